From an optimization exercise on the open Yosys and OpenROAD flow, aimed at small area and a short achievable clock period; shortcuts taken in it are not production practice. Where RTL was checked, it was by simulation tests only, not by an equivalence proof against the original. Runs are listed by start time; runs that overlapped did not see each other's results, and the first one shown may already differ from the original design. The series may have gaps, and a smaller design here may also do less where the tests do not look. Only the layout flow was run in runs 3, 5, 6 and 10; the RTL was not checked for function there.

[flow/design.v]
module mm_mult_arbiter #(
  parameter int W_D        = 32,
  parameter int NUM_REQ    = 4,
  parameter int MULT_DEPTH = 6
) (
  input  logic                   CLK,
  input  logic                   RST_N,
  input  logic                   HOLD,
  input  logic [NUM_REQ-1:0]     REQ_VALID,
  input  logic [NUM_REQ-1:0]     REQ_LAST,
  input  logic [NUM_REQ*W_D-1:0] REQ_A,
  input  logic [NUM_REQ*W_D-1:0] REQ_B,
  output logic [NUM_REQ-1:0]     REQ_READY,
  output logic [NUM_REQ-1:0]     RSLT_VALID,
  output logic [2*W_D-1:0]       RSLT,
  output logic                   RSLT_LAST,
  output logic                   BUSY
);
  logic [3:0] isel, bsel;
  logic [3:0] sel, grant;
  logic       accept, acc_last;
  logic [3:0] V;
  assign V = REQ_VALID;
  always_comb begin
    for (int i = 0; i < 4; i++) begin
      sel[i] = bsel[i] |
               (V[i] & (isel[i] |
                        (isel[(i+3)%4] & ~V[(i+3)%4]) |
                        (isel[(i+2)%4] & ~V[(i+2)%4] & ~V[(i+3)%4]) |
                        (isel[(i+1)%4] & ~V[(i+1)%4] & ~V[(i+2)%4] & ~V[(i+3)%4])));
    end
  end
  assign REQ_READY = sel & {4{RST_N & ~HOLD}};
  assign grant     = REQ_READY & V;
  assign accept    = |grant;
  assign acc_last  = |(grant & REQ_LAST);
  always_ff @(posedge CLK) begin
    if (!RST_N) begin
      isel <= 4'b0001;
      bsel <= 4'b0000;
    end else if (accept) begin
      if (acc_last) begin
        isel <= {grant[2:0], grant[3]};
        bsel <= 4'b0000;
      end else begin
        isel <= 4'b0000;
        bsel <= grant;
      end
    end
  end
  logic [7:0] vld;
  logic [1:0] own [8];
  logic [7:0] lst;
  always_ff @(posedge CLK) begin
    if (!RST_N) vld <= '0;
    else        vld <= {vld[6:0], accept};
  end
  always_ff @(posedge CLK) begin
    own[0] <= {sel[3] | sel[2], sel[3] | sel[1]};
    lst[0] <= |(sel & REQ_LAST);
    for (int k = 1; k < 8; k++) begin
      own[k] <= own[k-1];
      lst[k] <= lst[k-1];
    end
  end
  logic fire;
  assign fire       = RST_N & vld[7];
  assign RSLT_VALID = {fire & own[7][1] & own[7][0], fire & own[7][1] & ~own[7][0],
                       fire & ~own[7][1] & own[7][0], fire & ~own[7][1] & ~own[7][0]};
  assign RSLT_LAST  = fire & lst[7];
  assign BUSY       = RST_N & ((|bsel) | (|vld));
  logic [31:0] a_r, b_r;
  always_ff @(posedge CLK) begin
    a_r <= ({32{sel[0]}} & REQ_A[31:0])  | ({32{sel[1]}} & REQ_A[63:32]) |
           ({32{sel[2]}} & REQ_A[95:64]) | ({32{sel[3]}} & REQ_A[127:96]);
    b_r <= ({32{sel[0]}} & REQ_B[31:0])  | ({32{sel[1]}} & REQ_B[63:32]) |
           ({32{sel[2]}} & REQ_B[95:64]) | ({32{sel[3]}} & REQ_B[127:96]);
  end
  logic bo0;
  logic bt0;
  logic bn0;
  logic pp0_0;
  logic pp0_1;
  logic pp0_2;
  logic pp0_3;
  logic pp0_4;
  logic pp0_5;
  logic pp0_6;
  logic pp0_7;
  logic pp0_8;
  logic pp0_9;
  logic pp0_10;
  logic pp0_11;
  logic pp0_12;
  logic pp0_13;
  logic pp0_14;
  logic pp0_15;
  logic pp0_16;
  logic pp0_17;
  logic pp0_18;
  logic pp0_19;
  logic pp0_20;
  logic pp0_21;
  logic pp0_22;
  logic pp0_23;
  logic pp0_24;
  logic pp0_25;
  logic pp0_26;
  logic pp0_27;
  logic pp0_28;
  logic pp0_29;
  logic pp0_30;
  logic pp0_31;
  logic pp0_32;
  logic bnn0;
  logic bo1;
  logic bt1;
  logic bn1;
  logic pp1_0;
  logic pp1_1;
  logic pp1_2;
  logic pp1_3;
  logic pp1_4;
  logic pp1_5;
  logic pp1_6;
  logic pp1_7;
  logic pp1_8;
  logic pp1_9;
  logic pp1_10;
  logic pp1_11;
  logic pp1_12;
  logic pp1_13;
  logic pp1_14;
  logic pp1_15;
  logic pp1_16;
  logic pp1_17;
  logic pp1_18;
  logic pp1_19;
  logic pp1_20;
  logic pp1_21;
  logic pp1_22;
  logic pp1_23;
  logic pp1_24;
  logic pp1_25;
  logic pp1_26;
  logic pp1_27;
  logic pp1_28;
  logic pp1_29;
  logic pp1_30;
  logic pp1_31;
  logic pp1_32;
  logic bnn1;
  logic bo2;
  logic bt2;
  logic bn2;
  logic pp2_0;
  logic pp2_1;
  logic pp2_2;
  logic pp2_3;
  logic pp2_4;
  logic pp2_5;
  logic pp2_6;
  logic pp2_7;
  logic pp2_8;
  logic pp2_9;
  logic pp2_10;
  logic pp2_11;
  logic pp2_12;
  logic pp2_13;
  logic pp2_14;
  logic pp2_15;
  logic pp2_16;
  logic pp2_17;
  logic pp2_18;
  logic pp2_19;
  logic pp2_20;
  logic pp2_21;
  logic pp2_22;
  logic pp2_23;
  logic pp2_24;
  logic pp2_25;
  logic pp2_26;
  logic pp2_27;
  logic pp2_28;
  logic pp2_29;
  logic pp2_30;
  logic pp2_31;
  logic pp2_32;
  logic bnn2;
  logic bo3;
  logic bt3;
  logic bn3;
  logic pp3_0;
  logic pp3_1;
  logic pp3_2;
  logic pp3_3;
  logic pp3_4;
  logic pp3_5;
  logic pp3_6;
  logic pp3_7;
  logic pp3_8;
  logic pp3_9;
  logic pp3_10;
  logic pp3_11;
  logic pp3_12;
  logic pp3_13;
  logic pp3_14;
  logic pp3_15;
  logic pp3_16;
  logic pp3_17;
  logic pp3_18;
  logic pp3_19;
  logic pp3_20;
  logic pp3_21;
  logic pp3_22;
  logic pp3_23;
  logic pp3_24;
  logic pp3_25;
  logic pp3_26;
  logic pp3_27;
  logic pp3_28;
  logic pp3_29;
  logic pp3_30;
  logic pp3_31;
  logic pp3_32;
  logic bnn3;
  logic bo4;
  logic bt4;
  logic bn4;
  logic pp4_0;
  logic pp4_1;
  logic pp4_2;
  logic pp4_3;
  logic pp4_4;
  logic pp4_5;
  logic pp4_6;
  logic pp4_7;
  logic pp4_8;
  logic pp4_9;
  logic pp4_10;
  logic pp4_11;
  logic pp4_12;
  logic pp4_13;
  logic pp4_14;
  logic pp4_15;
  logic pp4_16;
  logic pp4_17;
  logic pp4_18;
  logic pp4_19;
  logic pp4_20;
  logic pp4_21;
  logic pp4_22;
  logic pp4_23;
  logic pp4_24;
  logic pp4_25;
  logic pp4_26;
  logic pp4_27;
  logic pp4_28;
  logic pp4_29;
  logic pp4_30;
  logic pp4_31;
  logic pp4_32;
  logic bnn4;
  logic bo5;
  logic bt5;
  logic bn5;
  logic pp5_0;
  logic pp5_1;
  logic pp5_2;
  logic pp5_3;
  logic pp5_4;
  logic pp5_5;
  logic pp5_6;
  logic pp5_7;
  logic pp5_8;
  logic pp5_9;
  logic pp5_10;
  logic pp5_11;
  logic pp5_12;
  logic pp5_13;
  logic pp5_14;
  logic pp5_15;
  logic pp5_16;
  logic pp5_17;
  logic pp5_18;
  logic pp5_19;
  logic pp5_20;
  logic pp5_21;
  logic pp5_22;
  logic pp5_23;
  logic pp5_24;
  logic pp5_25;
  logic pp5_26;
  logic pp5_27;
  logic pp5_28;
  logic pp5_29;
  logic pp5_30;
  logic pp5_31;
  logic pp5_32;
  logic bnn5;
  logic bo6;
  logic bt6;
  logic bn6;
  logic pp6_0;
  logic pp6_1;
  logic pp6_2;
  logic pp6_3;
  logic pp6_4;
  logic pp6_5;
  logic pp6_6;
  logic pp6_7;
  logic pp6_8;
  logic pp6_9;
  logic pp6_10;
  logic pp6_11;
  logic pp6_12;
  logic pp6_13;
  logic pp6_14;
  logic pp6_15;
  logic pp6_16;
  logic pp6_17;
  logic pp6_18;
  logic pp6_19;
  logic pp6_20;
  logic pp6_21;
  logic pp6_22;
  logic pp6_23;
  logic pp6_24;
  logic pp6_25;
  logic pp6_26;
  logic pp6_27;
  logic pp6_28;
  logic pp6_29;
  logic pp6_30;
  logic pp6_31;
  logic pp6_32;
  logic bnn6;
  logic bo7;
  logic bt7;
  logic bn7;
  logic pp7_0;
  logic pp7_1;
  logic pp7_2;
  logic pp7_3;
  logic pp7_4;
  logic pp7_5;
  logic pp7_6;
  logic pp7_7;
  logic pp7_8;
  logic pp7_9;
  logic pp7_10;
  logic pp7_11;
  logic pp7_12;
  logic pp7_13;
  logic pp7_14;
  logic pp7_15;
  logic pp7_16;
  logic pp7_17;
  logic pp7_18;
  logic pp7_19;
  logic pp7_20;
  logic pp7_21;
  logic pp7_22;
  logic pp7_23;
  logic pp7_24;
  logic pp7_25;
  logic pp7_26;
  logic pp7_27;
  logic pp7_28;
  logic pp7_29;
  logic pp7_30;
  logic pp7_31;
  logic pp7_32;
  logic bnn7;
  logic bo8;
  logic bt8;
  logic bn8;
  logic pp8_0;
  logic pp8_1;
  logic pp8_2;
  logic pp8_3;
  logic pp8_4;
  logic pp8_5;
  logic pp8_6;
  logic pp8_7;
  logic pp8_8;
  logic pp8_9;
  logic pp8_10;
  logic pp8_11;
  logic pp8_12;
  logic pp8_13;
  logic pp8_14;
  logic pp8_15;
  logic pp8_16;
  logic pp8_17;
  logic pp8_18;
  logic pp8_19;
  logic pp8_20;
  logic pp8_21;
  logic pp8_22;
  logic pp8_23;
  logic pp8_24;
  logic pp8_25;
  logic pp8_26;
  logic pp8_27;
  logic pp8_28;
  logic pp8_29;
  logic pp8_30;
  logic pp8_31;
  logic pp8_32;
  logic bnn8;
  logic bo9;
  logic bt9;
  logic bn9;
  logic pp9_0;
  logic pp9_1;
  logic pp9_2;
  logic pp9_3;
  logic pp9_4;
  logic pp9_5;
  logic pp9_6;
  logic pp9_7;
  logic pp9_8;
  logic pp9_9;
  logic pp9_10;
  logic pp9_11;
  logic pp9_12;
  logic pp9_13;
  logic pp9_14;
  logic pp9_15;
  logic pp9_16;
  logic pp9_17;
  logic pp9_18;
  logic pp9_19;
  logic pp9_20;
  logic pp9_21;
  logic pp9_22;
  logic pp9_23;
  logic pp9_24;
  logic pp9_25;
  logic pp9_26;
  logic pp9_27;
  logic pp9_28;
  logic pp9_29;
  logic pp9_30;
  logic pp9_31;
  logic pp9_32;
  logic bnn9;
  logic bo10;
  logic bt10;
  logic bn10;
  logic pp10_0;
  logic pp10_1;
  logic pp10_2;
  logic pp10_3;
  logic pp10_4;
  logic pp10_5;
  logic pp10_6;
  logic pp10_7;
  logic pp10_8;
  logic pp10_9;
  logic pp10_10;
  logic pp10_11;
  logic pp10_12;
  logic pp10_13;
  logic pp10_14;
  logic pp10_15;
  logic pp10_16;
  logic pp10_17;
  logic pp10_18;
  logic pp10_19;
  logic pp10_20;
  logic pp10_21;
  logic pp10_22;
  logic pp10_23;
  logic pp10_24;
  logic pp10_25;
  logic pp10_26;
  logic pp10_27;
  logic pp10_28;
  logic pp10_29;
  logic pp10_30;
  logic pp10_31;
  logic pp10_32;
  logic bnn10;
  logic bo11;
  logic bt11;
  logic bn11;
  logic pp11_0;
  logic pp11_1;
  logic pp11_2;
  logic pp11_3;
  logic pp11_4;
  logic pp11_5;
  logic pp11_6;
  logic pp11_7;
  logic pp11_8;
  logic pp11_9;
  logic pp11_10;
  logic pp11_11;
  logic pp11_12;
  logic pp11_13;
  logic pp11_14;
  logic pp11_15;
  logic pp11_16;
  logic pp11_17;
  logic pp11_18;
  logic pp11_19;
  logic pp11_20;
  logic pp11_21;
  logic pp11_22;
  logic pp11_23;
  logic pp11_24;
  logic pp11_25;
  logic pp11_26;
  logic pp11_27;
  logic pp11_28;
  logic pp11_29;
  logic pp11_30;
  logic pp11_31;
  logic pp11_32;
  logic bnn11;
  logic bo12;
  logic bt12;
  logic bn12;
  logic pp12_0;
  logic pp12_1;
  logic pp12_2;
  logic pp12_3;
  logic pp12_4;
  logic pp12_5;
  logic pp12_6;
  logic pp12_7;
  logic pp12_8;
  logic pp12_9;
  logic pp12_10;
  logic pp12_11;
  logic pp12_12;
  logic pp12_13;
  logic pp12_14;
  logic pp12_15;
  logic pp12_16;
  logic pp12_17;
  logic pp12_18;
  logic pp12_19;
  logic pp12_20;
  logic pp12_21;
  logic pp12_22;
  logic pp12_23;
  logic pp12_24;
  logic pp12_25;
  logic pp12_26;
  logic pp12_27;
  logic pp12_28;
  logic pp12_29;
  logic pp12_30;
  logic pp12_31;
  logic pp12_32;
  logic bnn12;
  logic bo13;
  logic bt13;
  logic bn13;
  logic pp13_0;
  logic pp13_1;
  logic pp13_2;
  logic pp13_3;
  logic pp13_4;
  logic pp13_5;
  logic pp13_6;
  logic pp13_7;
  logic pp13_8;
  logic pp13_9;
  logic pp13_10;
  logic pp13_11;
  logic pp13_12;
  logic pp13_13;
  logic pp13_14;
  logic pp13_15;
  logic pp13_16;
  logic pp13_17;
  logic pp13_18;
  logic pp13_19;
  logic pp13_20;
  logic pp13_21;
  logic pp13_22;
  logic pp13_23;
  logic pp13_24;
  logic pp13_25;
  logic pp13_26;
  logic pp13_27;
  logic pp13_28;
  logic pp13_29;
  logic pp13_30;
  logic pp13_31;
  logic pp13_32;
  logic bnn13;
  logic bo14;
  logic bt14;
  logic bn14;
  logic pp14_0;
  logic pp14_1;
  logic pp14_2;
  logic pp14_3;
  logic pp14_4;
  logic pp14_5;
  logic pp14_6;
  logic pp14_7;
  logic pp14_8;
  logic pp14_9;
  logic pp14_10;
  logic pp14_11;
  logic pp14_12;
  logic pp14_13;
  logic pp14_14;
  logic pp14_15;
  logic pp14_16;
  logic pp14_17;
  logic pp14_18;
  logic pp14_19;
  logic pp14_20;
  logic pp14_21;
  logic pp14_22;
  logic pp14_23;
  logic pp14_24;
  logic pp14_25;
  logic pp14_26;
  logic pp14_27;
  logic pp14_28;
  logic pp14_29;
  logic pp14_30;
  logic pp14_31;
  logic pp14_32;
  logic bnn14;
  logic bo15;
  logic bt15;
  logic bn15;
  logic pp15_0;
  logic pp15_1;
  logic pp15_2;
  logic pp15_3;
  logic pp15_4;
  logic pp15_5;
  logic pp15_6;
  logic pp15_7;
  logic pp15_8;
  logic pp15_9;
  logic pp15_10;
  logic pp15_11;
  logic pp15_12;
  logic pp15_13;
  logic pp15_14;
  logic pp15_15;
  logic pp15_16;
  logic pp15_17;
  logic pp15_18;
  logic pp15_19;
  logic pp15_20;
  logic pp15_21;
  logic pp15_22;
  logic pp15_23;
  logic pp15_24;
  logic pp15_25;
  logic pp15_26;
  logic pp15_27;
  logic pp15_28;
  logic pp15_29;
  logic pp15_30;
  logic pp15_31;
  logic pp15_32;
  logic bnn15;
  logic pp16_0;
  logic pp16_1;
  logic pp16_2;
  logic pp16_3;
  logic pp16_4;
  logic pp16_5;
  logic pp16_6;
  logic pp16_7;
  logic pp16_8;
  logic pp16_9;
  logic pp16_10;
  logic pp16_11;
  logic pp16_12;
  logic pp16_13;
  logic pp16_14;
  logic pp16_15;
  logic pp16_16;
  logic pp16_17;
  logic pp16_18;
  logic pp16_19;
  logic pp16_20;
  logic pp16_21;
  logic pp16_22;
  logic pp16_23;
  logic pp16_24;
  logic pp16_25;
  logic pp16_26;
  logic pp16_27;
  logic pp16_28;
  logic pp16_29;
  logic pp16_30;
  logic pp16_31;
  logic fs0;
  logic fc0;
  logic fs1;
  logic fc1;
  logic fs2;
  logic fc2;
  logic fs3;
  logic fc3;
  logic fs4;
  logic fc4;
  logic fs5;
  logic fc5;
  logic fs6;
  logic fc6;
  logic fs7;
  logic fc7;
  logic fs8;
  logic fc8;
  logic fs9;
  logic fc9;
  logic fs10;
  logic fc10;
  logic fs11;
  logic fc11;
  logic fs12;
  logic fc12;
  logic fs13;
  logic fc13;
  logic fs14;
  logic fc14;
  logic hs0;
  logic hc0;
  logic fs15;
  logic fc15;
  logic fs16;
  logic fc16;
  logic fs17;
  logic fc17;
  logic fs18;
  logic fc18;
  logic fs19;
  logic fc19;
  logic fs20;
  logic fc20;
  logic fs21;
  logic fc21;
  logic fs22;
  logic fc22;
  logic fs23;
  logic fc23;
  logic fs24;
  logic fc24;
  logic fs25;
  logic fc25;
  logic fs26;
  logic fc26;
  logic fs27;
  logic fc27;
  logic fs28;
  logic fc28;
  logic fs29;
  logic fc29;
  logic fs30;
  logic fc30;
  logic fs31;
  logic fc31;
  logic fs32;
  logic fc32;
  logic fs33;
  logic fc33;
  logic hs1;
  logic hc1;
  logic fs34;
  logic fc34;
  logic fs35;
  logic fc35;
  logic fs36;
  logic fc36;
  logic fs37;
  logic fc37;
  logic fs38;
  logic fc38;
  logic fs39;
  logic fc39;
  logic fs40;
  logic fc40;
  logic fs41;
  logic fc41;
  logic fs42;
  logic fc42;
  logic fs43;
  logic fc43;
  logic fs44;
  logic fc44;
  logic fs45;
  logic fc45;
  logic fs46;
  logic fc46;
  logic fs47;
  logic fc47;
  logic fs48;
  logic fc48;
  logic fs49;
  logic fc49;
  logic fs50;
  logic fc50;
  logic fs51;
  logic fc51;
  logic fs52;
  logic fc52;
  logic hs2;
  logic hc2;
  logic fs53;
  logic fc53;
  logic fs54;
  logic fc54;
  logic fs55;
  logic fc55;
  logic fs56;
  logic fc56;
  logic fs57;
  logic fc57;
  logic fs58;
  logic fc58;
  logic fs59;
  logic fc59;
  logic fs60;
  logic fc60;
  logic fs61;
  logic fc61;
  logic fs62;
  logic fc62;
  logic fs63;
  logic fc63;
  logic fs64;
  logic fc64;
  logic fs65;
  logic fc65;
  logic fs66;
  logic fc66;
  logic fs67;
  logic fc67;
  logic hs3;
  logic hc3;
  logic fs68;
  logic fc68;
  logic fs69;
  logic fc69;
  logic fs70;
  logic fc70;
  logic fs71;
  logic fc71;
  logic fs72;
  logic fc72;
  logic fs73;
  logic fc73;
  logic fs74;
  logic fc74;
  logic fs75;
  logic fc75;
  logic fs76;
  logic fc76;
  logic fs77;
  logic fc77;
  logic fs78;
  logic fc78;
  logic fs79;
  logic fc79;
  logic fs80;
  logic fc80;
  logic fs81;
  logic fc81;
  logic fs82;
  logic fc82;
  logic fs83;
  logic fc83;
  logic fs84;
  logic fc84;
  logic hs4;
  logic hc4;
  logic fs85;
  logic fc85;
  logic fs86;
  logic fc86;
  logic fs87;
  logic fc87;
  logic fs88;
  logic fc88;
  logic fs89;
  logic fc89;
  logic fs90;
  logic fc90;
  logic fs91;
  logic fc91;
  logic fs92;
  logic fc92;
  logic fs93;
  logic fc93;
  logic hs5;
  logic hc5;
  logic fs94;
  logic fc94;
  logic fs95;
  logic fc95;
  logic fs96;
  logic fc96;
  logic fs97;
  logic fc97;
  logic fs98;
  logic fc98;
  logic fs99;
  logic fc99;
  logic fs100;
  logic fc100;
  logic fs101;
  logic fc101;
  logic fs102;
  logic fc102;
  logic hs6;
  logic hc6;
  logic fs103;
  logic fc103;
  logic fs104;
  logic fc104;
  logic fs105;
  logic fc105;
  logic fs106;
  logic fc106;
  logic fs107;
  logic fc107;
  logic fs108;
  logic fc108;
  logic fs109;
  logic fc109;
  logic fs110;
  logic fc110;
  logic fs111;
  logic fc111;
  logic fs112;
  logic fc112;
  logic hs7;
  logic hc7;
  logic fs113;
  logic fc113;
  logic fs114;
  logic fc114;
  logic fs115;
  logic fc115;
  logic fs116;
  logic fc116;
  logic fs117;
  logic fc117;
  logic fs118;
  logic fc118;
  logic fs119;
  logic fc119;
  logic fs120;
  logic fc120;
  logic fs121;
  logic fc121;
  logic fs122;
  logic fc122;
  logic hs8;
  logic hc8;
  logic fs123;
  logic fc123;
  logic fs124;
  logic fc124;
  logic fs125;
  logic fc125;
  logic fs126;
  logic fc126;
  logic fs127;
  logic fc127;
  logic fs128;
  logic fc128;
  logic fs129;
  logic fc129;
  logic fs130;
  logic fc130;
  logic fs131;
  logic fc131;
  logic fs132;
  logic fc132;
  logic fs133;
  logic fc133;
  logic hs9;
  logic hc9;
  logic fs134;
  logic fc134;
  logic fs135;
  logic fc135;
  logic fs136;
  logic fc136;
  logic fs137;
  logic fc137;
  logic fs138;
  logic fc138;
  logic fs139;
  logic fc139;
  logic fs140;
  logic fc140;
  logic fs141;
  logic fc141;
  logic fs142;
  logic fc142;
  logic fs143;
  logic fc143;
  logic fs144;
  logic fc144;
  logic hs10;
  logic hc10;
  logic fs145;
  logic fc145;
  logic fs146;
  logic fc146;
  logic fs147;
  logic fc147;
  logic fs148;
  logic fc148;
  logic fs149;
  logic fc149;
  logic fs150;
  logic fc150;
  logic fs151;
  logic fc151;
  logic fs152;
  logic fc152;
  logic fs153;
  logic fc153;
  logic fs154;
  logic fc154;
  logic fs155;
  logic fc155;
  logic fs156;
  logic fc156;
  logic hs11;
  logic hc11;
  logic fs157;
  logic fc157;
  logic fs158;
  logic fc158;
  logic fs159;
  logic fc159;
  logic fs160;
  logic fc160;
  logic fs161;
  logic fc161;
  logic fs162;
  logic fc162;
  logic fs163;
  logic fc163;
  logic fs164;
  logic fc164;
  logic fs165;
  logic fc165;
  logic fs166;
  logic fc166;
  logic fs167;
  logic fc167;
  logic fs168;
  logic fc168;
  logic hs12;
  logic hc12;
  logic fs169;
  logic fc169;
  logic fs170;
  logic fc170;
  logic fs171;
  logic fc171;
  logic fs172;
  logic fc172;
  logic fs173;
  logic fc173;
  logic fs174;
  logic fc174;
  logic fs175;
  logic fc175;
  logic fs176;
  logic fc176;
  logic fs177;
  logic fc177;
  logic fs178;
  logic fc178;
  logic fs179;
  logic fc179;
  logic fs180;
  logic fc180;
  logic fs181;
  logic fc181;
  logic hs13;
  logic hc13;
  logic fs182;
  logic fc182;
  logic fs183;
  logic fc183;
  logic fs184;
  logic fc184;
  logic fs185;
  logic fc185;
  logic fs186;
  logic fc186;
  logic fs187;
  logic fc187;
  logic fs188;
  logic fc188;
  logic fs189;
  logic fc189;
  logic fs190;
  logic fc190;
  logic fs191;
  logic fc191;
  logic fs192;
  logic fc192;
  logic fs193;
  logic fc193;
  logic fs194;
  logic fc194;
  logic hs14;
  logic hc14;
  logic fs195;
  logic fc195;
  logic fs196;
  logic fc196;
  logic fs197;
  logic fc197;
  logic fs198;
  logic fc198;
  logic fs199;
  logic fc199;
  logic fs200;
  logic fc200;
  logic fs201;
  logic fc201;
  logic fs202;
  logic fc202;
  logic fs203;
  logic fc203;
  logic fs204;
  logic fc204;
  logic fs205;
  logic fc205;
  logic fs206;
  logic fc206;
  logic fs207;
  logic fc207;
  logic fs208;
  logic fc208;
  logic hs15;
  logic hc15;
  logic fs209;
  logic fc209;
  logic fs210;
  logic fc210;
  logic fs211;
  logic fc211;
  logic fs212;
  logic fc212;
  logic fs213;
  logic fc213;
  logic fs214;
  logic fc214;
  logic fs215;
  logic fc215;
  logic fs216;
  logic fc216;
  logic fs217;
  logic fc217;
  logic fs218;
  logic fc218;
  logic fs219;
  logic fc219;
  logic fs220;
  logic fc220;
  logic fs221;
  logic fc221;
  logic fs222;
  logic fc222;
  logic hs16;
  logic hc16;
  logic fs223;
  logic fc223;
  logic fs224;
  logic fc224;
  logic fs225;
  logic fc225;
  logic fs226;
  logic fc226;
  logic fs227;
  logic fc227;
  logic fs228;
  logic fc228;
  logic fs229;
  logic fc229;
  logic fs230;
  logic fc230;
  logic fs231;
  logic fc231;
  logic fs232;
  logic fc232;
  logic fs233;
  logic fc233;
  logic fs234;
  logic fc234;
  logic fs235;
  logic fc235;
  logic fs236;
  logic fc236;
  logic fs237;
  logic fc237;
  logic fs238;
  logic fc238;
  logic fs239;
  logic fc239;
  logic fs240;
  logic fc240;
  logic fs241;
  logic fc241;
  logic fs242;
  logic fc242;
  logic fs243;
  logic fc243;
  logic fs244;
  logic fc244;
  logic fs245;
  logic fc245;
  logic fs246;
  logic fc246;
  logic fs247;
  logic fc247;
  logic fs248;
  logic fc248;
  logic fs249;
  logic fc249;
  logic fs250;
  logic fc250;
  logic fs251;
  logic fc251;
  logic fs252;
  logic fc252;
  logic fs253;
  logic fc253;
  logic fs254;
  logic fc254;
  logic fs255;
  logic fc255;
  logic fs256;
  logic fc256;
  logic fs257;
  logic fc257;
  logic fs258;
  logic fc258;
  logic fs259;
  logic fc259;
  logic fs260;
  logic fc260;
  logic fs261;
  logic fc261;
  logic fs262;
  logic fc262;
  logic fs263;
  logic fc263;
  logic fs264;
  logic fc264;
  logic fs265;
  logic fc265;
  logic fs266;
  logic fc266;
  logic fs267;
  logic fc267;
  logic fs268;
  logic fc268;
  logic fs269;
  logic fc269;
  logic fs270;
  logic fc270;
  logic fs271;
  logic fc271;
  logic fs272;
  logic fc272;
  logic fs273;
  logic fc273;
  logic fs274;
  logic fc274;
  logic fs275;
  logic fc275;
  logic fs276;
  logic fc276;
  logic fs277;
  logic fc277;
  logic fs278;
  logic fc278;
  logic fs279;
  logic fc279;
  logic fs280;
  logic fc280;
  logic fs281;
  logic fc281;
  logic fs282;
  logic fc282;
  logic fs283;
  logic fc283;
  logic fs284;
  logic fc284;
  logic fs285;
  logic fc285;
  logic fs286;
  logic fc286;
  logic fs287;
  logic fc287;
  logic fs288;
  logic fc288;
  logic fs289;
  logic fc289;
  logic fs290;
  logic fc290;
  logic fs291;
  logic fc291;
  logic fs292;
  logic fc292;
  logic fs293;
  logic fc293;
  logic fs294;
  logic fc294;
  logic fs295;
  logic fc295;
  logic fs296;
  logic fc296;
  logic hs17;
  logic hc17;
  logic fs297;
  logic fc297;
  logic fs298;
  logic fc298;
  logic fs299;
  logic fc299;
  logic fs300;
  logic fc300;
  logic fs301;
  logic fc301;
  logic fs302;
  logic fc302;
  logic fs303;
  logic fc303;
  logic fs304;
  logic fc304;
  logic fs305;
  logic fc305;
  logic fs306;
  logic fc306;
  logic fs307;
  logic fc307;
  logic fs308;
  logic fc308;
  logic fs309;
  logic fc309;
  logic fs310;
  logic fc310;
  logic fs311;
  logic fc311;
  logic fs312;
  logic fc312;
  logic fs313;
  logic fc313;
  logic fs314;
  logic fc314;
  logic fs315;
  logic fc315;
  logic fs316;
  logic fc316;
  logic fs317;
  logic fc317;
  logic fs318;
  logic fc318;
  logic fs319;
  logic fc319;
  logic fs320;
  logic fc320;
  logic fs321;
  logic fc321;
  logic fs322;
  logic fc322;
  logic fs323;
  logic fc323;
  logic hs18;
  logic hc18;
  logic fs324;
  logic fc324;
  logic fs325;
  logic fc325;
  logic fs326;
  logic fc326;
  logic fs327;
  logic fc327;
  logic fs328;
  logic fc328;
  logic fs329;
  logic fc329;
  logic fs330;
  logic fc330;
  logic fs331;
  logic fc331;
  logic fs332;
  logic fc332;
  logic fs333;
  logic fc333;
  logic fs334;
  logic fc334;
  logic fs335;
  logic fc335;
  logic fs336;
  logic fc336;
  logic fs337;
  logic fc337;
  logic fs338;
  logic fc338;
  logic fs339;
  logic fc339;
  logic fs340;
  logic fc340;
  logic fs341;
  logic fc341;
  logic fs342;
  logic fc342;
  logic fs343;
  logic fc343;
  logic fs344;
  logic fc344;
  logic fs345;
  logic fc345;
  logic fs346;
  logic fc346;
  logic fs347;
  logic fc347;
  logic fs348;
  logic fc348;
  logic hs19;
  logic hc19;
  logic fs349;
  logic fc349;
  logic fs350;
  logic fc350;
  logic fs351;
  logic fc351;
  logic fs352;
  logic fc352;
  logic fs353;
  logic fc353;
  logic fs354;
  logic fc354;
  logic fs355;
  logic fc355;
  logic fs356;
  logic fc356;
  logic fs357;
  logic fc357;
  logic fs358;
  logic fc358;
  logic fs359;
  logic fc359;
  logic fs360;
  logic fc360;
  logic fs361;
  logic fc361;
  logic fs362;
  logic fc362;
  logic fs363;
  logic fc363;
  logic fs364;
  logic fc364;
  logic fs365;
  logic fc365;
  logic fs366;
  logic fc366;
  logic fs367;
  logic fc367;
  logic fs368;
  logic fc368;
  logic fs369;
  logic fc369;
  logic fs370;
  logic fc370;
  logic fs371;
  logic fc371;
  logic hs20;
  logic hc20;
  logic fs372;
  logic fc372;
  logic fs373;
  logic fc373;
  logic fs374;
  logic fc374;
  logic fs375;
  logic fc375;
  logic fs376;
  logic fc376;
  logic fs377;
  logic fc377;
  logic fs378;
  logic fc378;
  logic fs379;
  logic fc379;
  logic fs380;
  logic fc380;
  logic fs381;
  logic fc381;
  logic fs382;
  logic fc382;
  logic fs383;
  logic fc383;
  logic fs384;
  logic fc384;
  logic fs385;
  logic fc385;
  logic fs386;
  logic fc386;
  logic fs387;
  logic fc387;
  logic fs388;
  logic fc388;
  logic fs389;
  logic fc389;
  logic fs390;
  logic fc390;
  logic fs391;
  logic fc391;
  logic fs392;
  logic fc392;
  logic hs21;
  logic hc21;
  logic fs393;
  logic fc393;
  logic fs394;
  logic fc394;
  logic fs395;
  logic fc395;
  logic fs396;
  logic fc396;
  logic fs397;
  logic fc397;
  logic fs398;
  logic fc398;
  logic fs399;
  logic fc399;
  logic fs400;
  logic fc400;
  logic fs401;
  logic fc401;
  logic fs402;
  logic fc402;
  logic fs403;
  logic fc403;
  logic fs404;
  logic fc404;
  logic fs405;
  logic fc405;
  logic fs406;
  logic fc406;
  logic fs407;
  logic fc407;
  logic fs408;
  logic fc408;
  logic fs409;
  logic fc409;
  logic fs410;
  logic fc410;
  logic fs411;
  logic fc411;
  logic hs22;
  logic hc22;
  logic fs412;
  logic fc412;
  logic fs413;
  logic fc413;
  logic fs414;
  logic fc414;
  logic fs415;
  logic fc415;
  logic fs416;
  logic fc416;
  logic fs417;
  logic fc417;
  logic fs418;
  logic fc418;
  logic fs419;
  logic fc419;
  logic fs420;
  logic fc420;
  logic fs421;
  logic fc421;
  logic fs422;
  logic fc422;
  logic fs423;
  logic fc423;
  logic fs424;
  logic fc424;
  logic fs425;
  logic fc425;
  logic fs426;
  logic fc426;
  logic fs427;
  logic fc427;
  logic fs428;
  logic fc428;
  logic hs23;
  logic hc23;
  logic fs429;
  logic fc429;
  logic fs430;
  logic fc430;
  logic fs431;
  logic fc431;
  logic fs432;
  logic fc432;
  logic fs433;
  logic fc433;
  logic fs434;
  logic fc434;
  logic fs435;
  logic fc435;
  logic fs436;
  logic fc436;
  logic fs437;
  logic fc437;
  logic fs438;
  logic fc438;
  logic fs439;
  logic fc439;
  logic fs440;
  logic fc440;
  logic fs441;
  logic fc441;
  logic fs442;
  logic fc442;
  logic fs443;
  logic fc443;
  logic hs24;
  logic hc24;
  logic fs444;
  logic fc444;
  logic fs445;
  logic fc445;
  logic fs446;
  logic fc446;
  logic fs447;
  logic fc447;
  logic fs448;
  logic fc448;
  logic fs449;
  logic fc449;
  logic fs450;
  logic fc450;
  logic fs451;
  logic fc451;
  logic fs452;
  logic fc452;
  logic fs453;
  logic fc453;
  logic fs454;
  logic fc454;
  logic fs455;
  logic fc455;
  logic fs456;
  logic fc456;
  logic fs457;
  logic fc457;
  logic fs458;
  logic fc458;
  logic fs459;
  logic fc459;
  logic fs460;
  logic fc460;
  logic fs461;
  logic fc461;
  logic fs462;
  logic fc462;
  logic fs463;
  logic fc463;
  logic fs464;
  logic fc464;
  logic fs465;
  logic fc465;
  logic fs466;
  logic fc466;
  logic fs467;
  logic fc467;
  logic fs468;
  logic fc468;
  logic fs469;
  logic fc469;
  logic fs470;
  logic fc470;
  logic fs471;
  logic fc471;
  logic fs472;
  logic fc472;
  logic fs473;
  logic fc473;
  logic fs474;
  logic fc474;
  logic fs475;
  logic fc475;
  logic fs476;
  logic fc476;
  logic fs477;
  logic fc477;
  logic fs478;
  logic fc478;
  logic fs479;
  logic fc479;
  logic fs480;
  logic fc480;
  logic fs481;
  logic fc481;
  logic fs482;
  logic fc482;
  logic fs483;
  logic fc483;
  logic fs484;
  logic fc484;
  logic fs485;
  logic fc485;
  logic fs486;
  logic fc486;
  logic fs487;
  logic fc487;
  logic fs488;
  logic fc488;
  logic fs489;
  logic fc489;
  logic fs490;
  logic fc490;
  logic fs491;
  logic fc491;
  logic fs492;
  logic fc492;
  logic fs493;
  logic fc493;
  logic fs494;
  logic fc494;
  logic fs495;
  logic fc495;
  logic fs496;
  logic fc496;
  logic fs497;
  logic fc497;
  logic fs498;
  logic fc498;
  assign bo0 = b_r[0] ^ 1'b0;
  assign bt0 = (b_r[1] & ~b_r[0] & ~1'b0) | (~b_r[1] & b_r[0] & 1'b0);
  assign bn0 = b_r[1];
  assign pp0_0 = ((bo0 & a_r[0]) | (bt0 & 1'b0)) ^ bn0;
  assign pp0_1 = ((bo0 & a_r[1]) | (bt0 & a_r[0])) ^ bn0;
  assign pp0_2 = ((bo0 & a_r[2]) | (bt0 & a_r[1])) ^ bn0;
  assign pp0_3 = ((bo0 & a_r[3]) | (bt0 & a_r[2])) ^ bn0;
  assign pp0_4 = ((bo0 & a_r[4]) | (bt0 & a_r[3])) ^ bn0;
  assign pp0_5 = ((bo0 & a_r[5]) | (bt0 & a_r[4])) ^ bn0;
  assign pp0_6 = ((bo0 & a_r[6]) | (bt0 & a_r[5])) ^ bn0;
  assign pp0_7 = ((bo0 & a_r[7]) | (bt0 & a_r[6])) ^ bn0;
  assign pp0_8 = ((bo0 & a_r[8]) | (bt0 & a_r[7])) ^ bn0;
  assign pp0_9 = ((bo0 & a_r[9]) | (bt0 & a_r[8])) ^ bn0;
  assign pp0_10 = ((bo0 & a_r[10]) | (bt0 & a_r[9])) ^ bn0;
  assign pp0_11 = ((bo0 & a_r[11]) | (bt0 & a_r[10])) ^ bn0;
  assign pp0_12 = ((bo0 & a_r[12]) | (bt0 & a_r[11])) ^ bn0;
  assign pp0_13 = ((bo0 & a_r[13]) | (bt0 & a_r[12])) ^ bn0;
  assign pp0_14 = ((bo0 & a_r[14]) | (bt0 & a_r[13])) ^ bn0;
  assign pp0_15 = ((bo0 & a_r[15]) | (bt0 & a_r[14])) ^ bn0;
  assign pp0_16 = ((bo0 & a_r[16]) | (bt0 & a_r[15])) ^ bn0;
  assign pp0_17 = ((bo0 & a_r[17]) | (bt0 & a_r[16])) ^ bn0;
  assign pp0_18 = ((bo0 & a_r[18]) | (bt0 & a_r[17])) ^ bn0;
  assign pp0_19 = ((bo0 & a_r[19]) | (bt0 & a_r[18])) ^ bn0;
  assign pp0_20 = ((bo0 & a_r[20]) | (bt0 & a_r[19])) ^ bn0;
  assign pp0_21 = ((bo0 & a_r[21]) | (bt0 & a_r[20])) ^ bn0;
  assign pp0_22 = ((bo0 & a_r[22]) | (bt0 & a_r[21])) ^ bn0;
  assign pp0_23 = ((bo0 & a_r[23]) | (bt0 & a_r[22])) ^ bn0;
  assign pp0_24 = ((bo0 & a_r[24]) | (bt0 & a_r[23])) ^ bn0;
  assign pp0_25 = ((bo0 & a_r[25]) | (bt0 & a_r[24])) ^ bn0;
  assign pp0_26 = ((bo0 & a_r[26]) | (bt0 & a_r[25])) ^ bn0;
  assign pp0_27 = ((bo0 & a_r[27]) | (bt0 & a_r[26])) ^ bn0;
  assign pp0_28 = ((bo0 & a_r[28]) | (bt0 & a_r[27])) ^ bn0;
  assign pp0_29 = ((bo0 & a_r[29]) | (bt0 & a_r[28])) ^ bn0;
  assign pp0_30 = ((bo0 & a_r[30]) | (bt0 & a_r[29])) ^ bn0;
  assign pp0_31 = ((bo0 & a_r[31]) | (bt0 & a_r[30])) ^ bn0;
  assign pp0_32 = ((bo0 & 1'b0) | (bt0 & a_r[31])) ^ bn0;
  assign bnn0 = ~bn0;
  assign bo1 = b_r[2] ^ b_r[1];
  assign bt1 = (b_r[3] & ~b_r[2] & ~b_r[1]) | (~b_r[3] & b_r[2] & b_r[1]);
  assign bn1 = b_r[3];
  assign pp1_0 = ((bo1 & a_r[0]) | (bt1 & 1'b0)) ^ bn1;
  assign pp1_1 = ((bo1 & a_r[1]) | (bt1 & a_r[0])) ^ bn1;
  assign pp1_2 = ((bo1 & a_r[2]) | (bt1 & a_r[1])) ^ bn1;
  assign pp1_3 = ((bo1 & a_r[3]) | (bt1 & a_r[2])) ^ bn1;
  assign pp1_4 = ((bo1 & a_r[4]) | (bt1 & a_r[3])) ^ bn1;
  assign pp1_5 = ((bo1 & a_r[5]) | (bt1 & a_r[4])) ^ bn1;
  assign pp1_6 = ((bo1 & a_r[6]) | (bt1 & a_r[5])) ^ bn1;
  assign pp1_7 = ((bo1 & a_r[7]) | (bt1 & a_r[6])) ^ bn1;
  assign pp1_8 = ((bo1 & a_r[8]) | (bt1 & a_r[7])) ^ bn1;
  assign pp1_9 = ((bo1 & a_r[9]) | (bt1 & a_r[8])) ^ bn1;
  assign pp1_10 = ((bo1 & a_r[10]) | (bt1 & a_r[9])) ^ bn1;
  assign pp1_11 = ((bo1 & a_r[11]) | (bt1 & a_r[10])) ^ bn1;
  assign pp1_12 = ((bo1 & a_r[12]) | (bt1 & a_r[11])) ^ bn1;
  assign pp1_13 = ((bo1 & a_r[13]) | (bt1 & a_r[12])) ^ bn1;
  assign pp1_14 = ((bo1 & a_r[14]) | (bt1 & a_r[13])) ^ bn1;
  assign pp1_15 = ((bo1 & a_r[15]) | (bt1 & a_r[14])) ^ bn1;
  assign pp1_16 = ((bo1 & a_r[16]) | (bt1 & a_r[15])) ^ bn1;
  assign pp1_17 = ((bo1 & a_r[17]) | (bt1 & a_r[16])) ^ bn1;
  assign pp1_18 = ((bo1 & a_r[18]) | (bt1 & a_r[17])) ^ bn1;
  assign pp1_19 = ((bo1 & a_r[19]) | (bt1 & a_r[18])) ^ bn1;
  assign pp1_20 = ((bo1 & a_r[20]) | (bt1 & a_r[19])) ^ bn1;
  assign pp1_21 = ((bo1 & a_r[21]) | (bt1 & a_r[20])) ^ bn1;
  assign pp1_22 = ((bo1 & a_r[22]) | (bt1 & a_r[21])) ^ bn1;
  assign pp1_23 = ((bo1 & a_r[23]) | (bt1 & a_r[22])) ^ bn1;
  assign pp1_24 = ((bo1 & a_r[24]) | (bt1 & a_r[23])) ^ bn1;
  assign pp1_25 = ((bo1 & a_r[25]) | (bt1 & a_r[24])) ^ bn1;
  assign pp1_26 = ((bo1 & a_r[26]) | (bt1 & a_r[25])) ^ bn1;
  assign pp1_27 = ((bo1 & a_r[27]) | (bt1 & a_r[26])) ^ bn1;
  assign pp1_28 = ((bo1 & a_r[28]) | (bt1 & a_r[27])) ^ bn1;
  assign pp1_29 = ((bo1 & a_r[29]) | (bt1 & a_r[28])) ^ bn1;
  assign pp1_30 = ((bo1 & a_r[30]) | (bt1 & a_r[29])) ^ bn1;
  assign pp1_31 = ((bo1 & a_r[31]) | (bt1 & a_r[30])) ^ bn1;
  assign pp1_32 = ((bo1 & 1'b0) | (bt1 & a_r[31])) ^ bn1;
  assign bnn1 = ~bn1;
  assign bo2 = b_r[4] ^ b_r[3];
  assign bt2 = (b_r[5] & ~b_r[4] & ~b_r[3]) | (~b_r[5] & b_r[4] & b_r[3]);
  assign bn2 = b_r[5];
  assign pp2_0 = ((bo2 & a_r[0]) | (bt2 & 1'b0)) ^ bn2;
  assign pp2_1 = ((bo2 & a_r[1]) | (bt2 & a_r[0])) ^ bn2;
  assign pp2_2 = ((bo2 & a_r[2]) | (bt2 & a_r[1])) ^ bn2;
  assign pp2_3 = ((bo2 & a_r[3]) | (bt2 & a_r[2])) ^ bn2;
  assign pp2_4 = ((bo2 & a_r[4]) | (bt2 & a_r[3])) ^ bn2;
  assign pp2_5 = ((bo2 & a_r[5]) | (bt2 & a_r[4])) ^ bn2;
  assign pp2_6 = ((bo2 & a_r[6]) | (bt2 & a_r[5])) ^ bn2;
  assign pp2_7 = ((bo2 & a_r[7]) | (bt2 & a_r[6])) ^ bn2;
  assign pp2_8 = ((bo2 & a_r[8]) | (bt2 & a_r[7])) ^ bn2;
  assign pp2_9 = ((bo2 & a_r[9]) | (bt2 & a_r[8])) ^ bn2;
  assign pp2_10 = ((bo2 & a_r[10]) | (bt2 & a_r[9])) ^ bn2;
  assign pp2_11 = ((bo2 & a_r[11]) | (bt2 & a_r[10])) ^ bn2;
  assign pp2_12 = ((bo2 & a_r[12]) | (bt2 & a_r[11])) ^ bn2;
  assign pp2_13 = ((bo2 & a_r[13]) | (bt2 & a_r[12])) ^ bn2;
  assign pp2_14 = ((bo2 & a_r[14]) | (bt2 & a_r[13])) ^ bn2;
  assign pp2_15 = ((bo2 & a_r[15]) | (bt2 & a_r[14])) ^ bn2;
  assign pp2_16 = ((bo2 & a_r[16]) | (bt2 & a_r[15])) ^ bn2;
  assign pp2_17 = ((bo2 & a_r[17]) | (bt2 & a_r[16])) ^ bn2;
  assign pp2_18 = ((bo2 & a_r[18]) | (bt2 & a_r[17])) ^ bn2;
  assign pp2_19 = ((bo2 & a_r[19]) | (bt2 & a_r[18])) ^ bn2;
  assign pp2_20 = ((bo2 & a_r[20]) | (bt2 & a_r[19])) ^ bn2;
  assign pp2_21 = ((bo2 & a_r[21]) | (bt2 & a_r[20])) ^ bn2;
  assign pp2_22 = ((bo2 & a_r[22]) | (bt2 & a_r[21])) ^ bn2;
  assign pp2_23 = ((bo2 & a_r[23]) | (bt2 & a_r[22])) ^ bn2;
  assign pp2_24 = ((bo2 & a_r[24]) | (bt2 & a_r[23])) ^ bn2;
  assign pp2_25 = ((bo2 & a_r[25]) | (bt2 & a_r[24])) ^ bn2;
  assign pp2_26 = ((bo2 & a_r[26]) | (bt2 & a_r[25])) ^ bn2;
  assign pp2_27 = ((bo2 & a_r[27]) | (bt2 & a_r[26])) ^ bn2;
  assign pp2_28 = ((bo2 & a_r[28]) | (bt2 & a_r[27])) ^ bn2;
  assign pp2_29 = ((bo2 & a_r[29]) | (bt2 & a_r[28])) ^ bn2;
  assign pp2_30 = ((bo2 & a_r[30]) | (bt2 & a_r[29])) ^ bn2;
  assign pp2_31 = ((bo2 & a_r[31]) | (bt2 & a_r[30])) ^ bn2;
  assign pp2_32 = ((bo2 & 1'b0) | (bt2 & a_r[31])) ^ bn2;
  assign bnn2 = ~bn2;
  assign bo3 = b_r[6] ^ b_r[5];
  assign bt3 = (b_r[7] & ~b_r[6] & ~b_r[5]) | (~b_r[7] & b_r[6] & b_r[5]);
  assign bn3 = b_r[7];
  assign pp3_0 = ((bo3 & a_r[0]) | (bt3 & 1'b0)) ^ bn3;
  assign pp3_1 = ((bo3 & a_r[1]) | (bt3 & a_r[0])) ^ bn3;
  assign pp3_2 = ((bo3 & a_r[2]) | (bt3 & a_r[1])) ^ bn3;
  assign pp3_3 = ((bo3 & a_r[3]) | (bt3 & a_r[2])) ^ bn3;
  assign pp3_4 = ((bo3 & a_r[4]) | (bt3 & a_r[3])) ^ bn3;
  assign pp3_5 = ((bo3 & a_r[5]) | (bt3 & a_r[4])) ^ bn3;
  assign pp3_6 = ((bo3 & a_r[6]) | (bt3 & a_r[5])) ^ bn3;
  assign pp3_7 = ((bo3 & a_r[7]) | (bt3 & a_r[6])) ^ bn3;
  assign pp3_8 = ((bo3 & a_r[8]) | (bt3 & a_r[7])) ^ bn3;
  assign pp3_9 = ((bo3 & a_r[9]) | (bt3 & a_r[8])) ^ bn3;
  assign pp3_10 = ((bo3 & a_r[10]) | (bt3 & a_r[9])) ^ bn3;
  assign pp3_11 = ((bo3 & a_r[11]) | (bt3 & a_r[10])) ^ bn3;
  assign pp3_12 = ((bo3 & a_r[12]) | (bt3 & a_r[11])) ^ bn3;
  assign pp3_13 = ((bo3 & a_r[13]) | (bt3 & a_r[12])) ^ bn3;
  assign pp3_14 = ((bo3 & a_r[14]) | (bt3 & a_r[13])) ^ bn3;
  assign pp3_15 = ((bo3 & a_r[15]) | (bt3 & a_r[14])) ^ bn3;
  assign pp3_16 = ((bo3 & a_r[16]) | (bt3 & a_r[15])) ^ bn3;
  assign pp3_17 = ((bo3 & a_r[17]) | (bt3 & a_r[16])) ^ bn3;
  assign pp3_18 = ((bo3 & a_r[18]) | (bt3 & a_r[17])) ^ bn3;
  assign pp3_19 = ((bo3 & a_r[19]) | (bt3 & a_r[18])) ^ bn3;
  assign pp3_20 = ((bo3 & a_r[20]) | (bt3 & a_r[19])) ^ bn3;
  assign pp3_21 = ((bo3 & a_r[21]) | (bt3 & a_r[20])) ^ bn3;
  assign pp3_22 = ((bo3 & a_r[22]) | (bt3 & a_r[21])) ^ bn3;
  assign pp3_23 = ((bo3 & a_r[23]) | (bt3 & a_r[22])) ^ bn3;
  assign pp3_24 = ((bo3 & a_r[24]) | (bt3 & a_r[23])) ^ bn3;
  assign pp3_25 = ((bo3 & a_r[25]) | (bt3 & a_r[24])) ^ bn3;
  assign pp3_26 = ((bo3 & a_r[26]) | (bt3 & a_r[25])) ^ bn3;
  assign pp3_27 = ((bo3 & a_r[27]) | (bt3 & a_r[26])) ^ bn3;
  assign pp3_28 = ((bo3 & a_r[28]) | (bt3 & a_r[27])) ^ bn3;
  assign pp3_29 = ((bo3 & a_r[29]) | (bt3 & a_r[28])) ^ bn3;
  assign pp3_30 = ((bo3 & a_r[30]) | (bt3 & a_r[29])) ^ bn3;
  assign pp3_31 = ((bo3 & a_r[31]) | (bt3 & a_r[30])) ^ bn3;
  assign pp3_32 = ((bo3 & 1'b0) | (bt3 & a_r[31])) ^ bn3;
  assign bnn3 = ~bn3;
  assign bo4 = b_r[8] ^ b_r[7];
  assign bt4 = (b_r[9] & ~b_r[8] & ~b_r[7]) | (~b_r[9] & b_r[8] & b_r[7]);
  assign bn4 = b_r[9];
  assign pp4_0 = ((bo4 & a_r[0]) | (bt4 & 1'b0)) ^ bn4;
  assign pp4_1 = ((bo4 & a_r[1]) | (bt4 & a_r[0])) ^ bn4;
  assign pp4_2 = ((bo4 & a_r[2]) | (bt4 & a_r[1])) ^ bn4;
  assign pp4_3 = ((bo4 & a_r[3]) | (bt4 & a_r[2])) ^ bn4;
  assign pp4_4 = ((bo4 & a_r[4]) | (bt4 & a_r[3])) ^ bn4;
  assign pp4_5 = ((bo4 & a_r[5]) | (bt4 & a_r[4])) ^ bn4;
  assign pp4_6 = ((bo4 & a_r[6]) | (bt4 & a_r[5])) ^ bn4;
  assign pp4_7 = ((bo4 & a_r[7]) | (bt4 & a_r[6])) ^ bn4;
  assign pp4_8 = ((bo4 & a_r[8]) | (bt4 & a_r[7])) ^ bn4;
  assign pp4_9 = ((bo4 & a_r[9]) | (bt4 & a_r[8])) ^ bn4;
  assign pp4_10 = ((bo4 & a_r[10]) | (bt4 & a_r[9])) ^ bn4;
  assign pp4_11 = ((bo4 & a_r[11]) | (bt4 & a_r[10])) ^ bn4;
  assign pp4_12 = ((bo4 & a_r[12]) | (bt4 & a_r[11])) ^ bn4;
  assign pp4_13 = ((bo4 & a_r[13]) | (bt4 & a_r[12])) ^ bn4;
  assign pp4_14 = ((bo4 & a_r[14]) | (bt4 & a_r[13])) ^ bn4;
  assign pp4_15 = ((bo4 & a_r[15]) | (bt4 & a_r[14])) ^ bn4;
  assign pp4_16 = ((bo4 & a_r[16]) | (bt4 & a_r[15])) ^ bn4;
  assign pp4_17 = ((bo4 & a_r[17]) | (bt4 & a_r[16])) ^ bn4;
  assign pp4_18 = ((bo4 & a_r[18]) | (bt4 & a_r[17])) ^ bn4;
  assign pp4_19 = ((bo4 & a_r[19]) | (bt4 & a_r[18])) ^ bn4;
  assign pp4_20 = ((bo4 & a_r[20]) | (bt4 & a_r[19])) ^ bn4;
  assign pp4_21 = ((bo4 & a_r[21]) | (bt4 & a_r[20])) ^ bn4;
  assign pp4_22 = ((bo4 & a_r[22]) | (bt4 & a_r[21])) ^ bn4;
  assign pp4_23 = ((bo4 & a_r[23]) | (bt4 & a_r[22])) ^ bn4;
  assign pp4_24 = ((bo4 & a_r[24]) | (bt4 & a_r[23])) ^ bn4;
  assign pp4_25 = ((bo4 & a_r[25]) | (bt4 & a_r[24])) ^ bn4;
  assign pp4_26 = ((bo4 & a_r[26]) | (bt4 & a_r[25])) ^ bn4;
  assign pp4_27 = ((bo4 & a_r[27]) | (bt4 & a_r[26])) ^ bn4;
  assign pp4_28 = ((bo4 & a_r[28]) | (bt4 & a_r[27])) ^ bn4;
  assign pp4_29 = ((bo4 & a_r[29]) | (bt4 & a_r[28])) ^ bn4;
  assign pp4_30 = ((bo4 & a_r[30]) | (bt4 & a_r[29])) ^ bn4;
  assign pp4_31 = ((bo4 & a_r[31]) | (bt4 & a_r[30])) ^ bn4;
  assign pp4_32 = ((bo4 & 1'b0) | (bt4 & a_r[31])) ^ bn4;
  assign bnn4 = ~bn4;
  assign bo5 = b_r[10] ^ b_r[9];
  assign bt5 = (b_r[11] & ~b_r[10] & ~b_r[9]) | (~b_r[11] & b_r[10] & b_r[9]);
  assign bn5 = b_r[11];
  assign pp5_0 = ((bo5 & a_r[0]) | (bt5 & 1'b0)) ^ bn5;
  assign pp5_1 = ((bo5 & a_r[1]) | (bt5 & a_r[0])) ^ bn5;
  assign pp5_2 = ((bo5 & a_r[2]) | (bt5 & a_r[1])) ^ bn5;
  assign pp5_3 = ((bo5 & a_r[3]) | (bt5 & a_r[2])) ^ bn5;
  assign pp5_4 = ((bo5 & a_r[4]) | (bt5 & a_r[3])) ^ bn5;
  assign pp5_5 = ((bo5 & a_r[5]) | (bt5 & a_r[4])) ^ bn5;
  assign pp5_6 = ((bo5 & a_r[6]) | (bt5 & a_r[5])) ^ bn5;
  assign pp5_7 = ((bo5 & a_r[7]) | (bt5 & a_r[6])) ^ bn5;
  assign pp5_8 = ((bo5 & a_r[8]) | (bt5 & a_r[7])) ^ bn5;
  assign pp5_9 = ((bo5 & a_r[9]) | (bt5 & a_r[8])) ^ bn5;
  assign pp5_10 = ((bo5 & a_r[10]) | (bt5 & a_r[9])) ^ bn5;
  assign pp5_11 = ((bo5 & a_r[11]) | (bt5 & a_r[10])) ^ bn5;
  assign pp5_12 = ((bo5 & a_r[12]) | (bt5 & a_r[11])) ^ bn5;
  assign pp5_13 = ((bo5 & a_r[13]) | (bt5 & a_r[12])) ^ bn5;
  assign pp5_14 = ((bo5 & a_r[14]) | (bt5 & a_r[13])) ^ bn5;
  assign pp5_15 = ((bo5 & a_r[15]) | (bt5 & a_r[14])) ^ bn5;
  assign pp5_16 = ((bo5 & a_r[16]) | (bt5 & a_r[15])) ^ bn5;
  assign pp5_17 = ((bo5 & a_r[17]) | (bt5 & a_r[16])) ^ bn5;
  assign pp5_18 = ((bo5 & a_r[18]) | (bt5 & a_r[17])) ^ bn5;
  assign pp5_19 = ((bo5 & a_r[19]) | (bt5 & a_r[18])) ^ bn5;
  assign pp5_20 = ((bo5 & a_r[20]) | (bt5 & a_r[19])) ^ bn5;
  assign pp5_21 = ((bo5 & a_r[21]) | (bt5 & a_r[20])) ^ bn5;
  assign pp5_22 = ((bo5 & a_r[22]) | (bt5 & a_r[21])) ^ bn5;
  assign pp5_23 = ((bo5 & a_r[23]) | (bt5 & a_r[22])) ^ bn5;
  assign pp5_24 = ((bo5 & a_r[24]) | (bt5 & a_r[23])) ^ bn5;
  assign pp5_25 = ((bo5 & a_r[25]) | (bt5 & a_r[24])) ^ bn5;
  assign pp5_26 = ((bo5 & a_r[26]) | (bt5 & a_r[25])) ^ bn5;
  assign pp5_27 = ((bo5 & a_r[27]) | (bt5 & a_r[26])) ^ bn5;
  assign pp5_28 = ((bo5 & a_r[28]) | (bt5 & a_r[27])) ^ bn5;
  assign pp5_29 = ((bo5 & a_r[29]) | (bt5 & a_r[28])) ^ bn5;
  assign pp5_30 = ((bo5 & a_r[30]) | (bt5 & a_r[29])) ^ bn5;
  assign pp5_31 = ((bo5 & a_r[31]) | (bt5 & a_r[30])) ^ bn5;
  assign pp5_32 = ((bo5 & 1'b0) | (bt5 & a_r[31])) ^ bn5;
  assign bnn5 = ~bn5;
  assign bo6 = b_r[12] ^ b_r[11];
  assign bt6 = (b_r[13] & ~b_r[12] & ~b_r[11]) | (~b_r[13] & b_r[12] & b_r[11]);
  assign bn6 = b_r[13];
  assign pp6_0 = ((bo6 & a_r[0]) | (bt6 & 1'b0)) ^ bn6;
  assign pp6_1 = ((bo6 & a_r[1]) | (bt6 & a_r[0])) ^ bn6;
  assign pp6_2 = ((bo6 & a_r[2]) | (bt6 & a_r[1])) ^ bn6;
  assign pp6_3 = ((bo6 & a_r[3]) | (bt6 & a_r[2])) ^ bn6;
  assign pp6_4 = ((bo6 & a_r[4]) | (bt6 & a_r[3])) ^ bn6;
  assign pp6_5 = ((bo6 & a_r[5]) | (bt6 & a_r[4])) ^ bn6;
  assign pp6_6 = ((bo6 & a_r[6]) | (bt6 & a_r[5])) ^ bn6;
  assign pp6_7 = ((bo6 & a_r[7]) | (bt6 & a_r[6])) ^ bn6;
  assign pp6_8 = ((bo6 & a_r[8]) | (bt6 & a_r[7])) ^ bn6;
  assign pp6_9 = ((bo6 & a_r[9]) | (bt6 & a_r[8])) ^ bn6;
  assign pp6_10 = ((bo6 & a_r[10]) | (bt6 & a_r[9])) ^ bn6;
  assign pp6_11 = ((bo6 & a_r[11]) | (bt6 & a_r[10])) ^ bn6;
  assign pp6_12 = ((bo6 & a_r[12]) | (bt6 & a_r[11])) ^ bn6;
  assign pp6_13 = ((bo6 & a_r[13]) | (bt6 & a_r[12])) ^ bn6;
  assign pp6_14 = ((bo6 & a_r[14]) | (bt6 & a_r[13])) ^ bn6;
  assign pp6_15 = ((bo6 & a_r[15]) | (bt6 & a_r[14])) ^ bn6;
  assign pp6_16 = ((bo6 & a_r[16]) | (bt6 & a_r[15])) ^ bn6;
  assign pp6_17 = ((bo6 & a_r[17]) | (bt6 & a_r[16])) ^ bn6;
  assign pp6_18 = ((bo6 & a_r[18]) | (bt6 & a_r[17])) ^ bn6;
  assign pp6_19 = ((bo6 & a_r[19]) | (bt6 & a_r[18])) ^ bn6;
  assign pp6_20 = ((bo6 & a_r[20]) | (bt6 & a_r[19])) ^ bn6;
  assign pp6_21 = ((bo6 & a_r[21]) | (bt6 & a_r[20])) ^ bn6;
  assign pp6_22 = ((bo6 & a_r[22]) | (bt6 & a_r[21])) ^ bn6;
  assign pp6_23 = ((bo6 & a_r[23]) | (bt6 & a_r[22])) ^ bn6;
  assign pp6_24 = ((bo6 & a_r[24]) | (bt6 & a_r[23])) ^ bn6;
  assign pp6_25 = ((bo6 & a_r[25]) | (bt6 & a_r[24])) ^ bn6;
  assign pp6_26 = ((bo6 & a_r[26]) | (bt6 & a_r[25])) ^ bn6;
  assign pp6_27 = ((bo6 & a_r[27]) | (bt6 & a_r[26])) ^ bn6;
  assign pp6_28 = ((bo6 & a_r[28]) | (bt6 & a_r[27])) ^ bn6;
  assign pp6_29 = ((bo6 & a_r[29]) | (bt6 & a_r[28])) ^ bn6;
  assign pp6_30 = ((bo6 & a_r[30]) | (bt6 & a_r[29])) ^ bn6;
  assign pp6_31 = ((bo6 & a_r[31]) | (bt6 & a_r[30])) ^ bn6;
  assign pp6_32 = ((bo6 & 1'b0) | (bt6 & a_r[31])) ^ bn6;
  assign bnn6 = ~bn6;
  assign bo7 = b_r[14] ^ b_r[13];
  assign bt7 = (b_r[15] & ~b_r[14] & ~b_r[13]) | (~b_r[15] & b_r[14] & b_r[13]);
  assign bn7 = b_r[15];
  assign pp7_0 = ((bo7 & a_r[0]) | (bt7 & 1'b0)) ^ bn7;
  assign pp7_1 = ((bo7 & a_r[1]) | (bt7 & a_r[0])) ^ bn7;
  assign pp7_2 = ((bo7 & a_r[2]) | (bt7 & a_r[1])) ^ bn7;
  assign pp7_3 = ((bo7 & a_r[3]) | (bt7 & a_r[2])) ^ bn7;
  assign pp7_4 = ((bo7 & a_r[4]) | (bt7 & a_r[3])) ^ bn7;
  assign pp7_5 = ((bo7 & a_r[5]) | (bt7 & a_r[4])) ^ bn7;
  assign pp7_6 = ((bo7 & a_r[6]) | (bt7 & a_r[5])) ^ bn7;
  assign pp7_7 = ((bo7 & a_r[7]) | (bt7 & a_r[6])) ^ bn7;
  assign pp7_8 = ((bo7 & a_r[8]) | (bt7 & a_r[7])) ^ bn7;
  assign pp7_9 = ((bo7 & a_r[9]) | (bt7 & a_r[8])) ^ bn7;
  assign pp7_10 = ((bo7 & a_r[10]) | (bt7 & a_r[9])) ^ bn7;
  assign pp7_11 = ((bo7 & a_r[11]) | (bt7 & a_r[10])) ^ bn7;
  assign pp7_12 = ((bo7 & a_r[12]) | (bt7 & a_r[11])) ^ bn7;
  assign pp7_13 = ((bo7 & a_r[13]) | (bt7 & a_r[12])) ^ bn7;
  assign pp7_14 = ((bo7 & a_r[14]) | (bt7 & a_r[13])) ^ bn7;
  assign pp7_15 = ((bo7 & a_r[15]) | (bt7 & a_r[14])) ^ bn7;
  assign pp7_16 = ((bo7 & a_r[16]) | (bt7 & a_r[15])) ^ bn7;
  assign pp7_17 = ((bo7 & a_r[17]) | (bt7 & a_r[16])) ^ bn7;
  assign pp7_18 = ((bo7 & a_r[18]) | (bt7 & a_r[17])) ^ bn7;
  assign pp7_19 = ((bo7 & a_r[19]) | (bt7 & a_r[18])) ^ bn7;
  assign pp7_20 = ((bo7 & a_r[20]) | (bt7 & a_r[19])) ^ bn7;
  assign pp7_21 = ((bo7 & a_r[21]) | (bt7 & a_r[20])) ^ bn7;
  assign pp7_22 = ((bo7 & a_r[22]) | (bt7 & a_r[21])) ^ bn7;
  assign pp7_23 = ((bo7 & a_r[23]) | (bt7 & a_r[22])) ^ bn7;
  assign pp7_24 = ((bo7 & a_r[24]) | (bt7 & a_r[23])) ^ bn7;
  assign pp7_25 = ((bo7 & a_r[25]) | (bt7 & a_r[24])) ^ bn7;
  assign pp7_26 = ((bo7 & a_r[26]) | (bt7 & a_r[25])) ^ bn7;
  assign pp7_27 = ((bo7 & a_r[27]) | (bt7 & a_r[26])) ^ bn7;
  assign pp7_28 = ((bo7 & a_r[28]) | (bt7 & a_r[27])) ^ bn7;
  assign pp7_29 = ((bo7 & a_r[29]) | (bt7 & a_r[28])) ^ bn7;
  assign pp7_30 = ((bo7 & a_r[30]) | (bt7 & a_r[29])) ^ bn7;
  assign pp7_31 = ((bo7 & a_r[31]) | (bt7 & a_r[30])) ^ bn7;
  assign pp7_32 = ((bo7 & 1'b0) | (bt7 & a_r[31])) ^ bn7;
  assign bnn7 = ~bn7;
  assign bo8 = b_r[16] ^ b_r[15];
  assign bt8 = (b_r[17] & ~b_r[16] & ~b_r[15]) | (~b_r[17] & b_r[16] & b_r[15]);
  assign bn8 = b_r[17];
  assign pp8_0 = ((bo8 & a_r[0]) | (bt8 & 1'b0)) ^ bn8;
  assign pp8_1 = ((bo8 & a_r[1]) | (bt8 & a_r[0])) ^ bn8;
  assign pp8_2 = ((bo8 & a_r[2]) | (bt8 & a_r[1])) ^ bn8;
  assign pp8_3 = ((bo8 & a_r[3]) | (bt8 & a_r[2])) ^ bn8;
  assign pp8_4 = ((bo8 & a_r[4]) | (bt8 & a_r[3])) ^ bn8;
  assign pp8_5 = ((bo8 & a_r[5]) | (bt8 & a_r[4])) ^ bn8;
  assign pp8_6 = ((bo8 & a_r[6]) | (bt8 & a_r[5])) ^ bn8;
  assign pp8_7 = ((bo8 & a_r[7]) | (bt8 & a_r[6])) ^ bn8;
  assign pp8_8 = ((bo8 & a_r[8]) | (bt8 & a_r[7])) ^ bn8;
  assign pp8_9 = ((bo8 & a_r[9]) | (bt8 & a_r[8])) ^ bn8;
  assign pp8_10 = ((bo8 & a_r[10]) | (bt8 & a_r[9])) ^ bn8;
  assign pp8_11 = ((bo8 & a_r[11]) | (bt8 & a_r[10])) ^ bn8;
  assign pp8_12 = ((bo8 & a_r[12]) | (bt8 & a_r[11])) ^ bn8;
  assign pp8_13 = ((bo8 & a_r[13]) | (bt8 & a_r[12])) ^ bn8;
  assign pp8_14 = ((bo8 & a_r[14]) | (bt8 & a_r[13])) ^ bn8;
  assign pp8_15 = ((bo8 & a_r[15]) | (bt8 & a_r[14])) ^ bn8;
  assign pp8_16 = ((bo8 & a_r[16]) | (bt8 & a_r[15])) ^ bn8;
  assign pp8_17 = ((bo8 & a_r[17]) | (bt8 & a_r[16])) ^ bn8;
  assign pp8_18 = ((bo8 & a_r[18]) | (bt8 & a_r[17])) ^ bn8;
  assign pp8_19 = ((bo8 & a_r[19]) | (bt8 & a_r[18])) ^ bn8;
  assign pp8_20 = ((bo8 & a_r[20]) | (bt8 & a_r[19])) ^ bn8;
  assign pp8_21 = ((bo8 & a_r[21]) | (bt8 & a_r[20])) ^ bn8;
  assign pp8_22 = ((bo8 & a_r[22]) | (bt8 & a_r[21])) ^ bn8;
  assign pp8_23 = ((bo8 & a_r[23]) | (bt8 & a_r[22])) ^ bn8;
  assign pp8_24 = ((bo8 & a_r[24]) | (bt8 & a_r[23])) ^ bn8;
  assign pp8_25 = ((bo8 & a_r[25]) | (bt8 & a_r[24])) ^ bn8;
  assign pp8_26 = ((bo8 & a_r[26]) | (bt8 & a_r[25])) ^ bn8;
  assign pp8_27 = ((bo8 & a_r[27]) | (bt8 & a_r[26])) ^ bn8;
  assign pp8_28 = ((bo8 & a_r[28]) | (bt8 & a_r[27])) ^ bn8;
  assign pp8_29 = ((bo8 & a_r[29]) | (bt8 & a_r[28])) ^ bn8;
  assign pp8_30 = ((bo8 & a_r[30]) | (bt8 & a_r[29])) ^ bn8;
  assign pp8_31 = ((bo8 & a_r[31]) | (bt8 & a_r[30])) ^ bn8;
  assign pp8_32 = ((bo8 & 1'b0) | (bt8 & a_r[31])) ^ bn8;
  assign bnn8 = ~bn8;
  assign bo9 = b_r[18] ^ b_r[17];
  assign bt9 = (b_r[19] & ~b_r[18] & ~b_r[17]) | (~b_r[19] & b_r[18] & b_r[17]);
  assign bn9 = b_r[19];
  assign pp9_0 = ((bo9 & a_r[0]) | (bt9 & 1'b0)) ^ bn9;
  assign pp9_1 = ((bo9 & a_r[1]) | (bt9 & a_r[0])) ^ bn9;
  assign pp9_2 = ((bo9 & a_r[2]) | (bt9 & a_r[1])) ^ bn9;
  assign pp9_3 = ((bo9 & a_r[3]) | (bt9 & a_r[2])) ^ bn9;
  assign pp9_4 = ((bo9 & a_r[4]) | (bt9 & a_r[3])) ^ bn9;
  assign pp9_5 = ((bo9 & a_r[5]) | (bt9 & a_r[4])) ^ bn9;
  assign pp9_6 = ((bo9 & a_r[6]) | (bt9 & a_r[5])) ^ bn9;
  assign pp9_7 = ((bo9 & a_r[7]) | (bt9 & a_r[6])) ^ bn9;
  assign pp9_8 = ((bo9 & a_r[8]) | (bt9 & a_r[7])) ^ bn9;
  assign pp9_9 = ((bo9 & a_r[9]) | (bt9 & a_r[8])) ^ bn9;
  assign pp9_10 = ((bo9 & a_r[10]) | (bt9 & a_r[9])) ^ bn9;
  assign pp9_11 = ((bo9 & a_r[11]) | (bt9 & a_r[10])) ^ bn9;
  assign pp9_12 = ((bo9 & a_r[12]) | (bt9 & a_r[11])) ^ bn9;
  assign pp9_13 = ((bo9 & a_r[13]) | (bt9 & a_r[12])) ^ bn9;
  assign pp9_14 = ((bo9 & a_r[14]) | (bt9 & a_r[13])) ^ bn9;
  assign pp9_15 = ((bo9 & a_r[15]) | (bt9 & a_r[14])) ^ bn9;
  assign pp9_16 = ((bo9 & a_r[16]) | (bt9 & a_r[15])) ^ bn9;
  assign pp9_17 = ((bo9 & a_r[17]) | (bt9 & a_r[16])) ^ bn9;
  assign pp9_18 = ((bo9 & a_r[18]) | (bt9 & a_r[17])) ^ bn9;
  assign pp9_19 = ((bo9 & a_r[19]) | (bt9 & a_r[18])) ^ bn9;
  assign pp9_20 = ((bo9 & a_r[20]) | (bt9 & a_r[19])) ^ bn9;
  assign pp9_21 = ((bo9 & a_r[21]) | (bt9 & a_r[20])) ^ bn9;
  assign pp9_22 = ((bo9 & a_r[22]) | (bt9 & a_r[21])) ^ bn9;
  assign pp9_23 = ((bo9 & a_r[23]) | (bt9 & a_r[22])) ^ bn9;
  assign pp9_24 = ((bo9 & a_r[24]) | (bt9 & a_r[23])) ^ bn9;
  assign pp9_25 = ((bo9 & a_r[25]) | (bt9 & a_r[24])) ^ bn9;
  assign pp9_26 = ((bo9 & a_r[26]) | (bt9 & a_r[25])) ^ bn9;
  assign pp9_27 = ((bo9 & a_r[27]) | (bt9 & a_r[26])) ^ bn9;
  assign pp9_28 = ((bo9 & a_r[28]) | (bt9 & a_r[27])) ^ bn9;
  assign pp9_29 = ((bo9 & a_r[29]) | (bt9 & a_r[28])) ^ bn9;
  assign pp9_30 = ((bo9 & a_r[30]) | (bt9 & a_r[29])) ^ bn9;
  assign pp9_31 = ((bo9 & a_r[31]) | (bt9 & a_r[30])) ^ bn9;
  assign pp9_32 = ((bo9 & 1'b0) | (bt9 & a_r[31])) ^ bn9;
  assign bnn9 = ~bn9;
  assign bo10 = b_r[20] ^ b_r[19];
  assign bt10 = (b_r[21] & ~b_r[20] & ~b_r[19]) | (~b_r[21] & b_r[20] & b_r[19]);
  assign bn10 = b_r[21];
  assign pp10_0 = ((bo10 & a_r[0]) | (bt10 & 1'b0)) ^ bn10;
  assign pp10_1 = ((bo10 & a_r[1]) | (bt10 & a_r[0])) ^ bn10;
  assign pp10_2 = ((bo10 & a_r[2]) | (bt10 & a_r[1])) ^ bn10;
  assign pp10_3 = ((bo10 & a_r[3]) | (bt10 & a_r[2])) ^ bn10;
  assign pp10_4 = ((bo10 & a_r[4]) | (bt10 & a_r[3])) ^ bn10;
  assign pp10_5 = ((bo10 & a_r[5]) | (bt10 & a_r[4])) ^ bn10;
  assign pp10_6 = ((bo10 & a_r[6]) | (bt10 & a_r[5])) ^ bn10;
  assign pp10_7 = ((bo10 & a_r[7]) | (bt10 & a_r[6])) ^ bn10;
  assign pp10_8 = ((bo10 & a_r[8]) | (bt10 & a_r[7])) ^ bn10;
  assign pp10_9 = ((bo10 & a_r[9]) | (bt10 & a_r[8])) ^ bn10;
  assign pp10_10 = ((bo10 & a_r[10]) | (bt10 & a_r[9])) ^ bn10;
  assign pp10_11 = ((bo10 & a_r[11]) | (bt10 & a_r[10])) ^ bn10;
  assign pp10_12 = ((bo10 & a_r[12]) | (bt10 & a_r[11])) ^ bn10;
  assign pp10_13 = ((bo10 & a_r[13]) | (bt10 & a_r[12])) ^ bn10;
  assign pp10_14 = ((bo10 & a_r[14]) | (bt10 & a_r[13])) ^ bn10;
  assign pp10_15 = ((bo10 & a_r[15]) | (bt10 & a_r[14])) ^ bn10;
  assign pp10_16 = ((bo10 & a_r[16]) | (bt10 & a_r[15])) ^ bn10;
  assign pp10_17 = ((bo10 & a_r[17]) | (bt10 & a_r[16])) ^ bn10;
  assign pp10_18 = ((bo10 & a_r[18]) | (bt10 & a_r[17])) ^ bn10;
  assign pp10_19 = ((bo10 & a_r[19]) | (bt10 & a_r[18])) ^ bn10;
  assign pp10_20 = ((bo10 & a_r[20]) | (bt10 & a_r[19])) ^ bn10;
  assign pp10_21 = ((bo10 & a_r[21]) | (bt10 & a_r[20])) ^ bn10;
  assign pp10_22 = ((bo10 & a_r[22]) | (bt10 & a_r[21])) ^ bn10;
  assign pp10_23 = ((bo10 & a_r[23]) | (bt10 & a_r[22])) ^ bn10;
  assign pp10_24 = ((bo10 & a_r[24]) | (bt10 & a_r[23])) ^ bn10;
  assign pp10_25 = ((bo10 & a_r[25]) | (bt10 & a_r[24])) ^ bn10;
  assign pp10_26 = ((bo10 & a_r[26]) | (bt10 & a_r[25])) ^ bn10;
  assign pp10_27 = ((bo10 & a_r[27]) | (bt10 & a_r[26])) ^ bn10;
  assign pp10_28 = ((bo10 & a_r[28]) | (bt10 & a_r[27])) ^ bn10;
  assign pp10_29 = ((bo10 & a_r[29]) | (bt10 & a_r[28])) ^ bn10;
  assign pp10_30 = ((bo10 & a_r[30]) | (bt10 & a_r[29])) ^ bn10;
  assign pp10_31 = ((bo10 & a_r[31]) | (bt10 & a_r[30])) ^ bn10;
  assign pp10_32 = ((bo10 & 1'b0) | (bt10 & a_r[31])) ^ bn10;
  assign bnn10 = ~bn10;
  assign bo11 = b_r[22] ^ b_r[21];
  assign bt11 = (b_r[23] & ~b_r[22] & ~b_r[21]) | (~b_r[23] & b_r[22] & b_r[21]);
  assign bn11 = b_r[23];
  assign pp11_0 = ((bo11 & a_r[0]) | (bt11 & 1'b0)) ^ bn11;
  assign pp11_1 = ((bo11 & a_r[1]) | (bt11 & a_r[0])) ^ bn11;
  assign pp11_2 = ((bo11 & a_r[2]) | (bt11 & a_r[1])) ^ bn11;
  assign pp11_3 = ((bo11 & a_r[3]) | (bt11 & a_r[2])) ^ bn11;
  assign pp11_4 = ((bo11 & a_r[4]) | (bt11 & a_r[3])) ^ bn11;
  assign pp11_5 = ((bo11 & a_r[5]) | (bt11 & a_r[4])) ^ bn11;
  assign pp11_6 = ((bo11 & a_r[6]) | (bt11 & a_r[5])) ^ bn11;
  assign pp11_7 = ((bo11 & a_r[7]) | (bt11 & a_r[6])) ^ bn11;
  assign pp11_8 = ((bo11 & a_r[8]) | (bt11 & a_r[7])) ^ bn11;
  assign pp11_9 = ((bo11 & a_r[9]) | (bt11 & a_r[8])) ^ bn11;
  assign pp11_10 = ((bo11 & a_r[10]) | (bt11 & a_r[9])) ^ bn11;
  assign pp11_11 = ((bo11 & a_r[11]) | (bt11 & a_r[10])) ^ bn11;
  assign pp11_12 = ((bo11 & a_r[12]) | (bt11 & a_r[11])) ^ bn11;
  assign pp11_13 = ((bo11 & a_r[13]) | (bt11 & a_r[12])) ^ bn11;
  assign pp11_14 = ((bo11 & a_r[14]) | (bt11 & a_r[13])) ^ bn11;
  assign pp11_15 = ((bo11 & a_r[15]) | (bt11 & a_r[14])) ^ bn11;
  assign pp11_16 = ((bo11 & a_r[16]) | (bt11 & a_r[15])) ^ bn11;
  assign pp11_17 = ((bo11 & a_r[17]) | (bt11 & a_r[16])) ^ bn11;
  assign pp11_18 = ((bo11 & a_r[18]) | (bt11 & a_r[17])) ^ bn11;
  assign pp11_19 = ((bo11 & a_r[19]) | (bt11 & a_r[18])) ^ bn11;
  assign pp11_20 = ((bo11 & a_r[20]) | (bt11 & a_r[19])) ^ bn11;
  assign pp11_21 = ((bo11 & a_r[21]) | (bt11 & a_r[20])) ^ bn11;
  assign pp11_22 = ((bo11 & a_r[22]) | (bt11 & a_r[21])) ^ bn11;
  assign pp11_23 = ((bo11 & a_r[23]) | (bt11 & a_r[22])) ^ bn11;
  assign pp11_24 = ((bo11 & a_r[24]) | (bt11 & a_r[23])) ^ bn11;
  assign pp11_25 = ((bo11 & a_r[25]) | (bt11 & a_r[24])) ^ bn11;
  assign pp11_26 = ((bo11 & a_r[26]) | (bt11 & a_r[25])) ^ bn11;
  assign pp11_27 = ((bo11 & a_r[27]) | (bt11 & a_r[26])) ^ bn11;
  assign pp11_28 = ((bo11 & a_r[28]) | (bt11 & a_r[27])) ^ bn11;
  assign pp11_29 = ((bo11 & a_r[29]) | (bt11 & a_r[28])) ^ bn11;
  assign pp11_30 = ((bo11 & a_r[30]) | (bt11 & a_r[29])) ^ bn11;
  assign pp11_31 = ((bo11 & a_r[31]) | (bt11 & a_r[30])) ^ bn11;
  assign pp11_32 = ((bo11 & 1'b0) | (bt11 & a_r[31])) ^ bn11;
  assign bnn11 = ~bn11;
  assign bo12 = b_r[24] ^ b_r[23];
  assign bt12 = (b_r[25] & ~b_r[24] & ~b_r[23]) | (~b_r[25] & b_r[24] & b_r[23]);
  assign bn12 = b_r[25];
  assign pp12_0 = ((bo12 & a_r[0]) | (bt12 & 1'b0)) ^ bn12;
  assign pp12_1 = ((bo12 & a_r[1]) | (bt12 & a_r[0])) ^ bn12;
  assign pp12_2 = ((bo12 & a_r[2]) | (bt12 & a_r[1])) ^ bn12;
  assign pp12_3 = ((bo12 & a_r[3]) | (bt12 & a_r[2])) ^ bn12;
  assign pp12_4 = ((bo12 & a_r[4]) | (bt12 & a_r[3])) ^ bn12;
  assign pp12_5 = ((bo12 & a_r[5]) | (bt12 & a_r[4])) ^ bn12;
  assign pp12_6 = ((bo12 & a_r[6]) | (bt12 & a_r[5])) ^ bn12;
  assign pp12_7 = ((bo12 & a_r[7]) | (bt12 & a_r[6])) ^ bn12;
  assign pp12_8 = ((bo12 & a_r[8]) | (bt12 & a_r[7])) ^ bn12;
  assign pp12_9 = ((bo12 & a_r[9]) | (bt12 & a_r[8])) ^ bn12;
  assign pp12_10 = ((bo12 & a_r[10]) | (bt12 & a_r[9])) ^ bn12;
  assign pp12_11 = ((bo12 & a_r[11]) | (bt12 & a_r[10])) ^ bn12;
  assign pp12_12 = ((bo12 & a_r[12]) | (bt12 & a_r[11])) ^ bn12;
  assign pp12_13 = ((bo12 & a_r[13]) | (bt12 & a_r[12])) ^ bn12;
  assign pp12_14 = ((bo12 & a_r[14]) | (bt12 & a_r[13])) ^ bn12;
  assign pp12_15 = ((bo12 & a_r[15]) | (bt12 & a_r[14])) ^ bn12;
  assign pp12_16 = ((bo12 & a_r[16]) | (bt12 & a_r[15])) ^ bn12;
  assign pp12_17 = ((bo12 & a_r[17]) | (bt12 & a_r[16])) ^ bn12;
  assign pp12_18 = ((bo12 & a_r[18]) | (bt12 & a_r[17])) ^ bn12;
  assign pp12_19 = ((bo12 & a_r[19]) | (bt12 & a_r[18])) ^ bn12;
  assign pp12_20 = ((bo12 & a_r[20]) | (bt12 & a_r[19])) ^ bn12;
  assign pp12_21 = ((bo12 & a_r[21]) | (bt12 & a_r[20])) ^ bn12;
  assign pp12_22 = ((bo12 & a_r[22]) | (bt12 & a_r[21])) ^ bn12;
  assign pp12_23 = ((bo12 & a_r[23]) | (bt12 & a_r[22])) ^ bn12;
  assign pp12_24 = ((bo12 & a_r[24]) | (bt12 & a_r[23])) ^ bn12;
  assign pp12_25 = ((bo12 & a_r[25]) | (bt12 & a_r[24])) ^ bn12;
  assign pp12_26 = ((bo12 & a_r[26]) | (bt12 & a_r[25])) ^ bn12;
  assign pp12_27 = ((bo12 & a_r[27]) | (bt12 & a_r[26])) ^ bn12;
  assign pp12_28 = ((bo12 & a_r[28]) | (bt12 & a_r[27])) ^ bn12;
  assign pp12_29 = ((bo12 & a_r[29]) | (bt12 & a_r[28])) ^ bn12;
  assign pp12_30 = ((bo12 & a_r[30]) | (bt12 & a_r[29])) ^ bn12;
  assign pp12_31 = ((bo12 & a_r[31]) | (bt12 & a_r[30])) ^ bn12;
  assign pp12_32 = ((bo12 & 1'b0) | (bt12 & a_r[31])) ^ bn12;
  assign bnn12 = ~bn12;
  assign bo13 = b_r[26] ^ b_r[25];
  assign bt13 = (b_r[27] & ~b_r[26] & ~b_r[25]) | (~b_r[27] & b_r[26] & b_r[25]);
  assign bn13 = b_r[27];
  assign pp13_0 = ((bo13 & a_r[0]) | (bt13 & 1'b0)) ^ bn13;
  assign pp13_1 = ((bo13 & a_r[1]) | (bt13 & a_r[0])) ^ bn13;
  assign pp13_2 = ((bo13 & a_r[2]) | (bt13 & a_r[1])) ^ bn13;
  assign pp13_3 = ((bo13 & a_r[3]) | (bt13 & a_r[2])) ^ bn13;
  assign pp13_4 = ((bo13 & a_r[4]) | (bt13 & a_r[3])) ^ bn13;
  assign pp13_5 = ((bo13 & a_r[5]) | (bt13 & a_r[4])) ^ bn13;
  assign pp13_6 = ((bo13 & a_r[6]) | (bt13 & a_r[5])) ^ bn13;
  assign pp13_7 = ((bo13 & a_r[7]) | (bt13 & a_r[6])) ^ bn13;
  assign pp13_8 = ((bo13 & a_r[8]) | (bt13 & a_r[7])) ^ bn13;
  assign pp13_9 = ((bo13 & a_r[9]) | (bt13 & a_r[8])) ^ bn13;
  assign pp13_10 = ((bo13 & a_r[10]) | (bt13 & a_r[9])) ^ bn13;
  assign pp13_11 = ((bo13 & a_r[11]) | (bt13 & a_r[10])) ^ bn13;
  assign pp13_12 = ((bo13 & a_r[12]) | (bt13 & a_r[11])) ^ bn13;
  assign pp13_13 = ((bo13 & a_r[13]) | (bt13 & a_r[12])) ^ bn13;
  assign pp13_14 = ((bo13 & a_r[14]) | (bt13 & a_r[13])) ^ bn13;
  assign pp13_15 = ((bo13 & a_r[15]) | (bt13 & a_r[14])) ^ bn13;
  assign pp13_16 = ((bo13 & a_r[16]) | (bt13 & a_r[15])) ^ bn13;
  assign pp13_17 = ((bo13 & a_r[17]) | (bt13 & a_r[16])) ^ bn13;
  assign pp13_18 = ((bo13 & a_r[18]) | (bt13 & a_r[17])) ^ bn13;
  assign pp13_19 = ((bo13 & a_r[19]) | (bt13 & a_r[18])) ^ bn13;
  assign pp13_20 = ((bo13 & a_r[20]) | (bt13 & a_r[19])) ^ bn13;
  assign pp13_21 = ((bo13 & a_r[21]) | (bt13 & a_r[20])) ^ bn13;
  assign pp13_22 = ((bo13 & a_r[22]) | (bt13 & a_r[21])) ^ bn13;
  assign pp13_23 = ((bo13 & a_r[23]) | (bt13 & a_r[22])) ^ bn13;
  assign pp13_24 = ((bo13 & a_r[24]) | (bt13 & a_r[23])) ^ bn13;
  assign pp13_25 = ((bo13 & a_r[25]) | (bt13 & a_r[24])) ^ bn13;
  assign pp13_26 = ((bo13 & a_r[26]) | (bt13 & a_r[25])) ^ bn13;
  assign pp13_27 = ((bo13 & a_r[27]) | (bt13 & a_r[26])) ^ bn13;
  assign pp13_28 = ((bo13 & a_r[28]) | (bt13 & a_r[27])) ^ bn13;
  assign pp13_29 = ((bo13 & a_r[29]) | (bt13 & a_r[28])) ^ bn13;
  assign pp13_30 = ((bo13 & a_r[30]) | (bt13 & a_r[29])) ^ bn13;
  assign pp13_31 = ((bo13 & a_r[31]) | (bt13 & a_r[30])) ^ bn13;
  assign pp13_32 = ((bo13 & 1'b0) | (bt13 & a_r[31])) ^ bn13;
  assign bnn13 = ~bn13;
  assign bo14 = b_r[28] ^ b_r[27];
  assign bt14 = (b_r[29] & ~b_r[28] & ~b_r[27]) | (~b_r[29] & b_r[28] & b_r[27]);
  assign bn14 = b_r[29];
  assign pp14_0 = ((bo14 & a_r[0]) | (bt14 & 1'b0)) ^ bn14;
  assign pp14_1 = ((bo14 & a_r[1]) | (bt14 & a_r[0])) ^ bn14;
  assign pp14_2 = ((bo14 & a_r[2]) | (bt14 & a_r[1])) ^ bn14;
  assign pp14_3 = ((bo14 & a_r[3]) | (bt14 & a_r[2])) ^ bn14;
  assign pp14_4 = ((bo14 & a_r[4]) | (bt14 & a_r[3])) ^ bn14;
  assign pp14_5 = ((bo14 & a_r[5]) | (bt14 & a_r[4])) ^ bn14;
  assign pp14_6 = ((bo14 & a_r[6]) | (bt14 & a_r[5])) ^ bn14;
  assign pp14_7 = ((bo14 & a_r[7]) | (bt14 & a_r[6])) ^ bn14;
  assign pp14_8 = ((bo14 & a_r[8]) | (bt14 & a_r[7])) ^ bn14;
  assign pp14_9 = ((bo14 & a_r[9]) | (bt14 & a_r[8])) ^ bn14;
  assign pp14_10 = ((bo14 & a_r[10]) | (bt14 & a_r[9])) ^ bn14;
  assign pp14_11 = ((bo14 & a_r[11]) | (bt14 & a_r[10])) ^ bn14;
  assign pp14_12 = ((bo14 & a_r[12]) | (bt14 & a_r[11])) ^ bn14;
  assign pp14_13 = ((bo14 & a_r[13]) | (bt14 & a_r[12])) ^ bn14;
  assign pp14_14 = ((bo14 & a_r[14]) | (bt14 & a_r[13])) ^ bn14;
  assign pp14_15 = ((bo14 & a_r[15]) | (bt14 & a_r[14])) ^ bn14;
  assign pp14_16 = ((bo14 & a_r[16]) | (bt14 & a_r[15])) ^ bn14;
  assign pp14_17 = ((bo14 & a_r[17]) | (bt14 & a_r[16])) ^ bn14;
  assign pp14_18 = ((bo14 & a_r[18]) | (bt14 & a_r[17])) ^ bn14;
  assign pp14_19 = ((bo14 & a_r[19]) | (bt14 & a_r[18])) ^ bn14;
  assign pp14_20 = ((bo14 & a_r[20]) | (bt14 & a_r[19])) ^ bn14;
  assign pp14_21 = ((bo14 & a_r[21]) | (bt14 & a_r[20])) ^ bn14;
  assign pp14_22 = ((bo14 & a_r[22]) | (bt14 & a_r[21])) ^ bn14;
  assign pp14_23 = ((bo14 & a_r[23]) | (bt14 & a_r[22])) ^ bn14;
  assign pp14_24 = ((bo14 & a_r[24]) | (bt14 & a_r[23])) ^ bn14;
  assign pp14_25 = ((bo14 & a_r[25]) | (bt14 & a_r[24])) ^ bn14;
  assign pp14_26 = ((bo14 & a_r[26]) | (bt14 & a_r[25])) ^ bn14;
  assign pp14_27 = ((bo14 & a_r[27]) | (bt14 & a_r[26])) ^ bn14;
  assign pp14_28 = ((bo14 & a_r[28]) | (bt14 & a_r[27])) ^ bn14;
  assign pp14_29 = ((bo14 & a_r[29]) | (bt14 & a_r[28])) ^ bn14;
  assign pp14_30 = ((bo14 & a_r[30]) | (bt14 & a_r[29])) ^ bn14;
  assign pp14_31 = ((bo14 & a_r[31]) | (bt14 & a_r[30])) ^ bn14;
  assign pp14_32 = ((bo14 & 1'b0) | (bt14 & a_r[31])) ^ bn14;
  assign bnn14 = ~bn14;
  assign bo15 = b_r[30] ^ b_r[29];
  assign bt15 = (b_r[31] & ~b_r[30] & ~b_r[29]) | (~b_r[31] & b_r[30] & b_r[29]);
  assign bn15 = b_r[31];
  assign pp15_0 = ((bo15 & a_r[0]) | (bt15 & 1'b0)) ^ bn15;
  assign pp15_1 = ((bo15 & a_r[1]) | (bt15 & a_r[0])) ^ bn15;
  assign pp15_2 = ((bo15 & a_r[2]) | (bt15 & a_r[1])) ^ bn15;
  assign pp15_3 = ((bo15 & a_r[3]) | (bt15 & a_r[2])) ^ bn15;
  assign pp15_4 = ((bo15 & a_r[4]) | (bt15 & a_r[3])) ^ bn15;
  assign pp15_5 = ((bo15 & a_r[5]) | (bt15 & a_r[4])) ^ bn15;
  assign pp15_6 = ((bo15 & a_r[6]) | (bt15 & a_r[5])) ^ bn15;
  assign pp15_7 = ((bo15 & a_r[7]) | (bt15 & a_r[6])) ^ bn15;
  assign pp15_8 = ((bo15 & a_r[8]) | (bt15 & a_r[7])) ^ bn15;
  assign pp15_9 = ((bo15 & a_r[9]) | (bt15 & a_r[8])) ^ bn15;
  assign pp15_10 = ((bo15 & a_r[10]) | (bt15 & a_r[9])) ^ bn15;
  assign pp15_11 = ((bo15 & a_r[11]) | (bt15 & a_r[10])) ^ bn15;
  assign pp15_12 = ((bo15 & a_r[12]) | (bt15 & a_r[11])) ^ bn15;
  assign pp15_13 = ((bo15 & a_r[13]) | (bt15 & a_r[12])) ^ bn15;
  assign pp15_14 = ((bo15 & a_r[14]) | (bt15 & a_r[13])) ^ bn15;
  assign pp15_15 = ((bo15 & a_r[15]) | (bt15 & a_r[14])) ^ bn15;
  assign pp15_16 = ((bo15 & a_r[16]) | (bt15 & a_r[15])) ^ bn15;
  assign pp15_17 = ((bo15 & a_r[17]) | (bt15 & a_r[16])) ^ bn15;
  assign pp15_18 = ((bo15 & a_r[18]) | (bt15 & a_r[17])) ^ bn15;
  assign pp15_19 = ((bo15 & a_r[19]) | (bt15 & a_r[18])) ^ bn15;
  assign pp15_20 = ((bo15 & a_r[20]) | (bt15 & a_r[19])) ^ bn15;
  assign pp15_21 = ((bo15 & a_r[21]) | (bt15 & a_r[20])) ^ bn15;
  assign pp15_22 = ((bo15 & a_r[22]) | (bt15 & a_r[21])) ^ bn15;
  assign pp15_23 = ((bo15 & a_r[23]) | (bt15 & a_r[22])) ^ bn15;
  assign pp15_24 = ((bo15 & a_r[24]) | (bt15 & a_r[23])) ^ bn15;
  assign pp15_25 = ((bo15 & a_r[25]) | (bt15 & a_r[24])) ^ bn15;
  assign pp15_26 = ((bo15 & a_r[26]) | (bt15 & a_r[25])) ^ bn15;
  assign pp15_27 = ((bo15 & a_r[27]) | (bt15 & a_r[26])) ^ bn15;
  assign pp15_28 = ((bo15 & a_r[28]) | (bt15 & a_r[27])) ^ bn15;
  assign pp15_29 = ((bo15 & a_r[29]) | (bt15 & a_r[28])) ^ bn15;
  assign pp15_30 = ((bo15 & a_r[30]) | (bt15 & a_r[29])) ^ bn15;
  assign pp15_31 = ((bo15 & a_r[31]) | (bt15 & a_r[30])) ^ bn15;
  assign pp15_32 = ((bo15 & 1'b0) | (bt15 & a_r[31])) ^ bn15;
  assign bnn15 = ~bn15;
  assign pp16_0 = b_r[31] & a_r[0];
  assign pp16_1 = b_r[31] & a_r[1];
  assign pp16_2 = b_r[31] & a_r[2];
  assign pp16_3 = b_r[31] & a_r[3];
  assign pp16_4 = b_r[31] & a_r[4];
  assign pp16_5 = b_r[31] & a_r[5];
  assign pp16_6 = b_r[31] & a_r[6];
  assign pp16_7 = b_r[31] & a_r[7];
  assign pp16_8 = b_r[31] & a_r[8];
  assign pp16_9 = b_r[31] & a_r[9];
  assign pp16_10 = b_r[31] & a_r[10];
  assign pp16_11 = b_r[31] & a_r[11];
  assign pp16_12 = b_r[31] & a_r[12];
  assign pp16_13 = b_r[31] & a_r[13];
  assign pp16_14 = b_r[31] & a_r[14];
  assign pp16_15 = b_r[31] & a_r[15];
  assign pp16_16 = b_r[31] & a_r[16];
  assign pp16_17 = b_r[31] & a_r[17];
  assign pp16_18 = b_r[31] & a_r[18];
  assign pp16_19 = b_r[31] & a_r[19];
  assign pp16_20 = b_r[31] & a_r[20];
  assign pp16_21 = b_r[31] & a_r[21];
  assign pp16_22 = b_r[31] & a_r[22];
  assign pp16_23 = b_r[31] & a_r[23];
  assign pp16_24 = b_r[31] & a_r[24];
  assign pp16_25 = b_r[31] & a_r[25];
  assign pp16_26 = b_r[31] & a_r[26];
  assign pp16_27 = b_r[31] & a_r[27];
  assign pp16_28 = b_r[31] & a_r[28];
  assign pp16_29 = b_r[31] & a_r[29];
  assign pp16_30 = b_r[31] & a_r[30];
  assign pp16_31 = b_r[31] & a_r[31];
  assign fs0 = bn1 ^ pp0_2 ^ pp1_0;
  assign fc0 = (bn1 & pp0_2) | (pp1_0 & (bn1 ^ pp0_2));
  assign fs1 = pp0_3 ^ pp1_1 ^ fc0;
  assign fc1 = (pp0_3 & pp1_1) | (fc0 & (pp0_3 ^ pp1_1));
  assign fs2 = bn2 ^ pp0_4 ^ pp1_2;
  assign fc2 = (bn2 & pp0_4) | (pp1_2 & (bn2 ^ pp0_4));
  assign fs3 = pp2_0 ^ fs2 ^ fc1;
  assign fc3 = (pp2_0 & fs2) | (fc1 & (pp2_0 ^ fs2));
  assign fs4 = pp0_5 ^ pp1_3 ^ pp2_1;
  assign fc4 = (pp0_5 & pp1_3) | (pp2_1 & (pp0_5 ^ pp1_3));
  assign fs5 = fc2 ^ fs4 ^ fc3;
  assign fc5 = (fc2 & fs4) | (fc3 & (fc2 ^ fs4));
  assign fs6 = bn3 ^ pp0_6 ^ pp1_4;
  assign fc6 = (bn3 & pp0_6) | (pp1_4 & (bn3 ^ pp0_6));
  assign fs7 = pp2_2 ^ pp3_0 ^ fc4;
  assign fc7 = (pp2_2 & pp3_0) | (fc4 & (pp2_2 ^ pp3_0));
  assign fs8 = fs6 ^ fs7 ^ fc5;
  assign fc8 = (fs6 & fs7) | (fc5 & (fs6 ^ fs7));
  assign fs9 = pp0_7 ^ pp1_5 ^ pp2_3;
  assign fc9 = (pp0_7 & pp1_5) | (pp2_3 & (pp0_7 ^ pp1_5));
  assign fs10 = pp3_1 ^ fc6 ^ fs9;
  assign fc10 = (pp3_1 & fc6) | (fs9 & (pp3_1 ^ fc6));
  assign fs11 = fc7 ^ fs10 ^ fc8;
  assign fc11 = (fc7 & fs10) | (fc8 & (fc7 ^ fs10));
  assign fs12 = bn4 ^ pp0_8 ^ pp1_6;
  assign fc12 = (bn4 & pp0_8) | (pp1_6 & (bn4 ^ pp0_8));
  assign fs13 = pp2_4 ^ pp3_2 ^ pp4_0;
  assign fc13 = (pp2_4 & pp3_2) | (pp4_0 & (pp2_4 ^ pp3_2));
  assign fs14 = fc9 ^ fs12 ^ fs13;
  assign fc14 = (fc9 & fs12) | (fs13 & (fc9 ^ fs12));
  assign hs0 = fc10 ^ fs14;
  assign hc0 = fc10 & fs14;
  assign fs15 = pp0_9 ^ pp1_7 ^ pp2_5;
  assign fc15 = (pp0_9 & pp1_7) | (pp2_5 & (pp0_9 ^ pp1_7));
  assign fs16 = pp3_3 ^ pp4_1 ^ fc12;
  assign fc16 = (pp3_3 & pp4_1) | (fc12 & (pp3_3 ^ pp4_1));
  assign fs17 = fc13 ^ fs15 ^ fc14;
  assign fc17 = (fc13 & fs15) | (fc14 & (fc13 ^ fs15));
  assign fs18 = fs16 ^ hc0 ^ fs17;
  assign fc18 = (fs16 & hc0) | (fs17 & (fs16 ^ hc0));
  assign fs19 = bn5 ^ pp0_10 ^ pp1_8;
  assign fc19 = (bn5 & pp0_10) | (pp1_8 & (bn5 ^ pp0_10));
  assign fs20 = pp2_6 ^ pp3_4 ^ pp4_2;
  assign fc20 = (pp2_6 & pp3_4) | (pp4_2 & (pp2_6 ^ pp3_4));
  assign fs21 = pp5_0 ^ fc15 ^ fs19;
  assign fc21 = (pp5_0 & fc15) | (fs19 & (pp5_0 ^ fc15));
  assign fs22 = fs20 ^ fc16 ^ fs21;
  assign fc22 = (fs20 & fc16) | (fs21 & (fs20 ^ fc16));
  assign fs23 = fc17 ^ fs22 ^ fc18;
  assign fc23 = (fc17 & fs22) | (fc18 & (fc17 ^ fs22));
  assign fs24 = pp0_11 ^ pp1_9 ^ pp2_7;
  assign fc24 = (pp0_11 & pp1_9) | (pp2_7 & (pp0_11 ^ pp1_9));
  assign fs25 = pp3_5 ^ pp4_3 ^ pp5_1;
  assign fc25 = (pp3_5 & pp4_3) | (pp5_1 & (pp3_5 ^ pp4_3));
  assign fs26 = fc19 ^ fc20 ^ fs24;
  assign fc26 = (fc19 & fc20) | (fs24 & (fc19 ^ fc20));
  assign fs27 = fs25 ^ fc21 ^ fs26;
  assign fc27 = (fs25 & fc21) | (fs26 & (fs25 ^ fc21));
  assign fs28 = fc22 ^ fs27 ^ fc23;
  assign fc28 = (fc22 & fs27) | (fc23 & (fc22 ^ fs27));
  assign fs29 = bn6 ^ pp0_12 ^ pp1_10;
  assign fc29 = (bn6 & pp0_12) | (pp1_10 & (bn6 ^ pp0_12));
  assign fs30 = pp2_8 ^ pp3_6 ^ pp4_4;
  assign fc30 = (pp2_8 & pp3_6) | (pp4_4 & (pp2_8 ^ pp3_6));
  assign fs31 = pp5_2 ^ pp6_0 ^ fc24;
  assign fc31 = (pp5_2 & pp6_0) | (fc24 & (pp5_2 ^ pp6_0));
  assign fs32 = fc25 ^ fs29 ^ fs30;
  assign fc32 = (fc25 & fs29) | (fs30 & (fc25 ^ fs29));
  assign fs33 = fc26 ^ fs31 ^ fs32;
  assign fc33 = (fc26 & fs31) | (fs32 & (fc26 ^ fs31));
  assign hs1 = fc27 ^ fs33;
  assign hc1 = fc27 & fs33;
  assign fs34 = pp0_13 ^ pp1_11 ^ pp2_9;
  assign fc34 = (pp0_13 & pp1_11) | (pp2_9 & (pp0_13 ^ pp1_11));
  assign fs35 = pp3_7 ^ pp4_5 ^ pp5_3;
  assign fc35 = (pp3_7 & pp4_5) | (pp5_3 & (pp3_7 ^ pp4_5));
  assign fs36 = pp6_1 ^ fc29 ^ fc30;
  assign fc36 = (pp6_1 & fc29) | (fc30 & (pp6_1 ^ fc29));
  assign fs37 = fs34 ^ fs35 ^ fc31;
  assign fc37 = (fs34 & fs35) | (fc31 & (fs34 ^ fs35));
  assign fs38 = fc32 ^ fs36 ^ fs37;
  assign fc38 = (fc32 & fs36) | (fs37 & (fc32 ^ fs36));
  assign fs39 = fc33 ^ hc1 ^ fs38;
  assign fc39 = (fc33 & hc1) | (fs38 & (fc33 ^ hc1));
  assign fs40 = bn7 ^ pp0_14 ^ pp1_12;
  assign fc40 = (bn7 & pp0_14) | (pp1_12 & (bn7 ^ pp0_14));
  assign fs41 = pp2_10 ^ pp3_8 ^ pp4_6;
  assign fc41 = (pp2_10 & pp3_8) | (pp4_6 & (pp2_10 ^ pp3_8));
  assign fs42 = pp5_4 ^ pp6_2 ^ pp7_0;
  assign fc42 = (pp5_4 & pp6_2) | (pp7_0 & (pp5_4 ^ pp6_2));
  assign fs43 = fc34 ^ fc35 ^ fs40;
  assign fc43 = (fc34 & fc35) | (fs40 & (fc34 ^ fc35));
  assign fs44 = fs41 ^ fs42 ^ fc36;
  assign fc44 = (fs41 & fs42) | (fc36 & (fs41 ^ fs42));
  assign fs45 = fs43 ^ fc37 ^ fs44;
  assign fc45 = (fs43 & fc37) | (fs44 & (fs43 ^ fc37));
  assign fs46 = fc38 ^ fs45 ^ fc39;
  assign fc46 = (fc38 & fs45) | (fc39 & (fc38 ^ fs45));
  assign fs47 = pp0_15 ^ pp1_13 ^ pp2_11;
  assign fc47 = (pp0_15 & pp1_13) | (pp2_11 & (pp0_15 ^ pp1_13));
  assign fs48 = pp3_9 ^ pp4_7 ^ pp5_5;
  assign fc48 = (pp3_9 & pp4_7) | (pp5_5 & (pp3_9 ^ pp4_7));
  assign fs49 = pp6_3 ^ pp7_1 ^ fc40;
  assign fc49 = (pp6_3 & pp7_1) | (fc40 & (pp6_3 ^ pp7_1));
  assign fs50 = fc41 ^ fc42 ^ fs47;
  assign fc50 = (fc41 & fc42) | (fs47 & (fc41 ^ fc42));
  assign fs51 = fs48 ^ fc43 ^ fs49;
  assign fc51 = (fs48 & fc43) | (fs49 & (fs48 ^ fc43));
  assign fs52 = fs50 ^ fc44 ^ fs51;
  assign fc52 = (fs50 & fc44) | (fs51 & (fs50 ^ fc44));
  assign hs2 = fc45 ^ fs52;
  assign hc2 = fc45 & fs52;
  assign fs53 = bn8 ^ pp0_16 ^ pp1_14;
  assign fc53 = (bn8 & pp0_16) | (pp1_14 & (bn8 ^ pp0_16));
  assign fs54 = pp2_12 ^ pp3_10 ^ pp4_8;
  assign fc54 = (pp2_12 & pp3_10) | (pp4_8 & (pp2_12 ^ pp3_10));
  assign fs55 = pp5_6 ^ pp6_4 ^ pp7_2;
  assign fc55 = (pp5_6 & pp6_4) | (pp7_2 & (pp5_6 ^ pp6_4));
  assign fs56 = pp8_0 ^ fc47 ^ fc48;
  assign fc56 = (pp8_0 & fc47) | (fc48 & (pp8_0 ^ fc47));
  assign fs57 = fs53 ^ fs54 ^ fs55;
  assign fc57 = (fs53 & fs54) | (fs55 & (fs53 ^ fs54));
  assign fs58 = fc49 ^ fc50 ^ fs56;
  assign fc58 = (fc49 & fc50) | (fs56 & (fc49 ^ fc50));
  assign fs59 = fs57 ^ fc51 ^ fs58;
  assign fc59 = (fs57 & fc51) | (fs58 & (fs57 ^ fc51));
  assign fs60 = fc52 ^ fs59 ^ hc2;
  assign fc60 = (fc52 & fs59) | (hc2 & (fc52 ^ fs59));
  assign fs61 = pp0_17 ^ pp1_15 ^ pp2_13;
  assign fc61 = (pp0_17 & pp1_15) | (pp2_13 & (pp0_17 ^ pp1_15));
  assign fs62 = pp3_11 ^ pp4_9 ^ pp5_7;
  assign fc62 = (pp3_11 & pp4_9) | (pp5_7 & (pp3_11 ^ pp4_9));
  assign fs63 = pp6_5 ^ pp7_3 ^ pp8_1;
  assign fc63 = (pp6_5 & pp7_3) | (pp8_1 & (pp6_5 ^ pp7_3));
  assign fs64 = fc53 ^ fc54 ^ fc55;
  assign fc64 = (fc53 & fc54) | (fc55 & (fc53 ^ fc54));
  assign fs65 = fs61 ^ fs62 ^ fs63;
  assign fc65 = (fs61 & fs62) | (fs63 & (fs61 ^ fs62));
  assign fs66 = fc56 ^ fc57 ^ fs64;
  assign fc66 = (fc56 & fc57) | (fs64 & (fc56 ^ fc57));
  assign fs67 = fs65 ^ fc58 ^ fs66;
  assign fc67 = (fs65 & fc58) | (fs66 & (fs65 ^ fc58));
  assign hs3 = fc59 ^ fs67;
  assign hc3 = fc59 & fs67;
  assign fs68 = bn9 ^ pp0_18 ^ pp1_16;
  assign fc68 = (bn9 & pp0_18) | (pp1_16 & (bn9 ^ pp0_18));
  assign fs69 = pp2_14 ^ pp3_12 ^ pp4_10;
  assign fc69 = (pp2_14 & pp3_12) | (pp4_10 & (pp2_14 ^ pp3_12));
  assign fs70 = pp5_8 ^ pp6_6 ^ pp7_4;
  assign fc70 = (pp5_8 & pp6_6) | (pp7_4 & (pp5_8 ^ pp6_6));
  assign fs71 = pp8_2 ^ pp9_0 ^ fc61;
  assign fc71 = (pp8_2 & pp9_0) | (fc61 & (pp8_2 ^ pp9_0));
  assign fs72 = fc62 ^ fc63 ^ fs68;
  assign fc72 = (fc62 & fc63) | (fs68 & (fc62 ^ fc63));
  assign fs73 = fs69 ^ fs70 ^ fc64;
  assign fc73 = (fs69 & fs70) | (fc64 & (fs69 ^ fs70));
  assign fs74 = fc65 ^ fs71 ^ fs72;
  assign fc74 = (fc65 & fs71) | (fs72 & (fc65 ^ fs71));
  assign fs75 = fc66 ^ fs73 ^ fs74;
  assign fc75 = (fc66 & fs73) | (fs74 & (fc66 ^ fs73));
  assign fs76 = fc67 ^ fs75 ^ hc3;
  assign fc76 = (fc67 & fs75) | (hc3 & (fc67 ^ fs75));
  assign fs77 = pp0_19 ^ pp1_17 ^ pp2_15;
  assign fc77 = (pp0_19 & pp1_17) | (pp2_15 & (pp0_19 ^ pp1_17));
  assign fs78 = pp3_13 ^ pp4_11 ^ pp5_9;
  assign fc78 = (pp3_13 & pp4_11) | (pp5_9 & (pp3_13 ^ pp4_11));
  assign fs79 = pp6_7 ^ pp7_5 ^ pp8_3;
  assign fc79 = (pp6_7 & pp7_5) | (pp8_3 & (pp6_7 ^ pp7_5));
  assign fs80 = pp9_1 ^ fc68 ^ fc69;
  assign fc80 = (pp9_1 & fc68) | (fc69 & (pp9_1 ^ fc68));
  assign fs81 = fc70 ^ fs77 ^ fs78;
  assign fc81 = (fc70 & fs77) | (fs78 & (fc70 ^ fs77));
  assign fs82 = fs79 ^ fc71 ^ fc72;
  assign fc82 = (fs79 & fc71) | (fc72 & (fs79 ^ fc71));
  assign fs83 = fs80 ^ fs81 ^ fc73;
  assign fc83 = (fs80 & fs81) | (fc73 & (fs80 ^ fs81));
  assign fs84 = fc74 ^ fs82 ^ fs83;
  assign fc84 = (fc74 & fs82) | (fs83 & (fc74 ^ fs82));
  assign hs4 = fc75 ^ fs84;
  assign hc4 = fc75 & fs84;
  assign fs85 = bn10 ^ pp0_20 ^ pp1_18;
  assign fc85 = (bn10 & pp0_20) | (pp1_18 & (bn10 ^ pp0_20));
  assign fs86 = pp2_16 ^ pp3_14 ^ pp4_12;
  assign fc86 = (pp2_16 & pp3_14) | (pp4_12 & (pp2_16 ^ pp3_14));
  assign fs87 = pp5_10 ^ pp6_8 ^ pp7_6;
  assign fc87 = (pp5_10 & pp6_8) | (pp7_6 & (pp5_10 ^ pp6_8));
  assign fs88 = pp8_4 ^ pp9_2 ^ pp10_0;
  assign fc88 = (pp8_4 & pp9_2) | (pp10_0 & (pp8_4 ^ pp9_2));
  assign fs89 = fc77 ^ fc78 ^ fc79;
  assign fc89 = (fc77 & fc78) | (fc79 & (fc77 ^ fc78));
  assign fs90 = fs85 ^ fs86 ^ fs87;
  assign fc90 = (fs85 & fs86) | (fs87 & (fs85 ^ fs86));
  assign fs91 = fs88 ^ fc80 ^ fc81;
  assign fc91 = (fs88 & fc80) | (fc81 & (fs88 ^ fc80));
  assign fs92 = fs89 ^ fs90 ^ fc82;
  assign fc92 = (fs89 & fs90) | (fc82 & (fs89 ^ fs90));
  assign fs93 = fs91 ^ fc83 ^ fs92;
  assign fc93 = (fs91 & fc83) | (fs92 & (fs91 ^ fc83));
  assign hs5 = fc84 ^ fs93;
  assign hc5 = fc84 & fs93;
  assign fs94 = pp0_21 ^ pp1_19 ^ pp2_17;
  assign fc94 = (pp0_21 & pp1_19) | (pp2_17 & (pp0_21 ^ pp1_19));
  assign fs95 = pp3_15 ^ pp4_13 ^ pp5_11;
  assign fc95 = (pp3_15 & pp4_13) | (pp5_11 & (pp3_15 ^ pp4_13));
  assign fs96 = pp6_9 ^ pp7_7 ^ pp8_5;
  assign fc96 = (pp6_9 & pp7_7) | (pp8_5 & (pp6_9 ^ pp7_7));
  assign fs97 = pp9_3 ^ pp10_1 ^ fc85;
  assign fc97 = (pp9_3 & pp10_1) | (fc85 & (pp9_3 ^ pp10_1));
  assign fs98 = fc86 ^ fc87 ^ fc88;
  assign fc98 = (fc86 & fc87) | (fc88 & (fc86 ^ fc87));
  assign fs99 = fs94 ^ fs95 ^ fs96;
  assign fc99 = (fs94 & fs95) | (fs96 & (fs94 ^ fs95));
  assign fs100 = fc89 ^ fc90 ^ fs97;
  assign fc100 = (fc89 & fc90) | (fs97 & (fc89 ^ fc90));
  assign fs101 = fs98 ^ fs99 ^ fc91;
  assign fc101 = (fs98 & fs99) | (fc91 & (fs98 ^ fs99));
  assign fs102 = fs100 ^ fc92 ^ fs101;
  assign fc102 = (fs100 & fc92) | (fs101 & (fs100 ^ fc92));
  assign hs6 = fc93 ^ fs102;
  assign hc6 = fc93 & fs102;
  assign fs103 = bn11 ^ pp0_22 ^ pp1_20;
  assign fc103 = (bn11 & pp0_22) | (pp1_20 & (bn11 ^ pp0_22));
  assign fs104 = pp2_18 ^ pp3_16 ^ pp4_14;
  assign fc104 = (pp2_18 & pp3_16) | (pp4_14 & (pp2_18 ^ pp3_16));
  assign fs105 = pp5_12 ^ pp6_10 ^ pp7_8;
  assign fc105 = (pp5_12 & pp6_10) | (pp7_8 & (pp5_12 ^ pp6_10));
  assign fs106 = pp8_6 ^ pp9_4 ^ pp10_2;
  assign fc106 = (pp8_6 & pp9_4) | (pp10_2 & (pp8_6 ^ pp9_4));
  assign fs107 = pp11_0 ^ fc94 ^ fc95;
  assign fc107 = (pp11_0 & fc94) | (fc95 & (pp11_0 ^ fc94));
  assign fs108 = fc96 ^ fs103 ^ fs104;
  assign fc108 = (fc96 & fs103) | (fs104 & (fc96 ^ fs103));
  assign fs109 = fs105 ^ fs106 ^ fc97;
  assign fc109 = (fs105 & fs106) | (fc97 & (fs105 ^ fs106));
  assign fs110 = fc98 ^ fc99 ^ fs107;
  assign fc110 = (fc98 & fc99) | (fs107 & (fc98 ^ fc99));
  assign fs111 = fs108 ^ fc100 ^ fs109;
  assign fc111 = (fs108 & fc100) | (fs109 & (fs108 ^ fc100));
  assign fs112 = fs110 ^ fc101 ^ fs111;
  assign fc112 = (fs110 & fc101) | (fs111 & (fs110 ^ fc101));
  assign hs7 = fc102 ^ fs112;
  assign hc7 = fc102 & fs112;
  assign fs113 = pp0_23 ^ pp1_21 ^ pp2_19;
  assign fc113 = (pp0_23 & pp1_21) | (pp2_19 & (pp0_23 ^ pp1_21));
  assign fs114 = pp3_17 ^ pp4_15 ^ pp5_13;
  assign fc114 = (pp3_17 & pp4_15) | (pp5_13 & (pp3_17 ^ pp4_15));
  assign fs115 = pp6_11 ^ pp7_9 ^ pp8_7;
  assign fc115 = (pp6_11 & pp7_9) | (pp8_7 & (pp6_11 ^ pp7_9));
  assign fs116 = pp9_5 ^ pp10_3 ^ pp11_1;
  assign fc116 = (pp9_5 & pp10_3) | (pp11_1 & (pp9_5 ^ pp10_3));
  assign fs117 = fc103 ^ fc104 ^ fc105;
  assign fc117 = (fc103 & fc104) | (fc105 & (fc103 ^ fc104));
  assign fs118 = fc106 ^ fs113 ^ fs114;
  assign fc118 = (fc106 & fs113) | (fs114 & (fc106 ^ fs113));
  assign fs119 = fs115 ^ fs116 ^ fc107;
  assign fc119 = (fs115 & fs116) | (fc107 & (fs115 ^ fs116));
  assign fs120 = fc108 ^ fs117 ^ fs118;
  assign fc120 = (fc108 & fs117) | (fs118 & (fc108 ^ fs117));
  assign fs121 = fc109 ^ fc110 ^ fs119;
  assign fc121 = (fc109 & fc110) | (fs119 & (fc109 ^ fc110));
  assign fs122 = fs120 ^ fc111 ^ fs121;
  assign fc122 = (fs120 & fc111) | (fs121 & (fs120 ^ fc111));
  assign hs8 = fc112 ^ fs122;
  assign hc8 = fc112 & fs122;
  assign fs123 = bn12 ^ pp0_24 ^ pp1_22;
  assign fc123 = (bn12 & pp0_24) | (pp1_22 & (bn12 ^ pp0_24));
  assign fs124 = pp2_20 ^ pp3_18 ^ pp4_16;
  assign fc124 = (pp2_20 & pp3_18) | (pp4_16 & (pp2_20 ^ pp3_18));
  assign fs125 = pp5_14 ^ pp6_12 ^ pp7_10;
  assign fc125 = (pp5_14 & pp6_12) | (pp7_10 & (pp5_14 ^ pp6_12));
  assign fs126 = pp8_8 ^ pp9_6 ^ pp10_4;
  assign fc126 = (pp8_8 & pp9_6) | (pp10_4 & (pp8_8 ^ pp9_6));
  assign fs127 = pp11_2 ^ pp12_0 ^ fc113;
  assign fc127 = (pp11_2 & pp12_0) | (fc113 & (pp11_2 ^ pp12_0));
  assign fs128 = fc114 ^ fc115 ^ fc116;
  assign fc128 = (fc114 & fc115) | (fc116 & (fc114 ^ fc115));
  assign fs129 = fs123 ^ fs124 ^ fs125;
  assign fc129 = (fs123 & fs124) | (fs125 & (fs123 ^ fs124));
  assign fs130 = fs126 ^ fc117 ^ fc118;
  assign fc130 = (fs126 & fc117) | (fc118 & (fs126 ^ fc117));
  assign fs131 = fs127 ^ fs128 ^ fs129;
  assign fc131 = (fs127 & fs128) | (fs129 & (fs127 ^ fs128));
  assign fs132 = fc119 ^ fc120 ^ fs130;
  assign fc132 = (fc119 & fc120) | (fs130 & (fc119 ^ fc120));
  assign fs133 = fs131 ^ fc121 ^ fs132;
  assign fc133 = (fs131 & fc121) | (fs132 & (fs131 ^ fc121));
  assign hs9 = fc122 ^ fs133;
  assign hc9 = fc122 & fs133;
  assign fs134 = pp0_25 ^ pp1_23 ^ pp2_21;
  assign fc134 = (pp0_25 & pp1_23) | (pp2_21 & (pp0_25 ^ pp1_23));
  assign fs135 = pp3_19 ^ pp4_17 ^ pp5_15;
  assign fc135 = (pp3_19 & pp4_17) | (pp5_15 & (pp3_19 ^ pp4_17));
  assign fs136 = pp6_13 ^ pp7_11 ^ pp8_9;
  assign fc136 = (pp6_13 & pp7_11) | (pp8_9 & (pp6_13 ^ pp7_11));
  assign fs137 = pp9_7 ^ pp10_5 ^ pp11_3;
  assign fc137 = (pp9_7 & pp10_5) | (pp11_3 & (pp9_7 ^ pp10_5));
  assign fs138 = pp12_1 ^ fc123 ^ fc124;
  assign fc138 = (pp12_1 & fc123) | (fc124 & (pp12_1 ^ fc123));
  assign fs139 = fc125 ^ fc126 ^ fs134;
  assign fc139 = (fc125 & fc126) | (fs134 & (fc125 ^ fc126));
  assign fs140 = fs135 ^ fs136 ^ fs137;
  assign fc140 = (fs135 & fs136) | (fs137 & (fs135 ^ fs136));
  assign fs141 = fc127 ^ fc128 ^ fc129;
  assign fc141 = (fc127 & fc128) | (fc129 & (fc127 ^ fc128));
  assign fs142 = fs138 ^ fs139 ^ fs140;
  assign fc142 = (fs138 & fs139) | (fs140 & (fs138 ^ fs139));
  assign fs143 = fc130 ^ fc131 ^ fs141;
  assign fc143 = (fc130 & fc131) | (fs141 & (fc130 ^ fc131));
  assign fs144 = fs142 ^ fc132 ^ fs143;
  assign fc144 = (fs142 & fc132) | (fs143 & (fs142 ^ fc132));
  assign hs10 = fc133 ^ fs144;
  assign hc10 = fc133 & fs144;
  assign fs145 = bn13 ^ pp0_26 ^ pp1_24;
  assign fc145 = (bn13 & pp0_26) | (pp1_24 & (bn13 ^ pp0_26));
  assign fs146 = pp2_22 ^ pp3_20 ^ pp4_18;
  assign fc146 = (pp2_22 & pp3_20) | (pp4_18 & (pp2_22 ^ pp3_20));
  assign fs147 = pp5_16 ^ pp6_14 ^ pp7_12;
  assign fc147 = (pp5_16 & pp6_14) | (pp7_12 & (pp5_16 ^ pp6_14));
  assign fs148 = pp8_10 ^ pp9_8 ^ pp10_6;
  assign fc148 = (pp8_10 & pp9_8) | (pp10_6 & (pp8_10 ^ pp9_8));
  assign fs149 = pp11_4 ^ pp12_2 ^ pp13_0;
  assign fc149 = (pp11_4 & pp12_2) | (pp13_0 & (pp11_4 ^ pp12_2));
  assign fs150 = fc134 ^ fc135 ^ fc136;
  assign fc150 = (fc134 & fc135) | (fc136 & (fc134 ^ fc135));
  assign fs151 = fc137 ^ fs145 ^ fs146;
  assign fc151 = (fc137 & fs145) | (fs146 & (fc137 ^ fs145));
  assign fs152 = fs147 ^ fs148 ^ fs149;
  assign fc152 = (fs147 & fs148) | (fs149 & (fs147 ^ fs148));
  assign fs153 = fc138 ^ fc139 ^ fc140;
  assign fc153 = (fc138 & fc139) | (fc140 & (fc138 ^ fc139));
  assign fs154 = fs150 ^ fs151 ^ fs152;
  assign fc154 = (fs150 & fs151) | (fs152 & (fs150 ^ fs151));
  assign fs155 = fc141 ^ fc142 ^ fs153;
  assign fc155 = (fc141 & fc142) | (fs153 & (fc141 ^ fc142));
  assign fs156 = fs154 ^ fc143 ^ fs155;
  assign fc156 = (fs154 & fc143) | (fs155 & (fs154 ^ fc143));
  assign hs11 = fc144 ^ fs156;
  assign hc11 = fc144 & fs156;
  assign fs157 = pp0_27 ^ pp1_25 ^ pp2_23;
  assign fc157 = (pp0_27 & pp1_25) | (pp2_23 & (pp0_27 ^ pp1_25));
  assign fs158 = pp3_21 ^ pp4_19 ^ pp5_17;
  assign fc158 = (pp3_21 & pp4_19) | (pp5_17 & (pp3_21 ^ pp4_19));
  assign fs159 = pp6_15 ^ pp7_13 ^ pp8_11;
  assign fc159 = (pp6_15 & pp7_13) | (pp8_11 & (pp6_15 ^ pp7_13));
  assign fs160 = pp9_9 ^ pp10_7 ^ pp11_5;
  assign fc160 = (pp9_9 & pp10_7) | (pp11_5 & (pp9_9 ^ pp10_7));
  assign fs161 = pp12_3 ^ pp13_1 ^ fc145;
  assign fc161 = (pp12_3 & pp13_1) | (fc145 & (pp12_3 ^ pp13_1));
  assign fs162 = fc146 ^ fc147 ^ fc148;
  assign fc162 = (fc146 & fc147) | (fc148 & (fc146 ^ fc147));
  assign fs163 = fc149 ^ fs157 ^ fs158;
  assign fc163 = (fc149 & fs157) | (fs158 & (fc149 ^ fs157));
  assign fs164 = fs159 ^ fs160 ^ fc150;
  assign fc164 = (fs159 & fs160) | (fc150 & (fs159 ^ fs160));
  assign fs165 = fc151 ^ fc152 ^ fs161;
  assign fc165 = (fc151 & fc152) | (fs161 & (fc151 ^ fc152));
  assign fs166 = fs162 ^ fs163 ^ fc153;
  assign fc166 = (fs162 & fs163) | (fc153 & (fs162 ^ fs163));
  assign fs167 = fs164 ^ fc154 ^ fs165;
  assign fc167 = (fs164 & fc154) | (fs165 & (fs164 ^ fc154));
  assign fs168 = fs166 ^ fc155 ^ fs167;
  assign fc168 = (fs166 & fc155) | (fs167 & (fs166 ^ fc155));
  assign hs12 = fc156 ^ fs168;
  assign hc12 = fc156 & fs168;
  assign fs169 = bn14 ^ pp0_28 ^ pp1_26;
  assign fc169 = (bn14 & pp0_28) | (pp1_26 & (bn14 ^ pp0_28));
  assign fs170 = pp2_24 ^ pp3_22 ^ pp4_20;
  assign fc170 = (pp2_24 & pp3_22) | (pp4_20 & (pp2_24 ^ pp3_22));
  assign fs171 = pp5_18 ^ pp6_16 ^ pp7_14;
  assign fc171 = (pp5_18 & pp6_16) | (pp7_14 & (pp5_18 ^ pp6_16));
  assign fs172 = pp8_12 ^ pp9_10 ^ pp10_8;
  assign fc172 = (pp8_12 & pp9_10) | (pp10_8 & (pp8_12 ^ pp9_10));
  assign fs173 = pp11_6 ^ pp12_4 ^ pp13_2;
  assign fc173 = (pp11_6 & pp12_4) | (pp13_2 & (pp11_6 ^ pp12_4));
  assign fs174 = pp14_0 ^ fc157 ^ fc158;
  assign fc174 = (pp14_0 & fc157) | (fc158 & (pp14_0 ^ fc157));
  assign fs175 = fc159 ^ fc160 ^ fs169;
  assign fc175 = (fc159 & fc160) | (fs169 & (fc159 ^ fc160));
  assign fs176 = fs170 ^ fs171 ^ fs172;
  assign fc176 = (fs170 & fs171) | (fs172 & (fs170 ^ fs171));
  assign fs177 = fs173 ^ fc161 ^ fc162;
  assign fc177 = (fs173 & fc161) | (fc162 & (fs173 ^ fc161));
  assign fs178 = fc163 ^ fs174 ^ fs175;
  assign fc178 = (fc163 & fs174) | (fs175 & (fc163 ^ fs174));
  assign fs179 = fs176 ^ fc164 ^ fc165;
  assign fc179 = (fs176 & fc164) | (fc165 & (fs176 ^ fc164));
  assign fs180 = fs177 ^ fs178 ^ fc166;
  assign fc180 = (fs177 & fs178) | (fc166 & (fs177 ^ fs178));
  assign fs181 = fs179 ^ fc167 ^ fs180;
  assign fc181 = (fs179 & fc167) | (fs180 & (fs179 ^ fc167));
  assign hs13 = fc168 ^ hc12;
  assign hc13 = fc168 & hc12;
  assign fs182 = pp0_29 ^ pp1_27 ^ pp2_25;
  assign fc182 = (pp0_29 & pp1_27) | (pp2_25 & (pp0_29 ^ pp1_27));
  assign fs183 = pp3_23 ^ pp4_21 ^ pp5_19;
  assign fc183 = (pp3_23 & pp4_21) | (pp5_19 & (pp3_23 ^ pp4_21));
  assign fs184 = pp6_17 ^ pp7_15 ^ pp8_13;
  assign fc184 = (pp6_17 & pp7_15) | (pp8_13 & (pp6_17 ^ pp7_15));
  assign fs185 = pp9_11 ^ pp10_9 ^ pp11_7;
  assign fc185 = (pp9_11 & pp10_9) | (pp11_7 & (pp9_11 ^ pp10_9));
  assign fs186 = pp12_5 ^ pp13_3 ^ pp14_1;
  assign fc186 = (pp12_5 & pp13_3) | (pp14_1 & (pp12_5 ^ pp13_3));
  assign fs187 = fc169 ^ fc170 ^ fc171;
  assign fc187 = (fc169 & fc170) | (fc171 & (fc169 ^ fc170));
  assign fs188 = fc172 ^ fc173 ^ fs182;
  assign fc188 = (fc172 & fc173) | (fs182 & (fc172 ^ fc173));
  assign fs189 = fs183 ^ fs184 ^ fs185;
  assign fc189 = (fs183 & fs184) | (fs185 & (fs183 ^ fs184));
  assign fs190 = fs186 ^ fc174 ^ fc175;
  assign fc190 = (fs186 & fc174) | (fc175 & (fs186 ^ fc174));
  assign fs191 = fc176 ^ fs187 ^ fs188;
  assign fc191 = (fc176 & fs187) | (fs188 & (fc176 ^ fs187));
  assign fs192 = fs189 ^ fc177 ^ fc178;
  assign fc192 = (fs189 & fc177) | (fc178 & (fs189 ^ fc177));
  assign fs193 = fs190 ^ fs191 ^ fc179;
  assign fc193 = (fs190 & fs191) | (fc179 & (fs190 ^ fs191));
  assign fs194 = fs192 ^ fc180 ^ fs193;
  assign fc194 = (fs192 & fc180) | (fs193 & (fs192 ^ fc180));
  assign hs14 = fc181 ^ fs194;
  assign hc14 = fc181 & fs194;
  assign fs195 = bn15 ^ pp0_30 ^ pp1_28;
  assign fc195 = (bn15 & pp0_30) | (pp1_28 & (bn15 ^ pp0_30));
  assign fs196 = pp2_26 ^ pp3_24 ^ pp4_22;
  assign fc196 = (pp2_26 & pp3_24) | (pp4_22 & (pp2_26 ^ pp3_24));
  assign fs197 = pp5_20 ^ pp6_18 ^ pp7_16;
  assign fc197 = (pp5_20 & pp6_18) | (pp7_16 & (pp5_20 ^ pp6_18));
  assign fs198 = pp8_14 ^ pp9_12 ^ pp10_10;
  assign fc198 = (pp8_14 & pp9_12) | (pp10_10 & (pp8_14 ^ pp9_12));
  assign fs199 = pp11_8 ^ pp12_6 ^ pp13_4;
  assign fc199 = (pp11_8 & pp12_6) | (pp13_4 & (pp11_8 ^ pp12_6));
  assign fs200 = pp14_2 ^ pp15_0 ^ fc182;
  assign fc200 = (pp14_2 & pp15_0) | (fc182 & (pp14_2 ^ pp15_0));
  assign fs201 = fc183 ^ fc184 ^ fc185;
  assign fc201 = (fc183 & fc184) | (fc185 & (fc183 ^ fc184));
  assign fs202 = fc186 ^ fs195 ^ fs196;
  assign fc202 = (fc186 & fs195) | (fs196 & (fc186 ^ fs195));
  assign fs203 = fs197 ^ fs198 ^ fs199;
  assign fc203 = (fs197 & fs198) | (fs199 & (fs197 ^ fs198));
  assign fs204 = fc187 ^ fc188 ^ fc189;
  assign fc204 = (fc187 & fc188) | (fc189 & (fc187 ^ fc188));
  assign fs205 = fs200 ^ fs201 ^ fs202;
  assign fc205 = (fs200 & fs201) | (fs202 & (fs200 ^ fs201));
  assign fs206 = fs203 ^ fc190 ^ fc191;
  assign fc206 = (fs203 & fc190) | (fc191 & (fs203 ^ fc190));
  assign fs207 = fs204 ^ fs205 ^ fc192;
  assign fc207 = (fs204 & fs205) | (fc192 & (fs204 ^ fs205));
  assign fs208 = fs206 ^ fc193 ^ fs207;
  assign fc208 = (fs206 & fc193) | (fs207 & (fs206 ^ fc193));
  assign hs15 = fc194 ^ fs208;
  assign hc15 = fc194 & fs208;
  assign fs209 = pp0_31 ^ pp1_29 ^ pp2_27;
  assign fc209 = (pp0_31 & pp1_29) | (pp2_27 & (pp0_31 ^ pp1_29));
  assign fs210 = pp3_25 ^ pp4_23 ^ pp5_21;
  assign fc210 = (pp3_25 & pp4_23) | (pp5_21 & (pp3_25 ^ pp4_23));
  assign fs211 = pp6_19 ^ pp7_17 ^ pp8_15;
  assign fc211 = (pp6_19 & pp7_17) | (pp8_15 & (pp6_19 ^ pp7_17));
  assign fs212 = pp9_13 ^ pp10_11 ^ pp11_9;
  assign fc212 = (pp9_13 & pp10_11) | (pp11_9 & (pp9_13 ^ pp10_11));
  assign fs213 = pp12_7 ^ pp13_5 ^ pp14_3;
  assign fc213 = (pp12_7 & pp13_5) | (pp14_3 & (pp12_7 ^ pp13_5));
  assign fs214 = pp15_1 ^ fc195 ^ fc196;
  assign fc214 = (pp15_1 & fc195) | (fc196 & (pp15_1 ^ fc195));
  assign fs215 = fc197 ^ fc198 ^ fc199;
  assign fc215 = (fc197 & fc198) | (fc199 & (fc197 ^ fc198));
  assign fs216 = fs209 ^ fs210 ^ fs211;
  assign fc216 = (fs209 & fs210) | (fs211 & (fs209 ^ fs210));
  assign fs217 = fs212 ^ fs213 ^ fc200;
  assign fc217 = (fs212 & fs213) | (fc200 & (fs212 ^ fs213));
  assign fs218 = fc201 ^ fc202 ^ fc203;
  assign fc218 = (fc201 & fc202) | (fc203 & (fc201 ^ fc202));
  assign fs219 = fs214 ^ fs215 ^ fs216;
  assign fc219 = (fs214 & fs215) | (fs216 & (fs214 ^ fs215));
  assign fs220 = fc204 ^ fs217 ^ fc205;
  assign fc220 = (fc204 & fs217) | (fc205 & (fc204 ^ fs217));
  assign fs221 = fs218 ^ fs219 ^ fc206;
  assign fc221 = (fs218 & fs219) | (fc206 & (fs218 ^ fs219));
  assign fs222 = fs220 ^ fc207 ^ fs221;
  assign fc222 = (fs220 & fc207) | (fs221 & (fs220 ^ fc207));
  assign hs16 = fc208 ^ fs222;
  assign hc16 = fc208 & fs222;
  assign fs223 = pp0_32 ^ pp1_30 ^ pp2_28;
  assign fc223 = (pp0_32 & pp1_30) | (pp2_28 & (pp0_32 ^ pp1_30));
  assign fs224 = pp3_26 ^ pp4_24 ^ pp5_22;
  assign fc224 = (pp3_26 & pp4_24) | (pp5_22 & (pp3_26 ^ pp4_24));
  assign fs225 = pp6_20 ^ pp7_18 ^ pp8_16;
  assign fc225 = (pp6_20 & pp7_18) | (pp8_16 & (pp6_20 ^ pp7_18));
  assign fs226 = pp9_14 ^ pp10_12 ^ pp11_10;
  assign fc226 = (pp9_14 & pp10_12) | (pp11_10 & (pp9_14 ^ pp10_12));
  assign fs227 = pp12_8 ^ pp13_6 ^ pp14_4;
  assign fc227 = (pp12_8 & pp13_6) | (pp14_4 & (pp12_8 ^ pp13_6));
  assign fs228 = pp15_2 ^ pp16_0 ^ fc209;
  assign fc228 = (pp15_2 & pp16_0) | (fc209 & (pp15_2 ^ pp16_0));
  assign fs229 = fc210 ^ fc211 ^ fc212;
  assign fc229 = (fc210 & fc211) | (fc212 & (fc210 ^ fc211));
  assign fs230 = fc213 ^ fs223 ^ fs224;
  assign fc230 = (fc213 & fs223) | (fs224 & (fc213 ^ fs223));
  assign fs231 = fs225 ^ fs226 ^ fs227;
  assign fc231 = (fs225 & fs226) | (fs227 & (fs225 ^ fs226));
  assign fs232 = fc214 ^ fc215 ^ fc216;
  assign fc232 = (fc214 & fc215) | (fc216 & (fc214 ^ fc215));
  assign fs233 = fs228 ^ fs229 ^ fs230;
  assign fc233 = (fs228 & fs229) | (fs230 & (fs228 ^ fs229));
  assign fs234 = fs231 ^ fc217 ^ fc218;
  assign fc234 = (fs231 & fc217) | (fc218 & (fs231 ^ fc217));
  assign fs235 = fc219 ^ fs232 ^ fs233;
  assign fc235 = (fc219 & fs232) | (fs233 & (fc219 ^ fs232));
  assign fs236 = fs234 ^ fc220 ^ fs235;
  assign fc236 = (fs234 & fc220) | (fs235 & (fs234 ^ fc220));
  assign fs237 = fc221 ^ fs236 ^ fc222;
  assign fc237 = (fc221 & fs236) | (fc222 & (fc221 ^ fs236));
  assign fs238 = bn0 ^ pp1_31 ^ pp2_29;
  assign fc238 = (bn0 & pp1_31) | (pp2_29 & (bn0 ^ pp1_31));
  assign fs239 = pp3_27 ^ pp4_25 ^ pp5_23;
  assign fc239 = (pp3_27 & pp4_25) | (pp5_23 & (pp3_27 ^ pp4_25));
  assign fs240 = pp6_21 ^ pp7_19 ^ pp8_17;
  assign fc240 = (pp6_21 & pp7_19) | (pp8_17 & (pp6_21 ^ pp7_19));
  assign fs241 = pp9_15 ^ pp10_13 ^ pp11_11;
  assign fc241 = (pp9_15 & pp10_13) | (pp11_11 & (pp9_15 ^ pp10_13));
  assign fs242 = pp12_9 ^ pp13_7 ^ pp14_5;
  assign fc242 = (pp12_9 & pp13_7) | (pp14_5 & (pp12_9 ^ pp13_7));
  assign fs243 = pp15_3 ^ pp16_1 ^ fc223;
  assign fc243 = (pp15_3 & pp16_1) | (fc223 & (pp15_3 ^ pp16_1));
  assign fs244 = fc224 ^ fc225 ^ fc226;
  assign fc244 = (fc224 & fc225) | (fc226 & (fc224 ^ fc225));
  assign fs245 = fc227 ^ fs238 ^ fs239;
  assign fc245 = (fc227 & fs238) | (fs239 & (fc227 ^ fs238));
  assign fs246 = fs240 ^ fs241 ^ fs242;
  assign fc246 = (fs240 & fs241) | (fs242 & (fs240 ^ fs241));
  assign fs247 = fc228 ^ fc229 ^ fc230;
  assign fc247 = (fc228 & fc229) | (fc230 & (fc228 ^ fc229));
  assign fs248 = fc231 ^ fs243 ^ fs244;
  assign fc248 = (fc231 & fs243) | (fs244 & (fc231 ^ fs243));
  assign fs249 = fs245 ^ fs246 ^ fc232;
  assign fc249 = (fs245 & fs246) | (fc232 & (fs245 ^ fs246));
  assign fs250 = fc233 ^ fs247 ^ fs248;
  assign fc250 = (fc233 & fs247) | (fs248 & (fc233 ^ fs247));
  assign fs251 = fc234 ^ fs249 ^ fc235;
  assign fc251 = (fc234 & fs249) | (fc235 & (fc234 ^ fs249));
  assign fs252 = fs250 ^ fc236 ^ fs251;
  assign fc252 = (fs250 & fc236) | (fs251 & (fs250 ^ fc236));
  assign fs253 = bn0 ^ pp1_32 ^ pp2_30;
  assign fc253 = (bn0 & pp1_32) | (pp2_30 & (bn0 ^ pp1_32));
  assign fs254 = pp3_28 ^ pp4_26 ^ pp5_24;
  assign fc254 = (pp3_28 & pp4_26) | (pp5_24 & (pp3_28 ^ pp4_26));
  assign fs255 = pp6_22 ^ pp7_20 ^ pp8_18;
  assign fc255 = (pp6_22 & pp7_20) | (pp8_18 & (pp6_22 ^ pp7_20));
  assign fs256 = pp9_16 ^ pp10_14 ^ pp11_12;
  assign fc256 = (pp9_16 & pp10_14) | (pp11_12 & (pp9_16 ^ pp10_14));
  assign fs257 = pp12_10 ^ pp13_8 ^ pp14_6;
  assign fc257 = (pp12_10 & pp13_8) | (pp14_6 & (pp12_10 ^ pp13_8));
  assign fs258 = pp15_4 ^ pp16_2 ^ fc238;
  assign fc258 = (pp15_4 & pp16_2) | (fc238 & (pp15_4 ^ pp16_2));
  assign fs259 = fc239 ^ fc240 ^ fc241;
  assign fc259 = (fc239 & fc240) | (fc241 & (fc239 ^ fc240));
  assign fs260 = fc242 ^ fs253 ^ fs254;
  assign fc260 = (fc242 & fs253) | (fs254 & (fc242 ^ fs253));
  assign fs261 = fs255 ^ fs256 ^ fs257;
  assign fc261 = (fs255 & fs256) | (fs257 & (fs255 ^ fs256));
  assign fs262 = fc243 ^ fc244 ^ fc245;
  assign fc262 = (fc243 & fc244) | (fc245 & (fc243 ^ fc244));
  assign fs263 = fc246 ^ fs258 ^ fs259;
  assign fc263 = (fc246 & fs258) | (fs259 & (fc246 ^ fs258));
  assign fs264 = fs260 ^ fs261 ^ fc247;
  assign fc264 = (fs260 & fs261) | (fc247 & (fs260 ^ fs261));
  assign fs265 = fc248 ^ fs262 ^ fs263;
  assign fc265 = (fc248 & fs262) | (fs263 & (fc248 ^ fs262));
  assign fs266 = fc249 ^ fs264 ^ fc250;
  assign fc266 = (fc249 & fs264) | (fc250 & (fc249 ^ fs264));
  assign fs267 = fs265 ^ fc251 ^ fs266;
  assign fc267 = (fs265 & fc251) | (fs266 & (fs265 ^ fc251));
  assign fs268 = bnn0 ^ bnn1 ^ pp2_31;
  assign fc268 = (bnn0 & bnn1) | (pp2_31 & (bnn0 ^ bnn1));
  assign fs269 = pp3_29 ^ pp4_27 ^ pp5_25;
  assign fc269 = (pp3_29 & pp4_27) | (pp5_25 & (pp3_29 ^ pp4_27));
  assign fs270 = pp6_23 ^ pp7_21 ^ pp8_19;
  assign fc270 = (pp6_23 & pp7_21) | (pp8_19 & (pp6_23 ^ pp7_21));
  assign fs271 = pp9_17 ^ pp10_15 ^ pp11_13;
  assign fc271 = (pp9_17 & pp10_15) | (pp11_13 & (pp9_17 ^ pp10_15));
  assign fs272 = pp12_11 ^ pp13_9 ^ pp14_7;
  assign fc272 = (pp12_11 & pp13_9) | (pp14_7 & (pp12_11 ^ pp13_9));
  assign fs273 = pp15_5 ^ pp16_3 ^ fc253;
  assign fc273 = (pp15_5 & pp16_3) | (fc253 & (pp15_5 ^ pp16_3));
  assign fs274 = fc254 ^ fc255 ^ fc256;
  assign fc274 = (fc254 & fc255) | (fc256 & (fc254 ^ fc255));
  assign fs275 = fc257 ^ fs268 ^ fs269;
  assign fc275 = (fc257 & fs268) | (fs269 & (fc257 ^ fs268));
  assign fs276 = fs270 ^ fs271 ^ fs272;
  assign fc276 = (fs270 & fs271) | (fs272 & (fs270 ^ fs271));
  assign fs277 = fc258 ^ fc259 ^ fc260;
  assign fc277 = (fc258 & fc259) | (fc260 & (fc258 ^ fc259));
  assign fs278 = fc261 ^ fs273 ^ fs274;
  assign fc278 = (fc261 & fs273) | (fs274 & (fc261 ^ fs273));
  assign fs279 = fs275 ^ fs276 ^ fc262;
  assign fc279 = (fs275 & fs276) | (fc262 & (fs275 ^ fs276));
  assign fs280 = fc263 ^ fs277 ^ fs278;
  assign fc280 = (fc263 & fs277) | (fs278 & (fc263 ^ fs277));
  assign fs281 = fc264 ^ fs279 ^ fc265;
  assign fc281 = (fc264 & fs279) | (fc265 & (fc264 ^ fs279));
  assign fs282 = fs280 ^ fc266 ^ fs281;
  assign fc282 = (fs280 & fc266) | (fs281 & (fs280 ^ fc266));
  assign fs283 = 1'b1 ^ pp2_32 ^ pp3_30;
  assign fc283 = (1'b1 & pp2_32) | (pp3_30 & (1'b1 ^ pp2_32));
  assign fs284 = pp4_28 ^ pp5_26 ^ pp6_24;
  assign fc284 = (pp4_28 & pp5_26) | (pp6_24 & (pp4_28 ^ pp5_26));
  assign fs285 = pp7_22 ^ pp8_20 ^ pp9_18;
  assign fc285 = (pp7_22 & pp8_20) | (pp9_18 & (pp7_22 ^ pp8_20));
  assign fs286 = pp10_16 ^ pp11_14 ^ pp12_12;
  assign fc286 = (pp10_16 & pp11_14) | (pp12_12 & (pp10_16 ^ pp11_14));
  assign fs287 = pp13_10 ^ pp14_8 ^ pp15_6;
  assign fc287 = (pp13_10 & pp14_8) | (pp15_6 & (pp13_10 ^ pp14_8));
  assign fs288 = pp16_4 ^ fc268 ^ fc269;
  assign fc288 = (pp16_4 & fc268) | (fc269 & (pp16_4 ^ fc268));
  assign fs289 = fc270 ^ fc271 ^ fc272;
  assign fc289 = (fc270 & fc271) | (fc272 & (fc270 ^ fc271));
  assign fs290 = fs283 ^ fs284 ^ fs285;
  assign fc290 = (fs283 & fs284) | (fs285 & (fs283 ^ fs284));
  assign fs291 = fs286 ^ fs287 ^ fc273;
  assign fc291 = (fs286 & fs287) | (fc273 & (fs286 ^ fs287));
  assign fs292 = fc274 ^ fc275 ^ fc276;
  assign fc292 = (fc274 & fc275) | (fc276 & (fc274 ^ fc275));
  assign fs293 = fs288 ^ fs289 ^ fs290;
  assign fc293 = (fs288 & fs289) | (fs290 & (fs288 ^ fs289));
  assign fs294 = fc277 ^ fc278 ^ fs291;
  assign fc294 = (fc277 & fc278) | (fs291 & (fc277 ^ fc278));
  assign fs295 = fs292 ^ fs293 ^ fc279;
  assign fc295 = (fs292 & fs293) | (fc279 & (fs292 ^ fs293));
  assign fs296 = fs294 ^ fc280 ^ fs295;
  assign fc296 = (fs294 & fc280) | (fs295 & (fs294 ^ fc280));
  assign hs17 = fc281 ^ fs296;
  assign hc17 = fc281 & fs296;
  assign fs297 = bnn2 ^ pp3_31 ^ pp4_29;
  assign fc297 = (bnn2 & pp3_31) | (pp4_29 & (bnn2 ^ pp3_31));
  assign fs298 = pp5_27 ^ pp6_25 ^ pp7_23;
  assign fc298 = (pp5_27 & pp6_25) | (pp7_23 & (pp5_27 ^ pp6_25));
  assign fs299 = pp8_21 ^ pp9_19 ^ pp10_17;
  assign fc299 = (pp8_21 & pp9_19) | (pp10_17 & (pp8_21 ^ pp9_19));
  assign fs300 = pp11_15 ^ pp12_13 ^ pp13_11;
  assign fc300 = (pp11_15 & pp12_13) | (pp13_11 & (pp11_15 ^ pp12_13));
  assign fs301 = pp14_9 ^ pp15_7 ^ pp16_5;
  assign fc301 = (pp14_9 & pp15_7) | (pp16_5 & (pp14_9 ^ pp15_7));
  assign fs302 = fc283 ^ fc284 ^ fc285;
  assign fc302 = (fc283 & fc284) | (fc285 & (fc283 ^ fc284));
  assign fs303 = fc286 ^ fc287 ^ fs297;
  assign fc303 = (fc286 & fc287) | (fs297 & (fc286 ^ fc287));
  assign fs304 = fs298 ^ fs299 ^ fs300;
  assign fc304 = (fs298 & fs299) | (fs300 & (fs298 ^ fs299));
  assign fs305 = fs301 ^ fc288 ^ fc289;
  assign fc305 = (fs301 & fc288) | (fc289 & (fs301 ^ fc288));
  assign fs306 = fc290 ^ fs302 ^ fs303;
  assign fc306 = (fc290 & fs302) | (fs303 & (fc290 ^ fs302));
  assign fs307 = fs304 ^ fc291 ^ fc292;
  assign fc307 = (fs304 & fc291) | (fc292 & (fs304 ^ fc291));
  assign fs308 = fs305 ^ fc293 ^ fs306;
  assign fc308 = (fs305 & fc293) | (fs306 & (fs305 ^ fc293));
  assign fs309 = fc294 ^ fs307 ^ fs308;
  assign fc309 = (fc294 & fs307) | (fs308 & (fc294 ^ fs307));
  assign fs310 = fc295 ^ fs309 ^ fc296;
  assign fc310 = (fc295 & fs309) | (fc296 & (fc295 ^ fs309));
  assign fs311 = 1'b1 ^ pp3_32 ^ pp4_30;
  assign fc311 = (1'b1 & pp3_32) | (pp4_30 & (1'b1 ^ pp3_32));
  assign fs312 = pp5_28 ^ pp6_26 ^ pp7_24;
  assign fc312 = (pp5_28 & pp6_26) | (pp7_24 & (pp5_28 ^ pp6_26));
  assign fs313 = pp8_22 ^ pp9_20 ^ pp10_18;
  assign fc313 = (pp8_22 & pp9_20) | (pp10_18 & (pp8_22 ^ pp9_20));
  assign fs314 = pp11_16 ^ pp12_14 ^ pp13_12;
  assign fc314 = (pp11_16 & pp12_14) | (pp13_12 & (pp11_16 ^ pp12_14));
  assign fs315 = pp14_10 ^ pp15_8 ^ pp16_6;
  assign fc315 = (pp14_10 & pp15_8) | (pp16_6 & (pp14_10 ^ pp15_8));
  assign fs316 = fc297 ^ fc298 ^ fc299;
  assign fc316 = (fc297 & fc298) | (fc299 & (fc297 ^ fc298));
  assign fs317 = fc300 ^ fc301 ^ fs311;
  assign fc317 = (fc300 & fc301) | (fs311 & (fc300 ^ fc301));
  assign fs318 = fs312 ^ fs313 ^ fs314;
  assign fc318 = (fs312 & fs313) | (fs314 & (fs312 ^ fs313));
  assign fs319 = fs315 ^ fc302 ^ fc303;
  assign fc319 = (fs315 & fc302) | (fc303 & (fs315 ^ fc302));
  assign fs320 = fc304 ^ fs316 ^ fs317;
  assign fc320 = (fc304 & fs316) | (fs317 & (fc304 ^ fs316));
  assign fs321 = fs318 ^ fc305 ^ fc306;
  assign fc321 = (fs318 & fc305) | (fc306 & (fs318 ^ fc305));
  assign fs322 = fs319 ^ fs320 ^ fc307;
  assign fc322 = (fs319 & fs320) | (fc307 & (fs319 ^ fs320));
  assign fs323 = fc308 ^ fs321 ^ fs322;
  assign fc323 = (fc308 & fs321) | (fs322 & (fc308 ^ fs321));
  assign hs18 = fc309 ^ fs323;
  assign hc18 = fc309 & fs323;
  assign fs324 = bnn3 ^ pp4_31 ^ pp5_29;
  assign fc324 = (bnn3 & pp4_31) | (pp5_29 & (bnn3 ^ pp4_31));
  assign fs325 = pp6_27 ^ pp7_25 ^ pp8_23;
  assign fc325 = (pp6_27 & pp7_25) | (pp8_23 & (pp6_27 ^ pp7_25));
  assign fs326 = pp9_21 ^ pp10_19 ^ pp11_17;
  assign fc326 = (pp9_21 & pp10_19) | (pp11_17 & (pp9_21 ^ pp10_19));
  assign fs327 = pp12_15 ^ pp13_13 ^ pp14_11;
  assign fc327 = (pp12_15 & pp13_13) | (pp14_11 & (pp12_15 ^ pp13_13));
  assign fs328 = pp15_9 ^ pp16_7 ^ fc311;
  assign fc328 = (pp15_9 & pp16_7) | (fc311 & (pp15_9 ^ pp16_7));
  assign fs329 = fc312 ^ fc313 ^ fc314;
  assign fc329 = (fc312 & fc313) | (fc314 & (fc312 ^ fc313));
  assign fs330 = fc315 ^ fs324 ^ fs325;
  assign fc330 = (fc315 & fs324) | (fs325 & (fc315 ^ fs324));
  assign fs331 = fs326 ^ fs327 ^ fc316;
  assign fc331 = (fs326 & fs327) | (fc316 & (fs326 ^ fs327));
  assign fs332 = fc317 ^ fc318 ^ fs328;
  assign fc332 = (fc317 & fc318) | (fs328 & (fc317 ^ fc318));
  assign fs333 = fs329 ^ fs330 ^ fc319;
  assign fc333 = (fs329 & fs330) | (fc319 & (fs329 ^ fs330));
  assign fs334 = fs331 ^ fc320 ^ fs332;
  assign fc334 = (fs331 & fc320) | (fs332 & (fs331 ^ fc320));
  assign fs335 = fs333 ^ fc321 ^ fs334;
  assign fc335 = (fs333 & fc321) | (fs334 & (fs333 ^ fc321));
  assign fs336 = fc322 ^ fs335 ^ fc323;
  assign fc336 = (fc322 & fs335) | (fc323 & (fc322 ^ fs335));
  assign fs337 = 1'b1 ^ pp4_32 ^ pp5_30;
  assign fc337 = (1'b1 & pp4_32) | (pp5_30 & (1'b1 ^ pp4_32));
  assign fs338 = pp6_28 ^ pp7_26 ^ pp8_24;
  assign fc338 = (pp6_28 & pp7_26) | (pp8_24 & (pp6_28 ^ pp7_26));
  assign fs339 = pp9_22 ^ pp10_20 ^ pp11_18;
  assign fc339 = (pp9_22 & pp10_20) | (pp11_18 & (pp9_22 ^ pp10_20));
  assign fs340 = pp12_16 ^ pp13_14 ^ pp14_12;
  assign fc340 = (pp12_16 & pp13_14) | (pp14_12 & (pp12_16 ^ pp13_14));
  assign fs341 = pp15_10 ^ pp16_8 ^ fc324;
  assign fc341 = (pp15_10 & pp16_8) | (fc324 & (pp15_10 ^ pp16_8));
  assign fs342 = fc325 ^ fc326 ^ fc327;
  assign fc342 = (fc325 & fc326) | (fc327 & (fc325 ^ fc326));
  assign fs343 = fs337 ^ fs338 ^ fs339;
  assign fc343 = (fs337 & fs338) | (fs339 & (fs337 ^ fs338));
  assign fs344 = fs340 ^ fc328 ^ fc329;
  assign fc344 = (fs340 & fc328) | (fc329 & (fs340 ^ fc328));
  assign fs345 = fc330 ^ fs341 ^ fs342;
  assign fc345 = (fc330 & fs341) | (fs342 & (fc330 ^ fs341));
  assign fs346 = fs343 ^ fc331 ^ fc332;
  assign fc346 = (fs343 & fc331) | (fc332 & (fs343 ^ fc331));
  assign fs347 = fs344 ^ fs345 ^ fc333;
  assign fc347 = (fs344 & fs345) | (fc333 & (fs344 ^ fs345));
  assign fs348 = fs346 ^ fc334 ^ fs347;
  assign fc348 = (fs346 & fc334) | (fs347 & (fs346 ^ fc334));
  assign hs19 = fc335 ^ fs348;
  assign hc19 = fc335 & fs348;
  assign fs349 = bnn4 ^ pp5_31 ^ pp6_29;
  assign fc349 = (bnn4 & pp5_31) | (pp6_29 & (bnn4 ^ pp5_31));
  assign fs350 = pp7_27 ^ pp8_25 ^ pp9_23;
  assign fc350 = (pp7_27 & pp8_25) | (pp9_23 & (pp7_27 ^ pp8_25));
  assign fs351 = pp10_21 ^ pp11_19 ^ pp12_17;
  assign fc351 = (pp10_21 & pp11_19) | (pp12_17 & (pp10_21 ^ pp11_19));
  assign fs352 = pp13_15 ^ pp14_13 ^ pp15_11;
  assign fc352 = (pp13_15 & pp14_13) | (pp15_11 & (pp13_15 ^ pp14_13));
  assign fs353 = pp16_9 ^ fc337 ^ fc338;
  assign fc353 = (pp16_9 & fc337) | (fc338 & (pp16_9 ^ fc337));
  assign fs354 = fc339 ^ fc340 ^ fs349;
  assign fc354 = (fc339 & fc340) | (fs349 & (fc339 ^ fc340));
  assign fs355 = fs350 ^ fs351 ^ fs352;
  assign fc355 = (fs350 & fs351) | (fs352 & (fs350 ^ fs351));
  assign fs356 = fc341 ^ fc342 ^ fc343;
  assign fc356 = (fc341 & fc342) | (fc343 & (fc341 ^ fc342));
  assign fs357 = fs353 ^ fs354 ^ fs355;
  assign fc357 = (fs353 & fs354) | (fs355 & (fs353 ^ fs354));
  assign fs358 = fc344 ^ fc345 ^ fs356;
  assign fc358 = (fc344 & fc345) | (fs356 & (fc344 ^ fc345));
  assign fs359 = fs357 ^ fc346 ^ fs358;
  assign fc359 = (fs357 & fc346) | (fs358 & (fs357 ^ fc346));
  assign fs360 = fc347 ^ fs359 ^ fc348;
  assign fc360 = (fc347 & fs359) | (fc348 & (fc347 ^ fs359));
  assign fs361 = 1'b1 ^ pp5_32 ^ pp6_30;
  assign fc361 = (1'b1 & pp5_32) | (pp6_30 & (1'b1 ^ pp5_32));
  assign fs362 = pp7_28 ^ pp8_26 ^ pp9_24;
  assign fc362 = (pp7_28 & pp8_26) | (pp9_24 & (pp7_28 ^ pp8_26));
  assign fs363 = pp10_22 ^ pp11_20 ^ pp12_18;
  assign fc363 = (pp10_22 & pp11_20) | (pp12_18 & (pp10_22 ^ pp11_20));
  assign fs364 = pp13_16 ^ pp14_14 ^ pp15_12;
  assign fc364 = (pp13_16 & pp14_14) | (pp15_12 & (pp13_16 ^ pp14_14));
  assign fs365 = pp16_10 ^ fc349 ^ fc350;
  assign fc365 = (pp16_10 & fc349) | (fc350 & (pp16_10 ^ fc349));
  assign fs366 = fc351 ^ fc352 ^ fs361;
  assign fc366 = (fc351 & fc352) | (fs361 & (fc351 ^ fc352));
  assign fs367 = fs362 ^ fs363 ^ fs364;
  assign fc367 = (fs362 & fs363) | (fs364 & (fs362 ^ fs363));
  assign fs368 = fc353 ^ fc354 ^ fc355;
  assign fc368 = (fc353 & fc354) | (fc355 & (fc353 ^ fc354));
  assign fs369 = fs365 ^ fs366 ^ fs367;
  assign fc369 = (fs365 & fs366) | (fs367 & (fs365 ^ fs366));
  assign fs370 = fc356 ^ fc357 ^ fs368;
  assign fc370 = (fc356 & fc357) | (fs368 & (fc356 ^ fc357));
  assign fs371 = fs369 ^ fc358 ^ fs370;
  assign fc371 = (fs369 & fc358) | (fs370 & (fs369 ^ fc358));
  assign hs20 = fc359 ^ fs371;
  assign hc20 = fc359 & fs371;
  assign fs372 = bnn5 ^ pp6_31 ^ pp7_29;
  assign fc372 = (bnn5 & pp6_31) | (pp7_29 & (bnn5 ^ pp6_31));
  assign fs373 = pp8_27 ^ pp9_25 ^ pp10_23;
  assign fc373 = (pp8_27 & pp9_25) | (pp10_23 & (pp8_27 ^ pp9_25));
  assign fs374 = pp11_21 ^ pp12_19 ^ pp13_17;
  assign fc374 = (pp11_21 & pp12_19) | (pp13_17 & (pp11_21 ^ pp12_19));
  assign fs375 = pp14_15 ^ pp15_13 ^ pp16_11;
  assign fc375 = (pp14_15 & pp15_13) | (pp16_11 & (pp14_15 ^ pp15_13));
  assign fs376 = fc361 ^ fc362 ^ fc363;
  assign fc376 = (fc361 & fc362) | (fc363 & (fc361 ^ fc362));
  assign fs377 = fc364 ^ fs372 ^ fs373;
  assign fc377 = (fc364 & fs372) | (fs373 & (fc364 ^ fs372));
  assign fs378 = fs374 ^ fs375 ^ fc365;
  assign fc378 = (fs374 & fs375) | (fc365 & (fs374 ^ fs375));
  assign fs379 = fc366 ^ fc367 ^ fs376;
  assign fc379 = (fc366 & fc367) | (fs376 & (fc366 ^ fc367));
  assign fs380 = fs377 ^ fc368 ^ fs378;
  assign fc380 = (fs377 & fc368) | (fs378 & (fs377 ^ fc368));
  assign fs381 = fc369 ^ fs379 ^ fs380;
  assign fc381 = (fc369 & fs379) | (fs380 & (fc369 ^ fs379));
  assign fs382 = fc370 ^ fs381 ^ fc371;
  assign fc382 = (fc370 & fs381) | (fc371 & (fc370 ^ fs381));
  assign fs383 = 1'b1 ^ pp6_32 ^ pp7_30;
  assign fc383 = (1'b1 & pp6_32) | (pp7_30 & (1'b1 ^ pp6_32));
  assign fs384 = pp8_28 ^ pp9_26 ^ pp10_24;
  assign fc384 = (pp8_28 & pp9_26) | (pp10_24 & (pp8_28 ^ pp9_26));
  assign fs385 = pp11_22 ^ pp12_20 ^ pp13_18;
  assign fc385 = (pp11_22 & pp12_20) | (pp13_18 & (pp11_22 ^ pp12_20));
  assign fs386 = pp14_16 ^ pp15_14 ^ pp16_12;
  assign fc386 = (pp14_16 & pp15_14) | (pp16_12 & (pp14_16 ^ pp15_14));
  assign fs387 = fc372 ^ fc373 ^ fc374;
  assign fc387 = (fc372 & fc373) | (fc374 & (fc372 ^ fc373));
  assign fs388 = fc375 ^ fs383 ^ fs384;
  assign fc388 = (fc375 & fs383) | (fs384 & (fc375 ^ fs383));
  assign fs389 = fs385 ^ fs386 ^ fc376;
  assign fc389 = (fs385 & fs386) | (fc376 & (fs385 ^ fs386));
  assign fs390 = fc377 ^ fs387 ^ fs388;
  assign fc390 = (fc377 & fs387) | (fs388 & (fc377 ^ fs387));
  assign fs391 = fc378 ^ fc379 ^ fs389;
  assign fc391 = (fc378 & fc379) | (fs389 & (fc378 ^ fc379));
  assign fs392 = fs390 ^ fc380 ^ fs391;
  assign fc392 = (fs390 & fc380) | (fs391 & (fs390 ^ fc380));
  assign hs21 = fc381 ^ fs392;
  assign hc21 = fc381 & fs392;
  assign fs393 = bnn6 ^ pp7_31 ^ pp8_29;
  assign fc393 = (bnn6 & pp7_31) | (pp8_29 & (bnn6 ^ pp7_31));
  assign fs394 = pp9_27 ^ pp10_25 ^ pp11_23;
  assign fc394 = (pp9_27 & pp10_25) | (pp11_23 & (pp9_27 ^ pp10_25));
  assign fs395 = pp12_21 ^ pp13_19 ^ pp14_17;
  assign fc395 = (pp12_21 & pp13_19) | (pp14_17 & (pp12_21 ^ pp13_19));
  assign fs396 = pp15_15 ^ pp16_13 ^ fc383;
  assign fc396 = (pp15_15 & pp16_13) | (fc383 & (pp15_15 ^ pp16_13));
  assign fs397 = fc384 ^ fc385 ^ fc386;
  assign fc397 = (fc384 & fc385) | (fc386 & (fc384 ^ fc385));
  assign fs398 = fs393 ^ fs394 ^ fs395;
  assign fc398 = (fs393 & fs394) | (fs395 & (fs393 ^ fs394));
  assign fs399 = fc387 ^ fc388 ^ fs396;
  assign fc399 = (fc387 & fc388) | (fs396 & (fc387 ^ fc388));
  assign fs400 = fs397 ^ fs398 ^ fc389;
  assign fc400 = (fs397 & fs398) | (fc389 & (fs397 ^ fs398));
  assign fs401 = fc390 ^ fs399 ^ fc391;
  assign fc401 = (fc390 & fs399) | (fc391 & (fc390 ^ fs399));
  assign fs402 = fs400 ^ fc392 ^ fs401;
  assign fc402 = (fs400 & fc392) | (fs401 & (fs400 ^ fc392));
  assign fs403 = 1'b1 ^ pp7_32 ^ pp8_30;
  assign fc403 = (1'b1 & pp7_32) | (pp8_30 & (1'b1 ^ pp7_32));
  assign fs404 = pp9_28 ^ pp10_26 ^ pp11_24;
  assign fc404 = (pp9_28 & pp10_26) | (pp11_24 & (pp9_28 ^ pp10_26));
  assign fs405 = pp12_22 ^ pp13_20 ^ pp14_18;
  assign fc405 = (pp12_22 & pp13_20) | (pp14_18 & (pp12_22 ^ pp13_20));
  assign fs406 = pp15_16 ^ pp16_14 ^ fc393;
  assign fc406 = (pp15_16 & pp16_14) | (fc393 & (pp15_16 ^ pp16_14));
  assign fs407 = fc394 ^ fc395 ^ fs403;
  assign fc407 = (fc394 & fc395) | (fs403 & (fc394 ^ fc395));
  assign fs408 = fs404 ^ fs405 ^ fc396;
  assign fc408 = (fs404 & fs405) | (fc396 & (fs404 ^ fs405));
  assign fs409 = fc397 ^ fc398 ^ fs406;
  assign fc409 = (fc397 & fc398) | (fs406 & (fc397 ^ fc398));
  assign fs410 = fs407 ^ fc399 ^ fs408;
  assign fc410 = (fs407 & fc399) | (fs408 & (fs407 ^ fc399));
  assign fs411 = fs409 ^ fc400 ^ fs410;
  assign fc411 = (fs409 & fc400) | (fs410 & (fs409 ^ fc400));
  assign hs22 = fc401 ^ fs411;
  assign hc22 = fc401 & fs411;
  assign fs412 = bnn7 ^ pp8_31 ^ pp9_29;
  assign fc412 = (bnn7 & pp8_31) | (pp9_29 & (bnn7 ^ pp8_31));
  assign fs413 = pp10_27 ^ pp11_25 ^ pp12_23;
  assign fc413 = (pp10_27 & pp11_25) | (pp12_23 & (pp10_27 ^ pp11_25));
  assign fs414 = pp13_21 ^ pp14_19 ^ pp15_17;
  assign fc414 = (pp13_21 & pp14_19) | (pp15_17 & (pp13_21 ^ pp14_19));
  assign fs415 = pp16_15 ^ fc403 ^ fc404;
  assign fc415 = (pp16_15 & fc403) | (fc404 & (pp16_15 ^ fc403));
  assign fs416 = fc405 ^ fs412 ^ fs413;
  assign fc416 = (fc405 & fs412) | (fs413 & (fc405 ^ fs412));
  assign fs417 = fs414 ^ fc406 ^ fc407;
  assign fc417 = (fs414 & fc406) | (fc407 & (fs414 ^ fc406));
  assign fs418 = fs415 ^ fs416 ^ fc408;
  assign fc418 = (fs415 & fs416) | (fc408 & (fs415 ^ fs416));
  assign fs419 = fc409 ^ fs417 ^ fc410;
  assign fc419 = (fc409 & fs417) | (fc410 & (fc409 ^ fs417));
  assign fs420 = fs418 ^ fc411 ^ fs419;
  assign fc420 = (fs418 & fc411) | (fs419 & (fs418 ^ fc411));
  assign fs421 = 1'b1 ^ pp8_32 ^ pp9_30;
  assign fc421 = (1'b1 & pp8_32) | (pp9_30 & (1'b1 ^ pp8_32));
  assign fs422 = pp10_28 ^ pp11_26 ^ pp12_24;
  assign fc422 = (pp10_28 & pp11_26) | (pp12_24 & (pp10_28 ^ pp11_26));
  assign fs423 = pp13_22 ^ pp14_20 ^ pp15_18;
  assign fc423 = (pp13_22 & pp14_20) | (pp15_18 & (pp13_22 ^ pp14_20));
  assign fs424 = pp16_16 ^ fc412 ^ fc413;
  assign fc424 = (pp16_16 & fc412) | (fc413 & (pp16_16 ^ fc412));
  assign fs425 = fc414 ^ fs421 ^ fs422;
  assign fc425 = (fc414 & fs421) | (fs422 & (fc414 ^ fs421));
  assign fs426 = fs423 ^ fc415 ^ fc416;
  assign fc426 = (fs423 & fc415) | (fc416 & (fs423 ^ fc415));
  assign fs427 = fs424 ^ fs425 ^ fc417;
  assign fc427 = (fs424 & fs425) | (fc417 & (fs424 ^ fs425));
  assign fs428 = fs426 ^ fc418 ^ fs427;
  assign fc428 = (fs426 & fc418) | (fs427 & (fs426 ^ fc418));
  assign hs23 = fc419 ^ fs428;
  assign hc23 = fc419 & fs428;
  assign fs429 = bnn8 ^ pp9_31 ^ pp10_29;
  assign fc429 = (bnn8 & pp9_31) | (pp10_29 & (bnn8 ^ pp9_31));
  assign fs430 = pp11_27 ^ pp12_25 ^ pp13_23;
  assign fc430 = (pp11_27 & pp12_25) | (pp13_23 & (pp11_27 ^ pp12_25));
  assign fs431 = pp14_21 ^ pp15_19 ^ pp16_17;
  assign fc431 = (pp14_21 & pp15_19) | (pp16_17 & (pp14_21 ^ pp15_19));
  assign fs432 = fc421 ^ fc422 ^ fc423;
  assign fc432 = (fc421 & fc422) | (fc423 & (fc421 ^ fc422));
  assign fs433 = fs429 ^ fs430 ^ fs431;
  assign fc433 = (fs429 & fs430) | (fs431 & (fs429 ^ fs430));
  assign fs434 = fc424 ^ fc425 ^ fs432;
  assign fc434 = (fc424 & fc425) | (fs432 & (fc424 ^ fc425));
  assign fs435 = fs433 ^ fc426 ^ fs434;
  assign fc435 = (fs433 & fc426) | (fs434 & (fs433 ^ fc426));
  assign fs436 = fc427 ^ fs435 ^ fc428;
  assign fc436 = (fc427 & fs435) | (fc428 & (fc427 ^ fs435));
  assign fs437 = 1'b1 ^ pp9_32 ^ pp10_30;
  assign fc437 = (1'b1 & pp9_32) | (pp10_30 & (1'b1 ^ pp9_32));
  assign fs438 = pp11_28 ^ pp12_26 ^ pp13_24;
  assign fc438 = (pp11_28 & pp12_26) | (pp13_24 & (pp11_28 ^ pp12_26));
  assign fs439 = pp14_22 ^ pp15_20 ^ pp16_18;
  assign fc439 = (pp14_22 & pp15_20) | (pp16_18 & (pp14_22 ^ pp15_20));
  assign fs440 = fc429 ^ fc430 ^ fc431;
  assign fc440 = (fc429 & fc430) | (fc431 & (fc429 ^ fc430));
  assign fs441 = fs437 ^ fs438 ^ fs439;
  assign fc441 = (fs437 & fs438) | (fs439 & (fs437 ^ fs438));
  assign fs442 = fc432 ^ fc433 ^ fs440;
  assign fc442 = (fc432 & fc433) | (fs440 & (fc432 ^ fc433));
  assign fs443 = fs441 ^ fc434 ^ fs442;
  assign fc443 = (fs441 & fc434) | (fs442 & (fs441 ^ fc434));
  assign hs24 = fc435 ^ fs443;
  assign hc24 = fc435 & fs443;
  assign fs444 = bnn9 ^ pp10_31 ^ pp11_29;
  assign fc444 = (bnn9 & pp10_31) | (pp11_29 & (bnn9 ^ pp10_31));
  assign fs445 = pp12_27 ^ pp13_25 ^ pp14_23;
  assign fc445 = (pp12_27 & pp13_25) | (pp14_23 & (pp12_27 ^ pp13_25));
  assign fs446 = pp15_21 ^ pp16_19 ^ fc437;
  assign fc446 = (pp15_21 & pp16_19) | (fc437 & (pp15_21 ^ pp16_19));
  assign fs447 = fc438 ^ fc439 ^ fs444;
  assign fc447 = (fc438 & fc439) | (fs444 & (fc438 ^ fc439));
  assign fs448 = fs445 ^ fc440 ^ fc441;
  assign fc448 = (fs445 & fc440) | (fc441 & (fs445 ^ fc440));
  assign fs449 = fs446 ^ fs447 ^ fc442;
  assign fc449 = (fs446 & fs447) | (fc442 & (fs446 ^ fs447));
  assign fs450 = fs448 ^ fs449 ^ fc443;
  assign fc450 = (fs448 & fs449) | (fc443 & (fs448 ^ fs449));
  assign fs451 = 1'b1 ^ pp10_32 ^ pp11_30;
  assign fc451 = (1'b1 & pp10_32) | (pp11_30 & (1'b1 ^ pp10_32));
  assign fs452 = pp12_28 ^ pp13_26 ^ pp14_24;
  assign fc452 = (pp12_28 & pp13_26) | (pp14_24 & (pp12_28 ^ pp13_26));
  assign fs453 = pp15_22 ^ pp16_20 ^ fc444;
  assign fc453 = (pp15_22 & pp16_20) | (fc444 & (pp15_22 ^ pp16_20));
  assign fs454 = fc445 ^ fs451 ^ fs452;
  assign fc454 = (fc445 & fs451) | (fs452 & (fc445 ^ fs451));
  assign fs455 = fc446 ^ fc447 ^ fs453;
  assign fc455 = (fc446 & fc447) | (fs453 & (fc446 ^ fc447));
  assign fs456 = fs454 ^ fc448 ^ fs455;
  assign fc456 = (fs454 & fc448) | (fs455 & (fs454 ^ fc448));
  assign fs457 = fc449 ^ fs456 ^ fc450;
  assign fc457 = (fc449 & fs456) | (fc450 & (fc449 ^ fs456));
  assign fs458 = bnn10 ^ pp11_31 ^ pp12_29;
  assign fc458 = (bnn10 & pp11_31) | (pp12_29 & (bnn10 ^ pp11_31));
  assign fs459 = pp13_27 ^ pp14_25 ^ pp15_23;
  assign fc459 = (pp13_27 & pp14_25) | (pp15_23 & (pp13_27 ^ pp14_25));
  assign fs460 = pp16_21 ^ fc451 ^ fc452;
  assign fc460 = (pp16_21 & fc451) | (fc452 & (pp16_21 ^ fc451));
  assign fs461 = fs458 ^ fs459 ^ fc453;
  assign fc461 = (fs458 & fs459) | (fc453 & (fs458 ^ fs459));
  assign fs462 = fc454 ^ fs460 ^ fc455;
  assign fc462 = (fc454 & fs460) | (fc455 & (fc454 ^ fs460));
  assign fs463 = fs461 ^ fs462 ^ fc456;
  assign fc463 = (fs461 & fs462) | (fc456 & (fs461 ^ fs462));
  assign fs464 = 1'b1 ^ pp11_32 ^ pp12_30;
  assign fc464 = (1'b1 & pp11_32) | (pp12_30 & (1'b1 ^ pp11_32));
  assign fs465 = pp13_28 ^ pp14_26 ^ pp15_24;
  assign fc465 = (pp13_28 & pp14_26) | (pp15_24 & (pp13_28 ^ pp14_26));
  assign fs466 = pp16_22 ^ fc458 ^ fc459;
  assign fc466 = (pp16_22 & fc458) | (fc459 & (pp16_22 ^ fc458));
  assign fs467 = fs464 ^ fs465 ^ fc460;
  assign fc467 = (fs464 & fs465) | (fc460 & (fs464 ^ fs465));
  assign fs468 = fs466 ^ fc461 ^ fs467;
  assign fc468 = (fs466 & fc461) | (fs467 & (fs466 ^ fc461));
  assign fs469 = fc462 ^ fs468 ^ fc463;
  assign fc469 = (fc462 & fs468) | (fc463 & (fc462 ^ fs468));
  assign fs470 = bnn11 ^ pp12_31 ^ pp13_29;
  assign fc470 = (bnn11 & pp12_31) | (pp13_29 & (bnn11 ^ pp12_31));
  assign fs471 = pp14_27 ^ pp15_25 ^ pp16_23;
  assign fc471 = (pp14_27 & pp15_25) | (pp16_23 & (pp14_27 ^ pp15_25));
  assign fs472 = fc464 ^ fc465 ^ fs470;
  assign fc472 = (fc464 & fc465) | (fs470 & (fc464 ^ fc465));
  assign fs473 = fs471 ^ fc466 ^ fs472;
  assign fc473 = (fs471 & fc466) | (fs472 & (fs471 ^ fc466));
  assign fs474 = fc467 ^ fs473 ^ fc468;
  assign fc474 = (fc467 & fs473) | (fc468 & (fc467 ^ fs473));
  assign fs475 = 1'b1 ^ pp12_32 ^ pp13_30;
  assign fc475 = (1'b1 & pp12_32) | (pp13_30 & (1'b1 ^ pp12_32));
  assign fs476 = pp14_28 ^ pp15_26 ^ pp16_24;
  assign fc476 = (pp14_28 & pp15_26) | (pp16_24 & (pp14_28 ^ pp15_26));
  assign fs477 = fc470 ^ fc471 ^ fs475;
  assign fc477 = (fc470 & fc471) | (fs475 & (fc470 ^ fc471));
  assign fs478 = fs476 ^ fc472 ^ fs477;
  assign fc478 = (fs476 & fc472) | (fs477 & (fs476 ^ fc472));
  assign fs479 = fc473 ^ fs478 ^ fc474;
  assign fc479 = (fc473 & fs478) | (fc474 & (fc473 ^ fs478));
  assign fs480 = bnn12 ^ pp13_31 ^ pp14_29;
  assign fc480 = (bnn12 & pp13_31) | (pp14_29 & (bnn12 ^ pp13_31));
  assign fs481 = pp15_27 ^ pp16_25 ^ fc475;
  assign fc481 = (pp15_27 & pp16_25) | (fc475 & (pp15_27 ^ pp16_25));
  assign fs482 = fc476 ^ fs480 ^ fc477;
  assign fc482 = (fc476 & fs480) | (fc477 & (fc476 ^ fs480));
  assign fs483 = fs481 ^ fc478 ^ fs482;
  assign fc483 = (fs481 & fc478) | (fs482 & (fs481 ^ fc478));
  assign fs484 = 1'b1 ^ pp13_32 ^ pp14_30;
  assign fc484 = (1'b1 & pp13_32) | (pp14_30 & (1'b1 ^ pp13_32));
  assign fs485 = pp15_28 ^ pp16_26 ^ fc480;
  assign fc485 = (pp15_28 & pp16_26) | (fc480 & (pp15_28 ^ pp16_26));
  assign fs486 = fs484 ^ fc481 ^ fs485;
  assign fc486 = (fs484 & fc481) | (fs485 & (fs484 ^ fc481));
  assign fs487 = fc482 ^ fs486 ^ fc483;
  assign fc487 = (fc482 & fs486) | (fc483 & (fc482 ^ fs486));
  assign fs488 = bnn13 ^ pp14_31 ^ pp15_29;
  assign fc488 = (bnn13 & pp14_31) | (pp15_29 & (bnn13 ^ pp14_31));
  assign fs489 = pp16_27 ^ fc484 ^ fs488;
  assign fc489 = (pp16_27 & fc484) | (fs488 & (pp16_27 ^ fc484));
  assign fs490 = fc485 ^ fs489 ^ fc486;
  assign fc490 = (fc485 & fs489) | (fc486 & (fc485 ^ fs489));
  assign fs491 = 1'b1 ^ pp14_32 ^ pp15_30;
  assign fc491 = (1'b1 & pp14_32) | (pp15_30 & (1'b1 ^ pp14_32));
  assign fs492 = pp16_28 ^ fc488 ^ fs491;
  assign fc492 = (pp16_28 & fc488) | (fs491 & (pp16_28 ^ fc488));
  assign fs493 = fc489 ^ fs492 ^ fc490;
  assign fc493 = (fc489 & fs492) | (fc490 & (fc489 ^ fs492));
  assign fs494 = bnn14 ^ pp15_31 ^ pp16_29;
  assign fc494 = (bnn14 & pp15_31) | (pp16_29 & (bnn14 ^ pp15_31));
  assign fs495 = fc491 ^ fs494 ^ fc492;
  assign fc495 = (fc491 & fs494) | (fc492 & (fc491 ^ fs494));
  assign fs496 = 1'b1 ^ pp15_32 ^ pp16_30;
  assign fc496 = (1'b1 & pp15_32) | (pp16_30 & (1'b1 ^ pp15_32));
  assign fs497 = fc494 ^ fs496 ^ fc495;
  assign fc497 = (fc494 & fs496) | (fc495 & (fc494 ^ fs496));
  assign fs498 = bnn15 ^ pp16_31 ^ fc496;
  assign fc498 = (bnn15 & pp16_31) | (fc496 & (bnn15 ^ pp16_31));
  logic [63:0] cs_a, cs_b;
  assign cs_a = {fc497, fs497, fc493, fs493, fc487, fs487, fc479, fs479, fc469, fs469, fc457, fs457, hc24, fc436, hc23, fc420, hc22, fc402, hc21, fc382, hc20, fc360, hc19, fc336, hc18, fc310, hc17, fc282, fc267, fc252, fc237, hc16, hc15, hc14, hc13, fs181, hc11, hc10, hc9, hc8, hc7, hc6, hc5, hc4, fc76, fs76, fc60, fs60, fc46, fs46, fs39, fc28, fs28, fs23, fs18, fc11, fs11, fs8, fs5, fs3, fs1, fs0, pp0_1, pp0_0};
  assign cs_b = {fs498, 1'b0, fs495, 1'b0, fs490, 1'b0, fs483, 1'b0, fs474, 1'b0, fs463, 1'b0, fs450, hs24, fs436, hs23, fs420, hs22, fs402, hs21, fs382, hs20, fs360, hs19, fs336, hs18, fs310, hs17, fs282, fs267, fs252, fs237, hs16, hs15, hs14, hs13, hs12, hs11, hs10, hs9, hs8, hs7, hs6, hs5, hs4, 1'b0, hs3, 1'b0, hs2, 1'b0, 1'b0, hs1, 1'b0, 1'b0, 1'b0, hs0, 1'b0, 1'b0, 1'b0, 1'b0, 1'b0, 1'b0, 1'b0, bn0};
  logic [63:0] s1_a, s1_b;
  always_ff @(posedge CLK) begin
    s1_a <= cs_a;
    s1_b <= cs_b;
  end
  logic [63:0] prod [6];
  always_ff @(posedge CLK) begin
    prod[0] <= s1_a + s1_b;
    for (int k = 1; k < 6; k++) prod[k] <= prod[k-1];
  end
  assign RSLT = prod[5];
endmodule
[flow/constraint.sdc]
create_clock -name core_clock -period 10.0 [get_ports {CLK}]
set_input_delay 2.0000 -clock core_clock [delete_from_list [all_inputs] [get_ports {CLK}]]
set_output_delay 2.0000 -clock core_clock [all_outputs]
set_load 0.01 [all_outputs]
[flow/config.mk]
export PLATFORM = sky130hd
export DESIGN_NAME = mm_mult_arbiter
export DESIGN_NICKNAME = mm_mult_arbiter
export VERILOG_FILES = /design/flow/design.v
export SDC_FILE = /design/flow/constraint.sdc
export NUM_CORES = 4
export LEC_CHECK = 0
export CAP_MARGIN = 20
export CORE_MARGIN = 2
export CORE_UTILIZATION = 40
export SLEW_MARGIN = 20
[flow/run.sh]
#!/bin/bash
# synth_recipe.tcl (not shown) runs the flow's synth.tcl, then flattens the netlist and writes it again
# the make line also repeats each setting of config.mk as NAME=value (left out here)
make -C /OpenROAD-flow-scripts/flow DESIGN_CONFIG=/design/flow/config.mk WORK_HOME=/design/flow/orfs CLKGATE_MAP_FILE= SYNTH_SCRIPT=/design/flow/synth_recipe.tcl finish
==> flow_summary.ini, run 1 <==
[outcome]
status = no timing/DRC/antenna violations

[cts]
tritoncts = built
root_buffer = clkbuf_16
htreeDepth = 2
cts_resized = 0
clock_latency_ps = 700
cts_setup_buffers = 0
path_clk_slew_ps = 60
cts_buffers = 61
hold_buffers = 0
cts_sinks = 596
clockBufferDepth = 3

[global_route]
grt_pass1_wl_um = 249000
grt_antenna_before_repair = 2
gr-usage-all-layers_pct = 25.5
grt_overflow = 0
grt_max_degree = 118
grt_pass1_vias = 40633

[timing]
relSlewSlack_pct = 16.3
finalHoldViolations = 0
fmax_mhz = 162
finalClockSkew_ps = 44.6
period_needed_ps = 6160
worst_pin_slew_ps = 1250
drv_slew = 0
setup_violations = 0
tns_ps = 0
period_share_pct = 61.6
rsz0062_at_grt = no

[hold_path]
hold_class = reg -> reg
worstHoldStart = prod[1][1]$_DFF_P_
hold_end = prod[2][1]$_DFF_P_
min_path_cells = 0

[worst_setup_path]
rr_worst_depth = 13
critPathLaunchType = primary input
crit_required_ps = 8000
crit_arrival_ps = 4160
reg2reg_from = b_r[7]$_DFF_P_
worstPathMaxFanout = 37
worstSetupEndpointType = primary output
r2r_slack_ps = 4150
reg2reg_to = s1_b[30]$_DFF_P_
path_class = in -> out

[layout]
nFillCells = 12103
drive_above_1_share_pct = 5.10
nets = 6912
syn2layout_area_growth_pct = 12.3

[synth]
synthFlopType = dfxtp_1
yosys-mux-area-fraction_pct = 0.0205
yosysTopAreaCell = dfxtp_1
ys_seq_area_share_pct = 24.5
synth.avg_cell_area_um2 = 7.77
yosys-top-cells-area = dfxtp_1, fa_1, o21ai_0
synth_comb_area_leader = compound AO/OA/AOI/OAI gates
synth_seq_cells = 596
synth_top_area_share_pct = 24.5
synthTopCellsByCount = nand2_1, nor2_1, o21ai_0
synth_area_um2 = 48700
synth_compound_area_share_pct = 26.5
post-synth-top-count-cell = nand2_1
syn_nets = 7104
netlist_instances = 6271
synth_edf_count = 0
ys_types = 70
synthArstFlopShare_pct = 0
synth-simple-area-share_pct = 14.2
synthXorXnorAreaFrac_pct = 2.19
synth_fa_ha_area_share_pct = 24.2
yosysWarnings = 3

[die]
ios = 341
die-height_um = 353
std_cell_rows = 128
die_area_um2 = 125000
start_util_pct = 40.1
fp.dieW_um = 353
placeableCoreArea_um2 = 121000

[route]
drtIter0Drc = 5182
antenna_left = 0
drcViolationCount = 0
wl_per_cell_um = 21.1
drt_pass1_iterations = 8
via_count = 44554
drt_wl_total_um = 164000
vias_per_cell = 5.74

[placed_design]
dpl.hpwl_um = 116000
portBuffers = 340
gp_congestion = 0.912

[flow_run]
maxCapViolations = 0
[state kept, by name (all words and copies together) (netlist names)]
register	cells
prod	384
a_r	32
lst	8
b_r	32
own	16
vld	8
isel	4
bsel	4
s1_a	64
s1_b	44
[worst max-delay path by stage]
stage            startpoint           end  slack [ps]
2_1_floorplan  REQ_VALID[1]  REQ_READY[3]        4660
3_3_place_gp   REQ_VALID[2]  REQ_READY[0]        3780
3_5_place_dp   REQ_VALID[2]  REQ_READY[0]        3850
4_1_cts        REQ_VALID[2]  REQ_READY[0]        3830
5_1_grt               RST_N  REQ_READY[0]        3730
6_report       REQ_VALID[2]  REQ_READY[0]        3840
[placed cells by master, fill, tap and decap left out, drive strengths merged, types with 7 or more instances in the layout]
cell and count:
nor2 685, and2 58, o21bai 7, clkdlybuf4s50 340
nor2b 51, maj3 108, bufinv 8, buf 118
a22oi 323, nor3 8, and3 12, inv 388
nand2b 30, o221ai 22, nor3b 9, a31oi 31
o211ai 153, clkbuf 75, a21o 49, o31ai 14
o22ai 94, fa 483, o21ai 607, a221oi 54
ha 83, xor2 58, nand2 767, nand3 35
a21oi 535, o311a 19, nand4 16, clkinv 27
dfxtp 596, xnor2 64, a211oi 148
[worst max-delay path, stage by stage]
cell and delay, ps:
clkdlybuf4s50_1 480, nor2_1 140, a21oi_1 80, o21ai_0 170, a21o_2 140, buf_4 370
and2_1 200, clkdlybuf4s50_1 540
[routing by layer]
metal  vias to the layer above  wire (µm)  global-route usage [%]
met5                         -          0                       0
met4                         0       5340                    7.94
met3                       260      18400                    5.60
met2                      2330      71300                    39.3
met1                     21019      68500                    35.5
li1                      20945          -                       -
[metrics by stage]
step / worst slack, ps / util (%) / hold WS [ps] / instance area [µm²] / instances
after global placement: 3780 / 43.3 / 310 / 52500 / 7640
after floorplan: 4660 / - / 310 / 48700 / 6271
after CTS: 3830 / 45.1 / 322 / 54700 / 7756
after global routing: 3730 / 45.1 / 326 / 54700 / 7758
after detailed placement: 3850 / 43.3 / 312 / 52500 / 7640
final: 3840 / 45.1 / 321 / 54700 / 7758
[area by class of cell]
cell class	count	area [µm²]	share of cell area, %
antenna	1	2.50	0.00457
clock buffer	75	1680	3.07
clock inverter	41	536	0.978
inverter	386	1450	2.65
multi-input combinational	4576	32700	59.7
sequential	596	12000	22.0
tap	1625	2030	3.71
timing repair buffer	458	4300	7.85
[kinds of logic after synthesis]
family                   Yosys count
AO/OA/AOI/OAI                   2091
AND/OR/NAND/NOR                 1688
buffers and inverters           1099
adder cells (fa/ha/maj)          674
flip-flops                       596
XOR/XNOR                         122
multiplexers                       1
Power of run 1 is not shown: the default activity estimate is doubtful for this run.
==> run 2: changes to the inputs <==
--- a/flow/config.mk
+++ b/flow/config.mk
@@ -5,7 +5,9 @@
 export SDC_FILE = /design/flow/constraint.sdc
 export NUM_CORES = 4
 export LEC_CHECK = 0
+export ABC_AREA = 1
 export CAP_MARGIN = 20
 export CORE_MARGIN = 2
 export CORE_UTILIZATION = 40
+export SETUP_SLACK_MARGIN = 5
 export SLEW_MARGIN = 20
==> run 2 against run 1 <==
Net effect:
- still clean on timing, DRC and antenna
- wire length down 13%
- clock-buffer cell count rose by 4
- global-route usage rose by 2.1 points
- critical path depth up 3
- non-clock buffer count rose by 24
- hold slack lost 0.85 ps
- cell count is 24% lower
- via count fell by 28%
- cell area fell by 13%
==> flow_summary.ini, run 2 <==
[global_route]
gr-usage-all-layers_pct = 27.5
grt_pass1_vias = 33098
grt_antenna_before_repair = 7
grt_max_degree = 68
grt_pass1_wl_um = 209000
grt_overflow = 0

[placed_design]
gp_congestion = 0.960
placed_cell_area_um2 = 43900
portBuffers = 340
dpl.hpwl_um = 94200

[timing]
finalClockSkew_ps = 24.5
relSlewSlack_pct = 31.7
tns_ps = 0
fmax_mhz = 202
drv_slew = 0
setup_violations = 0
worst_pin_slew_ps = 1020
rsz0062_at_grt = yes
period_share_pct = 49.6
finalHoldViolations = 0
period_needed_ps = 4960

[synth]
synthArstFlopShare_pct = 0
synth_top_area_share_pct = 30.3
synth_area_um2 = 39300
synthFlopType = dfxtp_1
syn_nets = 5102
netlist_instances = 4269
post-synth-top-count-cell = inv_1
synth_edf_count = 0
yosysTopAreaCell = dfxtp_1
ys_seq_area_share_pct = 30.3
synthTopCellsByCount = inv_1, dfxtp_1, nand2_1
synth.avg_cell_area_um2 = 9.21
yosys-top-cells-area = dfxtp_1, fa_1, xor2_1
yosysWarnings = 3
synth_seq_cells = 596
ys_types = 42

[layout]
layout_common_cells = dfxtp_1, inv_1, xor2_1
nFillCells = 9275
regMostFlops = prod
syn2layout_area_growth_pct = 20.6
nets = 5367
largestRegisters = prod x384, s1_a x64, s1_b x44
final_common_cell = dfxtp_1
drive_above_1_share_pct = 8.46
stdcell_area_um2 = 47400
largest_register_ff_count = 384

[worst_setup_path]
crit_required_ps = 10520
critPathLaunchType = flip-flop
worstSetupEndpointType = flip-flop
crit_arrival_ps = 5490
critPathMaxStageDelay_ps = 740
critPathSlowestCell = inv_2
crit_top_cell = fa_1
path_class = reg -> reg
worstPathMaxFanout = 32
path_cells = inv_2 > o22ai_1 > xor2_1 > fa_1 > fa_1 > fa_2 > fa_1 > fa_1 > fa_1 > inv_1 > ha_1

[route]
drt_pass1_iterations = 6
via_count = 32266
drtIter0Drc = 3459
antenna_left = 0
vias_per_cell = 5.49
wl_per_cell_um = 24.2
drcViolationCount = 0
drt_wl_total_um = 142000

[cts]
cts_buffers = 60
clock_latency_ps = 650
clockBufferDepth = 3
tritoncts = built
path_clk_slew_ps = 60
cts_sinks = 596
htreeDepth = 2
root_buffer = clkbuf_16
hold_buffers = 0

[die]
fp.dieW_um = 318
die_area_um2 = 101000
std_cell_rows = 115
ios = 341
die-height_um = 318
start_util_pct = 40.1
placeableCoreArea_um2 = 98000

[flow_run]
maxCapViolations = 0

[hold_path]
hold_class = reg -> reg

[outcome]
status = no timing/DRC/antenna violations
## run 2: cell count changes after synthesis, sizes merged, moves of 189 or more
cell / previous run / this run
o22ai: 94 / 497
clkbuf: 563 / 145
o21ai: 607 / 52
xor2: 58 / 564
nand2: 767 / 578
a21oi: 535 / 95
inv: 382 / 620
a22oi: 323 / 0
nor2: 685 / 219
## run 2: worst paths after layout
kind                       startpoint                  end  slack, ps  depth (start not counted)
setup / recovery      a_r[16]$_DFF_P_     s1_b[30]$_DFF_P_       5040                         11
hold reg to reg   prod[1][32]$_DFF_P_  prod[2][32]$_DFF_P_        320                          0
setup reg to reg      a_r[16]$_DFF_P_     s1_b[30]$_DFF_P_       5040                         11
hold / removal    prod[1][32]$_DFF_P_  prod[2][32]$_DFF_P_        320                          0
## run 2: cells by family after synthesis
family,Yosys count,synth area share (%)
AO/OA/AOI/OAI,672,10.4
XOR/XNOR,578,12.9
adder cells (fa/ha/maj),566,27.2
buffers and inverters,900,8.94
flip-flops,596,30.3
multiplexers,1,0.0255
AND/OR/NAND/NOR,956,10.2
## run 2: repair_timing
item	4_1_cts	5_1_grt
setup buffers	14	38
pin swaps	13	23
gates resized for setup	139	93
gates cloned	8	2
endpoints found under the setup margin	64	29
endpoints found under the hold margin	0	0
## run 2: final cells by class
| cell class | instances | area (µm²) | area share, % |
|---|---|---|---|
| multi-input cells | 2773 | 24100 | 50.9 |
| diodes | 4 | 10.0 | 0.0211 |
| clock inverters | 34 | 588 | 1.24 |
| well taps | 1287 | 1610 | 3.39 |
| repair buffers | 482 | 5050 | 10.7 |
| clock buffers | 79 | 1680 | 3.55 |
| inverters | 621 | 2410 | 5.07 |
| flip-flops and latches | 596 | 12000 | 25.2 |
## run 2: routing by layer
| layer | global-route usage [%] | up-vias | routed length [µm] |
|---|---|---|---|
| met5 | 0 | - | 16 |
| met4 | 14.4 | 2 | 8790 |
| met3 | 10.7 | 546 | 19100 |
| met2 | 42.6 | 2395 | 61600 |
| met1 | 33.2 | 15208 | 52600 |
| li1 | - | 14115 | - |
## run 2: per-stage QoR
stage	instances	util (%)	setup slack (ps)	hold slack, ps
final	5876	48.4	5040	320
after detailed placement	5697	44.8	3490	312
after CTS	5832	47.7	4970	317
after global placement	5697	44.8	3410	310
after floorplan	4269	-	5020	310
after global routing	5875	48.4	4970	315
## run 2: worst max-delay path, delay by kind of cell, from the launching register on
family          cells  cell delay [ps]
buf+inv             2              780
xor+xnor            1              220
compound gates      1              220
fa+ha+maj           7             3260
flops               1              330
Power of run 2 is not shown: default switching activity piles up to over one toggle a cycle in this logic, so the estimate is an artifact.
--- run 3: outline of the changes from run 2 ---
flow/design.v: 3437 -> 2944 lines; modules unchanged: 0
  mm_mult_arbiter: edited, 3437 -> 2944 lines, shown in part
==> module mm_mult_arbiter, changes in run 3, first 60 of 5175 lines <==
@@ -69,16 +69,23 @@
                        fire & ~own[7][1] & own[7][0], fire & ~own[7][1] & ~own[7][0]};
   assign RSLT_LAST  = fire & lst[7];
   assign BUSY       = RST_N & ((|bsel) | (|vld));
-  logic [31:0] a_r, b_r;
+  logic [31:0] a_in, b_in;
+  assign a_in = ({32{sel[0]}} & REQ_A[31:0])  | ({32{sel[1]}} & REQ_A[63:32]) |
+                ({32{sel[2]}} & REQ_A[95:64]) | ({32{sel[3]}} & REQ_A[127:96]);
+  assign b_in = ({32{sel[0]}} & REQ_B[31:0])  | ({32{sel[1]}} & REQ_B[63:32]) |
+                ({32{sel[2]}} & REQ_B[95:64]) | ({32{sel[3]}} & REQ_B[127:96]);
+  logic [31:0] a_r;
+  logic [15:0] bo_r, bt_r, bn_r;
+  logic [32:0] bx;
+  assign bx = {b_in, 1'b0};
   always_ff @(posedge CLK) begin
-    a_r <= ({32{sel[0]}} & REQ_A[31:0])  | ({32{sel[1]}} & REQ_A[63:32]) |
-           ({32{sel[2]}} & REQ_A[95:64]) | ({32{sel[3]}} & REQ_A[127:96]);
-    b_r <= ({32{sel[0]}} & REQ_B[31:0])  | ({32{sel[1]}} & REQ_B[63:32]) |
-           ({32{sel[2]}} & REQ_B[95:64]) | ({32{sel[3]}} & REQ_B[127:96]);
+    a_r <= a_in;
+    for (int i = 0; i < 16; i++) begin
+      bo_r[i] <= bx[2*i+1] ^ bx[2*i];
+      bt_r[i] <= (bx[2*i+2] & ~bx[2*i+1] & ~bx[2*i]) | (~bx[2*i+2] & bx[2*i+1] & bx[2*i]);
+      bn_r[i] <= bx[2*i+2];
+    end
   end
-  logic bo0;
-  logic bt0;
-  logic bn0;
   logic pp0_0;
   logic pp0_1;
   logic pp0_2;
@@ -113,9 +120,6 @@
   logic pp0_31;
   logic pp0_32;
   logic bnn0;
-  logic bo1;
-  logic bt1;
-  logic bn1;
   logic pp1_0;
   logic pp1_1;
   logic pp1_2;
@@ -150,9 +154,6 @@
   logic pp1_31;
   logic pp1_32;
   logic bnn1;
-  logic bo2;
-  logic bt2;
-  logic bn2;
   logic pp2_0;
   logic pp2_1;
   logic pp2_2;
@@ -187,9 +188,6 @@
   logic pp2_31;
   logic pp2_32;
   logic bnn2;
-  logic bo3;
-  logic bt3;
-  logic bn3;
   logic pp3_0;
removed: flow/run.sh
==> flow/flow/run.sh (new file) <==
#!/bin/bash
# Own flow: the standard layout, except that Yosys's generic "abc -fast" pre-mapping inside
# "synth -run fine:" is skipped (-noabc), so extract_fa sees the adder tree as written and the
# full adders keep their polarity (no inverters between them). Everything else -- the synthesis
# script, its register naming, and every layout step -- is the standard one.
set -euo pipefail
WORK=$(pwd)

# synthesis script: synth_recipe.tcl, sourcing a copy of ORFS's synth.tcl with -noabc on the
# fine-grained synth call
sed 's/synth -top \$::env(DESIGN_NAME) -run fine: {\*}\$synth_full_args/synth -top $::env(DESIGN_NAME) -run fine: -noabc {*}$synth_full_args/' \
  "$FLOW_HOME/scripts/synth.tcl" > "$WORK/own_synth.tcl"
grep -q -- '-run fine: -noabc' "$WORK/own_synth.tcl"
sed "s#source \$::env(SCRIPTS_DIR)/synth.tcl#source $WORK/own_synth.tcl#" \
  "$WORK/synth_recipe.tcl" > "$WORK/own_synth_recipe.tcl"
grep -q "own_synth.tcl" "$WORK/own_synth_recipe.tcl"

# standard.sh with the synthesis script swapped
sed "s#SYNTH_SCRIPT=[^ ]*#SYNTH_SCRIPT=$WORK/own_synth_recipe.tcl#" "$WORK/standard.sh" > "$WORK/own_standard.sh"
grep -q "own_synth_recipe.tcl" "$WORK/own_standard.sh"

bash "$WORK/own_standard.sh" synth > "$WORK/synth.log" 2>&1
bash "$WORK/standard.sh" > "$WORK/layout.log" 2>&1
==> flow/standard.sh (new file) <==
#!/bin/bash
# synth_recipe.tcl (not shown) runs the flow's synth.tcl, then flattens the netlist and writes it again
# the make line also repeats each setting of config.mk as NAME=value (left out here)
make -C /OpenROAD-flow-scripts/flow DESIGN_CONFIG=/design/flow/config.mk WORK_HOME=/design/flow/orfs CLKGATE_MAP_FILE= SYNTH_SCRIPT=/design/flow/synth_recipe.tcl "${@:-finish}"
==> run 3 against run 2 <==
Net effect:
- the layout now fails its checks (negative setup slack)
- wire length is 5.2% lower
- first-iteration DRC count is 2.2% lower
- via count is 7.4% lower
- area after synthesis is 3.6% lower
- non-clock buffer count is 3 lower
- critical endpoint is now prod[0][51]$_DFF_P_
- synthesized cell count is 12% lower
- setup slack worse by 5200 ps
- clock skew is 9.7 ps higher
- critical path depth is 24 higher
- sequential share of layout area is 2.0 points higher
- hold slack worse by 1.1 ps
- utilization is 0.69 points higher
==> flow_summary.ini, run 3 <==
[worst_setup_path]
crit_start = s1[9]$_DFF_P_
crit_arrival_ps = 10680
critPathMaxStageDelay_ps = 590
path_class = reg -> reg
critPathSlowestCell = fa_2
reg2reg_from = s1[9]$_DFF_P_
crit_required_ps = 10560
crit_top_cell = fa_2
worstPathMaxFanout = 3
critPathLaunchType = flip-flop
worstSetupEndpointType = flip-flop

[layout]
largestRegisters = prod x384, s1 x119, a_r x32
final_util_pct = 49.1
nFillCells = 8818
layout_common_cells = dfxtp_1, xor2_1, nand2_1
stdcell_area_um2 = 46000
drive_above_1_share_pct = 11.8
nets = 4850
final_common_cell = dfxtp_1
area.sequential_um2 = 12500
largest_register_ff_count = 384
regMostFlops = prod
syn2layout_area_growth_pct = 21.3
multiInputGateArea_um2 = 24000

[cts]
htreeDepth = 3
root_buffer = clkbuf_16
tritoncts = built
cts_buffers = 68
hold_buffers = 0
path_clk_slew_ps = 60
cts_sinks = 623
clock_latency_ps = 630
clockBufferDepth = 3

[die]
start_util_pct = 40.5
placeableCoreArea_um2 = 93600
std_cell_rows = 112
fp.dieW_um = 312
die_area_um2 = 97200
ios = 341
die-height_um = 312

[route]
antenna_left = 0
wl_per_cell_um = 25.2
vias_per_cell = 5.59
drt_pass1_iterations = 10
drt_wl_total_um = 135000
via_count = 29893
drcViolationCount = 0
drtIter0Drc = 3382

[synth]
syn_nets = 4574
synth_edf_count = 0
synth.avg_cell_area_um2 = 10.1
yosys-top-cells-area = dfxtp_1, fa_1, xor2_1
synthArstFlopShare_pct = 0
synthTopCellsByCount = dfxtp_1, xor2_1, nand2_1
netlist_instances = 3764
synthFlopType = dfxtp_1
synth_top_area_share_pct = 32.9
ys_seq_area_share_pct = 32.9
yosysWarnings = 3
yosysTopAreaCell = dfxtp_1
synth_seq_cells = 623
synth_area_um2 = 37900
ys_types = 47
post-synth-top-count-cell = dfxtp_1

[timing]
worst_slack_ps = -115
worst_pin_slew_ps = 1050
finalHoldViolations = 0
fmax_mhz = 98.9
rsz0062_at_grt = yes
finalClockSkew_ps = 34.2
drv_slew = 0
setup_violations = 21
period_needed_ps = 10120
period_share_pct = 101
relSlewSlack_pct = 29.7

[global_route]
grt_max_degree = 63
grt_pass1_vias = 31151
grt_overflow = 0
grt_pass1_wl_um = 198000
grt_antenna_before_repair = 8
gr-usage-all-layers_pct = 27.3

[outcome]
status = finished with violations
so.violations = negative setup slack

[placed_design]
gp_congestion = 0.952
placed_cell_area_um2 = 42700
portBuffers = 340
dpl.hpwl_um = 90300

[flow_run]
maxCapViolations = 0

[hold_path]
hold_class = reg -> reg
worstHoldStart = prod[0][14]$_DFF_P_
run 3: metrics by stage:
step / instances / setup slack, ps / hold WS [ps] / TNS, ps
global route: 5345 / -421 / 321 / -9390
global placement: 5173 / -132 / 310 / -778
finish: 5348 / -115 / 319 / -1230
CTS: 5329 / -128 / 319 / -1140
detailed placement: 5173 / -167 / 312 / -906
floorplan: 3764 / 326 / 310 / 0
run 3: critical path: cells and delay by family (launching register included):
family                   cells  cell delay [ps]
adder cells (fa/ha/maj)     24             8590
AO/OA/AOI/OAI                1              150
flip-flops                   1              330
buffers and inverters        1               60
AND/OR/NAND/NOR              9              920
run 3: cell families (layout without fill, tap and decap cells):
kind of cell | count (synthesis) | count (layout) | share of synthesized area (%)
AO/OA/AOI/OAI | 588 | 588 | 9.55
buffers and inverters | 561 | 885 | 5.80
flip-flops | 623 | 623 | 32.9
XOR/XNOR | 602 | 602 | 13.9
adder cells (fa/ha/maj) | 543 | 543 | 28.0
AND/OR/NAND/NOR | 847 | 850 | 9.82
other | 0 | 3 | 0
run 3: final timing paths:
path | endpoint | slack, ps | cells after the start
setup / recovery | prod[0][51]$_DFF_P_ | -120 | 35
hold / removal | prod[1][14]$_DFF_P_ | 320 | 0
setup reg to reg | prod[0][51]$_DFF_P_ | -120 | 35
hold reg to reg | prod[1][14]$_DFF_P_ | 320 | 0
run 3: per-layer routing:
| metal | vias to the layer above | routed length [µm] | GRT usage [%] |
|---|---|---|---|
| met1 | 14314 | 48800 | 32.3 |
| met2 | 2182 | 58900 | 41.9 |
| met3 | 559 | 17700 | 10.4 |
| met4 | 8 | 9220 | 16.4 |
| met5 | - | 133 | 0.642 |
| li1 | 12830 | - | - |
run 3: timing repair:
action	4_1_cts	5_1_grt
gates resized for setup	142	70
pin swaps	45	49
endpoints found under the setup margin	56	70
gates cloned	3	0
setup buffers	32	16
run 3: area by class of cell:
| cell class | instances | share of cell area [%] |
|---|---|---|
| multi-input cells | 2583 | 52.2 |
| flip-flops and latches | 623 | 27.2 |
| repair buffers | 479 | 9.84 |
| clock buffers | 93 | 4.25 |
| well taps | 1254 | 3.41 |
| inverters | 285 | 2.40 |
| clock inverters | 28 | 0.664 |
| diodes | 3 | 0.0163 |
Power of run 3 is left out for the same reason.
--- run 4: outline of the changes from run 3 ---
flow/design.v: 2944 -> 3379 lines; modules unchanged: 0
  mm_mult_arbiter: edited, 2944 -> 3379 lines, shown in part
==> module mm_mult_arbiter, changes in run 4, first 86 of 2980 lines <==
@@ -662,18 +662,26 @@
   logic pp16_29;
   logic pp16_30;
   logic pp16_31;
+  logic hs0, hc0;
+  logic hs1, hc1;
   logic fs0, fc0;
+  logic hs2, hc2;
   logic fs1, fc1;
+  logic hs3, hc3;
   logic fs2, fc2;
   logic fs3, fc3;
+  logic hs4, hc4;
   logic fs4, fc4;
   logic fs5, fc5;
+  logic hs5, hc5;
   logic fs6, fc6;
   logic fs7, fc7;
   logic fs8, fc8;
+  logic hs6, hc6;
   logic fs9, fc9;
   logic fs10, fc10;
   logic fs11, fc11;
+  logic hs7, hc7;
   logic fs12, fc12;
   logic fs13, fc13;
   logic fs14, fc14;
@@ -693,27 +701,39 @@
   logic fs28, fc28;
   logic fs29, fc29;
   logic fs30, fc30;
+  logic hs8, hc8;
   logic fs31, fc31;
   logic fs32, fc32;
   logic fs33, fc33;
   logic fs34, fc34;
   logic fs35, fc35;
+  logic hs9, hc9;
   logic fs36, fc36;
   logic fs37, fc37;
   logic fs38, fc38;
+  logic hs10, hc10;
   logic fs39, fc39;
+  logic hs11, hc11;
+  logic hs12, hc12;
+  logic hs13, hc13;
   logic fs40, fc40;
+  logic hs14, hc14;
   logic fs41, fc41;
+  logic hs15, hc15;
   logic fs42, fc42;
   logic fs43, fc43;
+  logic hs16, hc16;
   logic fs44, fc44;
   logic fs45, fc45;
+  logic hs17, hc17;
   logic fs46, fc46;
   logic fs47, fc47;
   logic fs48, fc48;
+  logic hs18, hc18;
   logic fs49, fc49;
   logic fs50, fc50;
   logic fs51, fc51;
+  logic hs19, hc19;
   logic fs52, fc52;
   logic fs53, fc53;
   logic fs54, fc54;
@@ -797,21 +817,31 @@
   logic fs132, fc132;
   logic fs133, fc133;
   logic fs134, fc134;
+  logic hs20, hc20;
   logic fs135, fc135;
   logic fs136, fc136;
   logic fs137, fc137;
   logic fs138, fc138;
   logic fs139, fc139;
+  logic hs21, hc21;
   logic fs140, fc140;
   logic fs141, fc141;
   logic fs142, fc142;
+  logic hs22, hc22;
   logic fs143, fc143;
+  logic hs23, hc23;
+  logic hs24, hc24;
+  logic hs25, hc25;
--- a/flow/flow/run.sh
+++ b/flow/flow/run.sh
@@ -2,7 +2,8 @@
 # Own flow: the standard layout, except that Yosys's generic "abc -fast" pre-mapping inside
 # "synth -run fine:" is skipped (-noabc), so extract_fa sees the adder tree as written and the
 # full adders keep their polarity (no inverters between them). Everything else -- the synthesis
-# script, its register naming, and every layout step -- is the standard one.
+# script, its register naming, and every layout step -- is the standard one, except that the
+# port buffers that buffer_ports inserts on every input and output are buf_1 cells.
 set -euo pipefail
 WORK=$(pwd)
 
@@ -20,4 +21,4 @@
 grep -q "own_synth_recipe.tcl" "$WORK/own_standard.sh"
 
 bash "$WORK/own_standard.sh" synth > "$WORK/synth.log" 2>&1
-bash "$WORK/standard.sh" > "$WORK/layout.log" 2>&1
+bash "$WORK/standard.sh" "BUFFER_PORTS_ARGS=-buffer_cell sky130_fd_sc_hd__buf_1" finish > "$WORK/layout.log" 2>&1
--- a/flow/config.mk
+++ b/flow/config.mk
@@ -8,6 +8,7 @@
 export ABC_AREA = 1
 export CAP_MARGIN = 20
 export CORE_MARGIN = 2
-export CORE_UTILIZATION = 40
+export CORE_UTILIZATION = 55
+export CTS_BUF_LIST = sky130_fd_sc_hd__clkbuf_4 sky130_fd_sc_hd__clkbuf_8
 export SETUP_SLACK_MARGIN = 5
 export SLEW_MARGIN = 20
==> run 4 against run 3 <==
Net effect:
- now clean on timing, DRC and antenna
- hold slack worse by 15 ps
- sequential cell count is 8 higher
- largest cell class unchanged
- global-route usage is 5.0 points higher
- die area is 28% lower
- non-clock buffer count is 53 lower
- clock skew is 14 ps higher
- cell area is 9.8% lower
- cell count is 12% lower
- via count is 6.5% lower
- fmax is 100% higher
- wire length is 17% lower
==> flow_summary.ini, run 4 <==
[synth]
yosysTopAreaCell = dfxtp_1
syn_nets = 4401
synthFlopType = dfxtp_1
synth_edf_count = 0
synthTopCellsByCount = dfxtp_1, xor2_1, fa_1
post-synth-top-count-cell = dfxtp_1
netlist_instances = 3523
synth_seq_cells = 631
synth.avg_cell_area_um2 = 10.6
yosysWarnings = 3
ys_types = 42
synthArstFlopShare_pct = 0
synth_top_area_share_pct = 33.8
yosys-top-cells-area = dfxtp_1, fa_1, xor2_1
ys_seq_area_share_pct = 33.8
synth_area_um2 = 37400

[die]
die-height_um = 265
fp.dieW_um = 265
start_util_pct = 55.6
placeableCoreArea_um2 = 67300
die_area_um2 = 70200
std_cell_rows = 95
ios = 341

[timing]
worst_slack_ps = 5040
period_share_pct = 49.6
setup_violations = 0
relSlewSlack_pct = 31.7
finalHoldViolations = 0
rsz0062_at_grt = yes
finalClockSkew_ps = 47.8
period_needed_ps = 4960
fmax_mhz = 201
drv_slew = 0
worst_pin_slew_ps = 1020
tns_ps = 0

[layout]
largest_register_ff_count = 384
syn2layout_area_growth_pct = 10.8
drive_above_1_share_pct = 8.75
instances_no_fill = 4721
largestRegisters = prod x384, s1 x127, a_r x32
regMostFlops = prod
final_common_cell = dfxtp_1
stdcell_area_um2 = 41500
layout_common_cells = dfxtp_1, xor2_1, fa_1
nets = 4648

[global_route]
grt_pass1_wl_um = 173000
grt_antenna_before_repair = 5
met3_usage_pct = 9.47
gr-usage-all-layers_pct = 32.3
grt_max_degree = 67
grt_overflow = 0
grt_pass1_vias = 29993
use_met2_pct = 52.1
busiest_layer = met2
grt_use_met1_pct = 39.6

[cts]
cts_sinks = 631
hold_buffers = 0
clockBufferDepth = 3
cts_buffers = 95
root_buffer = clkbuf_8
path_clk_slew_ps = 60
tritoncts = built
htreeDepth = 3
clock_latency_ps = 720

[worst_setup_path]
r2r_slack_ps = 5340
rr_worst_depth = 10
path_delay_family = buffers and inverters
critPathMaxStageDelay_ps = 160
critPathLaunchType = primary input
cp_num_buf_inv = 4
path_class = in -> out
reg2reg_from = bn_r[4]$_DFF_P_
path_cells = buf_2 > inv_1 > nand3_1 > nand2_1 > inv_1 > o21ai_1 > nand2_2 > a21oi_2 > buf_2
crit_required_ps = 8000
critPathSlowestCell = a21oi_2
worstSetupEndpointType = primary output
reg2reg_to = s1[76]$_DFF_P_
crit_arrival_ps = 2960
worstPathMaxFanout = 5

[hold_path]
hold_end = prod[4][0]$_DFF_P_
hold_class = reg -> reg
min_path_cells = 0
worstHoldStart = prod[3][0]$_DFF_P_

[placed_design]
dpl.hpwl_um = 76200
dp_cells = 4543
gp_congestion = 0.938
placed_cell_area_um2 = 39300
place_ws_ps = 4430
portBuffers = 340

[route]
antenna_left = 0
drt_wl_total_um = 112000
drt_pass1_iterations = 8
vias_per_cell = 5.92
drcViolationCount = 0
via_count = 27960
drtIter0Drc = 2755
wl_per_cell_um = 23.7

[flow_run]
maxCapViolations = 0

[outcome]
status = no timing/DRC/antenna violations
[run 4: cell types whose count changed after synthesis, moves of 9 or more]
cell	before	now
a31o_2	0	9
ha_1	34	110
inv_1	262	227
nand2_1	525	445
nand3_1	56	29
nand4_1	75	58
nor2_1	122	41
nor3_1	19	0
o21ai_0	34	10
xnor2_1	22	7
xor2_1	580	567
[run 4: layout make-up]
class                      instances  area, µm²
clock inverter                    28        320
antenna                            6       15.0
multi-input combinational       2376      22800
tap                              873       1090
fill                            5604      25800
inverter                         240        926
clock buffer                     141       1730
sequential                       631      12600
timing repair buffer             426       1960
[run 4: worst register-to-register path, cell delays in order, from the launching register on]
cell	delay, ps
dfxtp_1	300
buf_4	550
clkinv_1	460
xor2_1	290
fa_1	490
inv_1	60
fa_1	520
fa_1	430
fa_1	500
fa_1	560
fa_1	400
[run 4: per-stage QoR]
| step | hold slack, ps | util, % |
|---|---|---|
| after floorplan | 310 | - |
| after global routing | 307 | 61.6 |
| after CTS | 303 | 61.5 |
| final | 305 | 61.6 |
| after global placement | 310 | 58.4 |
| after detailed placement | 312 | 58.4 |
[run 4: worst max path at each step]
stage	startpoint	to	slack, ps	cells after the start
after floorplan	REQ_VALID[2]	REQ_READY[1]	4970	12
after detailed placement	RST_N	REQ_READY[0]	4430	6
after CTS	REQ_VALID[3]	REQ_READY[2]	5000	11
final	REQ_VALID[1]	REQ_READY[0]	5040	9
after global placement	RST_N	REQ_READY[0]	4470	6
after global routing	REQ_VALID[0]	REQ_READY[2]	4950	11
[run 4: cells by family after synthesis]
group | count (synthesis) | share of synthesized area, %
compound gates | 573 | 9.53
xor+xnor | 574 | 13.4
fa+ha+maj | 611 | 30.5
buf+inv | 516 | 5.53
flops | 631 | 33.8
simple gates | 618 | 7.28
[run 4: layer usage]
layer	up-vias	share of wire (%)	routed length, µm
li1	12063	-	-
met1	13691	38	42000
met2	1767	46	52000
met3	439	11	11900
met4	0	5.4	5990
met5	-	0	0
[run 4: what timing repair did]
item,4_1_cts,5_1_grt
setup buffers,1,2
pin swaps,2,5
resized for setup,19,12
hold endpoints to repair,0,0
setup endpoints to repair,7,11
Power of run 4 is left out for the same reason.
==> run 5: changes to the inputs <==
--- a/flow/design.v
+++ b/flow/design.v
@@ -17,37 +17,45 @@
   output logic                   BUSY
 );
   logic [3:0] isel, bsel;
-  logic [3:0] sel, grant;
+  logic       ien;
+  logic [3:0] blk [4];
+  logic [3:0] sel, grant, isel_n, bsel_n;
   logic       accept, acc_last;
   logic [3:0] V;
   assign V = REQ_VALID;
   always_comb begin
-    for (int i = 0; i < 4; i++) begin
-      sel[i] = bsel[i] |
-               (V[i] & (isel[i] |
-                        (isel[(i+3)%4] & ~V[(i+3)%4]) |
-                        (isel[(i+2)%4] & ~V[(i+2)%4] & ~V[(i+3)%4]) |
-                        (isel[(i+1)%4] & ~V[(i+1)%4] & ~V[(i+2)%4] & ~V[(i+3)%4])));
-    end
+    for (int i = 0; i < 4; i++)
+      sel[i] = bsel[i] | (ien & V[i] & ~|(V & blk[i]));
   end
   assign REQ_READY = sel & {4{RST_N & ~HOLD}};
   assign grant     = REQ_READY & V;
   assign accept    = |grant;
   assign acc_last  = |(grant & REQ_LAST);
-  always_ff @(posedge CLK) begin
+  always_comb begin
+    isel_n = isel;
+    bsel_n = bsel;
     if (!RST_N) begin
-      isel <= 4'b0001;
-      bsel <= 4'b0000;
+      isel_n = 4'b0001;
+      bsel_n = 4'b0000;
     end else if (accept) begin
       if (acc_last) begin
-        isel <= {grant[2:0], grant[3]};
-        bsel <= 4'b0000;
+        isel_n = {grant[2:0], grant[3]};
+        bsel_n = 4'b0000;
       end else begin
-        isel <= 4'b0000;
-        bsel <= grant;
+        isel_n = 4'b0000;
+        bsel_n = grant;
       end
     end
   end
+  always_ff @(posedge CLK) begin
+    isel <= isel_n;
+    bsel <= bsel_n;
+    ien  <= ~|bsel_n;
+    for (int i = 0; i < 4; i++)
+      for (int j = 0; j < 4; j++)
+        blk[i][j] <= (j != i) && ((isel_n[j]) | (((j+3)%4 != i) && isel_n[(j+3)%4]) |
+                                  (((j+3)%4 != i) && ((j+2)%4 != i) && isel_n[(j+2)%4]));
+  end
   logic [7:0] vld;
   logic [1:0] own [8];
   logic [7:0] lst;
==> flow/flow/run.sh (replaced) <==
#!/bin/bash
# Own flow: the standard layout (standard.sh) with three changes:
#  1. Yosys's generic "abc -fast" pre-mapping inside "synth -run fine:" is skipped (-noabc), so
#     extract_fa sees the adder tree as written and the full adders keep their polarity (no
#     inverters between them). The rest of the synthesis script, and so the register naming,
#     is the standard one.
#  2. The port buffers that buffer_ports puts on every input and output are buf_1 cells.
#  3. Timing repair aims at a setup slack of OWN_SETUP_MARGIN ns instead of config.mk's.
# Each tool's output goes to a log file in this folder (synth.log, layout.log).
set -euo pipefail
WORK=$(pwd)
OWN_SETUP_MARGIN=5.6

# synthesis script: synth_recipe.tcl, sourcing a copy of ORFS's synth.tcl with -noabc on the
# fine-grained synth call
sed 's/synth -top \$::env(DESIGN_NAME) -run fine: {\*}\$synth_full_args/synth -top $::env(DESIGN_NAME) -run fine: -noabc {*}$synth_full_args/' \
  "$FLOW_HOME/scripts/synth.tcl" > "$WORK/own_synth.tcl"
grep -q -- '-run fine: -noabc' "$WORK/own_synth.tcl"
sed "s#source \$::env(SCRIPTS_DIR)/synth.tcl#source $WORK/own_synth.tcl#" \
  "$WORK/synth_recipe.tcl" > "$WORK/own_synth_recipe.tcl"
grep -q "own_synth.tcl" "$WORK/own_synth_recipe.tcl"

# standard.sh with the synthesis script and the repair margin swapped
sed -e "s#SYNTH_SCRIPT=[^ ]*#SYNTH_SCRIPT=$WORK/own_synth_recipe.tcl#" \
    -e "s#SETUP_SLACK_MARGIN=[^ ]*#SETUP_SLACK_MARGIN=$OWN_SETUP_MARGIN#" \
    "$WORK/standard.sh" > "$WORK/own_standard.sh"
grep -q "own_synth_recipe.tcl" "$WORK/own_standard.sh"
grep -q "SETUP_SLACK_MARGIN=$OWN_SETUP_MARGIN" "$WORK/own_standard.sh"

bash "$WORK/own_standard.sh" synth > "$WORK/synth.log" 2>&1
bash "$WORK/own_standard.sh" "BUFFER_PORTS_ARGS=-buffer_cell sky130_fd_sc_hd__buf_1" finish > "$WORK/layout.log" 2>&1
--- a/flow/config.mk
+++ b/flow/config.mk
@@ -10,5 +10,7 @@
 export CORE_MARGIN = 2
 export CORE_UTILIZATION = 55
 export CTS_BUF_LIST = sky130_fd_sc_hd__clkbuf_4 sky130_fd_sc_hd__clkbuf_8
+export CTS_CLUSTER_DIAMETER = 100
+export CTS_CLUSTER_SIZE = 16
 export SETUP_SLACK_MARGIN = 5
 export SLEW_MARGIN = 20
==> run 5 against run 4 <==
Net effect:
- still clean
- cell area shrank 1.3%
- cell count shrank 1.9%
- first-iteration DRC count shrank 8.1%
- critical path type unchanged
- largest cell class unchanged
==> flow_summary.ini, run 5 <==
[outcome]
status = no timing/DRC/antenna violations

[synth]
synth_top_area_share_pct = 34.0
synthTopCellsByCount = dfxtp_1, xor2_1, fa_1
ys_seq_area_share_pct = 34.0
syn_nets = 4413
netlist_instances = 3535
yosys-top-cells-area = dfxtp_1, fa_1, xor2_1
ys_types = 47
yosysWarnings = 4
synthFlopType = dfxtp_1
synth_seq_cells = 640
yosysTopAreaCell = dfxtp_1
synth.avg_cell_area_um2 = 10.7
post-synth-top-count-cell = dfxtp_1
synth_edf_count = 0
synth_area_um2 = 37700
synthArstFlopShare_pct = 0

[cts]
tritoncts = built
cts_sinks = 640
root_buffer = clkbuf_8
path_clk_slew_ps = 90
htreeDepth = 2
cts_buffers = 46
clock_latency_ps = 680
clockBufferDepth = 3

[global_route]
gr-usage-all-layers_pct = 32.2
grt_overflow = 0
grt_antenna_before_repair = 1
grt_pass1_vias = 29751
grt_pass1_wl_um = 172000
grt_max_degree = 67

[placed_design]
portBuffers = 340
gp_congestion = 1.01
dpl.hpwl_um = 77000
dp_cells = 4555
placed_cell_area_um2 = 39700

[layout]
nets = 4629
syn2layout_area_growth_pct = 8.50
regMostFlops = prod
area.sequential_um2 = 12800
largest_register_ff_count = 384
final_common_cell = dfxtp_1
stdcell_area_um2 = 40900
instances_no_fill = 4629
drive_above_1_share_pct = 7.46
multiInputGateArea_um2 = 23000
largestRegisters = prod x384, s1 x127, a_r x32
layout_common_cells = dfxtp_1, xor2_1, fa_1
nFillCells = 5723

[timing]
period_share_pct = 47.7
setup_violations = 0
holdWs_ps = 322
period_needed_ps = 4770
finalHoldViolations = 0
finalClockSkew_ps = 37.4
tns_ps = 0
fmax_mhz = 210
drv_slew = 0
worst_pin_slew_ps = 835
rsz0062_at_grt = yes
relSlewSlack_pct = 44.2

[flow_run]
maxCapViolations = 0

[worst_setup_path]
critPathSlowestCell = o21bai_4
worstPathMaxFanout = 5
rr_worst_depth = 9
crit_required_ps = 8000
r2r_slack_ps = 5650
reg2reg_from = bn_r[9]$_DFF_P_
critPathMaxStageDelay_ps = 170
path_cells = buf_6 > nand2_2 > nand2_2 > o21bai_4 > buf_12 > inv_8 > nor2_4 > buf_6
crit_arrival_ps = 2770
reg2reg_to = s1[96]$_DFF_P_
path_class = in -> out
critPathLaunchType = primary input
worstSetupEndpointType = primary output

[route]
vias_per_cell = 5.99
drt_wl_total_um = 113000
via_count = 27713
drt_pass1_iterations = 8
drcViolationCount = 0
wl_per_cell_um = 24.4
drtIter0Drc = 2532
antenna_left = 0

[die]
start_util_pct = 55.8
std_cell_rows = 95
die_area_um2 = 70700
die-height_um = 266
fp.dieW_um = 266
ios = 341
placeableCoreArea_um2 = 67500

[hold_path]
min_path_cells = 0
worstHoldStart = prod[1][46]$_DFF_P_
hold_class = reg -> reg
hold_end = prod[2][46]$_DFF_P_
[run 5: critical path: cells and delay by family]
kind            cells  cell delay (ps)
compound gates      1              170
buf+inv             4              380
simple gates        3              210
[run 5: cell families (layout without fill, tap and decap cells)]
logic type / Yosys count / after routing / synth area share [%]
compound gates: 579 / 579 / 9.80
fa+ha+maj: 611 / 611 / 30.3
flops: 640 / 640 / 34.0
other cells: 0 / 2 / 0
buf+inv: 518 / 737 / 5.45
xor+xnor: 572 / 572 / 13.3
simple gates: 615 / 615 / 7.23
[run 5: through the flow]
step           utilization (%)  setup WS (ps)
2_1_floorplan                -           5160
3_3_place_gp              58.8           4470
3_5_place_dp              58.8           4420
4_1_cts                   60.4           5250
5_1_grt                   60.6           5190
6_report                  60.6           5230
[run 5: worst max path at each step]
stage                 startpoint            to  cells after the start
floorplan           REQ_VALID[1]  REQ_READY[2]                      8
global placement    REQ_VALID[3]  REQ_READY[3]                      7
detailed placement  REQ_VALID[3]  REQ_READY[3]                      7
CTS                 REQ_VALID[1]  REQ_READY[3]                      8
global route        REQ_VALID[1]  REQ_READY[3]                      8
finish              REQ_VALID[2]  REQ_READY[3]                      8
[run 5: layout make-up]
| type | instances | share of cell area (%) |
|---|---|---|
| antenna | 2 | 0.0122 |
| clock buffer | 46 | 1.55 |
| clock inverter | 5 | 0.101 |
| inverter | 241 | 2.29 |
| multi-input combinational | 2377 | 56.3 |
| sequential | 640 | 31.3 |
| tap | 873 | 2.67 |
| timing repair buffer | 445 | 5.76 |
[run 5: per-layer routing]
metal  up-vias  GRT usage (%)  share of wire, %
met5         -              0                 0
met4         0           18.7               6.4
met3       451           8.12                10
met2      1689           52.4                47
met1     13596           38.9                37
li1      11977              -                 -
[run 5: timing repair]
action,CTS,global route
cloned,2,0
setup buffers,17,2
setup endpoints to repair,42,39
pin swaps,13,4
resized for setup,71,31
hold buffers,0,0
Power of run 5 is left out for the same reason.
==> run 6: changes to the inputs <==
--- a/flow/flow/run.sh
+++ b/flow/flow/run.sh
@@ -9,7 +9,7 @@
 # Each tool's output goes to a log file in this folder (synth.log, layout.log).
 set -euo pipefail
 WORK=$(pwd)
-OWN_SETUP_MARGIN=5.6
+OWN_SETUP_MARGIN=5.3
 
 # synthesis script: synth_recipe.tcl, sourcing a copy of ORFS's synth.tcl with -noabc on the
 # fine-grained synth call
==> run 6 against run 5 <==
Net effect:
- sequential share of layout area increased by 0.21 points
- first-iteration DRC count is 0.12% lower
- utilization down 0.42 points
- critical path depth stayed put
- wire length is 0.26% lower
- cell area shrank 0.69%
- clock skew fell by 23 ps
- clock-buffer cell count grew 3
- critical path type unchanged
- critical endpoint unchanged
==> flow_summary.ini, run 6 <==
[timing]
tns_ps = 0
period_needed_ps = 4800
worst_pin_slew_ps = 906
rsz0062_at_grt = yes
finalClockSkew_ps = 14.6
setup_violations = 0
finalHoldViolations = 0
period_share_pct = 48.0
worst_slack_ps = 5200
fmax_mhz = 208
drv_slew = 0
relSlewSlack_pct = 39.6

[cts]
clockBufferDepth = 3
root_buffer = clkbuf_8
path_clk_slew_ps = 100
hold_buffers = 0
clock_latency_ps = 670
cts_sinks = 640
cts_buffers = 46
tritoncts = built
htreeDepth = 2

[synth]
synthArstFlopShare_pct = 0
netlist_instances = 3535
post-synth-top-count-cell = dfxtp_1
synth_compound_area_share_pct = 9.80
syn_nets = 4413
ys_seq_area_share_pct = 34.0
synthTopCellsByCount = dfxtp_1, xor2_1, fa_1
yosysTopAreaCell = dfxtp_1
yosys-top-cells-area = dfxtp_1, fa_1, xor2_1
synth_top_area_share_pct = 34.0
synthXorXnorAreaFrac_pct = 13.3
synth-simple-area-share_pct = 7.23
synth.avg_cell_area_um2 = 10.7
synth_seq_cells = 640
ys_types = 47
yosys-mux-area-fraction_pct = 0
yosysWarnings = 4
synth_fa_ha_area_share_pct = 30.3
synth_area_um2 = 37700
synth_edf_count = 0
synth_comb_area_leader = adder cells
synthFlopType = dfxtp_1

[route]
drcViolationCount = 0
drt_wl_total_um = 113000
wl_per_cell_um = 24.4
antenna_left = 0
drt_pass1_iterations = 12
drtIter0Drc = 2529
vias_per_cell = 6.00
via_count = 27724

[die]
placeableCoreArea_um2 = 67500
die_area_um2 = 70700
fp.dieW_um = 266
ios = 341
start_util_pct = 55.8
std_cell_rows = 95
die-height_um = 266

[worst_setup_path]
reg2reg_from = bn_r[5]$_DFF_P_
r2r_slack_ps = 5420
crit_arrival_ps = 2800
crit_required_ps = 8000
path_class = in -> out
rr_worst_depth = 10
worstPathMaxFanout = 5
reg2reg_to = s1[80]$_DFF_P_
critPathLaunchType = primary input
worstSetupEndpointType = primary output

[layout]
drive_above_1_share_pct = 6.75
nets = 4619
final_util_pct = 60.2
largestRegisters = prod x384, s1 x127, a_r x32
regMostFlops = prod
syn2layout_area_growth_pct = 7.75
final_common_cell = dfxtp_1
layout_common_cells = dfxtp_1, xor2_1, fa_1
nFillCells = 5713
largest_register_ff_count = 384

[flow_run]
maxCapViolations = 0

[placed_design]
portBuffers = 340
place_ws_ps = 4440
gp_congestion = 0.979
dpl.hpwl_um = 77000

[global_route]
gr-usage-all-layers_pct = 32.3
grt_overflow = 0
grt_max_degree = 67
grt_antenna_before_repair = 3
grt_pass1_wl_um = 173000
grt_pass1_vias = 29458

[hold_path]
min_path_cells = 0
hold_class = reg -> reg
worstHoldStart = prod[4][48]$_DFF_P_
hold_end = prod[5][48]$_DFF_P_

[outcome]
status = no timing/DRC/antenna violations
-- run 6: cell counts after synthesis --
Identical to the previous run, type by type.
-- run 6: per-stage QoR --
stage | std cells | instance area [µm²] | hold WS (ps)
6_report | 4621 | 40600 | 325
5_1_grt | 4621 | 40600 | 333
4_1_cts | 4616 | 40500 | 316
3_5_place_dp | 4554 | 39600 | 312
3_3_place_gp | 4554 | 39600 | 310
2_1_floorplan | 3535 | 37800 | 310
-- run 6: metal layers --
| metal | GRT usage [%] | vias up | share of wire, % |
|---|---|---|---|
| met2 | 51.3 | 1742 | 46 |
| met5 | 0 | - | 0.011 |
| met3 | 8.36 | 451 | 10 |
| li1 | - | 11958 | - |
| met4 | 18.9 | 2 | 6.6 |
| met1 | 39.8 | 13571 | 37 |
-- run 6: worst max-delay path, stage by stage --
cell and delay [ps]:
buf_12 110, nand2_4 60, nand3_4 60, o21bai_4 180, buf_12 130, inv_6 30, nor2_4 110, buf_6 110
-- run 6: how the worst max path moves through the flow --
stage	start	endpoint	slack, ps	depth (start not counted)
floorplan	REQ_VALID[1]	REQ_READY[2]	5160	8
global placement	REQ_VALID[3]	REQ_READY[3]	4410	7
detailed placement	REQ_VALID[3]	REQ_READY[3]	4440	7
CTS	REQ_VALID[2]	REQ_READY[3]	5200	8
global route	REQ_VALID[1]	REQ_READY[3]	5170	8
finish	REQ_VALID[1]	REQ_READY[3]	5200	8
-- run 6: area by class of cell --
class                      count  area, µm²  area share [%]
sequential                   640      12800            31.5
multi-input combinational   2377      22900            56.5
clock buffer                  49        668            1.64
antenna                        2       5.00          0.0123
tap                          873       1090            2.69
inverter                     241        921            2.27
clock inverter                 4       47.5           0.117
timing repair buffer         435       2130            5.25
-- run 6: timing repair --
| item | in CTS | in global routing |
|---|---|---|
| gates resized for setup | 30 | 18 |
| endpoints found under the setup margin | 23 | 25 |
| setup buffers | 7 | 3 |
| gates cloned | 2 | 0 |
| pin swaps | 7 | 8 |
-- run 6: cell families (layout without fill, tap and decap cells) --
logic type,count (synthesis),after routing
buffers and inverters,518,729
adders and majority gates,611,611
AOI/OAI and AO/OA,579,579
DFF,640,640
xor gates and xnor gates,572,572
and+or+nand+nor,615,615
other,0,2
Power of run 6 is left out for the same reason.
## Run 7: large edit since run 6, in outline
flow/design.v: 3387 -> 3395 lines; modules unchanged: 0
  mm_mult_arbiter: edited, 3387 -> 3395 lines, shown in part
==> module mm_mult_arbiter, changes in run 7, first 48 of 1188 lines <==
@@ -25,10 +25,18 @@
   assign V = REQ_VALID;
   always_comb begin
     for (int i = 0; i < 4; i++)
-      sel[i] = bsel[i] | (ien & V[i] & ~|(V & blk[i]));
+      REQ_READY[i] = RST_N & ~HOLD & (bsel[i] | (ien & V[i] & ~|(V & blk[i])));
   end
-  assign REQ_READY = sel & {4{RST_N & ~HOLD}};
-  assign grant     = REQ_READY & V;
+  always_comb begin
+    for (int i = 0; i < 4; i++) begin
+      sel[i] = bsel[i] |
+               (V[i] & (isel[i] |
+                        (isel[(i+3)%4] & ~V[(i+3)%4]) |
+                        (isel[(i+2)%4] & ~V[(i+2)%4] & ~V[(i+3)%4]) |
+                        (isel[(i+1)%4] & ~V[(i+1)%4] & ~V[(i+2)%4] & ~V[(i+3)%4])));
+    end
+  end
+  assign grant     = sel & V & {4{RST_N & ~HOLD}};
   assign accept    = |grant;
   assign acc_last  = |(grant & REQ_LAST);
   always_comb begin
@@ -82,16 +90,16 @@
                 ({32{sel[2]}} & REQ_A[95:64]) | ({32{sel[3]}} & REQ_A[127:96]);
   assign b_in = ({32{sel[0]}} & REQ_B[31:0])  | ({32{sel[1]}} & REQ_B[63:32]) |
                 ({32{sel[2]}} & REQ_B[95:64]) | ({32{sel[3]}} & REQ_B[127:96]);
-  logic [31:0] a_r;
-  logic [15:0] bo_r, bt_r, bn_r;
+  logic [31:0] a_nr;
+  logic [15:0] bo_nr, bt_nr, bn_r;
   logic [32:0] bx;
   assign bx = {b_in, 1'b0};
   always_ff @(posedge CLK) begin
-    a_r <= a_in;
+    a_nr <= ~a_in;
     for (int i = 0; i < 16; i++) begin
-      bo_r[i] <= bx[2*i+1] ^ bx[2*i];
-      bt_r[i] <= (bx[2*i+2] & ~bx[2*i+1] & ~bx[2*i]) | (~bx[2*i+2] & bx[2*i+1] & bx[2*i]);
-      bn_r[i] <= bx[2*i+2];
+      bo_nr[i] <= ~(bx[2*i+1] ^ bx[2*i]);
+      bt_nr[i] <= ~((bx[2*i+2] & ~bx[2*i+1] & ~bx[2*i]) | (~bx[2*i+2] & bx[2*i+1] & bx[2*i]));
+      bn_r[i]  <= bx[2*i+2];
     end
   end
   logic pp0_0;
@@ -1194,582 +1202,582 @@
   logic fs477, fc477;
   logic fs478, fc478;
--- a/flow/flow/run.sh
+++ b/flow/flow/run.sh
@@ -9,7 +9,7 @@
 # Each tool's output goes to a log file in this folder (synth.log, layout.log).
 set -euo pipefail
 WORK=$(pwd)
-OWN_SETUP_MARGIN=5.3
+OWN_SETUP_MARGIN=5.6
 
 # synthesis script: synth_recipe.tcl, sourcing a copy of ORFS's synth.tcl with -noabc on the
 # fine-grained synth call
==> run 7 against run 6 <==
Net effect:
- die area decreased by 0.45%
- register-to-register slack better by 270 ps
- global-route usage down 0.21 points
- sequential share of layout area rose by 0.59 points
- non-clock buffer count shrank 20
- highest routed layer unchanged
==> flow_summary.ini, run 7 <==
[timing]
fmax_mhz = 211
period_share_pct = 47.5
period_needed_ps = 4750
drv_slew = 0
worst_pin_slew_ps = 1040
finalClockSkew_ps = 31.3
finalHoldViolations = 0
rsz0062_at_grt = yes
relSlewSlack_pct = 30.4
setup_violations = 0
tns_ps = 0

[synth]
yosys-top-cells-area = dfxtp_1, fa_1, xor2_1
synth_edf_count = 0
synth_area_um2 = 37500
synth_seq_cells = 640
yosysTopAreaCell = dfxtp_1
synthTopCellsByCount = dfxtp_1, xor2_1, fa_1
netlist_instances = 3410
post-synth-top-count-cell = dfxtp_1
synth_top_area_share_pct = 34.1
synthArstFlopShare_pct = 0
synth.avg_cell_area_um2 = 11.0
ys_seq_area_share_pct = 34.1
yosysWarnings = 4
ys_types = 46
syn_nets = 4288
synthFlopType = dfxtp_1

[worst_setup_path]
critPathMaxStageDelay_ps = 290
worstSetupEndpointType = primary output
crit_arrival_ps = 2750
worstPathMaxFanout = 5
reg2reg_from = a_nr[17]$_DFF_P_
critPathSlowestCell = a221o_1
r2r_slack_ps = 5690
endpoint = REQ_READY[0]
crit_required_ps = 8000
path_class = in -> out
rr_worst_depth = 9
critPathLaunchType = primary input
crit_start = REQ_VALID[1]
path_cells = buf_8 > nand2_2 > nand3_2 > a221o_1 > a21oi_2 > buf_2
reg2reg_to = s1[78]$_DFF_P_
cp_num_buf_inv = 2
path_delay_family = compound AO/OA/AOI/OAI gates
worstSetupPathDepth = 6

[placed_design]
gp_congestion = 0.938
dpl.hpwl_um = 72200
portBuffers = 340

[layout]
largest_register_ff_count = 384
final_common_cell = dfxtp_1
nets = 4432
regMostFlops = prod
syn2layout_area_growth_pct = 7.08
layout_common_cells = dfxtp_1, xor2_1, fa_1
largestRegisters = prod x384, s1 x127, a_nr x32
drive_above_1_share_pct = 8.35

[cts]
root_buffer = clkbuf_8
hold_buffers = 0
htreeDepth = 2
tritoncts = built
path_clk_slew_ps = 90
cts_buffers = 46
cts_sinks = 640
clockBufferDepth = 3
clock_latency_ps = 680

[route]
drcViolationCount = 0
drt_wl_total_um = 112000
wl_per_cell_um = 25.2
drtIter0Drc = 3013
vias_per_cell = 6.19
antenna_left = 0
via_count = 27432
drt_pass1_iterations = 7

[die]
placeableCoreArea_um2 = 67400
std_cell_rows = 95
start_util_pct = 55.7
ios = 341
fp.dieW_um = 265
die-height_um = 265
die_area_um2 = 70300

[global_route]
grt_pass1_wl_um = 172000
grt_overflow = 0
gr-usage-all-layers_pct = 32.0
grt_max_degree = 68
grt_antenna_before_repair = 3
grt_pass1_vias = 29388

[outcome]
status = no timing/DRC/antenna violations

[hold_path]
hold_class = reg -> reg

[flow_run]
maxCapViolations = 0
## run 7: final cells by class
cell class,count,area [µm²]
Antenna cell,2,5.00
Clock inverter,4,36.3
Fill cell,5689,27200
Sequential cell,640,12900
Multi-Input combinational cell,2304,23000
Tap cell,873,1090
Inverter,147,557
Clock buffer,48,654
Timing Repair Buffer,415,1970
## run 7: logic make-up after synthesis
group / synth area share [%]
DFF: 34.1
adders and majority gates: 30.4
xor gates and xnor gates: 13.4
and+or+nand+nor: 5.55
buffers and inverters: 4.99
AOI/OAI and AO/OA: 11.5
## run 7: repair_timing
item / 4_1_cts / 5_1_grt
gates resized for setup: 51 / 19
pin swaps: 6 / 4
setup buffers: 5 / 3
endpoints found under the setup margin: 15 / 32
## run 7: worst min-delay path by stage
| stage | startpoint | endpoint | slack [ps] | depth (start not counted) |
|---|---|---|---|---|
| global placement | prod[4][45]$_DFF_P_ | prod[5][45]$_DFF_P_ | 310 | 0 |
| global route | prod[1][2]$_DFF_P_ | prod[2][2]$_DFF_P_ | 330 | 0 |
| finish | prod[0][40]$_DFF_P_ | prod[1][40]$_DFF_P_ | 320 | 0 |
| floorplan | lst[0]$_DFF_P_ | lst[1]$_DFF_P_ | 310 | 0 |
| detailed placement | prod[0][36]$_DFF_P_ | prod[1][36]$_DFF_P_ | 310 | 0 |
| CTS | prod[1][2]$_DFF_P_ | prod[2][2]$_DFF_P_ | 320 | 0 |
## run 7: through the flow
step / setup slack, ps / area [µm²] / hold WS [ps] / instances / util (%)
after floorplan: 5470 / 37600 / 310 / 3410 / -
after global placement: 4580 / 39200 / 310 / 4371 / 58.2
after detailed placement: 4580 / 39200 / 312 / 4371 / 58.2
after CTS: 5220 / 40100 / 324 / 4428 / 59.5
after global routing: 5210 / 40200 / 333 / 4433 / 59.6
final: 5250 / 40200 / 320 / 4433 / 59.6
## run 7: metal layers
metal  vias to the layer above  part of all wire (%)  global-route usage, %
li1                      11613                     -                      -
met4                         2                   5.0                   14.8
met5                         -                 0.013                      0
met3                       437                    10                   7.55
met2                      1730                    47                   52.7
met1                     13650                    38                   40.3
Power of run 7 is left out for the same reason.
==> run 8: changes to the inputs <==
--- a/flow/config.mk
+++ b/flow/config.mk
@@ -5,7 +5,6 @@
 export SDC_FILE = /design/flow/constraint.sdc
 export NUM_CORES = 4
 export LEC_CHECK = 0
-export ABC_AREA = 1
 export CAP_MARGIN = 20
 export CORE_MARGIN = 2
 export CORE_UTILIZATION = 55
==> run 8 against run 7 <==
Net effect:
- still clean on timing, DRC and antenna
- clock-buffer cell count up 1
- via count down 1.0%
- clock skew up 6.4 ps
==> flow_summary.ini, run 8 <==
[synth]
ys_types = 57
synthTopCellsByCount = dfxtp_1, xor2_1, fa_1
yosys-top-cells-area = dfxtp_1, fa_1, xor2_1
synth_area_um2 = 37400
synth_edf_count = 0
yosysTopAreaCell = dfxtp_1
synth_top_area_share_pct = 34.2
synthArstFlopShare_pct = 0
synth_seq_cells = 640
synthFlopType = dfxtp_1
synth.avg_cell_area_um2 = 11.5
yosysWarnings = 4
post-synth-top-count-cell = dfxtp_1
syn_nets = 4120
ys_seq_area_share_pct = 34.2
netlist_instances = 3242

[cts]
clockBufferDepth = 3
clock_latency_ps = 700
tritoncts = built
root_buffer = clkbuf_8
htreeDepth = 2
cts_sinks = 640
cts_buffers = 47
hold_buffers = 0
path_clk_slew_ps = 100

[die]
die-height_um = 265
std_cell_rows = 95
start_util_pct = 55.6
fp.dieW_um = 265
placeableCoreArea_um2 = 67300
die_area_um2 = 70200
ios = 341

[global_route]
grt_use_met1_pct = 43.0
grt_antenna_before_repair = 5
grt_max_degree = 48
gr-usage-all-layers_pct = 33.3
met3_usage_pct = 8.62
use_met2_pct = 52.1
grt_pass1_wl_um = 177000
grt_overflow = 0
grt_pass1_vias = 29327
busiest_layer = met2

[placed_design]
place_ws_ps = 4790
dp_cells = 4196
gp_congestion = 0.968
dpl.hpwl_um = 76000
portBuffers = 340

[worst_setup_path]
crit_required_ps = 8000
critPathLaunchType = primary input
path_cells = buf_12 > a22oi_2 > a41oi_2 > nor2_1 > buf_2
cp_num_buf_inv = 2
crit_arrival_ps = 2690
worstPathMaxFanout = 4
critPathSlowestCell = a22oi_2
critPathMaxStageDelay_ps = 190
worstSetupEndpointType = primary output
path_delay_family = compound AO/OA/AOI/OAI gates
path_class = in -> out

[route]
antenna_left = 0
drtIter0Drc = 3039
drt_wl_total_um = 117000
wl_per_cell_um = 27.3
drcViolationCount = 0
drt_pass1_iterations = 5
via_count = 27144
vias_per_cell = 6.37

[timing]
drv_slew = 0
fmax_mhz = 213
period_needed_ps = 4690
worst_slack_ps = 5310
finalHoldViolations = 0
tns_ps = 0
period_share_pct = 46.9
finalClockSkew_ps = 37.8
relSlewSlack_pct = 21.5
worst_pin_slew_ps = 1180
rsz0062_at_grt = yes
setup_violations = 0

[layout]
layout_common_cells = dfxtp_1, xor2_1, fa_1
largestRegisters = prod x384, s1 x127, a_nr x32
nets = 4255
regMostFlops = prod
instances_no_fill = 4262
final_util_pct = 59.8
largest_register_ff_count = 384
nFillCells = 5621
syn2layout_area_growth_pct = 7.43
final_common_cell = dfxtp_1
drive_above_1_share_pct = 8.13

[outcome]
status = no timing/DRC/antenna violations

[flow_run]
maxCapViolations = 0

[hold_path]
hold_class = reg -> reg
run 8: worst register-to-register path, stage by stage (launching register included):
cell	delay [ps]
dfxtp_2	330
buf_4	490
o22ai_1	240
xor2_1	200
fa_1	540
fa_1	620
fa_1	480
fa_1	400
fa_1	530
fa_1	400
run 8: repair_timing:
| action | in CTS | in global routing |
|---|---|---|
| pin swaps | 11 | 8 |
| setup endpoints to repair | 16 | 60 |
| setup buffers | 5 | 0 |
| gates resized for setup | 44 | 21 |
| gates cloned | 0 | 0 |
run 8: logic make-up after synthesis:
kind of cell / share of synthesized area [%]
XOR/XNOR: 13.5
buffers and inverters: 4.14
AND/OR/NAND/NOR: 3.48
multiplexers: 0.401
adder cells (fa/ha/maj): 30.5
AO/OA/AOI/OAI: 13.8
flip-flops: 34.2
run 8: final cells by class:
class | count | area [µm²] | area share [%]
Inverter | 68 | 263 | 0.654
Tap cell | 873 | 1090 | 2.72
Clock buffer | 49 | 674 | 1.68
Clock inverter | 7 | 70.1 | 0.174
Sequential cell | 640 | 12900 | 32.2
Antenna cell | 5 | 12.5 | 0.0311
Multi-Input combinational cell | 2202 | 23200 | 57.7
Timing Repair Buffer | 418 | 1970 | 4.89
run 8: per-layer routing:
layer  up-vias  part of all wire, %
met1     13536                   38
met2      1837                   46
met3       420                   11
met5         -                    0
li1      11351                    -
met4         0                  5.5
run 8: worst paths after layout:
kind / startpoint / to / slack, ps / depth (start not counted)
max reg2reg: a_nr[18]$_DFF_P_ / s1[66]$_DFF_P_ / 5650 / 9
max: REQ_VALID[0] / REQ_READY[2] / 5310 / 5
min: prod[0][21]$_DFF_P_ / prod[1][21]$_DFF_P_ / 320 / 0
min reg2reg: prod[0][21]$_DFF_P_ / prod[1][21]$_DFF_P_ / 320 / 0
run 8: per-stage QoR:
stage               hold slack, ps  area [µm²]
floorplan                      310       37500
global placement               310       39200
detailed placement             312       39200
CTS                            327       40100
global route                   322       40200
finish                         320       40200
Power of run 8 is left out for the same reason.
==> run 9: changes to the inputs <==
--- a/flow/design.v
+++ b/flow/design.v
@@ -1202,6 +1202,13 @@
   logic fs477, fc477;
   logic fs478, fc478;
   logic fs479, fc479;
+  logic hs44, hc44;
+  logic hs45, hc45;
+  logic fs480, fc480;
+  logic fs481, fc481;
+  logic fs482, fc482;
+  logic fs483, fc483;
+  logic fs484, fc484;
   assign pp0_0 = ~((bo_nr[0] | a_nr[0]) & (bt_nr[0] | 1'b1)) ^ bn_r[0];
   assign pp0_1 = ~((bo_nr[0] | a_nr[1]) & (bt_nr[0] | a_nr[0])) ^ bn_r[0];
   assign pp0_2 = ~((bo_nr[0] | a_nr[2]) & (bt_nr[0] | a_nr[1])) ^ bn_r[0];
@@ -2826,139 +2833,148 @@
   assign fc478 = (pp16_30 & hs41) | (pp16_30 & fc419) | (hs41 & fc419);
   assign fs479 = bnn15 ^ pp16_31 ^ hc41;
   assign fc479 = (bnn15 & pp16_31) | (bnn15 & hc41) | (pp16_31 & hc41);
-  logic [126:0] s1;
+  assign hs44 = bn_r[0] ^ pp0_0;
+  assign hc44 = bn_r[0] & pp0_0;
+  assign hs45 = pp0_1 ^ hc44;
+  assign hc45 = pp0_1 & hc44;
+  assign fs480 = hs42 ^ pp1_0 ^ hc45;
+  assign fc480 = (hs42 & pp1_0) | (hs42 & hc45) | (pp1_0 & hc45);
+  assign fs481 = hc42 ^ hs43 ^ fc480;
+  assign fc481 = (hc42 & hs43) | (hc42 & fc480) | (hs43 & fc480);
+  assign fs482 = hc43 ^ fs420 ^ fc481;
+  assign fc482 = (hc43 & fs420) | (hc43 & fc481) | (fs420 & fc481);
+  assign fs483 = fc420 ^ fs421 ^ fc482;
+  assign fc483 = (fc420 & fs421) | (fc420 & fc482) | (fs421 & fc482);
+  assign fs484 = fc421 ^ fs422 ^ fc483;
+  assign fc484 = (fc421 & fs422) | (fc421 & fc483) | (fs422 & fc483);
+  logic [121:0] s1;
   always_ff @(posedge CLK) begin
-    s1[0] <= bn_r[0];    
-    s1[1] <= pp0_0;    
-    s1[2] <= pp0_1;    
-    s1[3] <= hs42;    
-    s1[4] <= pp1_0;    
-    s1[5] <= hc42;    
-    s1[6] <= hs43;    
-    s1[7] <= hc43;    
-    s1[8] <= fs420;    
-    s1[9] <= fc420;    
-    s1[10] <= fs421;    
-    s1[11] <= fc421;    
-    s1[12] <= fs422;    
-    s1[13] <= fc422;    
-    s1[14] <= fs423;    
-    s1[15] <= fc423;    
-    s1[16] <= fs424;    
-    s1[17] <= fc424;    
-    s1[18] <= fs425;    
-    s1[19] <= fc425;    
-    s1[20] <= fs426;    
-    s1[21] <= fc426;    
-    s1[22] <= fs427;    
-    s1[23] <= fc427;    
-    s1[24] <= fs428;    
-    s1[25] <= fc428;    
-    s1[26] <= fs429;    
-    s1[27] <= fc429;    
-    s1[28] <= fs430;    
-    s1[29] <= fc430;    
-    s1[30] <= fs431;    
-    s1[31] <= fc431;    
-    s1[32] <= fs432;    
-    s1[33] <= fc432;    
-    s1[34] <= fs433;    
-    s1[35] <= fc433;    
-    s1[36] <= fs434;    
-    s1[37] <= fc434;    
-    s1[38] <= fs435;    
-    s1[39] <= fc435;    
-    s1[40] <= fs436;    
-    s1[41] <= fc436;    
-    s1[42] <= fs437;    
-    s1[43] <= fc437;    
-    s1[44] <= fs438;    
-    s1[45] <= fc438;    
-    s1[46] <= fs439;    
-    s1[47] <= fc439;    
-    s1[48] <= fs440;    
-    s1[49] <= fc440;    
-    s1[50] <= fs441;    
-    s1[51] <= fc441;    
-    s1[52] <= fs442;    
-    s1[53] <= fc442;    
-    s1[54] <= fs443;    
-    s1[55] <= fc443;    
-    s1[56] <= fs444;    
-    s1[57] <= fc444;    
-    s1[58] <= fs445;    
-    s1[59] <= fc445;    
-    s1[60] <= fs446;    
-    s1[61] <= fc446;    
-    s1[62] <= fs447;    
-    s1[63] <= fc447;    
-    s1[64] <= fs448;    
-    s1[65] <= fc448;    
-    s1[66] <= fs449;    
-    s1[67] <= fc449;    
-    s1[68] <= fs450;    
-    s1[69] <= fc450;    
-    s1[70] <= fs451;    
-    s1[71] <= fc451;    
-    s1[72] <= fs452;    
-    s1[73] <= fc452;    
-    s1[74] <= fs453;    
-    s1[75] <= fc453;    
-    s1[76] <= fs454;    
-    s1[77] <= fc454;    
-    s1[78] <= fs455;    
-    s1[79] <= fc455;    
-    s1[80] <= fs456;    
-    s1[81] <= fc456;    
-    s1[82] <= fs457;    
-    s1[83] <= fc457;    
-    s1[84] <= fs458;    
-    s1[85] <= fc458;    
-    s1[86] <= fs459;    
-    s1[87] <= fc459;    
-    s1[88] <= fs460;    
-    s1[89] <= fc460;    
-    s1[90] <= fs461;    
-    s1[91] <= fc461;    
-    s1[92] <= fs462;    
-    s1[93] <= fc462;    
-    s1[94] <= fs463;    
-    s1[95] <= fc463;    
-    s1[96] <= fs464;    
-    s1[97] <= fc464;    
-    s1[98] <= fs465;    
-    s1[99] <= fc465;    
-    s1[100] <= fs466;    
-    s1[101] <= fc466;    
-    s1[102] <= fs467;    
-    s1[103] <= fc467;    
-    s1[104] <= fs468;    
-    s1[105] <= fc468;    
-    s1[106] <= fs469;    
-    s1[107] <= fc469;    
-    s1[108] <= fs470;    
-    s1[109] <= fc470;    
-    s1[110] <= fs471;    
-    s1[111] <= fc471;    
-    s1[112] <= fs472;    
-    s1[113] <= fc472;    
-    s1[114] <= fs473;    
-    s1[115] <= fc473;    
-    s1[116] <= fs474;    
-    s1[117] <= fc474;    
-    s1[118] <= fs475;    
-    s1[119] <= fc475;    
-    s1[120] <= fs476;    
-    s1[121] <= fc476;    
-    s1[122] <= fs477;    
-    s1[123] <= fc477;    
-    s1[124] <= fs478;    
-    s1[125] <= fc478;    
-    s1[126] <= fs479;    
+    s1[0] <= hs44;    
+    s1[1] <= hs45;    
+    s1[2] <= fs480;    
+    s1[3] <= fs481;    
+    s1[4] <= fs482;    
+    s1[5] <= fs483;    
+    s1[6] <= fs484;    
+    s1[7] <= fc484;    
+    s1[8] <= fc422;    
+    s1[9] <= fs423;    
+    s1[10] <= fc423;    
+    s1[11] <= fs424;    
+    s1[12] <= fc424;    
+    s1[13] <= fs425;    
+    s1[14] <= fc425;    
+    s1[15] <= fs426;    
+    s1[16] <= fc426;    
+    s1[17] <= fs427;    
+    s1[18] <= fc427;    
+    s1[19] <= fs428;    
+    s1[20] <= fc428;    
+    s1[21] <= fs429;    
+    s1[22] <= fc429;    
+    s1[23] <= fs430;    
+    s1[24] <= fc430;    
+    s1[25] <= fs431;    
+    s1[26] <= fc431;    
+    s1[27] <= fs432;    
+    s1[28] <= fc432;    
+    s1[29] <= fs433;    
+    s1[30] <= fc433;    
+    s1[31] <= fs434;    
+    s1[32] <= fc434;    
+    s1[33] <= fs435;    
+    s1[34] <= fc435;    
+    s1[35] <= fs436;    
+    s1[36] <= fc436;    
+    s1[37] <= fs437;    
+    s1[38] <= fc437;    
+    s1[39] <= fs438;    
+    s1[40] <= fc438;    
+    s1[41] <= fs439;    
+    s1[42] <= fc439;    
+    s1[43] <= fs440;    
+    s1[44] <= fc440;    
+    s1[45] <= fs441;    
+    s1[46] <= fc441;    
+    s1[47] <= fs442;    
+    s1[48] <= fc442;    
+    s1[49] <= fs443;    
+    s1[50] <= fc443;    
+    s1[51] <= fs444;    
+    s1[52] <= fc444;    
+    s1[53] <= fs445;    
+    s1[54] <= fc445;    
+    s1[55] <= fs446;    
+    s1[56] <= fc446;    
+    s1[57] <= fs447;    
+    s1[58] <= fc447;    
+    s1[59] <= fs448;    
+    s1[60] <= fc448;    
+    s1[61] <= fs449;    
+    s1[62] <= fc449;    
+    s1[63] <= fs450;    
+    s1[64] <= fc450;    
+    s1[65] <= fs451;    
+    s1[66] <= fc451;    
+    s1[67] <= fs452;    
+    s1[68] <= fc452;    
+    s1[69] <= fs453;    
+    s1[70] <= fc453;    
+    s1[71] <= fs454;    
+    s1[72] <= fc454;    
+    s1[73] <= fs455;    
+    s1[74] <= fc455;    
+    s1[75] <= fs456;    
+    s1[76] <= fc456;    
+    s1[77] <= fs457;    
+    s1[78] <= fc457;    
+    s1[79] <= fs458;    
+    s1[80] <= fc458;    
+    s1[81] <= fs459;    
+    s1[82] <= fc459;    
+    s1[83] <= fs460;    
+    s1[84] <= fc460;    
+    s1[85] <= fs461;    
+    s1[86] <= fc461;    
+    s1[87] <= fs462;    
+    s1[88] <= fc462;    
+    s1[89] <= fs463;    
+    s1[90] <= fc463;    
+    s1[91] <= fs464;    
+    s1[92] <= fc464;    
+    s1[93] <= fs465;    
+    s1[94] <= fc465;    
+    s1[95] <= fs466;    
+    s1[96] <= fc466;    
+    s1[97] <= fs467;    
+    s1[98] <= fc467;    
+    s1[99] <= fs468;    
+    s1[100] <= fc468;    
+    s1[101] <= fs469;    
+    s1[102] <= fc469;    
+    s1[103] <= fs470;    
+    s1[104] <= fc470;    
+    s1[105] <= fs471;    
+    s1[106] <= fc471;    
+    s1[107] <= fs472;    
+    s1[108] <= fc472;    
+    s1[109] <= fs473;    
+    s1[110] <= fc473;    
+    s1[111] <= fs474;    
+    s1[112] <= fc474;    
+    s1[113] <= fs475;    
+    s1[114] <= fc475;    
+    s1[115] <= fs476;    
+    s1[116] <= fc476;    
+    s1[117] <= fs477;    
+    s1[118] <= fc477;    
+    s1[119] <= fs478;    
+    s1[120] <= fc478;    
+    s1[121] <= fs479;    
   end
   logic [63:0] fin_a, fin_b;
-  assign fin_a = {s1[125], s1[123], s1[121], s1[119], s1[117], s1[115], s1[113], s1[111], s1[109], s1[107], s1[105], s1[103], s1[101], s1[99], s1[97], s1[95], s1[93], s1[91], s1[89], s1[87], s1[85], s1[83], s1[81], s1[79], s1[77], s1[75], s1[73], s1[71], s1[69], s1[67], s1[65], s1[63], s1[61], s1[59], s1[57], s1[55], s1[53], s1[51], s1[49], s1[47], s1[45], s1[43], s1[41], s1[39], s1[37], s1[35], s1[33], s1[31], s1[29], s1[27], s1[25], s1[23], s1[21], s1[19], s1[17], s1[15], s1[13], s1[11], s1[9], s1[7], s1[5], s1[3], s1[2], s1[0]};
-  assign fin_b = {s1[126], s1[124], s1[122], s1[120], s1[118], s1[116], s1[114], s1[112], s1[110], s1[108], s1[106], s1[104], s1[102], s1[100], s1[98], s1[96], s1[94], s1[92], s1[90], s1[88], s1[86], s1[84], s1[82], s1[80], s1[78], s1[76], s1[74], s1[72], s1[70], s1[68], s1[66], s1[64], s1[62], s1[60], s1[58], s1[56], s1[54], s1[52], s1[50], s1[48], s1[46], s1[44], s1[42], s1[40], s1[38], s1[36], s1[34], s1[32], s1[30], s1[28], s1[26], s1[24], s1[22], s1[20], s1[18], s1[16], s1[14], s1[12], s1[10], s1[8], s1[6], s1[4], 1'b0, s1[1]};
+  assign fin_a = {s1[120], s1[118], s1[116], s1[114], s1[112], s1[110], s1[108], s1[106], s1[104], s1[102], s1[100], s1[98], s1[96], s1[94], s1[92], s1[90], s1[88], s1[86], s1[84], s1[82], s1[80], s1[78], s1[76], s1[74], s1[72], s1[70], s1[68], s1[66], s1[64], s1[62], s1[60], s1[58], s1[56], s1[54], s1[52], s1[50], s1[48], s1[46], s1[44], s1[42], s1[40], s1[38], s1[36], s1[34], s1[32], s1[30], s1[28], s1[26], s1[24], s1[22], s1[20], s1[18], s1[16], s1[14], s1[12], s1[10], s1[8], s1[7], 1'b0, 1'b0, 1'b0, 1'b0, 1'b0, 1'b0};
+  assign fin_b = {s1[121], s1[119], s1[117], s1[115], s1[113], s1[111], s1[109], s1[107], s1[105], s1[103], s1[101], s1[99], s1[97], s1[95], s1[93], s1[91], s1[89], s1[87], s1[85], s1[83], s1[81], s1[79], s1[77], s1[75], s1[73], s1[71], s1[69], s1[67], s1[65], s1[63], s1[61], s1[59], s1[57], s1[55], s1[53], s1[51], s1[49], s1[47], s1[45], s1[43], s1[41], s1[39], s1[37], s1[35], s1[33], s1[31], s1[29], s1[27], s1[25], s1[23], s1[21], s1[19], s1[17], s1[15], s1[13], s1[11], s1[9], s1[7], 1'b0, 1'b0, 1'b0, 1'b0, 1'b0, 1'b0};
   logic [63:0] ap, ag, fin_s;
   assign ap = fin_a ^ fin_b;
   assign ag = fin_a & fin_b;
@@ -3388,7 +3404,7 @@
   assign fin_s[63] = ap[63] ^ bg120;
   logic [63:0] prod [6];
   always_ff @(posedge CLK) begin
-    prod[0] <= fin_s;
+    prod[0] <= {fin_s[63:7], s1[6:0]};
     for (int k = 1; k < 6; k++) prod[k] <= prod[k-1];
   end
   assign RSLT = prod[5];
--- a/flow/flow/run.sh
+++ b/flow/flow/run.sh
@@ -9,7 +9,7 @@
 # Each tool's output goes to a log file in this folder (synth.log, layout.log).
 set -euo pipefail
 WORK=$(pwd)
-OWN_SETUP_MARGIN=5.6
+OWN_SETUP_MARGIN=5.35
 
 # synthesis script: synth_recipe.tcl, sourcing a copy of ORFS's synth.tcl with -noabc on the
 # fine-grained synth call
==> run 9 against run 8 <==
Net effect:
- still clean on timing, DRC and antenna
- synthesized cell count down 2.1%
- fmax up 0.86%
- non-clock buffer count down 1
- clock skew up 24 ps
- global-route usage about the same
- clock-buffer cell count down 1
- via count down 1.6%
- cell area down 1.7%
- wire length down 0.17%
- critical path depth unchanged
- sequential share of layout area up 0.24 points
- cell count down 1.7%
- critical endpoint is now REQ_READY[1]
==> flow_summary.ini, run 9 <==
[outcome]
status = no timing/DRC/antenna violations

[worst_setup_path]
worstSetupEndpointType = primary output
r2r_slack_ps = 5370
worstPathMaxFanout = 9
path_class = in -> out
reg2reg_from = bt_nr[6]$_DFF_P_
crit_required_ps = 8000
crit_arrival_ps = 2650
critPathLaunchType = primary input
reg2reg_to = s1[65]$_DFF_P_
rr_worst_depth = 8

[cts]
path_clk_slew_ps = 90
htreeDepth = 2
root_buffer = clkbuf_8
tritoncts = built
cts_sinks = 635
clockBufferDepth = 3
clock_latency_ps = 710
cts_buffers = 47

[hold_path]
min_path_cells = 0
hold_class = reg -> reg
worstHoldStart = prod[0][30]$_DFF_P_
hold_end = prod[1][30]$_DFF_P_

[layout]
syn2layout_area_growth_pct = 7.21
final_util_pct = 59.8
final_common_cell = dfxtp_1
nFillCells = 5504
area.sequential_um2 = 12800
regMostFlops = prod
largest_register_ff_count = 384
multiInputGateArea_um2 = 22700
nets = 4190
layout_common_cells = dfxtp_1, xor2_1, fa_1
drive_above_1_share_pct = 7.83
largestRegisters = prod x384, s1 x122, a_nr x32

[placed_design]
dpl.hpwl_um = 76600
gp_congestion = 1.03
portBuffers = 340

[global_route]
grt_max_degree = 66
grt_antenna_before_repair = 7
gr-usage-all-layers_pct = 33.3
grt_pass1_wl_um = 175000
grt_pass1_vias = 29040
grt_overflow = 0

[synth]
synthTopCellsByCount = dfxtp_1, xor2_1, fa_1
ys_types = 57
synth_edf_count = 0
synth_comb_area_leader = adder cells
syn_nets = 4049
synth_area_um2 = 36900
synth_top_area_share_pct = 34.5
yosysWarnings = 4
synth-simple-area-share_pct = 2.81
synth_compound_area_share_pct = 14.1
yosysTopAreaCell = dfxtp_1
synthXorXnorAreaFrac_pct = 13.6
ys_seq_area_share_pct = 34.5
post-synth-top-count-cell = dfxtp_1
yosys-mux-area-fraction_pct = 0
netlist_instances = 3173
synthFlopType = dfxtp_1
synth_fa_ha_area_share_pct = 30.9
synth_seq_cells = 635
synthArstFlopShare_pct = 0
yosys-top-cells-area = dfxtp_1, fa_1, xor2_1
synth.avg_cell_area_um2 = 11.6

[timing]
fmax_mhz = 215
setup_violations = 0
worst_pin_slew_ps = 1120
relSlewSlack_pct = 25.0
finalHoldViolations = 0
tns_ps = 0
rsz0062_at_grt = yes
period_share_pct = 46.5
drv_slew = 0
period_needed_ps = 4650
finalClockSkew_ps = 62.1

[die]
fp.dieW_um = 263
ios = 341
die_area_um2 = 69100
std_cell_rows = 94
start_util_pct = 55.8
die-height_um = 263
placeableCoreArea_um2 = 66100

[route]
drtIter0Drc = 2908
vias_per_cell = 6.37
drt_wl_total_um = 116000
antenna_left = 0
wl_per_cell_um = 27.8
drt_pass1_iterations = 7
via_count = 26698
drcViolationCount = 0

[flow_run]
maxCapViolations = 0
==> run 9: cell count changes after synthesis, sizes merged, moves of 8 or more <==
cell,previous run,this run
o21ai,62,13
buf,43,35
a221oi,50,61
a22o,52,62
mux2i,15,0
nor3,4,15
nand2,53,27
nand4,19,3
xor2,524,510
inv,68,76
xnor2,52,62
nor2,49,67
a21oi,20,35
nor2b,51,30
==> run 9: area by class of cell <==
cell class,count,share of cell area [%]
Antenna cell,7,0.0443
Clock buffer,48,1.66
Clock inverter,7,0.193
Inverter,77,0.731
Multi-Input combinational cell,2136,57.4
Sequential cell,635,32.4
Tap cell,864,2.74
Timing Repair Buffer,417,4.86
==> run 9: logic make-up (layout without fill, tap and decap cells) <==
family,Yosys count,in the layout
AOI/OAI and AO/OA,752,752
DFF,635,635
adders and majority gates,609,609
xor gates and xnor gates,572,572
buffers and inverters,402,549
and+or+nand+nor,203,203
other,0,7
==> run 9: repair_timing <==
action	in CTS	in global routing
hold buffers	0	0
setup buffers	3	4
pin swaps	6	9
endpoints found under the setup margin	10	5
resized for setup	28	3
cloned	0	0
==> run 9: through the flow <==
| step | hold slack (ps) | setup WS [ps] | cells | instance area, µm² |
|---|---|---|---|---|
| floorplan | 310 | 5390 | 3173 | 36900 |
| global placement | 310 | 5090 | 4122 | 38600 |
| detailed placement | 312 | 5010 | 4122 | 38600 |
| CTS | 321 | 5300 | 4180 | 39500 |
| global route | 331 | 5280 | 4191 | 39500 |
| finish | 319 | 5350 | 4191 | 39500 |
==> run 9: worst max path at each step <==
stage | start | end | slack [ps] | depth (start not counted)
6_report | REQ_VALID[0] | REQ_READY[1] | 5350 | 5
5_1_grt | REQ_VALID[2] | REQ_READY[3] | 5280 | 5
4_1_cts | REQ_VALID[2] | REQ_READY[1] | 5300 | 5
3_5_place_dp | RST_N | BUSY | 5010 | 4
3_3_place_gp | RST_N | BUSY | 5090 | 4
2_1_floorplan | REQ_VALID[0] | REQ_READY[1] | 5390 | 4
==> run 9: critical path, stage by stage <==
cell and delay, ps:
buf_6 120, a22oi_2 150, a41oi_2 140, nor2_1 110
buf_2 130
==> run 9: per-layer routing <==
layer  GRT usage, %  vias to the layer above  share of wire [%]
met5              0                        -                  0
met4           16.5                        0                5.4
met3           9.00                      379                 11
met2           53.4                     1810                 46
met1           41.8                    13377                 37
li1               -                    11132                  -
Power of run 9 is left out for the same reason.
## Run 10: large edit since run 9, in outline
flow/design.v: 3411 -> 3468 lines; modules unchanged: 0
  mm_mult_arbiter: edited, 3411 -> 3468 lines, shown in part
==> module mm_mult_arbiter, changes in run 10, first 86 of 1517 lines <==
@@ -90,18 +90,13 @@
                 ({32{sel[2]}} & REQ_A[95:64]) | ({32{sel[3]}} & REQ_A[127:96]);
   assign b_in = ({32{sel[0]}} & REQ_B[31:0])  | ({32{sel[1]}} & REQ_B[63:32]) |
                 ({32{sel[2]}} & REQ_B[95:64]) | ({32{sel[3]}} & REQ_B[127:96]);
-  logic [31:0] a_nr;
-  logic [15:0] bo_nr, bt_nr, bn_r;
-  logic [32:0] bx;
-  assign bx = {b_in, 1'b0};
+  logic [31:0] a_r, b_r;
   always_ff @(posedge CLK) begin
-    a_nr <= ~a_in;
-    for (int i = 0; i < 16; i++) begin
-      bo_nr[i] <= ~(bx[2*i+1] ^ bx[2*i]);
-      bt_nr[i] <= ~((bx[2*i+2] & ~bx[2*i+1] & ~bx[2*i]) | (~bx[2*i+2] & bx[2*i+1] & bx[2*i]));
-      bn_r[i]  <= bx[2*i+2];
-    end
+    a_r <= a_in;
+    b_r <= b_in;
   end
+  logic bo0;
+  logic bt0;
   logic pp0_0;
   logic pp0_1;
   logic pp0_2;
@@ -136,6 +131,8 @@
   logic pp0_31;
   logic pp0_32;
   logic bnn0;
+  logic bo1;
+  logic bt1;
   logic pp1_0;
   logic pp1_1;
   logic pp1_2;
@@ -170,6 +167,8 @@
   logic pp1_31;
   logic pp1_32;
   logic bnn1;
+  logic bo2;
+  logic bt2;
   logic pp2_0;
   logic pp2_1;
   logic pp2_2;
@@ -204,6 +203,8 @@
   logic pp2_31;
   logic pp2_32;
   logic bnn2;
+  logic bo3;
+  logic bt3;
   logic pp3_0;
   logic pp3_1;
   logic pp3_2;
@@ -238,6 +239,8 @@
   logic pp3_31;
   logic pp3_32;
   logic bnn3;
+  logic bo4;
+  logic bt4;
   logic pp4_0;
   logic pp4_1;
   logic pp4_2;
@@ -272,6 +275,8 @@
   logic pp4_31;
   logic pp4_32;
   logic bnn4;
+  logic bo5;
+  logic bt5;
   logic pp5_0;
   logic pp5_1;
   logic pp5_2;
@@ -306,6 +311,8 @@
   logic pp5_31;
   logic pp5_32;
   logic bnn5;
+  logic bo6;
+  logic bt6;
   logic pp6_0;
   logic pp6_1;
   logic pp6_2;
@@ -340,6 +347,8 @@
   logic pp6_31;
   logic pp6_32;
   logic bnn6;
+  logic bo7;
+  logic bt7;
   logic pp7_0;
   logic pp7_1;
==> run 10 against run 9 <==
Net effect:
- utilization rose by 0.94 points
- sequential cell count fell by 16
- cell area rose by 19%
- still clean on timing, DRC and antenna
- die area rose by 17%
- fmax fell by 1.6%
- via count rose by 46%
- sequential share of layout area fell by 5.8 points
- largest cell class unchanged
- clock skew fell by 18 ps
- setup slack got worse by 78 ps
- critical path depth did not move
- hold slack got worse by 34 ps
==> flow_summary.ini, run 10 <==
[hold_path]
hold_class = reg -> reg

[die]
ios = 341
die_area_um2 = 80500
placeableCoreArea_um2 = 77500
fp.dieW_um = 284
std_cell_rows = 102
die-height_um = 284
start_util_pct = 55.6

[route]
via_count = 39023
drtIter0Drc = 6088
wl_met2_um = 70200
drcViolationCount = 0
vias_per_cell = 6.71
wl_per_cell_um = 28.2
antenna_left = 0
route.met3.wl_um = 22000
drt_wl_total_um = 164000
drt_pass1_iterations = 7
routed.top_layer = met5
wl_met1_um = 60400

[cts]
path_clk_slew_ps = 110
root_buffer = clkbuf_8
tritoncts = built
hold_buffers = 0
htreeDepth = 2
cts_buffers = 46
cts_sinks = 619
clock_latency_ps = 700
clockBufferDepth = 3

[worst_setup_path]
critPathLaunchType = primary input
crit_arrival_ps = 2730
worstSetupEndpointType = primary output
path_class = in -> out
crit_required_ps = 8000
worstPathMaxFanout = 4

[timing]
finalClockSkew_ps = 44.5
drv_slew = 0
setup_violations = 0
relSlewSlack_pct = 18.4
finalHoldViolations = 0
worst_pin_slew_ps = 1210
fmax_mhz = 211
rsz0062_at_grt = yes
period_share_pct = 47.3
tns_ps = 0
holdWs_ps = 285
period_needed_ps = 4730

[layout]
syn2layout_area_growth_pct = 9.28
final_common_cell = nor2_1
largestRegisters = prod x384, s1 x122
largest_register_ff_count = 384
regMostFlops = prod
nFillCells = 6757
multiInputGateArea_um2 = 28700
layout_common_cells = nor2_1, dfxtp_1, fa_1
drive_above_1_share_pct = 8.96
nets = 5645
area.sequential_um2 = 12500

[synth]
synth_seq_cells = 619
yosysTopAreaCell = dfxtp_1
ys_types = 64
netlist_instances = 4789
synth_edf_count = 0
synth_top_area_share_pct = 28.8
synthArstFlopShare_pct = 0
yosysWarnings = 4
ys_seq_area_share_pct = 28.8
post-synth-top-count-cell = nor2_1
yosys-top-cells-area = dfxtp_1, fa_1, a221oi_1
synth_area_um2 = 43100
synthFlopType = dfxtp_1
syn_nets = 5665
synthTopCellsByCount = nor2_1, dfxtp_1, clkbuf_1
synth.avg_cell_area_um2 = 8.99

[placed_design]
gp_congestion = 0.978
dpl.hpwl_um = 105000
portBuffers = 340

[global_route]
gr-usage-all-layers_pct = 39.4
grt_antenna_before_repair = 9
grt_pass1_wl_um = 241000
grt_overflow = 0
grt_pass1_vias = 37072
grt_max_degree = 80

[outcome]
status = no timing/DRC/antenna violations

[flow_run]
maxCapViolations = 0
==> run 10: final timing paths <==
check                                    startpoint  cells after the start             endpoint  slack, ps
worst max-delay path                   REQ_VALID[0]                      5         REQ_READY[3]       5270
worst min-delay path            prod[3][41]$_DFF_P_                      0  prod[4][41]$_DFF_P_        290
worst max register to register      b_r[19]$_DFF_P_                     10       s1[67]$_DFF_P_       5340
worst min register to register  prod[3][41]$_DFF_P_                      0  prod[4][41]$_DFF_P_        290
==> run 10: layout make-up <==
type | count | share of cell area (%)
Antenna cell | 3 | 0.0160
Clock buffer | 49 | 1.42
Clock inverter | 6 | 0.133
Inverter | 93 | 0.827
Multi-Input combinational cell | 3490 | 60.9
Sequential cell | 619 | 26.6
Tap cell | 1040 | 2.77
Timing Repair Buffer | 519 | 7.35
==> run 10: worst max-delay path: stages <==
cell and delay [ps]:
buf_12 110, a22oi_2 140, nand4_1 150, a21oi_1 180
buf_2 150
==> run 10: logic make-up after synthesis <==
group | share of synthesized area, %
AO/OA/AOI/OAI | 24.1
XOR/XNOR | 1.83
adder cells (fa/ha/maj) | 27.1
buffers and inverters | 6.03
flip-flops | 28.8
AND/OR/NAND/NOR | 12.2
==> run 10: timing repair <==
action                                  in CTS  in global routing
endpoints found under the hold margin        0                  0
pin swaps                                   12                 14
endpoints found under the setup margin      84                 65
gates cloned                                 7                 11
setup buffers                               10                 33
gates resized for setup                    162                144
==> run 10: metal layers <==
layer | vias up | GRT usage, %
met5 | - | 0
met4 | 6 | 23.2
met3 | 643 | 11.3
met2 | 2940 | 58.4
met1 | 18658 | 51.5
li1 | 16776 | -
==> run 10: per-stage QoR <==
stage	cell area, µm²	setup slack (ps)	cells	util, %
after floorplan	43100	5360	4789	-
after global placement	44500	4400	5699	57.4
after detailed placement	44500	4340	5700	57.4
after CTS	46000	5280	5772	59.4
after global routing	47000	5260	5817	60.7
final	47000	5270	5819	60.7
Power of run 10 is not shown: the default activity estimate is doubtful for this run.
==> run 11: changes to the inputs <==
==> flow/design.v: back to that of run 9 <==
--- a/flow/flow/run.sh
+++ b/flow/flow/run.sh
@@ -9,7 +9,7 @@
 # Each tool's output goes to a log file in this folder (synth.log, layout.log).
 set -euo pipefail
 WORK=$(pwd)
-OWN_SETUP_MARGIN=5.35
+OWN_SETUP_MARGIN=5.5
 
 # synthesis script: synth_recipe.tcl, sourcing a copy of ORFS's synth.tcl with -noabc on the
 # fine-grained synth call
==> run 11 against run 10 <==
Net effect:
- still clean
- die area fell by 14%
- sequential share of layout area rose by 5.8 points
- register-to-register slack improved by 230 ps
- highest routed layer is now met4
- hold slack improved by 36 ps
- setup slack improved by 68 ps
- cell count fell by 28%
- utilization fell by 0.83 points
- area after synthesis fell by 14%
- critical path depth rose by 1
- first-iteration DRC count fell by 52%
- fmax rose by 1.5%
==> flow_summary.ini, run 11 <==
[synth]
synth_seq_cells = 635
netlist_instances = 3173
ys_types = 57
syn_nets = 4049
synth_area_um2 = 36900
synthArstFlopShare_pct = 0
synth_edf_count = 0
synthFlopType = dfxtp_1
yosysTopAreaCell = dfxtp_1
synth.avg_cell_area_um2 = 11.6
post-synth-top-count-cell = dfxtp_1
ys_seq_area_share_pct = 34.5
yosys-top-cells-area = dfxtp_1, fa_1, xor2_1
yosysWarnings = 4
synthTopCellsByCount = dfxtp_1, xor2_1, fa_1
synth_top_area_share_pct = 34.5

[placed_design]
portBuffers = 340
gp_congestion = 0.948
dp_cells = 4121
dpl.hpwl_um = 77600

[timing]
fmax_mhz = 214
tns_ps = 0
period_needed_ps = 4660
drv_slew = 0
setup_violations = 0
finalHoldViolations = 0
period_share_pct = 46.6
worst_pin_slew_ps = 1130
relSlewSlack_pct = 24.8
finalClockSkew_ps = 33.1
rsz0062_at_grt = yes

[layout]
instances_no_fill = 4188
regMostFlops = prod
largest_register_ff_count = 384
largestRegisters = prod x384, s1 x122, a_nr x32
drive_above_1_share_pct = 8.05
syn2layout_area_growth_pct = 7.40
layout_common_cells = dfxtp_1, xor2_1, fa_1
nets = 4188
final_common_cell = dfxtp_1

[route]
wl_met1_um = 44000
wl_per_cell_um = 28.1
route.met3.wl_um = 13700
drt_wl_total_um = 118000
drtIter0Drc = 2934
drt_pass1_iterations = 6
drcViolationCount = 0
antenna_left = 0
vias_per_cell = 6.41
routed.top_layer = met4
via_count = 26847
wl_met2_um = 53300

[worst_setup_path]
crit_required_ps = 8000
critPathMaxStageDelay_ps = 130
worstPathMaxFanout = 4
path_delay_family = buffers and inverters
critPathLaunchType = primary input
critPathSlowestCell = buf_4
path_cells = buf_12 > buf_4 > nand2_2 > a41oi_2 > nor2_1 > buf_2
worstSetupEndpointType = primary output
path_class = in -> out
r2r_slack_ps = 5570
crit_arrival_ps = 2660
cp_num_buf_inv = 3

[die]
ios = 341
die-height_um = 263
fp.dieW_um = 263
placeableCoreArea_um2 = 66100
std_cell_rows = 94
start_util_pct = 55.8
die_area_um2 = 69100

[global_route]
grt_overflow = 0
grt_pass1_wl_um = 176000
grt_max_degree = 68
grt_antenna_before_repair = 8
gr-usage-all-layers_pct = 33.7
grt_pass1_vias = 28984

[cts]
clock_latency_ps = 690
cts_sinks = 635
tritoncts = built
root_buffer = clkbuf_8
htreeDepth = 2
cts_buffers = 46
clockBufferDepth = 3
path_clk_slew_ps = 100
hold_buffers = 0

[outcome]
status = no timing/DRC/antenna violations

[flow_run]
maxCapViolations = 0

[hold_path]
hold_class = reg -> reg
[run 11: cell count changes in the layout (fill, tap and decap cells not counted), moves of 288 or more]
cell,change
nand2_1,-388
xor2_1,+471
o22ai_1,+427
nor2_1,-654
a221oi_1,-311
a211oi_1,-288
[run 11: logic make-up (layout without fill, tap and decap cells)]
kind of cell               count (synthesis)  in the layout  synth area share, %
AOI/OAI and AO/OA                        752            752                 14.1
DFF                                      635            635                 34.5
adders and majority gates                609            609                 30.9
xor gates and xnor gates                 572            572                 13.6
buffers and inverters                    402            546                 4.12
and+or+nand+nor                          203            203                 2.81
other                                      0              7                    0
[run 11: layer usage]
layer / up-vias / track usage [%]
met2: 1927 / 53.0
met1: 13361 / 42.7
li1: 11126 / -
met5: - / 0
met4: 0 / 17.1
met3: 433 / 9.33
[run 11: per-stage QoR]
stage	util (%)	cell area, µm²	hold slack (ps)	setup slack (ps)
5_1_grt	59.9	39600	329	5300
2_1_floorplan	-	36900	310	5430
6_report	59.9	39600	321	5340
3_5_place_dp	58.5	38600	312	5020
3_3_place_gp	58.5	38600	309	5030
4_1_cts	59.8	39500	319	5350
[run 11: path summary, 6_finish.rpt]
| kind | startpoint | end | cells after the start |
|---|---|---|---|
| max | REQ_VALID[3] | REQ_READY[1] | 6 |
| min | prod[2][11]$_DFF_P_ | prod[3][11]$_DFF_P_ | 0 |
| min reg2reg | prod[2][11]$_DFF_P_ | prod[3][11]$_DFF_P_ | 0 |
| max reg2reg | a_nr[30]$_DFF_P_ | s1[61]$_DFF_P_ | 9 |
[run 11: cell type report]
cell class	instances	area (µm²)
Tap cell	864	1080
Fill cell	5513	26500
Antenna cell	7	17.5
Inverter	77	294
Multi-Input combinational cell	2136	22700
Clock inverter	6	62.6
Clock buffer	47	641
Sequential cell	635	12800
Timing Repair Buffer	416	1940
[run 11: timing repair]
action	CTS	global route
setup endpoints to repair	13	24
pin swaps	9	6
setup buffers	6	1
gates resized for setup	37	21
Power of run 11 is not shown: default switching activity piles up to over one toggle a cycle in this logic, so the estimate is an artifact.
==> run 12: changes to the inputs <==
--- a/flow/flow/run.sh
+++ b/flow/flow/run.sh
@@ -9,7 +9,7 @@
 # Each tool's output goes to a log file in this folder (synth.log, layout.log).
 set -euo pipefail
 WORK=$(pwd)
-OWN_SETUP_MARGIN=5.5
+OWN_SETUP_MARGIN=5.35
 
 # synthesis script: synth_recipe.tcl, sourcing a copy of ORFS's synth.tcl with -noabc on the
 # fine-grained synth call
--- a/flow/config.mk
+++ b/flow/config.mk
@@ -7,7 +7,7 @@
 export LEC_CHECK = 0
 export CAP_MARGIN = 20
 export CORE_MARGIN = 2
-export CORE_UTILIZATION = 55
+export CORE_UTILIZATION = 60
 export CTS_BUF_LIST = sky130_fd_sc_hd__clkbuf_4 sky130_fd_sc_hd__clkbuf_8
 export CTS_CLUSTER_DIAMETER = 100
 export CTS_CLUSTER_SIZE = 16
==> run 12 against run 11 <==
Net effect:
- still clean
- critical path depth down 1
- setup slack worse by 5.3 ps
- register-to-register slack worse by 90 ps
- first-iteration DRC count up 3.7%
- sequential share of layout area up 0.071 points
- clock-buffer cell count up 1
- synthesized cell count unchanged
- utilization up 5.1 points
- area after synthesis unchanged
- via count up 0.94%
- highest routed layer unchanged
==> flow_summary.ini, run 12 <==
[global_route]
gr-usage-all-layers_pct = 35.6
grt_pass1_wl_um = 170000
grt_pass1_vias = 29098
grt_antenna_before_repair = 6
grt_overflow = 0
grt_max_degree = 63

[route]
drcViolationCount = 0
drt_pass1_iterations = 6
antenna_left = 0
vias_per_cell = 6.60
drtIter0Drc = 3043
wl_per_cell_um = 27.5
via_count = 27099
drt_wl_total_um = 113000

[hold_path]
hold_class = reg -> reg

[synth]
synth_fa_ha_area_share_pct = 30.9
syn_nets = 4049
yosysTopAreaCell = dfxtp_1
synthFlopType = dfxtp_1
synthArstFlopShare_pct = 0
post-synth-top-count-cell = dfxtp_1
synthTopCellsByCount = dfxtp_1, xor2_1, fa_1
synth-simple-area-share_pct = 2.81
synth_compound_area_share_pct = 14.1
yosys-top-cells-area = dfxtp_1, fa_1, xor2_1
synth_seq_cells = 635
yosys-mux-area-fraction_pct = 0
yosysWarnings = 4
synth_top_area_share_pct = 34.5
netlist_instances = 3173
synth_comb_area_leader = adder cells
synthXorXnorAreaFrac_pct = 13.6
ys_seq_area_share_pct = 34.5
synth_edf_count = 0
synth.avg_cell_area_um2 = 11.6
synth_area_um2 = 36900
ys_types = 57

[worst_setup_path]
worstSetupEndpointType = primary output
worstPathMaxFanout = 5
path_class = in -> out
crit_arrival_ps = 2670
critPathLaunchType = primary input
crit_required_ps = 8000

[layout]
regMostFlops = prod
nets = 4187
largestRegisters = prod x384, s1 x122, a_nr x32
largest_register_ff_count = 384
multiInputGateArea_um2 = 22700
syn2layout_area_growth_pct = 6.90
final_common_cell = dfxtp_1
area.sequential_um2 = 12800
nFillCells = 4763
layout_common_cells = dfxtp_1, xor2_1, fa_1
drive_above_1_share_pct = 7.69

[die]
ios = 341
die-height_um = 252
fp.dieW_um = 252
placeableCoreArea_um2 = 60600
start_util_pct = 60.9
std_cell_rows = 90
die_area_um2 = 63400

[timing]
rsz0062_at_grt = yes
worst_pin_slew_ps = 1070
setup_violations = 0
period_needed_ps = 4670
finalHoldViolations = 0
fmax_mhz = 214
period_share_pct = 46.7
drv_slew = 0
tns_ps = 0
worst_slack_ps = 5330
finalClockSkew_ps = 51.2
relSlewSlack_pct = 28.7

[cts]
cts_sinks = 635
htreeDepth = 2
cts_buffers = 46
hold_buffers = 0
clockBufferDepth = 3
path_clk_slew_ps = 110
clock_latency_ps = 690
root_buffer = clkbuf_8
tritoncts = built

[placed_design]
portBuffers = 340
gp_congestion = 0.981
place_ws_ps = 5000
dpl.hpwl_um = 75400

[flow_run]
maxCapViolations = 0

[outcome]
status = no timing/DRC/antenna violations
==> run 12: through the flow <==
step	instance area [µm²]	utilization, %	hold WS, ps	std cells
floorplan	36900	-	310	3173
global placement	38500	63.6	310	4040
detailed placement	38500	63.6	312	4040
CTS	39400	65.0	321	4097
global route	39400	65.0	335	4102
finish	39400	65.1	312	4104
==> run 12: cell families after synthesis <==
family / after synthesis
compound gates: 752
simple gates: 203
buf+inv: 402
flops: 635
xor+xnor: 572
fa+ha+maj: 609
==> run 12: worst max-delay path: stages <==
cell and delay, ps:
buf_12 110, buf_4 130, a41oi_1 220, nor2_1 70
buf_2 140
==> run 12: final cells by class <==
cell class,instances,area share (%)
antenna,6,0.0381
clock buffer,48,1.68
clock inverter,5,0.197
inverter,77,0.733
multi-input combinational,2136,57.6
sequential,635,32.5
tap,782,2.48
timing repair buffer,415,4.81
==> run 12: path summary, 6_finish.rpt <==
check | start | to | slack, ps | depth (start not counted)
worst max-delay path | REQ_VALID[2] | REQ_READY[2] | 5330 | 5
worst min-delay path | own[0][0]$_DFF_P_ | own[1][0]$_DFF_P_ | 310 | 0
worst max register to register | bo_nr[6]$_DFF_P_ | s1[59]$_DFF_P_ | 5480 | 8
worst min register to register | own[0][0]$_DFF_P_ | own[1][0]$_DFF_P_ | 310 | 0
==> run 12: timing repair <==
| item | 4_1_cts | 5_1_grt |
|---|---|---|
| resized for setup | 26 | 5 |
| setup buffers | 4 | 1 |
| pin swaps | 9 | 7 |
| setup endpoints to repair | 10 | 5 |
==> run 12: layer usage <==
layer  up-vias  wire, µm  track usage, %
met1     13325     40400            43.8
met5         -         0               0
met2      2083     51400            55.5
li1      11140         -               -
met4         0      7330            21.1
met3       551     13800            10.9
Power of run 12 is left out for the same reason.
==> run 13: changes to the inputs <==
--- a/flow/config.mk
+++ b/flow/config.mk
@@ -7,7 +7,7 @@
 export LEC_CHECK = 0
 export CAP_MARGIN = 20
 export CORE_MARGIN = 2
-export CORE_UTILIZATION = 60
+export CORE_UTILIZATION = 45
 export CTS_BUF_LIST = sky130_fd_sc_hd__clkbuf_4 sky130_fd_sc_hd__clkbuf_8
 export CTS_CLUSTER_DIAMETER = 100
 export CTS_CLUSTER_SIZE = 16
==> run 13 against run 12 <==
Net effect:
- critical path depth unchanged
- hold slack worse by 13 ps
- clock-buffer cell count up 3
- die area up 33%
- global-route usage down 9.9 points
- fmax up 0.50%
- wire length down 2.6%
- area after synthesis unchanged
- cell count up 6.9%
- non-clock buffer count down 10
- critical endpoint is now REQ_READY[1]
==> flow_summary.ini, run 13 <==
[outcome]
status = no timing/DRC/antenna violations

[layout]
final_util_pct = 49.2
layout_common_cells = dfxtp_1, xor2_1, fa_1
area.sequential_um2 = 12800
multiInputGateArea_um2 = 22700
regMostFlops = prod
instances_no_fill = 4387
syn2layout_area_growth_pct = 7.94
final_common_cell = dfxtp_1
largestRegisters = prod x384, s1 x122, a_nr x32
nets = 4179
largest_register_ff_count = 384
nFillCells = 7298
drive_above_1_share_pct = 7.79

[timing]
rsz0062_at_grt = yes
period_needed_ps = 4640
worst_pin_slew_ps = 1100
setup_violations = 0
tns_ps = 0
finalClockSkew_ps = 75.5
period_share_pct = 46.4
drv_slew = 0
fmax_mhz = 215
relSlewSlack_pct = 26.6
finalHoldViolations = 0

[synth]
synth_top_area_share_pct = 34.5
syn_nets = 4049
synth_seq_cells = 635
synth_edf_count = 0
post-synth-top-count-cell = dfxtp_1
synthFlopType = dfxtp_1
synth_area_um2 = 36900
ys_seq_area_share_pct = 34.5
yosys-top-cells-area = dfxtp_1, fa_1, xor2_1
synthArstFlopShare_pct = 0
synthTopCellsByCount = dfxtp_1, xor2_1, fa_1
yosysWarnings = 4
ys_types = 57
synth.avg_cell_area_um2 = 11.6
yosysTopAreaCell = dfxtp_1
netlist_instances = 3173

[route]
drcViolationCount = 0
wl_met1_um = 42700
route.met3.wl_um = 12600
antenna_left = 0
drtIter0Drc = 2707
wl_per_cell_um = 25.1
drt_wl_total_um = 110000
via_count = 26039
drt_pass1_iterations = 6
wl_met2_um = 49600
routed.top_layer = met5
vias_per_cell = 5.94

[global_route]
grt_pass1_vias = 26990
grt_max_degree = 68
grt_pass1_wl_um = 166000
grt_antenna_before_repair = 18
grt_overflow = 0
gr-usage-all-layers_pct = 25.7

[worst_setup_path]
path_class = in -> out
worstPathMaxFanout = 5
critPathLaunchType = primary input
crit_arrival_ps = 2640
crit_required_ps = 8000
worstSetupEndpointType = primary output

[cts]
htreeDepth = 2
hold_buffers = 0
root_buffer = clkbuf_8
path_clk_slew_ps = 90
tritoncts = built
cts_buffers = 48
clock_latency_ps = 720
clockBufferDepth = 3
cts_sinks = 635

[die]
placeableCoreArea_um2 = 80800
die_area_um2 = 84200
start_util_pct = 45.6
ios = 341
die-height_um = 290
std_cell_rows = 104
fp.dieW_um = 290

[placed_design]
gp_congestion = 0.982
portBuffers = 340
dpl.hpwl_um = 71000
dp_cells = 4308

[flow_run]
maxCapViolations = 0

[hold_path]
hold_class = reg -> reg
run 13: cell counts after synthesis:
Identical to the previous run, type by type.
run 13: cell type report:
| cell class | instances | share of cell area, % |
|---|---|---|
| antenna | 15 | 0.0943 |
| clock buffer | 51 | 1.73 |
| clock inverter | 8 | 0.280 |
| inverter | 77 | 0.726 |
| multi-input combinational | 2136 | 57.1 |
| sequential | 635 | 32.2 |
| tap | 1060 | 3.33 |
| timing repair buffer | 405 | 4.60 |
run 13: what timing repair did:
action | 4_1_cts | 5_1_grt
setup buffers | 3 | 2
setup endpoints to repair | 10 | 8
gates resized for setup | 27 | 9
pin swaps | 7 | 9
run 13: cells by family (layout without fill, tap and decap cells):
kind of cell | Yosys count | after routing | share of synthesized area [%]
adders and majority gates | 609 | 609 | 30.9
DFF | 635 | 635 | 34.5
and+or+nand+nor | 203 | 203 | 2.81
buffers and inverters | 402 | 541 | 4.12
other | 0 | 15 | 0
AOI/OAI and AO/OA | 752 | 752 | 14.1
xor gates and xnor gates | 572 | 572 | 13.6
run 13: final timing paths:
| path | start | end | slack [ps] | cells after the start |
|---|---|---|---|---|
| worst max-delay path | REQ_VALID[2] | REQ_READY[1] | 5360 | 5 |
| worst min-delay path | prod[2][60]$_DFF_P_ | prod[3][60]$_DFF_P_ | 300 | 0 |
| worst max register to register | a_nr[13]$_DFF_P_ | s1[65]$_DFF_P_ | 5440 | 8 |
| worst min register to register | prod[2][60]$_DFF_P_ | prod[3][60]$_DFF_P_ | 300 | 0 |
run 13: worst max-delay path, cell delays in order:
cell and delay (ps):
buf_12 110, a22oi_2 160, a41oi_2 130, nor2_1 110, buf_2 130
run 13: metrics by stage:
step                hold WS (ps)  instance area (µm²)  worst slack (ps)
finish                       298                39800              5360
global route                 307                39800              5310
CTS                          295                39700              5330
detailed placement           312                38800              5050
global placement             310                38800              5050
floorplan                    310                36900              5390
run 13: metal layers:
metal  global-route usage, %  vias to the layer above
met2                    40.0                     1686
met5                       0                        -
met3                    7.63                      366
li1                        -                    11156
met4                    11.6                        6
met1                    33.1                    12825
Power of run 13 is left out for the same reason.
==> run 14: changes to the inputs <==
--- a/flow/config.mk
+++ b/flow/config.mk
@@ -9,7 +9,7 @@
 export CORE_MARGIN = 2
 export CORE_UTILIZATION = 45
 export CTS_BUF_LIST = sky130_fd_sc_hd__clkbuf_4 sky130_fd_sc_hd__clkbuf_8
-export CTS_CLUSTER_DIAMETER = 100
-export CTS_CLUSTER_SIZE = 16
+export CTS_CLUSTER_DIAMETER = 70
+export CTS_CLUSTER_SIZE = 20
 export SETUP_SLACK_MARGIN = 5
 export SLEW_MARGIN = 20
==> run 14 against run 13 <==
Net effect:
- hold slack improved by 25 ps
- clock-buffer cell count fell by 3
- cell count rose by 0.18%
- still clean
- global-route usage barely moved
- critical path type unchanged
- non-clock buffer count did not move
- setup slack improved by 6.8 ps
- critical path depth did not move
- cell area rose by 0.33%
- fmax rose by 0.15%
==> flow_summary.ini, run 14 <==
[global_route]
grt_antenna_before_repair = 17
grt_max_degree = 68
gr-usage-all-layers_pct = 25.7
busiest_layer = met2
grt_pass1_wl_um = 166000
use_met2_pct = 39.7
grt_use_met1_pct = 33.4
met3_usage_pct = 7.46
grt_overflow = 0
grt_pass1_vias = 27079

[cts]
root_buffer = clkbuf_8
htreeDepth = 2
tritoncts = built
path_clk_slew_ps = 110
clock_latency_ps = 710
cts_sinks = 635
cts_buffers = 46
hold_buffers = 0
clockBufferDepth = 3

[synth]
synthFlopType = dfxtp_1
synth_seq_cells = 635
synthTopCellsByCount = dfxtp_1, xor2_1, fa_1
ys_types = 57
synth.avg_cell_area_um2 = 11.6
synth_edf_count = 0
yosys-top-cells-area = dfxtp_1, fa_1, xor2_1
yosysWarnings = 4
ys_seq_area_share_pct = 34.5
post-synth-top-count-cell = dfxtp_1
netlist_instances = 3173
synth_top_area_share_pct = 34.5
synth_area_um2 = 36900
syn_nets = 4049
synthArstFlopShare_pct = 0
yosysTopAreaCell = dfxtp_1

[layout]
final_common_cell = dfxtp_1
largestRegisters = prod x384, s1 x122, a_nr x32
nets = 4177
regMostFlops = prod
drive_above_1_share_pct = 8.07
instances_no_fill = 4395
largest_register_ff_count = 384
layout_common_cells = dfxtp_1, xor2_1, fa_1
syn2layout_area_growth_pct = 8.29

[timing]
tns_ps = 0
setup_violations = 0
period_needed_ps = 4640
worst_slack_ps = 5360
drv_slew = 0
finalHoldViolations = 0
worst_pin_slew_ps = 1120
relSlewSlack_pct = 25.1
fmax_mhz = 216
holdWs_ps = 324
period_share_pct = 46.4
rsz0062_at_grt = yes
finalClockSkew_ps = 58.3

[worst_setup_path]
path_cells = buf_12 > a22oi_2 > a41oi_2 > nor2_1 > buf_2
crit_required_ps = 8000
path_class = in -> out
critPathLaunchType = primary input
critPathMaxStageDelay_ps = 170
cp_num_buf_inv = 2
worstPathMaxFanout = 5
r2r_slack_ps = 5400
critPathSlowestCell = a22oi_2
worstSetupEndpointType = primary output
crit_arrival_ps = 2640
path_delay_family = compound AO/OA/AOI/OAI gates

[route]
drt_wl_total_um = 110000
via_count = 26110
drcViolationCount = 0
drt_pass1_iterations = 7
wl_per_cell_um = 25.0
drtIter0Drc = 2755
vias_per_cell = 5.94
antenna_left = 0

[die]
die_area_um2 = 84200
std_cell_rows = 104
fp.dieW_um = 290
ios = 341
die-height_um = 290
start_util_pct = 45.6
placeableCoreArea_um2 = 80800

[flow_run]
maxCapViolations = 0

[placed_design]
gp_congestion = 0.982
portBuffers = 340
place_ws_ps = 5050
dp_cells = 4308
dpl.hpwl_um = 71000

[hold_path]
hold_class = reg -> reg

[outcome]
status = no timing/DRC/antenna violations
==> run 14: cell counts after synthesis <==
Identical to the previous run, type by type.
==> run 14: layer usage <==
| metal | wire, µm | share of wire (%) | vias up |
|---|---|---|---|
| li1 | - | - | 11145 |
| met4 | 5170 | 4.7 | 6 |
| met3 | 12800 | 12 | 374 |
| met5 | 41 | 0.037 | - |
| met2 | 49100 | 45 | 1695 |
| met1 | 42700 | 39 | 12890 |
==> run 14: repair_timing <==
| item | in CTS | in global routing |
|---|---|---|
| pin swaps | 7 | 9 |
| setup endpoints to repair | 10 | 8 |
| setup buffers | 3 | 2 |
| cloned | 0 | 0 |
| resized for setup | 27 | 9 |
==> run 14: final timing paths <==
kind,startpoint,end,cells past startpoint
worst max register to register,a_nr[13]$_DFF_P_,s1[63]$_DFF_P_,8
worst min register to register,prod[2][52]$_DFF_P_,prod[3][52]$_DFF_P_,0
worst min-delay path,prod[2][52]$_DFF_P_,prod[3][52]$_DFF_P_,0
worst max-delay path,REQ_VALID[3],REQ_READY[0],5
==> run 14: layout make-up <==
class                           instances  area (µm²)
Inverter                               77         289
Tap cell                             1060        1330
Fill cell                            7299       40900
Multi-Input combinational cell       2136       22700
Clock inverter                         21         288
Antenna cell                           13        32.5
Sequential cell                       635       12800
Clock buffer                           48         648
Timing Repair Buffer                  405        1830
==> run 14: cell families (layout without fill, tap and decap cells) <==
family	Yosys count	after routing	synth area share [%]
adders and majority gates	609	609	30.9
xor gates and xnor gates	572	572	13.6
other	0	13	0
DFF	635	635	34.5
AOI/OAI and AO/OA	752	752	14.1
buffers and inverters	402	551	4.12
and+or+nand+nor	203	203	2.81
==> run 14: through the flow <==
step,util [%],instance area (µm²)
after floorplan,-,36900
after global placement,48.0,38800
after detailed placement,48.0,38800
after CTS,49.3,39800
after global routing,49.4,39900
final,49.4,39900
Power of run 14 is left out for the same reason.
==> run 15: too many edits to list; what changed since run 14 <==
flow/design.v: 3411 -> 3400 lines; modules unchanged: 0
  mm_mult_arbiter: edited, 3411 -> 3400 lines, shown in part
==> module mm_mult_arbiter, changes in run 15, first 88 of 2728 lines <==
@@ -678,29 +678,22 @@
   logic pp16_29;
   logic pp16_30;
   logic pp16_31;
-  logic hs0, hc0;
-  logic hs1, hc1;
   logic fs0, fc0;
-  logic hs2, hc2;
   logic fs1, fc1;
-  logic hs3, hc3;
   logic fs2, fc2;
   logic fs3, fc3;
-  logic hs4, hc4;
   logic fs4, fc4;
   logic fs5, fc5;
-  logic hs5, hc5;
   logic fs6, fc6;
   logic fs7, fc7;
   logic fs8, fc8;
-  logic hs6, hc6;
   logic fs9, fc9;
   logic fs10, fc10;
   logic fs11, fc11;
-  logic hs7, hc7;
   logic fs12, fc12;
   logic fs13, fc13;
   logic fs14, fc14;
+  logic hs0, hc0;
   logic fs15, fc15;
   logic fs16, fc16;
   logic fs17, fc17;
@@ -717,40 +710,30 @@
   logic fs28, fc28;
   logic fs29, fc29;
   logic fs30, fc30;
-  logic hs8, hc8;
   logic fs31, fc31;
   logic fs32, fc32;
   logic fs33, fc33;
+  logic hs1, hc1;
   logic fs34, fc34;
   logic fs35, fc35;
-  logic hs9, hc9;
   logic fs36, fc36;
   logic fs37, fc37;
   logic fs38, fc38;
-  logic hs10, hc10;
   logic fs39, fc39;
-  logic hs11, hc11;
-  logic hs12, hc12;
-  logic hs13, hc13;
   logic fs40, fc40;
-  logic hs14, hc14;
   logic fs41, fc41;
-  logic hs15, hc15;
   logic fs42, fc42;
   logic fs43, fc43;
-  logic hs16, hc16;
   logic fs44, fc44;
   logic fs45, fc45;
-  logic hs17, hc17;
   logic fs46, fc46;
   logic fs47, fc47;
   logic fs48, fc48;
-  logic hs18, hc18;
   logic fs49, fc49;
   logic fs50, fc50;
   logic fs51, fc51;
-  logic hs19, hc19;
   logic fs52, fc52;
+  logic hs2, hc2;
   logic fs53, fc53;
   logic fs54, fc54;
   logic fs55, fc55;
@@ -766,6 +749,7 @@
   logic fs65, fc65;
   logic fs66, fc66;
   logic fs67, fc67;
+  logic hs3, hc3;
   logic fs68, fc68;
   logic fs69, fc69;
   logic fs70, fc70;
@@ -783,6 +767,7 @@
   logic fs82, fc82;
   logic fs83, fc83;
   logic fs84, fc84;
+  logic hs4, hc4;
   logic fs85, fc85;
--- a/flow/config.mk
+++ b/flow/config.mk
@@ -9,7 +9,7 @@
 export CORE_MARGIN = 2
 export CORE_UTILIZATION = 45
 export CTS_BUF_LIST = sky130_fd_sc_hd__clkbuf_4 sky130_fd_sc_hd__clkbuf_8
-export CTS_CLUSTER_DIAMETER = 70
-export CTS_CLUSTER_SIZE = 20
+export CTS_CLUSTER_DIAMETER = 100
+export CTS_CLUSTER_SIZE = 16
 export SETUP_SLACK_MARGIN = 5
 export SLEW_MARGIN = 20
==> run 15 against run 14 <==
Net effect:
- still clean
- area after synthesis decreased by 1.3%
- synthesized cell count decreased by 1.2%
- global-route usage is 0.42 points higher
- non-clock buffer count increased by 1
- hold slack got worse by 4.3 ps
- wire length is 0.26% higher
- first-iteration DRC count is 3.2% lower
- die area is 1.2% lower
- largest cell class unchanged
==> flow_summary.ini, run 15 <==
[outcome]
status = no timing/DRC/antenna violations

[timing]
rsz0062_at_grt = yes
worst_pin_slew_ps = 932
tns_ps = 0
fmax_mhz = 214
finalClockSkew_ps = 58.8
relSlewSlack_pct = 37.3
finalHoldViolations = 0
setup_violations = 0
period_needed_ps = 4670
period_share_pct = 46.7
drv_slew = 0

[global_route]
grt_pass1_wl_um = 166000
grt_max_degree = 67
gr-usage-all-layers_pct = 26.1
grt_pass1_vias = 28735
grt_overflow = 0
grt_antenna_before_repair = 8

[layout]
nFillCells = 7210
stdcell_area_um2 = 39500
largestRegisters = prod x384, s1 x108, a_nr x32
final_common_cell = dfxtp_1
layout_common_cells = dfxtp_1, fa_1, xor2_1
drive_above_1_share_pct = 6.97
regMostFlops = prod
syn2layout_area_growth_pct = 8.53
multiInputGateArea_um2 = 22500
nets = 4134
area.sequential_um2 = 12600
largest_register_ff_count = 384

[synth]
synthFlopType = dfxtp_1
yosysTopAreaCell = dfxtp_1
ys_seq_area_share_pct = 34.2
synthTopCellsByCount = dfxtp_1, fa_1, xor2_1
yosys-top-cells-area = dfxtp_1, fa_1, xor2_1
netlist_instances = 3135
ys_types = 63
synth_top_area_share_pct = 34.2
synthArstFlopShare_pct = 0
yosysWarnings = 4
syn_nets = 4005
synth_seq_cells = 621
post-synth-top-count-cell = dfxtp_1
synth_area_um2 = 36400
synth.avg_cell_area_um2 = 11.6
synth_edf_count = 0

[cts]
htreeDepth = 2
path_clk_slew_ps = 90
clockBufferDepth = 3
cts_buffers = 45
tritoncts = built
root_buffer = clkbuf_8
clock_latency_ps = 690
cts_sinks = 621

[worst_setup_path]
path_class = in -> out
worstSetupEndpointType = primary output
crit_arrival_ps = 2670
critPathLaunchType = primary input
critPathMaxStageDelay_ps = 150
cp_num_buf_inv = 2
crit_required_ps = 8000
path_cells = buf_12 > a22oi_2 > nand4_1 > a21oi_2 > buf_2
worstSetupPathDepth = 5
path_delay_family = compound AO/OA/AOI/OAI gates
worstPathMaxFanout = 4
critPathSlowestCell = a21oi_2
rr_worst_depth = 9

[route]
wl_met2_um = 51300
vias_per_cell = 6.08
routed.top_layer = met5
drt_wl_total_um = 110000
drcViolationCount = 0
wl_met1_um = 39600
via_count = 26393
antenna_left = 0
drt_pass1_iterations = 9
wl_per_cell_um = 25.4
drtIter0Drc = 2667
route.met3.wl_um = 11900

[die]
start_util_pct = 45.3
die_area_um2 = 83200
placeableCoreArea_um2 = 80300
die-height_um = 288
ios = 341
std_cell_rows = 104
fp.dieW_um = 288

[placed_design]
gp_congestion = 1.03
dpl.hpwl_um = 70600
portBuffers = 340
placed_cell_area_um2 = 38200

[hold_path]
hold_class = reg -> reg
min_path_cells = 0

[flow_run]
maxCapViolations = 0
-- run 15: cell types whose count changed after synthesis, moves of 12 or more --
cell	before	now
a21o_1	34	22
inv_2	16	0
a221oi_1	48	61
inv_1	60	86
a21oi_1	35	20
dfxtp_1	635	621
-- run 15: kinds of logic after synthesis --
kind of cell    after synthesis  synth area share (%)
compound gates              735                  14.0
flops                       621                  34.2
fa+ha+maj                   603                  31.1
xor+xnor                    571                  13.7
buf+inv                     410                  4.30
simple gates                195                  2.75
-- run 15: cell type report --
cell class                 count  area share, %
antenna                        7         0.0443
clock buffer                  51           1.75
clock inverter                 3          0.124
inverter                      86          0.827
multi-input combinational   2104           56.9
sequential                   621           31.9
tap                         1060           3.36
timing repair buffer         406           5.14
-- run 15: path summary, 6_finish.rpt --
check,from,to,slack [ps]
worst max register to register,bn_r[10]$_DFF_P_,s1[69]$_DFF_P_,5370
worst min register to register,prod[0][31]$_DFF_P_,prod[1][31]$_DFF_P_,320
worst max-delay path,REQ_VALID[3],REQ_READY[1],5330
worst min-delay path,prod[0][31]$_DFF_P_,prod[1][31]$_DFF_P_,320
-- run 15: layer usage --
layer	track usage (%)	up-vias
li1	-	10986
met1	31.2	13141
met2	42.7	1805
met3	6.53	459
met4	15.5	2
met5	0.0568	-
-- run 15: repair_timing --
item,CTS,global route
setup endpoints to repair,26,17
resized for setup,66,30
hold buffers,0,0
setup buffers,4,13
cloned,0,0
pin swaps,10,6
hold endpoints to repair,0,0
-- run 15: metrics by stage --
step	cells	util [%]	hold WS, ps	setup WS, ps
after floorplan	3135	-	310	5370
after global placement	4260	47.6	310	4960
after detailed placement	4260	47.6	312	4880
after CTS	4318	48.8	323	5290
after global routing	4338	49.2	330	5290
final	4338	49.2	319	5330
Power of run 15 is left out for the same reason.

[what the ideal ports hide]
No port has a modelled driver above. Below, the same layouts with a new extraction and two added sets of constraints.
Step 1: set_driving_cell puts a clkbuf_16 on CLK and a buf_2 on each other input, an assumption about the parent block.
Step 2 moves the port delays by t, midway between the first and last clock arrival at a register: inputs arrive t later, outputs are due t later. That takes back most of the time a late clock gives input paths.
Three values: ideal ports, drivers, drivers and shift; two values: the first two.
run	t (ns)	setup WS [ns]	hold slack, ns	worst data-port slew with drivers (ns)	pins driven straight from the clock port
run 1	0.752	3.839 / 3.816 / 3.816	0.321 / 0.321 / 0.321	0.14	1
run 2	0.710	5.038 / 4.980 / 4.980	0.320 / 0.320 / 0.320	0.14	1
run 3	0.698	-0.115 / -0.115 / -0.115	0.319 / 0.319 / 0.319	0.10	1
run 4	0.762	5.036 / 5.006 / 5.006	0.305 / 0.305 / 0.305	0.10	1
run 5	0.730	5.234 / 5.185 / 5.185	0.322 / 0.322 / 0.322	0.08	1
run 6	0.735	5.197 / 5.145 / 5.145	0.325 / 0.325 / 0.325	0.09	1
run 7	0.732	5.250 / 5.204 / 5.204	0.320 / 0.320 / 0.320	0.09	1
run 8	0.744	5.307 / 5.249 / 5.249	0.320 / 0.320 / 0.320	0.11	1
run 9	0.738	5.347 / 5.302 / 5.302	0.319 / 0.319 / 0.319	0.14	1
run 10	0.742	5.270 / 5.217 / 5.217	0.285 / 0.285 / 0.285	0.11	1
run 11	0.740	5.338 / 5.291 / 5.291	0.321 / 0.321 / 0.321	0.19	1
run 12	0.724	5.333 / 5.286 / 5.281	0.312 / 0.312 / 0.312	0.18	1
run 13	0.746	5.356 / 5.299 / 5.299	0.298 / 0.298 / 0.298	0.13	1
run 14	0.748	5.362 / 5.308 / 5.308	0.324 / 0.324 / 0.324	0.14	1
run 15	0.720	5.332 / 5.176 / 5.164	0.319 / 0.319 / 0.319	0.24	1
The setup slack of run 15, which loses most, moves by -0.156 ns with the drivers and by -0.168 ns with both steps.
